Source: an optimization exercise on an open RTL-to-GDS flow (aim: small area, a short achievable clock period and few clock cycles per item). Production flows keep margins and buffers that such runs may drop. Where RTL was checked, it was by simulation tests only, not by an equivalence proof against the original. Order is by start time. A run may have started before the one above it ended, and the first run may already hold edits. The series may have gaps, and a smaller design here may also do less where the tests do not look. Only the layout flow was run in runs 1 to 6, 8, 9, 11 to 19 and 25; the RTL was not checked for function there. Power figures rest on the tool's default switching activity, not on a simulated workload.

## design/flow/config.mk

```make
export PLATFORM = sky130hd
export DESIGN_NAME = tone_pattern_sequencer_top
export DESIGN_NICKNAME = tone_pattern_sequencer_top
export VERILOG_FILES = /design/flow/design.v
export SDC_FILE = /design/flow/constraint.sdc
export NUM_CORES = 4
export LEC_CHECK = 0
export CAP_MARGIN = 20
export CORE_MARGIN = 2
export CORE_UTILIZATION = 40
export SLEW_MARGIN = 20
```

## design/flow/constraint.sdc

```tcl
create_clock -name core_clock -period 5.5 [get_ports {clk_i}]
set_input_delay 1.1000 -clock core_clock [delete_from_list [all_inputs] [get_ports {clk_i}]]
set_output_delay 1.1000 -clock core_clock [all_outputs]
set_load 0.01 [all_outputs]
```

## design/flow/design.v

```verilog
`default_nettype none
package tps_pkg;
  localparam int DUTY_BITS  = 10;
  localparam int TIME_BITS  = 32;
  localparam int FREQ_BITS  = 16;
  localparam int CFG_DUTY_W = 10;
  localparam int CFG_DATA_W = 16;
  localparam int DUTY_MAX   = (1 << DUTY_BITS) - 1;
  typedef logic [TIME_BITS-1:0] time_t;
  typedef logic [DUTY_BITS-1:0] duty_t;
  typedef logic [FREQ_BITS-1:0] freq_t;
  typedef logic [2:0]           pat_t;
  typedef logic [2:0]           pos_t;
  localparam pat_t PAT_NONE    = 3'd0;
  localparam pat_t PAT_WARNING = 3'd6;
  localparam pat_t PAT_ERROR   = 3'd7;
  typedef enum logic [2:0] {
    OP_TICK   = 3'd0,
    OP_START  = 3'd1,
    OP_CUSTOM = 3'd2,
    OP_STOP   = 3'd3,
    OP_ENABLE = 3'd4
  } op_e;
  typedef enum logic [1:0] {
    CFG_NORMAL_DUTY = 2'd0,
    CFG_STRONG_DUTY = 2'd1,
    CFG_WARN_REPEAT = 2'd2,
    CFG_ERR_REPEAT  = 2'd3
  } cfg_idx_e;
  typedef enum logic [1:0] {
    LVL_OFF    = 2'd0,
    LVL_NORMAL = 2'd1,
    LVL_STRONG = 2'd2
  } lvl_e;
  typedef struct packed {
    logic [CFG_DUTY_W-1:0] normal_duty;
    logic [CFG_DUTY_W-1:0] strong_duty;
    logic [15:0]           warning_repeat_ms;
    logic [15:0]           error_repeat_ms;
  } cfg_t;
  typedef struct packed {
    logic [2:0]  operation;
    time_t       now_ms;
    logic [3:0]  pattern_id;
    logic [15:0] custom_freq_hz;
    logic [15:0] custom_duty;
    logic [15:0] custom_length_ms;
    logic        enable_value;
  } in_item_t;
  typedef struct packed {
    logic  tone_on;
    freq_t tone_freq_hz;
    duty_t tone_duty;
    logic  busy;
  } res_t;
  typedef struct packed {
    freq_t      freq;
    logic [7:0] dur;
    lvl_e       level;
  } step_t;
endpackage
`default_nettype wire
`default_nettype none
import tps_pkg::*;
module tps_cfg_regs (
  input  wire logic                  clk_i,
  input  wire logic                  rst_ni,
  input  wire logic                  cfg_valid_i,
  output logic                       cfg_ready_o,
  input  wire logic [1:0]            cfg_index_i,
  input  wire logic [CFG_DATA_W-1:0] cfg_data_i,
  output tps_pkg::cfg_t                       cfg_o
);
  tps_pkg::cfg_t cfg_q, cfg_d;
  assign cfg_ready_o = 1'b1;
  always_comb begin
    cfg_d = cfg_q;
    if (cfg_valid_i) begin
      unique case (cfg_index_i)
        CFG_NORMAL_DUTY: cfg_d.normal_duty       = cfg_data_i[CFG_DUTY_W-1:0];
        CFG_STRONG_DUTY: cfg_d.strong_duty       = cfg_data_i[CFG_DUTY_W-1:0];
        CFG_WARN_REPEAT: cfg_d.warning_repeat_ms = cfg_data_i[15:0];
        CFG_ERR_REPEAT:  cfg_d.error_repeat_ms   = cfg_data_i[15:0];
        default:         cfg_d = cfg_q;
      endcase
    end
  end
  always_ff @(posedge clk_i or negedge rst_ni) begin
    if (!rst_ni) begin
      cfg_q.normal_duty       <= CFG_DUTY_W'(512);
      cfg_q.strong_duty       <= CFG_DUTY_W'(1023);
      cfg_q.warning_repeat_ms <= 16'd2000;
      cfg_q.error_repeat_ms   <= 16'd1000;
    end else begin
      cfg_q <= cfg_d;
    end
  end
  assign cfg_o = cfg_q;
endmodule
`default_nettype wire
`default_nettype none
import tps_pkg::*;
module tps_core (
  input  wire logic     clk_i,
  input  wire logic     rst_ni,
  input  wire logic     fire_i,
  input  wire tps_pkg::in_item_t item_i,
  input  wire tps_pkg::cfg_t     cfg_i,
  output tps_pkg::res_t          res_o
);
  function automatic tps_pkg::step_t step_lookup(tps_pkg::pat_t pat, tps_pkg::pos_t pos);
    tps_pkg::step_t s;
    case ({pat, pos})
      {3'd1, 3'd0}: s = {16'd880,  8'd90,  tps_pkg::LVL_NORMAL};
      {3'd1, 3'd1}: s = {16'd0,    8'd30,  tps_pkg::LVL_OFF};
      {3'd1, 3'd2}: s = {16'd1175, 8'd90,  tps_pkg::LVL_NORMAL};
      {3'd1, 3'd3}: s = {16'd0,    8'd30,  tps_pkg::LVL_OFF};
      {3'd1, 3'd4}: s = {16'd1568, 8'd120, tps_pkg::LVL_NORMAL};
      {3'd2, 3'd0}: s = {16'd1568, 8'd90,  tps_pkg::LVL_NORMAL};
      {3'd2, 3'd1}: s = {16'd0,    8'd30,  tps_pkg::LVL_OFF};
      {3'd2, 3'd2}: s = {16'd1175, 8'd90,  tps_pkg::LVL_NORMAL};
      {3'd2, 3'd3}: s = {16'd0,    8'd30,  tps_pkg::LVL_OFF};
      {3'd2, 3'd4}: s = {16'd880,  8'd120, tps_pkg::LVL_NORMAL};
      {3'd3, 3'd0}: s = {16'd1568, 8'd60,  tps_pkg::LVL_NORMAL};
      {3'd3, 3'd1}: s = {16'd0,    8'd40,  tps_pkg::LVL_OFF};
      {3'd3, 3'd2}: s = {16'd2093, 8'd80,  tps_pkg::LVL_NORMAL};
      {3'd4, 3'd0}: s = {16'd1175, 8'd60,  tps_pkg::LVL_NORMAL};
      {3'd5, 3'd0}: s = {16'd3000, 8'd25,  tps_pkg::LVL_STRONG};
      {3'd6, 3'd0}: s = {16'd1175, 8'd60,  tps_pkg::LVL_NORMAL};
      {3'd7, 3'd0}: s = {16'd880,  8'd70,  tps_pkg::LVL_STRONG};
      {3'd7, 3'd1}: s = {16'd0,    8'd100, tps_pkg::LVL_OFF};
      {3'd7, 3'd2}: s = {16'd880,  8'd70,  tps_pkg::LVL_STRONG};
      default:      s = {16'd0,    8'd0,   tps_pkg::LVL_OFF};
    endcase
    step_lookup = s;
  endfunction
  function automatic tps_pkg::pos_t step_count(tps_pkg::pat_t pat);
    tps_pkg::pos_t c;
    case (pat)
      3'd1, 3'd2:       c = 3'd5;
      3'd3, 3'd7:       c = 3'd3;
      3'd4, 3'd5, 3'd6: c = 3'd1;
      default:          c = 3'd0;
    endcase
    step_count = c;
  endfunction
  function automatic logic [15:0] repeat_of(tps_pkg::pat_t pat, tps_pkg::cfg_t cfg);
    logic [15:0] r;
    r = '0;
    if (pat == tps_pkg::PAT_WARNING) r = cfg.warning_repeat_ms;
    if (pat == tps_pkg::PAT_ERROR)   r = cfg.error_repeat_ms;
    repeat_of = r;
  endfunction
  function automatic tps_pkg::duty_t sat_duty(logic [15:0] v);
    logic [16:0] w;
    w = {1'b0, v};
    if (w > 17'(tps_pkg::DUTY_MAX)) w = 17'(tps_pkg::DUTY_MAX);
    sat_duty = tps_pkg::duty_t'(w);
  endfunction
  function automatic tps_pkg::duty_t level_duty(tps_pkg::lvl_e lvl, tps_pkg::cfg_t cfg);
    tps_pkg::duty_t d;
    case (lvl)
      tps_pkg::LVL_NORMAL: d = sat_duty(16'(cfg.normal_duty));
      tps_pkg::LVL_STRONG: d = sat_duty(16'(cfg.strong_duty));
      default:    d = '0;
    endcase
    level_duty = d;
  endfunction
  logic  en_q, en_d;
  tps_pkg::pat_t  pat_q, pat_d;
  tps_pkg::pos_t  pos_q, pos_d;
  tps_pkg::time_t step_end_q, step_end_d;
  tps_pkg::time_t start_q, start_d;
  tps_pkg::time_t next_cyc_q, next_cyc_d;
  logic  cust_q, cust_d;
  tps_pkg::time_t cust_end_q, cust_end_d;
  tps_pkg::freq_t freq_q, freq_d;
  tps_pkg::duty_t duty_q, duty_d;
  tps_pkg::pos_t        cnt, pos_inc, cnt_d;
  logic [15:0] rep, rep_d;
  logic        do_begin;
  tps_pkg::pat_t        bpat;
  tps_pkg::pos_t        bpos;
  tps_pkg::step_t       stp;
  tps_pkg::duty_t       stp_duty;
  tps_pkg::time_t       now;
  assign now = item_i.now_ms;
  always_comb begin
    en_d       = en_q;
    pat_d      = pat_q;
    pos_d      = pos_q;
    step_end_d = step_end_q;
    start_d    = start_q;
    next_cyc_d = next_cyc_q;
    cust_d     = cust_q;
    cust_end_d = cust_end_q;
    freq_d     = freq_q;
    duty_d     = duty_q;
    do_begin   = 1'b0;
    bpat       = pat_q;
    bpos       = '0;
    cnt        = step_count(pat_q);
    rep        = repeat_of(pat_q, cfg_i);
    pos_inc    = pos_q + 3'd1;
    if (fire_i) begin
      case (item_i.operation)
        OP_TICK: begin
          if (!en_q) begin
            freq_d = '0;
            duty_d = '0;
          end else if (cust_q) begin
            if (now >= cust_end_q) begin
              cust_d = 1'b0;
              freq_d = '0;
              duty_d = '0;
            end
          end else if (pat_q != PAT_NONE) begin
            if (pos_q >= cnt) begin
              if (rep == '0) begin
                pat_d  = PAT_NONE;
                freq_d = '0;
                duty_d = '0;
              end else if (now >= next_cyc_q) begin
                start_d  = now;
                pos_d    = '0;
                do_begin = 1'b1;
              end
            end else if (now >= step_end_q) begin
              pos_d = pos_inc;
              if (pos_inc < cnt) begin
                do_begin = 1'b1;
                bpos     = pos_inc;
              end else begin
                freq_d = '0;
                duty_d = '0;
                if (rep == '0) begin
                  pat_d = PAT_NONE;
                end else begin
                  next_cyc_d = start_q + TIME_BITS'(rep);
                end
              end
            end
          end
        end
        OP_START: begin
          if (en_q) begin
            cust_d     = 1'b0;
            pat_d      = item_i.pattern_id[3] ? PAT_NONE : item_i.pattern_id[2:0];
            pos_d      = '0;
            start_d    = now;
            next_cyc_d = '0;
            bpat       = pat_d;
            if (pat_d == PAT_NONE) begin
              freq_d = '0;
              duty_d = '0;
            end else begin
              do_begin = 1'b1;
            end
          end
        end
        OP_CUSTOM: begin
          if (en_q) begin
            if (item_i.custom_freq_hz == '0 || item_i.custom_duty == '0 ||
                item_i.custom_length_ms == '0) begin
              pat_d  = PAT_NONE;
              cust_d = 1'b0;
              freq_d = '0;
              duty_d = '0;
            end else begin
              pat_d      = PAT_NONE;
              cust_d     = 1'b1;
              cust_end_d = now + TIME_BITS'(item_i.custom_length_ms);
              freq_d     = item_i.custom_freq_hz;
              duty_d     = sat_duty(item_i.custom_duty);
            end
          end
        end
        OP_STOP: begin
          pat_d  = PAT_NONE;
          cust_d = 1'b0;
          freq_d = '0;
          duty_d = '0;
        end
        OP_ENABLE: begin
          en_d = item_i.enable_value;
          if (!item_i.enable_value) begin
            pat_d  = PAT_NONE;
            cust_d = 1'b0;
            freq_d = '0;
            duty_d = '0;
          end
        end
        default: ;
      endcase
    end
    stp      = step_lookup(bpat, bpos);
    stp_duty = level_duty(stp.level, cfg_i);
    if (do_begin) begin
      step_end_d = now + TIME_BITS'(stp.dur);
      if (stp.freq == '0 || stp.dur == '0 || stp_duty == '0) begin
        freq_d = '0;
        duty_d = '0;
      end else begin
        freq_d = stp.freq;
        duty_d = stp_duty;
      end
    end
  end
  always_comb begin
    cnt_d = step_count(pat_d);
    rep_d = repeat_of(pat_d, cfg_i);
    res_o.tone_on      = (duty_d != '0);
    res_o.tone_freq_hz = (duty_d != '0) ? freq_d : '0;
    res_o.tone_duty    = duty_d;
    res_o.busy         = en_d && (cust_d ||
                         (pat_d != PAT_NONE && (pos_d < cnt_d || rep_d != '0)));
  end
  always_ff @(posedge clk_i or negedge rst_ni) begin
    if (!rst_ni) begin
      en_q       <= 1'b1;
      pat_q      <= PAT_NONE;
      pos_q      <= '0;
      step_end_q <= '0;
      start_q    <= '0;
      next_cyc_q <= '0;
      cust_q     <= 1'b0;
      cust_end_q <= '0;
      freq_q     <= '0;
      duty_q     <= '0;
    end else begin
      en_q       <= en_d;
      pat_q      <= pat_d;
      pos_q      <= pos_d;
      step_end_q <= step_end_d;
      start_q    <= start_d;
      next_cyc_q <= next_cyc_d;
      cust_q     <= cust_d;
      cust_end_q <= cust_end_d;
      freq_q     <= freq_d;
      duty_q     <= duty_d;
    end
  end
endmodule
`default_nettype wire
`default_nettype none
import tps_pkg::*;
module tone_pattern_sequencer_top (
  input  wire logic                  clk_i,
  input  wire logic                  rst_ni,
  input  wire logic                  in_valid_i,
  output logic                       in_stall_o,
  input  wire logic [2:0]            operation_i,
  input  wire logic [TIME_BITS-1:0]  now_ms_i,
  input  wire logic [3:0]            pattern_id_i,
  input  wire logic [15:0]           custom_freq_hz_i,
  input  wire logic [15:0]           custom_duty_i,
  input  wire logic [15:0]           custom_length_ms_i,
  input  wire logic                  enable_value_i,
  output logic                       out_valid_o,
  input  wire logic                  out_stall_i,
  output logic                       tone_on_o,
  output logic [FREQ_BITS-1:0]       tone_freq_hz_o,
  output logic [DUTY_BITS-1:0]       tone_duty_o,
  output logic                       busy_res_o,
  input  wire logic                  cfg_valid_i,
  output logic                       cfg_ready_o,
  input  wire logic [1:0]            cfg_index_i,
  input  wire logic [CFG_DATA_W-1:0] cfg_data_i
);
  logic     in_vld_q, in_vld_d;
  tps_pkg::in_item_t item_q;
  logic     out_vld_q, out_vld_d;
  tps_pkg::res_t     res_q;
  tps_pkg::res_t     res_next;
  tps_pkg::cfg_t     cfg;
  logic     advance;
  logic     fire;
  logic     take;
  assign advance    = !out_vld_q || !out_stall_i;
  assign fire       = in_vld_q && advance;
  assign in_stall_o = in_vld_q && !advance;
  assign take       = in_valid_i && !in_stall_o;
  assign in_vld_d  = in_stall_o ? in_vld_q : in_valid_i;
  assign out_vld_d = advance ? fire : out_vld_q;
  tps_cfg_regs u_cfg (
    .clk_i       (clk_i),
    .rst_ni      (rst_ni),
    .cfg_valid_i (cfg_valid_i),
    .cfg_ready_o (cfg_ready_o),
    .cfg_index_i (cfg_index_i),
    .cfg_data_i  (cfg_data_i),
    .cfg_o       (cfg)
  );
  tps_core u_core (
    .clk_i  (clk_i),
    .rst_ni (rst_ni),
    .fire_i (fire),
    .item_i (item_q),
    .cfg_i  (cfg),
    .res_o  (res_next)
  );
  always_ff @(posedge clk_i or negedge rst_ni) begin
    if (!rst_ni) begin
      in_vld_q  <= 1'b0;
      out_vld_q <= 1'b0;
    end else begin
      in_vld_q  <= in_vld_d;
      out_vld_q <= out_vld_d;
    end
  end
  always_ff @(posedge clk_i) begin
    if (take) begin
      item_q.operation        <= operation_i;
      item_q.now_ms           <= now_ms_i;
      item_q.pattern_id       <= pattern_id_i;
      item_q.custom_freq_hz   <= custom_freq_hz_i;
      item_q.custom_duty      <= custom_duty_i;
      item_q.custom_length_ms <= custom_length_ms_i;
      item_q.enable_value     <= enable_value_i;
    end
    if (fire) begin
      res_q <= res_next;
    end
  end
  assign out_valid_o    = out_vld_q;
  assign tone_on_o      = res_q.tone_on;
  assign tone_freq_hz_o = res_q.tone_freq_hz;
  assign tone_duty_o    = res_q.tone_duty;
  assign busy_res_o     = res_q.busy;
endmodule
`default_nettype wire
```

## design/flow/run.sh

```bash
#!/bin/bash
# synth_recipe.tcl (not shown) runs the flow's synth.tcl, then flattens the netlist and writes it again
# the make line also repeats each setting of config.mk as NAME=value (left out here)
make -C /OpenROAD-flow-scripts/flow DESIGN_CONFIG=/design/flow/config.mk WORK_HOME=/design/flow/orfs CLKGATE_MAP_FILE= SYNTH_SCRIPT=/design/flow/synth_recipe.tcl finish
```

==> run summary, run 1 <==
- Dominant cells by area after synthesis: dfrtp_1, edfxtp_1, ha_1, mux2_2, nand2_1
- Clock latency (worst-skew pair): around 570 ps
- Number of diodes: 0
- VDD IR-drop max: 0.000234 V
- DIE AREA: between 40,000 and 50,000 sq um
- DRC viols: 0
- Worst min-delay path class: input pin to asynchronous set/reset pin
- Post-DP HPWL: 37,900 um
- Initial core utilization: 40.8%
- IO Pins: around 140
- Vias/cell: around 5.5
- H-Tree Depth: 2
- TritonCTS clock tree: built
- Min Tclk post-route: roughly 5100 ps
- Setup_tns: 0 ps
- Syn avg cell area: just over 10 sq um
- Clock buffer depth: 3
- Final hold viol count: 0
- Largest net degree at the start of global routing: 118
- Clk_skew: around 13 ps
- Power Total: approximately 8 mW
- Root Buffer: clkbuf_16
- CTS Hold Bufs: 0
- Reg clk slew, reported paths: about 60 ps
- Startpoint types: input pin
- Maxcap violations: 0
- Unrepaired setup endpoints after global routing: no
- Critical-path top delay cell: or4_1
- Slew @ Worst Pin: between 900 and 1000 ps
- Post-Syn Area: roughly 19,000 sq um
- Placed inst area: between 20,000 and 25,000 sq um
- Core Area: 46,800 sq um
- Leak pwr: about 9.7 nW
- First-pass GRT wire length: 81,700 um
- WP data arrival: 5390 ps
- Fin nets: approximately 2,300
- Antenna Violating Nets Remaining: 0
- Share of cells above drive strength 1: ~16%
- Rows: 79
- Sequential fraction of the synthesis area: a little under half
- Async S/R FF share, synth: around 65%
- Synthesized flop and latch total: between 300 and 400
- Syn. warnings: 3
- Vias post-DR: around 15,000
- Max-slew headroom: around 38%
- Final worst slack: ~420 ps
- Clock sink count: roughly 330
- Starting DRC count in detailed routing: approximately 940
- Routability cong.: slightly above 0.9
- Max Slew Vio Count: 0
- Critical-path maximum fanout: 10
- Die H: ~220 um
- Final Setup Violations: 0
- Share of the synthesized area in the top cell type: around 25%
- Routed len/inst: 18.9 um
- DR pass1 iterations: 6
- Crit path max-delay family: compound AO/OA/AOI/OAI gates
- Top_reg_cell synth: dfrtp_1
- Hold slack: 442 ps
- Syn nets: roughly 2,100
- Max Fclk: just under 200 MHz
- Critical path's most frequent cell: nor2_1
- Post-synth EDFFs: about 120
- Post-synthesis cell type count: between 90 and 100
- Worst Setup Path Type: input pin to flop
- CP peak stage delay: ~530 ps
- Port Buffers: 140
- Total track usage: a little over a fifth
- Tcrit/Tclk final: 92.3%
- Die X: ~220 um
- Most frequent cells after synthesis: dfrtp_1, nand2_1, ha_1
- Cell area after layout: 23,100 sq um
- Routed Wire Length: approximately 51,000 um
- Vias in the first global route: 15,000
- Power density cells: ~350 nW/um^2
- Cells after Synth: about 1,800
- CP Buf/Inv Count: 4
- Worst EP required: 5810 ps
- Status: timing/DRC/antenna clean
- Critical-path cell list: clkdlybuf4s50_1 -> a21bo_2 -> clkinv_2 -> nand4_1 -> a2111oi_0 -> a211oi_1 -> nor2_1 -> o21ai_0 -> nand2_1 -> a22o_1 -> inv_1 -> ha_1 -> a22oi_1 -> nor2_1 -> or4_1 -> o22ai_1 -> buf_4 -> a21o_1 -> a2bb2oi_1 -> a31oi_1
- Area leader, netlist: dfrtp_1
- P&R area growth vs syn: 21.1%
- Worst Setup End Kind: flop
- TritonCTS Buffers: 40
- Fillers: between 4,000 and 5,000
- Initial antenna violation count: 0
- Worst slack, placed: -134 ps
- Grt ovf: 0
- Count leader, synth: dfrtp_1
==> worst register-to-register path, cell delays in order, from the launching register on <==
cell	delay [ps]
dfrtp_1	410
ha_1	230
xnor2_1	350
clkinv_1	170
ha_1	320
o21ai_0	100
nor2b_1	190
o211ai_1	100
buf_4	170
buf_4	140
o211ai_1	340
o21ai_0	200
buf_4	190
ha_1	460
nor2_1	110
or4_1	530
o22ai_1	150
buf_4	160
a21o_1	200
a2bb2oi_1	240
a31oi_1	60
==> through the flow <==
step | instances | utilization [%]
floorplan | 1846 | -
global placement | 2621 | 46.3
detailed placement | 2621 | 46.3
CTS | 2693 | 49.2
global route | 2697 | 49.4
finish | 2697 | 49.4
==> worst paths after layout <==
check / cells past startpoint / to / slack (ps) / from
worst max-delay path: 20 / res_q[17] / 420 / out_stall_i
worst min-delay path: 1 / u_core.start_q[24] / 440 / rst_ni
worst max register to register: 20 / res_q[17] / 430 / u_core.pos_q[1]
worst min register to register: 2 / u_core.next_cyc_q[10] / 480 / u_core.next_cyc_q[10]
max in group asynchronous: 3 / u_cfg.cfg_q[39] / 3760 / rst_ni
min in group core_clock: 2 / u_core.next_cyc_q[10] / 480 / u_core.next_cyc_q[10]
==> cells by family after synthesis <==
family                     count (synthesis)  share of synthesized area, %
muxes                                     99                          5.74
AOI/OAI and AO/OA                        454                          15.9
adders and majority gates                149                          9.90
and+or+nand+nor                          512                          13.1
DFF                                      332                          46.8
other                                      1                        0.0197
buffers and inverters                    210                          4.43
xor gates and xnor gates                  89                          4.09
==> timing repair <==
item,4_1_cts,5_1_grt
setup endpoints to repair,0,45
gates resized for setup,0,2
setup buffers,0,3
==> registers in the layout, summed over array words and instances (netlist names) <==
register / flops
item_q: 88
u_cfg.cfg_q: 52
u_core.cust_end_q: 32
u_core.next_cyc_q: 32
u_core.start_q: 32
u_core.step_end_q: 32
res_q: 28
u_core.freq_q: 16
u_core.duty_q: 10
u_core.pat_q: 3
u_core.pos_q: 3
in_vld_q: 1
out_vld_q: 1
u_core.cust_q: 1
u_core.en_q: 1
==> cell usage in the layout, fill, tap and decap left out, drive strengths merged, types with 27 or more instances in the layout <==
cell,n
a21oi,107
a22oi,29
a31oi,27
buf,100
clkbuf,54
clkdlybuf4s50,139
dfrtp,192
edfxtp,116
ha,146
inv,145
mux2,83
nand2,187
nand3,46
nor2,106
nor3,30
nor4,27
o21ai,135
xnor2,38
xor2,51
==> layer usage <==
| layer | GRT usage, % | routed length (um) | vias to the layer above |
|---|---|---|---|
| met5 | 0 | 0 | - |
| met4 | 8.17 | 1880 | 0 |
| met3 | 3.74 | 2670 | 95 |
| met2 | 35.3 | 24400 | 390 |
| met1 | 26.5 | 22100 | 7145 |
| li1 | - | - | 7095 |
==> area by class of cell <==
class	instances	area, sq um	area share, %
multi-input cells	1304	9310	40.4
flip-flops and latches	332	8920	38.7
repair buffers	240	2200	9.54
clock buffers	53	1110	4.81
well taps	607	759	3.29
inverters	142	534	2.32
clock inverters	19	239	1.04
==> power breakdown <==
group	internal [mW]	switching, mW	total (mW)
registers	3.07	0.305	3.38
logic	0.888	1.05	1.93
clock network	1.62	1.08	2.71
total	5.58	2.43	8.02
==> run 2, diff against run 1 <==
==> design/flow/design.v (replaced) <==
`default_nettype none
package tps_pkg;
  localparam int DUTY_BITS  = 10;
  localparam int TIME_BITS  = 32;
  localparam int FREQ_BITS  = 16;
  localparam int CFG_DUTY_W = 10;
  localparam int CFG_DATA_W = 16;
  localparam int DUTY_MAX   = (1 << DUTY_BITS) - 1;
  typedef logic [TIME_BITS-1:0] time_t;
  typedef logic [DUTY_BITS-1:0] duty_t;
  typedef logic [FREQ_BITS-1:0] freq_t;
  typedef logic [2:0]           pat_t;
  typedef logic [2:0]           pos_t;
  localparam pat_t PAT_NONE    = 3'd0;
  localparam pat_t PAT_WARNING = 3'd6;
  localparam pat_t PAT_ERROR   = 3'd7;
  typedef enum logic [2:0] {
    OP_TICK   = 3'd0,
    OP_START  = 3'd1,
    OP_CUSTOM = 3'd2,
    OP_STOP   = 3'd3,
    OP_ENABLE = 3'd4
  } op_e;
  typedef enum logic [1:0] {
    CFG_NORMAL_DUTY = 2'd0,
    CFG_STRONG_DUTY = 2'd1,
    CFG_WARN_REPEAT = 2'd2,
    CFG_ERR_REPEAT  = 2'd3
  } cfg_idx_e;
  typedef enum logic [1:0] {
    LVL_OFF    = 2'd0,
    LVL_NORMAL = 2'd1,
    LVL_STRONG = 2'd2
  } lvl_e;
  typedef struct packed {
    logic [CFG_DUTY_W-1:0] normal_duty;
    logic [CFG_DUTY_W-1:0] strong_duty;
    logic [15:0]           warning_repeat_ms;
    logic [15:0]           error_repeat_ms;
  } cfg_t;
  typedef struct packed {
    logic [2:0]  operation;
    time_t       now_ms;
    logic [3:0]  pattern_id;
    logic [15:0] custom_freq_hz;
    logic [15:0] custom_duty;
    logic [15:0] custom_length_ms;
    logic        enable_value;
  } in_item_t;
  typedef struct packed {
    logic  tone_on;
    freq_t tone_freq_hz;
    duty_t tone_duty;
    logic  busy;
  } res_t;
  typedef struct packed {
    freq_t      freq;
    logic [7:0] dur;
    lvl_e       level;
  } step_t;
endpackage
`default_nettype wire
`default_nettype none
import tps_pkg::*;
module tps_cfg_regs (
  input  wire logic                  clk_i,
  input  wire logic                  rst_ni,
  input  wire logic                  cfg_valid_i,
  output logic                       cfg_ready_o,
  input  wire logic [1:0]            cfg_index_i,
  input  wire logic [CFG_DATA_W-1:0] cfg_data_i,
  output tps_pkg::cfg_t              cfg_o
);
  tps_pkg::cfg_t cfg_q;
  assign cfg_ready_o = 1'b1;
  always_ff @(posedge clk_i or negedge rst_ni) begin
    if (!rst_ni) begin
      cfg_q.normal_duty       <= CFG_DUTY_W'(512);
      cfg_q.strong_duty       <= CFG_DUTY_W'(1023);
      cfg_q.warning_repeat_ms <= 16'd2000;
      cfg_q.error_repeat_ms   <= 16'd1000;
    end else if (cfg_valid_i) begin
      if (cfg_index_i == CFG_NORMAL_DUTY) cfg_q.normal_duty       <= cfg_data_i[CFG_DUTY_W-1:0];
      if (cfg_index_i == CFG_STRONG_DUTY) cfg_q.strong_duty       <= cfg_data_i[CFG_DUTY_W-1:0];
      if (cfg_index_i == CFG_WARN_REPEAT) cfg_q.warning_repeat_ms <= cfg_data_i[15:0];
      if (cfg_index_i == CFG_ERR_REPEAT)  cfg_q.error_repeat_ms   <= cfg_data_i[15:0];
    end
  end
  assign cfg_o = cfg_q;
endmodule
`default_nettype wire
`default_nettype none
import tps_pkg::*;
module tps_core (
  input  wire logic                 clk_i,
  input  wire logic                 rst_ni,
  input  wire logic                 take_i,
  input  wire logic [2:0]           operation_i,
  input  wire logic [TIME_BITS-1:0] now_i,
  input  wire logic [3:0]           pattern_id_i,
  input  wire logic [15:0]          cust_freq_i,
  input  wire logic [15:0]          cust_duty_i,
  input  wire logic [15:0]          cust_len_i,
  input  wire logic                 enable_i,
  input  wire tps_pkg::cfg_t        cfg_i,
  output logic                      tone_on_o,
  output logic [FREQ_BITS-1:0]      freq_o,
  output logic [DUTY_BITS-1:0]      duty_o,
  output logic                      busy_o
);
  function automatic tps_pkg::step_t step_lookup(tps_pkg::pat_t pat, tps_pkg::pos_t pos);
    tps_pkg::step_t s;
    case ({pat, pos})
      {3'd1, 3'd0}: s = {16'd880,  8'd90,  tps_pkg::LVL_NORMAL};
      {3'd1, 3'd1}: s = {16'd0,    8'd30,  tps_pkg::LVL_OFF};
      {3'd1, 3'd2}: s = {16'd1175, 8'd90,  tps_pkg::LVL_NORMAL};
      {3'd1, 3'd3}: s = {16'd0,    8'd30,  tps_pkg::LVL_OFF};
      {3'd1, 3'd4}: s = {16'd1568, 8'd120, tps_pkg::LVL_NORMAL};
      {3'd2, 3'd0}: s = {16'd1568, 8'd90,  tps_pkg::LVL_NORMAL};
      {3'd2, 3'd1}: s = {16'd0,    8'd30,  tps_pkg::LVL_OFF};
      {3'd2, 3'd2}: s = {16'd1175, 8'd90,  tps_pkg::LVL_NORMAL};
      {3'd2, 3'd3}: s = {16'd0,    8'd30,  tps_pkg::LVL_OFF};
      {3'd2, 3'd4}: s = {16'd880,  8'd120, tps_pkg::LVL_NORMAL};
      {3'd3, 3'd0}: s = {16'd1568, 8'd60,  tps_pkg::LVL_NORMAL};
      {3'd3, 3'd1}: s = {16'd0,    8'd40,  tps_pkg::LVL_OFF};
      {3'd3, 3'd2}: s = {16'd2093, 8'd80,  tps_pkg::LVL_NORMAL};
      {3'd4, 3'd0}: s = {16'd1175, 8'd60,  tps_pkg::LVL_NORMAL};
      {3'd5, 3'd0}: s = {16'd3000, 8'd25,  tps_pkg::LVL_STRONG};
      {3'd6, 3'd0}: s = {16'd1175, 8'd60,  tps_pkg::LVL_NORMAL};
      {3'd7, 3'd0}: s = {16'd880,  8'd70,  tps_pkg::LVL_STRONG};
      {3'd7, 3'd1}: s = {16'd0,    8'd100, tps_pkg::LVL_OFF};
      {3'd7, 3'd2}: s = {16'd880,  8'd70,  tps_pkg::LVL_STRONG};
      default:      s = {16'd0,    8'd0,   tps_pkg::LVL_OFF};
    endcase
    step_lookup = s;
  endfunction
  function automatic tps_pkg::pos_t step_count(tps_pkg::pat_t pat);
    tps_pkg::pos_t c;
    case (pat)
      3'd1, 3'd2:       c = 3'd5;
      3'd3, 3'd7:       c = 3'd3;
      3'd4, 3'd5, 3'd6: c = 3'd1;
      default:          c = 3'd0;
    endcase
    step_count = c;
  endfunction
  logic           en_q, en_d;
  logic           cust_q, cust_d;
  tps_pkg::pat_t  pat_q, pat_d;
  tps_pkg::pos_t  pos_q, pos_d;
  tps_pkg::time_t end_q, end_d;
  tps_pkg::time_t mark_q, mark_d;
  tps_pkg::freq_t freq_q, freq_d;
  tps_pkg::duty_t duty_q, duty_d;
  tps_pkg::pos_t  cnt, pos_inc;
  logic [15:0]    rep;
  logic           do_begin;
  tps_pkg::pat_t  bpat;
  tps_pkg::pos_t  bpos;
  tps_pkg::step_t stp;
  tps_pkg::duty_t stp_duty;
  logic           ge_end, ge_mark;
  tps_pkg::time_t now_plus, mark_plus;
  logic           cust_zero;
  tps_pkg::pat_t  new_pat;
  assign cnt       = step_count(pat_q);
  assign rep       = (pat_q == PAT_WARNING) ? cfg_i.warning_repeat_ms :
                     (pat_q == PAT_ERROR)   ? cfg_i.error_repeat_ms : 16'd0;
  assign pos_inc   = pos_q + 3'd1;
  assign ge_end    = now_i >= end_q;
  assign ge_mark   = now_i >= mark_q;
  assign mark_plus = mark_q + TIME_BITS'(rep);
  assign cust_zero = (cust_freq_i == '0) || (cust_duty_i == '0) || (cust_len_i == '0);
  assign new_pat   = pattern_id_i[3] ? PAT_NONE : pattern_id_i[2:0];
  always_comb begin
    bpat = pat_q;
    bpos = '0;
    if (operation_i == OP_START) begin
      bpat = new_pat;
    end else if (pos_q < cnt) begin
      bpos = pos_inc;
    end
  end
  assign stp      = step_lookup(bpat, bpos);
  assign stp_duty = (stp.level == tps_pkg::LVL_NORMAL) ? cfg_i.normal_duty :
                    (stp.level == tps_pkg::LVL_STRONG) ? cfg_i.strong_duty : '0;
  assign now_plus = now_i + ((operation_i == OP_CUSTOM) ? TIME_BITS'(cust_len_i)
                                                        : TIME_BITS'(stp.dur));
  always_comb begin
    en_d     = en_q;
    cust_d   = cust_q;
    pat_d    = pat_q;
    pos_d    = pos_q;
    end_d    = end_q;
    mark_d   = mark_q;
    freq_d   = freq_q;
    duty_d   = duty_q;
    do_begin = 1'b0;
    if (take_i) begin
      case (operation_i)
        OP_TICK: begin
          if (cust_q) begin
            if (ge_end) begin
              cust_d = 1'b0;
              freq_d = '0;
              duty_d = '0;
            end
          end else if (pat_q != PAT_NONE) begin
            if (pos_q >= cnt) begin
              if (rep == '0) begin
                pat_d = PAT_NONE;
              end else if (ge_mark) begin
                mark_d   = now_i;
                pos_d    = '0;
                do_begin = 1'b1;
              end
            end else if (ge_end) begin
              pos_d = pos_inc;
              if (pos_inc < cnt) begin
                do_begin = 1'b1;
              end else begin
                freq_d = '0;
                duty_d = '0;
                if (rep == '0) pat_d  = PAT_NONE;
                else           mark_d = mark_plus;
              end
            end
          end
        end
        OP_START: begin
          if (en_q) begin
            cust_d = 1'b0;
            pat_d  = new_pat;
            pos_d  = '0;
            mark_d = now_i;
            if (new_pat == PAT_NONE) begin
              freq_d = '0;
              duty_d = '0;
            end else begin
              do_begin = 1'b1;
            end
          end
        end
        OP_CUSTOM: begin
          if (en_q) begin
            pat_d = PAT_NONE;
            if (cust_zero) begin
              cust_d = 1'b0;
              freq_d = '0;
              duty_d = '0;
            end else begin
              cust_d = 1'b1;
              end_d  = now_plus;
              freq_d = cust_freq_i;
              duty_d = (|cust_duty_i[15:10]) ? 10'h3FF : cust_duty_i[9:0];
            end
          end
        end
        OP_STOP: begin
          pat_d  = PAT_NONE;
          cust_d = 1'b0;
          freq_d = '0;
          duty_d = '0;
        end
        OP_ENABLE: begin
          en_d = enable_i;
          if (!enable_i) begin
            pat_d  = PAT_NONE;
            cust_d = 1'b0;
            freq_d = '0;
            duty_d = '0;
          end
        end
        default: ;
      endcase
    end
    if (do_begin) begin
      end_d = now_plus;
      if (stp.freq == '0 || stp_duty == '0) begin
        freq_d = '0;
        duty_d = '0;
      end else begin
        freq_d = stp.freq;
        duty_d = stp_duty;
      end
    end
  end
  always_ff @(posedge clk_i or negedge rst_ni) begin
    if (!rst_ni) begin
      en_q   <= 1'b1;
      cust_q <= 1'b0;
      pat_q  <= PAT_NONE;
      freq_q <= '0;
      duty_q <= '0;
    end else begin
      en_q   <= en_d;
      cust_q <= cust_d;
      pat_q  <= pat_d;
      freq_q <= freq_d;
      duty_q <= duty_d;
    end
  end
  always_ff @(posedge clk_i) begin
    pos_q  <= pos_d;
    end_q  <= end_d;
    mark_q <= mark_d;
  end
  assign tone_on_o = (duty_q != '0);
  assign freq_o    = freq_q;
  assign duty_o    = duty_q;
  assign busy_o    = cust_q || (pat_q != PAT_NONE && (pos_q < cnt || rep != '0));
endmodule
`default_nettype wire
`default_nettype none
import tps_pkg::*;
module tone_pattern_sequencer_top (
  input  wire logic                  clk_i,
  input  wire logic                  rst_ni,
  input  wire logic                  in_valid_i,
  output logic                       in_stall_o,
  input  wire logic [2:0]            operation_i,
  input  wire logic [TIME_BITS-1:0]  now_ms_i,
  input  wire logic [3:0]            pattern_id_i,
  input  wire logic [15:0]           custom_freq_hz_i,
  input  wire logic [15:0]           custom_duty_i,
  input  wire logic [15:0]           custom_length_ms_i,
  input  wire logic                  enable_value_i,
  output logic                       out_valid_o,
  input  wire logic                  out_stall_i,
  output logic                       tone_on_o,
  output logic [FREQ_BITS-1:0]       tone_freq_hz_o,
  output logic [DUTY_BITS-1:0]       tone_duty_o,
  output logic                       busy_res_o,
  input  wire logic                  cfg_valid_i,
  output logic                       cfg_ready_o,
  input  wire logic [1:0]            cfg_index_i,
  input  wire logic [CFG_DATA_W-1:0] cfg_data_i
);
  logic          out_vld_q;
  logic          take;
  tps_pkg::cfg_t cfg;
  assign in_stall_o = out_vld_q && out_stall_i;
  assign take       = in_valid_i && !in_stall_o;
  tps_cfg_regs u_cfg (
    .clk_i       (clk_i),
    .rst_ni      (rst_ni),
    .cfg_valid_i (cfg_valid_i),
    .cfg_ready_o (cfg_ready_o),
    .cfg_index_i (cfg_index_i),
    .cfg_data_i  (cfg_data_i),
    .cfg_o       (cfg)
  );
  tps_core u_core (
    .clk_i        (clk_i),
    .rst_ni       (rst_ni),
    .take_i       (take),
    .operation_i  (operation_i),
    .now_i        (now_ms_i),
    .pattern_id_i (pattern_id_i),
    .cust_freq_i  (custom_freq_hz_i),
    .cust_duty_i  (custom_duty_i),
    .cust_len_i   (custom_length_ms_i),
    .enable_i     (enable_value_i),
    .cfg_i        (cfg),
    .tone_on_o    (tone_on_o),
    .freq_o       (tone_freq_hz_o),
    .duty_o       (tone_duty_o),
    .busy_o       (busy_res_o)
  );
  always_ff @(posedge clk_i or negedge rst_ni) begin
    if (!rst_ni) begin
      out_vld_q <= 1'b0;
    end else begin
      out_vld_q <= take || in_stall_o;
    end
  end
  assign out_valid_o = out_vld_q;
endmodule
`default_nettype wire
==> run summary, run 2 <==
- Critical-path top delay cell: clkdlybuf4s50_1 (was or4_1)
- Placed inst area: 13,400 sq um (was 21,700 sq um)
- Fin nets: 1,559 (was 2,320)
- DR pass1 iterations: 5 (was 6)
- Final worst slack: 320 ps (was 421 ps)
- Top_reg_cell synth: edfxtp_1 (was dfrtp_1)
- Status: timing/DRC/antenna clean (unchanged)
- Clock buffer depth: 2 (was 3)
- Core Area: 27,700 sq um (was 46,800 sq um)
- Cells after Synth: 1,166 (was 1,846)
- Unrepaired setup endpoints after global routing: no (unchanged)
- Grt ovf: 0 (unchanged)
- WP data arrival: 5360 ps (was 5390 ps)
- Critical path's most frequent cell: nor2_1 (unchanged)
- Max reg flops: 52 (was 88)
- Starting DRC count in detailed routing: 633 (was 936)
- Final hold viol count: 0 (unchanged)
- Rows: 61 (was 79)
- TritonCTS clock tree: built (unchanged)
- Dominant cells by area after synthesis: edfxtp_1, dfrtp_1, ha_1, mux2_2, dfstp_2 (was dfrtp_1, edfxtp_1, ha_1, mux2_2, nand2_1)
- Hold path cells: 1
- Critical-path cell list: clkdlybuf4s50_1 -> or3b_4 -> a22o_1 -> nor2_1 -> nor2_1 -> buf_4 -> o32ai_1 -> a221oi_1 -> o31ai_1 -> ha_1 -> nor2b_1 -> o21ai_1 -> a21boi_0 -> o21bai_1 -> a21oi_1 -> a211o_1 -> a21o_2 -> and3_1 -> xor2_1 (was clkdlybuf4s50_1 -> a21bo_2 -> clkinv_2 -> nand4_1 -> a2111oi_0 -> a211oi_1 -> nor2_1 -> o21ai_0 -> nand2_1 -> a22o_1 -> inv_1 -> ha_1 -> a22oi_1 -> nor2_1 -> or4_1 -> o22ai_1 -> buf_4 -> a21o_1 -> a2bb2oi_1 -> a31oi_1)
- Number of diodes: 0 (unchanged)
- Largest registers: u_cfg.cfg_q (52), u_core.end_q (32), u_core.mark_q (32) (was item_q (88), u_cfg.cfg_q (52))
- Vias in the first global route: 8,903 (was 15,000)
- Routability cong.: 0.920 (was 0.934)
- Port Buffers: 140 (unchanged)
- P&R area growth vs syn: 24.6% (was 21.1%)
- Share of cells above drive strength 1: 17.4% (was 15.8%)
- Post-DP HPWL: 24,100 um (was 37,900 um)
- Startpoint types: input pin (unchanged)
- Most frequent cells after synthesis: ha_1, nor2_1, nand2_1 (was dfrtp_1, nand2_1, ha_1)
- WHS Endpoint: u_cfg.cfg_q[18]
- Syn avg cell area: 9.62 sq um (was 10.3 sq um)
- Reg clk slew, reported paths: 80 ps (was 60 ps)
- Reg2reg start: u_core.pat_q[1] (was u_core.pos_q[1])
- CTS Hold Bufs: 0 (unchanged)
- Sequential fraction of the synthesis area: 36.9% (was 46.8%)
- Largest net degree at the start of global routing: 53 (was 118)
- CP peak stage delay: 470 ps (was 530 ps)
- Routed Wire Length: 30,500 um (was 51,000 um)
- Syn. warnings: 3 (unchanged)
- Cell area after layout: 14,000 sq um (was 23,100 sq um)
- CP Buf/Inv Count: 2 (was 4)
- Antenna Violating Nets Remaining: 0 (unchanged)
- DIE AREA: 29,400 sq um (was 49,400 sq um)
- R2r setup slk: 580 ps (was 430 ps)
- Post-Place Cells: 1,702 (was 2,621)
- Area leader, netlist: edfxtp_1 (was dfrtp_1)
- Routed len/inst: 17.6 um (was 18.9 um)
- Vias post-DR: 9,377 (was 14,700)
- CP Launch Point: operation_i[0] (was out_stall_i)
- Hold path start: u_cfg.cfg_q[18]
- Async S/R FF share, synth: 55.6% (was 65.1%)
- Initial antenna violation count: 1 (was 0)
- Power density cells: 252 nW/um^2 (was 347 nW/um^2)
- Root Buffer: clkbuf_16 (unchanged)
- Final Setup Violations: 0 (unchanged)
- Share of the synthesized area in the top cell type: 17.9% (was 25.2%)
- FF-to-FF path depth: 22 (was 20)
- RR Endpoint: u_core.end_q[22] (was res_q[17])
- Clock latency (worst-skew pair): 440 ps (was 570 ps)
- Crit path max-delay family: compound AO/OA/AOI/OAI gates (unchanged)
- Cell Count, Final, Fillers Out: 1,734 (was 2,697)
- Largest Register: u_cfg.cfg_q (was item_q)
- Min Tclk post-route: 5180 ps (was 5080 ps)
- Tcrit/Tclk final: 94.2% (was 92.3%)
- H-Tree Depth: 4 (was 2)
- IO Pins: 142 (unchanged)
- Worst min-delay path class: flop to flop (was input pin to asynchronous set/reset pin)
- Maxcap violations: 0 (unchanged)
- Total track usage: 20.9% (about the same)
- Worst Setup End Kind: flop (unchanged)
- Post-synth EDFFs: 67 (was 116)
- Worst EP required: 5680 ps (was 5810 ps)
- Leak pwr: 5.91 nW (was 9.69 nW)
- Max Fclk: 193 MHz (was 197 MHz)
- Final core utilization: 50.4% (was 49.4%)
- Count leader, synth: ha_1 (was dfrtp_1)
- Vias/cell: 5.41 (was 5.46)
- Most common cell after layout, fill and taps aside: clkdlybuf4s50_1 (was dfrtp_1)
- VDD IR-drop max: 0.000172 V (was 0.000234 V)
- Worst Setup Path Type: input pin to flop (unchanged)
- Power Total: 3.52 mW (was 8.02 mW)
- Syn nets: 1,382 (was 2,106)
- Post-synthesis cell type count: 80 (was 94)
- Slew @ Worst Pin: 960 ps (was 933 ps)
- Post-Syn Area: 11,200 sq um (was 19,100 sq um)
- Critical-path maximum fanout: 8 (was 10)
- Clock sink count: 151 (was 332)
- Initial core utilization: 40.5% (was 40.8%)
- DRC viols: 0 (unchanged)
- Worst slack, placed: -191 ps (was -134 ps)
- Clk_skew: 18.5 ps (was 13.3 ps)
- Hold slack: 506 ps (was 442 ps)
- Die H: 171 um (was 222 um)
- First-pass GRT wire length: 47,500 um (was 81,700 um)
- Synthesized flop and latch total: 151 (was 332)
- Max-slew headroom: 35.6% (was 37.6%)
- Most frequent cells in the layout: clkdlybuf4s50_1, ha_1, nor2_1 (was dfrtp_1, nand2_1, ha_1)
- Setup_tns: 0 ps (unchanged)
- TritonCTS Buffers: 17 (was 40)
- Die X: 171 um (was 222 um)
- Max Slew Vio Count: 0 (unchanged)
-- run 2: worst max path at each step --
stage                       endpoint  slack (ps)  cells past startpoint
floorplan           u_core.end_q[31]         430                     22
global placement    u_core.end_q[24]        -150                     19
detailed placement  u_core.end_q[18]        -190                     19
CTS                 u_core.end_q[24]         270                     19
global route        u_core.end_q[31]          20                     21
finish              u_core.end_q[22]         320                     19
-- run 2: cells by family after synthesis --
group / Yosys count / share of synthesized area [%]
and+or+nand+nor: 343 / 15.4
xor gates and xnor gates: 53 / 4.20
buffers and inverters: 128 / 5.02
DFF: 151 / 36.9
other: 1 / 0.0334
adders and majority gates: 105 / 11.8
muxes: 83 / 8.12
AOI/OAI and AO/OA: 302 / 18.4
-- run 2: layout make-up --
class | count | area [sq um]
fillers | 2617 | 13700
inverters | 83 | 312
well taps | 378 | 473
clock inverters | 15 | 171
multi-input cells | 887 | 6550
repair buffers | 203 | 1900
clock buffers | 17 | 425
flip-flops and latches | 151 | 4150
-- run 2: power breakdown --
part	total, mW	internal [mW]	leakage, nW	switching, mW
combinational	0.868	0.448	4.02	0.419
sequential	1.45	1.36	1.60	0.0910
clock	1.20	0.614	0.294	0.587
-- run 2: what timing repair did --
| action | 4_1_cts | 5_1_grt |
|---|---|---|
| hold endpoints to repair | 0 | 0 |
| setup endpoints to repair | 0 | 15 |
| resized for setup | 0 | 6 |
| setup buffers | 0 | 0 |
-- run 2: metal layers --
layer | part of all wire (%) | up-vias | global-route usage (%)
met4 | 1.8 | 0 | 5.71
met5 | 0 | - | 0
met2 | 47 | 194 | 34.3
met1 | 48 | 4516 | 29.1
li1 | - | 4632 | -
met3 | 3.4 | 35 | 2.35
==> run 3, diff against run 2 <==
--- a/design/flow/config.mk
+++ b/design/flow/config.mk
@@ -5,7 +5,9 @@
 export SDC_FILE = /design/flow/constraint.sdc
 export NUM_CORES = 4
 export LEC_CHECK = 0
+export ABC_CLOCK_PERIOD_IN_PS = 3000
 export CAP_MARGIN = 20
 export CORE_MARGIN = 2
 export CORE_UTILIZATION = 40
+export SETUP_SLACK_MARGIN = 2.5
 export SLEW_MARGIN = 20
==> run summary, run 3 <==
- Min Tclk post-route: 4500 ps (was 5180 ps)
- CTS Hold Bufs: 0 (unchanged)
- Syn. warnings: 3 (unchanged)
- Hold path cells: 1 (unchanged)
- WHS Endpoint: u_cfg.cfg_q[27] (was u_cfg.cfg_q[18])
- TritonCTS clock tree: built (unchanged)
- Post-synthesis cell type count: 80 (unchanged)
- Critical-path maximum fanout: 8 (unchanged)
- H-Tree Depth: 4 (unchanged)
- DR pass1 iterations: 6 (was 5)
- Port Buffers: 140 (unchanged)
- Comb pwr share: 29.8% (was 24.7%)
- Clk_skew: 18.8 ps (was 18.5 ps)
- Routed Wire Length: 36,600 um (was 30,500 um)
- Starting DRC count in detailed routing: 717 (was 633)
- Top_reg_cell synth: edfxtp_1 (unchanged)
- Die X: 171 um (unchanged)
- Root Buffer: clkbuf_16 (unchanged)
- Switching Share: 32.7% (was 31.2%)
- DIE AREA: 29,400 sq um (unchanged)
- Setup_tns: 0 ps (unchanged)
- FF-to-FF path depth: 22 (unchanged)
- Routability cong.: 0.896 (was 0.920)
- Worst Setup End Kind: flop (unchanged)
- Initial core utilization: 40.5% (unchanged)
- Leak pwr: 7.07 nW (was 5.91 nW)
- Post-DP HPWL: 23,900 um (was 24,100 um)
- Worst min-delay path class: flop to flop (unchanged)
- P&R area growth vs syn: 53.5% (was 24.6%)
- Largest net degree at the start of global routing: 61 (was 53)
- Area share of xor/xnor cells in the synthesized design: 4.20% (unchanged)
- Synthesized flop and latch total: 151 (unchanged)
- Hold slack: 505 ps (was 506 ps)
- Most frequent cells after synthesis: ha_1, nor2_1, nand2_1 (unchanged)
- Total track usage: 24.2% (was 20.9%)
- WP data arrival: 4700 ps (was 5360 ps)
- Share of cells above drive strength 1: 41.6% (was 17.4%)
- Post-synthesis adder-cell area fraction: 11.8% (unchanged)
- Maxcap violations: 0 (unchanged)
- Final worst slack: 1000 ps (was 320 ps)
- Die H: 171 um (unchanged)
- Cell area after layout: 17,200 sq um (was 14,000 sq um)
- IO Pins: 142 (unchanged)
- Most common cell after layout, fill and taps aside: buf_4 (was clkdlybuf4s50_1)
- Clock sink count: 151 (unchanged)
- Hold path start: u_cfg.cfg_q[27] (was u_cfg.cfg_q[18])
- Dominant cells by area after synthesis: edfxtp_1, dfrtp_1, ha_1, mux2_2, dfstp_2 (unchanged)
- Fillers: 2,212 (was 2,617)
- Reg2reg start: u_core.pat_q[0] (was u_core.pat_q[1])
- Initial antenna violation count: 0 (was 1)
- Core Area: 27,700 sq um (unchanged)
- Worst EP required: 5700 ps (was 5680 ps)
- Tcrit/Tclk final: 81.8% (was 94.2%)
- Max Slew Vio Count: 0 (unchanged)
- Fin nets: 1,682 (was 1,559)
- Net Switching: 1.26 mW (was 1.10 mW)
- Clock latency (worst-skew pair): 450 ps (was 440 ps)
- Worst Setup Path Type: input pin to flop (unchanged)
- Max-slew headroom: 12.8% (was 35.6%)
- Status: timing/DRC/antenna clean (unchanged)
- Vias post-DR: 10,300 (was 9,377)
- Reg clk slew, reported paths: 80 ps (about the same)
- Count leader, synth: ha_1 (unchanged)
- Largest Register: u_cfg.cfg_q (unchanged)
- RR Endpoint: u_core.end_q[31] (was u_core.end_q[22])
- Clock buffer depth: 2 (unchanged)
- VDD IR-drop max: 0.000211 V (was 0.000172 V)
- Post-Syn Area: 11,200 sq um (unchanged)
- Area leader, netlist: edfxtp_1 (unchanged)
- Async S/R FF share, synth: 55.6% (unchanged)
- Startpoint types: input pin (unchanged)
- Routed len/inst: 19.7 um (was 17.6 um)
- Number of diodes: 0 (unchanged)
- Vias/cell: 5.56 (was 5.41)
- R2r setup slk: 1050 ps (was 580 ps)
- Rows: 61 (unchanged)
- Syn nets: 1,382 (unchanged)
- Final Setup Violations: 0 (unchanged)
- Grt ovf: 0 (unchanged)
- Cells after Synth: 1,166 (unchanged)
- Max reg flops: 52 (unchanged)
- Post-synthesis mux area share: 8.12% (unchanged)
- Most frequent cells in the layout: buf_4, clkdlybuf4s50_1, nand2_1 (was clkdlybuf4s50_1, ha_1, nor2_1)
- Final hold viol count: 0 (unchanged)
- Max Fclk: 222 MHz (was 193 MHz)
- Unrepaired setup endpoints after global routing: yes (was no)
- DRC viols: 0 (unchanged)
- TritonCTS Buffers: 17 (unchanged)
- Largest family of logic cells by synthesized area: compound AO/OA/AOI/OAI gates (unchanged)
- Placed inst area: 13,600 sq um (was 13,400 sq um)
- Compound-Gate Fraction of Synth Area: 18.4% (unchanged)
- Slew @ Worst Pin: 1310 ps (was 960 ps)
- Reg power frac: 38.3% (was 41.2%)
- CP Launch Point: operation_i[1] (was operation_i[0])
- Post-synth EDFFs: 67 (unchanged)
- Antenna Violating Nets Remaining: 0 (unchanged)
- Part of the power in the clock network: 31.9% (was 34.2%)
- Simple-gate area share of the yosys netlist: 15.4% (unchanged)
- Share of the synthesized area in the top cell type: 17.9% (unchanged)
- Worst slack, placed: -7.03 ps (was -191 ps)
- Syn avg cell area: 9.62 sq um (unchanged)
- Largest registers: u_cfg.cfg_q (52), u_core.end_q (32), u_core.mark_q (32) (unchanged)
- First-pass GRT wire length: 55,000 um (was 47,500 um)
- Power density cells: 224 nW/um^2 (was 252 nW/um^2)
- Vias in the first global route: 10,300 (was 8,903)
- Sequential fraction of the synthesis area: 36.9% (unchanged)
- Int Pwr: 2.60 mW (was 2.42 mW)
run 3: cell counts after synthesis:
Identical to the previous run, type by type.
run 3: worst max path at each step:
stage                     depth (start not counted)          endpoint  slack (ps)
after CTS                                        19  u_core.end_q[25]         980
after global routing                             19  u_core.end_q[25]         850
after detailed placement                         18  u_core.end_q[18]          -7
after floorplan                                  18  u_core.end_q[31]         750
final                                            19  u_core.end_q[31]        1000
after global placement                           18  u_core.end_q[18]          30
run 3: logic make-up after synthesis:
group | after synthesis
AO/OA/AOI/OAI | 302
XOR/XNOR | 53
adder cells (fa/ha/maj) | 105
buffers and inverters | 128
flip-flops | 151
multiplexers | 83
other | 1
AND/OR/NAND/NOR | 343
run 3: timing repair:
action	4_1_cts	5_1_grt
endpoints found under the setup margin	166	156
resized for setup	436	118
hold endpoints to repair	0	0
pin swaps	104	100
setup buffers	89	43
gates cloned	11	1
run 3: power groups by stage:
stage / combinational [mW] / sequential (mW) / clock [mW]
after floorplan: 0.511 / 1.47 / 0
after global placement: 0.878 / 1.48 / 0
after detailed placement: 0.889 / 1.48 / 0
after CTS: 1.05 / 1.47 / 1.24
after global routing: 1.25 / 1.50 / 1.29
final: 1.15 / 1.48 / 1.23
run 3: layer usage:
metal  track usage, %  vias to the layer above  part of all wire (%)
met1             31.7                     5095                    44
li1                 -                     4902                     -
met3             3.15                       67                   3.3
met5                0                        -                     0
met2             40.9                      269                    50
met4             8.70                        0                   3.0
run 3: final cells by class:
| cell class | instances | area (sq um) | share of cell area, % |
|---|---|---|---|
| clock inverter | 15 | 194 | 1.13 |
| clock buffer | 17 | 425 | 2.47 |
| inverter | 83 | 315 | 1.83 |
| sequential | 151 | 4150 | 24.1 |
| multi-input combinational | 888 | 8280 | 48.1 |
| timing repair buffer | 325 | 3390 | 19.7 |
| tap | 378 | 473 | 2.75 |
run 3: critical path, stage by stage:
cell      delay, ps
buf_6            90
or3b_4          440
buf_12          150
a22oi_4         230
nor2_4           70
nor2_4          190
o32ai_2         120
a221oi_2        250
o31ai_2         100
ha_1            360
a211oi_2        270
nor2_1           90
o221a_4         230
and2_4          160
a311oi_2        270
o31a_1          210
buf_12          150
nor3_4           50
xor2_1          140
run 3: stage by stage:
stage          std cells  util, %  total power [mW]
2_1_floorplan       1166        -              1.98
3_3_place_gp        1681     49.2              2.35
3_5_place_dp        1681     49.2              2.37
4_1_cts             1813     58.8              3.76
5_1_grt             1857     62.2              4.03
6_report            1857     62.2              3.86
==> run 4, diff against run 3 <==
--- a/design/flow/config.mk
+++ b/design/flow/config.mk
@@ -5,9 +5,9 @@
 export SDC_FILE = /design/flow/constraint.sdc
 export NUM_CORES = 4
 export LEC_CHECK = 0
-export ABC_CLOCK_PERIOD_IN_PS = 3000
+export ABC_CLOCK_PERIOD_IN_PS = 2200
 export CAP_MARGIN = 20
 export CORE_MARGIN = 2
 export CORE_UTILIZATION = 40
-export SETUP_SLACK_MARGIN = 2.5
+export SETUP_SLACK_MARGIN = 3.2
 export SLEW_MARGIN = 20
==> run summary, run 4 <==
- Status: timing/DRC/antenna clean (unchanged)
- Leak pwr: 7.20 nW (was 7.07 nW)
- Synthesized flop and latch total: 151 (unchanged)
- Int Pwr: 2.58 mW (was 2.60 mW)
- Placed inst area: 13,800 sq um (was 13,600 sq um)
- Most common cell after layout, fill and taps aside: buf_4 (unchanged)
- DR pass1 iterations: 5 (was 6)
- Initial antenna violation count: 1 (was 0)
- Fin nets: 1,690 (was 1,682)
- Initial core utilization: 40.5% (unchanged)
- Post-synth EDFFs: 67 (unchanged)
- Core Area: 27,700 sq um (unchanged)
- Simple-gate area share of the yosys netlist: 15.4% (unchanged)
- IO Pins: 142 (unchanged)
- Clock buffer depth: 2 (unchanged)
- Worst Setup End Kind: flop (unchanged)
- P&R area growth vs syn: 53.2% (was 53.5%)
- Routed Wire Length: 36,100 um (was 36,600 um)
- Largest Register: u_cfg.cfg_q (unchanged)
- Clk_skew: 14.3 ps (was 18.8 ps)
- Area leader, netlist: edfxtp_1 (unchanged)
- Reg power frac: 38.8% (was 38.3%)
- Switching Share: 32.2% (was 32.7%)
- Cells after Synth: 1,166 (unchanged)
- Slew @ Worst Pin: 949 ps (was 1310 ps)
- WP data arrival: 4690 ps (was 4700 ps)
- VDD IR-drop max: 0.000196 V (was 0.000211 V)
- Largest net degree at the start of global routing: 54 (was 61)
- Max reg flops: 52 (unchanged)
- Post-synthesis mux area share: 8.12% (unchanged)
- Vias/cell: 5.48 (was 5.56)
- Clock sink count: 151 (unchanged)
- Vias post-DR: 10,200 (was 10,300)
- Compound-Gate Fraction of Synth Area: 18.4% (unchanged)
- DRC viols: 0 (unchanged)
- DIE AREA: 29,400 sq um (unchanged)
- RR Endpoint: u_core.end_q[31] (unchanged)
- Part of the power in the clock network: 30.2% (was 31.9%)
- Count leader, synth: ha_1 (unchanged)
- Die X: 171 um (unchanged)
- Most frequent cells in the layout: buf_4, inv_1, nand2_1 (was buf_4, clkdlybuf4s50_1, nand2_1)
- Largest family of logic cells by synthesized area: compound AO/OA/AOI/OAI gates (unchanged)
- Setup_tns: 0 ps (unchanged)
- Routed len/inst: 19.3 um (was 19.7 um)
- Min Tclk post-route: 4500 ps (about the same)
- Most frequent cells after synthesis: ha_1, nor2_1, nand2_1 (unchanged)
- Net Switching: 1.22 mW (was 1.26 mW)
- Final core utilization: 62.0% (was 62.2%)
- Starting DRC count in detailed routing: 633 (was 717)
- Port Buffers: 140 (unchanged)
- R2r setup slk: 1120 ps (was 1050 ps)
- Vias in the first global route: 10,300 (about the same)
- Async S/R FF share, synth: 55.6% (unchanged)
- Post-synthesis adder-cell area fraction: 11.8% (unchanged)
- First-pass GRT wire length: 55,300 um (was 55,000 um)
- Antenna Violating Nets Remaining: 0 (unchanged)
- Die H: 171 um (unchanged)
- Critical-path maximum fanout: 6 (was 8)
- Sequential fraction of the synthesis area: 36.9% (unchanged)
- Max Fclk: 222 MHz (about the same)
- FF-to-FF path depth: 23 (was 22)
- TritonCTS clock tree: built (unchanged)
- Post-DP HPWL: 23,800 um (was 23,900 um)
- TritonCTS Buffers: 17 (unchanged)
- Syn avg cell area: 9.62 sq um (unchanged)
- Syn nets: 1,382 (unchanged)
- Syn. warnings: 3 (unchanged)
- CP Launch Point: operation_i[1] (unchanged)
- Max Slew Vio Count: 0 (unchanged)
- Area share of xor/xnor cells in the synthesized design: 4.20% (unchanged)
- Grt ovf: 0 (unchanged)
- Root Buffer: clkbuf_16 (unchanged)
- Worst EP required: 5690 ps (was 5700 ps)
- Startpoint types: input pin (unchanged)
- Cell area after layout: 17,200 sq um (about the same)
- Unrepaired setup endpoints after global routing: yes (unchanged)
- Reg2reg start: u_core.pat_q[1] (was u_core.pat_q[0])
- Routability cong.: 0.879 (was 0.896)
- Clock latency (worst-skew pair): 440 ps (was 450 ps)
- Final Setup Violations: 0 (unchanged)
- Top_reg_cell synth: edfxtp_1 (unchanged)
- Dominant cells by area after synthesis: edfxtp_1, dfrtp_1, ha_1, mux2_2, dfstp_2 (unchanged)
- Max-slew headroom: 36.8% (was 12.8%)
- Share of the synthesized area in the top cell type: 17.9% (unchanged)
- Cell Count, Final, Fillers Out: 1,866 (was 1,857)
- Maxcap violations: 0 (unchanged)
- Tcrit/Tclk final: 81.8% (about the same)
- Hold slack: 506 ps (was 505 ps)
- Reg clk slew, reported paths: 70 ps (was 80 ps)
- Comb pwr share: 31.0% (was 29.8%)
- H-Tree Depth: 4 (unchanged)
- Critical Path End: u_core.end_q[18] (was u_core.end_q[31])
- Post-Syn Area: 11,200 sq um (unchanged)
- Post-synthesis cell type count: 80 (unchanged)
- Power density cells: 221 nW/um^2 (was 224 nW/um^2)
- Worst min-delay path class: flop to flop (unchanged)
- Share of cells above drive strength 1: 42.6% (was 41.6%)
- Post-Place Cells: 1,686 (was 1,681)
- Total track usage: 24.4% (was 24.2%)
- Final hold viol count: 0 (unchanged)
- Rows: 61 (unchanged)
- Largest registers: u_cfg.cfg_q (52), u_core.end_q (32), u_core.mark_q (32) (unchanged)
- Worst Setup Path Type: input pin to flop (unchanged)
-- run 4: per-stage QoR --
step	worst slack, ps	power, mW
after CTS	994	3.72
after global routing	894	3.99
after detailed placement	18.4	2.38
after global placement	35.9	2.37
after floorplan	752	2.01
final	1000	3.80
-- run 4: power by group through the flow --
stage               Clock [mW]  Combinational [mW]  Sequential (mW)
global placement             0               0.891             1.48
CTS                       1.17                1.08             1.47
global route              1.21                1.28             1.49
floorplan                    0               0.534             1.47
detailed placement           0               0.904             1.48
finish                    1.15                1.18             1.47
-- run 4: worst min path at each step --
stage | start | end | slack (ps) | cells after the start
2_1_floorplan | u_cfg.cfg_q[27] | u_cfg.cfg_q[27] | 480 | 1
3_3_place_gp | u_cfg.cfg_q[2] | u_cfg.cfg_q[2] | 490 | 1
3_5_place_dp | u_cfg.cfg_q[2] | u_cfg.cfg_q[2] | 490 | 1
4_1_cts | u_cfg.cfg_q[29] | u_cfg.cfg_q[29] | 510 | 1
5_1_grt | u_cfg.cfg_q[13] | u_cfg.cfg_q[13] | 530 | 1
6_report | u_cfg.cfg_q[31] | u_cfg.cfg_q[31] | 510 | 1
-- run 4: repair_timing --
item,CTS,global route
resized for setup,413,151
cloned,17,1
endpoints found under the setup margin,226,166
hold buffers,0,0
pin swaps,104,89
hold endpoints to repair,0,0
setup buffers,91,38
-- run 4: kinds of logic after synthesis --
kind of cell               count (synthesis)
other                                      1
buffers and inverters                    128
DFF                                      151
muxes                                     83
adders and majority gates                105
and+or+nand+nor                          343
xor gates and xnor gates                  53
AOI/OAI and AO/OA                        302
-- run 4: critical path: stages --
cell      delay (ps)
buf_8            100
or3b_4           460
a22oi_2          190
buf_6            150
nor2_4            50
nor2_4           190
buf_6            150
a21oi_4           30
buf_4            130
a21oi_1          170
o31ai_2           90
ha_2             230
or3_1            370
o221ai_1         180
o21bai_4         170
a21oi_2           80
a211o_1          280
a21o_4           240
and3_1           190
xor2_1           140
-- run 4: routing by layer --
metal / up-vias / global-route usage [%] / share of wire, %
met3: 54 / 2.88 / 3.4
li1: 4922 / - / -
met1: 5049 / 32.2 / 44
met4: 0 / 7.55 / 2.6
met2: 194 / 41.7 / 50
met5: - / 0 / 0
-- run 4: final cells by class --
class | count | area, sq um
clock buffer | 17 | 425
fill | 2226 | 10500
antenna | 1 | 2.50
tap | 378 | 473
clock inverter | 15 | 130
timing repair buffer | 326 | 3260
multi-input combinational | 895 | 8420
sequential | 151 | 4150
inverter | 83 | 329
==> run 5, diff against run 4 <==
--- a/design/flow/design.v
+++ b/design/flow/design.v
@@ -154,135 +154,104 @@
   tps_pkg::duty_t duty_q, duty_d;
   tps_pkg::pos_t  cnt, pos_inc;
   logic [15:0]    rep;
-  logic           do_begin;
-  tps_pkg::pat_t  bpat;
-  tps_pkg::pos_t  bpos;
-  tps_pkg::step_t stp;
-  tps_pkg::duty_t stp_duty;
-  logic           ge_end, ge_mark;
+  logic           rep_nz;
+  logic           playing, waiting, last;
+  tps_pkg::time_t cmp_val;
+  logic           ge;
   tps_pkg::time_t now_plus, mark_plus;
   logic           cust_zero;
   tps_pkg::pat_t  new_pat;
+  logic           op_tick, op_start, op_cust, op_stop, op_en;
+  tps_pkg::pos_t  tpos;
+  tps_pkg::step_t tstp, sstp;
+  tps_pkg::freq_t tfreq, sfreq;
+  tps_pkg::duty_t tduty, sduty, cduty;
+  assign op_tick  = (operation_i == OP_TICK);
+  assign op_start = (operation_i == OP_START);
+  assign op_cust  = (operation_i == OP_CUSTOM);
+  assign op_stop  = (operation_i == OP_STOP);
+  assign op_en    = (operation_i == OP_ENABLE);
   assign cnt       = step_count(pat_q);
   assign rep       = (pat_q == PAT_WARNING) ? cfg_i.warning_repeat_ms :
                      (pat_q == PAT_ERROR)   ? cfg_i.error_repeat_ms : 16'd0;
+  assign rep_nz    = (rep != '0);
   assign pos_inc   = pos_q + 3'd1;
-  assign ge_end    = now_i >= end_q;
-  assign ge_mark   = now_i >= mark_q;
+  assign playing   = (pos_q < cnt);           
+  assign waiting   = (pat_q != PAT_NONE) && !playing;
+  assign last      = (pos_inc == cnt);
   assign mark_plus = mark_q + TIME_BITS'(rep);
   assign cust_zero = (cust_freq_i == '0) || (cust_duty_i == '0) || (cust_len_i == '0);
   assign new_pat   = pattern_id_i[3] ? PAT_NONE : pattern_id_i[2:0];
+  assign cmp_val = (cust_q || playing) ? end_q : mark_q;
+  assign ge      = (now_i >= cmp_val);
+  assign tpos  = playing ? pos_inc : 3'd0;
+  assign tstp  = step_lookup((waiting && !rep_nz) ? PAT_NONE : pat_q, tpos);
+  assign tduty = (tstp.level == tps_pkg::LVL_NORMAL) ? cfg_i.normal_duty :
+                 (tstp.level == tps_pkg::LVL_STRONG) ? cfg_i.strong_duty : '0;
+  assign tfreq = (tstp.freq == '0 || tduty == '0) ? '0 : tstp.freq;
+  assign sstp  = step_lookup(new_pat, 3'd0);
+  assign sduty = (sstp.level == tps_pkg::LVL_NORMAL) ? cfg_i.normal_duty :
+                 (sstp.level == tps_pkg::LVL_STRONG) ? cfg_i.strong_duty : '0;
+  assign sfreq = (sstp.freq == '0 || sduty == '0) ? '0 : sstp.freq;
+  assign cduty = (|cust_duty_i[15:10]) ? 10'h3FF : cust_duty_i[9:0];
+  assign now_plus = now_i + (op_cust  ? TIME_BITS'(cust_len_i) :
+                             op_start ? TIME_BITS'(sstp.dur) : TIME_BITS'(tstp.dur));
   always_comb begin
-    bpat = pat_q;
-    bpos = '0;
-    if (operation_i == OP_START) begin
-      bpat = new_pat;
-    end else if (pos_q < cnt) begin
-      bpos = pos_inc;
-    end
-  end
-  assign stp      = step_lookup(bpat, bpos);
-  assign stp_duty = (stp.level == tps_pkg::LVL_NORMAL) ? cfg_i.normal_duty :
-                    (stp.level == tps_pkg::LVL_STRONG) ? cfg_i.strong_duty : '0;
-  assign now_plus = now_i + ((operation_i == OP_CUSTOM) ? TIME_BITS'(cust_len_i)
-                                                        : TIME_BITS'(stp.dur));
-  always_comb begin
-    en_d     = en_q;
-    cust_d   = cust_q;
-    pat_d    = pat_q;
-    pos_d    = pos_q;
-    end_d    = end_q;
-    mark_d   = mark_q;
-    freq_d   = freq_q;
-    duty_d   = duty_q;
-    do_begin = 1'b0;
+    en_d   = en_q;
+    cust_d = cust_q;
+    pat_d  = pat_q;
+    pos_d  = pos_q;
+    end_d  = end_q;
+    mark_d = mark_q;
+    freq_d = freq_q;
+    duty_d = duty_q;
     if (take_i) begin
-      case (operation_i)
-        OP_TICK: begin
-          if (cust_q) begin
-            if (ge_end) begin
-              cust_d = 1'b0;
-              freq_d = '0;
-              duty_d = '0;
-            end
-          end else if (pat_q != PAT_NONE) begin
-            if (pos_q >= cnt) begin
-              if (rep == '0) begin
-                pat_d = PAT_NONE;
-              end else if (ge_mark) begin
-                mark_d   = now_i;
-                pos_d    = '0;
-                do_begin = 1'b1;
-              end
-            end else if (ge_end) begin
-              pos_d = pos_inc;
-              if (pos_inc < cnt) begin
-                do_begin = 1'b1;
-              end else begin
-                freq_d = '0;
-                duty_d = '0;
-                if (rep == '0) pat_d  = PAT_NONE;
-                else           mark_d = mark_plus;
-              end
+      if (op_tick) begin
+        if (waiting && !rep_nz) pat_d = PAT_NONE;
+        if (ge) begin
+          cust_d = 1'b0;
+          end_d  = now_plus;
+          freq_d = (tfreq != '0) ? tfreq : '0;
+          duty_d = (tfreq != '0) ? tduty : '0;
+          if (playing) begin
+            pos_d = pos_inc;
+            if (last) begin
+              if (!rep_nz) pat_d  = PAT_NONE;
+              else         mark_d = mark_plus;
             end
-          end
-        end
-        OP_START: begin
-          if (en_q) begin
-            cust_d = 1'b0;
-            pat_d  = new_pat;
+          end else if (waiting) begin
             pos_d  = '0;
             mark_d = now_i;
-            if (new_pat == PAT_NONE) begin
-              freq_d = '0;
-              duty_d = '0;
-            end else begin
-              do_begin = 1'b1;
-            end
-          end
-        end
-        OP_CUSTOM: begin
-          if (en_q) begin
-            pat_d = PAT_NONE;
-            if (cust_zero) begin
-              cust_d = 1'b0;
-              freq_d = '0;
-              duty_d = '0;
-            end else begin
-              cust_d = 1'b1;
-              end_d  = now_plus;
-              freq_d = cust_freq_i;
-              duty_d = (|cust_duty_i[15:10]) ? 10'h3FF : cust_duty_i[9:0];
-            end
           end
         end
-        OP_STOP: begin
-          pat_d  = PAT_NONE;
+      end
+      if (op_start) begin
+        end_d  = now_plus;
+        mark_d = now_i;
+        if (en_q) begin
           cust_d = 1'b0;
-          freq_d = '0;
-          duty_d = '0;
+          pat_d  = new_pat;
+          pos_d  = '0;
+          freq_d = sfreq;
+          duty_d = (sfreq != '0) ? sduty : '0;
         end
-        OP_ENABLE: begin
-          en_d = enable_i;
-          if (!enable_i) begin
-            pat_d  = PAT_NONE;
-            cust_d = 1'b0;
-            freq_d = '0;
-            duty_d = '0;
-          end
+      end
+      if (op_cust) begin
+        end_d = now_plus;
+        if (en_q) begin
+          pat_d  = PAT_NONE;
+          cust_d = !cust_zero;
+          freq_d = cust_zero ? '0 : cust_freq_i;
+          duty_d = cust_zero ? '0 : cduty;
         end
-        default: ;
-      endcase
-    end
-    if (do_begin) begin
-      end_d = now_plus;
-      if (stp.freq == '0 || stp_duty == '0) begin
+      end
+      if (op_stop || (op_en && !enable_i)) begin
+        pat_d  = PAT_NONE;
+        cust_d = 1'b0;
         freq_d = '0;
         duty_d = '0;
-      end else begin
-        freq_d = stp.freq;
-        duty_d = stp_duty;
       end
+      if (op_en) en_d = enable_i;
     end
   end
   always_ff @(posedge clk_i or negedge rst_ni) begin
@@ -308,7 +277,7 @@
   assign tone_on_o = (duty_q != '0);
   assign freq_o    = freq_q;
   assign duty_o    = duty_q;
-  assign busy_o    = cust_q || (pat_q != PAT_NONE && (pos_q < cnt || rep != '0));
+  assign busy_o    = cust_q || (pat_q != PAT_NONE && (playing || rep_nz));
 endmodule
 `default_nettype wire
 `default_nettype none
--- a/design/flow/config.mk
+++ b/design/flow/config.mk
@@ -5,9 +5,8 @@
 export SDC_FILE = /design/flow/constraint.sdc
 export NUM_CORES = 4
 export LEC_CHECK = 0
-export ABC_CLOCK_PERIOD_IN_PS = 2200
 export CAP_MARGIN = 20
 export CORE_MARGIN = 2
 export CORE_UTILIZATION = 40
-export SETUP_SLACK_MARGIN = 3.2
+export SETUP_SLACK_MARGIN = 2.7
 export SLEW_MARGIN = 20
==> run summary, run 5 <==
- Status: timing/DRC/antenna clean (unchanged)
- Startpoint types: flop (was input pin)
- Routed len/inst: 21.3 um (was 19.3 um)
- Max Fclk: 227 MHz (was 222 MHz)
- Vias in the first global route: 10,800 (was 10,300)
- WP data arrival: 4540 ps (was 4690 ps)
- Share of cells above drive strength 1: 31.6% (was 42.6%)
- Syn avg cell area: 9.24 sq um (was 9.62 sq um)
- Die H: 174 um (was 171 um)
- TritonCTS Buffers: 17 (unchanged)
- Count leader, synth: nand2_1 (was ha_1)
- Antenna Violating Nets Remaining: 0 (unchanged)
- Die X: 174 um (was 171 um)
- RR Endpoint: u_core.end_q[19] (was u_core.end_q[31])
- Number of diodes: 0 (was 1)
- Crit path max-delay family: buffers and inverters (was compound AO/OA/AOI/OAI gates)
- Post-synthesis cell type count: 87 (was 80)
- IO Pins: 142 (unchanged)
- Fin nets: 1,660 (was 1,690)
- Unrepaired setup endpoints after global routing: yes (unchanged)
- Most frequent cells in the layout: clkdlybuf4s50_1, nand2_1, nor2_1 (was buf_4, inv_1, nand2_1)
- Dominant cells by area after synthesis: edfxtp_1, dfrtp_1, ha_1, dfstp_2, mux2_2 (was edfxtp_1, dfrtp_1, ha_1, mux2_2, dfstp_2)
- First-pass GRT wire length: 60,300 um (was 55,300 um)
- R2r setup slk: 1090 ps (was 1120 ps)
- Tcrit/Tclk final: 80.2% (was 81.8%)
- Hold slack: 528 ps (was 506 ps)
- CP Launch Point: u_core.pat_q[0] (was operation_i[1])
- Critical-path maximum fanout: 32 (was 6)
- Rows: 62 (was 61)
- Reg clk slew, reported paths: 70 ps (about the same)
- Core Area: 28,500 sq um (was 27,700 sq um)
- Port Buffers: 140 (unchanged)
- Top_reg_cell synth: edfxtp_1 (unchanged)
- Setup_tns: 0 ps (unchanged)
- Root Buffer: clkbuf_16 (unchanged)
- Worst min-delay path class: flop to flop (unchanged)
- Reg2reg start: u_core.pat_q[0] (was u_core.pat_q[1])
- Clock sink count: 151 (unchanged)
- Routability cong.: 0.950 (was 0.879)
- Max-slew headroom: 34.5% (was 36.8%)
- Cells after Synth: 1,245 (was 1,166)
- Post-synth EDFFs: 67 (unchanged)
- Post-DP HPWL: 27,000 um (was 23,800 um)
- Final hold viol count: 0 (unchanged)
- Power density cells: 320 nW/um^2 (was 221 nW/um^2)
- Total track usage: 25.5% (was 24.4%)
- Final Setup Violations: 0 (unchanged)
- CP Buf/Inv Count: 7 (was 4)
- Clock latency (worst-skew pair): 450 ps (was 440 ps)
- DRC viols: 0 (unchanged)
- Critical-path cell list: buf_6 -> nor2_4 -> or3_4 -> ha_4 -> nand3b_1 -> and2_4 -> buf_6 -> nor2_4 -> buf_6 -> buf_16 -> buf_12 -> mux2i_1 -> ha_1 -> nand2_1 -> o21a_1 -> o21ai_4 -> o311ai_4 -> buf_4 -> a21o_4 -> a21oi_4 -> buf_12 (was buf_8 -> or3b_4 -> a22oi_2 -> buf_6 -> nor2_4 -> nor2_4 -> buf_6 -> a21oi_4 -> buf_4 -> a21oi_1 -> o31ai_2 -> ha_2 -> or3_1 -> o221ai_1 -> o21bai_4 -> a21oi_2 -> a211o_1 -> a21o_4 -> and3_1 -> xor2_1)
- Leak pwr: 6.44 nW (was 7.20 nW)
- VDD IR-drop max: 0.000239 V (was 0.000196 V)
- Worst EP required: 5630 ps (was 5690 ps)
- CP peak stage delay: 410 ps (was 460 ps)
- DR pass1 iterations: 5 (unchanged)
- Most common cell after layout, fill and taps aside: clkdlybuf4s50_1 (was buf_4)
- Area leader, netlist: edfxtp_1 (unchanged)
- Power Total: 5.30 mW (was 3.80 mW)
- Clock buffer depth: 2 (unchanged)
- Min Tclk post-route: 4410 ps (was 4500 ps)
- Synthesized flop and latch total: 151 (unchanged)
- Share of the synthesized area in the top cell type: 17.5% (was 17.9%)
- Clk_skew: 19.0 ps (was 14.3 ps)
- Max reg flops: 52 (unchanged)
- Vias/cell: 5.96 (was 5.48)
- Worst Setup Path Type: flop to flop (was input pin to flop)
- H-Tree Depth: 4 (unchanged)
- Max Slew Vio Count: 0 (unchanged)
- Grt ovf: 0 (unchanged)
- Initial core utilization: 40.3% (was 40.5%)
- Post-Syn Area: 11,500 sq um (was 11,200 sq um)
- Largest registers: u_cfg.cfg_q (52), u_core.end_q (32), u_core.mark_q (32) (unchanged)
- Syn nets: 1,426 (was 1,382)
- Sequential fraction of the synthesis area: 36.0% (was 36.9%)
- Worst slack, placed: 293 ps (was 18.4 ps)
- Critical path's most frequent cell: buf_6
- DIE AREA: 30,100 sq um (was 29,400 sq um)
- Stages on worst setup path: 21 (was 20)
- FF-to-FF path depth: 21 (was 23)
- Starting DRC count in detailed routing: 736 (was 633)
- Slew @ Worst Pin: 983 ps (was 949 ps)
- Most frequent cells after synthesis: nand2_1, nor2_1, a21oi_1 (was ha_1, nor2_1, nand2_1)
- TritonCTS clock tree: built (unchanged)
- Vias post-DR: 11,200 (was 10,200)
- Critical Path End: u_core.end_q[19] (was u_core.end_q[18])
- Final worst slack: 1090 ps (was 1000 ps)
- Async S/R FF share, synth: 55.6% (unchanged)
- Largest net degree at the start of global routing: 57 (was 54)
- Initial antenna violation count: 0 (was 1)
- Critical-path top delay cell: dfrtp_1 (was or3b_4)
- P&R area growth vs syn: 43.9% (was 53.2%)
- Routed Wire Length: 40,100 um (was 36,100 um)
- Maxcap violations: 0 (unchanged)
- Syn. warnings: 3 (unchanged)
- Largest Register: u_cfg.cfg_q (unchanged)
- Worst Setup End Kind: flop (unchanged)
run 5: metal layers:
| metal | global-route usage [%] | vias to the layer above | part of all wire, % |
|---|---|---|---|
| li1 | - | 5186 | - |
| met1 | 33.6 | 5494 | 43 |
| met2 | 42.8 | 423 | 49 |
| met3 | 4.19 | 83 | 5.8 |
| met4 | 8.19 | 0 | 2.9 |
| met5 | 0 | - | 0 |
run 5: cell families after synthesis:
kind of cell	share of synthesized area [%]
fa+ha+maj	7.74
simple gates	17.0
compound gates	21.0
mux	10.3
flops	36.0
xor+xnor	4.80
buf+inv	3.10
other cells	0.0326
run 5: area by class of cell:
class                      instances  area, sq um
clock buffer                      19          443
sequential                       151         4150
inverter                          23         90.1
fill                            2504        12000
clock inverter                    13          105
multi-input combinational       1009         8320
tap                              384          480
timing repair buffer             277         2970
run 5: metrics by stage:
step | area (sq um) | util (%) | std cells
6_report | 16600 | 58.0 | 1876
5_1_grt | 16600 | 58.0 | 1876
4_1_cts | 15600 | 54.7 | 1841
3_5_place_dp | 13600 | 47.7 | 1744
3_3_place_gp | 13600 | 47.7 | 1744
2_1_floorplan | 11800 | - | 1245
run 5: what timing repair did:
action	CTS	global route
setup endpoints to repair	159	159
hold buffers	0	0
resized for setup	180	138
cloned	11	2
endpoints found under the hold margin	0	0
pin swaps	91	81
setup buffers	54	33
run 5: worst min path at each step:
| stage | from | endpoint | slack (ps) | depth (start not counted) |
|---|---|---|---|---|
| after floorplan | u_cfg.cfg_q[21] | u_cfg.cfg_q[21] | 480 | 1 |
| after global placement | u_cfg.cfg_q[12] | u_cfg.cfg_q[12] | 490 | 1 |
| after detailed placement | u_cfg.cfg_q[27] | u_cfg.cfg_q[27] | 490 | 1 |
| after CTS | u_cfg.cfg_q[19] | u_cfg.cfg_q[19] | 510 | 1 |
| after global routing | u_cfg.cfg_q[11] | u_cfg.cfg_q[11] | 550 | 1 |
| final | u_cfg.cfg_q[27] | u_cfg.cfg_q[27] | 530 | 1 |
run 5: report_power, final:
part,internal [mW],total [mW],switching [mW]
registers,1.38,1.51,0.133
logic,1.31,2.65,1.34
clock network,0.602,1.14,0.536
==> run 6, diff against run 5 <==
--- a/design/flow/config.mk
+++ b/design/flow/config.mk
@@ -8,5 +8,4 @@
 export CAP_MARGIN = 20
 export CORE_MARGIN = 2
 export CORE_UTILIZATION = 40
-export SETUP_SLACK_MARGIN = 2.7
 export SLEW_MARGIN = 20
==> run summary, run 6 <==
- Number of diodes: 0 (unchanged)
- Post-synthesis adder-cell area fraction: 7.74% (unchanged)
- Reg clk slew, reported paths: 70 ps (about the same)
- Max Fclk: 193 MHz (was 227 MHz)
- Critical-path cell list: and2_1 -> or3_1 -> ha_1 -> a21oi_1 -> and2_1 -> nor2_4 -> buf_4 -> mux2i_1 -> ha_1 -> a211o_1 -> o211ai_1 -> a21oi_1 -> o311ai_1 -> a21o_1 -> buf_4 -> o221ai_1 -> a22oi_1 (was buf_6 -> nor2_4 -> or3_4 -> ha_4 -> nand3b_1 -> and2_4 -> buf_6 -> nor2_4 -> buf_6 -> buf_16 -> buf_12 -> mux2i_1 -> ha_1 -> nand2_1 -> o21a_1 -> o21ai_4 -> o311ai_4 -> buf_4 -> a21o_4 -> a21oi_4 -> buf_12)
- Root Buffer: clkbuf_16 (unchanged)
- Initial antenna violation count: 0 (unchanged)
- Slew @ Worst Pin: 1060 ps (was 983 ps)
- Final Setup Violations: 0 (unchanged)
- Leak pwr: 5.53 nW (was 6.44 nW)
- Startpoint types: flop (unchanged)
- CP peak stage delay: 620 ps (was 410 ps)
- Largest Register: u_cfg.cfg_q (unchanged)
- Area leader, netlist: edfxtp_1 (unchanged)
- Final hold viol count: 0 (unchanged)
- DRC viols: 0 (unchanged)
- DIE AREA: 30,100 sq um (unchanged)
- Vias/cell: 5.81 (was 5.96)
- Post-synthesis cell type count: 87 (unchanged)
- Max Slew Vio Count: 0 (unchanged)
- Dominant cells by area after synthesis: edfxtp_1, dfrtp_1, ha_1, dfstp_2, mux2_2 (unchanged)
- Power Total: 4.47 mW (was 5.30 mW)
- Die H: 174 um (unchanged)
- TritonCTS clock tree: built (unchanged)
- Post-synthesis mux area share: 10.3% (unchanged)
- Syn nets: 1,426 (unchanged)
- H-Tree Depth: 4 (unchanged)
- Clock buffer depth: 2 (unchanged)
- CTS Hold Bufs: 0 (unchanged)
- Worst EP required: 5870 ps (was 5630 ps)
- Largest net degree at the start of global routing: 48 (was 57)
- DR pass1 iterations: 6 (was 5)
- Largest registers: u_cfg.cfg_q (52), u_core.end_q (32), u_core.mark_q (32) (unchanged)
- Core Area: 28,500 sq um (unchanged)
- Clock latency (worst-skew pair): 450 ps (about the same)
- Status: timing/DRC/antenna clean (unchanged)
- Top_reg_cell synth: edfxtp_1 (unchanged)
- Share of cells above drive strength 1: 14.0% (was 31.6%)
- Unrepaired setup endpoints after global routing: yes (unchanged)
- Worst Setup Path Type: flop to flop (unchanged)
- Post-Syn Area: 11,500 sq um (unchanged)
- Power density cells: 316 nW/um^2 (was 320 nW/um^2)
- Area share of xor/xnor cells in the synthesized design: 4.80% (unchanged)
- Largest family of logic cells by synthesized area: compound AO/OA/AOI/OAI gates (unchanged)
- Initial core utilization: 40.3% (unchanged)
- Post-synth EDFFs: 67 (unchanged)
- Critical-path maximum fanout: 21 (was 32)
- Critical-path top delay cell: nor2_4 (was dfrtp_1)
- Routed len/inst: 20.2 um (was 21.3 um)
- Max-slew headroom: 29.1% (was 34.5%)
- Share of the synthesized area in the top cell type: 17.5% (unchanged)
- Routability cong.: 0.916 (was 0.950)
- Tcrit/Tclk final: 94.1% (was 80.2%)
- Synthesized flop and latch total: 151 (unchanged)
- Maxcap violations: 0 (unchanged)
- First-pass GRT wire length: 57,200 um (was 60,300 um)
- P&R area growth vs syn: 22.8% (was 43.9%)
- Syn avg cell area: 9.24 sq um (unchanged)
- Hold slack: 503 ps (was 528 ps)
- Cells after Synth: 1,245 (unchanged)
- Starting DRC count in detailed routing: 818 (was 736)
- Worst Setup End Kind: flop (unchanged)
- Worst min-delay path class: flop to flop (unchanged)
- Max reg flops: 52 (unchanged)
- Clock sink count: 151 (unchanged)
- Rows: 62 (unchanged)
- CP Buf/Inv Count: 2 (was 7)
- Clk_skew: 14.2 ps (was 19.0 ps)
- Cell area after layout: 14,100 sq um (was 16,600 sq um)
- Vias post-DR: 10,400 (was 11,200)
- Crit path max-delay family: compound AO/OA/AOI/OAI gates (was buffers and inverters)
- VDD IR-drop max: 0.000269 V (was 0.000239 V)
- WP data arrival: 5550 ps (was 4540 ps)
- Post-DP HPWL: 27,400 um (was 27,000 um)
- Most frequent cells in the layout: clkdlybuf4s50_1, nand2_1, nor2_1 (unchanged)
- Compound-Gate Fraction of Synth Area: 21.0% (unchanged)
- Placed inst area: 13,500 sq um (was 13,600 sq um)
- Simple-gate area share of the yosys netlist: 17.0% (unchanged)
- Fin nets: 1,572 (was 1,660)
- Sequential fraction of the synthesis area: 36.0% (unchanged)
- Count leader, synth: nand2_1 (unchanged)
- TritonCTS Buffers: 17 (unchanged)
- Most frequent cells after synthesis: nand2_1, nor2_1, a21oi_1 (unchanged)
- Most common cell after layout, fill and taps aside: clkdlybuf4s50_1 (unchanged)
- Min Tclk post-route: 5180 ps (was 4410 ps)
- Total track usage: 24.2% (was 25.5%)
- Grt ovf: 0 (unchanged)
- IO Pins: 142 (unchanged)
- Antenna Violating Nets Remaining: 0 (unchanged)
- Vias in the first global route: 10,300 (was 10,800)
- Async S/R FF share, synth: 55.6% (unchanged)
- Syn. warnings: 3 (unchanged)
- Routed Wire Length: 36,200 um (was 40,100 um)
- Die X: 174 um (unchanged)
- Port Buffers: 140 (unchanged)
==> run 6: where the power goes <==
group | internal, mW | switching, mW | total (mW)
registers | 1.38 | 0.114 | 1.49
logic | 0.773 | 1.01 | 1.78
clock network | 0.666 | 0.529 | 1.19
total | 2.82 | 1.65 | 4.47
==> run 6: layout make-up <==
class                      count  area [sq um]
tap                          384           480
timing repair buffer         188          1760
fill                        2757         14400
multi-input combinational   1010          7080
clock buffer                  20           468
inverter                      23          86.3
sequential                   151          4140
clock inverter                12           114
==> run 6: metrics by stage <==
step           worst slack (ps)  utilization, %  instances  setup TNS [ps]
4_1_cts                     227            49.4       1787               0
2_1_floorplan              76.6               -       1245               0
5_1_grt                   -13.0            49.5       1788           -13.0
3_3_place_gp                226            47.3       1755               0
3_5_place_dp                166            47.3       1755               0
6_report                    323            49.5       1788               0
==> run 6: worst paths after layout <==
check	cells after the start	from	slack, ps	to
min	1	u_cfg.cfg_q[10]	500	u_cfg.cfg_q[10]
min in group asynchronous	1	rst_ni	630	u_core.freq_q[13]
max in group asynchronous	2	rst_ni	3850	u_cfg.cfg_q[31]
max	17	u_core.pat_q[1]	320	u_core.freq_q[4]
max reg2reg	17	u_core.pat_q[1]	320	u_core.freq_q[4]
min reg2reg	1	u_cfg.cfg_q[10]	500	u_cfg.cfg_q[10]
==> run 6: routing by layer <==
layer,track usage [%],wire (um)
met3,4.01,1850
met5,0,0
met1,32.6,16400
met4,6.13,587
met2,40.5,17300
==> run 6: kinds of logic after synthesis <==
family	after synthesis
AO/OA/AOI/OAI	360
XOR/XNOR	63
adder cells (fa/ha/maj)	70
buffers and inverters	85
flip-flops	151
multiplexers	111
other	1
AND/OR/NAND/NOR	404
==> run 6: timing repair <==
item                       4_1_cts  5_1_grt
setup buffers                    0        0
setup endpoints to repair        0       49
gates resized for setup          0        5
==> run 7, diff against run 6 <==
--- a/design/flow/design.v
+++ b/design/flow/design.v
@@ -69,9 +69,12 @@
   output logic                       cfg_ready_o,
   input  wire logic [1:0]            cfg_index_i,
   input  wire logic [CFG_DATA_W-1:0] cfg_data_i,
-  output tps_pkg::cfg_t              cfg_o
+  output tps_pkg::cfg_t              cfg_o,
+  output logic                       warn_rep_nz_o,
+  output logic                       err_rep_nz_o
 );
   tps_pkg::cfg_t cfg_q;
+  logic          wnz_q, enz_q;
   assign cfg_ready_o = 1'b1;
   always_ff @(posedge clk_i or negedge rst_ni) begin
     if (!rst_ni) begin
@@ -79,14 +82,24 @@
       cfg_q.strong_duty       <= CFG_DUTY_W'(1023);
       cfg_q.warning_repeat_ms <= 16'd2000;
       cfg_q.error_repeat_ms   <= 16'd1000;
+      wnz_q                   <= 1'b1;
+      enz_q                   <= 1'b1;
     end else if (cfg_valid_i) begin
-      if (cfg_index_i == CFG_NORMAL_DUTY) cfg_q.normal_duty       <= cfg_data_i[CFG_DUTY_W-1:0];
-      if (cfg_index_i == CFG_STRONG_DUTY) cfg_q.strong_duty       <= cfg_data_i[CFG_DUTY_W-1:0];
-      if (cfg_index_i == CFG_WARN_REPEAT) cfg_q.warning_repeat_ms <= cfg_data_i[15:0];
-      if (cfg_index_i == CFG_ERR_REPEAT)  cfg_q.error_repeat_ms   <= cfg_data_i[15:0];
+      if (cfg_index_i == CFG_NORMAL_DUTY) cfg_q.normal_duty <= cfg_data_i[CFG_DUTY_W-1:0];
+      if (cfg_index_i == CFG_STRONG_DUTY) cfg_q.strong_duty <= cfg_data_i[CFG_DUTY_W-1:0];
+      if (cfg_index_i == CFG_WARN_REPEAT) begin
+        cfg_q.warning_repeat_ms <= cfg_data_i[15:0];
+        wnz_q                   <= (cfg_data_i[15:0] != '0);
+      end
+      if (cfg_index_i == CFG_ERR_REPEAT) begin
+        cfg_q.error_repeat_ms <= cfg_data_i[15:0];
+        enz_q                 <= (cfg_data_i[15:0] != '0);
+      end
     end
   end
-  assign cfg_o = cfg_q;
+  assign cfg_o         = cfg_q;
+  assign warn_rep_nz_o = wnz_q;
+  assign err_rep_nz_o  = enz_q;
 endmodule
 `default_nettype wire
 `default_nettype none
@@ -103,6 +116,8 @@
   input  wire logic [15:0]          cust_len_i,
   input  wire logic                 enable_i,
   input  wire tps_pkg::cfg_t        cfg_i,
+  input  wire logic                 wnz_i,
+  input  wire logic                 enz_i,
   output logic                      tone_on_o,
   output logic [FREQ_BITS-1:0]      freq_o,
   output logic [DUTY_BITS-1:0]      duty_o,
@@ -146,108 +161,114 @@
   endfunction
   logic           en_q, en_d;
   logic           cust_q, cust_d;
+  logic           play_q, play_d;
+  logic           on_q, on_d;
   tps_pkg::pat_t  pat_q, pat_d;
   tps_pkg::pos_t  pos_q, pos_d;
-  tps_pkg::time_t end_q, end_d;
-  tps_pkg::time_t mark_q, mark_d;
+  tps_pkg::time_t due_q, due_d;
+  tps_pkg::time_t start_q, start_d;
   tps_pkg::freq_t freq_q, freq_d;
   tps_pkg::duty_t duty_q, duty_d;
-  tps_pkg::pos_t  cnt, pos_inc;
+  tps_pkg::pos_t  pos_inc;
   logic [15:0]    rep;
   logic           rep_nz;
-  logic           playing, waiting, last;
-  tps_pkg::time_t cmp_val;
+  logic           waiting, last, ends;
   logic           ge;
-  tps_pkg::time_t now_plus, mark_plus;
+  tps_pkg::time_t now_plus, next_rep;
   logic           cust_zero;
   tps_pkg::pat_t  new_pat;
   logic           op_tick, op_start, op_cust, op_stop, op_en;
-  tps_pkg::pos_t  tpos;
+  logic           f_begin;
+  tps_pkg::pos_t  f_pos;
   tps_pkg::step_t tstp, sstp;
   tps_pkg::freq_t tfreq, sfreq;
   tps_pkg::duty_t tduty, sduty, cduty;
+  logic           ton, son;
   assign op_tick  = (operation_i == OP_TICK);
   assign op_start = (operation_i == OP_START);
   assign op_cust  = (operation_i == OP_CUSTOM);
   assign op_stop  = (operation_i == OP_STOP);
   assign op_en    = (operation_i == OP_ENABLE);
-  assign cnt       = step_count(pat_q);
-  assign rep       = (pat_q == PAT_WARNING) ? cfg_i.warning_repeat_ms :
-                     (pat_q == PAT_ERROR)   ? cfg_i.error_repeat_ms : 16'd0;
-  assign rep_nz    = (rep != '0);
-  assign pos_inc   = pos_q + 3'd1;
-  assign playing   = (pos_q < cnt);           
-  assign waiting   = (pat_q != PAT_NONE) && !playing;
-  assign last      = (pos_inc == cnt);
-  assign mark_plus = mark_q + TIME_BITS'(rep);
+  assign rep      = pat_q[0] ? cfg_i.error_repeat_ms : cfg_i.warning_repeat_ms;
+  assign rep_nz   = pat_q[2] && pat_q[1] && (pat_q[0] ? enz_i : wnz_i);
+  assign pos_inc  = pos_q + 3'd1;
+  assign waiting  = (pat_q != PAT_NONE) && !play_q;
+  assign last     = (pos_inc == step_count(pat_q));
+  assign ends     = waiting && !rep_nz;
+  assign next_rep = start_q + TIME_BITS'(rep);
   assign cust_zero = (cust_freq_i == '0) || (cust_duty_i == '0) || (cust_len_i == '0);
   assign new_pat   = pattern_id_i[3] ? PAT_NONE : pattern_id_i[2:0];
-  assign cmp_val = (cust_q || playing) ? end_q : mark_q;
-  assign ge      = (now_i >= cmp_val);
-  assign tpos  = playing ? pos_inc : 3'd0;
-  assign tstp  = step_lookup((waiting && !rep_nz) ? PAT_NONE : pat_q, tpos);
-  assign tduty = (tstp.level == tps_pkg::LVL_NORMAL) ? cfg_i.normal_duty :
-                 (tstp.level == tps_pkg::LVL_STRONG) ? cfg_i.strong_duty : '0;
-  assign tfreq = (tstp.freq == '0 || tduty == '0) ? '0 : tstp.freq;
+  assign ge = (now_i >= due_q);
+  assign f_begin = play_q ? !last : (waiting && rep_nz);
+  assign f_pos   = play_q ? pos_inc : 3'd0;
+  assign tstp    = step_lookup(f_begin ? pat_q : PAT_NONE, f_pos);
+  assign tduty   = (tstp.level == tps_pkg::LVL_NORMAL) ? cfg_i.normal_duty :
+                   (tstp.level == tps_pkg::LVL_STRONG) ? cfg_i.strong_duty : '0;
+  assign ton     = (tstp.freq != '0) && (tduty != '0);
+  assign tfreq   = ton ? tstp.freq : '0;
   assign sstp  = step_lookup(new_pat, 3'd0);
   assign sduty = (sstp.level == tps_pkg::LVL_NORMAL) ? cfg_i.normal_duty :
                  (sstp.level == tps_pkg::LVL_STRONG) ? cfg_i.strong_duty : '0;
-  assign sfreq = (sstp.freq == '0 || sduty == '0) ? '0 : sstp.freq;
+  assign son   = (sstp.freq != '0) && (sduty != '0);
+  assign sfreq = son ? sstp.freq : '0;
   assign cduty = (|cust_duty_i[15:10]) ? 10'h3FF : cust_duty_i[9:0];
   assign now_plus = now_i + (op_cust  ? TIME_BITS'(cust_len_i) :
                              op_start ? TIME_BITS'(sstp.dur) : TIME_BITS'(tstp.dur));
   always_comb begin
-    en_d   = en_q;
-    cust_d = cust_q;
-    pat_d  = pat_q;
-    pos_d  = pos_q;
-    end_d  = end_q;
-    mark_d = mark_q;
-    freq_d = freq_q;
-    duty_d = duty_q;
+    en_d    = en_q;
+    cust_d  = cust_q;
+    play_d  = play_q;
+    on_d    = on_q;
+    pat_d   = pat_q;
+    pos_d   = pos_q;
+    due_d   = due_q;
+    start_d = start_q;
+    freq_d  = freq_q;
+    duty_d  = duty_q;
     if (take_i) begin
       if (op_tick) begin
-        if (waiting && !rep_nz) pat_d = PAT_NONE;
+        if (ends) pat_d = PAT_NONE;
         if (ge) begin
           cust_d = 1'b0;
-          end_d  = now_plus;
-          freq_d = (tfreq != '0) ? tfreq : '0;
-          duty_d = (tfreq != '0) ? tduty : '0;
-          if (playing) begin
-            pos_d = pos_inc;
-            if (last) begin
-              if (!rep_nz) pat_d  = PAT_NONE;
-              else         mark_d = mark_plus;
-            end
-          end else if (waiting) begin
-            pos_d  = '0;
-            mark_d = now_i;
-          end
+          on_d   = ton;
+          freq_d = tfreq;
+          duty_d = ton ? tduty : '0;
+          pos_d  = f_pos;
+          play_d = f_begin;
+          due_d  = f_begin ? now_plus : next_rep;
+          if (waiting) start_d = now_i;
+          if (play_q && last && !rep_nz) pat_d = PAT_NONE;
         end
       end
       if (op_start) begin
-        end_d  = now_plus;
-        mark_d = now_i;
+        due_d   = now_plus;
+        start_d = now_i;
         if (en_q) begin
           cust_d = 1'b0;
           pat_d  = new_pat;
           pos_d  = '0;
+          play_d = (new_pat != PAT_NONE);
+          on_d   = son;
           freq_d = sfreq;
-          duty_d = (sfreq != '0) ? sduty : '0;
+          duty_d = son ? sduty : '0;
         end
       end
       if (op_cust) begin
-        end_d = now_plus;
+        due_d = now_plus;
         if (en_q) begin
           pat_d  = PAT_NONE;
+          play_d = 1'b0;
           cust_d = !cust_zero;
+          on_d   = !cust_zero;
           freq_d = cust_zero ? '0 : cust_freq_i;
           duty_d = cust_zero ? '0 : cduty;
         end
       end
       if (op_stop || (op_en && !enable_i)) begin
         pat_d  = PAT_NONE;
+        play_d = 1'b0;
         cust_d = 1'b0;
+        on_d   = 1'b0;
         freq_d = '0;
         duty_d = '0;
       end
@@ -258,26 +279,30 @@
     if (!rst_ni) begin
       en_q   <= 1'b1;
       cust_q <= 1'b0;
+      play_q <= 1'b0;
+      on_q   <= 1'b0;
       pat_q  <= PAT_NONE;
       freq_q <= '0;
       duty_q <= '0;
     end else begin
       en_q   <= en_d;
       cust_q <= cust_d;
+      play_q <= play_d;
+      on_q   <= on_d;
       pat_q  <= pat_d;
       freq_q <= freq_d;
       duty_q <= duty_d;
     end
   end
   always_ff @(posedge clk_i) begin
-    pos_q  <= pos_d;
-    end_q  <= end_d;
-    mark_q <= mark_d;
+    pos_q   <= pos_d;
+    due_q   <= due_d;
+    start_q <= start_d;
   end
-  assign tone_on_o = (duty_q != '0);
+  assign tone_on_o = on_q;
   assign freq_o    = freq_q;
   assign duty_o    = duty_q;
-  assign busy_o    = cust_q || (pat_q != PAT_NONE && (playing || rep_nz));
+  assign busy_o    = cust_q || play_q || (waiting && rep_nz);
 endmodule
 `default_nettype wire
 `default_nettype none
@@ -308,6 +333,7 @@
   logic          out_vld_q;
   logic          take;
   tps_pkg::cfg_t cfg;
+  logic          wnz, enz;
   assign in_stall_o = out_vld_q && out_stall_i;
   assign take       = in_valid_i && !in_stall_o;
   tps_cfg_regs u_cfg (
@@ -317,7 +343,9 @@
     .cfg_ready_o (cfg_ready_o),
     .cfg_index_i (cfg_index_i),
     .cfg_data_i  (cfg_data_i),
-    .cfg_o       (cfg)
+    .cfg_o       (cfg),
+    .warn_rep_nz_o (wnz),
+    .err_rep_nz_o  (enz)
   );
   tps_core u_core (
     .clk_i        (clk_i),
@@ -331,6 +359,8 @@
     .cust_len_i   (custom_length_ms_i),
     .enable_i     (enable_value_i),
     .cfg_i        (cfg),
+    .wnz_i        (wnz),
+    .enz_i        (enz),
     .tone_on_o    (tone_on_o),
     .freq_o       (tone_freq_hz_o),
     .duty_o       (tone_duty_o),
==> run summary, run 7 <==
- Post-synthesis cell type count: 94 (was 87)
- Antenna Violating Nets Remaining: 0 (unchanged)
- Area leader, netlist: edfxtp_1 (unchanged)
- Max Slew Vio Count: 0 (unchanged)
- Final Setup Violations: 0 (unchanged)
- Worst min-delay path class: flop to flop (unchanged)
- Reg area: 4250 sq um (was 4140 sq um)
- Slew @ Worst Pin: 959 ps (was 1060 ps)
- Routed len/inst: 20.2 um (about the same)
- Max-slew headroom: 35.9% (was 29.1%)
- Worst Setup Path Type: flop to flop (unchanged)
- Clk_skew: 17.0 ps (was 14.2 ps)
- Post-CTS Setup Repair Bufs: 0 (unchanged)
- Unrepaired setup endpoints after global routing: no (was yes)
- Rows: 60 (was 62)
- Sequential fraction of the synthesis area: 38.6% (was 36.0%)
- Critical-path cell list: ha_1 -> nor2b_1 -> nor4_1 -> o32ai_2 -> and2_1 -> a21oi_1 -> a41oi_1 -> o2111ai_1 -> nand3_1 -> ha_1 -> a21oi_1 -> o21ai_0 -> a22oi_1 -> a31oi_1 -> a41o_1 -> nand3_1 -> xor2_1 -> mux2i_1 (was and2_1 -> or3_1 -> ha_1 -> a21oi_1 -> and2_1 -> nor2_4 -> buf_4 -> mux2i_1 -> ha_1 -> a211o_1 -> o211ai_1 -> a21oi_1 -> o311ai_1 -> a21o_1 -> buf_4 -> o221ai_1 -> a22oi_1)
- Post-synth EDFFs: 67 (unchanged)
- Synthesized flop and latch total: 155 (was 151)
- Final hold viol count: 0 (unchanged)
- Max Fclk: 199 MHz (was 193 MHz)
- Async S/R FF share, synth: 56.8% (was 55.6%)
- Clock buffer depth: 2 (unchanged)
- Vias in the first global route: 9,146 (was 10,300)
- Tcrit/Tclk final: 91.2% (was 94.1%)
- Syn avg cell area: 9.77 sq um (was 9.24 sq um)
- CP Launch Point: u_core.pos_q[1] (was u_core.pat_q[1])
- WP data arrival: 5180 ps (was 5550 ps)
- Syn nets: 1,303 (was 1,426)
- Most frequent cells after synthesis: a21oi_1, mux2_2, nand2_1 (was nand2_1, nor2_1, a21oi_1)
- Routed Wire Length: 32,500 um (was 36,200 um)
- Die X: 170 um (was 174 um)
- Most common cell after layout, fill and taps aside: clkdlybuf4s50_1 (unchanged)
- Starting DRC count in detailed routing: 725 (was 818)
- Startpoint types: flop (unchanged)
- Post-Syn Area: 11,000 sq um (was 11,500 sq um)
- CTS Hold Bufs: 0 (unchanged)
- Power Total: 3.63 mW (was 4.47 mW)
- Max reg flops: 52 (unchanged)
- P&R area growth vs syn: 21.7% (was 22.8%)
- VDD IR-drop max: 0.000169 V (was 0.000269 V)
- Largest registers: u_cfg.cfg_q (52), u_core.due_q (32), u_core.start_q (32) (was u_cfg.cfg_q (52), u_core.end_q (32), u_core.mark_q (32))
- TritonCTS Buffers: 17 (unchanged)
- Die H: 170 um (was 174 um)
- Worst slack, placed: 407 ps (was 166 ps)
- IO Pins: 142 (unchanged)
- Most frequent cells in the layout: clkdlybuf4s50_1, a21oi_1, mux2_2 (was clkdlybuf4s50_1, nand2_1, nor2_1)
- Status: timing/DRC/antenna clean (unchanged)
- H-Tree Depth: 4 (unchanged)
- Cts repair resizes: 0 (unchanged)
- Share of the synthesized area in the top cell type: 18.3% (was 17.5%)
- DIE AREA: 28,800 sq um (was 30,100 sq um)
- First-pass GRT wire length: 51,000 um (was 57,200 um)
- Min Tclk post-route: 5020 ps (was 5180 ps)
- Critical-path maximum fanout: 13 (was 21)
- Reg clk slew, reported paths: 70 ps (about the same)
- Grt ovf: 0 (unchanged)
- Largest net degree at the start of global routing: 57 (was 48)
- Port Buffers: 140 (unchanged)
- Reg2reg start: u_core.pos_q[1] (was u_core.pat_q[1])
- Root Buffer: clkbuf_16 (unchanged)
- Post-DP HPWL: 24,400 um (was 27,400 um)
- Power density cells: 272 nW/um^2 (was 316 nW/um^2)
- Share of cells above drive strength 1: 14.8% (was 14.0%)
- Worst EP required: 5660 ps (was 5870 ps)
- Final worst slack: 482 ps (was 323 ps)
- Worst Setup End Kind: flop (unchanged)
- Fin nets: 1,431 (was 1,572)
- TritonCTS clock tree: built (unchanged)
- Critical-path top delay cell: ha_1 (was nor2_4)
- Count leader, synth: a21oi_1 (was nand2_1)
- Top_reg_cell synth: edfxtp_1 (unchanged)
- DRC viols: 0 (unchanged)
- Core Area: 27,000 sq um (was 28,500 sq um)
- Initial core utilization: 40.8% (was 40.3%)
- CP peak stage delay: 520 ps (was 620 ps)
- Clock latency (worst-skew pair): 440 ps (was 450 ps)
- Maxcap violations: 0 (unchanged)
- Leak pwr: 5.27 nW (was 5.53 nW)
- Dominant cells by area after synthesis: edfxtp_1, dfrtp_1, mux2_2, ha_1, dfstp_2 (was edfxtp_1, dfrtp_1, ha_1, dfstp_2, mux2_2)
- Number of diodes: 0 (unchanged)
- Syn. warnings: 3 (unchanged)
- Clock sink count: 155 (was 151)
- Cells after Synth: 1,125 (was 1,245)
- Vias post-DR: 9,465 (was 10,400)
- Initial antenna violation count: 0 (unchanged)
- Total track usage: 22.7% (was 24.2%)
- DR pass1 iterations: 5 (was 6)
- Hold path start: u_cfg.enz_q (was u_cfg.cfg_q[10])
- Area of the multi-input gates: 6310 sq um (was 7080 sq um)
- Fillers: 2,449 (was 2,757)
- Setup_tns: 0 ps (unchanged)
- Routability cong.: 0.925 (was 0.916)
- Vias/cell: 5.89 (was 5.81)
- Largest Register: u_cfg.cfg_q (unchanged)
[run 7: worst max-delay path, delay by kind of cell (launching register included)]
kind,cells,cell delay [ps]
AOI/OAI and AO/OA,9,2120
xor gates and xnor gates,1,160
DFF,1,420
and+or+nand+nor,5,1150
adders and majority gates,2,810
muxes,1,90
[run 7: final timing paths]
check / endpoint / slack (ps) / cells after the start
setup reg to reg: u_core.due_q[31] / 480 / 18
hold reg to reg: u_cfg.enz_q / 490 / 2
setup / recovery: u_core.due_q[31] / 480 / 18
max in group asynchronous: u_cfg.cfg_q[26] / 3820 / 2
hold / removal: u_cfg.enz_q / 490 / 2
min in group asynchronous: u_core.duty_q[1] / 710 / 1
[run 7: through the flow]
| stage | util (%) | area (sq um) | instances | hold WS [ps] |
|---|---|---|---|---|
| after floorplan | - | 11000 | 1125 | 442 |
| after global placement | 47.4 | 12800 | 1575 | 476 |
| after detailed placement | 47.4 | 12800 | 1575 | 488 |
| after CTS | 49.6 | 13400 | 1607 | 498 |
| after global routing | 49.6 | 13400 | 1607 | 521 |
| final | 49.6 | 13400 | 1607 | 491 |
[run 7: logic make-up after synthesis]
kind of cell               share of synthesized area (%)
AOI/OAI and AO/OA                                   20.6
xor gates and xnor gates                            4.77
adders and majority gates                           7.76
buffers and inverters                               4.11
DFF                                                 38.6
muxes                                               9.59
other                                             0.0341
and+or+nand+nor                                     14.5
[run 7: where the power goes]
group / leakage, nW / switching [mW] / internal (mW) / total (mW)
registers: 1.67 / 0.0990 / 1.38 / 1.48
clock network: 0.290 / 0.598 / 0.616 / 1.21
logic: 3.30 / 0.485 / 0.455 / 0.940
[run 7: layer usage]
metal | track usage (%) | share of wire [%] | vias up
met2 | 39.2 | 48 | 342
li1 | - | - | 4493
met4 | 6.35 | 1.8 | 0
met3 | 3.50 | 5.8 | 43
met5 | 0 | 0 | -
met1 | 29.7 | 44 | 4587
[run 7: final cells by class]
cell class,count,share of cell area (%)
clock inverter,15,1.24
inverter,55,1.54
tap,341,3.19
clock buffer,17,3.18
multi-input combinational,860,47.2
sequential,155,31.8
timing repair buffer,164,11.9
Testbench counts for the RTL of run 7, summed over its fixed seeds: cycles 8,008, items 8,000.
==> run 8, diff against run 7 <==
--- a/design/flow/design.v
+++ b/design/flow/design.v
@@ -123,63 +123,83 @@
   output logic [DUTY_BITS-1:0]      duty_o,
   output logic                      busy_o
 );
-  function automatic tps_pkg::step_t step_lookup(tps_pkg::pat_t pat, tps_pkg::pos_t pos);
-    tps_pkg::step_t s;
-    case ({pat, pos})
-      {3'd1, 3'd0}: s = {16'd880,  8'd90,  tps_pkg::LVL_NORMAL};
-      {3'd1, 3'd1}: s = {16'd0,    8'd30,  tps_pkg::LVL_OFF};
-      {3'd1, 3'd2}: s = {16'd1175, 8'd90,  tps_pkg::LVL_NORMAL};
-      {3'd1, 3'd3}: s = {16'd0,    8'd30,  tps_pkg::LVL_OFF};
-      {3'd1, 3'd4}: s = {16'd1568, 8'd120, tps_pkg::LVL_NORMAL};
-      {3'd2, 3'd0}: s = {16'd1568, 8'd90,  tps_pkg::LVL_NORMAL};
-      {3'd2, 3'd1}: s = {16'd0,    8'd30,  tps_pkg::LVL_OFF};
-      {3'd2, 3'd2}: s = {16'd1175, 8'd90,  tps_pkg::LVL_NORMAL};
-      {3'd2, 3'd3}: s = {16'd0,    8'd30,  tps_pkg::LVL_OFF};
-      {3'd2, 3'd4}: s = {16'd880,  8'd120, tps_pkg::LVL_NORMAL};
-      {3'd3, 3'd0}: s = {16'd1568, 8'd60,  tps_pkg::LVL_NORMAL};
-      {3'd3, 3'd1}: s = {16'd0,    8'd40,  tps_pkg::LVL_OFF};
-      {3'd3, 3'd2}: s = {16'd2093, 8'd80,  tps_pkg::LVL_NORMAL};
-      {3'd4, 3'd0}: s = {16'd1175, 8'd60,  tps_pkg::LVL_NORMAL};
-      {3'd5, 3'd0}: s = {16'd3000, 8'd25,  tps_pkg::LVL_STRONG};
-      {3'd6, 3'd0}: s = {16'd1175, 8'd60,  tps_pkg::LVL_NORMAL};
-      {3'd7, 3'd0}: s = {16'd880,  8'd70,  tps_pkg::LVL_STRONG};
-      {3'd7, 3'd1}: s = {16'd0,    8'd100, tps_pkg::LVL_OFF};
-      {3'd7, 3'd2}: s = {16'd880,  8'd70,  tps_pkg::LVL_STRONG};
-      default:      s = {16'd0,    8'd0,   tps_pkg::LVL_OFF};
+  localparam logic [4:0] S_IDLE  = 5'd0;
+  localparam logic [4:0] S_P6    = 5'd16;
+  localparam logic [4:0] S_WAIT6 = 5'd17;
+  localparam logic [4:0] S_P7    = 5'd18;
+  localparam logic [4:0] S_WAIT7 = 5'd21;
+  function automatic tps_pkg::step_t step_of(logic [4:0] s);
+    tps_pkg::step_t t;
+    case (s)
+      5'd1:  t = {16'd880,  8'd90,  tps_pkg::LVL_NORMAL};
+      5'd2:  t = {16'd0,    8'd30,  tps_pkg::LVL_OFF};
+      5'd3:  t = {16'd1175, 8'd90,  tps_pkg::LVL_NORMAL};
+      5'd4:  t = {16'd0,    8'd30,  tps_pkg::LVL_OFF};
+      5'd5:  t = {16'd1568, 8'd120, tps_pkg::LVL_NORMAL};
+      5'd6:  t = {16'd1568, 8'd90,  tps_pkg::LVL_NORMAL};
+      5'd7:  t = {16'd0,    8'd30,  tps_pkg::LVL_OFF};
+      5'd8:  t = {16'd1175, 8'd90,  tps_pkg::LVL_NORMAL};
+      5'd9:  t = {16'd0,    8'd30,  tps_pkg::LVL_OFF};
+      5'd10: t = {16'd880,  8'd120, tps_pkg::LVL_NORMAL};
+      5'd11: t = {16'd1568, 8'd60,  tps_pkg::LVL_NORMAL};
+      5'd12: t = {16'd0,    8'd40,  tps_pkg::LVL_OFF};
+      5'd13: t = {16'd2093, 8'd80,  tps_pkg::LVL_NORMAL};
+      5'd14: t = {16'd1175, 8'd60,  tps_pkg::LVL_NORMAL};
+      5'd15: t = {16'd3000, 8'd25,  tps_pkg::LVL_STRONG};
+      5'd16: t = {16'd1175, 8'd60,  tps_pkg::LVL_NORMAL};
+      5'd18: t = {16'd880,  8'd70,  tps_pkg::LVL_STRONG};
+      5'd19: t = {16'd0,    8'd100, tps_pkg::LVL_OFF};
+      5'd20: t = {16'd880,  8'd70,  tps_pkg::LVL_STRONG};
+      default: t = {16'd0,  8'd0,   tps_pkg::LVL_OFF};
     endcase
-    step_lookup = s;
+    step_of = t;
   endfunction
-  function automatic tps_pkg::pos_t step_count(tps_pkg::pat_t pat);
-    tps_pkg::pos_t c;
+  function automatic logic [4:0] first_of(tps_pkg::pat_t pat);
+    logic [4:0] s;
     case (pat)
-      3'd1, 3'd2:       c = 3'd5;
-      3'd3, 3'd7:       c = 3'd3;
-      3'd4, 3'd5, 3'd6: c = 3'd1;
-      default:          c = 3'd0;
+      3'd1:    s = 5'd1;
+      3'd2:    s = 5'd6;
+      3'd3:    s = 5'd11;
+      3'd4:    s = 5'd14;
+      3'd5:    s = 5'd15;
+      3'd6:    s = S_P6;
+      3'd7:    s = S_P7;
+      default: s = S_IDLE;
     endcase
-    step_count = c;
+    first_of = s;
+  endfunction
+  function automatic logic [4:0] after_of(logic [4:0] s, logic wnz, logic enz);
+    logic [4:0] n;
+    case (s)
+      5'd1, 5'd2, 5'd3, 5'd4,
+      5'd6, 5'd7, 5'd8, 5'd9,
+      5'd11, 5'd12,
+      5'd18, 5'd19:   n = s + 5'd1;
+      S_P6:           n = wnz ? S_WAIT6 : S_IDLE;
+      S_WAIT6:        n = wnz ? S_P6 : S_IDLE;
+      5'd20:          n = enz ? S_WAIT7 : S_IDLE;
+      S_WAIT7:        n = enz ? S_P7 : S_IDLE;
+      default:        n = S_IDLE;
+    endcase
+    after_of = n;
   endfunction
   logic           en_q, en_d;
   logic           cust_q, cust_d;
-  logic           play_q, play_d;
   logic           on_q, on_d;
-  tps_pkg::pat_t  pat_q, pat_d;
-  tps_pkg::pos_t  pos_q, pos_d;
+  logic [4:0]     step_q, step_d;
   tps_pkg::time_t due_q, due_d;
   tps_pkg::time_t start_q, start_d;
   tps_pkg::freq_t freq_q, freq_d;
   tps_pkg::duty_t duty_q, duty_d;
-  tps_pkg::pos_t  pos_inc;
+  logic           is_wait, wait_nz, ends;
   logic [15:0]    rep;
-  logic           rep_nz;
-  logic           waiting, last, ends;
   logic           ge;
   tps_pkg::time_t now_plus, next_rep;
   logic           cust_zero;
   tps_pkg::pat_t  new_pat;
   logic           op_tick, op_start, op_cust, op_stop, op_en;
-  logic           f_begin;
-  tps_pkg::pos_t  f_pos;
+  logic [4:0]     t_step, s_step;
+  logic           t_begin;
   tps_pkg::step_t tstp, sstp;
   tps_pkg::freq_t tfreq, sfreq;
   tps_pkg::duty_t tduty, sduty, cduty;
@@ -189,55 +209,50 @@
   assign op_cust  = (operation_i == OP_CUSTOM);
   assign op_stop  = (operation_i == OP_STOP);
   assign op_en    = (operation_i == OP_ENABLE);
-  assign rep      = pat_q[0] ? cfg_i.error_repeat_ms : cfg_i.warning_repeat_ms;
-  assign rep_nz   = pat_q[2] && pat_q[1] && (pat_q[0] ? enz_i : wnz_i);
-  assign pos_inc  = pos_q + 3'd1;
-  assign waiting  = (pat_q != PAT_NONE) && !play_q;
-  assign last     = (pos_inc == step_count(pat_q));
-  assign ends     = waiting && !rep_nz;
+  assign is_wait  = (step_q == S_WAIT6) || (step_q == S_WAIT7);
+  assign wait_nz  = ((step_q == S_WAIT6) && wnz_i) || ((step_q == S_WAIT7) && enz_i);
+  assign ends     = is_wait && !wait_nz;
+  assign rep      = (step_q == 5'd20) ? cfg_i.error_repeat_ms : cfg_i.warning_repeat_ms;
   assign next_rep = start_q + TIME_BITS'(rep);
   assign cust_zero = (cust_freq_i == '0) || (cust_duty_i == '0) || (cust_len_i == '0);
   assign new_pat   = pattern_id_i[3] ? PAT_NONE : pattern_id_i[2:0];
   assign ge = (now_i >= due_q);
-  assign f_begin = play_q ? !last : (waiting && rep_nz);
-  assign f_pos   = play_q ? pos_inc : 3'd0;
-  assign tstp    = step_lookup(f_begin ? pat_q : PAT_NONE, f_pos);
+  assign t_step  = after_of(step_q, wnz_i, enz_i);
+  assign t_begin = (t_step != S_IDLE) && (t_step != S_WAIT6) && (t_step != S_WAIT7);
+  assign tstp    = step_of(t_step);
   assign tduty   = (tstp.level == tps_pkg::LVL_NORMAL) ? cfg_i.normal_duty :
                    (tstp.level == tps_pkg::LVL_STRONG) ? cfg_i.strong_duty : '0;
   assign ton     = (tstp.freq != '0) && (tduty != '0);
   assign tfreq   = ton ? tstp.freq : '0;
-  assign sstp  = step_lookup(new_pat, 3'd0);
-  assign sduty = (sstp.level == tps_pkg::LVL_NORMAL) ? cfg_i.normal_duty :
-                 (sstp.level == tps_pkg::LVL_STRONG) ? cfg_i.strong_duty : '0;
-  assign son   = (sstp.freq != '0) && (sduty != '0);
-  assign sfreq = son ? sstp.freq : '0;
+  assign s_step = first_of(new_pat);
+  assign sstp   = step_of(s_step);
+  assign sduty  = (sstp.level == tps_pkg::LVL_NORMAL) ? cfg_i.normal_duty :
+                  (sstp.level == tps_pkg::LVL_STRONG) ? cfg_i.strong_duty : '0;
+  assign son    = (sstp.freq != '0) && (sduty != '0);
+  assign sfreq  = son ? sstp.freq : '0;
   assign cduty = (|cust_duty_i[15:10]) ? 10'h3FF : cust_duty_i[9:0];
   assign now_plus = now_i + (op_cust  ? TIME_BITS'(cust_len_i) :
                              op_start ? TIME_BITS'(sstp.dur) : TIME_BITS'(tstp.dur));
   always_comb begin
     en_d    = en_q;
     cust_d  = cust_q;
-    play_d  = play_q;
     on_d    = on_q;
-    pat_d   = pat_q;
-    pos_d   = pos_q;
+    step_d  = step_q;
     due_d   = due_q;
     start_d = start_q;
     freq_d  = freq_q;
     duty_d  = duty_q;
     if (take_i) begin
       if (op_tick) begin
-        if (ends) pat_d = PAT_NONE;
+        if (ends) step_d = S_IDLE;
         if (ge) begin
           cust_d = 1'b0;
+          step_d = t_step;
           on_d   = ton;
           freq_d = tfreq;
           duty_d = ton ? tduty : '0;
-          pos_d  = f_pos;
-          play_d = f_begin;
-          due_d  = f_begin ? now_plus : next_rep;
-          if (waiting) start_d = now_i;
-          if (play_q && last && !rep_nz) pat_d = PAT_NONE;
+          due_d  = t_begin ? now_plus : next_rep;
+          if (is_wait) start_d = now_i;
         end
       end
       if (op_start) begin
@@ -245,9 +260,7 @@
         start_d = now_i;
         if (en_q) begin
           cust_d = 1'b0;
-          pat_d  = new_pat;
-          pos_d  = '0;
-          play_d = (new_pat != PAT_NONE);
+          step_d = s_step;
           on_d   = son;
           freq_d = sfreq;
           duty_d = son ? sduty : '0;
@@ -256,8 +269,7 @@
       if (op_cust) begin
         due_d = now_plus;
         if (en_q) begin
-          pat_d  = PAT_NONE;
-          play_d = 1'b0;
+          step_d = S_IDLE;
           cust_d = !cust_zero;
           on_d   = !cust_zero;
           freq_d = cust_zero ? '0 : cust_freq_i;
@@ -265,8 +277,7 @@
         end
       end
       if (op_stop || (op_en && !enable_i)) begin
-        pat_d  = PAT_NONE;
-        play_d = 1'b0;
+        step_d = S_IDLE;
         cust_d = 1'b0;
         on_d   = 1'b0;
         freq_d = '0;
@@ -279,30 +290,27 @@
     if (!rst_ni) begin
       en_q   <= 1'b1;
       cust_q <= 1'b0;
-      play_q <= 1'b0;
       on_q   <= 1'b0;
-      pat_q  <= PAT_NONE;
+      step_q <= S_IDLE;
       freq_q <= '0;
       duty_q <= '0;
     end else begin
       en_q   <= en_d;
       cust_q <= cust_d;
-      play_q <= play_d;
       on_q   <= on_d;
-      pat_q  <= pat_d;
+      step_q <= step_d;
       freq_q <= freq_d;
       duty_q <= duty_d;
     end
   end
   always_ff @(posedge clk_i) begin
-    pos_q   <= pos_d;
     due_q   <= due_d;
     start_q <= start_d;
   end
   assign tone_on_o = on_q;
   assign freq_o    = freq_q;
   assign duty_o    = duty_q;
-  assign busy_o    = cust_q || play_q || (waiting && rep_nz);
+  assign busy_o    = cust_q || (step_q != S_IDLE && !ends);
 endmodule
 `default_nettype wire
 `default_nettype none
==> run summary, run 8 <==
- Clk_skew: 14.5 ps (was 17.0 ps)
- Routability cong.: 0.947 (was 0.925)
- Vias post-DR: 10,500 (was 9,465)
- DIE AREA: 30,400 sq um (was 28,800 sq um)
- Most frequent cells in the layout: clkdlybuf4s50_1, buf_4, a21oi_1 (was clkdlybuf4s50_1, a21oi_1, mux2_2)
- Setup_tns: 0 ps (unchanged)
- RR Endpoint: u_core.due_q[26] (was u_core.due_q[31])
- Max reg flops: 52 (unchanged)
- Vias/cell: 5.68 (was 5.89)
- Antenna Violating Nets Remaining: 0 (unchanged)
- Die H: 174 um (was 170 um)
- Tcrit/Tclk final: 94.2% (was 91.2%)
- Power density cells: 312 nW/um^2 (was 272 nW/um^2)
- Total track usage: 23.5% (was 22.7%)
- Critical-path top delay cell: dfrtp_1 (was ha_1)
- Maxcap violations: 0 (unchanged)
- Worst Setup End Kind: flop (unchanged)
- Hold slack: 496 ps (was 491 ps)
- Max Fclk: 193 MHz (was 199 MHz)
- Starting DRC count in detailed routing: 931 (was 725)
- Final hold viol count: 0 (unchanged)
- Largest registers: u_cfg.cfg_q (52), u_core.due_q (32), u_core.start_q (32) (unchanged)
- Synthesized flop and latch total: 153 (was 155)
- Worst EP required: 5660 ps (about the same)
- Reg clk slew, reported paths: 80 ps (was 70 ps)
- Post-synthesis cell type count: 96 (was 94)
- Vias in the first global route: 10,300 (was 9,146)
- Status: timing/DRC/antenna clean (unchanged)
- FF-to-FF path depth: 28 (was 18)
- Sequential fraction of the synthesis area: 36.1% (was 38.6%)
- Syn. warnings: 3 (unchanged)
- Startpoint types: flop (unchanged)
- R2r setup slk: 320 ps (was 480 ps)
- CP Launch Point: u_core.step_q[0] (was u_core.pos_q[1])
- Most frequent cells after synthesis: a21oi_1, o21ai_0, nand2_1 (was a21oi_1, mux2_2, nand2_1)
- Post-Syn Area: 11,600 sq um (was 11,000 sq um)
- Worst Setup Path Type: flop to flop (unchanged)
- Core Area: 28,600 sq um (was 27,000 sq um)
- Final Setup Violations: 0 (unchanged)
- Port Buffers: 140 (unchanged)
- Die X: 174 um (was 170 um)
- Min Tclk post-route: 5180 ps (was 5020 ps)
- Critical-path maximum fanout: 7 (was 13)
- Initial antenna violation count: 1 (was 0)
- Max-slew headroom: 33.5% (was 35.9%)
- Fin nets: 1,636 (was 1,431)
- DRC viols: 0 (unchanged)
- First-pass GRT wire length: 56,600 um (was 51,000 um)
- Most common cell after layout, fill and taps aside: clkdlybuf4s50_1 (unchanged)
- Post-DP HPWL: 27,300 um (was 24,400 um)
- Clock latency (worst-skew pair): 440 ps (about the same)
- Top_reg_cell synth: edfxtp_1 (unchanged)
- Leak pwr: 6.03 nW (was 5.27 nW)
- Clock sink count: 153 (was 155)
- WP data arrival: 5340 ps (was 5180 ps)
- Slew @ Worst Pin: 994 ps (was 959 ps)
- Largest Register: u_cfg.cfg_q (unchanged)
- TritonCTS Buffers: 17 (unchanged)
- CP peak stage delay: 420 ps (was 520 ps)
- H-Tree Depth: 4 (unchanged)
- Root Buffer: clkbuf_16 (unchanged)
- Area leader, netlist: edfxtp_1 (unchanged)
- Largest net degree at the start of global routing: 55 (was 57)
- Grt ovf: 0 (unchanged)
- Syn nets: 1,422 (was 1,303)
- Cells after Synth: 1,229 (was 1,125)
- IO Pins: 142 (unchanged)
- DR pass1 iterations: 6 (was 5)
- Worst min-delay path class: flop to flop (unchanged)
- Reg2reg start: u_core.step_q[0] (was u_core.pos_q[1])
- Rows: 62 (was 60)
- Routed len/inst: 19.3 um (was 20.2 um)
- Share of the synthesized area in the top cell type: 16.6% (was 18.3%)
- P&R area growth vs syn: 27.7% (was 21.7%)
- Routed Wire Length: 35,500 um (was 32,500 um)
- Max Slew Vio Count: 0 (unchanged)
- Dominant cells by area after synthesis: edfxtp_1, dfrtp_1, ha_1, mux2_2, dfstp_2 (was edfxtp_1, dfrtp_1, mux2_2, ha_1, dfstp_2)
- Initial core utilization: 40.5% (was 40.8%)
- Syn avg cell area: 9.44 sq um (was 9.77 sq um)
- VDD IR-drop max: 0.000169 V (about the same)
- TritonCTS clock tree: built (unchanged)
- Critical path's most frequent cell: buf_4
- Clock buffer depth: 2 (unchanged)
- Number of diodes: 0 (unchanged)
- Share of cells above drive strength 1: 20.3% (was 14.8%)
- Async S/R FF share, synth: 58.2% (was 56.8%)
- Post-synth EDFFs: 64 (was 67)
- Critical Path End: u_core.due_q[26] (was u_core.due_q[31])
[run 8: worst min path at each step]
| stage | startpoint | end | slack, ps | cells after the start |
|---|---|---|---|---|
| floorplan | u_cfg.wnz_q | u_cfg.wnz_q | 460 | 2 |
| global placement | u_cfg.cfg_q[10] | u_cfg.cfg_q[10] | 480 | 1 |
| detailed placement | u_core.freq_q[2] | u_core.freq_q[2] | 480 | 2 |
| CTS | u_core.freq_q[2] | u_core.freq_q[2] | 500 | 2 |
| global route | u_cfg.cfg_q[10] | u_cfg.cfg_q[10] | 520 | 1 |
| finish | u_core.freq_q[2] | u_core.freq_q[2] | 500 | 2 |
[run 8: layout make-up]
type / count / area (sq um)
fillers: 2643 / 13800
multi-input cells: 967 / 7100
flip-flops and latches: 153 / 4180
repair buffers: 247 / 2230
well taps: 384 / 480
clock buffers: 17 / 425
inverters: 57 / 214
clock inverters: 15 / 174
[run 8: stage by stage]
step / utilization (%) / cell area, sq um / total power, mW / cells / worst slack [ps]
floorplan: - / 11600 / 2.64 / 1229 / 41.6
global placement: 49.2 / 14100 / 3.37 / 1803 / -43.9
detailed placement: 49.2 / 14100 / 3.38 / 1803 / -90.5
CTS: 51.3 / 14700 / 4.61 / 1835 / 53.4
global route: 51.7 / 14800 / 4.90 / 1840 / -8.03
finish: 51.7 / 14800 / 4.62 / 1840 / 317
[run 8: worst max-delay path: cells and delay by family (launching register included)]
family / cells / cell delay [ps]
AO/OA/AOI/OAI: 11 / 1960
buffers and inverters: 6 / 880
adder cells (fa/ha/maj): 3 / 790
AND/OR/NAND/NOR: 5 / 570
flip-flops: 1 / 420
multiplexers: 2 / 140
XOR/XNOR: 1 / 140
[run 8: layer usage]
layer,wire [um],up-vias,GRT usage (%)
li1,-,5030,-
met1,16500,5057,32.3
met2,16300,316,38.0
met3,1640,52,3.17
met4,1100,2,8.58
met5,9,-,0
[run 8: logic make-up (layout without fill, tap and decap cells)]
group	Yosys count	after routing	synth area share, %
AOI/OAI and AO/OA	373	373	21.7
xor gates and xnor gates	63	63	4.82
adders and majority gates	82	82	8.98
buffers and inverters	109	336	3.80
DFF	153	153	36.1
muxes	94	94	8.95
other	1	1	0.0323
and+or+nand+nor	354	354	15.7
[run 8: power by group]
part | switching, mW | internal [mW] | total (mW)
sequential | 0.0915 | 1.39 | 1.48
combinational | 1.02 | 0.910 | 1.93
clock | 0.597 | 0.617 | 1.21
total | 1.71 | 2.91 | 4.62
[run 8: timing repair]
action,CTS,global route
setup buffers,0,4
resized for setup,0,22
hold buffers,0,0
setup endpoints to repair,0,16
==> run 9, diff against run 8 <==
--- a/design/flow/config.mk
+++ b/design/flow/config.mk
@@ -8,4 +8,5 @@
 export CAP_MARGIN = 20
 export CORE_MARGIN = 2
 export CORE_UTILIZATION = 40
+export SETUP_SLACK_MARGIN = 3.0
 export SLEW_MARGIN = 20
==> run summary, run 9 <==
- Status: timing/DRC/antenna clean (unchanged)
- Clock latency (worst-skew pair): 430 ps (was 440 ps)
- Max Slew Vio Count: 0 (unchanged)
- Syn. warnings: 3 (unchanged)
- Most frequent cells in the layout: buf_4, clkdlybuf4s50_1, nand2_1 (was clkdlybuf4s50_1, buf_4, a21oi_1)
- H-Tree Depth: 4 (unchanged)
- Area leader, netlist: edfxtp_1 (unchanged)
- Slew @ Worst Pin: 1100 ps (was 994 ps)
- Post-DP HPWL: 27,000 um (was 27,300 um)
- Port Buffers: 140 (unchanged)
- Post-synthesis cell type count: 96 (unchanged)
- Routed Wire Length: 37,600 um (was 35,500 um)
- Min Tclk post-route: 5010 ps (was 5180 ps)
- Worst Setup Path Type: flop to flop (unchanged)
- Final worst slack: 489 ps (was 317 ps)
- Vias/cell: 5.68 (about the same)
- Hold slack: 504 ps (was 496 ps)
- Largest Register: u_cfg.cfg_q (unchanged)
- Root Buffer: clkbuf_16 (unchanged)
- Critical-path top delay cell: dfrtp_2 (was dfrtp_1)
- DR pass1 iterations: 5 (was 6)
- Area of the multi-input gates: 7930 sq um (was 7100 sq um)
- Clk_skew: 14.1 ps (was 14.5 ps)
- Sequential fraction of the synthesis area: 36.1% (unchanged)
- Starting DRC count in detailed routing: 736 (was 931)
- Grt ovf: 0 (unchanged)
- Total track usage: 24.0% (was 23.5%)
- TritonCTS Buffers: 17 (unchanged)
- Post-synth EDFFs: 64 (unchanged)
- Largest net degree at the start of global routing: 49 (was 55)
- Post-Syn Area: 11,600 sq um (unchanged)
- Met2 usage: 40.7% (was 38.0%)
- Final hold viol count: 0 (unchanged)
- Maxcap violations: 0 (unchanged)
- P&R area growth vs syn: 39.8% (was 27.7%)
- Syn avg cell area: 9.44 sq um (unchanged)
- Share of cells above drive strength 1: 30.4% (was 20.3%)
- Rows: 62 (unchanged)
- DIE AREA: 30,400 sq um (unchanged)
- Cell Count, Final, Fillers Out: 1,872 (was 1,840)
- Leak pwr: 6.91 nW (was 6.03 nW)
- Power density cells: 308 nW/um^2 (was 312 nW/um^2)
- Max-slew headroom: 26.9% (was 33.5%)
- Core Area: 28,600 sq um (unchanged)
- Critical path's most frequent cell: inv_4 (was buf_4)
- Tcrit/Tclk final: 91.1% (was 94.2%)
- Clock buffer depth: 2 (unchanged)
- Dominant cells by area after synthesis: edfxtp_1, dfrtp_1, ha_1, mux2_2, dfstp_2 (unchanged)
- Share of the synthesized area in the top cell type: 16.6% (unchanged)
- Most common cell after layout, fill and taps aside: buf_4 (was clkdlybuf4s50_1)
- Busiest grt layer: met2 (unchanged)
- Die X: 174 um (unchanged)
- Synthesized flop and latch total: 153 (unchanged)
- Async S/R FF share, synth: 58.2% (unchanged)
- Initial core utilization: 40.5% (unchanged)
- Most frequent cells after synthesis: a21oi_1, o21ai_0, nand2_1 (unchanged)
- Met1 Use GR: 31.6% (was 32.3%)
- VDD IR-drop max: 0.000216 V (was 0.000169 V)
- TritonCTS clock tree: built (unchanged)
- Reg area: 4190 sq um (was 4180 sq um)
- First-pass GRT wire length: 58,000 um (was 56,600 um)
- IO Pins: 142 (unchanged)
- Initial antenna violation count: 0 (was 1)
- Clock sink count: 153 (unchanged)
- Max reg flops: 52 (unchanged)
- DRC viols: 0 (unchanged)
- Worst EP required: 5680 ps (was 5660 ps)
- Number of diodes: 0 (unchanged)
- Post-Place Cells: 1,760 (was 1,803)
- Largest registers: u_cfg.cfg_q (52), u_core.due_q (32), u_core.start_q (32) (unchanged)
- Max Fclk: 200 MHz (was 193 MHz)
- Routability cong.: 0.948 (was 0.947)
- Top_reg_cell synth: edfxtp_1 (unchanged)
- Fin nets: 1,668 (was 1,636)
- Reg clk slew, reported paths: 70 ps (was 80 ps)
- Worst Setup End Kind: flop (unchanged)
- Unrepaired setup endpoints after global routing: yes
- Antenna Violating Nets Remaining: 0 (unchanged)
- Syn nets: 1,422 (unchanged)
- Final core utilization: 56.7% (was 51.7%)
- Worst min-delay path class: flop to flop (unchanged)
- Routed len/inst: 20.1 um (was 19.3 um)
- Startpoint types: flop (unchanged)
- WP data arrival: 5190 ps (was 5340 ps)
- Cells after Synth: 1,229 (unchanged)
- Die H: 174 um (unchanged)
- Vias in the first global route: 10,600 (was 10,300)
- Setup_tns: 0 ps (unchanged)
- CP peak stage delay: 490 ps (was 420 ps)
- Vias post-DR: 10,600 (was 10,500)
- Critical-path maximum fanout: 8 (was 7)
- Met3 Track Usage GR: 3.24% (was 3.17%)
- Fillers: 2,536 (was 2,643)
- Worst slack, placed: -77.1 ps (was -90.5 ps)
- Final Setup Violations: 0 (unchanged)
[run 9: changes by cell type in the layout (fill, tap and decap cells not counted), sizes merged]
cell | before | now
clkdlybuf4s50 | 139 | 89
dlymetal6s2s | 0 | 42
buf | 108 | 136
clkbuf | 17 | 28
clkinv | 7 | 4
dlygate4sd2 | 0 | 2
clkinvlp | 0 | 1
nor2 | 70 | 71
[run 9: area by class of cell]
| cell class | count | area share, % |
|---|---|---|
| repair buffers | 278 | 17.2 |
| clock inverters | 13 | 0.741 |
| inverters | 57 | 1.49 |
| multi-input cells | 968 | 48.9 |
| clock buffers | 19 | 2.86 |
| flip-flops and latches | 153 | 25.8 |
| well taps | 384 | 2.96 |
[run 9: worst paths after layout]
path / start / slack, ps / cells past startpoint / endpoint
worst max-delay path: u_core.step_q[0] / 490 / 26 / u_core.due_q[26]
worst min-delay path: u_cfg.cfg_q[12] / 500 / 1 / u_cfg.cfg_q[12]
worst max register to register: u_core.step_q[0] / 490 / 26 / u_core.due_q[26]
worst min register to register: u_cfg.cfg_q[12] / 500 / 1 / u_cfg.cfg_q[12]
max in group asynchronous: rst_ni / 3800 / 2 / u_cfg.cfg_q[2]
min in group asynchronous: rst_ni / 670 / 1 / u_core.duty_q[4]
[run 9: what timing repair did]
action                     4_1_cts  5_1_grt
setup endpoints to repair      143      178
setup buffers                   40       34
gates cloned                     2        4
resized for setup               66      147
pin swaps                       57       55
hold buffers                     0        0
[run 9: layer usage]
layer  up-vias  routed length (um)  part of all wire [%]
met4         0                 998                   2.7
met3        57                1840                   4.9
met5         -                   0                     0
li1       5099                   -                     -
met2       344               17900                    48
met1      5142               16800                    45
[run 9: power breakdown]
part	internal [mW]	total (mW)	switching, mW
Clock	0.638	1.19	0.552
Combinational	1.13	2.33	1.19
Sequential	1.39	1.49	0.0987
Total	3.16	5.00	1.84
[run 9: cell families (layout without fill, tap and decap cells)]
family / Yosys count / count (layout) / synth area share [%]
xor gates and xnor gates: 63 / 63 / 4.82
adders and majority gates: 82 / 82 / 8.98
and+or+nand+nor: 354 / 355 / 15.7
other: 1 / 1 / 0.0323
AOI/OAI and AO/OA: 373 / 373 / 21.7
muxes: 94 / 94 / 8.95
DFF: 153 / 153 / 36.1
buffers and inverters: 109 / 367 / 3.80
[run 9: metrics by stage]
step                      total power, mW  area, sq um
final                                5.00        16200
after global routing                 5.27        16200
after CTS                            4.84        15300
after detailed placement             3.40        14200
after global placement               3.37        14100
after floorplan                      2.74        12100
[run 9: worst max-delay path, delay by kind of cell, from the launching register on]
family | cells | cell delay [ps]
AOI/OAI and AO/OA | 12 | 2220
adders and majority gates | 3 | 660
and+or+nand+nor | 5 | 660
DFF | 1 | 490
buffers and inverters | 4 | 430
xor gates and xnor gates | 1 | 190
muxes | 1 | 100
==> run 10, diff against run 9 <==
==> design/flow/design.v: back to that of run 7 <==
--- a/design/flow/config.mk
+++ b/design/flow/config.mk
@@ -8,5 +8,5 @@
 export CAP_MARGIN = 20
 export CORE_MARGIN = 2
 export CORE_UTILIZATION = 40
-export SETUP_SLACK_MARGIN = 3.0
+export SETUP_SLACK_MARGIN = 2.7
 export SLEW_MARGIN = 20
==> run summary, run 10 <==
- Status: timing/DRC/antenna clean (unchanged)
- Starting DRC count in detailed routing: 805 (was 736)
- Root Buffer: clkbuf_16 (unchanged)
- Comb pwr share: 29.8% (was 46.5%)
- Die H: 170 um (was 174 um)
- Part of the power in the clock network: 32.3% (was 23.8%)
- Async S/R FF share, synth: 56.8% (was 58.2%)
- Number of diodes: 0 (unchanged)
- Switching Share: 33.3% (was 36.9%)
- Final Setup Violations: 0 (unchanged)
- Max Slew Vio Count: 0 (unchanged)
- Cells after Synth: 1,125 (was 1,229)
- Max Fclk: 238 MHz (was 200 MHz)
- P&R area growth vs syn: 43.6% (was 39.8%)
- TritonCTS clock tree: built (unchanged)
- Syn nets: 1,303 (was 1,422)
- Slew @ Worst Pin: 996 ps (was 1100 ps)
- Port Buffers: 140 (unchanged)
- Vias in the first global route: 10,100 (was 10,600)
- Hold path cells: 1 (unchanged)
- Power Total: 3.93 mW (was 5.00 mW)
- Fin nets: 1,529 (was 1,668)
- Most common cell after layout, fill and taps aside: clkdlybuf4s50_1 (was buf_4)
- Syn avg cell area: 9.77 sq um (was 9.44 sq um)
- Reg power frac: 37.9% (was 29.7%)
- Power density cells: 249 nW/um^2 (was 308 nW/um^2)
- Placed inst area: 13,100 sq um (was 14,200 sq um)
- Initial antenna violation count: 0 (unchanged)
- Max-slew headroom: 32.7% (was 26.9%)
- H-Tree Depth: 4 (unchanged)
- Post-Syn Area: 11,000 sq um (was 11,600 sq um)
- Maxcap violations: 0 (unchanged)
- Post-Place Cells: 1,572 (was 1,760)
- Post-synth EDFFs: 67 (was 64)
- Clock sink count: 155 (was 153)
- Setup_tns: 0 ps (unchanged)
- Tcrit/Tclk final: 76.4% (was 91.1%)
- DIE AREA: 28,800 sq um (was 30,400 sq um)
- Clock buffer depth: 2 (unchanged)
- Post-synthesis cell type count: 94 (was 96)
- Largest Register: u_cfg.cfg_q (unchanged)
- Worst slack, placed: 407 ps (was -77.1 ps)
- Share of the synthesized area in the top cell type: 18.3% (was 16.6%)
- Sequential fraction of the synthesis area: 38.6% (was 36.1%)
- Initial core utilization: 40.8% (was 40.5%)
- DRC viols: 0 (unchanged)
- TritonCTS Buffers: 17 (unchanged)
- Grt ovf: 0 (unchanged)
- Max reg flops: 52 (unchanged)
- Routability cong.: 0.926 (was 0.948)
- Worst EP required: 5660 ps (was 5680 ps)
- Critical-path maximum fanout: 6 (was 8)
- Top_reg_cell synth: edfxtp_1 (unchanged)
- Total track usage: 25.4% (was 24.0%)
- Most frequent cells after synthesis: a21oi_1, mux2_2, nand2_1 (was a21oi_1, o21ai_0, nand2_1)
- Vias/cell: 5.96 (was 5.68)
- Cell area after layout: 15,800 sq um (was 16,200 sq um)
- WP data arrival: 4360 ps (was 5190 ps)
- Final hold viol count: 0 (unchanged)
- DR pass1 iterations: 6 (was 5)
- Worst Setup End Kind: flop (unchanged)
- Final worst slack: 1300 ps (was 489 ps)
- Area leader, netlist: edfxtp_1 (unchanged)
- IO Pins: 142 (unchanged)
- Largest net degree at the start of global routing: 55 (was 49)
- Rows: 60 (was 62)
- Dominant cells by area after synthesis: edfxtp_1, dfrtp_1, mux2_2, ha_1, dfstp_2 (was edfxtp_1, dfrtp_1, ha_1, mux2_2, dfstp_2)
- Syn. warnings: 3 (unchanged)
- FF-to-FF path depth: 22 (was 26)
- Largest registers: u_cfg.cfg_q (52), u_core.due_q (32), u_core.start_q (32) (unchanged)
- Leak pwr: 6.22 nW (was 6.91 nW)
- Net Switching: 1.31 mW (was 1.84 mW)
- Most frequent cells in the layout: clkdlybuf4s50_1, buf_4, mux2_2 (was buf_4, clkdlybuf4s50_1, nand2_1)
- First-pass GRT wire length: 56,500 um (was 58,000 um)
- Reg clk slew, reported paths: 80 ps (was 70 ps)
- Routed Wire Length: 37,600 um (about the same)
- Core Area: 27,000 sq um (was 28,600 sq um)
- Cell Count, Final, Fillers Out: 1,705 (was 1,872)
- Int Pwr: 2.62 mW (was 3.16 mW)
- Count leader, synth: a21oi_1
- Share of cells above drive strength 1: 36.7% (was 30.4%)
- Antenna Violating Nets Remaining: 0 (unchanged)
- Unrepaired setup endpoints after global routing: yes (unchanged)
- Synthesized flop and latch total: 155 (was 153)
- Startpoint types: flop (unchanged)
- Die X: 170 um (was 174 um)
- Worst min-delay path class: flop to flop (unchanged)
- Clk_skew: 13.5 ps (was 14.1 ps)
- VDD IR-drop max: 0.000159 V (was 0.000216 V)
- Fillers: 2,246 (was 2,536)
- Post-DP HPWL: 25,100 um (was 27,000 um)
- Min Tclk post-route: 4200 ps (was 5010 ps)
- Routed len/inst: 22.1 um (was 20.1 um)
- Worst Setup Path Type: flop to flop (unchanged)
- Clock latency (worst-skew pair): 440 ps (was 430 ps)
- Vias post-DR: 10,200 (was 10,600)
-- run 10: final cells by class --
class | instances | area [sq um] | share of cell area (%)
Multi-Input combinational cell | 862 | 7690 | 48.7
Timing Repair Buffer | 260 | 2580 | 16.4
Inverter | 55 | 211 | 1.34
Sequential cell | 155 | 4250 | 26.9
Tap cell | 341 | 427 | 2.70
Clock buffer | 17 | 425 | 2.70
Clock inverter | 15 | 199 | 1.26
-- run 10: worst max-delay path: stages (launching register included) --
cell	delay, ps
edfxtp_1	440
ha_4	290
buf_6	130
nor4_4	340
o32ai_4	170
nand2_4	130
nor2_4	50
and3_4	170
a21oi_4	120
o21ai_2	90
ha_2	200
fa_2	390
a21o_1	210
a21oi_4	180
o21ai_2	100
a21oi_2	150
buf_6	140
o31ai_4	70
buf_6	160
buf_6	110
xor2_1	130
nand2_1	70
o21ai_1	90
-- run 10: worst paths after layout --
check                                   from                 to  slack [ps]
setup / recovery             u_core.pos_q[1]   u_core.due_q[16]        1300
hold / removal             u_core.freq_q[15]  u_core.freq_q[15]         500
setup reg to reg             u_core.pos_q[1]   u_core.due_q[16]        1300
hold reg to reg            u_core.freq_q[15]  u_core.freq_q[15]         500
max in group asynchronous             rst_ni    u_cfg.cfg_q[14]        3820
min in group asynchronous             rst_ni   u_core.duty_q[0]         610
-- run 10: cells by family (layout without fill, tap and decap cells) --
group,after synthesis,count (layout),share of synthesized area [%]
buf+inv,110,347,4.11
simple gates,308,309,14.5
flops,155,155,38.6
xor+xnor,59,59,4.77
other cells,1,1,0.0341
fa+ha+maj,67,67,7.76
mux,96,96,9.59
compound gates,329,330,20.6
-- run 10: power groups by stage --
stage	Sequential [mW]	Combinational (mW)	Clock [mW]
final	1.49	1.17	1.27
after global routing	1.50	1.27	1.33
after CTS	1.48	1.09	1.28
after detailed placement	1.51	0.973	0
after global placement	1.50	0.964	0
after floorplan	1.48	0.612	0
-- run 10: routing by layer --
metal	vias up	wire length (um)	track usage (%)
li1	4696	-	-
met3	106	2380	4.50
met5	-	0	0
met4	0	1420	9.77
met1	4948	15800	31.8
met2	414	18000	43.7
-- run 10: through the flow --
stage | hold WS [ps] | util [%]
after floorplan | 442 | -
after CTS | 494 | 55.9
after detailed placement | 476 | 48.8
after global placement | 472 | 48.8
after global routing | 515 | 58.6
final | 499 | 58.6
-- run 10: repair_timing --
| action | 4_1_cts | 5_1_grt |
|---|---|---|
| pin swaps | 87 | 84 |
| setup buffers | 64 | 27 |
| gates cloned | 8 | 2 |
| endpoints found under the setup margin | 133 | 132 |
| gates resized for setup | 298 | 132 |
| hold buffers | 0 | 0 |
Testbench counts for the RTL of run 10, summed over its fixed seeds: cycles 8,008, items 8,000.
==> run 11, diff against run 10 <==
--- a/design/flow/design.v
+++ b/design/flow/design.v
@@ -123,63 +123,128 @@
   output logic [DUTY_BITS-1:0]      duty_o,
   output logic                      busy_o
 );
-  function automatic tps_pkg::step_t step_lookup(tps_pkg::pat_t pat, tps_pkg::pos_t pos);
-    tps_pkg::step_t s;
-    case ({pat, pos})
-      {3'd1, 3'd0}: s = {16'd880,  8'd90,  tps_pkg::LVL_NORMAL};
-      {3'd1, 3'd1}: s = {16'd0,    8'd30,  tps_pkg::LVL_OFF};
-      {3'd1, 3'd2}: s = {16'd1175, 8'd90,  tps_pkg::LVL_NORMAL};
-      {3'd1, 3'd3}: s = {16'd0,    8'd30,  tps_pkg::LVL_OFF};
-      {3'd1, 3'd4}: s = {16'd1568, 8'd120, tps_pkg::LVL_NORMAL};
-      {3'd2, 3'd0}: s = {16'd1568, 8'd90,  tps_pkg::LVL_NORMAL};
-      {3'd2, 3'd1}: s = {16'd0,    8'd30,  tps_pkg::LVL_OFF};
-      {3'd2, 3'd2}: s = {16'd1175, 8'd90,  tps_pkg::LVL_NORMAL};
-      {3'd2, 3'd3}: s = {16'd0,    8'd30,  tps_pkg::LVL_OFF};
-      {3'd2, 3'd4}: s = {16'd880,  8'd120, tps_pkg::LVL_NORMAL};
-      {3'd3, 3'd0}: s = {16'd1568, 8'd60,  tps_pkg::LVL_NORMAL};
-      {3'd3, 3'd1}: s = {16'd0,    8'd40,  tps_pkg::LVL_OFF};
-      {3'd3, 3'd2}: s = {16'd2093, 8'd80,  tps_pkg::LVL_NORMAL};
-      {3'd4, 3'd0}: s = {16'd1175, 8'd60,  tps_pkg::LVL_NORMAL};
-      {3'd5, 3'd0}: s = {16'd3000, 8'd25,  tps_pkg::LVL_STRONG};
-      {3'd6, 3'd0}: s = {16'd1175, 8'd60,  tps_pkg::LVL_NORMAL};
-      {3'd7, 3'd0}: s = {16'd880,  8'd70,  tps_pkg::LVL_STRONG};
-      {3'd7, 3'd1}: s = {16'd0,    8'd100, tps_pkg::LVL_OFF};
-      {3'd7, 3'd2}: s = {16'd880,  8'd70,  tps_pkg::LVL_STRONG};
-      default:      s = {16'd0,    8'd0,   tps_pkg::LVL_OFF};
+  localparam logic [4:0] S_IDLE  = 5'd0;
+  localparam logic [4:0] S_P6    = 5'd16;
+  localparam logic [4:0] S_WAIT6 = 5'd17;
+  localparam logic [4:0] S_P7    = 5'd18;
+  localparam logic [4:0] S_WAIT7 = 5'd21;
+  function automatic tps_pkg::step_t step_of(logic [4:0] s);
+    tps_pkg::step_t t;
+    case (s)
+      5'd1:  t = {16'd880,  8'd90,  tps_pkg::LVL_NORMAL};
+      5'd2:  t = {16'd0,    8'd30,  tps_pkg::LVL_OFF};
+      5'd3:  t = {16'd1175, 8'd90,  tps_pkg::LVL_NORMAL};
+      5'd4:  t = {16'd0,    8'd30,  tps_pkg::LVL_OFF};
+      5'd5:  t = {16'd1568, 8'd120, tps_pkg::LVL_NORMAL};
+      5'd6:  t = {16'd1568, 8'd90,  tps_pkg::LVL_NORMAL};
+      5'd7:  t = {16'd0,    8'd30,  tps_pkg::LVL_OFF};
+      5'd8:  t = {16'd1175, 8'd90,  tps_pkg::LVL_NORMAL};
+      5'd9:  t = {16'd0,    8'd30,  tps_pkg::LVL_OFF};
+      5'd10: t = {16'd880,  8'd120, tps_pkg::LVL_NORMAL};
+      5'd11: t = {16'd1568, 8'd60,  tps_pkg::LVL_NORMAL};
+      5'd12: t = {16'd0,    8'd40,  tps_pkg::LVL_OFF};
+      5'd13: t = {16'd2093, 8'd80,  tps_pkg::LVL_NORMAL};
+      5'd14: t = {16'd1175, 8'd60,  tps_pkg::LVL_NORMAL};
+      5'd15: t = {16'd3000, 8'd25,  tps_pkg::LVL_STRONG};
+      5'd16: t = {16'd1175, 8'd60,  tps_pkg::LVL_NORMAL};
+      5'd18: t = {16'd880,  8'd70,  tps_pkg::LVL_STRONG};
+      5'd19: t = {16'd0,    8'd100, tps_pkg::LVL_OFF};
+      5'd20: t = {16'd880,  8'd70,  tps_pkg::LVL_STRONG};
+      default: t = {16'd0,  8'd0,   tps_pkg::LVL_OFF};
     endcase
-    step_lookup = s;
+    step_of = t;
   endfunction
-  function automatic tps_pkg::pos_t step_count(tps_pkg::pat_t pat);
-    tps_pkg::pos_t c;
+  function automatic logic [4:0] first_of(tps_pkg::pat_t pat);
+    logic [4:0] s;
     case (pat)
-      3'd1, 3'd2:       c = 3'd5;
-      3'd3, 3'd7:       c = 3'd3;
-      3'd4, 3'd5, 3'd6: c = 3'd1;
-      default:          c = 3'd0;
+      3'd1:    s = 5'd1;
+      3'd2:    s = 5'd6;
+      3'd3:    s = 5'd11;
+      3'd4:    s = 5'd14;
+      3'd5:    s = 5'd15;
+      3'd6:    s = S_P6;
+      3'd7:    s = S_P7;
+      default: s = S_IDLE;
     endcase
-    step_count = c;
+    first_of = s;
+  endfunction
+  function automatic logic [4:0] after_of(logic [4:0] s, logic wnz, logic enz);
+    logic [4:0] n;
+    case (s)
+      5'd1:    n = 5'd2;
+      5'd2:    n = 5'd3;
+      5'd3:    n = 5'd4;
+      5'd4:    n = 5'd5;
+      5'd6:    n = 5'd7;
+      5'd7:    n = 5'd8;
+      5'd8:    n = 5'd9;
+      5'd9:    n = 5'd10;
+      5'd11:   n = 5'd12;
+      5'd12:   n = 5'd13;
+      5'd18:   n = 5'd19;
+      5'd19:   n = 5'd20;
+      S_P6:    n = wnz ? S_WAIT6 : S_IDLE;
+      S_WAIT6: n = wnz ? S_P6 : S_IDLE;
+      5'd20:   n = enz ? S_WAIT7 : S_IDLE;
+      S_WAIT7: n = enz ? S_P7 : S_IDLE;
+      default: n = S_IDLE;
+    endcase
+    after_of = n;
+  endfunction
+  function automatic tps_pkg::time_t add_16(tps_pkg::time_t a, logic [15:0] b);
+    logic [31:0] g, p, gg, pp, ng, np;
+    logic [31:0] c;
+    int          lvl, i, k;
+    g = {16'd0, a[15:0] & b};
+    p = {a[31:16], a[15:0] ^ b};
+    gg = g;
+    pp = p;
+    for (lvl = 0; lvl < 5; lvl = lvl + 1) begin
+      ng = gg;
+      np = pp;
+      for (i = 0; i < 32; i = i + 1) begin
+        if (((i >> lvl) & 1) == 1) begin
+          k = ((i >> lvl) << lvl) - 1;
+          ng[i] = gg[i] | (pp[i] & gg[k]);
+          np[i] = pp[i] & pp[k];
+        end
+      end
+      gg = ng;
+      pp = np;
+    end
+    c = {gg[30:0], 1'b0};
+    add_16 = p ^ c;
+  endfunction
+  function automatic logic ge_32(tps_pkg::time_t a, tps_pkg::time_t b);
+    logic [31:0] g, e;
+    int          w, i;
+    g = a & ~b;
+    e = ~(a ^ b);
+    for (w = 32; w > 1; w = w / 2) begin
+      for (i = 0; i < w / 2; i = i + 1) begin
+        g[i] = g[2*i+1] | (e[2*i+1] & g[2*i]);
+        e[i] = e[2*i+1] & e[2*i];
+      end
+    end
+    ge_32 = g[0] | e[0];
   endfunction
   logic           en_q, en_d;
   logic           cust_q, cust_d;
-  logic           play_q, play_d;
   logic           on_q, on_d;
-  tps_pkg::pat_t  pat_q, pat_d;
-  tps_pkg::pos_t  pos_q, pos_d;
+  logic [4:0]     step_q, step_d;
   tps_pkg::time_t due_q, due_d;
   tps_pkg::time_t start_q, start_d;
   tps_pkg::freq_t freq_q, freq_d;
   tps_pkg::duty_t duty_q, duty_d;
-  tps_pkg::pos_t  pos_inc;
+  logic           is_wait, wait_nz, ends;
   logic [15:0]    rep;
-  logic           rep_nz;
-  logic           waiting, last, ends;
   logic           ge;
   tps_pkg::time_t now_plus, next_rep;
   logic           cust_zero;
   tps_pkg::pat_t  new_pat;
   logic           op_tick, op_start, op_cust, op_stop, op_en;
-  logic           f_begin;
-  tps_pkg::pos_t  f_pos;
+  logic [4:0]     t_step, s_step;
+  logic           t_begin;
   tps_pkg::step_t tstp, sstp;
   tps_pkg::freq_t tfreq, sfreq;
   tps_pkg::duty_t tduty, sduty, cduty;
@@ -189,55 +254,50 @@
   assign op_cust  = (operation_i == OP_CUSTOM);
   assign op_stop  = (operation_i == OP_STOP);
   assign op_en    = (operation_i == OP_ENABLE);
-  assign rep      = pat_q[0] ? cfg_i.error_repeat_ms : cfg_i.warning_repeat_ms;
-  assign rep_nz   = pat_q[2] && pat_q[1] && (pat_q[0] ? enz_i : wnz_i);
-  assign pos_inc  = pos_q + 3'd1;
-  assign waiting  = (pat_q != PAT_NONE) && !play_q;
-  assign last     = (pos_inc == step_count(pat_q));
-  assign ends     = waiting && !rep_nz;
-  assign next_rep = start_q + TIME_BITS'(rep);
+  assign is_wait  = (step_q == S_WAIT6) || (step_q == S_WAIT7);
+  assign wait_nz  = ((step_q == S_WAIT6) && wnz_i) || ((step_q == S_WAIT7) && enz_i);
+  assign ends     = is_wait && !wait_nz;
+  assign rep      = (step_q == 5'd20) ? cfg_i.error_repeat_ms : cfg_i.warning_repeat_ms;
+  assign next_rep = add_16(start_q, rep);
   assign cust_zero = (cust_freq_i == '0) || (cust_duty_i == '0) || (cust_len_i == '0);
   assign new_pat   = pattern_id_i[3] ? PAT_NONE : pattern_id_i[2:0];
-  assign ge = (now_i >= due_q);
-  assign f_begin = play_q ? !last : (waiting && rep_nz);
-  assign f_pos   = play_q ? pos_inc : 3'd0;
-  assign tstp    = step_lookup(f_begin ? pat_q : PAT_NONE, f_pos);
+  assign ge = ge_32(now_i, due_q);
+  assign t_step  = after_of(step_q, wnz_i, enz_i);
+  assign t_begin = (t_step != S_IDLE) && (t_step != S_WAIT6) && (t_step != S_WAIT7);
+  assign tstp    = step_of(t_step);
   assign tduty   = (tstp.level == tps_pkg::LVL_NORMAL) ? cfg_i.normal_duty :
                    (tstp.level == tps_pkg::LVL_STRONG) ? cfg_i.strong_duty : '0;
   assign ton     = (tstp.freq != '0) && (tduty != '0);
   assign tfreq   = ton ? tstp.freq : '0;
-  assign sstp  = step_lookup(new_pat, 3'd0);
-  assign sduty = (sstp.level == tps_pkg::LVL_NORMAL) ? cfg_i.normal_duty :
-                 (sstp.level == tps_pkg::LVL_STRONG) ? cfg_i.strong_duty : '0;
-  assign son   = (sstp.freq != '0) && (sduty != '0);
-  assign sfreq = son ? sstp.freq : '0;
+  assign s_step = first_of(new_pat);
+  assign sstp   = step_of(s_step);
+  assign sduty  = (sstp.level == tps_pkg::LVL_NORMAL) ? cfg_i.normal_duty :
+                  (sstp.level == tps_pkg::LVL_STRONG) ? cfg_i.strong_duty : '0;
+  assign son    = (sstp.freq != '0) && (sduty != '0);
+  assign sfreq  = son ? sstp.freq : '0;
   assign cduty = (|cust_duty_i[15:10]) ? 10'h3FF : cust_duty_i[9:0];
-  assign now_plus = now_i + (op_cust  ? TIME_BITS'(cust_len_i) :
-                             op_start ? TIME_BITS'(sstp.dur) : TIME_BITS'(tstp.dur));
+  assign now_plus = add_16(now_i, op_cust  ? cust_len_i :
+                                   op_start ? 16'(sstp.dur) : 16'(tstp.dur));
   always_comb begin
     en_d    = en_q;
     cust_d  = cust_q;
-    play_d  = play_q;
     on_d    = on_q;
-    pat_d   = pat_q;
-    pos_d   = pos_q;
+    step_d  = step_q;
     due_d   = due_q;
     start_d = start_q;
     freq_d  = freq_q;
     duty_d  = duty_q;
     if (take_i) begin
       if (op_tick) begin
-        if (ends) pat_d = PAT_NONE;
+        if (ends) step_d = S_IDLE;
         if (ge) begin
           cust_d = 1'b0;
+          step_d = t_step;
           on_d   = ton;
           freq_d = tfreq;
           duty_d = ton ? tduty : '0;
-          pos_d  = f_pos;
-          play_d = f_begin;
-          due_d  = f_begin ? now_plus : next_rep;
-          if (waiting) start_d = now_i;
-          if (play_q && last && !rep_nz) pat_d = PAT_NONE;
+          due_d  = t_begin ? now_plus : next_rep;
+          if (is_wait) start_d = now_i;
         end
       end
       if (op_start) begin
@@ -245,9 +305,7 @@
         start_d = now_i;
         if (en_q) begin
           cust_d = 1'b0;
-          pat_d  = new_pat;
-          pos_d  = '0;
-          play_d = (new_pat != PAT_NONE);
+          step_d = s_step;
           on_d   = son;
           freq_d = sfreq;
           duty_d = son ? sduty : '0;
@@ -256,8 +314,7 @@
       if (op_cust) begin
         due_d = now_plus;
         if (en_q) begin
-          pat_d  = PAT_NONE;
-          play_d = 1'b0;
+          step_d = S_IDLE;
           cust_d = !cust_zero;
           on_d   = !cust_zero;
           freq_d = cust_zero ? '0 : cust_freq_i;
@@ -265,8 +322,7 @@
         end
       end
       if (op_stop || (op_en && !enable_i)) begin
-        pat_d  = PAT_NONE;
-        play_d = 1'b0;
+        step_d = S_IDLE;
         cust_d = 1'b0;
         on_d   = 1'b0;
         freq_d = '0;
@@ -279,30 +335,27 @@
     if (!rst_ni) begin
       en_q   <= 1'b1;
       cust_q <= 1'b0;
-      play_q <= 1'b0;
       on_q   <= 1'b0;
-      pat_q  <= PAT_NONE;
+      step_q <= S_IDLE;
       freq_q <= '0;
       duty_q <= '0;
     end else begin
       en_q   <= en_d;
       cust_q <= cust_d;
-      play_q <= play_d;
       on_q   <= on_d;
-      pat_q  <= pat_d;
+      step_q <= step_d;
       freq_q <= freq_d;
       duty_q <= duty_d;
     end
   end
   always_ff @(posedge clk_i) begin
-    pos_q   <= pos_d;
     due_q   <= due_d;
     start_q <= start_d;
   end
   assign tone_on_o = on_q;
   assign freq_o    = freq_q;
   assign duty_o    = duty_q;
-  assign busy_o    = cust_q || play_q || (waiting && rep_nz);
+  assign busy_o    = cust_q || (step_q != S_IDLE && !ends);
 endmodule
 `default_nettype wire
 `default_nettype none
--- a/design/flow/config.mk
+++ b/design/flow/config.mk
@@ -8,5 +8,5 @@
 export CAP_MARGIN = 20
 export CORE_MARGIN = 2
 export CORE_UTILIZATION = 40
-export SETUP_SLACK_MARGIN = 2.7
+export SETUP_SLACK_MARGIN = 3.0
 export SLEW_MARGIN = 20
==> run summary, run 11 <==
- DRC viols: 0 (unchanged)
- Fin nets: 1,632 (was 1,529)
- Root Buffer: clkbuf_16 (unchanged)
- DR pass1 iterations: 5 (was 6)
- Critical-path maximum fanout: 8 (was 6)
- Dominant cells by area after synthesis: edfxtp_1, dfrtp_1, ha_1, mux2_2, dfstp_2 (was edfxtp_1, dfrtp_1, mux2_2, ha_1, dfstp_2)
- Worst EP required: 5690 ps (was 5660 ps)
- Top_reg_cell synth: edfxtp_1 (unchanged)
- Port Buffers: 140 (unchanged)
- Comb pwr share: 41.1% (was 29.8%)
- Worst slack, placed: -2.03 ps (was 407 ps)
- Rows: 61 (was 60)
- Worst min-delay path class: flop to flop (unchanged)
- WP data arrival: 4740 ps (was 4360 ps)
- Largest Register: u_cfg.cfg_q (unchanged)
- Syn nets: 1,355 (was 1,303)
- IO Pins: 142 (unchanged)
- Tcrit/Tclk final: 82.7% (was 76.4%)
- FF-to-FF path depth: 18 (was 22)
- Startpoint types: flop (unchanged)
- Max Slew Vio Count: 0 (unchanged)
- Antenna Violating Nets Remaining: 0 (unchanged)
- Cells after Synth: 1,161 (was 1,125)
- Maxcap violations: 0 (unchanged)
- Post-Syn Area: 11,100 sq um (was 11,000 sq um)
- Unrepaired setup endpoints after global routing: yes (unchanged)
- Slew @ Worst Pin: 739 ps (was 996 ps)
- Hold path cells: 2 (was 1)
- Switching Share: 36.9% (was 33.3%)
- Part of the power in the clock network: 27.4% (was 32.3%)
- Routed len/inst: 20.7 um (was 22.1 um)
- Power density cells: 288 nW/um^2 (was 249 nW/um^2)
- Most frequent cells after synthesis: o21ai_0, nand2_1, ha_1 (was a21oi_1, mux2_2, nand2_1)
- Syn avg cell area: 9.57 sq um (was 9.77 sq um)
- Initial antenna violation count: 5 (was 0)
- Cell area after layout: 16,200 sq um (was 15,800 sq um)
- Min Tclk post-route: 4550 ps (was 4200 ps)
- Post-DP HPWL: 25,200 um (was 25,100 um)
- DIE AREA: 29,100 sq um (was 28,800 sq um)
- Leak pwr: 6.65 nW (was 6.22 nW)
- Sequential fraction of the synthesis area: 37.6% (was 38.6%)
- Placed inst area: 13,300 sq um (was 13,100 sq um)
- Initial core utilization: 40.3% (was 40.8%)
- Routed Wire Length: 37,800 um (was 37,600 um)
- Routability cong.: 0.898 (was 0.926)
- Vias/cell: 5.72 (was 5.96)
- Worst Setup End Kind: flop (unchanged)
- Final Setup Violations: 0 (unchanged)
- Synthesized flop and latch total: 153 (was 155)
- Clock buffer depth: 2 (unchanged)
- Most common cell after layout, fill and taps aside: buf_4 (was clkdlybuf4s50_1)
- VDD IR-drop max: 0.000170 V (was 0.000159 V)
- Reg clk slew, reported paths: 80 ps (about the same)
- Core Area: 27,600 sq um (was 27,000 sq um)
- Int Pwr: 2.94 mW (was 2.62 mW)
- Largest registers: u_cfg.cfg_q (52), u_core.due_q (32), u_core.start_q (32) (unchanged)
- Worst Setup Path Type: flop to flop (unchanged)
- Vias in the first global route: 10,000 (was 10,100)
- Largest net degree at the start of global routing: 55 (unchanged)
- CTS Hold Bufs: 0 (unchanged)
- Grt ovf: 0 (unchanged)
- Final hold viol count: 0 (unchanged)
- Post-synth EDFFs: 64 (was 67)
- Die H: 171 um (was 170 um)
- Final worst slack: 950 ps (was 1300 ps)
- Reg power frac: 31.6% (was 37.9%)
- Syn. warnings: 3 (unchanged)
- TritonCTS Buffers: 17 (unchanged)
- Post-synthesis cell type count: 85 (was 94)
- Max Fclk: 220 MHz (was 238 MHz)
- Vias post-DR: 10,500 (was 10,200)
- Count leader, synth: o21ai_0 (was a21oi_1)
- H-Tree Depth: 4 (unchanged)
- Clk_skew: 17.4 ps (was 13.5 ps)
- Clock sink count: 153 (was 155)
- TritonCTS clock tree: built (unchanged)
- Max-slew headroom: 50.5% (was 32.7%)
- Share of cells above drive strength 1: 36.4% (was 36.7%)
- P&R area growth vs syn: 45.8% (was 43.6%)
- Async S/R FF share, synth: 58.2% (was 56.8%)
- Max reg flops: 52 (unchanged)
- Net Switching: 1.72 mW (was 1.31 mW)
- Most frequent cells in the layout: buf_4, nand2_1, clkdlybuf4s50_1 (was clkdlybuf4s50_1, buf_4, mux2_2)
- Clock latency (worst-skew pair): 450 ps (was 440 ps)
- Starting DRC count in detailed routing: 792 (was 805)
- Area leader, netlist: edfxtp_1 (unchanged)
- First-pass GRT wire length: 55,600 um (was 56,500 um)
- Die X: 171 um (was 170 um)
- Total track usage: 24.8% (was 25.4%)
- Share of the synthesized area in the top cell type: 17.3% (was 18.3%)
- Status: timing/DRC/antenna clean (unchanged)
run 11: power groups by stage:
stage	Clock (mW)	Combinational (mW)	Sequential (mW)
after global routing	1.34	2.06	1.49
after detailed placement	0	1.38	1.50
after floorplan	0	0.929	1.46
final	1.28	1.92	1.47
after CTS	1.29	1.62	1.47
after global placement	0	1.37	1.49
run 11: repair_timing:
action | 4_1_cts | 5_1_grt
gates cloned | 4 | 5
endpoints found under the hold margin | 0 | 0
resized for setup | 295 | 130
setup buffers | 76 | 44
pin swaps | 68 | 57
endpoints found under the setup margin | 147 | 155
run 11: layout make-up:
class                   instances  area, sq um
clock inverters                15          211
repair buffers                316         3070
flip-flops and latches        153         4190
inverters                      67          255
diodes                          2         5.00
clock buffers                  17          425
multi-input cells             883         7580
well taps                     378          473
fillers                      2288        11300
run 11: metal layers:
metal | GRT usage [%] | vias up | share of wire [%]
met4 | 8.99 | 6 | 3.9
li1 | - | 4930 | -
met2 | 41.8 | 361 | 47
met1 | 31.8 | 5079 | 43
met5 | 0 | - | 0.12
met3 | 4.44 | 96 | 5.5
run 11: critical path, cell delays in order, from the launching register on:
cell and delay [ps]:
dfrtp_2 510, or3b_1 420, a31oi_2 230, a21boi_4 270, a21oi_2 50, o211ai_1 270
o311ai_2 180, o21a_1 160, ha_1 270, nor2b_4 130, o31a_1 340, o41ai_4 300
a31oi_4 170, a2111oi_4 390, buf_6 170, nor4_4 70, nand4_1 150, xor2_1 150
mux2i_1 80
run 11: worst paths after layout:
check | from | endpoint | slack (ps)
worst max-delay path | u_core.step_q[1] | u_core.due_q[28] | 950
worst min-delay path | u_core.freq_q[9] | u_core.freq_q[9] | 500
worst max register to register | u_core.step_q[1] | u_core.due_q[28] | 950
worst min register to register | u_core.freq_q[9] | u_core.freq_q[9] | 500
max in group asynchronous | rst_ni | u_cfg.cfg_q[19] | 3820
min in group asynchronous | rst_ni | u_core.duty_q[7] | 610
run 11: per-stage QoR:
step | TNS (ps) | total power [mW] | instances | hold slack, ps | utilization, %
6_report | 0 | 4.67 | 1831 | 497 | 58.8
5_1_grt | 0 | 4.89 | 1829 | 521 | 58.8
3_3_place_gp | 0 | 2.86 | 1668 | 483 | 48.4
4_1_cts | 0 | 4.38 | 1780 | 504 | 55.7
2_1_floorplan | 0 | 2.39 | 1161 | 455 | -
3_5_place_dp | -2.03 | 2.88 | 1668 | 483 | 48.4
run 11: cells by family (layout without fill, tap and decap cells):
| logic type | Yosys count | count (layout) | share of synthesized area (%) |
|---|---|---|---|
| AOI/OAI and AO/OA | 347 | 347 | 21.0 |
| xor gates and xnor gates | 45 | 45 | 3.55 |
| adders and majority gates | 83 | 83 | 9.89 |
| buffers and inverters | 125 | 415 | 4.42 |
| DFF | 153 | 153 | 37.6 |
| muxes | 93 | 93 | 9.21 |
| other | 1 | 3 | 0.0337 |
| and+or+nand+nor | 314 | 314 | 14.3 |
==> run 12, diff against run 11 <==
--- a/design/flow/config.mk
+++ b/design/flow/config.mk
@@ -8,5 +8,5 @@
 export CAP_MARGIN = 20
 export CORE_MARGIN = 2
 export CORE_UTILIZATION = 40
-export SETUP_SLACK_MARGIN = 3.0
+export SETUP_SLACK_MARGIN = 2.0
 export SLEW_MARGIN = 20
==> run summary, run 12 <==
- Status: timing/DRC/antenna clean (unchanged)
- Min Tclk post-route: 4700 ps (was 4550 ps)
- WP data arrival: 4860 ps (was 4740 ps)
- Most frequent cells after synthesis: o21ai_0, nand2_1, ha_1 (unchanged)
- Cell area after layout: 15,800 sq um (was 16,200 sq um)
- Syn avg cell area: 9.57 sq um (unchanged)
- Post-synth EDFFs: 64 (unchanged)
- Worst min-delay path class: flop to flop (unchanged)
- Clock latency (worst-skew pair): 440 ps (was 450 ps)
- Clock sink count: 153 (unchanged)
- DIE AREA: 29,100 sq um (unchanged)
- Worst Setup Path Type: flop to flop (unchanged)
- Final hold viol count: 0 (unchanged)
- Area leader, netlist: edfxtp_1 (unchanged)
- Post-synthesis cell type count: 85 (unchanged)
- Dominant cells by area after synthesis: edfxtp_1, dfrtp_1, ha_1, mux2_2, dfstp_2 (unchanged)
- Unrepaired setup endpoints after global routing: yes (unchanged)
- TritonCTS clock tree: built (unchanged)
- Port Buffers: 140 (unchanged)
- Root Buffer: clkbuf_16 (unchanged)
- Initial core utilization: 40.3% (unchanged)
- Reg area: 4190 sq um (unchanged)
- Final core utilization: 57.5% (was 58.8%)
- Starting DRC count in detailed routing: 762 (was 792)
- Grt ovf: 0 (unchanged)
- IO Pins: 142 (unchanged)
- Max-slew headroom: 37.9% (was 50.5%)
- Fin nets: 1,621 (was 1,632)
- Syn nets: 1,355 (unchanged)
- Vias in the first global route: 10,100 (was 10,000)
- Total track usage: 24.4% (was 24.8%)
- Antenna Violating Nets Remaining: 0 (unchanged)
- Initial antenna violation count: 4 (was 5)
- Post-Place Cells: 1,666 (was 1,668)
- Reg2reg start: u_core.step_q[1] (unchanged)
- Clk_skew: 14.3 ps (was 17.4 ps)
- Reg clk slew, reported paths: 80 ps (about the same)
- Top_reg_cell synth: edfxtp_1 (unchanged)
- Post-DP HPWL: 25,100 um (was 25,200 um)
- FF-to-FF path depth: 25 (was 18)
- Vias post-DR: 10,400 (was 10,500)
- Critical-path maximum fanout: 7 (was 8)
- Routed len/inst: 20.0 um (was 20.7 um)
- CP Launch Point: u_core.step_q[1] (unchanged)
- Core Area: 27,600 sq um (unchanged)
- Worst EP required: 5660 ps (was 5690 ps)
- Leak pwr: 6.36 nW (was 6.65 nW)
- Post-Syn Area: 11,100 sq um (unchanged)
- Slew @ Worst Pin: 929 ps (was 739 ps)
- Largest net degree at the start of global routing: 61 (was 55)
- Most common cell after layout, fill and taps aside: buf_4 (unchanged)
- Fillers: 2,343 (was 2,288)
- WHS Endpoint: u_core.freq_q[9] (unchanged)
- Async S/R FF share, synth: 58.2% (unchanged)
- Placed inst area: 13,200 sq um (was 13,300 sq um)
- Die H: 171 um (unchanged)
- H-Tree Depth: 4 (unchanged)
- Share of cells above drive strength 1: 32.0% (was 36.4%)
- Tcrit/Tclk final: 85.4% (was 82.7%)
- TritonCTS Buffers: 17 (unchanged)
- Worst Setup End Kind: flop (unchanged)
- Share of the synthesized area in the top cell type: 17.3% (unchanged)
- Syn. warnings: 3 (unchanged)
- DRC viols: 0 (unchanged)
- Hold path cells: 2 (unchanged)
- DR pass1 iterations: 5 (unchanged)
- Synthesized flop and latch total: 153 (unchanged)
- Vias/cell: 5.73 (was 5.72)
- Routability cong.: 0.901 (was 0.898)
- CP peak stage delay: 460 ps (was 510 ps)
- Count leader, synth: o21ai_0 (unchanged)
- Final Setup Violations: 0 (unchanged)
- Largest Register: u_cfg.cfg_q (unchanged)
- Critical path's most frequent cell: buf_6
- Die X: 171 um (unchanged)
- First-pass GRT wire length: 55,200 um (was 55,600 um)
- Max Fclk: 213 MHz (was 220 MHz)
- Sequential fraction of the synthesis area: 37.6% (unchanged)
- Max Slew Vio Count: 0 (unchanged)
- RR Endpoint: u_core.due_q[25] (was u_core.due_q[28])
- Critical-path top delay cell: dfrtp_2 (unchanged)
- Cells after Synth: 1,161 (unchanged)
- Clock buffer depth: 2 (unchanged)
- Most frequent cells in the layout: buf_4, clkdlybuf4s50_1, nand2_1 (was buf_4, nand2_1, clkdlybuf4s50_1)
- Max reg flops: 52 (unchanged)
- R2r setup slk: 800 ps (was 950 ps)
- Largest registers: u_cfg.cfg_q (52), u_core.due_q (32), u_core.start_q (32) (unchanged)
- Rows: 61 (unchanged)
- Maxcap violations: 0 (unchanged)
- P&R area growth vs syn: 42.5% (was 45.8%)
- Area of the multi-input gates: 7350 sq um (was 7580 sq um)
- Power density cells: 288 nW/um^2 (about the same)
- Cell Count, Final, Fillers Out: 1,819 (was 1,831)
- Routed Wire Length: 36,400 um (was 37,800 um)
- VDD IR-drop max: 0.000162 V (was 0.000170 V)
- Startpoint types: flop (unchanged)
- Hold path start: u_core.freq_q[9] (unchanged)
==> run 12: power breakdown <==
part | internal (mW) | switching (mW)
clock network | 0.672 | 0.612
logic | 0.878 | 0.929
registers | 1.38 | 0.0937
==> run 12: cell families after synthesis <==
family                   Yosys count  synth area share (%)
AND/OR/NAND/NOR                  314                  14.3
other                              1                0.0337
multiplexers                      93                  9.21
AO/OA/AOI/OAI                    347                  21.0
adder cells (fa/ha/maj)           83                  9.89
flip-flops                       153                  37.6
XOR/XNOR                          45                  3.55
buffers and inverters            125                  4.42
==> run 12: cell type report <==
class | count | share of cell area [%]
multi-input cells | 884 | 46.4
flip-flops and latches | 153 | 26.4
clock inverters | 15 | 1.39
diodes | 1 | 0.0158
clock buffers | 17 | 2.69
well taps | 378 | 2.99
inverters | 67 | 1.70
repair buffers | 304 | 18.4
==> run 12: what timing repair did <==
action / in CTS / in global routing
setup endpoints to repair: 119 / 121
pin swaps: 59 / 56
setup buffers: 78 / 38
resized for setup: 207 / 111
cloned: 3 / 1
endpoints found under the hold margin: 0 / 0
hold buffers: 0 / 0
==> run 12: through the flow <==
stage | total power, mW | worst slack [ps] | hold WS [ps] | TNS, ps
6_report | 4.56 | 803 | 495 | 0
5_1_grt | 4.78 | 638 | 511 | 0
4_1_cts | 4.37 | 981 | 500 | 0
3_5_place_dp | 2.86 | -19.0 | 482 | -27.0
3_3_place_gp | 2.85 | 119 | 478 | 0
2_1_floorplan | 2.38 | 798 | 451 | 0
==> run 12: how the worst max path moves through the flow <==
stage                  endpoint  depth (start not counted)
6_report       u_core.due_q[25]                         25
5_1_grt        u_core.due_q[25]                         25
4_1_cts        u_core.due_q[30]                         21
3_5_place_dp   u_core.due_q[30]                         18
3_3_place_gp   u_core.due_q[21]                         19
2_1_floorplan  u_core.due_q[30]                         20
==> run 12: routing by layer <==
layer | GRT usage (%) | share of wire (%)
met1 | 31.6 | 43
met2 | 40.1 | 46
met3 | 4.60 | 6.5
met4 | 9.62 | 3.9
met5 | 0 | 0.10
==> run 12: critical path: cells and delay by family, from the launching register on <==
kind | cells | cell delay, ps
xor gates and xnor gates | 1 | 130
AOI/OAI and AO/OA | 10 | 2030
and+or+nand+nor | 6 | 580
DFF | 1 | 460
buffers and inverters | 6 | 780
adders and majority gates | 2 | 440
==> run 13, diff against run 12 <==
--- a/design/flow/design.v
+++ b/design/flow/design.v
@@ -123,73 +123,94 @@
   output logic [DUTY_BITS-1:0]      duty_o,
   output logic                      busy_o
 );
-  localparam logic [4:0] S_IDLE  = 5'd0;
-  localparam logic [4:0] S_P6    = 5'd16;
-  localparam logic [4:0] S_WAIT6 = 5'd17;
-  localparam logic [4:0] S_P7    = 5'd18;
-  localparam logic [4:0] S_WAIT7 = 5'd21;
-  function automatic tps_pkg::step_t step_of(logic [4:0] s);
+  localparam logic [4:0] EV_IDLE = 5'd0;
+  localparam logic [4:0] EV_P1_1 = 5'd1;
+  localparam logic [4:0] EV_P1_2 = 5'd2;
+  localparam logic [4:0] EV_P1_3 = 5'd3;
+  localparam logic [4:0] EV_P1_4 = 5'd4;
+  localparam logic [4:0] EV_P2_1 = 5'd5;
+  localparam logic [4:0] EV_P2_2 = 5'd6;
+  localparam logic [4:0] EV_P2_3 = 5'd7;
+  localparam logic [4:0] EV_P2_4 = 5'd8;
+  localparam logic [4:0] EV_P3_1 = 5'd9;
+  localparam logic [4:0] EV_P3_2 = 5'd10;
+  localparam logic [4:0] EV_E     = 5'd11;
+  localparam logic [4:0] EV_E6    = 5'd12;
+  localparam logic [4:0] EV_R6    = 5'd13;
+  localparam logic [4:0] EV_P7_1 = 5'd14;
+  localparam logic [4:0] EV_P7_2 = 5'd15;
+  localparam logic [4:0] EV_E7    = 5'd16;
+  localparam logic [4:0] EV_R7    = 5'd17;
+  function automatic tps_pkg::step_t ev_step(logic [4:0] ev);
     tps_pkg::step_t t;
-    case (s)
-      5'd1:  t = {16'd880,  8'd90,  tps_pkg::LVL_NORMAL};
-      5'd2:  t = {16'd0,    8'd30,  tps_pkg::LVL_OFF};
-      5'd3:  t = {16'd1175, 8'd90,  tps_pkg::LVL_NORMAL};
-      5'd4:  t = {16'd0,    8'd30,  tps_pkg::LVL_OFF};
-      5'd5:  t = {16'd1568, 8'd120, tps_pkg::LVL_NORMAL};
-      5'd6:  t = {16'd1568, 8'd90,  tps_pkg::LVL_NORMAL};
-      5'd7:  t = {16'd0,    8'd30,  tps_pkg::LVL_OFF};
-      5'd8:  t = {16'd1175, 8'd90,  tps_pkg::LVL_NORMAL};
-      5'd9:  t = {16'd0,    8'd30,  tps_pkg::LVL_OFF};
-      5'd10: t = {16'd880,  8'd120, tps_pkg::LVL_NORMAL};
-      5'd11: t = {16'd1568, 8'd60,  tps_pkg::LVL_NORMAL};
-      5'd12: t = {16'd0,    8'd40,  tps_pkg::LVL_OFF};
-      5'd13: t = {16'd2093, 8'd80,  tps_pkg::LVL_NORMAL};
-      5'd14: t = {16'd1175, 8'd60,  tps_pkg::LVL_NORMAL};
-      5'd15: t = {16'd3000, 8'd25,  tps_pkg::LVL_STRONG};
-      5'd16: t = {16'd1175, 8'd60,  tps_pkg::LVL_NORMAL};
-      5'd18: t = {16'd880,  8'd70,  tps_pkg::LVL_STRONG};
-      5'd19: t = {16'd0,    8'd100, tps_pkg::LVL_OFF};
-      5'd20: t = {16'd880,  8'd70,  tps_pkg::LVL_STRONG};
-      default: t = {16'd0,  8'd0,   tps_pkg::LVL_OFF};
+    case (ev)
+      EV_P1_1: t = {16'd0,    8'd30,  tps_pkg::LVL_OFF};
+      EV_P1_2: t = {16'd1175, 8'd90,  tps_pkg::LVL_NORMAL};
+      EV_P1_3: t = {16'd0,    8'd30,  tps_pkg::LVL_OFF};
+      EV_P1_4: t = {16'd1568, 8'd120, tps_pkg::LVL_NORMAL};
+      EV_P2_1: t = {16'd0,    8'd30,  tps_pkg::LVL_OFF};
+      EV_P2_2: t = {16'd1175, 8'd90,  tps_pkg::LVL_NORMAL};
+      EV_P2_3: t = {16'd0,    8'd30,  tps_pkg::LVL_OFF};
+      EV_P2_4: t = {16'd880,  8'd120, tps_pkg::LVL_NORMAL};
+      EV_P3_1: t = {16'd0,    8'd40,  tps_pkg::LVL_OFF};
+      EV_P3_2: t = {16'd2093, 8'd80,  tps_pkg::LVL_NORMAL};
+      EV_R6:   t = {16'd1175, 8'd60,  tps_pkg::LVL_NORMAL};
+      EV_P7_1: t = {16'd0,    8'd100, tps_pkg::LVL_OFF};
+      EV_P7_2: t = {16'd880,  8'd70,  tps_pkg::LVL_STRONG};
+      EV_R7:   t = {16'd880,  8'd70,  tps_pkg::LVL_STRONG};
+      default: t = {16'd0,    8'd0,   tps_pkg::LVL_OFF};
     endcase
-    step_of = t;
+    ev_step = t;
   endfunction
-  function automatic logic [4:0] first_of(tps_pkg::pat_t pat);
-    logic [4:0] s;
-    case (pat)
-      3'd1:    s = 5'd1;
-      3'd2:    s = 5'd6;
-      3'd3:    s = 5'd11;
-      3'd4:    s = 5'd14;
-      3'd5:    s = 5'd15;
-      3'd6:    s = S_P6;
-      3'd7:    s = S_P7;
-      default: s = S_IDLE;
+  function automatic logic [4:0] ev_after(logic [4:0] ev, logic wnz, logic enz);
+    logic [4:0] n;
+    case (ev)
+      EV_P1_1: n = EV_P1_2;
+      EV_P1_2: n = EV_P1_3;
+      EV_P1_3: n = EV_P1_4;
+      EV_P1_4: n = EV_E;
+      EV_P2_1: n = EV_P2_2;
+      EV_P2_2: n = EV_P2_3;
+      EV_P2_3: n = EV_P2_4;
+      EV_P2_4: n = EV_E;
+      EV_P3_1: n = EV_P3_2;
+      EV_P3_2: n = EV_E;
+      EV_E6:   n = wnz ? EV_R6 : EV_IDLE;
+      EV_R6:   n = wnz ? EV_E6 : EV_IDLE;
+      EV_P7_1: n = EV_P7_2;
+      EV_P7_2: n = EV_E7;
+      EV_E7:   n = enz ? EV_R7 : EV_IDLE;
+      EV_R7:   n = enz ? EV_P7_1 : EV_IDLE;
+      default: n = EV_IDLE;
     endcase
-    first_of = s;
+    ev_after = n;
   endfunction
-  function automatic logic [4:0] after_of(logic [4:0] s, logic wnz, logic enz);
+  function automatic logic [4:0] ev_start(tps_pkg::pat_t pat);
     logic [4:0] n;
-    case (s)
-      5'd1:    n = 5'd2;
-      5'd2:    n = 5'd3;
-      5'd3:    n = 5'd4;
-      5'd4:    n = 5'd5;
-      5'd6:    n = 5'd7;
-      5'd7:    n = 5'd8;
-      5'd8:    n = 5'd9;
-      5'd9:    n = 5'd10;
-      5'd11:   n = 5'd12;
-      5'd12:   n = 5'd13;
-      5'd18:   n = 5'd19;
-      5'd19:   n = 5'd20;
-      S_P6:    n = wnz ? S_WAIT6 : S_IDLE;
-      S_WAIT6: n = wnz ? S_P6 : S_IDLE;
-      5'd20:   n = enz ? S_WAIT7 : S_IDLE;
-      S_WAIT7: n = enz ? S_P7 : S_IDLE;
-      default: n = S_IDLE;
+    case (pat)
+      3'd1:       n = EV_P1_1;
+      3'd2:       n = EV_P2_1;
+      3'd3:       n = EV_P3_1;
+      3'd4, 3'd5: n = EV_E;
+      3'd6:       n = EV_E6;
+      3'd7:       n = EV_P7_1;
+      default:    n = EV_IDLE;
+    endcase
+    ev_start = n;
+  endfunction
+  function automatic tps_pkg::step_t first_step(tps_pkg::pat_t pat);
+    tps_pkg::step_t t;
+    case (pat)
+      3'd1:    t = {16'd880,  8'd90, tps_pkg::LVL_NORMAL};
+      3'd2:    t = {16'd1568, 8'd90, tps_pkg::LVL_NORMAL};
+      3'd3:    t = {16'd1568, 8'd60, tps_pkg::LVL_NORMAL};
+      3'd4:    t = {16'd1175, 8'd60, tps_pkg::LVL_NORMAL};
+      3'd5:    t = {16'd3000, 8'd25, tps_pkg::LVL_STRONG};
+      3'd6:    t = {16'd1175, 8'd60, tps_pkg::LVL_NORMAL};
+      3'd7:    t = {16'd880,  8'd70, tps_pkg::LVL_STRONG};
+      default: t = {16'd0,    8'd0,  tps_pkg::LVL_OFF};
     endcase
-    after_of = n;
+    first_step = t;
   endfunction
   function automatic tps_pkg::time_t add_16(tps_pkg::time_t a, logic [15:0] b);
     logic [31:0] g, p, gg, pp, ng, np;
@@ -231,19 +252,18 @@
   logic           en_q, en_d;
   logic           cust_q, cust_d;
   logic           on_q, on_d;
-  logic [4:0]     step_q, step_d;
+  logic [4:0]     ev_q, ev_d;
   tps_pkg::time_t due_q, due_d;
   tps_pkg::time_t start_q, start_d;
   tps_pkg::freq_t freq_q, freq_d;
   tps_pkg::duty_t duty_q, duty_d;
-  logic           is_wait, wait_nz, ends;
+  logic           is_wait, ends;
   logic [15:0]    rep;
   logic           ge;
   tps_pkg::time_t now_plus, next_rep;
   logic           cust_zero;
   tps_pkg::pat_t  new_pat;
   logic           op_tick, op_start, op_cust, op_stop, op_en;
-  logic [4:0]     t_step, s_step;
   logic           t_begin;
   tps_pkg::step_t tstp, sstp;
   tps_pkg::freq_t tfreq, sfreq;
@@ -254,45 +274,42 @@
   assign op_cust  = (operation_i == OP_CUSTOM);
   assign op_stop  = (operation_i == OP_STOP);
   assign op_en    = (operation_i == OP_ENABLE);
-  assign is_wait  = (step_q == S_WAIT6) || (step_q == S_WAIT7);
-  assign wait_nz  = ((step_q == S_WAIT6) && wnz_i) || ((step_q == S_WAIT7) && enz_i);
-  assign ends     = is_wait && !wait_nz;
-  assign rep      = (step_q == 5'd20) ? cfg_i.error_repeat_ms : cfg_i.warning_repeat_ms;
+  assign is_wait  = (ev_q == EV_R6) || (ev_q == EV_R7);
+  assign ends     = ((ev_q == EV_R6) && !wnz_i) || ((ev_q == EV_R7) && !enz_i);
+  assign rep      = (ev_q == EV_E7) ? cfg_i.error_repeat_ms : cfg_i.warning_repeat_ms;
   assign next_rep = add_16(start_q, rep);
   assign cust_zero = (cust_freq_i == '0) || (cust_duty_i == '0) || (cust_len_i == '0);
   assign new_pat   = pattern_id_i[3] ? PAT_NONE : pattern_id_i[2:0];
   assign ge = ge_32(now_i, due_q);
-  assign t_step  = after_of(step_q, wnz_i, enz_i);
-  assign t_begin = (t_step != S_IDLE) && (t_step != S_WAIT6) && (t_step != S_WAIT7);
-  assign tstp    = step_of(t_step);
+  assign tstp    = ev_step(ev_q);
+  assign t_begin = (tstp.dur != '0) && !ends;
   assign tduty   = (tstp.level == tps_pkg::LVL_NORMAL) ? cfg_i.normal_duty :
                    (tstp.level == tps_pkg::LVL_STRONG) ? cfg_i.strong_duty : '0;
-  assign ton     = (tstp.freq != '0) && (tduty != '0);
+  assign ton     = (tstp.freq != '0) && (tduty != '0) && !ends;
   assign tfreq   = ton ? tstp.freq : '0;
-  assign s_step = first_of(new_pat);
-  assign sstp   = step_of(s_step);
-  assign sduty  = (sstp.level == tps_pkg::LVL_NORMAL) ? cfg_i.normal_duty :
-                  (sstp.level == tps_pkg::LVL_STRONG) ? cfg_i.strong_duty : '0;
-  assign son    = (sstp.freq != '0) && (sduty != '0);
-  assign sfreq  = son ? sstp.freq : '0;
+  assign sstp  = first_step(new_pat);
+  assign sduty = (sstp.level == tps_pkg::LVL_NORMAL) ? cfg_i.normal_duty :
+                 (sstp.level == tps_pkg::LVL_STRONG) ? cfg_i.strong_duty : '0;
+  assign son   = (sstp.freq != '0) && (sduty != '0);
+  assign sfreq = son ? sstp.freq : '0;
   assign cduty = (|cust_duty_i[15:10]) ? 10'h3FF : cust_duty_i[9:0];
   assign now_plus = add_16(now_i, op_cust  ? cust_len_i :
-                                   op_start ? 16'(sstp.dur) : 16'(tstp.dur));
+                                  op_start ? 16'(sstp.dur) : 16'(tstp.dur));
   always_comb begin
     en_d    = en_q;
     cust_d  = cust_q;
     on_d    = on_q;
-    step_d  = step_q;
+    ev_d    = ev_q;
     due_d   = due_q;
     start_d = start_q;
     freq_d  = freq_q;
     duty_d  = duty_q;
     if (take_i) begin
       if (op_tick) begin
-        if (ends) step_d = S_IDLE;
+        if (ends) ev_d = EV_IDLE;
         if (ge) begin
           cust_d = 1'b0;
-          step_d = t_step;
+          ev_d   = ev_after(ev_q, wnz_i, enz_i);
           on_d   = ton;
           freq_d = tfreq;
           duty_d = ton ? tduty : '0;
@@ -305,7 +322,7 @@
         start_d = now_i;
         if (en_q) begin
           cust_d = 1'b0;
-          step_d = s_step;
+          ev_d   = ev_start(new_pat);
           on_d   = son;
           freq_d = sfreq;
           duty_d = son ? sduty : '0;
@@ -314,7 +331,7 @@
       if (op_cust) begin
         due_d = now_plus;
         if (en_q) begin
-          step_d = S_IDLE;
+          ev_d   = EV_IDLE;
           cust_d = !cust_zero;
           on_d   = !cust_zero;
           freq_d = cust_zero ? '0 : cust_freq_i;
@@ -322,7 +339,7 @@
         end
       end
       if (op_stop || (op_en && !enable_i)) begin
-        step_d = S_IDLE;
+        ev_d   = EV_IDLE;
         cust_d = 1'b0;
         on_d   = 1'b0;
         freq_d = '0;
@@ -336,14 +353,14 @@
       en_q   <= 1'b1;
       cust_q <= 1'b0;
       on_q   <= 1'b0;
-      step_q <= S_IDLE;
+      ev_q   <= EV_IDLE;
       freq_q <= '0;
       duty_q <= '0;
     end else begin
       en_q   <= en_d;
       cust_q <= cust_d;
       on_q   <= on_d;
-      step_q <= step_d;
+      ev_q   <= ev_d;
       freq_q <= freq_d;
       duty_q <= duty_d;
     end
@@ -355,7 +372,7 @@
   assign tone_on_o = on_q;
   assign freq_o    = freq_q;
   assign duty_o    = duty_q;
-  assign busy_o    = cust_q || (step_q != S_IDLE && !ends);
+  assign busy_o    = cust_q || (ev_q != EV_IDLE && !ends);
 endmodule
 `default_nettype wire
 `default_nettype none
--- a/design/flow/config.mk
+++ b/design/flow/config.mk
@@ -8,5 +8,5 @@
 export CAP_MARGIN = 20
 export CORE_MARGIN = 2
 export CORE_UTILIZATION = 40
-export SETUP_SLACK_MARGIN = 2.0
+export SETUP_SLACK_MARGIN = 3.0
 export SLEW_MARGIN = 20
==> run summary, run 13 <==
- CTS Hold Bufs: 0 (unchanged)
- Worst Setup Path Type: input pin to flop (was flop to flop)
- Max reg flops: 52 (unchanged)
- DIE AREA: 28,500 sq um (was 29,100 sq um)
- Grt ovf: 0 (unchanged)
- Cells after Synth: 1,084 (was 1,161)
- Hold path start: u_core.freq_q[15] (was u_core.freq_q[9])
- Max Fclk: 257 MHz (was 213 MHz)
- Power density cells: 273 nW/um^2 (was 288 nW/um^2)
- Port Buffers: 140 (unchanged)
- Syn nets: 1,272 (was 1,355)
- H-Tree Depth: 4 (unchanged)
- IO Pins: 142 (unchanged)
- Total track usage: 23.7% (was 24.4%)
- Root Buffer: clkbuf_16 (unchanged)
- Final hold viol count: 0 (unchanged)
- Worst Setup End Kind: flop (unchanged)
- Initial antenna violation count: 0 (was 4)
- Reg area: 4190 sq um (unchanged)
- Reg2reg start: u_core.ev_q[0] (was u_core.step_q[1])
- Max Slew Vio Count: 0 (unchanged)
- Starting DRC count in detailed routing: 680 (was 762)
- Top_reg_cell synth: edfxtp_1 (unchanged)
- Worst EP required: 5680 ps (was 5660 ps)
- Share of the synthesized area in the top cell type: 17.7% (was 17.3%)
- Critical-path maximum fanout: 7 (unchanged)
- Number of diodes: 0 (was 1)
- Sequential fraction of the synthesis area: 38.4% (was 37.6%)
- Unrepaired setup endpoints after global routing: yes (unchanged)
- Startpoint types: input pin (was flop)
- Maxcap violations: 0 (unchanged)
- DR pass1 iterations: 5 (unchanged)
- Vias post-DR: 9,701 (was 10,400)
- Largest registers: u_cfg.cfg_q (52), u_core.due_q (32), u_core.start_q (32) (unchanged)
- Final Setup Violations: 0 (unchanged)
- Most frequent cells after synthesis: nand2_1, inv_1, ha_1 (was o21ai_0, nand2_1, ha_1)
- Worst min-delay path class: flop to flop (unchanged)
- Final core utilization: 59.2% (was 57.5%)
- Area of the multi-input gates: 7470 sq um (was 7350 sq um)
- Min Tclk post-route: 3890 ps (was 4700 ps)
- Antenna Violating Nets Remaining: 0 (unchanged)
- Die H: 169 um (was 171 um)
- Area leader, netlist: edfxtp_1 (unchanged)
- Core Area: 26,800 sq um (was 27,600 sq um)
- Tcrit/Tclk final: 70.7% (was 85.4%)
- Vias in the first global route: 9,553 (was 10,100)
- TritonCTS Buffers: 17 (unchanged)
- Share of cells above drive strength 1: 38.9% (was 32.0%)
- Leak pwr: 6.51 nW (was 6.36 nW)
- Largest Register: u_cfg.cfg_q (unchanged)
- Most common cell after layout, fill and taps aside: buf_4 (unchanged)
- Fin nets: 1,534 (was 1,621)
- Post-synthesis cell type count: 97 (was 85)
- Largest net degree at the start of global routing: 51 (was 61)
- Routed len/inst: 20.6 um (was 20.0 um)
- Dominant cells by area after synthesis: edfxtp_1, dfrtp_1, ha_1, mux2_2, dfstp_2 (unchanged)
- Slew @ Worst Pin: 668 ps (was 929 ps)
- DRC viols: 0 (unchanged)
- Most frequent cells in the layout: buf_4, clkdlybuf4s50_1, inv_1 (was buf_4, clkdlybuf4s50_1, nand2_1)
- TritonCTS clock tree: built (unchanged)
- Status: timing/DRC/antenna clean (unchanged)
- Post-Syn Area: 10,900 sq um (was 11,100 sq um)
- Syn. warnings: 3 (unchanged)
- Routability cong.: 0.893 (was 0.901)
- Setup_tns: 0 ps (unchanged)
- WP data arrival: 4070 ps (was 4860 ps)
- Max-slew headroom: 55.1% (was 37.9%)
- Vias/cell: 5.71 (was 5.73)
- Async S/R FF share, synth: 58.2% (unchanged)
- Routed Wire Length: 35,100 um (was 36,400 um)
- CP Launch Point: operation_i[1] (was u_core.step_q[1])
- Initial core utilization: 40.6% (was 40.3%)
- P&R area growth vs syn: 45.9% (was 42.5%)
- Clk_skew: 15.6 ps (was 14.3 ps)
- Syn avg cell area: 10.0 sq um (was 9.57 sq um)
- Post-synth EDFFs: 64 (unchanged)
- Count leader, synth: nand2_1 (was o21ai_0)
- Clock sink count: 153 (unchanged)
- Post-DP HPWL: 23,100 um (was 25,100 um)
- Fillers: 2,241 (was 2,343)
- VDD IR-drop max: 0.000214 V (was 0.000162 V)
- First-pass GRT wire length: 52,700 um (was 55,200 um)
- Rows: 60 (was 61)
- Reg clk slew, reported paths: 70 ps (was 80 ps)
- Die X: 169 um (was 171 um)
- Synthesized flop and latch total: 153 (unchanged)
- Clock buffer depth: 2 (unchanged)
- Clock latency (worst-skew pair): 430 ps (was 440 ps)
## run 13: worst paths after layout
kind | end | slack [ps] | cells past startpoint
min in group asynchronous | u_core.duty_q[3] | 660 | 1
min reg2reg | u_core.freq_q[15] | 500 | 1
max in group asynchronous | u_core.ev_q[0] | 3760 | 2
max reg2reg | u_core.due_q[16] | 1660 | 16
max | u_core.due_q[16] | 1610 | 15
min | u_core.freq_q[15] | 500 | 1
## run 13: power breakdown
group,internal [mW],total (mW),leakage (nW),switching (mW)
Sequential,1.40,1.51,1.65,0.107
Clock,0.643,1.19,0.291,0.548
Combinational,0.839,1.64,4.57,0.798
Total,2.88,4.33,6.51,1.45
## run 13: cells by family (layout without fill, tap and decap cells)
logic type | after synthesis | count (layout) | share of synthesized area [%]
compound gates | 271 | 272 | 18.0
buf+inv | 123 | 397 | 4.78
simple gates | 300 | 300 | 14.6
other cells | 1 | 1 | 0.0345
mux | 107 | 107 | 10.6
fa+ha+maj | 77 | 77 | 9.41
xor+xnor | 52 | 52 | 4.19
flops | 153 | 153 | 38.4
## run 13: through the flow
stage               area [sq um]  std cells  hold slack, ps  power [mW]  worst slack, ps
finish                     15900       1700             496        4.33             1610
global route               15900       1700             523        4.55             1500
CTS                        15000       1662             505        4.23             1660
detailed placement         13000       1543             482        2.84              346
global placement           13000       1543             460        2.81              442
floorplan                  11200       1084             448        2.37             1250
## run 13: repair_timing
item / CTS / global route
setup buffers: 81 / 32
setup endpoints to repair: 162 / 143
resized for setup: 263 / 183
pin swaps: 61 / 96
endpoints found under the hold margin: 0 / 0
gates cloned: 6 / 6
## run 13: worst max-delay path, stage by stage
cell	delay [ps]
buf_12	110
or3b_4	440
nand2_4	100
nor2_4	40
nor3_4	200
ha_1	270
a21o_1	170
a2111o_1	380
o21a_2	250
a31oi_4	180
nor2_2	60
nor2_2	140
o21bai_1	100
ha_2	250
mux2_4	250
## run 13: area by class of cell
type,count,share of cell area (%)
Inverter,79,1.88
Clock inverter,12,0.646
Timing Repair Buffer,286,18.3
Sequential cell,153,26.4
Multi-Input combinational cell,809,47.1
Clock buffer,20,3.01
Tap cell,341,2.69
## run 13: per-layer routing
layer	vias to the layer above	wire length (um)	share of wire, %	track usage, %
met4	0	805	2.3	6.93
met5	-	0	0	0
met3	55	1900	5.4	3.74
met2	342	16600	47	39.2
met1	4775	15800	45	32.2
li1	4529	-	-	-
==> run 14, diff against run 13 <==
--- a/design/flow/config.mk
+++ b/design/flow/config.mk
@@ -10,3 +10,4 @@
 export CORE_UTILIZATION = 40
 export SETUP_SLACK_MARGIN = 3.0
 export SLEW_MARGIN = 20
+export TNS_END_PERCENT = 5
==> run summary, run 14 <==
- Port Buffers: 140 (unchanged)
- Post-DP HPWL: 23,100 um (about the same)
- Max-slew headroom: 32.0% (was 55.1%)
- TritonCTS clock tree: built (unchanged)
- Number of diodes: 0 (unchanged)
- First-pass GRT wire length: 49,900 um (was 52,700 um)
- Leak pwr: 5.74 nW (was 6.51 nW)
- Max Fclk: 257 MHz (about the same)
- Area leader, netlist: edfxtp_1 (unchanged)
- Hold slack: 504 ps (was 496 ps)
- Post-synth EDFFs: 64 (unchanged)
- DIE AREA: 28,500 sq um (unchanged)
- Top_reg_cell synth: edfxtp_1 (unchanged)
- IO Pins: 142 (unchanged)
- Die X: 169 um (unchanged)
- Share of cells above drive strength 1: 26.3% (was 38.9%)
- Largest registers: u_cfg.cfg_q (52), u_core.due_q (32), u_core.start_q (32) (unchanged)
- Critical-path maximum fanout: 7 (unchanged)
- WP data arrival: 4040 ps (was 4070 ps)
- Reg clk slew, reported paths: 70 ps (about the same)
- Syn nets: 1,272 (unchanged)
- Slew @ Worst Pin: 1020 ps (was 668 ps)
- CTS Hold Bufs: 0 (unchanged)
- Clock buffer depth: 2 (unchanged)
- Grt ovf: 0 (unchanged)
- Max reg flops: 52 (unchanged)
- Vias post-DR: 9,191 (was 9,701)
- Total track usage: 22.4% (was 23.7%)
- Post-Syn Area: 10,900 sq um (unchanged)
- Most common cell after layout, fill and taps aside: clkdlybuf4s50_1 (was buf_4)
- Core Area: 26,800 sq um (unchanged)
- P&R area growth vs syn: 30.8% (was 45.9%)
- Startpoint types: input pin (unchanged)
- Min Tclk post-route: 3890 ps (about the same)
- Clk_skew: 17.6 ps (was 15.6 ps)
- Cells after Synth: 1,084 (unchanged)
- DRC viols: 0 (unchanged)
- Setup_tns: 0 ps (unchanged)
- Routed Wire Length: 31,900 um (was 35,100 um)
- Sequential fraction of the synthesis area: 38.4% (unchanged)
- TritonCTS Buffers: 17 (unchanged)
- Antenna Violating Nets Remaining: 0 (unchanged)
- Initial core utilization: 40.6% (unchanged)
- Post-Place Cells: 1,539 (was 1,543)
- Post-synthesis cell type count: 97 (unchanged)
- Worst Setup Path Type: input pin to flop (unchanged)
- FF-to-FF path depth: 19 (was 16)
- Status: timing/DRC/antenna clean (unchanged)
- Fillers: 2,367 (was 2,241)
- Worst EP required: 5660 ps (was 5680 ps)
- Largest Register: u_cfg.cfg_q (unchanged)
- Vias in the first global route: 9,119 (was 9,553)
- Cell Count, Final, Fillers Out: 1,627 (was 1,700)
- Worst Setup End Kind: flop (unchanged)
- Clock latency (worst-skew pair): 450 ps (was 430 ps)
- Vias/cell: 5.65 (was 5.71)
- Syn avg cell area: 10.0 sq um (unchanged)
- Initial antenna violation count: 0 (unchanged)
- Synthesized flop and latch total: 153 (unchanged)
- Share of the synthesized area in the top cell type: 17.7% (unchanged)
- Root Buffer: clkbuf_16 (unchanged)
- Final hold viol count: 0 (unchanged)
- VDD IR-drop max: 0.000200 V (was 0.000214 V)
- DR pass1 iterations: 6 (was 5)
- Most frequent cells in the layout: clkdlybuf4s50_1, nand2_1, inv_1 (was buf_4, clkdlybuf4s50_1, inv_1)
- Dominant cells by area after synthesis: edfxtp_1, dfrtp_1, ha_1, mux2_2, dfstp_2 (unchanged)
- Tcrit/Tclk final: 70.7% (about the same)
- Hold path cells: 1 (unchanged)
- Maxcap violations: 0 (unchanged)
- Final Setup Violations: 0 (unchanged)
- Largest net degree at the start of global routing: 55 (was 51)
- Routability cong.: 0.897 (was 0.893)
- Rows: 60 (unchanged)
- Power density cells: 290 nW/um^2 (was 273 nW/um^2)
- Max Slew Vio Count: 0 (unchanged)
- Worst min-delay path class: flop to flop (unchanged)
- Starting DRC count in detailed routing: 561 (was 680)
- Syn. warnings: 3 (unchanged)
- Unrepaired setup endpoints after global routing: yes (unchanged)
- Most frequent cells after synthesis: nand2_1, inv_1, ha_1 (unchanged)
- Routed len/inst: 19.6 um (was 20.6 um)
- Count leader, synth: nand2_1 (unchanged)
- Async S/R FF share, synth: 58.2% (unchanged)
- Die H: 169 um (unchanged)
- H-Tree Depth: 4 (unchanged)
- Clock sink count: 153 (unchanged)
- Fin nets: 1,461 (was 1,534)
==> run 14: stage by stage <==
| step | instance area, sq um | setup WS (ps) | util, % | power [mW] |
|---|---|---|---|---|
| 6_report | 14200 | 1610 | 53.1 | 4.12 |
| 4_1_cts | 13900 | 1640 | 51.8 | 4.09 |
| 3_3_place_gp | 12700 | 396 | 47.3 | 2.78 |
| 3_5_place_dp | 12700 | 326 | 47.3 | 2.81 |
| 2_1_floorplan | 10900 | 1240 | - | 2.34 |
| 5_1_grt | 14200 | 1470 | 53.1 | 4.33 |
==> run 14: routing by layer <==
metal	vias to the layer above	GRT usage (%)	wire length [um]
li1	4368	-	-
met1	4496	28.8	14000
met2	288	38.9	15700
met3	39	3.95	1640
met4	0	5.81	594
met5	-	0	0
==> run 14: path summary, 6_finish.rpt <==
kind	startpoint	slack, ps	endpoint
hold reg to reg	u_core.freq_q[12]	500	u_core.freq_q[12]
hold / removal	u_core.freq_q[12]	500	u_core.freq_q[12]
max in group asynchronous	rst_ni	3800	u_cfg.cfg_q[47]
setup / recovery	operation_i[1]	1610	u_core.due_q[15]
min in group asynchronous	rst_ni	630	u_core.duty_q[3]
setup reg to reg	u_core.ev_q[3]	1620	u_core.due_q[15]
==> run 14: kinds of logic after synthesis <==
logic type / Yosys count / share of synthesized area [%]
AND/OR/NAND/NOR: 300 / 14.6
AO/OA/AOI/OAI: 271 / 18.0
multiplexers: 107 / 10.6
flip-flops: 153 / 38.4
other: 1 / 0.0345
adder cells (fa/ha/maj): 77 / 9.41
buffers and inverters: 123 / 4.78
XOR/XNOR: 52 / 4.19
==> run 14: worst max-delay path, stage by stage <==
cell      delay (ps)
buf_12           110
or3b_4           440
nand2_4           90
nor2_4            40
nor3_4           200
ha_1             290
a21o_1           180
a2111o_1         380
o21a_1           240
a31oi_4          170
nor2_2            70
nor2_2           140
buf_4            130
buf_4            100
buf_6             90
buf_6             90
xnor2_2           90
mux2i_1          100
==> run 14: layout make-up <==
class | count | area (sq um) | area share (%)
clock buffers | 18 | 439 | 3.09
clock inverters | 14 | 131 | 0.923
inverters | 79 | 299 | 2.10
multi-input cells | 810 | 6710 | 47.2
flip-flops and latches | 153 | 4180 | 29.4
well taps | 341 | 427 | 3.00
repair buffers | 212 | 2040 | 14.3
==> run 14: report_power, final <==
group	total, mW	switching [mW]	internal (mW)
registers	1.50	0.104	1.40
clock network	1.20	0.555	0.646
logic	1.42	0.709	0.712
==> run 14: repair_timing <==
item                                    in CTS  in global routing
setup buffers                               38                 16
cloned                                       2                  0
pin swaps                                   37                 32
resized for setup                          107                 60
endpoints found under the setup margin     146                177
==> run 15, diff against run 14 <==
--- a/design/flow/design.v
+++ b/design/flow/design.v
@@ -128,19 +128,23 @@
   localparam logic [4:0] EV_P1_2 = 5'd2;
   localparam logic [4:0] EV_P1_3 = 5'd3;
   localparam logic [4:0] EV_P1_4 = 5'd4;
-  localparam logic [4:0] EV_P2_1 = 5'd5;
-  localparam logic [4:0] EV_P2_2 = 5'd6;
-  localparam logic [4:0] EV_P2_3 = 5'd7;
-  localparam logic [4:0] EV_P2_4 = 5'd8;
-  localparam logic [4:0] EV_P3_1 = 5'd9;
-  localparam logic [4:0] EV_P3_2 = 5'd10;
-  localparam logic [4:0] EV_E     = 5'd11;
-  localparam logic [4:0] EV_E6    = 5'd12;
-  localparam logic [4:0] EV_R6    = 5'd13;
-  localparam logic [4:0] EV_P7_1 = 5'd14;
-  localparam logic [4:0] EV_P7_2 = 5'd15;
-  localparam logic [4:0] EV_E7    = 5'd16;
-  localparam logic [4:0] EV_R7    = 5'd17;
+  localparam logic [4:0] EV_E1   = 5'd5;
+  localparam logic [4:0] EV_P2_1 = 5'd6;
+  localparam logic [4:0] EV_P2_2 = 5'd7;
+  localparam logic [4:0] EV_P2_3 = 5'd8;
+  localparam logic [4:0] EV_P2_4 = 5'd9;
+  localparam logic [4:0] EV_E2   = 5'd10;
+  localparam logic [4:0] EV_P3_1 = 5'd11;
+  localparam logic [4:0] EV_P3_2 = 5'd12;
+  localparam logic [4:0] EV_E3   = 5'd13;
+  localparam logic [4:0] EV_E4   = 5'd14;
+  localparam logic [4:0] EV_E5   = 5'd15;
+  localparam logic [4:0] EV_E6   = 5'd16;
+  localparam logic [4:0] EV_R6   = 5'd17;
+  localparam logic [4:0] EV_P7_1 = 5'd18;
+  localparam logic [4:0] EV_P7_2 = 5'd19;
+  localparam logic [4:0] EV_E7   = 5'd20;
+  localparam logic [4:0] EV_R7   = 5'd21;
   function automatic tps_pkg::step_t ev_step(logic [4:0] ev);
     tps_pkg::step_t t;
     case (ev)
@@ -162,19 +166,35 @@
     endcase
     ev_step = t;
   endfunction
+  function automatic logic [6:0] cur_dur(logic [4:0] ev);
+    logic [6:0] d;
+    case (ev)
+      EV_P1_1, EV_P1_3, EV_P2_1, EV_P2_3: d = 7'd90;
+      EV_P1_2, EV_P1_4, EV_P2_2, EV_P2_4: d = 7'd30;
+      EV_E1, EV_E2:                       d = 7'd120;
+      EV_P3_1, EV_E4, EV_E6:              d = 7'd60;
+      EV_P3_2:                            d = 7'd40;
+      EV_E3:                              d = 7'd80;
+      EV_E5:                              d = 7'd25;
+      EV_P7_1, EV_E7:                     d = 7'd70;
+      EV_P7_2:                            d = 7'd100;
+      default:                            d = 7'd0;
+    endcase
+    cur_dur = d;
+  endfunction
   function automatic logic [4:0] ev_after(logic [4:0] ev, logic wnz, logic enz);
     logic [4:0] n;
     case (ev)
       EV_P1_1: n = EV_P1_2;
       EV_P1_2: n = EV_P1_3;
       EV_P1_3: n = EV_P1_4;
-      EV_P1_4: n = EV_E;
+      EV_P1_4: n = EV_E1;
       EV_P2_1: n = EV_P2_2;
       EV_P2_2: n = EV_P2_3;
       EV_P2_3: n = EV_P2_4;
-      EV_P2_4: n = EV_E;
+      EV_P2_4: n = EV_E2;
       EV_P3_1: n = EV_P3_2;
-      EV_P3_2: n = EV_E;
+      EV_P3_2: n = EV_E3;
       EV_E6:   n = wnz ? EV_R6 : EV_IDLE;
       EV_R6:   n = wnz ? EV_E6 : EV_IDLE;
       EV_P7_1: n = EV_P7_2;
@@ -188,13 +208,14 @@
   function automatic logic [4:0] ev_start(tps_pkg::pat_t pat);
     logic [4:0] n;
     case (pat)
-      3'd1:       n = EV_P1_1;
-      3'd2:       n = EV_P2_1;
-      3'd3:       n = EV_P3_1;
-      3'd4, 3'd5: n = EV_E;
-      3'd6:       n = EV_E6;
-      3'd7:       n = EV_P7_1;
-      default:    n = EV_IDLE;
+      3'd1:    n = EV_P1_1;
+      3'd2:    n = EV_P2_1;
+      3'd3:    n = EV_P3_1;
+      3'd4:    n = EV_E4;
+      3'd5:    n = EV_E5;
+      3'd6:    n = EV_E6;
+      3'd7:    n = EV_P7_1;
+      default: n = EV_IDLE;
     endcase
     ev_start = n;
   endfunction
@@ -212,42 +233,35 @@
     endcase
     first_step = t;
   endfunction
-  function automatic tps_pkg::time_t add_16(tps_pkg::time_t a, logic [15:0] b);
-    logic [31:0] g, p, gg, pp, ng, np;
-    logic [31:0] c;
-    int          lvl, i, k;
-    g = {16'd0, a[15:0] & b};
-    p = {a[31:16], a[15:0] ^ b};
-    gg = g;
-    pp = p;
-    for (lvl = 0; lvl < 5; lvl = lvl + 1) begin
-      ng = gg;
-      np = pp;
-      for (i = 0; i < 32; i = i + 1) begin
-        if (((i >> lvl) & 1) == 1) begin
-          k = ((i >> lvl) << lvl) - 1;
-          ng[i] = gg[i] | (pp[i] & gg[k]);
-          np[i] = pp[i] & pp[k];
-        end
-      end
-      gg = ng;
-      pp = np;
-    end
-    c = {gg[30:0], 1'b0};
-    add_16 = p ^ c;
-  endfunction
-  function automatic logic ge_32(tps_pkg::time_t a, tps_pkg::time_t b);
-    logic [31:0] g, e;
+  function automatic logic ge_sum(tps_pkg::time_t now, tps_pkg::time_t base,
+                                  logic [15:0] off);
+    logic [31:0] s, c, d, g, p;
+    logic [16:0] bg, bp;
+    logic        ovf, c32;
     int          w, i;
-    g = a & ~b;
-    e = ~(a ^ b);
+    s = {now[31:16] ^ base[31:16], now[15:0] ^ ~base[15:0] ^ ~off};
+    c = {now[31:16] | ~base[31:16],
+         (now[15:0] & ~base[15:0]) | (now[15:0] & ~off) | (~base[15:0] & ~off)};
+    d = {c[30:0], 1'b1};
+    g = s & d;
+    p = s | d;
     for (w = 32; w > 1; w = w / 2) begin
       for (i = 0; i < w / 2; i = i + 1) begin
-        g[i] = g[2*i+1] | (e[2*i+1] & g[2*i]);
-        e[i] = e[2*i+1] & e[2*i];
+        g[i] = g[2*i+1] | (p[2*i+1] & g[2*i]);
+        p[i] = p[2*i+1] & p[2*i];
+      end
+    end
+    c32 = g[0] | p[0];
+    bg = {1'b0, base[15:0] & off};
+    bp = {1'b0, base[15:0] | off};
+    for (w = 16; w > 1; w = w / 2) begin
+      for (i = 0; i < w / 2; i = i + 1) begin
+        bg[i] = bg[2*i+1] | (bp[2*i+1] & bg[2*i]);
+        bp[i] = bp[2*i+1] & bp[2*i];
       end
     end
-    ge_32 = g[0] | e[0];
+    ovf = bg[0] & (&base[31:16]);
+    ge_sum = ovf ? (c[31] | c32) : (c[31] & c32);
   endfunction
   logic           en_q, en_d;
   logic           cust_q, cust_d;
@@ -259,8 +273,9 @@
   tps_pkg::duty_t duty_q, duty_d;
   logic           is_wait, ends;
   logic [15:0]    rep;
+  tps_pkg::time_t base;
+  logic [15:0]    off;
   logic           ge;
-  tps_pkg::time_t now_plus, next_rep;
   logic           cust_zero;
   tps_pkg::pat_t  new_pat;
   logic           op_tick, op_start, op_cust, op_stop, op_en;
@@ -277,10 +292,11 @@
   assign is_wait  = (ev_q == EV_R6) || (ev_q == EV_R7);
   assign ends     = ((ev_q == EV_R6) && !wnz_i) || ((ev_q == EV_R7) && !enz_i);
   assign rep      = (ev_q == EV_E7) ? cfg_i.error_repeat_ms : cfg_i.warning_repeat_ms;
-  assign next_rep = add_16(start_q, rep);
   assign cust_zero = (cust_freq_i == '0) || (cust_duty_i == '0) || (cust_len_i == '0);
   assign new_pat   = pattern_id_i[3] ? PAT_NONE : pattern_id_i[2:0];
-  assign ge = ge_32(now_i, due_q);
+  assign base = is_wait ? start_q : due_q;
+  assign off  = is_wait ? due_q[15:0] : cust_q ? start_q[15:0] : 16'(cur_dur(ev_q));
+  assign ge   = ge_sum(now_i, base, off);
   assign tstp    = ev_step(ev_q);
   assign t_begin = (tstp.dur != '0) && !ends;
   assign tduty   = (tstp.level == tps_pkg::LVL_NORMAL) ? cfg_i.normal_duty :
@@ -293,8 +309,6 @@
   assign son   = (sstp.freq != '0) && (sduty != '0);
   assign sfreq = son ? sstp.freq : '0;
   assign cduty = (|cust_duty_i[15:10]) ? 10'h3FF : cust_duty_i[9:0];
-  assign now_plus = add_16(now_i, op_cust  ? cust_len_i :
-                                  op_start ? 16'(sstp.dur) : 16'(tstp.dur));
   always_comb begin
     en_d    = en_q;
     cust_d  = cust_q;
@@ -313,12 +327,12 @@
           on_d   = ton;
           freq_d = tfreq;
           duty_d = ton ? tduty : '0;
-          due_d  = t_begin ? now_plus : next_rep;
+          due_d  = t_begin ? now_i : {16'd0, rep};
           if (is_wait) start_d = now_i;
         end
       end
       if (op_start) begin
-        due_d   = now_plus;
+        due_d   = now_i;
         start_d = now_i;
         if (en_q) begin
           cust_d = 1'b0;
@@ -329,7 +343,8 @@
         end
       end
       if (op_cust) begin
-        due_d = now_plus;
+        due_d   = now_i;
+        start_d = {16'd0, cust_len_i};
         if (en_q) begin
           ev_d   = EV_IDLE;
           cust_d = !cust_zero;
==> design/flow/flow/run.sh (new file) <==
#!/bin/bash
# The standard layout (standard.sh, unchanged synthesis and steps),
# with the port buffers made from the smallest plain buffer cell.
export BUFFER_PORTS_ARGS="-buffer_cell sky130_fd_sc_hd__buf_1"
bash standard.sh > standard.log 2>&1
==> design/flow/standard.sh (new file) <==
#!/bin/bash
# synth_recipe.tcl (not shown) runs the flow's synth.tcl, then flattens the netlist and writes it again
# the make line also repeats each setting of config.mk as NAME=value (left out here)
make -C /OpenROAD-flow-scripts/flow DESIGN_CONFIG=/design/flow/config.mk WORK_HOME=/design/flow/orfs CLKGATE_MAP_FILE= SYNTH_SCRIPT=/design/flow/synth_recipe.tcl "${@:-finish}"
removed: design/flow/run.sh
==> run summary, run 15 <==
- Status: timing/DRC/antenna clean (unchanged)
- Routed len/inst: 19.8 um (was 19.6 um)
- Worst slack, placed: 452 ps (was 326 ps)
- Startpoint types: flop (was input pin)
- Synthesized flop and latch total: 153 (unchanged)
- Met2 usage: 37.7% (was 38.9%)
- WP data arrival: 4890 ps (was 4040 ps)
- DRC viols: 0 (unchanged)
- Share of the synthesized area in the top cell type: 18.3% (was 17.7%)
- Met1 Use GR: 33.2% (was 28.8%)
- Syn nets: 1,279 (was 1,272)
- Fillers: 2,456 (was 2,367)
- Reg clk slew, reported paths: 80 ps (was 70 ps)
- Port Buffers: 140 (unchanged)
- Worst Setup End Kind: flop (unchanged)
- Final hold viol count: 0 (unchanged)
- Tcrit/Tclk final: 82.6% (was 70.7%)
- DIE AREA: 27,500 sq um (was 28,500 sq um)
- Power density cells: 273 nW/um^2 (was 290 nW/um^2)
- TritonCTS Buffers: 17 (unchanged)
- Syn avg cell area: 9.27 sq um (was 10.0 sq um)
- Largest registers: u_cfg.cfg_q (52), u_core.due_q (32), u_core.start_q (32) (unchanged)
- Most common cell after layout, fill and taps aside: buf_1 (was clkdlybuf4s50_1)
- Max Fclk: 220 MHz (was 257 MHz)
- Async S/R FF share, synth: 58.2% (unchanged)
- Count leader, synth: nand2_1 (unchanged)
- Starting DRC count in detailed routing: 875 (was 561)
- Routability cong.: 0.875 (was 0.897)
- Cells after Synth: 1,131 (was 1,084)
- Rows: 59 (was 60)
- Post-DP HPWL: 22,700 um (was 23,100 um)
- Vias post-DR: 9,663 (was 9,191)
- Max Slew Vio Count: 0 (unchanged)
- Sequential fraction of the synthesis area: 39.9% (was 38.4%)
- Slew @ Worst Pin: 956 ps (was 1020 ps)
- Dominant cells by area after synthesis: edfxtp_1, dfrtp_1, mux2_2, dfstp_2, nand2_1 (was edfxtp_1, dfrtp_1, ha_1, mux2_2, dfstp_2)
- Grt ovf: 0 (unchanged)
- IO Pins: 142 (unchanged)
- Max reg flops: 52 (unchanged)
- Worst min-delay path class: flop to flop (unchanged)
- Core Area: 25,900 sq um (was 26,800 sq um)
- Largest Register: u_cfg.cfg_q (unchanged)
- Final Setup Violations: 0 (unchanged)
- Placed inst area: 11,400 sq um (was 12,700 sq um)
- Post-synthesis cell type count: 81 (was 97)
- Routed Wire Length: 33,000 um (was 31,900 um)
- Largest net degree at the start of global routing: 58 (was 55)
- Die X: 166 um (was 169 um)
- Busiest grt layer: met2 (unchanged)
- Min Tclk post-route: 4540 ps (was 3890 ps)
- Total track usage: 23.5% (was 22.4%)
- Clock latency (worst-skew pair): 440 ps (was 450 ps)
- Leak pwr: 5.15 nW (was 5.74 nW)
- Share of cells above drive strength 1: 21.8% (was 26.3%)
- Root Buffer: clkbuf_16 (unchanged)
- Area leader, netlist: edfxtp_1 (unchanged)
- Unrepaired setup endpoints after global routing: yes (unchanged)
- Most frequent cells in the layout: buf_1, nand2_1, nor2_1 (was clkdlybuf4s50_1, nand2_1, inv_1)
- Most frequent cells after synthesis: nand2_1, nor2_1, a21oi_1 (was nand2_1, inv_1, ha_1)
- Clock buffer depth: 2 (unchanged)
- Setup_tns: 0 ps (unchanged)
- Cell area after layout: 13,000 sq um (was 14,200 sq um)
- Worst EP required: 5850 ps (was 5660 ps)
- Antenna Violating Nets Remaining: 0 (unchanged)
- Hold path cells: 1 (unchanged)
- DR pass1 iterations: 5 (was 6)
- Maxcap violations: 0 (unchanged)
- VDD IR-drop max: 0.000169 V (was 0.000200 V)
- Post-synth EDFFs: 64 (unchanged)
- Number of diodes: 0 (unchanged)
- Post-Syn Area: 10,500 sq um (was 10,900 sq um)
- Vias/cell: 5.80 (was 5.65)
- Clk_skew: 19.8 ps (was 17.6 ps)
- Met3 Track Usage GR: 3.03% (was 3.95%)
- Vias in the first global route: 9,411 (was 9,119)
- FF-to-FF path depth: 18 (was 19)
- Clock sink count: 153 (unchanged)
- Power Total: 3.54 mW (was 4.12 mW)
- Final worst slack: 957 ps (was 1610 ps)
- Fin nets: 1,467 (was 1,461)
- Max-slew headroom: 36.1% (was 32.0%)
- Syn. warnings: 3 (unchanged)
- TritonCTS clock tree: built (unchanged)
- Critical-path maximum fanout: 7 (unchanged)
- Worst Setup Path Type: flop to flop (was input pin to flop)
- Initial antenna violation count: 0 (unchanged)
- First-pass GRT wire length: 52,100 um (was 49,900 um)
- Top_reg_cell synth: edfxtp_1 (unchanged)
- Initial core utilization: 40.5% (was 40.6%)
- Die H: 166 um (was 169 um)
- P&R area growth vs syn: 23.8% (was 30.8%)
- H-Tree Depth: 4 (unchanged)
- CTS Hold Bufs: 0 (unchanged)
run 15: changes by cell type after synthesis, moves of 19 or more:
cell,previous run,this run
inv_1,79,56
a22oi_1,3,22
ha_1,69,21
xnor2_1,24,0
nor2_1,66,113
nand2_1,84,131
xor2_1,28,0
a21oi_1,56,81
run 15: power by group:
part / internal [mW] / switching [mW]
logic: 0.368 / 0.462
registers: 1.37 / 0.110
clock network: 0.625 / 0.609
run 15: area by class of cell:
type | count | area [sq um] | area share, %
Timing Repair Buffer | 227 | 1430 | 11.0
Sequential cell | 153 | 4190 | 32.3
Inverter | 56 | 215 | 1.66
Clock inverter | 15 | 180 | 1.39
Tap cell | 335 | 419 | 3.23
Multi-Input combinational cell | 864 | 6130 | 47.2
Clock buffer | 17 | 425 | 3.28
run 15: per-stage QoR:
step	hold slack, ps	util [%]	cells
5_1_grt	525	50.1	1667
6_report	506	50.1	1667
4_1_cts	510	49.2	1658
3_5_place_dp	493	44.1	1573
3_3_place_gp	486	44.1	1573
2_1_floorplan	460	-	1131
run 15: cell families after synthesis:
kind of cell    share of synthesized area, %
compound gates                          20.0
fa+ha+maj                               5.95
buf+inv                                 4.81
flops                                   39.9
mux                                     11.2
other cells                           0.0358
simple gates                            18.2
run 15: critical path, stage by stage (launching register included):
cell      delay, ps
dfrtp_2         420
buf_6           130
ha_4            170
and3b_2         300
buf_4           150
mux2_2          360
ha_1            220
a222oi_1        450
a21oi_1         170
a221oi_2        290
nor3_1           80
o311a_1         330
o31a_1          170
a21oi_2         190
buf_4           150
o21ai_4          60
buf_4           180
or4_4           530
o211ai_1        100
run 15: worst paths after layout:
kind / from / to / slack (ps)
min in group asynchronous: rst_ni / out_vld_q / 650
worst min-delay path: u_cfg.cfg_q[13] / u_cfg.cfg_q[13] / 510
worst max register to register: u_core.ev_q[0] / u_core.freq_q[1] / 960
worst max-delay path: u_core.ev_q[0] / u_core.freq_q[1] / 960
worst min register to register: u_cfg.cfg_q[13] / u_cfg.cfg_q[13] / 510
max in group asynchronous: rst_ni / u_core.ev_q[3] / 3700
run 15: timing repair:
| action | CTS | global route |
|---|---|---|
| setup buffers | 45 | 8 |
| pin swaps | 24 | 21 |
| endpoints found under the setup margin | 131 | 131 |
| resized for setup | 50 | 33 |
| gates cloned | 8 | 1 |
run 15: metal layers:
layer | wire, um | vias to the layer above
met1 | 15000 | 4746
met5 | 0 | -
met2 | 15600 | 311
met3 | 1600 | 50
met4 | 720 | 0
li1 | - | 4556
==> run 16, diff against run 15 <==
==> design/flow/run.sh (new file) <==
#!/bin/bash
# synth_recipe.tcl (not shown) runs the flow's synth.tcl, then flattens the netlist and writes it again
# the make line also repeats each setting of config.mk as NAME=value (left out here)
make -C /OpenROAD-flow-scripts/flow DESIGN_CONFIG=/design/flow/config.mk WORK_HOME=/design/flow/orfs CLKGATE_MAP_FILE= SYNTH_SCRIPT=/design/flow/synth_recipe.tcl finish
removed: design/flow/flow/run.sh
removed: design/flow/standard.sh
==> run summary, run 16 <==
- Power Total: 3.60 mW (was 3.54 mW)
- Post-synth EDFFs: 64 (unchanged)
- Initial antenna violation count: 0 (unchanged)
- Total track usage: 23.8% (was 23.5%)
- Clk_skew: 15.3 ps (was 19.8 ps)
- H-Tree Depth: 4 (unchanged)
- Tcrit/Tclk final: 81.3% (was 82.6%)
- CP peak stage delay: 460 ps (was 530 ps)
- Async S/R FF share, synth: 58.2% (unchanged)
- Max reg flops: 52 (unchanged)
- Vias in the first global route: 9,419 (was 9,411)
- Syn. warnings: 3 (unchanged)
- CP Buf/Inv Count: 4 (unchanged)
- Unrepaired setup endpoints after global routing: yes (unchanged)
- Max Slew Vio Count: 0 (unchanged)
- Share of cells above drive strength 1: 20.3% (was 21.8%)
- Startpoint types: flop (unchanged)
- Die X: 166 um (unchanged)
- Sequential fraction of the synthesis area: 39.9% (unchanged)
- Synthesized flop and latch total: 153 (unchanged)
- Number of diodes: 0 (unchanged)
- Max Fclk: 224 MHz (was 220 MHz)
- Count leader, synth: nand2_1 (unchanged)
- Routed Wire Length: 33,400 um (was 33,000 um)
- Largest registers: u_cfg.cfg_q (52), u_core.due_q (32), u_core.start_q (32) (unchanged)
- Final Setup Violations: 0 (unchanged)
- Die H: 166 um (unchanged)
- Fillers: 2,345 (was 2,456)
- Rows: 59 (unchanged)
- FF-to-FF path depth: 22 (was 18)
- WHS Endpoint: u_cfg.cfg_q[10] (was u_cfg.cfg_q[13])
- DIE AREA: 27,500 sq um (unchanged)
- Hold path cells: 1 (unchanged)
- Hold path start: u_cfg.cfg_q[10] (was u_cfg.cfg_q[13])
- Slew @ Worst Pin: 1080 ps (was 956 ps)
- Power density cells: 264 nW/um^2 (was 273 nW/um^2)
- Vias/cell: 5.82 (was 5.80)
- Clock buffer depth: 2 (unchanged)
- Routed len/inst: 20.1 um (was 19.8 um)
- Reg2reg start: u_core.ev_q[0] (unchanged)
- Maxcap violations: 0 (unchanged)
- Final hold viol count: 0 (unchanged)
- P&R area growth vs syn: 30.2% (was 23.8%)
- DRC viols: 0 (unchanged)
- CP Launch Point: u_core.ev_q[0] (unchanged)
- Critical path's most frequent cell: a21oi_2 (was buf_4)
- Post-Syn Area: 10,500 sq um (unchanged)
- Fin nets: 1,457 (was 1,467)
- Critical-path top delay cell: fa_1 (was or4_4)
- First-pass GRT wire length: 52,300 um (was 52,100 um)
- Largest Register: u_cfg.cfg_q (unchanged)
- Core Area: 25,900 sq um (unchanged)
- Dominant cells by area after synthesis: edfxtp_1, dfrtp_1, mux2_2, dfstp_2, nand2_1 (unchanged)
- Clock sink count: 153 (unchanged)
- Grt ovf: 0 (unchanged)
- Largest net degree at the start of global routing: 49 (was 58)
- DR pass1 iterations: 5 (unchanged)
- Syn nets: 1,279 (unchanged)
- Share of the synthesized area in the top cell type: 18.3% (unchanged)
- Max-slew headroom: 27.8% (was 36.1%)
- Port Buffers: 140 (unchanged)
- Status: timing/DRC/antenna clean (unchanged)
- Worst Setup End Kind: flop (unchanged)
- IO Pins: 142 (unchanged)
- Antenna Violating Nets Remaining: 0 (unchanged)
- Critical-path cell list: inv_2 -> ha_4 -> a211o_1 -> a31oi_4 -> nand2_1 -> o21ai_1 -> a21oi_2 -> fa_1 -> or2_4 -> maj3_2 -> and3_1 -> nand4_1 -> nand3_1 -> o311a_1 -> o31a_1 -> a21oi_4 -> nor3_2 -> a21oi_2 -> o2111a_2 -> buf_4 -> buf_12 -> buf_16 (was buf_6 -> ha_4 -> and3b_2 -> buf_4 -> mux2_2 -> ha_1 -> a222oi_1 -> a21oi_1 -> a221oi_2 -> nor3_1 -> o311a_1 -> o31a_1 -> a21oi_2 -> buf_4 -> o21ai_4 -> buf_4 -> or4_4 -> o211ai_1)
- Initial core utilization: 40.5% (unchanged)
- Root Buffer: clkbuf_16 (unchanged)
- Hold slack: 506 ps (about the same)
- Worst Setup Path Type: flop to flop (unchanged)
- Most frequent cells in the layout: clkdlybuf4s50_1, nand2_1, nor2_1 (was buf_1, nand2_1, nor2_1)
- Most common cell after layout, fill and taps aside: clkdlybuf4s50_1 (was buf_1)
- Crit path max-delay family: compound AO/OA/AOI/OAI gates (unchanged)
- Top_reg_cell synth: edfxtp_1 (unchanged)
- Leak pwr: 5.44 nW (was 5.15 nW)
- Reg clk slew, reported paths: 80 ps (about the same)
- Clock latency (worst-skew pair): 440 ps (about the same)
- Worst EP required: 5650 ps (was 5850 ps)
- Final core utilization: 52.7% (was 50.1%)
- VDD IR-drop max: 0.000183 V (was 0.000169 V)
- Critical-path maximum fanout: 8 (was 7)
- TritonCTS Buffers: 17 (unchanged)
- Post-synthesis cell type count: 81 (unchanged)
- RR Endpoint: u_core.start_q[29] (was u_core.freq_q[1])
- Cells after Synth: 1,131 (unchanged)
- Starting DRC count in detailed routing: 902 (was 875)
- Post-DP HPWL: 23,100 um (was 22,700 um)
- Setup_tns: 0 ps (unchanged)
- R2r setup slk: 1030 ps (was 960 ps)
- WP data arrival: 4630 ps (was 4890 ps)
- CTS Hold Bufs: 0 (unchanged)
- Min Tclk post-route: 4470 ps (was 4540 ps)
- Most frequent cells after synthesis: nand2_1, nor2_1, a21oi_1 (unchanged)
- Vias post-DR: 9,650 (was 9,663)
- Routability cong.: 0.887 (was 0.875)
- Syn avg cell area: 9.27 sq um (unchanged)
- Area leader, netlist: edfxtp_1 (unchanged)
- Worst min-delay path class: flop to flop (unchanged)
- TritonCTS clock tree: built (unchanged)
[run 16: kinds of logic (layout without fill, tap and decap cells)]
logic type | Yosys count | count (layout) | synth area share [%]
flip-flops | 153 | 153 | 39.9
AO/OA/AOI/OAI | 313 | 315 | 20.0
other | 1 | 1 | 0.0358
adder cells (fa/ha/maj) | 41 | 41 | 5.95
buffers and inverters | 116 | 303 | 4.81
AND/OR/NAND/NOR | 398 | 400 | 18.2
multiplexers | 109 | 109 | 11.2
[run 16: where the power goes]
| part | leakage [nW] | total (mW) | internal [mW] | switching [mW] |
|---|---|---|---|---|
| registers | 1.65 | 1.48 | 1.37 | 0.107 |
| clock network | 0.290 | 1.20 | 0.613 | 0.584 |
| logic | 3.49 | 0.930 | 0.463 | 0.467 |
[run 16: worst max-delay path by stage]
stage / slack, ps / cells past startpoint / end
after global placement: 420 / 18 / u_core.due_q[13]
final: 1030 / 22 / u_core.start_q[29]
after floorplan: 990 / 22 / u_core.start_q[0]
after detailed placement: 300 / 16 / u_core.freq_q[4]
after CTS: 1150 / 22 / u_core.due_q[23]
after global routing: 850 / 24 / u_core.due_q[23]
[run 16: area by class of cell]
class / instances / area [sq um] / share of cell area, %
Clock buffer: 17 / 425 / 3.12
Clock inverter: 15 / 175 / 1.28
Inverter: 56 / 213 / 1.56
Multi-Input combinational cell: 866 / 6050 / 44.3
Sequential cell: 153 / 4190 / 30.7
Tap cell: 335 / 419 / 3.07
Timing Repair Buffer: 215 / 2190 / 16.0
[run 16: through the flow]
step	std cells	instance area [sq um]	worst slack [ps]
final	1657	13700	1030
after global routing	1657	13700	849
after CTS	1651	13600	1150
after detailed placement	1576	12300	301
after global placement	1576	12300	421
after floorplan	1131	10500	994
[run 16: what timing repair did]
action / CTS / global route
setup endpoints to repair: 151 / 193
pin swaps: 11 / 12
setup buffers: 35 / 6
cloned: 8 / 0
resized for setup: 45 / 2
[run 16: metal layers]
layer	global-route usage (%)	vias to the layer above	part of all wire [%]
met4	8.02	0	2.4
li1	-	4537	-
met2	37.9	321	46
met1	33.0	4743	46
met3	4.15	49	5.6
met5	0	-	0
==> run 17, diff against run 16 <==
--- a/design/flow/design.v
+++ b/design/flow/design.v
@@ -128,23 +128,19 @@
   localparam logic [4:0] EV_P1_2 = 5'd2;
   localparam logic [4:0] EV_P1_3 = 5'd3;
   localparam logic [4:0] EV_P1_4 = 5'd4;
-  localparam logic [4:0] EV_E1   = 5'd5;
-  localparam logic [4:0] EV_P2_1 = 5'd6;
-  localparam logic [4:0] EV_P2_2 = 5'd7;
-  localparam logic [4:0] EV_P2_3 = 5'd8;
-  localparam logic [4:0] EV_P2_4 = 5'd9;
-  localparam logic [4:0] EV_E2   = 5'd10;
-  localparam logic [4:0] EV_P3_1 = 5'd11;
-  localparam logic [4:0] EV_P3_2 = 5'd12;
-  localparam logic [4:0] EV_E3   = 5'd13;
-  localparam logic [4:0] EV_E4   = 5'd14;
-  localparam logic [4:0] EV_E5   = 5'd15;
-  localparam logic [4:0] EV_E6   = 5'd16;
-  localparam logic [4:0] EV_R6   = 5'd17;
-  localparam logic [4:0] EV_P7_1 = 5'd18;
-  localparam logic [4:0] EV_P7_2 = 5'd19;
-  localparam logic [4:0] EV_E7   = 5'd20;
-  localparam logic [4:0] EV_R7   = 5'd21;
+  localparam logic [4:0] EV_P2_1 = 5'd5;
+  localparam logic [4:0] EV_P2_2 = 5'd6;
+  localparam logic [4:0] EV_P2_3 = 5'd7;
+  localparam logic [4:0] EV_P2_4 = 5'd8;
+  localparam logic [4:0] EV_P3_1 = 5'd9;
+  localparam logic [4:0] EV_P3_2 = 5'd10;
+  localparam logic [4:0] EV_E     = 5'd11;
+  localparam logic [4:0] EV_E6    = 5'd12;
+  localparam logic [4:0] EV_R6    = 5'd13;
+  localparam logic [4:0] EV_P7_1 = 5'd14;
+  localparam logic [4:0] EV_P7_2 = 5'd15;
+  localparam logic [4:0] EV_E7    = 5'd16;
+  localparam logic [4:0] EV_R7    = 5'd17;
   function automatic tps_pkg::step_t ev_step(logic [4:0] ev);
     tps_pkg::step_t t;
     case (ev)
@@ -166,35 +162,19 @@
     endcase
     ev_step = t;
   endfunction
-  function automatic logic [6:0] cur_dur(logic [4:0] ev);
-    logic [6:0] d;
-    case (ev)
-      EV_P1_1, EV_P1_3, EV_P2_1, EV_P2_3: d = 7'd90;
-      EV_P1_2, EV_P1_4, EV_P2_2, EV_P2_4: d = 7'd30;
-      EV_E1, EV_E2:                       d = 7'd120;
-      EV_P3_1, EV_E4, EV_E6:              d = 7'd60;
-      EV_P3_2:                            d = 7'd40;
-      EV_E3:                              d = 7'd80;
-      EV_E5:                              d = 7'd25;
-      EV_P7_1, EV_E7:                     d = 7'd70;
-      EV_P7_2:                            d = 7'd100;
-      default:                            d = 7'd0;
-    endcase
-    cur_dur = d;
-  endfunction
   function automatic logic [4:0] ev_after(logic [4:0] ev, logic wnz, logic enz);
     logic [4:0] n;
     case (ev)
       EV_P1_1: n = EV_P1_2;
       EV_P1_2: n = EV_P1_3;
       EV_P1_3: n = EV_P1_4;
-      EV_P1_4: n = EV_E1;
+      EV_P1_4: n = EV_E;
       EV_P2_1: n = EV_P2_2;
       EV_P2_2: n = EV_P2_3;
       EV_P2_3: n = EV_P2_4;
-      EV_P2_4: n = EV_E2;
+      EV_P2_4: n = EV_E;
       EV_P3_1: n = EV_P3_2;
-      EV_P3_2: n = EV_E3;
+      EV_P3_2: n = EV_E;
       EV_E6:   n = wnz ? EV_R6 : EV_IDLE;
       EV_R6:   n = wnz ? EV_E6 : EV_IDLE;
       EV_P7_1: n = EV_P7_2;
@@ -208,14 +188,13 @@
   function automatic logic [4:0] ev_start(tps_pkg::pat_t pat);
     logic [4:0] n;
     case (pat)
-      3'd1:    n = EV_P1_1;
-      3'd2:    n = EV_P2_1;
-      3'd3:    n = EV_P3_1;
-      3'd4:    n = EV_E4;
-      3'd5:    n = EV_E5;
-      3'd6:    n = EV_E6;
-      3'd7:    n = EV_P7_1;
-      default: n = EV_IDLE;
+      3'd1:       n = EV_P1_1;
+      3'd2:       n = EV_P2_1;
+      3'd3:       n = EV_P3_1;
+      3'd4, 3'd5: n = EV_E;
+      3'd6:       n = EV_E6;
+      3'd7:       n = EV_P7_1;
+      default:    n = EV_IDLE;
     endcase
     ev_start = n;
   endfunction
@@ -233,35 +212,44 @@
     endcase
     first_step = t;
   endfunction
-  function automatic logic ge_sum(tps_pkg::time_t now, tps_pkg::time_t base,
-                                  logic [15:0] off);
-    logic [31:0] s, c, d, g, p;
-    logic [16:0] bg, bp;
-    logic        ovf, c32;
-    int          w, i;
-    s = {now[31:16] ^ base[31:16], now[15:0] ^ ~base[15:0] ^ ~off};
-    c = {now[31:16] | ~base[31:16],
-         (now[15:0] & ~base[15:0]) | (now[15:0] & ~off) | (~base[15:0] & ~off)};
-    d = {c[30:0], 1'b1};
-    g = s & d;
-    p = s | d;
-    for (w = 32; w > 1; w = w / 2) begin
-      for (i = 0; i < w / 2; i = i + 1) begin
-        g[i] = g[2*i+1] | (p[2*i+1] & g[2*i]);
-        p[i] = p[2*i+1] & p[2*i];
+  function automatic tps_pkg::time_t add_16(tps_pkg::time_t a, logic [15:0] b);
+    logic [15:0] g, p, gg, pp, ng, np, c;
+    logic [15:0] hp;
+    int          lvl, i, k;
+    g  = a[15:0] & b;
+    p  = a[15:0] ^ b;
+    gg = g;
+    pp = p;
+    for (lvl = 0; lvl < 4; lvl = lvl + 1) begin
+      ng = gg;
+      np = pp;
+      for (i = 0; i < 16; i = i + 1) begin
+        if (((i >> lvl) & 1) == 1) begin
+          k = ((i >> lvl) << lvl) - 1;
+          ng[i] = gg[i] | (pp[i] & gg[k]);
+          np[i] = pp[i] & pp[k];
+        end
       end
+      gg = ng;
+      pp = np;
     end
-    c32 = g[0] | p[0];
-    bg = {1'b0, base[15:0] & off};
-    bp = {1'b0, base[15:0] | off};
-    for (w = 16; w > 1; w = w / 2) begin
+    c = {gg[14:0], 1'b0};
+    hp[0] = 1'b1;
+    for (i = 1; i < 16; i = i + 1) hp[i] = hp[i-1] & a[16+i-1];
+    add_16 = {a[31:16] ^ (hp & {16{gg[15]}}), p ^ c};
+  endfunction
+  function automatic logic ge_32(tps_pkg::time_t a, tps_pkg::time_t b);
+    logic [31:0] g, e;
+    int          w, i;
+    g = a & ~b;
+    e = ~(a ^ b);
+    for (w = 32; w > 1; w = w / 2) begin
       for (i = 0; i < w / 2; i = i + 1) begin
-        bg[i] = bg[2*i+1] | (bp[2*i+1] & bg[2*i]);
-        bp[i] = bp[2*i+1] & bp[2*i];
+        g[i] = g[2*i+1] | (e[2*i+1] & g[2*i]);
+        e[i] = e[2*i+1] & e[2*i];
       end
     end
-    ovf = bg[0] & (&base[31:16]);
-    ge_sum = ovf ? (c[31] | c32) : (c[31] & c32);
+    ge_32 = g[0] | e[0];
   endfunction
   logic           en_q, en_d;
   logic           cust_q, cust_d;
@@ -273,9 +261,8 @@
   tps_pkg::duty_t duty_q, duty_d;
   logic           is_wait, ends;
   logic [15:0]    rep;
-  tps_pkg::time_t base;
-  logic [15:0]    off;
   logic           ge;
+  tps_pkg::time_t now_plus, next_rep;
   logic           cust_zero;
   tps_pkg::pat_t  new_pat;
   logic           op_tick, op_start, op_cust, op_stop, op_en;
@@ -284,6 +271,8 @@
   tps_pkg::freq_t tfreq, sfreq;
   tps_pkg::duty_t tduty, sduty, cduty;
   logic           ton, son;
+  logic [7:0]     sdur;
+  tps_pkg::step_t dstp;
   assign op_tick  = (operation_i == OP_TICK);
   assign op_start = (operation_i == OP_START);
   assign op_cust  = (operation_i == OP_CUSTOM);
@@ -292,11 +281,10 @@
   assign is_wait  = (ev_q == EV_R6) || (ev_q == EV_R7);
   assign ends     = ((ev_q == EV_R6) && !wnz_i) || ((ev_q == EV_R7) && !enz_i);
   assign rep      = (ev_q == EV_E7) ? cfg_i.error_repeat_ms : cfg_i.warning_repeat_ms;
+  assign next_rep = add_16(start_q, rep);
   assign cust_zero = (cust_freq_i == '0) || (cust_duty_i == '0) || (cust_len_i == '0);
   assign new_pat   = pattern_id_i[3] ? PAT_NONE : pattern_id_i[2:0];
-  assign base = is_wait ? start_q : due_q;
-  assign off  = is_wait ? due_q[15:0] : cust_q ? start_q[15:0] : 16'(cur_dur(ev_q));
-  assign ge   = ge_sum(now_i, base, off);
+  assign ge = ge_32(now_i, due_q);
   assign tstp    = ev_step(ev_q);
   assign t_begin = (tstp.dur != '0) && !ends;
   assign tduty   = (tstp.level == tps_pkg::LVL_NORMAL) ? cfg_i.normal_duty :
@@ -309,6 +297,10 @@
   assign son   = (sstp.freq != '0) && (sduty != '0);
   assign sfreq = son ? sstp.freq : '0;
   assign cduty = (|cust_duty_i[15:10]) ? 10'h3FF : cust_duty_i[9:0];
+  assign dstp     = first_step(pattern_id_i[2:0]);
+  assign sdur     = dstp.dur;
+  assign now_plus = add_16(now_i, operation_i[1] ? cust_len_i :
+                                  operation_i[0] ? 16'(sdur) : 16'(tstp.dur));
   always_comb begin
     en_d    = en_q;
     cust_d  = cust_q;
@@ -327,12 +319,12 @@
           on_d   = ton;
           freq_d = tfreq;
           duty_d = ton ? tduty : '0;
-          due_d  = t_begin ? now_i : {16'd0, rep};
+          due_d  = t_begin ? now_plus : next_rep;
           if (is_wait) start_d = now_i;
         end
       end
       if (op_start) begin
-        due_d   = now_i;
+        due_d   = now_plus;
         start_d = now_i;
         if (en_q) begin
           cust_d = 1'b0;
@@ -343,8 +335,7 @@
         end
       end
       if (op_cust) begin
-        due_d   = now_i;
-        start_d = {16'd0, cust_len_i};
+        due_d = now_plus;
         if (en_q) begin
           ev_d   = EV_IDLE;
           cust_d = !cust_zero;
==> design/flow/flow/run.sh (new file) <==
#!/bin/bash
# The standard layout (standard.sh, unchanged synthesis and steps),
# with the port buffers made from the smallest plain buffer cell.
export BUFFER_PORTS_ARGS="-buffer_cell sky130_fd_sc_hd__buf_1"
bash standard.sh > standard.log 2>&1
==> design/flow/standard.sh (new file) <==
#!/bin/bash
# synth_recipe.tcl (not shown) runs the flow's synth.tcl, then flattens the netlist and writes it again
# the make line also repeats each setting of config.mk as NAME=value (left out here)
make -C /OpenROAD-flow-scripts/flow DESIGN_CONFIG=/design/flow/config.mk WORK_HOME=/design/flow/orfs CLKGATE_MAP_FILE= SYNTH_SCRIPT=/design/flow/synth_recipe.tcl "${@:-finish}"
removed: design/flow/run.sh
==> run summary, run 17 <==
- Most common cell after layout, fill and taps aside: buf_1 (was clkdlybuf4s50_1)
- Worst EP required: 5670 ps (was 5650 ps)
- Clock sink count: 153 (unchanged)
- Maxcap violations: 0 (unchanged)
- Routed len/inst: 19.8 um (was 20.1 um)
- Clock latency (worst-skew pair): 450 ps (was 440 ps)
- Syn avg cell area: 9.55 sq um (was 9.27 sq um)
- VDD IR-drop max: 0.000167 V (was 0.000183 V)
- TritonCTS Buffers: 17 (unchanged)
- Power density cells: 294 nW/um^2 (was 264 nW/um^2)
- Tcrit/Tclk final: 67.6% (was 81.3%)
- Vias post-DR: 9,983 (was 9,650)
- IO Pins: 142 (unchanged)
- FF-to-FF path depth: 16 (was 22)
- Post-synth EDFFs: 64 (unchanged)
- Placed inst area: 12,100 sq um (was 12,300 sq um)
- H-Tree Depth: 4 (unchanged)
- Clk_skew: 25.5 ps (was 15.3 ps)
- Count leader, synth: nand2_1 (unchanged)
- Startpoint types: flop (unchanged)
- Largest net degree at the start of global routing: 55 (was 49)
- Final hold viol count: 0 (unchanged)
- Leak pwr: 5.22 nW (was 5.44 nW)
- Max-slew headroom: 39.9% (was 27.8%)
- Cell area after layout: 13,600 sq um (was 13,700 sq um)
- P&R area growth vs syn: 22.6% (was 30.2%)
- Fin nets: 1,508 (was 1,457)
- Starting DRC count in detailed routing: 757 (was 902)
- Max Slew Vio Count: 0 (unchanged)
- Top_reg_cell synth: edfxtp_1 (unchanged)
- Rows: 60 (was 59)
- Post-DP HPWL: 24,600 um (was 23,100 um)
- Share of cells above drive strength 1: 23.3% (was 20.3%)
- DIE AREA: 29,100 sq um (was 27,500 sq um)
- Routed Wire Length: 33,800 um (was 33,400 um)
- Min Tclk post-route: 3720 ps (was 4470 ps)
- R2r setup slk: 1780 ps (was 1030 ps)
- Max reg flops: 52 (unchanged)
- Share of the synthesized area in the top cell type: 17.3% (was 18.3%)
- Status: timing/DRC/antenna clean (unchanged)
- Largest Register: u_cfg.cfg_q (unchanged)
- WP data arrival: 3890 ps (was 4630 ps)
- TritonCTS clock tree: built (unchanged)
- Post-synthesis cell type count: 92 (was 81)
- Clock buffer depth: 2 (unchanged)
- CTS Hold Bufs: 0 (unchanged)
- First-pass GRT wire length: 53,200 um (was 52,300 um)
- Critical-path maximum fanout: 5 (was 8)
- Hold path cells: 1 (unchanged)
- Die X: 171 um (was 166 um)
- Total track usage: 23.4% (was 23.8%)
- Worst min-delay path class: flop to flop (unchanged)
- Sequential fraction of the synthesis area: 37.7% (was 39.9%)
- Core Area: 27,100 sq um (was 25,900 sq um)
- Setup_tns: 0 ps (unchanged)
- Post-Place Cells: 1,640 (was 1,576)
- Routability cong.: 0.884 (was 0.887)
- Syn nets: 1,350 (was 1,279)
- Antenna Violating Nets Remaining: 0 (unchanged)
- Vias/cell: 5.86 (was 5.82)
- Unrepaired setup endpoints after global routing: yes (unchanged)
- Root Buffer: clkbuf_16 (unchanged)
- CP Launch Point: u_core.ev_q[1] (was u_core.ev_q[0])
- Vias in the first global route: 9,846 (was 9,419)
- DR pass1 iterations: 5 (unchanged)
- Reg clk slew, reported paths: 90 ps (was 80 ps)
- Die H: 171 um (was 166 um)
- RR Endpoint: u_core.due_q[20] (was u_core.start_q[29])
- Largest registers: u_cfg.cfg_q (52), u_core.due_q (32), u_core.start_q (32) (unchanged)
- Port Buffers: 140 (unchanged)
- Final Setup Violations: 0 (unchanged)
- Max Fclk: 269 MHz (was 224 MHz)
- Initial antenna violation count: 1 (was 0)
- Reg2reg start: u_core.ev_q[1] (was u_core.ev_q[0])
- Async S/R FF share, synth: 58.2% (unchanged)
- Worst Setup End Kind: flop (unchanged)
- Cells after Synth: 1,162 (was 1,131)
- Cell Count, Final, Fillers Out: 1,705 (was 1,657)
- Most frequent cells in the layout: buf_1, nand2_1, inv_1 (was clkdlybuf4s50_1, nand2_1, nor2_1)
- Post-Syn Area: 11,100 sq um (was 10,500 sq um)
- Dominant cells by area after synthesis: edfxtp_1, dfrtp_1, ha_1, mux2_2, dfstp_2 (was edfxtp_1, dfrtp_1, mux2_2, dfstp_2, nand2_1)
- Synthesized flop and latch total: 153 (unchanged)
- Initial core utilization: 41.0% (was 40.5%)
- Slew @ Worst Pin: 898 ps (was 1080 ps)
- Worst Setup Path Type: flop to flop (unchanged)
- Hold slack: 500 ps (was 506 ps)
- Most frequent cells after synthesis: nand2_1, inv_1, o21ai_0 (was nand2_1, nor2_1, a21oi_1)
- DRC viols: 0 (unchanged)
- Critical Path End: u_core.due_q[20] (was u_core.start_q[29])
- Syn. warnings: 3 (unchanged)
- Grt ovf: 0 (unchanged)
- Power Total: 3.99 mW (was 3.60 mW)
- Area leader, netlist: edfxtp_1 (unchanged)
run 17: worst max-delay path: stages (launching register included):
cell and delay [ps]:
dfrtp_2 470, inv_4 90, ha_4 160, nand2b_4 70
nor3_4 150, buf_12 150, buf_6 100, mux2_4 310
ha_4 260, nor2b_4 150, o2111ai_4 170, a2111o_1 420
a2111o_1 500, buf_6 170, xnor2_1 120, nor2_1 90
a21oi_1 50
run 17: routing by layer:
metal  global-route usage [%]  share of wire [%]  up-vias
li1                         -                  -     4718
met1                     30.5                 44     4878
met2                     40.2                 48      345
met3                     3.63                6.3       42
met4                     6.65                2.2        0
met5                        0                  0        -
run 17: how the worst min path moves through the flow:
| stage | startpoint | end | slack, ps |
|---|---|---|---|
| after global routing | u_cfg.cfg_q[15] | u_cfg.cfg_q[15] | 530 |
| final | u_core.freq_q[1] | u_core.freq_q[1] | 500 |
| after detailed placement | u_core.freq_q[1] | u_core.freq_q[1] | 490 |
| after CTS | u_cfg.cfg_q[21] | u_cfg.cfg_q[21] | 510 |
| after floorplan | u_cfg.wnz_q | u_cfg.wnz_q | 470 |
| after global placement | u_cfg.cfg_q[12] | u_cfg.cfg_q[12] | 490 |
run 17: cell type report:
type / instances / area (sq um)
diodes: 1 / 2.50
clock buffers: 20 / 468
clock inverters: 11 / 131
fillers: 2570 / 13500
inverters: 81 / 309
multi-input cells: 873 / 7000
flip-flops and latches: 153 / 4180
well taps: 372 / 465
repair buffers: 194 / 1050
run 17: repair_timing:
item / in CTS / in global routing
endpoints found under the setup margin: 131 / 131
resized for setup: 72 / 70
cloned: 0 / 2
pin swaps: 15 / 32
setup buffers: 25 / 6
run 17: logic make-up after synthesis:
family | share of synthesized area (%)
adder cells (fa/ha/maj) | 9.22
AO/OA/AOI/OAI | 21.8
flip-flops | 37.7
XOR/XNOR | 1.97
multiplexers | 8.27
buffers and inverters | 5.02
other | 0.0338
AND/OR/NAND/NOR | 16.0
run 17: metrics by stage:
| step | utilization, % | worst slack [ps] |
|---|---|---|
| 6_report | 50.2 | 1780 |
| 5_1_grt | 50.2 | 1600 |
| 4_1_cts | 49.0 | 1770 |
| 3_5_place_dp | 44.8 | 796 |
| 3_3_place_gp | 44.8 | 878 |
| 2_1_floorplan | - | 1420 |
run 17: where the power goes:
| group | internal [mW] | switching, mW |
|---|---|---|
| clock | 0.715 | 0.537 |
| sequential | 1.39 | 0.116 |
| combinational | 0.538 | 0.695 |
==> run 18, diff against run 17 <==
==> design/flow/run.sh (new file) <==
#!/bin/bash
# synth_recipe.tcl (not shown) runs the flow's synth.tcl, then flattens the netlist and writes it again
# the make line also repeats each setting of config.mk as NAME=value (left out here)
make -C /OpenROAD-flow-scripts/flow DESIGN_CONFIG=/design/flow/config.mk WORK_HOME=/design/flow/orfs CLKGATE_MAP_FILE= SYNTH_SCRIPT=/design/flow/synth_recipe.tcl finish
removed: design/flow/flow/run.sh
removed: design/flow/standard.sh
==> run summary, run 18 <==
- Critical path's most frequent cell: a2111o_1
- Largest net degree at the start of global routing: 55 (unchanged)
- Power Total: 4.20 mW (was 3.99 mW)
- Initial antenna violation count: 0 (was 1)
- Cells after Synth: 1,162 (unchanged)
- Share of cells above drive strength 1: 26.6% (was 23.3%)
- Share of the synthesized area in the top cell type: 17.3% (unchanged)
- Switching Share: 33.0% (was 33.8%)
- Max Fclk: 258 MHz (was 269 MHz)
- Reg power frac: 35.7% (was 37.8%)
- Int Pwr: 2.81 mW (was 2.64 mW)
- Max Slew Vio Count: 0 (unchanged)
- Fin nets: 1,538 (was 1,508)
- R2r setup slk: 1630 ps (was 1780 ps)
- Comb pwr share: 33.6% (was 30.9%)
- Startpoint types: flop (unchanged)
- Max-slew headroom: 35.9% (was 39.9%)
- FF-to-FF path depth: 14 (was 16)
- Synthesized flop and latch total: 153 (unchanged)
- CTS Hold Bufs: 0 (unchanged)
- Critical-path maximum fanout: 14 (was 5)
- Most frequent cells after synthesis: nand2_1, inv_1, o21ai_0 (unchanged)
- Part of the power in the clock network: 30.7% (was 31.4%)
- Worst min-delay path class: flop to flop (unchanged)
- Dominant cells by area after synthesis: edfxtp_1, dfrtp_1, ha_1, mux2_2, dfstp_2 (unchanged)
- Vias post-DR: 10,200 (was 9,983)
- Starting DRC count in detailed routing: 795 (was 757)
- TritonCTS clock tree: built (unchanged)
- Largest Register: u_cfg.cfg_q (unchanged)
- Sequential fraction of the synthesis area: 37.7% (unchanged)
- Slew @ Worst Pin: 959 ps (was 898 ps)
- Worst Setup End Kind: flop (unchanged)
- DRC viols: 0 (unchanged)
- Final Setup Violations: 0 (unchanged)
- CP peak stage delay: 520 ps (was 500 ps)
- VDD IR-drop max: 0.000173 V (was 0.000167 V)
- Async S/R FF share, synth: 58.2% (unchanged)
- Reg clk slew, reported paths: 70 ps (was 90 ps)
- Count leader, synth: nand2_1 (unchanged)
- WP data arrival: 4050 ps (was 3890 ps)
- First-pass GRT wire length: 54,700 um (was 53,200 um)
- Clock sink count: 153 (unchanged)
- Port Buffers: 140 (unchanged)
- Clk_skew: 21.2 ps (was 25.5 ps)
- Routed Wire Length: 35,900 um (was 33,800 um)
- Worst slack, placed: 500 ps (was 796 ps)
- Post-Syn Area: 11,100 sq um (unchanged)
- Crit path max-delay family: compound AO/OA/AOI/OAI gates (unchanged)
- Vias in the first global route: 9,763 (was 9,846)
- Worst EP required: 5680 ps (was 5670 ps)
- Grt ovf: 0 (unchanged)
- IO Pins: 142 (unchanged)
- Root Buffer: clkbuf_16 (unchanged)
- Die H: 171 um (unchanged)
- Reg2reg start: u_core.ev_q[2] (was u_core.ev_q[1])
- DIE AREA: 29,100 sq um (unchanged)
- Largest registers: u_cfg.cfg_q (52), u_core.due_q (32), u_core.start_q (32) (unchanged)
- Antenna Violating Nets Remaining: 0 (unchanged)
- Post-synthesis cell type count: 92 (unchanged)
- Critical-path top delay cell: a2111o_1 (unchanged)
- RR Endpoint: u_core.due_q[21] (was u_core.due_q[20])
- Min Tclk post-route: 3870 ps (was 3720 ps)
- Unrepaired setup endpoints after global routing: yes (unchanged)
- TritonCTS Buffers: 17 (unchanged)
- Max reg flops: 52 (unchanged)
- Routability cong.: 0.903 (was 0.884)
- DR pass1 iterations: 7 (was 5)
- Leak pwr: 6.06 nW (was 5.22 nW)
- Hold path start: u_cfg.cfg_q[21] (was u_core.freq_q[1])
- P&R area growth vs syn: 35.8% (was 22.6%)
- Clock buffer depth: 2 (unchanged)
- Syn avg cell area: 9.55 sq um (unchanged)
- Final hold viol count: 0 (unchanged)
- Status: timing/DRC/antenna clean (unchanged)
- H-Tree Depth: 4 (unchanged)
- Critical-path cell list: buf_12 -> nand2b_4 -> nor3_4 -> buf_6 -> buf_16 -> mux2_4 -> ha_4 -> nor2b_4 -> o2111ai_4 -> a2111o_1 -> a2111o_1 -> nor2_2 -> xnor2_1 -> o211ai_1 (was inv_4 -> ha_4 -> nand2b_4 -> nor3_4 -> buf_12 -> buf_6 -> mux2_4 -> ha_4 -> nor2b_4 -> o2111ai_4 -> a2111o_1 -> a2111o_1 -> buf_6 -> xnor2_1 -> nor2_1 -> a21oi_1)
- Setup_tns: 0 ps (unchanged)
- Core Area: 27,100 sq um (unchanged)
- Post-DP HPWL: 25,200 um (was 24,600 um)
- WHS Endpoint: u_cfg.cfg_q[21] (was u_core.freq_q[1])
- CP Buf/Inv Count: 3 (was 4)
- Net Switching: 1.38 mW (was 1.35 mW)
- Syn. warnings: 3 (unchanged)
- Die X: 171 um (unchanged)
- Vias/cell: 5.86 (about the same)
- Initial core utilization: 41.0% (unchanged)
- Clock latency (worst-skew pair): 440 ps (was 450 ps)
- Rows: 60 (unchanged)
- Tcrit/Tclk final: 70.4% (was 67.6%)
- Maxcap violations: 0 (unchanged)
- Fillers: 2,397 (was 2,570)
- Number of diodes: 0 (was 1)
- Most frequent cells in the layout: nand2_1, clkdlybuf4s50_1, inv_1 (was buf_1, nand2_1, inv_1)
- Total track usage: 24.4% (was 23.4%)
- Top_reg_cell synth: edfxtp_1 (unchanged)
- Post-synth EDFFs: 64 (unchanged)
- Worst Setup Path Type: flop to flop (unchanged)
- Hold path cells: 1 (unchanged)
- Final worst slack: 1630 ps (was 1780 ps)
- Most common cell after layout, fill and taps aside: nand2_1 (was buf_1)
- Syn nets: 1,350 (unchanged)
- Power density cells: 279 nW/um^2 (was 294 nW/um^2)
- Area leader, netlist: edfxtp_1 (unchanged)
- Routed len/inst: 20.7 um (was 19.8 um)
run 18: cell count changes in the layout (fill, tap and decap cells not counted), sizes merged:
cell,before,now
bufinv,2,3
diode,1,0
nor4,28,29
dlygate4sd2,0,2
bufbuf,0,1
clkinv,3,5
inv,87,84
clkdlybuf4s50,0,93
clkbuf,31,29
buf,183,89
dlymetal6s2s,0,30
run 18: timing repair:
| item | CTS | global route |
|---|---|---|
| pin swaps | 28 | 44 |
| endpoints found under the setup margin | 143 | 183 |
| resized for setup | 113 | 142 |
| gates cloned | 4 | 1 |
| setup buffers | 34 | 21 |
run 18: through the flow:
| step | cell area [sq um] | hold slack, ps | util, % | cells |
|---|---|---|---|---|
| detailed placement | 13000 | 488 | 48.1 | 1643 |
| CTS | 14500 | 506 | 53.3 | 1713 |
| floorplan | 11200 | 468 | - | 1162 |
| finish | 15100 | 502 | 55.6 | 1735 |
| global placement | 13000 | 484 | 48.1 | 1643 |
| global route | 15100 | 518 | 55.6 | 1735 |
run 18: logic make-up (layout without fill, tap and decap cells):
| logic type | after synthesis | after routing | share of synthesized area, % |
|---|---|---|---|
| compound gates | 340 | 340 | 21.8 |
| xor+xnor | 25 | 25 | 1.97 |
| fa+ha+maj | 77 | 77 | 9.22 |
| buf+inv | 136 | 336 | 5.02 |
| flops | 153 | 153 | 37.7 |
| mux | 83 | 83 | 8.27 |
| other cells | 1 | 1 | 0.0338 |
| simple gates | 347 | 348 | 16.0 |
run 18: worst max path at each step:
stage,start,endpoint,slack (ps),cells after the start
2_1_floorplan,now_ms_i[21],u_core.start_q[0],1420,7
3_3_place_gp,pattern_id_i[0],u_core.due_q[27],600,13
3_5_place_dp,pattern_id_i[0],u_core.due_q[31],500,13
4_1_cts,now_ms_i[20],u_core.start_q[3],1620,9
5_1_grt,u_core.ev_q[1],u_core.due_q[22],1500,15
6_report,u_core.ev_q[2],u_core.due_q[21],1630,14
run 18: area by class of cell:
class,count,area [sq um],share of cell area [%]
Clock buffer,21,463,3.07
Sequential cell,153,4190,27.8
Inverter,81,312,2.07
Tap cell,372,465,3.09
Timing Repair Buffer,223,2210,14.7
Multi-Input combinational cell,874,7280,48.3
Clock inverter,11,160,1.06
run 18: routing by layer:
metal | routed length [um] | part of all wire [%] | GRT usage [%]
met3 | 2190 | 6.1 | 3.93
met5 | 0 | 0 | 0
met4 | 775 | 2.2 | 7.51
met2 | 17600 | 49 | 41.7
met1 | 15400 | 43 | 31.6
run 18: worst reg2reg max path: cells and delay by family, from the launching register on:
kind / cells / cell delay [ps]
DFF: 1 / 410
and+or+nand+nor: 4 / 710
adders and majority gates: 1 / 260
muxes: 1 / 320
xor gates and xnor gates: 1 / 180
buffers and inverters: 3 / 440
AOI/OAI and AO/OA: 4 / 1300
run 18: power by group through the flow:
stage / registers [mW] / logic (mW) / clock network, mW
final: 1.50 / 1.41 / 1.29
after global routing: 1.52 / 1.54 / 1.36
after CTS: 1.50 / 1.34 / 1.31
after detailed placement: 1.52 / 1.22 / 0
after global placement: 1.52 / 1.20 / 0
after floorplan: 1.50 / 0.769 / 0
==> run 19, diff against run 18 <==
--- a/design/flow/design.v
+++ b/design/flow/design.v
@@ -134,13 +134,13 @@
   localparam logic [4:0] EV_P2_4 = 5'd8;
   localparam logic [4:0] EV_P3_1 = 5'd9;
   localparam logic [4:0] EV_P3_2 = 5'd10;
-  localparam logic [4:0] EV_E     = 5'd11;
-  localparam logic [4:0] EV_E6    = 5'd12;
-  localparam logic [4:0] EV_R6    = 5'd13;
+  localparam logic [4:0] EV_E    = 5'd11;
+  localparam logic [4:0] EV_E6   = 5'd12;
+  localparam logic [4:0] EV_E7   = 5'd13;
   localparam logic [4:0] EV_P7_1 = 5'd14;
   localparam logic [4:0] EV_P7_2 = 5'd15;
-  localparam logic [4:0] EV_E7    = 5'd16;
-  localparam logic [4:0] EV_R7    = 5'd17;
+  localparam logic [4:0] EV_R6   = 5'd16;
+  localparam logic [4:0] EV_R7   = 5'd17;
   function automatic tps_pkg::step_t ev_step(logic [4:0] ev);
     tps_pkg::step_t t;
     case (ev)
@@ -255,6 +255,7 @@
   logic           cust_q, cust_d;
   logic           on_q, on_d;
   logic [4:0]     ev_q, ev_d;
+  logic [6:0]     nd_q, nd_d;
   tps_pkg::time_t due_q, due_d;
   tps_pkg::time_t start_q, start_d;
   tps_pkg::freq_t freq_q, freq_d;
@@ -272,20 +273,23 @@
   tps_pkg::duty_t tduty, sduty, cduty;
   logic           ton, son;
   logic [7:0]     sdur;
+  tps_pkg::step_t astp, bstp;
   tps_pkg::step_t dstp;
   assign op_tick  = (operation_i == OP_TICK);
   assign op_start = (operation_i == OP_START);
   assign op_cust  = (operation_i == OP_CUSTOM);
   assign op_stop  = (operation_i == OP_STOP);
   assign op_en    = (operation_i == OP_ENABLE);
-  assign is_wait  = (ev_q == EV_R6) || (ev_q == EV_R7);
-  assign ends     = ((ev_q == EV_R6) && !wnz_i) || ((ev_q == EV_R7) && !enz_i);
-  assign rep      = (ev_q == EV_E7) ? cfg_i.error_repeat_ms : cfg_i.warning_repeat_ms;
+  assign is_wait  = ev_q[4];
+  assign ends     = ev_q[4] && (ev_q[0] ? !enz_i : !wnz_i);
+  assign rep      = ev_q[0] ? cfg_i.error_repeat_ms : cfg_i.warning_repeat_ms;
   assign next_rep = add_16(start_q, rep);
   assign cust_zero = (cust_freq_i == '0) || (cust_duty_i == '0) || (cust_len_i == '0);
   assign new_pat   = pattern_id_i[3] ? PAT_NONE : pattern_id_i[2:0];
   assign ge = ge_32(now_i, due_q);
   assign tstp    = ev_step(ev_q);
+  assign astp    = ev_step(ev_after(ev_q, 1'b1, 1'b1));
+  assign bstp    = ev_step(ev_start(pattern_id_i[2:0]));
   assign t_begin = (tstp.dur != '0) && !ends;
   assign tduty   = (tstp.level == tps_pkg::LVL_NORMAL) ? cfg_i.normal_duty :
                    (tstp.level == tps_pkg::LVL_STRONG) ? cfg_i.strong_duty : '0;
@@ -300,12 +304,13 @@
   assign dstp     = first_step(pattern_id_i[2:0]);
   assign sdur     = dstp.dur;
   assign now_plus = add_16(now_i, operation_i[1] ? cust_len_i :
-                                  operation_i[0] ? 16'(sdur) : 16'(tstp.dur));
+                                  operation_i[0] ? 16'(sdur) : 16'(nd_q));
   always_comb begin
     en_d    = en_q;
     cust_d  = cust_q;
     on_d    = on_q;
     ev_d    = ev_q;
+    nd_d    = nd_q;
     due_d   = due_q;
     start_d = start_q;
     freq_d  = freq_q;
@@ -316,12 +321,13 @@
         if (ge) begin
           cust_d = 1'b0;
           ev_d   = ev_after(ev_q, wnz_i, enz_i);
+          nd_d   = astp.dur[6:0];
           on_d   = ton;
           freq_d = tfreq;
           duty_d = ton ? tduty : '0;
           due_d  = t_begin ? now_plus : next_rep;
-          if (is_wait) start_d = now_i;
         end
+        if (is_wait) start_d = now_i;
       end
       if (op_start) begin
         due_d   = now_plus;
@@ -329,6 +335,7 @@
         if (en_q) begin
           cust_d = 1'b0;
           ev_d   = ev_start(new_pat);
+          nd_d   = bstp.dur[6:0];
           on_d   = son;
           freq_d = sfreq;
           duty_d = son ? sduty : '0;
@@ -372,6 +379,7 @@
     end
   end
   always_ff @(posedge clk_i) begin
+    nd_q    <= nd_d;
     due_q   <= due_d;
     start_q <= start_d;
   end
==> design/flow/flow/run.sh (new file) <==
#!/bin/bash
# The standard layout (standard.sh, unchanged synthesis and steps),
# with the port buffers made from the smallest plain buffer cell.
export BUFFER_PORTS_ARGS="-buffer_cell sky130_fd_sc_hd__buf_1"
bash standard.sh > standard.log 2>&1
==> design/flow/standard.sh (new file) <==
#!/bin/bash
# synth_recipe.tcl (not shown) runs the flow's synth.tcl, then flattens the netlist and writes it again
# the make line also repeats each setting of config.mk as NAME=value (left out here)
make -C /OpenROAD-flow-scripts/flow DESIGN_CONFIG=/design/flow/config.mk WORK_HOME=/design/flow/orfs CLKGATE_MAP_FILE= SYNTH_SCRIPT=/design/flow/synth_recipe.tcl "${@:-finish}"
removed: design/flow/run.sh
==> run summary, run 19 <==
- Maxcap violations: 0 (unchanged)
- Count leader, synth: nand2_1 (unchanged)
- Post-Syn Area: 11,400 sq um (was 11,100 sq um)
- Final core utilization: 49.5% (was 55.6%)
- Share of cells above drive strength 1: 21.2% (was 26.6%)
- Routability cong.: 0.933 (was 0.903)
- Die H: 173 um (was 171 um)
- Rows: 61 (was 60)
- Grt ovf: 0 (unchanged)
- Setup_tns: 0 ps (unchanged)
- TritonCTS Buffers: 17 (unchanged)
- Critical-path cell list: buf_8 -> nor3_2 -> a21oi_1 -> nor3b_1 -> a211oi_1 -> ha_1 -> a21o_1 -> a21oi_2 -> a31o_4 -> a21o_1 -> nand2_1 -> a21oi_2 -> inv_1 -> ha_1 -> xnor2_1 -> o21ai_0 (was buf_12 -> nand2b_4 -> nor3_4 -> buf_6 -> buf_16 -> mux2_4 -> ha_4 -> nor2b_4 -> o2111ai_4 -> a2111o_1 -> a2111o_1 -> nor2_2 -> xnor2_1 -> o211ai_1)
- IO Pins: 142 (unchanged)
- Most frequent cells in the layout: buf_1, nand2_1, edfxtp_1 (was nand2_1, clkdlybuf4s50_1, inv_1)
- Critical-path top delay cell: nor3b_1 (was a2111o_1)
- Async S/R FF share, synth: 55.6% (was 58.2%)
- Clock sink count: 160 (was 153)
- Met2 usage: 35.9% (was 41.7%)
- Met3 Track Usage GR: 3.85% (was 3.93%)
- Status: timing/DRC/antenna clean (unchanged)
- Core Area: 27,900 sq um (was 27,100 sq um)
- Area leader, netlist: edfxtp_1 (unchanged)
- Final hold viol count: 0 (unchanged)
- Startpoint types: input pin (was flop)
- CTS Hold Bufs: 0 (unchanged)
- Most common cell after layout, fill and taps aside: buf_1 (was nand2_1)
- Most frequent cells after synthesis: nand2_1, a21oi_1, nor2_1 (was nand2_1, inv_1, o21ai_0)
- Top_reg_cell synth: edfxtp_1 (unchanged)
- Initial core utilization: 41.0% (about the same)
- Routed len/inst: 19.3 um (was 20.7 um)
- Reg2reg start: u_core.ev_q[0] (was u_core.ev_q[2])
- CP Buf/Inv Count: 2 (was 3)
- Vias in the first global route: 9,559 (was 9,763)
- Largest net degree at the start of global routing: 57 (was 55)
- Vias/cell: 5.81 (was 5.86)
- Max-slew headroom: 22.7% (was 35.9%)
- Busiest grt layer: met2 (unchanged)
- Hold path start: u_core.cust_q (was u_cfg.cfg_q[21])
- CP Launch Point: pattern_id_i[0] (was u_core.ev_q[2])
- Max Fclk: 271 MHz (was 258 MHz)
- Number of diodes: 0 (unchanged)
- Syn. warnings: 3 (unchanged)
- Met1 Use GR: 30.4% (was 31.6%)
- Leak pwr: 5.45 nW (was 6.06 nW)
- WP data arrival: 3870 ps (was 4050 ps)
- Unrepaired setup endpoints after global routing: yes (unchanged)
- Reg clk slew, reported paths: 80 ps (was 70 ps)
- Post-synth EDFFs: 71 (was 64)
- TritonCTS clock tree: built (unchanged)
- Worst Setup End Kind: flop (unchanged)
- Max reg flops: 52 (unchanged)
- Largest registers: u_cfg.cfg_q (52), u_core.due_q (32), u_core.start_q (32) (unchanged)
- First-pass GRT wire length: 52,700 um (was 54,700 um)
- Sequential fraction of the synthesis area: 38.4% (was 37.7%)
- Worst Setup Path Type: input pin to flop (was flop to flop)
- VDD IR-drop max: 0.000226 V (was 0.000173 V)
- CP peak stage delay: 330 ps (was 520 ps)
- Cells after Synth: 1,183 (was 1,162)
- Final Setup Violations: 0 (unchanged)
- Share of the synthesized area in the top cell type: 18.6% (was 17.3%)
- Initial antenna violation count: 2 (was 0)
- H-Tree Depth: 4 (unchanged)
- Antenna Violating Nets Remaining: 0 (unchanged)
- Power density cells: 293 nW/um^2 (was 279 nW/um^2)
- Dominant cells by area after synthesis: edfxtp_1, dfrtp_1, ha_1, mux2_2, dfstp_2 (unchanged)
- DR pass1 iterations: 7 (unchanged)
- Synthesized flop and latch total: 160 (was 153)
- Clk_skew: 11.6 ps (was 21.2 ps)
- Fillers: 2,639 (was 2,397)
- Critical-path maximum fanout: 10 (was 14)
- Crit path max-delay family: compound AO/OA/AOI/OAI gates (unchanged)
- Largest Register: u_cfg.cfg_q (unchanged)
- Post-DP HPWL: 24,600 um (was 25,200 um)
- Syn nets: 1,372 (was 1,350)
- Port Buffers: 140 (unchanged)
- Vias post-DR: 10,000 (was 10,200)
- Tcrit/Tclk final: 67.2% (was 70.4%)
- Fin nets: 1,527 (was 1,538)
- DRC viols: 0 (unchanged)
- Worst EP required: 5680 ps (about the same)
- Clock latency (worst-skew pair): 440 ps (about the same)
- Starting DRC count in detailed routing: 711 (was 795)
- Root Buffer: clkbuf_16 (unchanged)
- DIE AREA: 30,000 sq um (was 29,100 sq um)
- Min Tclk post-route: 3700 ps (was 3870 ps)
- P&R area growth vs syn: 20.8% (was 35.8%)
- Post-synthesis cell type count: 86 (was 92)
- Die X: 173 um (was 171 um)
- Max Slew Vio Count: 0 (unchanged)
- Clock buffer depth: 2 (unchanged)
- Total track usage: 21.9% (was 24.4%)
- Worst min-delay path class: flop to flop (unchanged)
- Slew @ Worst Pin: 1160 ps (was 959 ps)
- Routed Wire Length: 33,300 um (was 35,900 um)
- Syn avg cell area: 9.67 sq um (was 9.55 sq um)
run 19: cell count changes in the layout (fill, tap and decap cells not counted), moves of 12 or more:
cell | previous run | this run
xor2_1 | 7 | 27
a21oi_1 | 44 | 64
mux2i_1 | 13 | 25
inv_1 | 75 | 57
ha_4 | 24 | 11
buf_1 | 0 | 113
clkdlybuf4s50_1 | 93 | 0
o21ai_0 | 70 | 56
nor3_1 | 29 | 15
nor2_1 | 47 | 70
nand4_1 | 11 | 29
dlymetal6s2s_1 | 30 | 0
ha_1 | 40 | 57
run 19: area by class of cell:
cell class	count	area, sq um	area share [%]
multi-input cells	901	6970	50.4
flip-flops and latches	160	4400	31.8
repair buffers	198	1140	8.23
well taps	378	473	3.42
clock buffers	17	425	3.08
inverters	60	228	1.65
clock inverters	15	190	1.38
run 19: layer usage:
metal	vias up	part of all wire, %
met1	4896	46
met3	52	5.7
met2	335	47
li1	4757	-
met5	-	0.090
met4	4	1.4
run 19: where the power goes:
part	switching [mW]	total, mW	internal, mW
combinational	0.687	1.21	0.523
clock	0.622	1.24	0.622
sequential	0.127	1.60	1.47
total	1.44	4.05	2.62
run 19: path summary, 6_finish.rpt:
| path | to | slack (ps) | cells after the start |
|---|---|---|---|
| max in group asynchronous | u_core.ev_q[3] | 3730 | 2 |
| worst max register to register | u_core.due_q[31] | 1930 | 10 |
| worst min register to register | u_core.cust_q | 500 | 1 |
| worst max-delay path | u_core.due_q[17] | 1800 | 16 |
| worst min-delay path | u_core.cust_q | 500 | 1 |
| min in group asynchronous | u_cfg.cfg_q[47] | 760 | 1 |
run 19: worst reg2reg max path, stage by stage, from the launching register on:
cell and delay (ps):
dfrtp_2 510, buf_4 310, mux2_2 400, ha_1 400, a21o_1 180, nor3_1 50, o31a_1 360, a2111oi_2 590
and3_1 290, xnor2_1 130, o211ai_1 90
run 19: kinds of logic after synthesis:
logic type,after synthesis,share of synthesized area (%)
and+or+nand+nor,365,16.6
AOI/OAI and AO/OA,320,19.1
DFF,160,38.4
buffers and inverters,123,4.67
muxes,94,8.98
adders and majority gates,78,9.06
xor gates and xnor gates,42,3.22
other,1,0.0328
run 19: timing repair:
action,in CTS,in global routing
setup endpoints to repair,107,107
setup buffers,16,23
gates resized for setup,37,95
gates cloned,0,1
pin swaps,16,23
run 19: per-stage QoR:
stage | instance area (sq um) | instances | setup WS, ps | hold WS (ps) | total power, mW
2_1_floorplan | 11600 | 1183 | 1510 | 452 | 2.39
3_3_place_gp | 12400 | 1657 | 766 | 466 | 2.73
3_5_place_dp | 12400 | 1657 | 641 | 471 | 2.75
4_1_cts | 13200 | 1705 | 1870 | 497 | 4.02
5_1_grt | 13800 | 1729 | 1700 | 526 | 4.29
6_report | 13800 | 1729 | 1800 | 496 | 4.05
==> run 20, diff against run 19 <==
--- a/design/flow/design.v
+++ b/design/flow/design.v
@@ -134,13 +134,13 @@
   localparam logic [4:0] EV_P2_4 = 5'd8;
   localparam logic [4:0] EV_P3_1 = 5'd9;
   localparam logic [4:0] EV_P3_2 = 5'd10;
-  localparam logic [4:0] EV_E    = 5'd11;
-  localparam logic [4:0] EV_E6   = 5'd12;
-  localparam logic [4:0] EV_E7   = 5'd13;
+  localparam logic [4:0] EV_E     = 5'd11;
+  localparam logic [4:0] EV_E6    = 5'd12;
+  localparam logic [4:0] EV_R6    = 5'd13;
   localparam logic [4:0] EV_P7_1 = 5'd14;
   localparam logic [4:0] EV_P7_2 = 5'd15;
-  localparam logic [4:0] EV_R6   = 5'd16;
-  localparam logic [4:0] EV_R7   = 5'd17;
+  localparam logic [4:0] EV_E7    = 5'd16;
+  localparam logic [4:0] EV_R7    = 5'd17;
   function automatic tps_pkg::step_t ev_step(logic [4:0] ev);
     tps_pkg::step_t t;
     case (ev)
@@ -280,9 +280,9 @@
   assign op_cust  = (operation_i == OP_CUSTOM);
   assign op_stop  = (operation_i == OP_STOP);
   assign op_en    = (operation_i == OP_ENABLE);
-  assign is_wait  = ev_q[4];
-  assign ends     = ev_q[4] && (ev_q[0] ? !enz_i : !wnz_i);
-  assign rep      = ev_q[0] ? cfg_i.error_repeat_ms : cfg_i.warning_repeat_ms;
+  assign is_wait  = (ev_q == EV_R6) || (ev_q == EV_R7);
+  assign ends     = ((ev_q == EV_R6) && !wnz_i) || ((ev_q == EV_R7) && !enz_i);
+  assign rep      = (ev_q == EV_E7) ? cfg_i.error_repeat_ms : cfg_i.warning_repeat_ms;
   assign next_rep = add_16(start_q, rep);
   assign cust_zero = (cust_freq_i == '0) || (cust_duty_i == '0) || (cust_len_i == '0);
   assign new_pat   = pattern_id_i[3] ? PAT_NONE : pattern_id_i[2:0];
==> run summary, run 20 <==
- Count leader, synth: nand2_1 (unchanged)
- Post-synthesis mux area share: 8.47% (was 8.98%)
- Clock latency (worst-skew pair): 440 ps (about the same)
- IO Pins: 142 (unchanged)
- Leak pwr: 5.27 nW (was 5.45 nW)
- Die H: 171 um (was 173 um)
- Max Fclk: 268 MHz (was 271 MHz)
- Critical-path cell list: inv_2 -> ha_4 -> nand2b_4 -> nor3_4 -> buf_6 -> buf_6 -> buf_16 -> mux2_4 -> ha_4 -> nand4_1 -> a211oi_4 -> o311a_4 -> and4_4 -> nand2_2 -> xnor2_1 -> mux2_2 (was buf_8 -> nor3_2 -> a21oi_1 -> nor3b_1 -> a211oi_1 -> ha_1 -> a21o_1 -> a21oi_2 -> a31o_4 -> a21o_1 -> nand2_1 -> a21oi_2 -> inv_1 -> ha_1 -> xnor2_1 -> o21ai_0)
- DR pass1 iterations: 5 (was 7)
- Min Tclk post-route: 3730 ps (was 3700 ps)
- Critical-path top delay cell: dfrtp_2 (was nor3b_1)
- Fillers: 2,505 (was 2,639)
- Post-synthesis adder-cell area fraction: 9.89% (was 9.06%)
- Slew @ Worst Pin: 960 ps (was 1160 ps)
- Startpoint types: flop (was input pin)
- Largest registers: u_cfg.cfg_q (52), u_core.due_q (32), u_core.start_q (32) (unchanged)
- Clock sink count: 160 (unchanged)
- Worst Setup Path Type: flop to flop (was input pin to flop)
- Grt ovf: 0 (unchanged)
- Largest Register: u_cfg.cfg_q (unchanged)
- Worst slack, placed: 857 ps (was 641 ps)
- Setup_tns: 0 ps (unchanged)
- Largest family of logic cells by synthesized area: compound AO/OA/AOI/OAI gates (unchanged)
- Port Buffers: 140 (unchanged)
- Worst min-delay path class: flop to flop (unchanged)
- TritonCTS Buffers: 17 (unchanged)
- Rows: 60 (was 61)
- VDD IR-drop max: 0.000172 V (was 0.000226 V)
- Routed len/inst: 19.2 um (was 19.3 um)
- Die X: 171 um (was 173 um)
- Share of the synthesized area in the top cell type: 19.2% (was 18.6%)
- Most common cell after layout, fill and taps aside: buf_1 (unchanged)
- Power density cells: 282 nW/um^2 (was 293 nW/um^2)
- Max-slew headroom: 35.8% (was 22.7%)
- Worst EP required: 5680 ps (about the same)
- Post-synthesis cell type count: 89 (was 86)
- Dominant cells by area after synthesis: edfxtp_1, dfrtp_1, ha_1, mux2_2, dfstp_2 (unchanged)
- H-Tree Depth: 4 (unchanged)
- Syn avg cell area: 9.79 sq um (was 9.67 sq um)
- Maxcap violations: 0 (unchanged)
- Area share of xor/xnor cells in the synthesized design: 3.55% (was 3.22%)
- Post-DP HPWL: 23,200 um (was 24,600 um)
- Reg clk slew, reported paths: 70 ps (was 80 ps)
- DIE AREA: 29,100 sq um (was 30,000 sq um)
- Share of cells above drive strength 1: 19.9% (was 21.2%)
- Antenna Violating Nets Remaining: 0 (unchanged)
- Area leader, netlist: edfxtp_1 (unchanged)
- Initial core utilization: 41.0% (about the same)
- Clock buffer depth: 2 (unchanged)
- Fin nets: 1,486 (was 1,527)
- Status: timing/DRC/antenna clean (unchanged)
- Sequential fraction of the synthesis area: 39.5% (was 38.4%)
- Post-synth EDFFs: 71 (unchanged)
- Async S/R FF share, synth: 55.6% (unchanged)
- Compound-Gate Fraction of Synth Area: 18.1% (was 19.1%)
- Most frequent cells in the layout: buf_1, nand2_1, nor2_1 (was buf_1, nand2_1, edfxtp_1)
- DRC viols: 0 (unchanged)
- Syn. warnings: 3 (unchanged)
- P&R area growth vs syn: 20.9% (was 20.8%)
- Routability cong.: 0.876 (was 0.933)
- Final Setup Violations: 0 (unchanged)
- Max Slew Vio Count: 0 (unchanged)
- Synthesized flop and latch total: 160 (unchanged)
- Largest net degree at the start of global routing: 52 (was 57)
- TritonCTS clock tree: built (unchanged)
- Top_reg_cell synth: edfxtp_1 (unchanged)
- WP data arrival: 3910 ps (was 3870 ps)
- Max reg flops: 52 (unchanged)
- First-pass GRT wire length: 49,700 um (was 52,700 um)
- Critical-path maximum fanout: 7 (was 10)
- Final hold viol count: 0 (unchanged)
- Total track usage: 22.1% (was 21.9%)
- Crit path max-delay family: simple AND/OR/NAND/NOR gates (was compound AO/OA/AOI/OAI gates)
- CP Buf/Inv Count: 4 (was 2)
- Tcrit/Tclk final: 67.8% (was 67.2%)
- CP peak stage delay: 430 ps (was 330 ps)
- Core Area: 27,100 sq um (was 27,900 sq um)
- Unrepaired setup endpoints after global routing: yes (unchanged)
- Initial antenna violation count: 3 (was 2)
- Root Buffer: clkbuf_16 (unchanged)
- Cells after Synth: 1,135 (was 1,183)
- Vias/cell: 5.71 (was 5.81)
- Vias post-DR: 9,583 (was 10,000)
- Post-Syn Area: 11,100 sq um (was 11,400 sq um)
- Routed Wire Length: 32,200 um (was 33,300 um)
- Simple-gate area share of the yosys netlist: 16.1% (was 16.6%)
- Clk_skew: 16.0 ps (was 11.6 ps)
- Vias in the first global route: 9,159 (was 9,559)
- Starting DRC count in detailed routing: 714 (was 711)
- Final worst slack: 1770 ps (was 1800 ps)
- Worst Setup End Kind: flop (unchanged)
- Most frequent cells after synthesis: nand2_1, nor2_1, ha_1 (was nand2_1, a21oi_1, nor2_1)
- Syn nets: 1,329 (was 1,372)
-- run 20: cell count changes in the layout (fill, tap and decap cells not counted), sizes merged, moves of 9 or more --
cell    change
o211ai     -15
nand2b     +11
a221o      +13
a221oi      +9
nand4      -14
a21o       -12
mux2i      -12
-- run 20: logic make-up (layout without fill, tap and decap cells) --
family	count (synthesis)	in the layout
and+or+nand+nor	349	349
AOI/OAI and AO/OA	297	297
DFF	160	160
buffers and inverters	115	285
muxes	85	85
adders and majority gates	83	83
xor gates and xnor gates	45	45
other	1	3
-- run 20: what timing repair did --
item                                    4_1_cts  5_1_grt
cloned                                        2        0
setup buffers                                22        9
pin swaps                                    20       16
endpoints found under the setup margin      106      138
hold buffers                                  0        0
resized for setup                            64       13
-- run 20: layer usage --
metal / wire [um] / share of wire (%) / GRT usage, %
met5: 7 / 0.022 / 0
met2: 14900 / 46 / 35.6
met3: 2010 / 6.3 / 3.86
met4: 693 / 2.2 / 6.24
met1: 14600 / 45 / 30.6
-- run 20: final timing paths --
check	startpoint	endpoint	slack, ps	depth (start not counted)
max	u_core.ev_q[1]	u_core.due_q[29]	1770	16
min	u_core.freq_q[15]	u_core.freq_q[15]	490	1
max reg2reg	u_core.ev_q[1]	u_core.due_q[29]	1770	16
min reg2reg	u_core.freq_q[15]	u_core.freq_q[15]	490	1
max in group asynchronous	rst_ni	u_cfg.enz_q	3700	2
min in group asynchronous	rst_ni	u_cfg.cfg_q[14]	760	1
-- run 20: metrics by stage --
step / util, % / area, sq um / cells / hold slack (ps) / total power, mW
finish: 49.6 / 13400 / 1679 / 490 / 3.78
global route: 49.6 / 13400 / 1679 / 514 / 3.99
CTS: 49.1 / 13300 / 1668 / 491 / 3.77
detailed placement: 44.8 / 12100 / 1612 / 475 / 2.51
global placement: 44.8 / 12100 / 1612 / 482 / 2.49
floorplan: - / 11300 / 1135 / 470 / 2.21
-- run 20: cell type report --
type                    instances  area, sq um  area share [%]
flip-flops and latches        160         4390            32.7
well taps                     372          465            3.47
repair buffers                189          995            7.41
multi-input cells             860         6750            50.3
diodes                          2         5.00          0.0373
clock buffers                  23          510            3.80
clock inverters                 9         67.6           0.503
inverters                      64          243            1.81
-- run 20: report_power, final --
part	internal (mW)	total (mW)	switching [mW]
combinational	0.464	1.04	0.576
clock	0.662	1.19	0.525
sequential	1.44	1.55	0.111
total	2.57	3.78	1.21
Testbench counts for the RTL of run 20, summed over its fixed seeds: cycles 8,008, items 8,000.
==> run 21, diff against run 20 <==
--- a/design/flow/design.v
+++ b/design/flow/design.v
@@ -282,7 +282,7 @@
   assign op_en    = (operation_i == OP_ENABLE);
   assign is_wait  = (ev_q == EV_R6) || (ev_q == EV_R7);
   assign ends     = ((ev_q == EV_R6) && !wnz_i) || ((ev_q == EV_R7) && !enz_i);
-  assign rep      = (ev_q == EV_E7) ? cfg_i.error_repeat_ms : cfg_i.warning_repeat_ms;
+  assign rep      = ev_q[2] ? cfg_i.warning_repeat_ms : cfg_i.error_repeat_ms;
   assign next_rep = add_16(start_q, rep);
   assign cust_zero = (cust_freq_i == '0) || (cust_duty_i == '0) || (cust_len_i == '0);
   assign new_pat   = pattern_id_i[3] ? PAT_NONE : pattern_id_i[2:0];
==> run summary, run 21 <==
- Status: timing/DRC/antenna clean (unchanged)
- Async S/R FF share, synth: 55.6% (unchanged)
- CTS Hold Bufs: 0 (unchanged)
- Initial core utilization: 40.4% (was 41.0%)
- Final core utilization: 48.9% (was 49.6%)
- Starting DRC count in detailed routing: 647 (was 714)
- Clk_skew: 17.8 ps (was 16.0 ps)
- Cell area after layout: 13,500 sq um (was 13,400 sq um)
- Largest Register: u_cfg.cfg_q (unchanged)
- Worst min-delay path class: flop to flop (unchanged)
- TritonCTS clock tree: built (unchanged)
- Clock latency (worst-skew pair): 440 ps (about the same)
- DR pass1 iterations: 5 (unchanged)
- Hold slack: 474 ps (was 490 ps)
- Max-slew headroom: 36.2% (was 35.8%)
- Syn. warnings: 3 (unchanged)
- First-pass GRT wire length: 49,600 um (was 49,700 um)
- Largest registers: u_cfg.cfg_q (52), u_core.due_q (32), u_core.start_q (32) (unchanged)
- Final Setup Violations: 0 (unchanged)
- WP data arrival: 3770 ps (was 3910 ps)
- Area of the multi-input gates: 6730 sq um (was 6750 sq um)
- Part of the power in the clock network: 31.8% (was 31.4%)
- Initial antenna violation count: 8 (was 3)
- Power Total: 3.83 mW (was 3.78 mW)
- Startpoint types: input pin (was flop)
- Unrepaired setup endpoints after global routing: yes (unchanged)
- Max Slew Vio Count: 0 (unchanged)
- Clock buffer depth: 2 (unchanged)
- Rows: 61 (was 60)
- Worst EP required: 5700 ps (was 5680 ps)
- Reg clk slew, reported paths: 80 ps (was 70 ps)
- Post-DP HPWL: 23,100 um (was 23,200 um)
- Clock sink count: 160 (unchanged)
- TritonCTS Buffers: 17 (unchanged)
- Post-synth EDFFs: 71 (unchanged)
- Root Buffer: clkbuf_16 (unchanged)
- Routed len/inst: 18.7 um (was 19.2 um)
- Leak pwr: 5.32 nW (was 5.27 nW)
- Final hold viol count: 0 (unchanged)
- DRC viols: 0 (unchanged)
- Syn nets: 1,319 (was 1,329)
- Fillers: 2,523 (was 2,505)
- Core Area: 27,600 sq um (was 27,100 sq um)
- Setup_tns: 0 ps (unchanged)
- H-Tree Depth: 4 (unchanged)
- Cells after Synth: 1,125 (was 1,135)
- Critical-path top delay cell: o31a_1 (was dfrtp_2)
- Routability cong.: 0.867 (was 0.876)
- Antenna Violating Nets Remaining: 0 (unchanged)
- Max reg flops: 52 (unchanged)
- Area leader, netlist: edfxtp_1 (unchanged)
- Top_reg_cell synth: edfxtp_1 (unchanged)
- Most frequent cells after synthesis: a21oi_1, ha_1, mux2_2 (was nand2_1, nor2_1, ha_1)
- Worst Setup Path Type: input pin to flop (was flop to flop)
- Post-Syn Area: 11,100 sq um (about the same)
- CP peak stage delay: 280 ps (was 430 ps)
- Most frequent cells in the layout: buf_1, mux2_2, edfxtp_1 (was buf_1, nand2_1, nor2_1)
- Vias/cell: 5.59 (was 5.71)
- Die H: 171 um (about the same)
- Critical-path maximum fanout: 8 (was 7)
- Grt ovf: 0 (unchanged)
- Share of the synthesized area in the top cell type: 19.2% (about the same)
- IO Pins: 142 (unchanged)
- Reg area: 4400 sq um (was 4390 sq um)
- Share of cells above drive strength 1: 21.7% (was 19.9%)
- Dominant cells by area after synthesis: edfxtp_1, dfrtp_1, ha_1, mux2_2, dfstp_2 (unchanged)
- Count leader, synth: a21oi_1 (was nand2_1)
- Min Tclk post-route: 3570 ps (was 3730 ps)
- Slew @ Worst Pin: 950 ps (was 960 ps)
- Power density cells: 284 nW/um^2 (was 282 nW/um^2)
- Largest net degree at the start of global routing: 51 (was 52)
- P&R area growth vs syn: 21.2% (was 20.9%)
- Placed inst area: 12,100 sq um (about the same)
- Vias in the first global route: 9,190 (was 9,159)
- Reg power frac: 40.4% (was 41.1%)
- Int Pwr: 2.54 mW (was 2.57 mW)
- Switching Share: 33.6% (was 32.0%)
- Most common cell after layout, fill and taps aside: buf_1 (unchanged)
- Total track usage: 21.9% (was 22.1%)
- Port Buffers: 140 (unchanged)
- Net Switching: 1.29 mW (was 1.21 mW)
- Die X: 171 um (about the same)
- VDD IR-drop max: 0.000157 V (was 0.000172 V)
- Vias post-DR: 9,375 (was 9,583)
- Maxcap violations: 0 (unchanged)
- Post-synthesis cell type count: 79 (was 89)
- Comb pwr share: 27.8% (was 27.5%)
- Routed Wire Length: 31,300 um (was 32,200 um)
- Syn avg cell area: 9.89 sq um (was 9.79 sq um)
- Tcrit/Tclk final: 65.0% (was 67.8%)
- Synthesized flop and latch total: 160 (unchanged)
- Critical-path cell list: buf_12 -> nand2b_4 -> nor2_1 -> a21oi_2 -> nand2_1 -> o21ai_1 -> nor2_1 -> a21oi_2 -> fa_2 -> nor2b_4 -> o31a_1 -> o21ai_2 -> a31oi_4 -> a31o_4 -> a21o_1 -> ha_1 -> mux2_4 (was inv_2 -> ha_4 -> nand2b_4 -> nor3_4 -> buf_6 -> buf_6 -> buf_16 -> mux2_4 -> ha_4 -> nand4_1 -> a211oi_4 -> o311a_4 -> and4_4 -> nand2_2 -> xnor2_1 -> mux2_2)
- Fin nets: 1,473 (was 1,486)
- DIE AREA: 29,200 sq um (was 29,100 sq um)
- Max Fclk: 280 MHz (was 268 MHz)
- Worst Setup End Kind: flop (unchanged)
- Sequential fraction of the synthesis area: 39.5% (about the same)
## run 21: power by group through the flow
stage | combinational (mW) | sequential, mW | clock (mW)
floorplan | 0.692 | 1.55 | 0
finish | 1.06 | 1.55 | 1.22
detailed placement | 0.989 | 1.57 | 0
global placement | 0.971 | 1.57 | 0
CTS | 1.03 | 1.55 | 1.24
global route | 1.19 | 1.57 | 1.28
## run 21: worst paths after layout
check                                       from               end  slack (ps)  cells past startpoint
worst max-delay path             pattern_id_i[2]  u_core.due_q[16]        1930                     17
worst min-delay path            u_core.duty_q[0]  u_core.duty_q[0]         470                      2
worst max register to register    u_core.ev_q[2]  u_core.due_q[29]        2110                     13
worst min register to register  u_core.duty_q[0]  u_core.duty_q[0]         470                      2
max in group asynchronous                 rst_ni    u_core.ev_q[2]        3710                      2
min in group asynchronous                 rst_ni   u_cfg.cfg_q[27]         740                      1
## run 21: critical path: cells and delay by family
family,cells,cell delay [ps]
and+or+nand+nor,5,380
AOI/OAI and AO/OA,8,1400
buffers and inverters,1,120
adders and majority gates,2,510
muxes,1,260
## run 21: what timing repair did
action / CTS / global route
pin swaps: 14 / 19
setup buffers: 17 / 17
resized for setup: 52 / 55
setup endpoints to repair: 138 / 138
## run 21: stage by stage
step | worst slack, ps | cells
6_report | 1930 | 1676
3_5_place_dp | 724 | 1603
3_3_place_gp | 809 | 1603
5_1_grt | 1820 | 1672
2_1_floorplan | 1570 | 1125
4_1_cts | 1950 | 1652
## run 21: cell families (layout without fill, tap and decap cells)
| family | count (synthesis) | count (layout) | share of synthesized area, % |
|---|---|---|---|
| multiplexers | 98 | 98 | 9.64 |
| adder cells (fa/ha/maj) | 83 | 83 | 9.87 |
| buffers and inverters | 111 | 278 | 4.16 |
| XOR/XNOR | 50 | 50 | 3.94 |
| AO/OA/AOI/OAI | 282 | 282 | 16.5 |
| AND/OR/NAND/NOR | 340 | 340 | 16.4 |
| flip-flops | 160 | 160 | 39.5 |
| other | 1 | 7 | 0.0337 |
## run 21: layout make-up
class	count	area share, %
multi-input cells	854	49.9
flip-flops and latches	160	32.6
repair buffers	192	7.83
well taps	378	3.51
clock buffers	17	3.15
inverters	54	1.50
clock inverters	15	1.38
diodes	6	0.111
## run 21: per-layer routing
metal | wire [um] | global-route usage, % | share of wire (%)
met1 | 13900 | 29.0 | 44
met3 | 2010 | 4.65 | 6.4
met4 | 467 | 6.73 | 1.5
met5 | 31 | 0 | 0.099
met2 | 14900 | 36.0 | 48
Testbench counts for the RTL of run 21, summed over its fixed seeds: cycles 8,008, items 8,000.
==> run 22, diff against run 21 <==
--- a/design/flow/config.mk
+++ b/design/flow/config.mk
@@ -8,6 +8,7 @@
 export CAP_MARGIN = 20
 export CORE_MARGIN = 2
 export CORE_UTILIZATION = 40
+export CTS_BUF_LIST = sky130_fd_sc_hd__clkbuf_8
 export SETUP_SLACK_MARGIN = 3.0
 export SLEW_MARGIN = 20
 export TNS_END_PERCENT = 5
==> run summary, run 22 <==
- Setup_tns: 0 ps (unchanged)
- TritonCTS Buffers: 17 (unchanged)
- Core Area: 27,600 sq um (unchanged)
- Largest Register: u_cfg.cfg_q (unchanged)
- Area share of xor/xnor cells in the synthesized design: 3.94% (unchanged)
- H-Tree Depth: 4 (unchanged)
- Critical-path cell list: buf_12 -> xnor2_4 -> a21oi_2 -> nand2_1 -> o21ai_0 -> o21ai_0 -> ha_1 -> or3_4 -> o21ai_2 -> a31oi_4 -> a31o_4 -> a21o_1 -> ha_1 -> mux2_4 (was buf_12 -> nand2b_4 -> nor2_1 -> a21oi_2 -> nand2_1 -> o21ai_1 -> nor2_1 -> a21oi_2 -> fa_2 -> nor2b_4 -> o31a_1 -> o21ai_2 -> a31oi_4 -> a31o_4 -> a21o_1 -> ha_1 -> mux2_4)
- Worst Setup Path Type: input pin to flop (unchanged)
- Grt ovf: 0 (unchanged)
- Final hold viol count: 0 (unchanged)
- Slew @ Worst Pin: 945 ps (was 950 ps)
- Simple-gate area share of the yosys netlist: 16.4% (unchanged)
- Share of cells above drive strength 1: 21.6% (was 21.7%)
- Clk_skew: 20.8 ps (was 17.8 ps)
- Vias in the first global route: 9,150 (was 9,190)
- IO Pins: 142 (unchanged)
- Syn nets: 1,319 (unchanged)
- Die X: 171 um (unchanged)
- Post-synthesis cell type count: 79 (unchanged)
- Clock sink count: 160 (unchanged)
- Total track usage: 21.7% (was 21.9%)
- WP data arrival: 3790 ps (was 3770 ps)
- Post-synthesis mux area share: 9.64% (unchanged)
- Critical-path maximum fanout: 8 (unchanged)
- Most common cell after layout, fill and taps aside: buf_1 (unchanged)
- VDD IR-drop max: 0.000132 V (was 0.000157 V)
- Routed Wire Length: 32,000 um (was 31,300 um)
- Share of the synthesized area in the top cell type: 19.2% (unchanged)
- Largest net degree at the start of global routing: 51 (unchanged)
- Post-DP HPWL: 23,100 um (unchanged)
- Worst min-delay path class: flop to flop (unchanged)
- Worst Setup End Kind: flop (unchanged)
- DRC viols: 0 (unchanged)
- Largest registers: u_cfg.cfg_q (52), u_core.due_q (32), u_core.start_q (32) (unchanged)
- Routability cong.: 0.867 (unchanged)
- Vias/cell: 5.63 (was 5.59)
- DR pass1 iterations: 5 (unchanged)
- Startpoint types: input pin (unchanged)
- CP peak stage delay: 410 ps (was 280 ps)
- Status: timing/DRC/antenna clean (unchanged)
- Max Fclk: 281 MHz (was 280 MHz)
- Clock buffer depth: 2 (unchanged)
- Starting DRC count in detailed routing: 728 (was 647)
- Dominant cells by area after synthesis: edfxtp_1, dfrtp_1, ha_1, mux2_2, dfstp_2 (unchanged)
- DIE AREA: 29,200 sq um (unchanged)
- Leak pwr: 5.24 nW (was 5.32 nW)
- Most frequent cells in the layout: buf_1, mux2_2, edfxtp_1 (unchanged)
- First-pass GRT wire length: 49,100 um (was 49,600 um)
- Async S/R FF share, synth: 55.6% (unchanged)
- Largest family of logic cells by synthesized area: compound AO/OA/AOI/OAI gates (unchanged)
- Power Total: 3.55 mW (was 3.83 mW)
- Max-slew headroom: 36.8% (was 36.2%)
- Max Slew Vio Count: 0 (unchanged)
- P&R area growth vs syn: 19.6% (was 21.2%)
- Post-synth EDFFs: 71 (unchanged)
- Port Buffers: 140 (unchanged)
- Synthesized flop and latch total: 160 (unchanged)
- Post-Syn Area: 11,100 sq um (unchanged)
- Die H: 171 um (unchanged)
- Syn. warnings: 3 (unchanged)
- Min Tclk post-route: 3560 ps (was 3570 ps)
- Antenna Violating Nets Remaining: 0 (unchanged)
- Final Setup Violations: 0 (unchanged)
- Unrepaired setup endpoints after global routing: yes (unchanged)
- Root Buffer: clkbuf_8 (was clkbuf_16)
- Clock latency (worst-skew pair): 470 ps (was 440 ps)
- Initial core utilization: 40.4% (unchanged)
- Maxcap violations: 0 (unchanged)
- Rows: 61 (unchanged)
- Initial antenna violation count: 8 (unchanged)
- Count leader, synth: a21oi_1 (unchanged)
- Post-synthesis adder-cell area fraction: 9.87% (unchanged)
- Power density cells: 266 nW/um^2 (was 284 nW/um^2)
- Max reg flops: 52 (unchanged)
- Fin nets: 1,469 (was 1,473)
- Compound-Gate Fraction of Synth Area: 16.5% (unchanged)
- Vias post-DR: 9,416 (was 9,375)
- Most frequent cells after synthesis: a21oi_1, ha_1, mux2_2 (unchanged)
- Worst EP required: 5740 ps (was 5700 ps)
- Reg clk slew, reported paths: 110 ps (was 80 ps)
- Cells after Synth: 1,125 (unchanged)
- Tcrit/Tclk final: 64.7% (was 65.0%)
- Critical-path top delay cell: or3_4 (was o31a_1)
- Top_reg_cell synth: edfxtp_1 (unchanged)
- Sequential fraction of the synthesis area: 39.5% (unchanged)
- TritonCTS clock tree: built (unchanged)
- Syn avg cell area: 9.89 sq um (unchanged)
- Routed len/inst: 19.2 um (was 18.7 um)
- Area leader, netlist: edfxtp_1 (unchanged)
## run 22: final cells by class
class                   count  area (sq um)
clock buffers              17           234
flip-flops and latches    160          4400
diodes                      5          12.5
inverters                  54           203
repair buffers            186          1020
clock inverters            15           186
well taps                 378           473
fillers                  2555         14200
multi-input cells         856          6780
## run 22: final timing paths
path,start,end,slack [ps],cells after the start
worst min register to register,u_core.duty_q[1],u_core.duty_q[1],480,2
min in group asynchronous,rst_ni,u_cfg.cfg_q[27],700,1
worst max-delay path,pattern_id_i[2],u_core.due_q[16],1940,14
worst min-delay path,u_core.duty_q[1],u_core.duty_q[1],480,2
max in group asynchronous,rst_ni,u_core.ev_q[2],3730,2
worst max register to register,u_core.ev_q[2],u_core.due_q[26],2120,12
## run 22: per-stage QoR
| step | setup WS, ps | hold slack, ps | util, % | cells | area, sq um |
|---|---|---|---|---|---|
| floorplan | 1570 | 444 | - | 1125 | 11300 |
| global placement | 809 | 453 | 44.0 | 1603 | 12100 |
| detailed placement | 724 | 469 | 44.0 | 1603 | 12100 |
| CTS | 2020 | 495 | 46.7 | 1648 | 12900 |
| global route | 1860 | 521 | 48.3 | 1668 | 13300 |
| finish | 1940 | 483 | 48.3 | 1671 | 13300 |
## run 22: timing repair
action / in CTS / in global routing
endpoints found under the setup margin: 138 / 138
hold buffers: 0 / 0
endpoints found under the hold margin: 0 / 0
pin swaps: 14 / 18
cloned: 0 / 2
setup buffers: 13 / 15
gates resized for setup: 53 / 53
## run 22: critical path, delay by kind of cell
kind | cells | cell delay [ps]
xor gates and xnor gates | 1 | 140
adders and majority gates | 2 | 480
buffers and inverters | 1 | 130
muxes | 1 | 260
and+or+nand+nor | 2 | 500
AOI/OAI and AO/OA | 7 | 1160
## run 22: logic make-up (layout without fill, tap and decap cells)
family | after synthesis | count (layout)
AND/OR/NAND/NOR | 340 | 340
flip-flops | 160 | 160
adder cells (fa/ha/maj) | 83 | 83
buffers and inverters | 111 | 272
multiplexers | 98 | 98
AO/OA/AOI/OAI | 282 | 284
other | 1 | 6
XOR/XNOR | 50 | 50
## run 22: routing by layer
metal  share of wire, %  global-route usage [%]
met1                 44                    28.9
met2                 48                    35.7
met3                6.1                    4.77
met4                1.6                    5.72
met5               0.14                       0
## run 22: report_power, final
group	leakage, nW	total (mW)	internal (mW)	switching (mW)
clock	0.210	0.915	0.354	0.561
combinational	3.32	1.08	0.483	0.597
sequential	1.72	1.55	1.44	0.108
==> run 23, diff against run 22 <==
--- a/design/flow/config.mk
+++ b/design/flow/config.mk
@@ -7,8 +7,8 @@
 export LEC_CHECK = 0
 export CAP_MARGIN = 20
 export CORE_MARGIN = 2
-export CORE_UTILIZATION = 40
+export CORE_UTILIZATION = 50
 export CTS_BUF_LIST = sky130_fd_sc_hd__clkbuf_8
-export SETUP_SLACK_MARGIN = 3.0
+export SETUP_SLACK_MARGIN = 3.3
 export SLEW_MARGIN = 20
 export TNS_END_PERCENT = 5
==> run summary, run 23 <==
- Status: timing/DRC/antenna clean (unchanged)
- VDD IR-drop max: 0.000155 V (was 0.000132 V)
- Startpoint types: input pin (unchanged)
- Largest net degree at the start of global routing: 55 (was 51)
- P&R area growth vs syn: 18.0% (was 19.6%)
- Starting DRC count in detailed routing: 640 (was 728)
- Syn. warnings: 3 (unchanged)
- Core Area: 21,800 sq um (was 27,600 sq um)
- Reg clk slew, reported paths: 100 ps (was 110 ps)
- Clk_skew: 19.0 ps (was 20.8 ps)
- Fin nets: 1,472 (was 1,469)
- Share of the synthesized area in the top cell type: 19.2% (unchanged)
- Count leader, synth: a21oi_1 (unchanged)
- Initial antenna violation count: 3 (was 8)
- Max reg flops: 52 (unchanged)
- Routed len/inst: 19.6 um (was 19.2 um)
- Area leader, netlist: edfxtp_1 (unchanged)
- Post-Place Cells: 1,508 (was 1,603)
- Async S/R FF share, synth: 55.6% (unchanged)
- IO Pins: 142 (unchanged)
- Rows: 54 (was 61)
- Clock sink count: 160 (unchanged)
- Slew @ Worst Pin: 957 ps (was 945 ps)
- Routability cong.: 0.912 (was 0.867)
- Simple-gate area share of the yosys netlist: 16.4% (unchanged)
- Hold slack: 471 ps (was 483 ps)
- Worst Setup Path Type: input pin to flop (unchanged)
- Post-DP HPWL: 22,900 um (was 23,100 um)
- Final hold viol count: 0 (unchanged)
- Largest family of logic cells by synthesized area: compound AO/OA/AOI/OAI gates (unchanged)
- Final worst slack: 1920 ps (was 1940 ps)
- Syn avg cell area: 9.89 sq um (unchanged)
- CP peak stage delay: 420 ps (was 410 ps)
- Max Slew Vio Count: 0 (unchanged)
- Worst EP required: 5730 ps (was 5740 ps)
- Critical-path maximum fanout: 8 (unchanged)
- Routed met2 length: 14,400 um (was 15,400 um)
- Die X: 153 um (was 171 um)
- Post-synth EDFFs: 71 (unchanged)
- Vias post-DR: 9,363 (was 9,416)
- Critical-path cell list: buf_12 -> xnor2_4 -> a21oi_2 -> nand2_1 -> o21ai_0 -> o21ai_0 -> ha_1 -> or3_4 -> o21ai_2 -> a31oi_4 -> a31o_4 -> a21o_1 -> ha_1 -> mux2_2 (was buf_12 -> xnor2_4 -> a21oi_2 -> nand2_1 -> o21ai_0 -> o21ai_0 -> ha_1 -> or3_4 -> o21ai_2 -> a31oi_4 -> a31o_4 -> a21o_1 -> ha_1 -> mux2_4)
- Final Setup Violations: 0 (unchanged)
- Top_reg_cell synth: edfxtp_1 (unchanged)
- TritonCTS clock tree: built (unchanged)
- Setup_tns: 0 ps (unchanged)
- Post-synthesis mux area share: 9.64% (unchanged)
- DR pass1 iterations: 5 (unchanged)
- DIE AREA: 23,500 sq um (was 29,200 sq um)
- Power Total: 3.51 mW (was 3.55 mW)
- Compound-Gate Fraction of Synth Area: 16.5% (unchanged)
- Clock latency (worst-skew pair): 480 ps (was 470 ps)
- Synthesized flop and latch total: 160 (unchanged)
- Cells after Synth: 1,125 (unchanged)
- Most frequent cells in the layout: buf_1, mux2_2, edfxtp_1 (unchanged)
- Antenna Violating Nets Remaining: 0 (unchanged)
- Routed Wire Length: 30,900 um (was 32,000 um)
- WP data arrival: 3810 ps (was 3790 ps)
- Post-synthesis adder-cell area fraction: 9.87% (unchanged)
- Vias in the first global route: 8,922 (was 9,150)
- Power density cells: 267 nW/um^2 (was 266 nW/um^2)
- Port Buffers: 140 (unchanged)
- Unrepaired setup endpoints after global routing: yes (unchanged)
- Max-slew headroom: 36.0% (was 36.8%)
- Vias/cell: 5.96 (was 5.63)
- WL met3: 1690 um (was 1950 um)
- Post-Syn Area: 11,100 sq um (unchanged)
- DRC viols: 0 (unchanged)
- CTS Hold Bufs: 0 (unchanged)
- First-pass GRT wire length: 48,600 um (was 49,100 um)
- Top sig layer: met5 (unchanged)
- H-Tree Depth: 4 (unchanged)
- Die H: 153 um (was 171 um)
- Clock buffer depth: 2 (unchanged)
- Maxcap violations: 0 (unchanged)
- Cell Count, Final, Fillers Out: 1,572 (was 1,671)
- Dominant cells by area after synthesis: edfxtp_1, dfrtp_1, ha_1, mux2_2, dfstp_2 (unchanged)
- Tcrit/Tclk final: 65.1% (was 64.7%)
- Initial core utilization: 51.0% (was 40.4%)
- Max Fclk: 279 MHz (was 281 MHz)
- Sequential fraction of the synthesis area: 39.5% (unchanged)
- WL met1: 14,200 um (was 14,100 um)
- Most frequent cells after synthesis: a21oi_1, ha_1, mux2_2 (unchanged)
- Syn nets: 1,319 (unchanged)
- Root Buffer: clkbuf_8 (unchanged)
- Critical-path top delay cell: or3_4 (unchanged)
- Worst Setup End Kind: flop (unchanged)
- TritonCTS Buffers: 17 (unchanged)
- Area share of xor/xnor cells in the synthesized design: 3.94% (unchanged)
- Largest Register: u_cfg.cfg_q (unchanged)
- Share of cells above drive strength 1: 21.2% (was 21.6%)
- Total track usage: 26.1% (was 21.7%)
- Min Tclk post-route: 3580 ps (was 3560 ps)
- Leak pwr: 5.22 nW (was 5.24 nW)
- Worst slack, placed: 713 ps (was 724 ps)
- Post-synthesis cell type count: 79 (unchanged)
- Most common cell after layout, fill and taps aside: buf_1 (unchanged)
- Grt ovf: 0 (unchanged)
- Largest registers: u_cfg.cfg_q (52), u_core.due_q (32), u_core.start_q (32) (unchanged)
- Worst min-delay path class: flop to flop (unchanged)
-- run 23: critical path: cells and delay by family --
kind,cells,cell delay (ps)
xor gates and xnor gates,1,140
adders and majority gates,2,470
AOI/OAI and AO/OA,7,1190
and+or+nand+nor,2,510
muxes,1,260
buffers and inverters,1,120
-- run 23: worst paths after layout --
kind,slack (ps),from,to,depth (start not counted)
max in group asynchronous,3770,rst_ni,u_core.en_q,2
setup / recovery,1920,pattern_id_i[1],u_core.due_q[16],14
min in group asynchronous,700,rst_ni,u_cfg.cfg_q[21],1
setup reg to reg,2070,u_core.ev_q[2],u_core.due_q[16],11
hold / removal,470,u_core.duty_q[0],u_core.duty_q[0],2
hold reg to reg,470,u_core.duty_q[0],u_core.duty_q[0],2
-- run 23: final cells by class --
type / count / area, sq um
diodes: 1 / 2.50
clock buffers: 17 / 234
clock inverters: 15 / 175
fillers: 1897 / 8700
inverters: 54 / 203
multi-input cells: 855 / 6730
flip-flops and latches: 160 / 4400
well taps: 280 / 350
repair buffers: 190 / 1030
-- run 23: cells by family after synthesis --
logic type	after synthesis
other cells	1
buf+inv	111
xor+xnor	50
mux	98
fa+ha+maj	83
flops	160
simple gates	340
compound gates	282
-- run 23: per-stage QoR --
stage | utilization (%) | cell area, sq um
detailed placement | 55.1 | 12000
finish | 60.1 | 13100
global placement | 55.1 | 12000
global route | 60.1 | 13100
CTS | 58.0 | 12700
floorplan | - | 11300
-- run 23: timing repair --
item / 4_1_cts / 5_1_grt
hold endpoints to repair: 0 / 0
resized for setup: 40 / 74
setup endpoints to repair: 139 / 160
pin swaps: 10 / 25
setup buffers: 11 / 18
cloned: 0 / 2
-- run 23: per-layer routing --
metal  vias to the layer above  global-route usage, %
met5                         -                      0
met1                      4549                   36.9
met2                       272                   41.9
met3                        42                   4.88
met4                         4                   5.73
li1                       4496                      -
-- run 23: report_power, final --
part           switching [mW]  internal, mW
sequential              0.106          1.44
clock                   0.551         0.344
combinational           0.585         0.480
==> run 24, diff against run 23 <==
--- a/design/flow/config.mk
+++ b/design/flow/config.mk
@@ -9,6 +9,6 @@
 export CORE_MARGIN = 2
 export CORE_UTILIZATION = 50
 export CTS_BUF_LIST = sky130_fd_sc_hd__clkbuf_8
-export SETUP_SLACK_MARGIN = 3.3
+export SETUP_SLACK_MARGIN = 3.0
 export SLEW_MARGIN = 20
 export TNS_END_PERCENT = 5
==> run summary, run 24 <==
- Clock sink count: 160 (unchanged)
- Syn nets: 1,319 (unchanged)
- Share of cells above drive strength 1: 18.2% (was 21.2%)
- Unrepaired setup endpoints after global routing: yes (unchanged)
- Most frequent cells in the layout: buf_1, ha_1, mux2_2 (was buf_1, mux2_2, edfxtp_1)
- CP Buf/Inv Count: 2 (was 1)
- Cells after Synth: 1,125 (unchanged)
- Slew @ Worst Pin: 952 ps (was 957 ps)
- H-Tree Depth: 4 (unchanged)
- Critical path's most frequent cell: ha_1
- Area leader, netlist: edfxtp_1 (unchanged)
- Core Area: 21,800 sq um (unchanged)
- IO Pins: 142 (unchanged)
- Max reg flops: 52 (unchanged)
- First-pass GRT wire length: 48,600 um (unchanged)
- TritonCTS clock tree: built (unchanged)
- Fin nets: 1,465 (was 1,472)
- Final Setup Violations: 0 (unchanged)
- Syn. warnings: 3 (unchanged)
- Rows: 54 (unchanged)
- CTS Hold Bufs: 0 (unchanged)
- Post-synthesis cell type count: 79 (unchanged)
- Share of the synthesized area in the top cell type: 19.2% (unchanged)
- Post-synthesis mux area share: 9.64% (unchanged)
- Critical-path cell list: buf_12 -> buf_4 -> nor3_4 -> o21ai_1 -> o311a_1 -> ha_1 -> o21a_1 -> o31a_1 -> o21ai_2 -> a31oi_4 -> a31o_4 -> a21o_1 -> ha_1 -> mux2_2 (was buf_12 -> xnor2_4 -> a21oi_2 -> nand2_1 -> o21ai_0 -> o21ai_0 -> ha_1 -> or3_4 -> o21ai_2 -> a31oi_4 -> a31o_4 -> a21o_1 -> ha_1 -> mux2_2)
- Setup_tns: 0 ps (unchanged)
- Largest Register: u_cfg.cfg_q (unchanged)
- Post-synth EDFFs: 71 (unchanged)
- Routability cong.: 0.912 (unchanged)
- Hold slack: 471 ps (about the same)
- TritonCTS Buffers: 17 (unchanged)
- Total track usage: 26.1% (unchanged)
- Max Fclk: 279 MHz (about the same)
- Worst Setup Path Type: input pin to flop (unchanged)
- Status: timing/DRC/antenna clean (unchanged)
- Post-synthesis adder-cell area fraction: 9.87% (unchanged)
- Initial antenna violation count: 3 (unchanged)
- Critical-path top delay cell: ha_1 (was or3_4)
- Power density cells: 271 nW/um^2 (was 267 nW/um^2)
- Stages on worst setup path: 14 (unchanged)
- Port Buffers: 140 (unchanged)
- Clock buffer depth: 2 (unchanged)
- Area share of xor/xnor cells in the synthesized design: 3.94% (unchanged)
- Clk_skew: 18.4 ps (was 19.0 ps)
- Initial core utilization: 51.0% (unchanged)
- Vias post-DR: 9,349 (was 9,363)
- Grt ovf: 0 (unchanged)
- Crit path max-delay family: compound AO/OA/AOI/OAI gates (unchanged)
- Die H: 153 um (unchanged)
- Most common cell after layout, fill and taps aside: buf_1 (unchanged)
- Final hold viol count: 0 (unchanged)
- Compound-Gate Fraction of Synth Area: 16.5% (unchanged)
- Critical-path maximum fanout: 8 (unchanged)
- Die X: 153 um (unchanged)
- Root Buffer: clkbuf_8 (unchanged)
- Max-slew headroom: 36.3% (was 36.0%)
- Cell Count, Final, Fillers Out: 1,565 (was 1,572)
- Top sig layer: met5 (unchanged)
- Worst min-delay path class: flop to flop (unchanged)
- Most frequent cells after synthesis: a21oi_1, ha_1, mux2_2 (unchanged)
- Max Slew Vio Count: 0 (unchanged)
- Antenna Violating Nets Remaining: 0 (unchanged)
- Vias in the first global route: 8,922 (unchanged)
- WL met1: 13,900 um (was 14,200 um)
- Synthesized flop and latch total: 160 (unchanged)
- FF-to-FF path depth: 11 (unchanged)
- Maxcap violations: 0 (unchanged)
- Largest registers: u_cfg.cfg_q (52), u_core.due_q (32), u_core.start_q (32) (unchanged)
- DIE AREA: 23,500 sq um (unchanged)
- Syn avg cell area: 9.89 sq um (unchanged)
- Min Tclk post-route: 3580 ps (about the same)
- Async S/R FF share, synth: 55.6% (unchanged)
- Routed len/inst: 19.6 um (about the same)
- DR pass1 iterations: 5 (unchanged)
- P&R area growth vs syn: 15.2% (was 18.0%)
- Starting DRC count in detailed routing: 672 (was 640)
- WL met3: 1860 um (was 1690 um)
- Dominant cells by area after synthesis: edfxtp_1, dfrtp_1, ha_1, mux2_2, dfstp_2 (unchanged)
- Clock latency (worst-skew pair): 480 ps (about the same)
- Tcrit/Tclk final: 65.2% (was 65.1%)
- Startpoint types: input pin (unchanged)
- Routed met2 length: 14,400 um (about the same)
- Top_reg_cell synth: edfxtp_1 (unchanged)
- Sequential fraction of the synthesis area: 39.5% (unchanged)
- Simple-gate area share of the yosys netlist: 16.4% (unchanged)
- Count leader, synth: a21oi_1 (unchanged)
- Hold path cells: 2 (unchanged)
- DRC viols: 0 (unchanged)
- Largest net degree at the start of global routing: 55 (unchanged)
- CP peak stage delay: 320 ps (was 420 ps)
- Post-Syn Area: 11,100 sq um (unchanged)
- Leak pwr: 5.11 nW (was 5.22 nW)
- VDD IR-drop max: 0.000153 V (was 0.000155 V)
- Post-Place Cells: 1,508 (unchanged)
- Worst EP required: 5730 ps (about the same)
- Vias/cell: 5.97 (was 5.96)
- Reg clk slew, reported paths: 100 ps (about the same)
- Largest family of logic cells by synthesized area: compound AO/OA/AOI/OAI gates (unchanged)
- WP data arrival: 3810 ps (about the same)
- Routed Wire Length: 30,600 um (was 30,900 um)
- Worst Setup End Kind: flop (unchanged)
- Post-DP HPWL: 22,900 um (unchanged)
[run 24: cell types whose count changed in the layout (fill, tap and decap cells not counted), moves of 2 or more]
cell      before  now
buf_1        121  134
ha_1          64   74
ha_4          10    0
clkbuf_2       8    0
buf_4         48   42
buf_6          7    3
a21oi_1       68   71
a21oi_2        6    3
o21ai_0       65   67
[run 24: layout make-up]
type / instances / area, sq um
Timing Repair Buffer: 183 / 915
Sequential cell: 160 / 4400
Clock inverter: 15 / 175
Tap cell: 280 / 350
Clock buffer: 17 / 234
Antenna cell: 1 / 2.50
Multi-Input combinational cell: 855 / 6540
Inverter: 54 / 203
Fill cell: 1923 / 9000
[run 24: timing repair]
item	CTS	global route
setup buffers	11	12
endpoints found under the hold margin	0	0
resized for setup	40	10
pin swaps	10	16
endpoints found under the setup margin	138	106
gates cloned	0	1
[run 24: worst min-delay path: stages (launching register included)]
cell,delay [ps]
dfrtp_1,350
nand2_1,50
nand2_1,40
[run 24: layer usage]
layer	global-route usage (%)	vias up
met5	0	-
li1	-	4484
met3	4.88	33
met2	41.9	288
met4	5.73	4
met1	36.9	4540
[run 24: per-stage QoR]
stage	utilization, %	instance area (sq um)	power (mW)	setup WS, ps
3_3_place_gp	55.1	12000	2.55	771
3_5_place_dp	55.1	12000	2.57	713
4_1_cts	58.0	12700	3.48	1960
5_1_grt	58.7	12800	3.68	1790
2_1_floorplan	-	11300	2.25	1570
6_report	58.7	12800	3.48	1920
[run 24: kinds of logic (layout without fill, tap and decap cells)]
group | Yosys count | after routing
adder cells (fa/ha/maj) | 83 | 83
AO/OA/AOI/OAI | 282 | 283
other | 1 | 2
flip-flops | 160 | 160
XOR/XNOR | 50 | 50
multiplexers | 98 | 98
AND/OR/NAND/NOR | 340 | 340
buffers and inverters | 111 | 269
[run 24: power breakdown]
group	total (mW)	switching (mW)	leakage, nW	internal [mW]
sequential	1.55	0.106	1.72	1.44
clock	0.893	0.549	0.202	0.344
combinational	1.03	0.574	3.19	0.460
[run 24: final timing paths]
path	slack, ps	from	to
worst max-delay path	1920	pattern_id_i[2]	u_core.due_q[16]
worst min-delay path	470	u_core.duty_q[0]	u_core.duty_q[0]
worst max register to register	2080	u_core.ev_q[2]	u_core.due_q[16]
worst min register to register	470	u_core.duty_q[0]	u_core.duty_q[0]
max in group asynchronous	3770	rst_ni	u_core.en_q
min in group asynchronous	700	rst_ni	u_cfg.cfg_q[21]
==> run 25, diff against run 24 <==
--- a/design/flow/design.v
+++ b/design/flow/design.v
@@ -253,7 +253,6 @@
   endfunction
   logic           en_q, en_d;
   logic           cust_q, cust_d;
-  logic           on_q, on_d;
   logic [4:0]     ev_q, ev_d;
   logic [6:0]     nd_q, nd_d;
   tps_pkg::time_t due_q, due_d;
@@ -303,12 +302,11 @@
   assign cduty = (|cust_duty_i[15:10]) ? 10'h3FF : cust_duty_i[9:0];
   assign dstp     = first_step(pattern_id_i[2:0]);
   assign sdur     = dstp.dur;
-  assign now_plus = add_16(now_i, operation_i[1] ? cust_len_i :
-                                  operation_i[0] ? 16'(sdur) : 16'(nd_q));
+  assign now_plus = add_16(now_i, operation_i[0] ? 16'(sdur) :
+                                  operation_i[1] ? cust_len_i : 16'(nd_q));
   always_comb begin
     en_d    = en_q;
     cust_d  = cust_q;
-    on_d    = on_q;
     ev_d    = ev_q;
     nd_d    = nd_q;
     due_d   = due_q;
@@ -322,7 +320,6 @@
           cust_d = 1'b0;
           ev_d   = ev_after(ev_q, wnz_i, enz_i);
           nd_d   = astp.dur[6:0];
-          on_d   = ton;
           freq_d = tfreq;
           duty_d = ton ? tduty : '0;
           due_d  = t_begin ? now_plus : next_rep;
@@ -336,7 +333,6 @@
           cust_d = 1'b0;
           ev_d   = ev_start(new_pat);
           nd_d   = bstp.dur[6:0];
-          on_d   = son;
           freq_d = sfreq;
           duty_d = son ? sduty : '0;
         end
@@ -346,7 +342,6 @@
         if (en_q) begin
           ev_d   = EV_IDLE;
           cust_d = !cust_zero;
-          on_d   = !cust_zero;
           freq_d = cust_zero ? '0 : cust_freq_i;
           duty_d = cust_zero ? '0 : cduty;
         end
@@ -354,7 +349,6 @@
       if (op_stop || (op_en && !enable_i)) begin
         ev_d   = EV_IDLE;
         cust_d = 1'b0;
-        on_d   = 1'b0;
         freq_d = '0;
         duty_d = '0;
       end
@@ -365,14 +359,12 @@
     if (!rst_ni) begin
       en_q   <= 1'b1;
       cust_q <= 1'b0;
-      on_q   <= 1'b0;
       ev_q   <= EV_IDLE;
       freq_q <= '0;
       duty_q <= '0;
     end else begin
       en_q   <= en_d;
       cust_q <= cust_d;
-      on_q   <= on_d;
       ev_q   <= ev_d;
       freq_q <= freq_d;
       duty_q <= duty_d;
@@ -383,7 +375,7 @@
     due_q   <= due_d;
     start_q <= start_d;
   end
-  assign tone_on_o = on_q;
+  assign tone_on_o = (duty_q != '0);
   assign freq_o    = freq_q;
   assign duty_o    = duty_q;
   assign busy_o    = cust_q || (ev_q != EV_IDLE && !ends);
==> run summary, run 25 <==
- Tcrit/Tclk final: 61.6% (was 65.2%)
- Most frequent cells after synthesis: ha_1, mux2_2, nor2_1 (was a21oi_1, ha_1, mux2_2)
- Final Setup Violations: 0 (unchanged)
- Min Tclk post-route: 3390 ps (was 3580 ps)
- Synthesized flop and latch total: 159 (was 160)
- Setup_tns: 0 ps (unchanged)
- Worst Setup End Kind: flop (unchanged)
- VDD IR-drop max: 0.000177 V (was 0.000153 V)
- Largest Register: u_cfg.cfg_q (unchanged)
- Startpoint types: input pin (unchanged)
- Port Buffers: 140 (unchanged)
- H-Tree Depth: 4 (unchanged)
- Syn. warnings: 3 (unchanged)
- P&R area growth vs syn: 22.7% (was 15.2%)
- Core Area: 22,700 sq um (was 21,800 sq um)
- Hold path cells: 1 (was 2)
- WP data arrival: 3580 ps (was 3810 ps)
- TritonCTS Buffers: 17 (unchanged)
- Critical-path maximum fanout: 16 (was 8)
- Routed len/inst: 20.9 um (was 19.6 um)
- Initial core utilization: 51.1% (was 51.0%)
- Sequential fraction of the synthesis area: 37.7% (was 39.5%)
- Reg clk slew, reported paths: 90 ps (was 100 ps)
- Share of cells above drive strength 1: 24.9% (was 18.2%)
- Post-Syn Area: 11,600 sq um (was 11,100 sq um)
- Post-synthesis cell type count: 81 (was 79)
- Post-synth EDFFs: 71 (unchanged)
- Clock sink count: 159 (was 160)
- Slew @ Worst Pin: 958 ps (was 952 ps)
- Fillers: 1,909 (was 1,923)
- Worst slack, placed: 898 ps (was 713 ps)
- Reg area: 4380 sq um (was 4400 sq um)
- Dominant cells by area after synthesis: edfxtp_1, dfrtp_1, ha_1, mux2_2, dfstp_2 (unchanged)
- Top_reg_cell synth: edfxtp_1 (unchanged)
- Final hold viol count: 0 (unchanged)
- Post-DP HPWL: 24,400 um (was 22,900 um)
- Status: timing/DRC/antenna clean (unchanged)
- Critical-path cell list: buf_2 -> buf_6 -> a211oi_2 -> a31o_4 -> inv_2 -> ha_1 -> nor2b_4 -> o31ai_4 -> a221o_1 -> nand2b_1 -> fa_1 -> xor2_1 -> nand2_1 -> o21ai_0 (was buf_12 -> buf_4 -> nor3_4 -> o21ai_1 -> o311a_1 -> ha_1 -> o21a_1 -> o31a_1 -> o21ai_2 -> a31oi_4 -> a31o_4 -> a21o_1 -> ha_1 -> mux2_2)
- Initial antenna violation count: 0 (was 3)
- Syn nets: 1,375 (was 1,319)
- Max Slew Vio Count: 0 (unchanged)
- IO Pins: 142 (unchanged)
- Die X: 156 um (was 153 um)
- FF-to-FF path depth: 11 (unchanged)
- Die H: 156 um (was 153 um)
- Critical-path top delay cell: fa_1 (was ha_1)
- CTS Hold Bufs: 0 (unchanged)
- Area of the multi-input gates: 7470 sq um (was 6540 sq um)
- Worst EP required: 5690 ps (was 5730 ps)
- TritonCTS clock tree: built (unchanged)
- DRC viols: 0 (unchanged)
- Largest net degree at the start of global routing: 55 (unchanged)
- Area leader, netlist: edfxtp_1 (unchanged)
- Clk_skew: 22.7 ps (was 18.4 ps)
- Starting DRC count in detailed routing: 769 (was 672)
- Leak pwr: 5.42 nW (was 5.11 nW)
- Cells after Synth: 1,181 (was 1,125)
- Most common cell after layout, fill and taps aside: buf_1 (unchanged)
- Max-slew headroom: 36.0% (was 36.3%)
- Maxcap violations: 0 (unchanged)
- Power density cells: 259 nW/um^2 (was 271 nW/um^2)
- Largest registers: u_cfg.cfg_q (52), u_core.due_q (32), u_core.start_q (32) (unchanged)
- Worst Setup Path Type: input pin to flop (unchanged)
- Met1 Use GR: 37.3% (was 36.9%)
- Routability cong.: 0.890 (was 0.912)
- Fin nets: 1,547 (was 1,465)
- Grt ovf: 0 (unchanged)
- Total track usage: 27.9% (was 26.1%)
- Vias/cell: 6.20 (was 5.97)
- Clock buffer depth: 2 (unchanged)
- Met2 usage: 46.5% (was 41.9%)
- Max reg flops: 52 (unchanged)
- First-pass GRT wire length: 53,100 um (was 48,600 um)
- Final worst slack: 2110 ps (was 1920 ps)
- CP peak stage delay: 370 ps (was 320 ps)
- Root Buffer: clkbuf_8 (unchanged)
- Vias post-DR: 10,200 (was 9,349)
- Antenna Violating Nets Remaining: 0 (unchanged)
- Async S/R FF share, synth: 55.3% (was 55.6%)
- Vias in the first global route: 9,900 (was 8,922)
- Max Fclk: 295 MHz (was 279 MHz)
- Most frequent cells in the layout: buf_1, mux2_2, nor2_1, edfxtp_1, inv_1 (was buf_1, ha_1, mux2_2)
- Syn avg cell area: 9.82 sq um (was 9.89 sq um)
- Routed Wire Length: 34,500 um (was 30,600 um)
- Met3 Track Usage GR: 3.60% (was 4.88%)
- Rows: 55 (was 54)
- Clock latency (worst-skew pair): 480 ps (about the same)
- Busiest grt layer: met2 (unchanged)
- DR pass1 iterations: 5 (unchanged)
- Number of diodes: 0 (was 1)
- DIE AREA: 24,400 sq um (was 23,500 sq um)
- Share of the synthesized area in the top cell type: 18.4% (was 19.2%)
- Unrepaired setup endpoints after global routing: yes (unchanged)
- Worst min-delay path class: flop to flop (unchanged)
[run 25: cell types whose count changed after synthesis, sizes merged, moves of 6 or more]
cell,delta
a2111oi,+25
a211oi,+22
inv,+17
nor3,-16
a21oi,-14
o21ai,-13
nor2,+10
a21o,-7
a22o,+6
nand2,-6
or2,+6
[run 25: per-stage QoR]
stage          instances  total power [mW]  hold slack, ps  instance area (sq um)  utilization (%)
2_1_floorplan       1181              2.23             441                  11900                -
3_3_place_gp        1569              2.53             456                  12600             55.4
3_5_place_dp        1569              2.55             457                  12600             55.4
4_1_cts             1624              3.62             478                  13500             59.4
5_1_grt             1651              3.87             514                  14200             62.6
6_report            1651              3.68             476                  14200             62.6
[run 25: cells by family (layout without fill, tap and decap cells)]
group                      after synthesis  count (layout)  synth area share [%]
DFF                                    159             159                  37.7
and+or+nand+nor                        339             339                  15.5
other                                    1               1                0.0323
xor gates and xnor gates                47              47                  3.55
muxes                                  100             100                  9.44
AOI/OAI and AO/OA                      320             321                  19.6
adders and majority gates               83              83                  9.47
buffers and inverters                  132             316                  4.81
[run 25: what timing repair did]
item / 4_1_cts / 5_1_grt
resized for setup: 62 / 99
setup endpoints to repair: 138 / 139
gates cloned: 1 / 4
pin swaps: 12 / 25
setup buffers: 22 / 23
[run 25: area by class of cell]
cell class / count / area share, %
flip-flops and latches: 159 / 30.8
well taps: 285 / 2.51
inverters: 72 / 1.90
repair buffers: 212 / 9.17
clock inverters: 15 / 1.54
clock buffers: 17 / 1.64
multi-input cells: 891 / 52.5
[run 25: path summary, 6_finish.rpt]
check                               startpoint               end  slack, ps
worst max-delay path            operation_i[0]   u_core.due_q[9]       2110
worst min-delay path             u_core.cust_q     u_core.cust_q        480
worst max register to register  u_core.ev_q[2]  u_core.due_q[16]       2150
worst min register to register   u_core.cust_q     u_core.cust_q        480
max in group asynchronous               rst_ni   u_cfg.cfg_q[48]       3800
min in group asynchronous               rst_ni  u_core.duty_q[2]        620
[run 25: layer usage]
metal,vias to the layer above,share of wire (%)
met5,-,0
met4,0,3.4
met3,65,5.3
met2,355,47
met1,5009,44
li1,4802,-
[run 25: where the power goes]
part	switching (mW)	total [mW]	internal [mW]	leakage [nW]
combinational	0.610	1.11	0.501	3.48
clock	0.524	1.04	0.514	0.235
sequential	0.112	1.53	1.42	1.70
total	1.25	3.68	2.44	5.42
[run 25: critical path: cells and delay by family]
kind | cells | cell delay, ps
XOR/XNOR | 1 | 170
AO/OA/AOI/OAI | 5 | 990
buffers and inverters | 3 | 380
AND/OR/NAND/NOR | 3 | 290
adder cells (fa/ha/maj) | 2 | 630
==> run 26, diff against run 25 <==
--- a/design/flow/design.v
+++ b/design/flow/design.v
@@ -253,6 +253,7 @@
   endfunction
   logic           en_q, en_d;
   logic           cust_q, cust_d;
+  logic           on_q, on_d;
   logic [4:0]     ev_q, ev_d;
   logic [6:0]     nd_q, nd_d;
   tps_pkg::time_t due_q, due_d;
@@ -302,11 +303,12 @@
   assign cduty = (|cust_duty_i[15:10]) ? 10'h3FF : cust_duty_i[9:0];
   assign dstp     = first_step(pattern_id_i[2:0]);
   assign sdur     = dstp.dur;
-  assign now_plus = add_16(now_i, operation_i[0] ? 16'(sdur) :
-                                  operation_i[1] ? cust_len_i : 16'(nd_q));
+  assign now_plus = add_16(now_i, operation_i[1] ? cust_len_i :
+                                  operation_i[0] ? 16'(sdur) : 16'(nd_q));
   always_comb begin
     en_d    = en_q;
     cust_d  = cust_q;
+    on_d    = on_q;
     ev_d    = ev_q;
     nd_d    = nd_q;
     due_d   = due_q;
@@ -320,6 +322,7 @@
           cust_d = 1'b0;
           ev_d   = ev_after(ev_q, wnz_i, enz_i);
           nd_d   = astp.dur[6:0];
+          on_d   = ton;
           freq_d = tfreq;
           duty_d = ton ? tduty : '0;
           due_d  = t_begin ? now_plus : next_rep;
@@ -333,6 +336,7 @@
           cust_d = 1'b0;
           ev_d   = ev_start(new_pat);
           nd_d   = bstp.dur[6:0];
+          on_d   = son;
           freq_d = sfreq;
           duty_d = son ? sduty : '0;
         end
@@ -342,6 +346,7 @@
         if (en_q) begin
           ev_d   = EV_IDLE;
           cust_d = !cust_zero;
+          on_d   = !cust_zero;
           freq_d = cust_zero ? '0 : cust_freq_i;
           duty_d = cust_zero ? '0 : cduty;
         end
@@ -349,6 +354,7 @@
       if (op_stop || (op_en && !enable_i)) begin
         ev_d   = EV_IDLE;
         cust_d = 1'b0;
+        on_d   = 1'b0;
         freq_d = '0;
         duty_d = '0;
       end
@@ -359,12 +365,14 @@
     if (!rst_ni) begin
       en_q   <= 1'b1;
       cust_q <= 1'b0;
+      on_q   <= 1'b0;
       ev_q   <= EV_IDLE;
       freq_q <= '0;
       duty_q <= '0;
     end else begin
       en_q   <= en_d;
       cust_q <= cust_d;
+      on_q   <= on_d;
       ev_q   <= ev_d;
       freq_q <= freq_d;
       duty_q <= duty_d;
@@ -375,7 +383,7 @@
     due_q   <= due_d;
     start_q <= start_d;
   end
-  assign tone_on_o = (duty_q != '0);
+  assign tone_on_o = on_q;
   assign freq_o    = freq_q;
   assign duty_o    = duty_q;
   assign busy_o    = cust_q || (ev_q != EV_IDLE && !ends);
--- a/design/flow/config.mk
+++ b/design/flow/config.mk
@@ -7,7 +7,7 @@
 export LEC_CHECK = 0
 export CAP_MARGIN = 20
 export CORE_MARGIN = 2
-export CORE_UTILIZATION = 50
+export CORE_UTILIZATION = 55
 export CTS_BUF_LIST = sky130_fd_sc_hd__clkbuf_8
 export SETUP_SLACK_MARGIN = 3.0
 export SLEW_MARGIN = 20
==> run summary, run 26 <==
- Post-synth EDFFs: 71 (unchanged)
- Power density cells: 270 nW/um^2 (was 259 nW/um^2)
- Rows: 52 (was 55)
- Clock sink count: 160 (was 159)
- Dominant cells by area after synthesis: edfxtp_1, dfrtp_1, ha_1, mux2_2, dfstp_2 (unchanged)
- Vias in the first global route: 9,211 (was 9,900)
- Reg clk slew, reported paths: 90 ps (about the same)
- Leak pwr: 5.25 nW (was 5.42 nW)
- Hold slack: 475 ps (was 476 ps)
- Maxcap violations: 0 (unchanged)
- Most frequent cells in the layout: buf_1, mux2_2, a21oi_1 (was buf_1, mux2_2, nor2_1, edfxtp_1, inv_1)
- Syn nets: 1,319 (was 1,375)
- Syn avg cell area: 9.89 sq um (was 9.82 sq um)
- WP data arrival: 3760 ps (was 3580 ps)
- Fillers: 1,693 (was 1,909)
- DIE AREA: 21,400 sq um (was 24,400 sq um)
- VDD IR-drop max: 0.000162 V (was 0.000177 V)
- Slew @ Worst Pin: 916 ps (was 958 ps)
- Tcrit/Tclk final: 64.6% (was 61.6%)
- Total track usage: 29.2% (was 27.9%)
- Final hold viol count: 0 (unchanged)
- Critical-path top delay cell: fa_2 (was fa_1)
- Final Setup Violations: 0 (unchanged)
- Critical-path maximum fanout: 6 (was 16)
- Setup_tns: 0 ps (unchanged)
- Initial core utilization: 55.5% (was 51.1%)
- DRC viols: 0 (unchanged)
- Area leader, netlist: edfxtp_1 (unchanged)
- Worst Setup Path Type: input pin to flop (unchanged)
- Cells after Synth: 1,125 (was 1,181)
- Routability cong.: 0.926 (was 0.890)
- P&R area growth vs syn: 17.8% (was 22.7%)
- Critical-path cell list: buf_12 -> nand2b_4 -> nor2_2 -> a21oi_2 -> nand2_2 -> o21ai_2 -> nor2_1 -> a21oi_2 -> fa_2 -> nor2b_4 -> o31a_1 -> o21ai_4 -> a31oi_4 -> buf_6 -> a21oi_4 -> buf_12 -> nor4_4 -> xnor2_1 -> mux2i_1 (was buf_2 -> buf_6 -> a211oi_2 -> a31o_4 -> inv_2 -> ha_1 -> nor2b_4 -> o31ai_4 -> a221o_1 -> nand2b_1 -> fa_1 -> xor2_1 -> nand2_1 -> o21ai_0)
- Die H: 146 um (was 156 um)
- Clock buffer depth: 2 (unchanged)
- Clock latency (worst-skew pair): 480 ps (about the same)
- Top_reg_cell synth: edfxtp_1 (unchanged)
- Starting DRC count in detailed routing: 669 (was 769)
- Reg area: 4400 sq um (was 4380 sq um)
- Post-DP HPWL: 22,300 um (was 24,400 um)
- IO Pins: 142 (unchanged)
- Status: timing/DRC/antenna clean (unchanged)
- Post-synthesis cell type count: 79 (was 81)
- Post-Syn Area: 11,100 sq um (was 11,600 sq um)
- TritonCTS clock tree: built (unchanged)
- Max Fclk: 281 MHz (was 295 MHz)
- Unrepaired setup endpoints after global routing: yes (unchanged)
- CP peak stage delay: 370 ps (about the same)
- Grt ovf: 0 (unchanged)
- Area of the multi-input gates: 6630 sq um (was 7470 sq um)
- Async S/R FF share, synth: 55.6% (was 55.3%)
- Worst EP required: 5700 ps (was 5690 ps)
- Antenna Violating Nets Remaining: 0 (unchanged)
- Die X: 146 um (was 156 um)
- First-pass GRT wire length: 49,300 um (was 53,100 um)
- Initial antenna violation count: 1 (was 0)
- H-Tree Depth: 4 (unchanged)
- Worst min-delay path class: flop to flop (unchanged)
- Vias post-DR: 9,481 (was 10,200)
- Clk_skew: 21.4 ps (was 22.7 ps)
- DR pass1 iterations: 5 (unchanged)
- Sequential fraction of the synthesis area: 39.5% (was 37.7%)
- Count leader, synth: a21oi_1
- Largest net degree at the start of global routing: 48 (was 55)
- TritonCTS Buffers: 17 (unchanged)
- Share of the synthesized area in the top cell type: 19.2% (was 18.4%)
- Most frequent cells after synthesis: a21oi_1, ha_1, mux2_2 (was ha_1, mux2_2, nor2_1)
- Largest Register: u_cfg.cfg_q (unchanged)
- Routed len/inst: 19.5 um (was 20.9 um)
- Synthesized flop and latch total: 160 (was 159)
- Startpoint types: input pin (unchanged)
- Min Tclk post-route: 3550 ps (was 3390 ps)
- Root Buffer: clkbuf_8 (unchanged)
- Share of cells above drive strength 1: 20.9% (was 24.9%)
- Core Area: 20,000 sq um (was 22,700 sq um)
- Routed Wire Length: 30,700 um (was 34,500 um)
- Max-slew headroom: 38.8% (was 36.0%)
- Worst Setup End Kind: flop (unchanged)
- Most common cell after layout, fill and taps aside: buf_1 (unchanged)
- Port Buffers: 140 (unchanged)
- Fin nets: 1,483 (was 1,547)
- Syn. warnings: 3 (unchanged)
- Largest registers: u_cfg.cfg_q (52), u_core.due_q (32), u_core.start_q (32) (unchanged)
- Max reg flops: 52 (unchanged)
- Vias/cell: 6.03 (was 6.20)
- Max Slew Vio Count: 0 (unchanged)
[run 26: final cells by class]
cell class / instances / area share, %
Timing Repair Buffer: 201 / 8.56
Multi-Input combinational cell: 855 / 50.6
Sequential cell: 160 / 33.5
Antenna cell: 1 / 0.0191
Clock buffer: 17 / 1.78
Clock inverter: 15 / 1.40
Tap cell: 270 / 2.58
Inverter: 54 / 1.55
[run 26: cell families (layout without fill, tap and decap cells)]
family          after synthesis  in the layout  synth area share, %
flops                       160            160                 39.5
simple gates                340            340                 16.4
mux                          98             98                 9.64
fa+ha+maj                    83             83                 9.87
compound gates              282            283                 16.5
xor+xnor                     50             50                 3.94
other cells                   1              2               0.0337
buf+inv                     111            287                 4.16
[run 26: timing repair]
| item | CTS | global route |
|---|---|---|
| hold buffers | 0 | 0 |
| gates resized for setup | 54 | 26 |
| setup buffers | 34 | 10 |
| pin swaps | 17 | 17 |
| endpoints found under the setup margin | 138 | 106 |
| cloned | 2 | 0 |
[run 26: path summary, 6_finish.rpt]
kind	startpoint	endpoint	slack, ps	cells after the start
worst max-delay path	pattern_id_i[2]	u_core.due_q[28]	1950	19
worst min-delay path	u_core.duty_q[0]	u_core.duty_q[0]	470	2
worst max register to register	u_core.ev_q[0]	u_core.due_q[31]	2070	11
worst min register to register	u_core.duty_q[0]	u_core.duty_q[0]	470	2
max in group asynchronous	rst_ni	u_cfg.cfg_q[39]	3840	2
min in group asynchronous	rst_ni	u_cfg.cfg_q[4]	630	1
[run 26: report_power, final]
group,switching [mW],internal (mW)
sequential,0.105,1.44
combinational,0.588,0.480
clock,0.569,0.355
[run 26: critical path, delay by kind of cell]
| kind | cells | cell delay, ps |
|---|---|---|
| compound gates | 7 | 760 |
| fa+ha+maj | 1 | 370 |
| mux | 1 | 80 |
| buf+inv | 3 | 430 |
| simple gates | 6 | 870 |
| xor+xnor | 1 | 140 |
[run 26: through the flow]
stage	utilization (%)	area [sq um]	total power [mW]	worst slack, ps	cells
after floorplan	-	11300	2.25	1570	1125
after global placement	59.8	12000	2.55	787	1493
after detailed placement	59.8	12000	2.56	712	1493
after CTS	64.4	12900	3.53	2040	1561
after global routing	65.4	13100	3.73	1820	1572
final	65.4	13100	3.54	1950	1573
[run 26: routing by layer]
layer | wire length [um] | global-route usage [%] | up-vias | part of all wire, %
met5 | 0 | 0 | - | 0
met2 | 14500 | 47.4 | 330 | 47
met3 | 2020 | 5.47 | 55 | 6.6
met4 | 903 | 10.3 | 0 | 2.9
li1 | - | - | 4507 | -
met1 | 13300 | 39.7 | 4589 | 43
Testbench counts for the RTL of run 26, summed over its fixed seeds: cycles 8,008, items 8,000.
==> run 27, diff against run 26 <==
--- a/design/flow/config.mk
+++ b/design/flow/config.mk
@@ -7,8 +7,8 @@
 export LEC_CHECK = 0
 export CAP_MARGIN = 20
 export CORE_MARGIN = 2
-export CORE_UTILIZATION = 55
+export CORE_UTILIZATION = 50
 export CTS_BUF_LIST = sky130_fd_sc_hd__clkbuf_8
-export SETUP_SLACK_MARGIN = 3.0
+export SETUP_SLACK_MARGIN = 2.5
 export SLEW_MARGIN = 20
 export TNS_END_PERCENT = 5
==> run summary, run 27 <==
- Status: timing/DRC/antenna clean (unchanged)
- Area of the multi-input gates: 6690 sq um (was 6630 sq um)
- Root Buffer: clkbuf_8 (unchanged)
- WP data arrival: 3800 ps (was 3760 ps)
- Die X: 153 um (was 146 um)
- Async S/R FF share, synth: 55.6% (unchanged)
- Starting DRC count in detailed routing: 581 (was 669)
- Post-synth EDFFs: 71 (unchanged)
- Startpoint types: input pin (unchanged)
- Vias post-DR: 9,337 (was 9,481)
- Syn nets: 1,319 (unchanged)
- Slew @ Worst Pin: 956 ps (was 916 ps)
- Sequential fraction of the synthesis area: 39.5% (unchanged)
- TritonCTS Buffers: 17 (unchanged)
- Cells after Synth: 1,125 (unchanged)
- Routed Wire Length: 30,800 um (was 30,700 um)
- H-Tree Depth: 4 (unchanged)
- Max reg flops: 52 (unchanged)
- Vias in the first global route: 8,924 (was 9,211)
- Clock latency (worst-skew pair): 480 ps (about the same)
- WL met3: 1830 um (was 2020 um)
- Critical-path top delay cell: fa_2 (unchanged)
- Max-slew headroom: 36.0% (was 38.8%)
- Clk_skew: 19.3 ps (was 21.4 ps)
- Final Setup Violations: 0 (unchanged)
- Clock sink count: 160 (unchanged)
- Vias/cell: 5.95 (was 6.03)
- VDD IR-drop max: 0.000156 V (was 0.000162 V)
- Max Slew Vio Count: 0 (unchanged)
- Setup_tns: 0 ps (unchanged)
- Rows: 54 (was 52)
- Antenna Violating Nets Remaining: 0 (unchanged)
- Clock buffer depth: 2 (unchanged)
- Initial antenna violation count: 3 (was 1)
- Routability cong.: 0.912 (was 0.926)
- DR pass1 iterations: 4 (was 5)
- TritonCTS clock tree: built (unchanged)
- Post-DP HPWL: 22,900 um (was 22,300 um)
- Max Fclk: 280 MHz (was 281 MHz)
- Min Tclk post-route: 3580 ps (was 3550 ps)
- Power density cells: 268 nW/um^2 (was 270 nW/um^2)
- P&R area growth vs syn: 17.5% (was 17.8%)
- Area leader, netlist: edfxtp_1 (unchanged)
- Grt ovf: 0 (unchanged)
- Unrepaired setup endpoints after global routing: yes (unchanged)
- Largest registers: u_cfg.cfg_q (52), u_core.due_q (32), u_core.start_q (32) (unchanged)
- Initial core utilization: 51.0% (was 55.5%)
- Reg area: 4400 sq um (unchanged)
- Worst EP required: 5730 ps (was 5700 ps)
- Core Area: 21,800 sq um (was 20,000 sq um)
- Dominant cells by area after synthesis: edfxtp_1, dfrtp_1, ha_1, mux2_2, dfstp_2 (unchanged)
- Synthesized flop and latch total: 160 (unchanged)
- Routed met2 length: 14,400 um (was 14,500 um)
- Die H: 153 um (was 146 um)
- Final hold viol count: 0 (unchanged)
- Port Buffers: 140 (unchanged)
- Count leader, synth: a21oi_1 (unchanged)
- Leak pwr: 5.20 nW (was 5.25 nW)
- First-pass GRT wire length: 48,600 um (was 49,300 um)
- Fin nets: 1,470 (was 1,483)
- Most common cell after layout, fill and taps aside: buf_1 (unchanged)
- Post-Syn Area: 11,100 sq um (unchanged)
- Tcrit/Tclk final: 65.0% (was 64.6%)
- DRC viols: 0 (unchanged)
- Worst min-delay path class: flop to flop (unchanged)
- Syn. warnings: 3 (unchanged)
- Worst Setup End Kind: flop (unchanged)
- Largest Register: u_cfg.cfg_q (unchanged)
- Final worst slack: 1920 ps (was 1950 ps)
- Maxcap violations: 0 (unchanged)
- Top sig layer: met5 (was met4)
- Syn avg cell area: 9.89 sq um (unchanged)
- Critical-path maximum fanout: 8 (was 6)
- IO Pins: 142 (unchanged)
- Share of cells above drive strength 1: 20.9% (about the same)
- Share of the synthesized area in the top cell type: 19.2% (unchanged)
- Most frequent cells after synthesis: a21oi_1, ha_1, mux2_2 (unchanged)
- Post-synthesis cell type count: 79 (unchanged)
- Total track usage: 26.1% (was 29.2%)
- Routed len/inst: 19.6 um (was 19.5 um)
- CP peak stage delay: 400 ps (was 370 ps)
- Fillers: 1,905 (was 1,693)
- Worst Setup Path Type: input pin to flop (unchanged)
- DIE AREA: 23,500 sq um (was 21,400 sq um)
- Reg clk slew, reported paths: 100 ps (was 90 ps)
- Top_reg_cell synth: edfxtp_1 (unchanged)
- Largest net degree at the start of global routing: 55 (was 48)
- Critical-path cell list: buf_12 -> buf_4 -> nor2b_4 -> a31oi_1 -> o21ai_1 -> ha_2 -> inv_2 -> fa_2 -> nor2b_2 -> o31a_1 -> o21ai_2 -> a31oi_4 -> a31o_4 -> a21o_1 -> ha_1 -> mux2_2 (was buf_12 -> nand2b_4 -> nor2_2 -> a21oi_2 -> nand2_2 -> o21ai_2 -> nor2_1 -> a21oi_2 -> fa_2 -> nor2b_4 -> o31a_1 -> o21ai_4 -> a31oi_4 -> buf_6 -> a21oi_4 -> buf_12 -> nor4_4 -> xnor2_1 -> mux2i_1)
- WL met1: 14,100 um (was 13,300 um)
- Worst slack, placed: 713 ps (was 712 ps)
- Most frequent cells in the layout: buf_1, mux2_2, edfxtp_1 (was buf_1, mux2_2, a21oi_1)
[run 27: through the flow]
stage | cells | utilization (%) | area (sq um) | total power, mW | hold WS, ps
2_1_floorplan | 1125 | - | 11300 | 2.25 | 444
3_3_place_gp | 1508 | 55.1 | 12000 | 2.55 | 452
3_5_place_dp | 1508 | 55.1 | 12000 | 2.57 | 454
4_1_cts | 1551 | 58.0 | 12700 | 3.48 | 477
5_1_grt | 1569 | 59.9 | 13100 | 3.71 | 493
6_report | 1570 | 59.9 | 13100 | 3.50 | 470
[run 27: per-layer routing]
metal | global-route usage, % | vias up
met5 | 0 | -
met4 | 5.73 | 4
met3 | 4.88 | 33
met2 | 41.9 | 298
met1 | 36.9 | 4511
li1 | - | 4491
[run 27: cells by family after synthesis]
kind of cell | Yosys count | synth area share, %
mux | 98 | 9.64
flops | 160 | 39.5
simple gates | 340 | 16.4
fa+ha+maj | 83 | 9.87
compound gates | 282 | 16.5
xor+xnor | 50 | 3.94
other cells | 1 | 0.0337
buf+inv | 111 | 4.16
[run 27: where the power goes]
| part | internal, mW | total [mW] | switching (mW) |
|---|---|---|---|
| combinational | 0.479 | 1.06 | 0.584 |
| clock | 0.344 | 0.892 | 0.548 |
| sequential | 1.44 | 1.55 | 0.106 |
[run 27: worst max-delay path, delay by kind of cell]
kind	cells	cell delay, ps
compound gates	7	1100
fa+ha+maj	3	790
buf+inv	3	310
mux	1	260
simple gates	2	240
[run 27: final cells by class]
| type | instances | share of cell area [%] |
|---|---|---|
| Antenna cell | 1 | 0.0191 |
| Tap cell | 280 | 2.68 |
| Inverter | 54 | 1.55 |
| Clock buffer | 17 | 1.79 |
| Multi-Input combinational cell | 854 | 51.2 |
| Timing Repair Buffer | 189 | 7.80 |
| Clock inverter | 15 | 1.34 |
| Sequential cell | 160 | 33.6 |
[run 27: timing repair]
item / 4_1_cts / 5_1_grt
cloned: 0 / 1
resized for setup: 39 / 69
hold buffers: 0 / 0
pin swaps: 10 / 18
setup buffers: 11 / 17
setup endpoints to repair: 104 / 104
[run 27: final timing paths]
path,start,endpoint,slack [ps],cells after the start
setup / recovery,pattern_id_i[1],u_core.due_q[16],1920,16
hold / removal,u_core.duty_q[0],u_core.duty_q[0],470,2
setup reg to reg,u_core.ev_q[2],u_core.due_q[16],2080,11
hold reg to reg,u_core.duty_q[0],u_core.duty_q[0],470,2
max in group asynchronous,rst_ni,u_core.en_q,3770,2
min in group asynchronous,rst_ni,u_cfg.cfg_q[21],700,1
==> run 28, diff against run 27 <==
--- a/design/flow/config.mk
+++ b/design/flow/config.mk
@@ -9,6 +9,6 @@
 export CORE_MARGIN = 2
 export CORE_UTILIZATION = 50
 export CTS_BUF_LIST = sky130_fd_sc_hd__clkbuf_8
-export SETUP_SLACK_MARGIN = 2.5
+export SETUP_SLACK_MARGIN = 3.0
 export SLEW_MARGIN = 20
-export TNS_END_PERCENT = 5
+export TNS_END_PERCENT = 2
==> run summary, run 28 <==
- Grt ovf: 0 (unchanged)
- Vias post-DR: 9,313 (was 9,337)
- Starting DRC count in detailed routing: 680 (was 581)
- Maxcap violations: 0 (unchanged)
- Area leader, netlist: edfxtp_1 (unchanged)
- Part of the power in the clock network: 25.8% (was 25.5%)
- Sequential fraction of the synthesis area: 39.5% (unchanged)
- Core Area: 21,800 sq um (unchanged)
- Post-DP HPWL: 22,900 um (unchanged)
- Fin nets: 1,458 (was 1,470)
- Routed len/inst: 19.5 um (was 19.6 um)
- Worst Setup Path Type: input pin to flop (unchanged)
- Critical path's most frequent cell: ha_1
- CP peak stage delay: 320 ps (was 400 ps)
- Met2 usage: 41.8% (was 41.9%)
- Post-Place Cells: 1,508 (unchanged)
- Power Total: 3.47 mW (was 3.50 mW)
- Clock buffer depth: 2 (unchanged)
- Top_reg_cell synth: edfxtp_1 (unchanged)
- Cells after Synth: 1,125 (unchanged)
- Most frequent cells in the layout: buf_1, ha_1, mux2_2 (was buf_1, mux2_2, edfxtp_1)
- Most frequent cells after synthesis: a21oi_1, ha_1, mux2_2 (unchanged)
- Total track usage: 26.1% (unchanged)
- Min Tclk post-route: 3570 ps (was 3580 ps)
- Switching Share: 35.4% (about the same)
- Routed Wire Length: 30,400 um (was 30,800 um)
- Comb pwr share: 29.6% (was 30.3%)
- Int Pwr: 2.24 mW (was 2.26 mW)
- Status: timing/DRC/antenna clean (unchanged)
- IO Pins: 142 (unchanged)
- Die H: 153 um (unchanged)
- WP data arrival: 3800 ps (about the same)
- Initial core utilization: 51.0% (unchanged)
- Worst EP required: 5730 ps (about the same)
- Final Setup Violations: 0 (unchanged)
- Final hold viol count: 0 (unchanged)
- Syn avg cell area: 9.89 sq um (unchanged)
- Share of the synthesized area in the top cell type: 19.2% (unchanged)
- Routability cong.: 0.912 (unchanged)
- Critical-path top delay cell: ha_1 (was fa_2)
- Die X: 153 um (unchanged)
- Leak pwr: 5.06 nW (was 5.20 nW)
- Cell Count, Final, Fillers Out: 1,558 (was 1,570)
- Dominant cells by area after synthesis: edfxtp_1, dfrtp_1, ha_1, mux2_2, dfstp_2 (unchanged)
- Largest registers: u_cfg.cfg_q (52), u_core.due_q (32), u_core.start_q (32) (unchanged)
- Synthesized flop and latch total: 160 (unchanged)
- VDD IR-drop max: 0.000153 V (was 0.000156 V)
- Initial antenna violation count: 3 (unchanged)
- Worst min-delay path class: flop to flop (unchanged)
- Final core utilization: 58.3% (was 59.9%)
- Root Buffer: clkbuf_8 (unchanged)
- Post-Syn Area: 11,100 sq um (unchanged)
- Startpoint types: input pin (unchanged)
- Setup_tns: 0 ps (unchanged)
- Slew @ Worst Pin: 960 ps (was 956 ps)
- Reg power frac: 44.6% (was 44.2%)
- Met3 Track Usage GR: 4.88% (unchanged)
- Async S/R FF share, synth: 55.6% (unchanged)
- Max reg flops: 52 (unchanged)
- Max Fclk: 280 MHz (about the same)
- H-Tree Depth: 4 (unchanged)
- Count leader, synth: a21oi_1 (unchanged)
- Max Slew Vio Count: 0 (unchanged)
- DR pass1 iterations: 5 (was 4)
- Tcrit/Tclk final: 64.9% (was 65.0%)
- Met1 Use GR: 37.0% (was 36.9%)
- DRC viols: 0 (unchanged)
- Critical-path maximum fanout: 8 (unchanged)
- Largest Register: u_cfg.cfg_q (unchanged)
- First-pass GRT wire length: 48,600 um (about the same)
- Syn nets: 1,319 (unchanged)
- Power density cells: 273 nW/um^2 (was 268 nW/um^2)
- Vias/cell: 5.98 (was 5.95)
- Busiest grt layer: met2 (unchanged)
- Unrepaired setup endpoints after global routing: yes (unchanged)
- Net Switching: 1.23 mW (was 1.24 mW)
- Reg clk slew, reported paths: 100 ps (about the same)
- Clk_skew: 17.9 ps (was 19.3 ps)
- FF-to-FF path depth: 13 (was 11)
- Most common cell after layout, fill and taps aside: buf_1 (unchanged)
- Syn. warnings: 3 (unchanged)
- Share of cells above drive strength 1: 17.7% (was 20.9%)
- Largest net degree at the start of global routing: 55 (unchanged)
- Post-synthesis cell type count: 79 (unchanged)
- TritonCTS Buffers: 17 (unchanged)
- TritonCTS clock tree: built (unchanged)
- Clock sink count: 160 (unchanged)
- P&R area growth vs syn: 14.4% (was 17.5%)
- Post-synth EDFFs: 71 (unchanged)
- Critical-path cell list: buf_12 -> buf_4 -> nor3_4 -> o21ai_1 -> o311a_1 -> ha_1 -> o21a_1 -> o31a_1 -> o21ai_2 -> a31oi_4 -> a31o_4 -> a21o_1 -> ha_1 -> mux2_2 (was buf_12 -> buf_4 -> nor2b_4 -> a31oi_1 -> o21ai_1 -> ha_2 -> inv_2 -> fa_2 -> nor2b_2 -> o31a_1 -> o21ai_2 -> a31oi_4 -> a31o_4 -> a21o_1 -> ha_1 -> mux2_2)
- Hold path cells: 2 (unchanged)
- DIE AREA: 23,500 sq um (unchanged)
- R2r setup slk: 2090 ps (was 2080 ps)
- Vias in the first global route: 8,894 (was 8,924)
- Port Buffers: 140 (unchanged)
- Antenna Violating Nets Remaining: 0 (unchanged)
- Worst Setup End Kind: flop (unchanged)
- Max-slew headroom: 35.8% (was 36.0%)
- Rows: 54 (unchanged)
- Clock latency (worst-skew pair): 480 ps (about the same)
run 28: cell types whose count changed in the layout (fill, tap and decap cells not counted), sizes merged:
cell    previous run  this run
buf              180       176
clkbuf            26        18
run 28: per-layer routing:
metal,share of wire [%],vias to the layer above
met5,0.085,-
met4,1.5,4
met3,5.9,35
met2,47,292
met1,46,4512
li1,-,4470
run 28: stage by stage:
step / area, sq um / setup WS, ps / hold slack, ps
floorplan: 11300 / 1570 / 444
global placement: 12000 / 771 / 452
detailed placement: 12000 / 713 / 454
CTS: 12700 / 1960 / 477
global route: 12700 / 1760 / 493
finish: 12700 / 1930 / 471
run 28: final timing paths:
check                                  from               end
min in group asynchronous            rst_ni   u_cfg.cfg_q[21]
setup reg to reg             u_core.ev_q[2]  u_core.due_q[30]
hold reg to reg            u_core.duty_q[0]  u_core.duty_q[0]
setup / recovery            pattern_id_i[2]  u_core.due_q[16]
max in group asynchronous            rst_ni       u_core.en_q
hold / removal             u_core.duty_q[0]  u_core.duty_q[0]
run 28: worst max-delay path, delay by kind of cell:
kind	cells	cell delay, ps
buffers and inverters	2	250
muxes	1	260
and+or+nand+nor	1	210
AOI/OAI and AO/OA	8	1380
adders and majority gates	2	580
run 28: logic make-up (layout without fill, tap and decap cells):
family,Yosys count,after routing,share of synthesized area (%)
xor+xnor,50,50,3.94
compound gates,282,282,16.5
buf+inv,111,263,4.16
other cells,1,2,0.0337
flops,160,160,39.5
simple gates,340,340,16.4
fa+ha+maj,83,83,9.87
mux,98,98,9.64
run 28: cell type report:
class / instances / area [sq um]
Tap cell: 280 / 350
Clock inverter: 15 / 175
Sequential cell: 160 / 4400
Clock buffer: 17 / 234
Timing Repair Buffer: 177 / 866
Multi-Input combinational cell: 854 / 6500
Fill cell: 1930 / 9090
Inverter: 54 / 203
Antenna cell: 1 / 2.50
run 28: power by group through the flow:
stage          Sequential [mW]  Combinational [mW]  Clock, mW
6_report                  1.55                1.03      0.894
5_1_grt                   1.57                1.15      0.956
4_1_cts                   1.55                1.02      0.912
3_5_place_dp              1.57               0.995          0
3_3_place_gp              1.57               0.983          0
2_1_floorplan             1.55               0.692          0
run 28: what timing repair did:
item,CTS,global route
hold buffers,0,0
resized for setup,38,7
setup endpoints to repair,138,106
pin swaps,10,8
setup buffers,11,6
==> run 29, diff against run 28 <==
--- a/design/flow/config.mk
+++ b/design/flow/config.mk
@@ -11,4 +11,4 @@
 export CTS_BUF_LIST = sky130_fd_sc_hd__clkbuf_8
 export SETUP_SLACK_MARGIN = 3.0
 export SLEW_MARGIN = 20
-export TNS_END_PERCENT = 2
+export TNS_END_PERCENT = 0
==> run summary, run 29 <==
- Max reg flops: 52 (unchanged)
- Clock buffer depth: 2 (unchanged)
- Syn. warnings: 3 (unchanged)
- Slew @ Worst Pin: 976 ps (was 960 ps)
- Vias/cell: 5.99 (was 5.98)
- Routed len/inst: 19.4 um (was 19.5 um)
- Max Fclk: 279 MHz (was 280 MHz)
- Unrepaired setup endpoints after global routing: yes (unchanged)
- TritonCTS Buffers: 17 (unchanged)
- Worst Setup Path Type: input pin to flop (unchanged)
- Most frequent cells after synthesis: a21oi_1, ha_1, mux2_2 (unchanged)
- Setup_tns: 0 ps (unchanged)
- Worst slack, placed: 733 ps (was 713 ps)
- TritonCTS clock tree: built (unchanged)
- Post-synthesis cell type count: 79 (unchanged)
- Root Buffer: clkbuf_8 (unchanged)
- Routed Wire Length: 30,000 um (was 30,400 um)
- Maxcap violations: 0 (unchanged)
- Routability cong.: 0.899 (was 0.912)
- Startpoint types: input pin (unchanged)
- Min Tclk post-route: 3590 ps (was 3570 ps)
- Vias in the first global route: 8,919 (was 8,894)
- Total track usage: 25.8% (was 26.1%)
- Clock latency (worst-skew pair): 490 ps (was 480 ps)
- Final Setup Violations: 0 (unchanged)
- Vias post-DR: 9,250 (was 9,313)
- Reg clk slew, reported paths: 100 ps (about the same)
- Rows: 54 (unchanged)
- Starting DRC count in detailed routing: 693 (was 680)
- Most frequent cells in the layout: buf_1, ha_1, mux2_2 (unchanged)
- Core Area: 21,800 sq um (unchanged)
- Sequential fraction of the synthesis area: 39.5% (unchanged)
- Leak pwr: 4.99 nW (was 5.06 nW)
- Top_reg_cell synth: edfxtp_1 (unchanged)
- Reg area: 4400 sq um (unchanged)
- Final worst slack: 1910 ps (was 1930 ps)
- Count leader, synth: a21oi_1 (unchanged)
- Async S/R FF share, synth: 55.6% (unchanged)
- Post-Syn Area: 11,100 sq um (unchanged)
- WP data arrival: 3830 ps (was 3800 ps)
- Largest net degree at the start of global routing: 57 (was 55)
- Worst min-delay path class: flop to flop (unchanged)
- P&R area growth vs syn: 13.4% (was 14.4%)
- Post-synth EDFFs: 71 (unchanged)
- Most common cell after layout, fill and taps aside: buf_1 (unchanged)
- Worst EP required: 5740 ps (was 5730 ps)
- Worst Setup End Kind: flop (unchanged)
- Fillers: 1,995 (was 1,930)
- Syn avg cell area: 9.89 sq um (unchanged)
- H-Tree Depth: 4 (unchanged)
- Share of the synthesized area in the top cell type: 19.2% (unchanged)
- Fin nets: 1,445 (was 1,458)
- Grt ovf: 0 (unchanged)
- Die H: 153 um (unchanged)
- Port Buffers: 140 (unchanged)
- DIE AREA: 23,500 sq um (unchanged)
- Critical-path maximum fanout: 8 (unchanged)
- Syn nets: 1,319 (unchanged)
- Max Slew Vio Count: 0 (unchanged)
- CP peak stage delay: 270 ps (was 320 ps)
- Die X: 153 um (unchanged)
- CTS Hold Bufs: 0 (unchanged)
- Critical-path top delay cell: o31a_1 (was ha_1)
- Initial antenna violation count: 2 (was 3)
- Antenna Violating Nets Remaining: 0 (unchanged)
- Post-DP HPWL: 22,400 um (was 22,900 um)
- Power density cells: 277 nW/um^2 (was 273 nW/um^2)
- DR pass1 iterations: 5 (unchanged)
- Hold path start: u_core.duty_q[0] (unchanged)
- Hold slack: 476 ps (was 471 ps)
- Dominant cells by area after synthesis: edfxtp_1, dfrtp_1, ha_1, mux2_2, dfstp_2 (unchanged)
- Synthesized flop and latch total: 160 (unchanged)
- First-pass GRT wire length: 48,100 um (was 48,600 um)
- DRC viols: 0 (unchanged)
- Tcrit/Tclk final: 65.2% (was 64.9%)
- Cells after Synth: 1,125 (unchanged)
- Critical-path cell list: buf_6 -> buf_8 -> nand2b_4 -> nor2_1 -> a21oi_2 -> nand2_1 -> o21ai_1 -> nor2_1 -> a21oi_2 -> fa_2 -> nor2b_1 -> o31a_1 -> o21ai_2 -> a31oi_4 -> a31o_4 -> a21o_1 -> ha_1 -> mux2_2 (was buf_12 -> buf_4 -> nor3_4 -> o21ai_1 -> o311a_1 -> ha_1 -> o21a_1 -> o31a_1 -> o21ai_2 -> a31oi_4 -> a31o_4 -> a21o_1 -> ha_1 -> mux2_2)
- Share of cells above drive strength 1: 16.7% (was 17.7%)
- Clock sink count: 160 (unchanged)
- Clk_skew: 19.8 ps (was 17.9 ps)
- Final core utilization: 57.8% (was 58.3%)
- Area leader, netlist: edfxtp_1 (unchanged)
- CP Launch Point: pattern_id_i[1] (was pattern_id_i[2])
- Initial core utilization: 51.0% (unchanged)
- Final hold viol count: 0 (unchanged)
- VDD IR-drop max: 0.000152 V (was 0.000153 V)
- Largest Register: u_cfg.cfg_q (unchanged)
- IO Pins: 142 (unchanged)
- Reg2reg start: u_core.ev_q[2] (unchanged)
- Largest registers: u_cfg.cfg_q (52), u_core.due_q (32), u_core.start_q (32) (unchanged)
- Area of the multi-input gates: 6480 sq um (was 6500 sq um)
- Max-slew headroom: 34.7% (was 35.8%)
- Status: timing/DRC/antenna clean (unchanged)
## run 29: final cells by class
cell class | instances | area share [%]
clock buffers | 17 | 1.85
clock inverters | 15 | 1.49
diodes | 1 | 0.0198
inverters | 54 | 1.61
repair buffers | 164 | 6.05
multi-input cells | 854 | 51.3
well taps | 280 | 2.78
flip-flops and latches | 160 | 34.9
## run 29: kinds of logic after synthesis
group | count (synthesis) | share of synthesized area, %
buf+inv | 111 | 4.16
compound gates | 282 | 16.5
fa+ha+maj | 83 | 9.87
flops | 160 | 39.5
mux | 98 | 9.64
other cells | 1 | 0.0337
xor+xnor | 50 | 3.94
simple gates | 340 | 16.4
## run 29: final timing paths
kind,endpoint,slack (ps),cells after the start
max,u_core.due_q[16],1910,18
min,u_core.duty_q[0],480,2
max reg2reg,u_core.due_q[16],1980,13
min reg2reg,u_core.duty_q[0],480,2
max in group asynchronous,u_core.en_q,3810,2
min in group asynchronous,u_cfg.cfg_q[21],690,1
## run 29: repair_timing
item,CTS,global route
resized for setup,33,7
setup buffers,7,1
endpoints found under the setup margin,138,138
pin swaps,9,2
## run 29: worst max-delay path, delay by kind of cell
family / cells / cell delay (ps)
adders and majority gates: 2 / 480
muxes: 1 / 250
and+or+nand+nor: 5 / 310
buffers and inverters: 2 / 250
AOI/OAI and AO/OA: 8 / 1420
## run 29: layer usage
layer | wire length (um) | global-route usage, %
met1 | 13900 | 35.7
met2 | 13600 | 40.7
met3 | 1750 | 5.36
met4 | 749 | 8.29
met5 | 10 | 0
## run 29: where the power goes
group | switching, mW | total [mW] | internal, mW
clock network | 0.582 | 0.935 | 0.354
logic | 0.564 | 1.01 | 0.444
registers | 0.108 | 1.55 | 1.44
## run 29: per-stage QoR
| stage | std cells | total power, mW | cell area (sq um) |
|---|---|---|---|
| 2_1_floorplan | 1125 | 2.24 | 11300 |
| 3_3_place_gp | 1504 | 2.55 | 12000 |
| 3_5_place_dp | 1504 | 2.56 | 12000 |
| 4_1_cts | 1543 | 3.51 | 12600 |
| 5_1_grt | 1544 | 3.69 | 12600 |
| 6_report | 1545 | 3.49 | 12600 |

[afterwards: timing with drivers on the ports]
Ports are ideal in the flow. The routed layouts listed here were re-timed in OpenROAD. Step 1 assumes that a clkbuf_16 drives the clock port and a buf_2 every other input. Step 2 also shifts input and output timing later by t, the mid clock arrival at the registers, as if the neighbouring blocks saw the same clock. Slacks: ideal ports / drivers / drivers and shift; pairs: ideal ports / drivers.
| run | shift t [ns] | slack for setup (ns) | latest minus earliest clock arrival (ns) |
|---|---|---|---|
| run 1 | 0.615 | 0.421 / 0.427 / -0.162 | 0.013 / 0.013 |
| run 2 | 0.481 | 0.320 / 0.342 / -0.139 | 0.018 / 0.018 |
| run 3 | 0.492 | 1.003 / 1.020 / 0.528 | 0.018 / 0.019 |
| run 4 | 0.483 | 1.001 / 1.013 / 0.529 | 0.015 / 0.015 |
| run 5 | 0.491 | 1.088 / 1.088 / 0.714 | 0.019 / 0.019 |
| run 6 | 0.495 | 0.323 / 0.323 / -0.015 | 0.014 / 0.015 |
| run 7 | 0.481 | 0.482 / 0.482 / 0.264 | 0.017 / 0.017 |
| run 8 | 0.475 | 0.317 / 0.317 / -0.040 | 0.015 / 0.015 |
| run 9 | 0.475 | 0.489 / 0.489 / 0.278 | 0.015 / 0.015 |
| run 10 | 0.484 | 1.298 / 1.298 / 0.905 | 0.013 / 0.014 |
| run 11 | 0.495 | 0.950 / 0.950 / 0.525 | 0.018 / 0.018 |
| run 12 | 0.483 | 0.803 / 0.803 / 0.369 | 0.014 / 0.015 |
| run 13 | 0.473 | 1.611 / 1.598 / 1.125 | 0.016 / 0.016 |
| run 14 | 0.489 | 1.613 / 1.594 / 1.105 | 0.017 / 0.018 |
| run 15 | 0.479 | 0.957 / 0.957 / 0.957 | 0.020 / 0.020 |
| run 16 | 0.483 | 1.030 / 1.030 / 0.639 | 0.016 / 0.016 |
| run 17 | 0.482 | 1.784 / 1.784 / 1.340 | 0.025 / 0.026 |
| run 18 | 0.485 | 1.627 / 1.627 / 1.199 | 0.021 / 0.021 |
| run 19 | 0.486 | 1.805 / 1.798 / 1.312 | 0.012 / 0.012 |
| run 20 | 0.476 | 1.773 / 1.773 / 1.398 | 0.016 / 0.016 |
| run 21 | 0.480 | 1.926 / 1.891 / 1.411 | 0.018 / 0.018 |
| run 22 | 0.502 | 1.942 / 1.901 / 1.398 | 0.021 / 0.021 |
| run 23 | 0.516 | 1.921 / 1.869 / 1.353 | 0.019 / 0.020 |
| run 24 | 0.517 | 1.916 / 1.866 / 1.349 | 0.020 / 0.020 |
| run 25 | 0.512 | 2.112 / 2.100 / 1.588 | 0.023 / 0.024 |
| run 26 | 0.516 | 1.947 / 1.919 / 1.403 | 0.022 / 0.022 |
| run 27 | 0.517 | 1.925 / 1.880 / 1.363 | 0.020 / 0.020 |
| run 28 | 0.516 | 1.930 / 1.878 / 1.362 | 0.020 / 0.020 |
| run 29 | 0.524 | 1.913 / 1.894 / 1.375 | 0.021 / 0.021 |
Met with ideal ports but missed after step 2: setup timing in run 1, run 2, run 6 and run 8. The setup slack of run 1, which loses most, moves by +0.006 ns with the drivers and by -0.583 ns with both steps.
